Context: an optimization exercise on an open-source flow, tuned for small area and few clock cycles. The choices shown serve that exercise and are no tape-out recipe. In this exercise RTL edits were held to simulation tests only and were not proved equivalent to the original. The runs stand in the order in which they began. Some may have run side by side, so a run need not build on the results above it, and the first need not be the original design. The series may have gaps, and a smaller design here may also do less where the tests do not look. No activity file was given, so power comes from the tool's default toggle rates.

**flow/run.sh**
```bash
#!/bin/bash
# synth_recipe.tcl (not shown) runs the flow's synth.tcl, then flattens the netlist and writes it again
# the make line also repeats each setting of config.mk as NAME=value (left out here)
make -C /OpenROAD-flow-scripts/flow DESIGN_CONFIG=/design/flow/config.mk WORK_HOME=/design/flow/orfs CLKGATE_MAP_FILE= SYNTH_SCRIPT=/design/flow/synth_recipe.tcl finish
```
**flow/config.mk**
```make
export PLATFORM = sky130hd
export DESIGN_NAME = ignition_power_supervisor
export DESIGN_NICKNAME = ignition_power_supervisor
export VERILOG_FILES = /design/flow/design.v
export SDC_FILE = /design/flow/constraint.sdc
export NUM_CORES = 4
export LEC_CHECK = 0
export CAP_MARGIN = 20
export CORE_MARGIN = 2
export CORE_UTILIZATION = 40
export SLEW_MARGIN = 20
```
**flow/constraint.sdc**
```tcl
create_clock -name core_clock -period 15.0 [get_ports {clk}]
set_input_delay 3.0000 -clock core_clock [delete_from_list [all_inputs] [get_ports {clk}]]
set_output_delay 3.0000 -clock core_clock [all_outputs]
set_load 0.01 [all_outputs]
```
**flow/design.v**
```verilog
package ips_pkg;
  localparam int CFG_W       = 24;
  localparam int NUM_CFG     = 8;
  localparam int CFG_IDX_W   = 3;
  localparam int IN_TDATA_W  = 40;
  localparam int IN_TUSER_W  = 2;
  localparam int OUT_TDATA_W = 8;
  typedef logic [CFG_W-1:0]     cfg_word_t;
  typedef logic [CFG_IDX_W-1:0] cfg_idx_t;
  localparam cfg_idx_t CFG_IGNITION_STABLE = 3'd0;
  localparam cfg_idx_t CFG_CRANK_GRACE     = 3'd1;
  localparam cfg_idx_t CFG_BUS_IDLE_SLEEP  = 3'd2;
  localparam cfg_idx_t CFG_SCREEN_ON_DELAY = 3'd3;
  localparam cfg_idx_t CFG_IGNITION_LOSS   = 3'd4;
  localparam cfg_idx_t CFG_SHUTDOWN_PULSE  = 3'd5;
  localparam cfg_idx_t CFG_SHUTDOWN_GAP    = 3'd6;
  localparam cfg_idx_t CFG_POWERDOWN_WAIT  = 3'd7;
  localparam logic [NUM_CFG*CFG_W-1:0] CFG_RESET = {
    24'd20000, 24'd500, 24'd500, 24'd2000,
    24'd2000, 24'd30000, 24'd3000, 24'd500
  };
  typedef enum logic [2:0] {
    MODE_WAIT    = 3'd0,
    MODE_RUN     = 3'd1,
    MODE_PULSE1  = 3'd2,
    MODE_GAP1    = 3'd3,
    MODE_PULSE2  = 3'd4,
    MODE_GAP2    = 3'd5,
    MODE_PDOWN   = 3'd6,
    MODE_SLEEP   = 3'd7
  } ips_mode_t;
  typedef enum logic [1:0] {
    OP_TICK     = 2'd0,
    OP_IGNITION = 2'd1,
    OP_BUS      = 2'd2,
    OP_RESET    = 2'd3
  } ips_op_t;
  typedef struct packed {
    ips_op_t     opcode;
    logic        ignition_on;
    logic        keep_dcdc_on;
    logic [31:0] now_ms;
  } ips_item_t;
  typedef struct packed {
    logic      dcdc_relay;
    logic      shutdown_relay;
    logic      screen_visible;
    ips_mode_t mode;
  } ips_result_t;
endpackage
import ips_pkg::*;
module ips_fsm #(
  parameter int IGNITION_GAP_RESET_MS = 1000,
  parameter int TIME_BITS             = 32
) (
  input  logic               clk,
  input  logic               rst,
  input  logic               step,
  input  ips_pkg::ips_item_t item,
  input  logic [ips_pkg::NUM_CFG-1:0][ips_pkg::CFG_W-1:0] cfg,
  output ips_pkg::ips_result_t result
);
  localparam int CMP_W = (TIME_BITS > CFG_W) ? TIME_BITS : CFG_W;
  ips_pkg::ips_mode_t mode, mode_next;
  logic [TIME_BITS-1:0] on_since, on_since_next;
  logic [TIME_BITS-1:0] on_last_seen, on_last_seen_next;
  logic [TIME_BITS-1:0] off_since, off_since_next;
  logic [TIME_BITS-1:0] running_since, running_since_next;
  logic [TIME_BITS-1:0] grace_start, grace_start_next;
  logic [TIME_BITS-1:0] phase_start, phase_start_next;
  logic [TIME_BITS-1:0] shutdown_start, shutdown_start_next;
  logic [TIME_BITS-1:0] last_bus_frame, last_bus_frame_next;
  logic on_pend, on_pend_next;
  logic off_pend, off_pend_next;
  logic run_act, run_act_next;
  logic dcdc, dcdc_next;
  logic scr_pend, scr_pend_next;
  logic cut, cut_next;
  logic shut, shut_next;
  function automatic logic elapsed(logic [TIME_BITS-1:0] t, logic [ips_pkg::CFG_W-1:0] d,
                                   logic [TIME_BITS-1:0] now_t);
    logic [TIME_BITS-1:0] diff;
    logic [CMP_W-1:0] diff_w;
    logic [CMP_W-1:0] lim_w;
    diff   = now_t - t;
    diff_w = diff;
    lim_w  = d;
    elapsed = (diff_w >= lim_w);
  endfunction
  function automatic logic gap_over(logic [TIME_BITS-1:0] t, logic [TIME_BITS-1:0] now_t);
    logic [TIME_BITS-1:0] diff;
    logic [CMP_W-1:0] diff_w;
    logic [CMP_W-1:0] lim_w;
    diff   = now_t - t;
    diff_w = diff;
    lim_w  = IGNITION_GAP_RESET_MS;
    gap_over = (diff_w > lim_w);
  endfunction
  always_comb begin
    logic [TIME_BITS-1:0] now_t;
    logic  grace;
    logic  busy;
    logic  asleep;
    now_t  = item.now_ms;
    grace  = 1'b0;
    busy   = 1'b0;
    asleep = 1'b0;
    mode_next           = mode;
    on_since_next       = on_since;
    on_last_seen_next   = on_last_seen;
    off_since_next      = off_since;
    running_since_next  = running_since;
    grace_start_next    = grace_start;
    phase_start_next    = phase_start;
    shutdown_start_next = shutdown_start;
    last_bus_frame_next = last_bus_frame;
    on_pend_next        = on_pend;
    off_pend_next       = off_pend;
    run_act_next        = run_act;
    dcdc_next           = dcdc;
    scr_pend_next       = scr_pend;
    cut_next            = cut;
    shut_next           = shut;
    case (item.opcode)
      OP_TICK: begin
        grace = (mode == MODE_RUN) && !elapsed(grace_start, cfg[CFG_CRANK_GRACE], now_t);
        busy  = on_pend || off_pend || run_act || (mode == MODE_RUN);
        if (mode == MODE_WAIT && !busy && last_bus_frame != '0 &&
            elapsed(last_bus_frame, cfg[CFG_BUS_IDLE_SLEEP], now_t)) begin
          mode_next           = MODE_SLEEP;
          run_act_next        = 1'b0;
          dcdc_next           = !cut;
          scr_pend_next       = 1'b0;
          on_pend_next        = 1'b0;
          on_since_next       = '0;
          on_last_seen_next   = '0;
          off_pend_next       = 1'b0;
          off_since_next      = '0;
          running_since_next  = '0;
          grace_start_next    = '0;
          phase_start_next    = '0;
          shutdown_start_next = '0;
          cut_next            = 1'b0;
          last_bus_frame_next = now_t;
          shut_next           = 1'b0;
        end
        asleep = (mode_next == MODE_SLEEP);
        if (!asleep) begin
          if (on_pend_next && on_last_seen_next != '0 &&
              gap_over(on_last_seen_next, now_t)) begin
            on_pend_next      = 1'b0;
            on_since_next     = '0;
            on_last_seen_next = '0;
            off_pend_next     = 1'b0;
            off_since_next    = '0;
          end
          case (mode_next)
            MODE_WAIT: begin
              if (on_pend_next &&
                  elapsed(on_since_next, cfg[CFG_IGNITION_STABLE], now_t)) begin
                mode_next          = MODE_RUN;
                run_act_next       = 1'b1;
                dcdc_next          = 1'b1;
                cut_next           = 1'b0;
                running_since_next = now_t;
                grace_start_next   = now_t;
                scr_pend_next      = 1'b1;
                on_pend_next       = 1'b0;
                on_since_next      = '0;
                off_pend_next      = 1'b0;
                off_since_next     = '0;
              end
            end
            MODE_RUN: begin
              if (scr_pend_next &&
                  elapsed(running_since_next, cfg[CFG_SCREEN_ON_DELAY], now_t)) begin
                scr_pend_next = 1'b0;
                if (off_pend_next && off_since_next == '0 && !grace) begin
                  off_since_next = now_t;
                end
              end else if (!scr_pend_next && off_pend_next && !grace) begin
                if (off_since_next == '0) begin
                  off_since_next = now_t;
                end
                if (elapsed(off_since_next, cfg[CFG_IGNITION_LOSS], now_t)) begin
                  mode_next           = MODE_PULSE1;
                  run_act_next        = 1'b0;
                  scr_pend_next       = 1'b0;
                  shut_next           = 1'b1;
                  cut_next            = 1'b0;
                  shutdown_start_next = now_t;
                  phase_start_next    = now_t;
                end
              end
            end
            MODE_PULSE1: begin
              if (elapsed(phase_start, cfg[CFG_SHUTDOWN_PULSE], now_t)) begin
                shut_next        = 1'b0;
                mode_next        = MODE_GAP1;
                phase_start_next = now_t;
              end
            end
            MODE_GAP1: begin
              if (elapsed(phase_start, cfg[CFG_SHUTDOWN_GAP], now_t)) begin
                shut_next        = 1'b1;
                mode_next        = MODE_PULSE2;
                phase_start_next = now_t;
              end
            end
            MODE_PULSE2: begin
              if (elapsed(phase_start, cfg[CFG_SHUTDOWN_PULSE], now_t)) begin
                shut_next        = 1'b0;
                mode_next        = MODE_GAP2;
                phase_start_next = now_t;
              end
            end
            MODE_GAP2: begin
              if (elapsed(phase_start, cfg[CFG_SHUTDOWN_GAP], now_t)) begin
                cut_next         = 1'b1;
                mode_next        = MODE_PDOWN;
                phase_start_next = now_t;
              end
            end
            MODE_PDOWN: begin
              if (elapsed(shutdown_start, cfg[CFG_POWERDOWN_WAIT], now_t)) begin
                mode_next           = MODE_WAIT;
                run_act_next        = 1'b0;
                dcdc_next           = !cut;
                scr_pend_next       = 1'b0;
                on_pend_next        = 1'b0;
                on_since_next       = '0;
                on_last_seen_next   = '0;
                off_pend_next       = 1'b0;
                off_since_next      = '0;
                running_since_next  = '0;
                grace_start_next    = '0;
                phase_start_next    = '0;
                shutdown_start_next = '0;
                cut_next            = 1'b0;
                last_bus_frame_next = now_t;
                shut_next           = 1'b0;
              end
            end
            default: begin
            end
          endcase
        end
      end
      OP_IGNITION: begin
        if (item.ignition_on) begin
          if (mode != MODE_RUN && mode != MODE_WAIT) begin
            shut_next           = 1'b0;
            mode_next           = MODE_WAIT;
            run_act_next        = 1'b0;
            dcdc_next           = 1'b1;
            scr_pend_next       = 1'b0;
            cut_next            = 1'b0;
            on_pend_next        = 1'b1;
            on_since_next       = now_t;
            on_last_seen_next   = now_t;
            running_since_next  = '0;
            grace_start_next    = '0;
            phase_start_next    = '0;
            shutdown_start_next = '0;
          end
          if (!on_pend_next || on_last_seen_next == '0 ||
              gap_over(on_last_seen_next, now_t)) begin
            on_pend_next  = 1'b1;
            on_since_next = now_t;
          end
          on_last_seen_next = now_t;
          off_pend_next     = 1'b0;
          off_since_next    = '0;
        end else begin
          on_pend_next      = 1'b0;
          on_since_next     = '0;
          on_last_seen_next = '0;
          off_pend_next     = 1'b1;
          if (!scr_pend && off_since == '0) begin
            off_since_next = now_t;
          end
        end
      end
      OP_BUS: begin
        last_bus_frame_next = now_t;
      end
      default: begin
        mode_next           = MODE_WAIT;
        run_act_next        = 1'b0;
        dcdc_next           = item.keep_dcdc_on || !cut;
        scr_pend_next       = 1'b0;
        on_pend_next        = 1'b0;
        on_since_next       = '0;
        on_last_seen_next   = '0;
        off_pend_next       = 1'b0;
        off_since_next      = '0;
        running_since_next  = '0;
        grace_start_next    = '0;
        phase_start_next    = '0;
        shutdown_start_next = '0;
        cut_next            = 1'b0;
        last_bus_frame_next = now_t;
        shut_next           = 1'b0;
      end
    endcase
  end
  always_ff @(posedge clk) begin
    if (rst) begin
      mode           <= MODE_WAIT;
      on_since       <= '0;
      on_last_seen   <= '0;
      off_since      <= '0;
      running_since  <= '0;
      grace_start    <= '0;
      phase_start    <= '0;
      shutdown_start <= '0;
      last_bus_frame <= '0;
      on_pend        <= 1'b0;
      off_pend       <= 1'b0;
      run_act        <= 1'b0;
      dcdc           <= 1'b0;
      scr_pend       <= 1'b0;
      cut            <= 1'b0;
      shut           <= 1'b0;
    end else if (step) begin
      mode           <= mode_next;
      on_since       <= on_since_next;
      on_last_seen   <= on_last_seen_next;
      off_since      <= off_since_next;
      running_since  <= running_since_next;
      grace_start    <= grace_start_next;
      phase_start    <= phase_start_next;
      shutdown_start <= shutdown_start_next;
      last_bus_frame <= last_bus_frame_next;
      on_pend        <= on_pend_next;
      off_pend       <= off_pend_next;
      run_act        <= run_act_next;
      dcdc           <= dcdc_next;
      scr_pend       <= scr_pend_next;
      cut            <= cut_next;
      shut           <= shut_next;
    end
  end
  assign result.dcdc_relay     = dcdc_next;
  assign result.shutdown_relay = shut_next;
  assign result.screen_visible = (mode_next == MODE_RUN) && !scr_pend_next;
  assign result.mode           = mode_next;
endmodule
import ips_pkg::*;
module ignition_power_supervisor #(
  parameter int IGNITION_GAP_RESET_MS = 1000,
  parameter int TIME_BITS             = 32
) (
  input  logic                             clk,
  input  logic                             rst,
  input  logic                             s_tvalid,
  output logic                             s_tready,
  input  logic [ips_pkg::IN_TDATA_W-1:0]   s_tdata,    
  input  logic [ips_pkg::IN_TUSER_W-1:0]   s_tuser,    
  output logic                             m_tvalid,
  input  logic                             m_tready,
  output logic [ips_pkg::OUT_TDATA_W-1:0]  m_tdata,    
  input  logic                             cfg_valid,
  output logic                             cfg_ready,
  input  ips_pkg::cfg_idx_t                cfg_index,
  input  ips_pkg::cfg_word_t               cfg_data
);
  logic [ips_pkg::NUM_CFG-1:0][ips_pkg::CFG_W-1:0] cfg;
  ips_pkg::ips_item_t   in_item;
  logic        in_valid;
  ips_pkg::ips_result_t out_res;
  logic        out_valid;
  ips_pkg::ips_result_t res_next;
  logic        advance;
  assign cfg_ready = 1'b1;
  always_ff @(posedge clk) begin
    if (rst) begin
      for (int i = 0; i < NUM_CFG; i++) begin
        cfg[i] <= CFG_RESET[i*CFG_W +: CFG_W];
      end
    end else if (cfg_valid) begin
      cfg[cfg_index] <= cfg_data;
    end
  end
  assign advance  = in_valid && (!out_valid || m_tready);
  assign s_tready = !in_valid || advance;
  always_ff @(posedge clk) begin
    if (rst) begin
      in_valid <= 1'b0;
    end else if (s_tvalid && s_tready) begin
      in_valid <= 1'b1;
    end else if (advance) begin
      in_valid <= 1'b0;
    end
  end
  always_ff @(posedge clk) begin
    if (s_tvalid && s_tready) begin
      in_item.opcode       <= ips_pkg::ips_op_t'(s_tuser);
      in_item.ignition_on  <= s_tdata[0];
      in_item.keep_dcdc_on <= s_tdata[1];
      in_item.now_ms       <= s_tdata[33:2];
    end
  end
  ips_fsm #(
    .IGNITION_GAP_RESET_MS (IGNITION_GAP_RESET_MS),
    .TIME_BITS             (TIME_BITS)
  ) u_fsm (
    .clk    (clk),
    .rst    (rst),
    .step   (advance),
    .item   (in_item),
    .cfg    (cfg),
    .result (res_next)
  );
  always_ff @(posedge clk) begin
    if (rst) begin
      out_valid <= 1'b0;
    end else if (advance) begin
      out_valid <= 1'b1;
    end else if (m_tready) begin
      out_valid <= 1'b0;
    end
  end
  always_ff @(posedge clk) begin
    if (advance) begin
      out_res <= res_next;
    end
  end
  assign m_tvalid = out_valid;
  assign m_tdata  = {2'b00, out_res.mode, out_res.screen_visible,
                     out_res.shutdown_relay, out_res.dcdc_relay};
endmodule
```
==> metrics.log, run 1 <==
[metrics] result of the run: finished clean
[metrics] Data arrival, critical path: 14.60 ns
[metrics] Largest stage delay, worst path: a little over 0.5 ns
[metrics] worst IR drop on VDD: about 90 uV
[metrics] number of antenna violations at the first check in global routing: 9
[metrics] post-synthesis share of cell area spent on full adders, half adders and majority gates: around 15%
[metrics] routed wire length: roughly 160 mm
[metrics] worst clock skew on the final layout: 0.02747 ns
[metrics] Final GP Congestion: 0.9637
[metrics] achievable frequency: roughly 71 MHz
[metrics] data required time at the worst endpoint: about 15 ns
[metrics] global-route wire length before repair: ~240 mm
[metrics] detailed-placement wirelength estimate: between 100 and 150 mm
[metrics] worst setup path startpoint: in_item[0]$_DFFE_PP_
[metrics] cell type contributing the most total cell area after synthesis: sky130_fd_sc_hd__dfxtp_1
[metrics] post-synthesis async set-or-reset flop share: 0%
[metrics] start point of the worst min-delay path: u_fsm.running_since[0]$_SDFFE_PP0P_
[metrics] most used flip-flop cell after synthesis: sky130_fd_sc_hd__dfxtp_1
[metrics] Placement Setup Slack: roughly 0.31 ns
[metrics] number of distinct standard cells referenced by the synthesized netlist: about 100
[metrics] wire per inst: roughly 23 um
[metrics] number of instances in the synthesized netlist: about 5500
[metrics] count of buffers from port buffering: 75
[metrics] cell area after technology mapping: 0.04202 mm2
[metrics] number of H-tree branching levels: 2
[metrics] PnR worst setup slack: between 0.8 and 0.9 ns
[metrics] area of all placed cells without fillers: ~0.047 mm2
[metrics] area of the core: ~0.10 mm2
[metrics] ranking of synthesized cells by instance count: 561 x sky130_fd_sc_hd__nor2_1, 529 x sky130_fd_sc_hd__nand2_1, 521 x sky130_fd_sc_hd__a21oi_1
[metrics] Antenna Violating Nets Remaining: 0
[metrics] Worst Path Class, Setup: flip-flop to flip-flop
[metrics] via count: approximately 42000
[metrics] Crit path top cell by count: sky130_fd_sc_hd__buf_4
[metrics] Inserted Clock Buffers: approximately 60
[metrics] summed negative setup slack over all endpoints: 0 ns
[metrics] power density of the placed cells: between 90 and 100 mW/mm2
[metrics] post-synthesis compound-gate area fraction: a little under 30%
[metrics] area share of the leading cell type in the synthesized netlist: between 20% and 30%
[metrics] share of the cycle needed by the critical path after routing: about 94%
[metrics] residual DRC count: 0
[metrics] CP max FO: 15
[metrics] final count of hold timing violations: 0
[metrics] area of placed instances: around 0.045 mm2
[metrics] number of core rows: 118
[metrics] Max-slew headroom: about a fifth
[metrics] fraction of synthesized cell area in xor and xnor cells: roughly 3.6%
[metrics] final layout net count: around 6100
[metrics] Post-Route Utilization: a little under half
[metrics] Worst-Skew Late Latency: 0.67 ns
[metrics] syn avg cell area: 7.656 um2
[metrics] setup repair after global routing missed its margin: no
[metrics] actual transition at the worst max-transition pin: approximately 1.2 ns
[metrics] Die Area: between 0.1 and 0.15 mm2
[metrics] effective utilization at floorplan: approximately two fifths
[metrics] Slowest-stage cell, CP: sky130_fd_sc_hd__or4_4
[metrics] sort of element at the start of the critical path: flip-flop
[metrics] violation count after the first detailed-route iteration: approximately 4400
[metrics] DR pass1 iterations: 6
[metrics] remaining global-route overflow: 0
[metrics] buffer depth of the longest clock path: 3
[metrics] Crit Reg-Reg Startpoint: in_item[0]$_DFFE_PP_
[metrics] number of top-level pins: 85
[metrics] part of the Yosys area used for sequential elements: between 20% and 30%
[metrics] Syn-to-layout area delta: 11.33%
[metrics] via count of the first global-routing pass: roughly 39000
[metrics] number of hold buffers added after CTS: 0
[metrics] Clock Sink Count: 502
[metrics] final setup violating endpoints: 0
[metrics] largest net degree at the start of global routing: 85
[metrics] portion of netlist area occupied by mux cells: under 10%
[metrics] clock edge transition at the registers on the reported setup and hold paths: roughly 0.06 ns
[metrics] Die X-Extent: around 330 um
[metrics] cell with the most instances after synthesis: sky130_fd_sc_hd__nor2_1
[metrics] dominant cells by area after synthesis: sky130_fd_sc_hd__dfxtp_1 22%, sky130_fd_sc_hd__ha_1 14%, sky130_fd_sc_hd__a21oi_1 6.2%
[metrics] Yosys warning count: 2
[metrics] Pins Over Slew Limit: 0
[metrics] Worst Hold Margin: 0.4522 ns
[metrics] floorplan die height: 328.1 um
[metrics] GRT Util Overall: around 28%
[metrics] vias per cell: between 6 and 7
[metrics] shortest period the worst path allows: roughly 14 ns
[metrics] count of flip-flops with a built-in enable after synthesis: 42
[metrics] Simple-Gate Fraction of Synth Area: a little under a fifth
[metrics] Leakage: ~0.018 uW
[metrics] dominant combinational cell family by area after synthesis: compound AO/OA/AOI/OAI gates
[metrics] max capacitance violation total: 0
[metrics] category of the worst setup path capture point: flip-flop
[metrics] worst hold path class: flip-flop to flip-flop
[metrics] Root Driver: sky130_fd_sc_hd__clkbuf_16
[metrics] fraction of final layout cells sized beyond drive strength 1: between 5 and 6%
[metrics] flip-flop and latch count after synthesis: around 500
[metrics] TritonCTS clock tree: done
[metrics] number of diodes: 0
## report_power, final
group / internal [uW] / switching, uW
Clock: 930 / 637
Sequential: 1390 / 28.6
Combinational: 496 / 874
Total: 2810 / 1540
## critical path: cells and delay by family, from the launching register on
kind,cells,cell delay [ns]
compound gates,26,5.46
xor+xnor,2,0.35
fa+ha+maj,6,1.89
buf+inv,8,1.38
flops,1,0.43
simple gates,22,4.40
## logic make-up (layout without fill, tap and decap cells)
family,count (synthesis),in the layout
flip-flops,502,502
buffers and inverters,686,744
adder cells (fa/ha/maj),489,489
AND/OR/NAND/NOR,1719,1719
AO/OA/AOI/OAI,1834,1834
other,2,3
multiplexers,84,84
XOR/XNOR,173,173
## layout by cell type (no fill, tap or decap), types with 42 or more instances in the layout
cell type / count
sky130_fd_sc_hd__nor2_1: 560
sky130_fd_sc_hd__nand2_1: 527
sky130_fd_sc_hd__a21oi_1: 516
sky130_fd_sc_hd__ha_1: 479
sky130_fd_sc_hd__dfxtp_1: 460
sky130_fd_sc_hd__inv_1: 424
sky130_fd_sc_hd__o21ai_0: 259
sky130_fd_sc_hd__a22oi_1: 199
sky130_fd_sc_hd__a21o_1: 150
sky130_fd_sc_hd__buf_4: 124
sky130_fd_sc_hd__nand3_1: 117
sky130_fd_sc_hd__xnor2_1: 112
sky130_fd_sc_hd__mux2i_1: 83
sky130_fd_sc_hd__nor3_1: 79
sky130_fd_sc_hd__clkdlybuf4s50_1: 74
sky130_fd_sc_hd__o21a_1: 71
sky130_fd_sc_hd__nand4_1: 65
sky130_fd_sc_hd__nor2b_1: 65
sky130_fd_sc_hd__a22o_1: 64
sky130_fd_sc_hd__nand2b_1: 63
sky130_fd_sc_hd__a211oi_1: 61
sky130_fd_sc_hd__xor2_1: 61
sky130_fd_sc_hd__clkbuf_16: 60
sky130_fd_sc_hd__nor4_1: 52
sky130_fd_sc_hd__a31oi_1: 51
sky130_fd_sc_hd__edfxtp_1: 42
## repair_timing
item,in CTS,in global routing
endpoints found under the setup margin,0,206
gates resized for setup,0,16
setup buffers,0,6
## final timing paths
check                           slack (ns)                             endpoint  cells after the start
worst min-delay path                  0.45  u_fsm.running_since[0]$_SDFFE_PP0P_                      2
worst max-delay path                  0.86                 out_res[3]$_DFFE_PP_                     64
worst min register to register        0.45  u_fsm.running_since[0]$_SDFFE_PP0P_                      2
worst max register to register        0.86                 out_res[3]$_DFFE_PP_                     64
## state kept, by name, summed over array words and instances (netlist names)
signal / flops
cfg: 192
in_item: 36
in_valid: 1
out_res: 6
out_valid: 1
u_fsm.cut: 1
u_fsm.dcdc: 1
u_fsm.grace_start: 32
u_fsm.last_bus_frame: 32
u_fsm.mode: 3
u_fsm.off_pend: 1
u_fsm.off_since: 32
u_fsm.on_last_seen: 32
u_fsm.on_pend: 1
u_fsm.on_since: 32
u_fsm.phase_start: 32
u_fsm.run_act: 1
u_fsm.running_since: 32
u_fsm.scr_pend: 1
u_fsm.shut: 1
u_fsm.shutdown_start: 32
## routing by layer
layer	global-route usage, %	up-vias	share of wire [%]
li1	-	20123	-
met1	39.33	20007	45
met4	12.91	2	5.1
met2	43.22	1586	42
met5	0	-	0.0082
met3	4.130	318	7.9
## cell type report
class	instances	area, um2
Fill cell	10498	57010
Multi-Input combinational cell	4302	29100
Sequential cell	502	10470
Timing Repair Buffer	206	1823
Tap cell	1380	1727
Clock buffer	80	1625
Inverter	427	1603
Clock inverter	31	431.7
## per-stage QoR
stage,cells,total power (uW)
final,6928,4353
after floorplan,5490,2352
after CTS,6921,4339
after global placement,6809,2759
after global routing,6928,4562
after detailed placement,6810,2772
Testbench counts, summed over its fixed seeds: cycles 36,032.
==> run 2: changes to the inputs <==
==> flow/design.v (replaced) <==
package ips_pkg;
  localparam int CFG_W       = 24;
  localparam int NUM_CFG     = 8;
  localparam int CFG_IDX_W   = 3;
  localparam int IN_TDATA_W  = 40;
  localparam int IN_TUSER_W  = 2;
  localparam int OUT_TDATA_W = 8;
  typedef logic [CFG_W-1:0]     cfg_word_t;
  typedef logic [CFG_IDX_W-1:0] cfg_idx_t;
  localparam cfg_idx_t CFG_IGNITION_STABLE = 3'd0;
  localparam cfg_idx_t CFG_CRANK_GRACE     = 3'd1;
  localparam cfg_idx_t CFG_BUS_IDLE_SLEEP  = 3'd2;
  localparam cfg_idx_t CFG_SCREEN_ON_DELAY = 3'd3;
  localparam cfg_idx_t CFG_IGNITION_LOSS   = 3'd4;
  localparam cfg_idx_t CFG_SHUTDOWN_PULSE  = 3'd5;
  localparam cfg_idx_t CFG_SHUTDOWN_GAP    = 3'd6;
  localparam cfg_idx_t CFG_POWERDOWN_WAIT  = 3'd7;
  localparam logic [NUM_CFG*CFG_W-1:0] CFG_RESET = {
    24'd20000, 24'd500, 24'd500, 24'd2000,
    24'd2000, 24'd30000, 24'd3000, 24'd500
  };
  typedef enum logic [2:0] {
    MODE_WAIT    = 3'd0,
    MODE_RUN     = 3'd1,
    MODE_PULSE1  = 3'd2,
    MODE_GAP1    = 3'd3,
    MODE_PULSE2  = 3'd4,
    MODE_GAP2    = 3'd5,
    MODE_PDOWN   = 3'd6,
    MODE_SLEEP   = 3'd7
  } ips_mode_t;
  typedef enum logic [1:0] {
    OP_TICK     = 2'd0,
    OP_IGNITION = 2'd1,
    OP_BUS      = 2'd2,
    OP_RESET    = 2'd3
  } ips_op_t;
  typedef struct packed {
    ips_op_t     opcode;
    logic        ignition_on;
    logic        keep_dcdc_on;
    logic [31:0] now_ms;
  } ips_item_t;
  typedef struct packed {
    logic      dcdc_relay;
    logic      shutdown_relay;
    logic      screen_visible;
    ips_mode_t mode;
  } ips_result_t;
endpackage
import ips_pkg::*;
module ips_fsm #(
  parameter int IGNITION_GAP_RESET_MS = 1000,
  parameter int TIME_BITS             = 32
) (
  input  logic               clk,
  input  logic               rst,
  input  logic               step,
  input  ips_pkg::ips_item_t item,
  input  logic [ips_pkg::NUM_CFG-1:0][ips_pkg::CFG_W-1:0] cfg,
  output ips_pkg::ips_result_t result
);
  localparam int CMP_W = (TIME_BITS > CFG_W) ? TIME_BITS : CFG_W;
  ips_pkg::ips_mode_t mode, mode_next;
  logic [TIME_BITS-1:0] ts_a, ts_a_next;
  logic [TIME_BITS-1:0] ts_b, ts_b_next;
  logic [TIME_BITS-1:0] ts_l, ts_l_next;
  logic on_pend, on_pend_next;
  logic off_pend, off_pend_next;
  logic dcdc, dcdc_next;
  logic scr_pend, scr_pend_next;
  function automatic logic ge(logic [TIME_BITS-1:0] diff, logic [CMP_W-1:0] lim);
    logic [CMP_W-1:0] diff_w;
    diff_w = diff;
    ge = (diff_w >= lim);
  endfunction
  logic [TIME_BITS-1:0] now_t;
  logic [TIME_BITS-1:0] d_a, d_b, d_l;
  logic [CMP_W-1:0] lim_a, lim_b, lim_g, lim_l;
  logic el_a, el_b, el_g, el_l;
  logic a_zero, b_zero, l_zero;
  assign now_t  = item.now_ms;
  assign d_a    = now_t - ts_a;
  assign d_b    = now_t - ts_b;
  assign d_l    = now_t - ts_l;
  assign a_zero = (ts_a == '0);
  assign b_zero = (ts_b == '0);
  assign l_zero = (ts_l == '0);
  always_comb begin
    lim_a = '0;
    case (mode)
      MODE_WAIT:               lim_a[CFG_W-1:0] = cfg[CFG_IGNITION_STABLE];
      MODE_PULSE1, MODE_PULSE2: lim_a[CFG_W-1:0] = cfg[CFG_SHUTDOWN_PULSE];
      MODE_GAP1, MODE_GAP2:     lim_a[CFG_W-1:0] = cfg[CFG_SHUTDOWN_GAP];
      default:                 lim_a[CFG_W-1:0] = cfg[CFG_SCREEN_ON_DELAY];
    endcase
  end
  always_comb begin
    lim_b = '0;
    case (mode)
      MODE_WAIT: lim_b = IGNITION_GAP_RESET_MS + 1;
      MODE_RUN:  lim_b[CFG_W-1:0] = cfg[CFG_IGNITION_LOSS];
      default:   lim_b[CFG_W-1:0] = cfg[CFG_POWERDOWN_WAIT];
    endcase
  end
  always_comb begin
    lim_g = '0;
    lim_g[CFG_W-1:0] = cfg[CFG_CRANK_GRACE];
    lim_l = '0;
    lim_l[CFG_W-1:0] = cfg[CFG_BUS_IDLE_SLEEP];
  end
  assign el_a = ge(d_a, lim_a);
  assign el_b = ge(d_b, lim_b);
  assign el_g = ge(d_a, lim_g);
  assign el_l = ge(d_l, lim_l);
  always_comb begin
    logic grace;
    logic gap;
    logic loss;
    mode_next     = mode;
    ts_a_next     = ts_a;
    ts_b_next     = ts_b;
    ts_l_next     = ts_l;
    on_pend_next  = on_pend;
    off_pend_next = off_pend;
    dcdc_next     = dcdc;
    scr_pend_next = scr_pend;
    grace = !el_g;
    gap   = !b_zero && el_b;
    loss  = b_zero ? (lim_b == '0) : el_b;
    case (item.opcode)
      OP_TICK: begin
        case (mode)
          MODE_WAIT: begin
            if (!on_pend && !off_pend && !l_zero && el_l) begin
              mode_next     = MODE_SLEEP;
              dcdc_next     = 1'b1;
              ts_l_next     = now_t;
            end else if (on_pend) begin
              if (gap) begin
                on_pend_next  = 1'b0;
              end else if (el_a) begin
                mode_next     = MODE_RUN;
                dcdc_next     = 1'b1;
                ts_a_next     = now_t;
                ts_b_next     = '0;
                scr_pend_next = 1'b1;
                on_pend_next  = 1'b0;
                off_pend_next = 1'b0;
              end
            end
          end
          MODE_RUN: begin
            if (scr_pend && el_a) begin
              scr_pend_next = 1'b0;
              if (off_pend && b_zero && !grace) ts_b_next = now_t;
            end else if (!scr_pend && off_pend && !grace) begin
              if (b_zero) ts_b_next = now_t;
              if (loss) begin
                mode_next = MODE_PULSE1;
                ts_a_next = now_t;
                ts_b_next = now_t;
              end
            end
          end
          MODE_PULSE1: if (el_a) begin mode_next = MODE_GAP1;   ts_a_next = now_t; end
          MODE_GAP1:   if (el_a) begin mode_next = MODE_PULSE2; ts_a_next = now_t; end
          MODE_PULSE2: if (el_a) begin mode_next = MODE_GAP2;   ts_a_next = now_t; end
          MODE_GAP2:   if (el_a) begin mode_next = MODE_PDOWN;  ts_a_next = now_t; end
          MODE_PDOWN: begin
            if (el_b) begin
              mode_next     = MODE_WAIT;
              dcdc_next     = 1'b0;
              on_pend_next  = 1'b0;
              off_pend_next = 1'b0;
              ts_l_next     = now_t;
            end
          end
          default: begin
          end
        endcase
      end
      OP_IGNITION: begin
        if (item.ignition_on) begin
          off_pend_next = 1'b0;
          case (mode)
            MODE_WAIT: begin
              if (!on_pend || b_zero || el_b) begin
                on_pend_next = 1'b1;
                ts_a_next    = now_t;
              end
              ts_b_next = now_t;
            end
            MODE_RUN: begin
              ts_b_next = '0;
            end
            default: begin
              mode_next     = MODE_WAIT;
              dcdc_next     = 1'b1;
              on_pend_next  = 1'b1;
              ts_a_next     = now_t;
              ts_b_next     = now_t;
            end
          endcase
        end else begin
          on_pend_next  = 1'b0;
          off_pend_next = 1'b1;
          if (mode == MODE_RUN && !scr_pend && b_zero) ts_b_next = now_t;
        end
      end
      OP_BUS: begin
        ts_l_next = now_t;
      end
      default: begin
        mode_next     = MODE_WAIT;
        dcdc_next     = item.keep_dcdc_on || (mode != MODE_PDOWN);
        scr_pend_next = 1'b0;
        on_pend_next  = 1'b0;
        off_pend_next = 1'b0;
        ts_l_next     = now_t;
      end
    endcase
  end
  always_ff @(posedge clk) begin
    if (rst) begin
      mode     <= MODE_WAIT;
      ts_a     <= '0;
      ts_b     <= '0;
      ts_l     <= '0;
      on_pend  <= 1'b0;
      off_pend <= 1'b0;
      dcdc     <= 1'b0;
      scr_pend <= 1'b0;
    end else if (step) begin
      mode     <= mode_next;
      ts_a     <= ts_a_next;
      ts_b     <= ts_b_next;
      ts_l     <= ts_l_next;
      on_pend  <= on_pend_next;
      off_pend <= off_pend_next;
      dcdc     <= dcdc_next;
      scr_pend <= scr_pend_next;
    end
  end
  assign result.dcdc_relay     = dcdc;
  assign result.shutdown_relay = (mode == MODE_PULSE1) || (mode == MODE_PULSE2);
  assign result.screen_visible = (mode == MODE_RUN) && !scr_pend;
  assign result.mode           = mode;
endmodule
import ips_pkg::*;
module ignition_power_supervisor #(
  parameter int IGNITION_GAP_RESET_MS = 1000,
  parameter int TIME_BITS             = 32
) (
  input  logic                             clk,
  input  logic                             rst,
  input  logic                             s_tvalid,
  output logic                             s_tready,
  input  logic [ips_pkg::IN_TDATA_W-1:0]   s_tdata,    
  input  logic [ips_pkg::IN_TUSER_W-1:0]   s_tuser,    
  output logic                             m_tvalid,
  input  logic                             m_tready,
  output logic [ips_pkg::OUT_TDATA_W-1:0]  m_tdata,    
  input  logic                             cfg_valid,
  output logic                             cfg_ready,
  input  ips_pkg::cfg_idx_t                cfg_index,
  input  ips_pkg::cfg_word_t               cfg_data
);
  logic [ips_pkg::NUM_CFG-1:0][ips_pkg::CFG_W-1:0] cfg;
  ips_pkg::ips_item_t   in_item;
  ips_pkg::ips_result_t res;
  logic        out_valid;
  logic        accept;
  assign cfg_ready = 1'b1;
  always_ff @(posedge clk) begin
    if (rst) begin
      for (int i = 0; i < NUM_CFG; i++) begin
        cfg[i] <= CFG_RESET[i*CFG_W +: CFG_W];
      end
    end else if (cfg_valid) begin
      cfg[cfg_index] <= cfg_data;
    end
  end
  assign s_tready = !out_valid || m_tready;
  assign accept   = s_tvalid && s_tready;
  assign in_item.opcode       = ips_pkg::ips_op_t'(s_tuser);
  assign in_item.ignition_on  = s_tdata[0];
  assign in_item.keep_dcdc_on = s_tdata[1];
  assign in_item.now_ms       = s_tdata[33:2];
  ips_fsm #(
    .IGNITION_GAP_RESET_MS (IGNITION_GAP_RESET_MS),
    .TIME_BITS             (TIME_BITS)
  ) u_fsm (
    .clk    (clk),
    .rst    (rst),
    .step   (accept),
    .item   (in_item),
    .cfg    (cfg),
    .result (res)
  );
  always_ff @(posedge clk) begin
    if (rst) begin
      out_valid <= 1'b0;
    end else if (accept) begin
      out_valid <= 1'b1;
    end else if (m_tready) begin
      out_valid <= 1'b0;
    end
  end
  assign m_tvalid = out_valid;
  assign m_tdata  = {2'b00, res.mode, res.screen_visible,
                     res.shutdown_relay, res.dcdc_relay};
endmodule
==> run 2 against run 1 <==
  * Still clean on timing, DRC and antenna
  * Count of clock-buffer cells in the layout down 33
  * Global-route usage down 0.97 points
  * Sequential share of layout area increased by 1.2 points
  * Non-clock buffer count fell by 104
  * Worst hold slack improved by 0.0063 ns
  * Flip-flop and latch count decreased by 206
  * Critical path type is now primary input to flip-flop
  * Highest routed layer is now met4
==> metrics.log, run 2 <==
[metrics] result of the run: finished clean
[metrics] Die X-Extent: 242.0 um (-26%)
[metrics] floorplan die height: 242.0 um (-26%)
[metrics] worst setup path startpoint: s_tdata[2]
[metrics] number of instances in the synthesized netlist: 3039 (-45%)
[metrics] Largest stage delay, worst path: 0.79 ns (+0.28 ns)
[metrics] area share of the leading cell type in the synthesized netlist: 26.15% (+4.2 points)
[metrics] fraction of final layout cells sized beyond drive strength 1: 4.493% (-1.2 points)
[metrics] Data arrival, critical path: 10.89 ns (-3.71 ns)
[metrics] share of the cycle needed by the critical path after routing: 69.39% (-25 points)
[metrics] number of distinct standard cells referenced by the synthesized netlist: 84 (-18%)
[metrics] syn avg cell area: 7.455 um2 (-2.6%)
[metrics] shortest period the worst path allows: 10.41 ns (-3.735 ns)
[metrics] Clock Sink Count: 296 (-41%)
[metrics] most common library cell in the layout ignoring fill and taps: sky130_fd_sc_hd__nor2_1
[metrics] most frequent cells in the layout: 356 x sky130_fd_sc_hd__nor2_1, 352 x sky130_fd_sc_hd__nand2_1, 293 x sky130_fd_sc_hd__dfxtp_1, 291 x sky130_fd_sc_hd__a21oi_1, 197 x sky130_fd_sc_hd__ha_1
[metrics] part of the Yosys area used for sequential elements: 26.15% (+1.2 points)
[metrics] FF+latch area: 0.005932 mm2 (-43%)
[metrics] most used flip-flop cell after synthesis: sky130_fd_sc_hd__dfxtp_1
[metrics] global-route wire length before repair: 126.8 mm (-46%)
[metrics] summed negative setup slack over all endpoints: 0 ns (unchanged)
[metrics] routed wire length: 82.58 mm (-48%)
[metrics] area of placed instances: 0.02388 mm2 (-46%)
[metrics] cell area after technology mapping: 0.02266 mm2 (-46%)
[metrics] Worst Setup EP: u_fsm.ts_a[13]$_SDFFE_PP0P_
[metrics] wire per inst: 21.82 um (-4.8%)
[metrics] Post-CTS Setup Inserts: 0 (unchanged)
[metrics] Die Area: 0.05856 mm2 (-46%)
[metrics] clock edge transition at the registers on the reported setup and hold paths: 0.05 ns (about the same)
[metrics] flip-flop count of the largest register, all copies and words added: 192 (unchanged)
[metrics] number of hold buffers added after CTS: 0 (unchanged)
[metrics] post-synthesis async set-or-reset flop share: 0% (unchanged)
[metrics] number of top-level pins: 85 (unchanged)
[metrics] category of the worst setup path capture point: flip-flop
[metrics] remaining global-route overflow: 0 (unchanged)
[metrics] Worst Path Class, Setup: primary input to flip-flop
[metrics] PnR worst setup slack: 4.592 ns (+3.735 ns)
[metrics] number of H-tree branching levels: 2 (unchanged)
[metrics] effective utilization at floorplan: 40.34% (-0.15 points)
[metrics] cell with the most instances after synthesis: sky130_fd_sc_hd__nor2_1
[metrics] count of flip-flops with a built-in enable after synthesis: 0 (-100%)
[metrics] vias per cell: 5.989 (-1.3%)
[metrics] fillers: 5805 (-45%)
[metrics] power density of the placed cells: 100.7 mW/mm2 (+8.3%)
[metrics] R2R Setup Slk: 7.52 ns (+6.66 ns)
[metrics] cell type contributing the most total cell area after synthesis: sky130_fd_sc_hd__dfxtp_1
[metrics] Antenna Violating Nets Remaining: 0 (unchanged)
[metrics] Inserted Clock Buffers: 38 (-36%)
[metrics] area of the core: 0.05617 mm2 (-46%)
[metrics] violation count after the first detailed-route iteration: 1953 (-55%)
[metrics] number of antenna violations at the first check in global routing: 0 (-9)
[metrics] via count of the first global-routing pass: 21638 (-44%)
[metrics] Syn-to-layout area delta: 11.07%
[metrics] number of cells upsized or downsized after cts: 0 (unchanged)
[metrics] setup repair after global routing missed its margin: no
[metrics] detailed-placement wirelength estimate: 62.33 mm (-47%)
[metrics] Yosys warning count: 2 (unchanged)
[metrics] count of buffers from port buffering: 75 (unchanged)
[metrics] DR pass1 iterations: 6 (unchanged)
[metrics] residual DRC count: 0 (unchanged)
[metrics] Root Driver: sky130_fd_sc_hd__clkbuf_16
[metrics] Crit Reg-Reg Startpoint: u_fsm.ts_l[0]$_SDFFE_PP0P_
[metrics] largest net degree at the start of global routing: 104 (+22%)
[metrics] Final GP Congestion: 0.9881 (+2.5%)
[metrics] Most flops, register: cfg
[metrics] dominant cells by area after synthesis: sky130_fd_sc_hd__dfxtp_1 26%, sky130_fd_sc_hd__ha_1 11%, sky130_fd_sc_hd__a21oi_1 6.5%
[metrics] max capacitance violation total: 0 (unchanged)
[metrics] GRT Util Overall: 27.36% (-0.97 points)
[metrics] Worst-Skew Late Latency: 0.57 ns (-0.10 ns)
[metrics] CP max FO: 21 (+6)
[metrics] Pins Over Slew Limit: 0 (unchanged)
[metrics] Max-slew headroom: 16.16% (-4.4 points)
[metrics] data required time at the worst endpoint: 15.48 ns (+0.02 ns)
[metrics] worst clock skew on the final layout: 0.02273 ns (-0.004733 ns)
[metrics] Slowest-stage cell, CP: sky130_fd_sc_hd__nor3_4
[metrics] actual transition at the worst max-transition pin: 1.255 ns (+0.06817 ns)
[metrics] number of core rows: 87 (-26%)
[metrics] R2R depth: 23 (-64%)
[metrics] buffer depth of the longest clock path: 3 (unchanged)
[metrics] via count: 22661 (-46%)
[metrics] Worst Hold Margin: 0.4585 ns (+0.006341 ns)
[metrics] TritonCTS clock tree: done
[metrics] final count of hold timing violations: 0 (unchanged)
[metrics] sort of element at the start of the critical path: primary input
[metrics] number of cells on the worst hold path: 2 (unchanged)
[metrics] final setup violating endpoints: 0 (unchanged)
[metrics] Leakage: 0.009619 uW (-47%)
[metrics] worst IR drop on VDD: 69.66 uV (-23%)
[metrics] Reg2Reg Capture Point: u_fsm.ts_a[13]$_SDFFE_PP0P_
[metrics] worst hold path class: flip-flop to flip-flop
[metrics] Placement Setup Slack: 4.212 ns (+3.899 ns)
[metrics] final layout net count: 3275 (-46%)
[metrics] ranking of synthesized cells by instance count: 360 x sky130_fd_sc_hd__nor2_1, 352 x sky130_fd_sc_hd__nand2_1, 296 x sky130_fd_sc_hd__dfxtp_1
[metrics] achievable frequency: 96.08 MHz (+36%)
[metrics] area used by multi-input combinational logic: 0.01537 mm2 (-47%)
[metrics] area of all placed cells without fillers: 0.02516 mm2 (-46%)
[metrics] flip-flop and latch count after synthesis: 296 (-41%)
==> run 2: cell count changes after synthesis, sizes merged, moves of 61 or more <==
cell    change
a22o       -61
dfxtp     -164
inv       -240
nor2      -201
a21o      -101
a21oi     -230
xnor2      -69
nand3      -68
o21ai     -115
clkbuf     -66
a22oi      -68
nand2     -177
ha        -282
==> run 2: how the worst min path moves through the flow <==
stage                                start                           to  slack (ns)
6_report       u_fsm.ts_a[24]$_SDFFE_PP0P_  u_fsm.ts_a[24]$_SDFFE_PP0P_        0.46
5_1_grt        u_fsm.ts_a[30]$_SDFFE_PP0P_  u_fsm.ts_a[30]$_SDFFE_PP0P_        0.47
4_1_cts         u_fsm.ts_a[6]$_SDFFE_PP0P_   u_fsm.ts_a[6]$_SDFFE_PP0P_        0.46
3_5_place_dp    u_fsm.ts_a[5]$_SDFFE_PP0P_   u_fsm.ts_a[5]$_SDFFE_PP0P_        0.45
3_3_place_gp   u_fsm.ts_a[13]$_SDFFE_PP0P_  u_fsm.ts_a[13]$_SDFFE_PP0P_        0.44
2_1_floorplan          cfg[5]$_SDFFE_PP1P_          cfg[5]$_SDFFE_PP1P_        0.43
==> run 2: layout make-up <==
type | instances | share of cell area, %
well taps | 756 | 3.759
multi-input cells | 2376 | 61.10
flip-flops and latches | 296 | 23.57
diodes | 1 | 0.009944
repair buffers | 102 | 3.774
inverters | 186 | 2.779
clock inverters | 20 | 0.9298
clock buffers | 47 | 4.077
==> run 2: metrics by stage <==
step,util [%],power (uW),instances
6_report,44.80,2535,3784
5_1_grt,44.80,2652,3783
4_1_cts,44.77,2538,3783
3_5_place_dp,42.52,1597,3716
3_3_place_gp,42.51,1581,3716
2_1_floorplan,-,1345,3040
==> run 2: worst max-delay path: cells and delay by family <==
family	cells	cell delay, ns
AOI/OAI and AO/OA	12	3.16
xor gates and xnor gates	1	0.34
adders and majority gates	3	0.94
buffers and inverters	5	1.63
muxes	1	0.24
and+or+nand+nor	3	1.51
==> run 2: cell families (layout without fill, tap and decap cells) <==
family | count (synthesis) | count (layout) | synth area share [%]
AOI/OAI and AO/OA | 915 | 915 | 26.50
xor gates and xnor gates | 79 | 79 | 3.054
other | 2 | 4 | 0.03315
muxes | 130 | 130 | 5.749
adders and majority gates | 201 | 201 | 11.23
DFF | 296 | 296 | 26.15
and+or+nand+nor | 1048 | 1048 | 20.97
buffers and inverters | 368 | 355 | 6.307
==> run 2: report_power, final <==
part | internal [uW] | switching (uW) | total, uW
sequential | 818 | 21.8 | 840
combinational | 263 | 494 | 758
clock | 558 | 379 | 938
==> run 2: per-layer routing <==
layer	wire, um	up-vias	global-route usage (%)
met3	4715	174	3.102
li1	-	10890	-
met5	0	-	0
met4	4047	0	12.29
met2	37770	767	45.43
met1	36050	10830	35.67
Testbench counts for the RTL of run 2, summed over its fixed seeds: cycles 36,016.
==> run 3: changes to the inputs <==
==> flow/design.v (replaced) <==
package ips_pkg;
  localparam int CFG_W       = 24;
  localparam int NUM_CFG     = 8;
  localparam int CFG_IDX_W   = 3;
  localparam int IN_TDATA_W  = 40;
  localparam int IN_TUSER_W  = 2;
  localparam int OUT_TDATA_W = 8;
  typedef logic [CFG_W-1:0]     cfg_word_t;
  typedef logic [CFG_IDX_W-1:0] cfg_idx_t;
  localparam cfg_idx_t CFG_IGNITION_STABLE = 3'd0;
  localparam cfg_idx_t CFG_CRANK_GRACE     = 3'd1;
  localparam cfg_idx_t CFG_BUS_IDLE_SLEEP  = 3'd2;
  localparam cfg_idx_t CFG_SCREEN_ON_DELAY = 3'd3;
  localparam cfg_idx_t CFG_IGNITION_LOSS   = 3'd4;
  localparam cfg_idx_t CFG_SHUTDOWN_PULSE  = 3'd5;
  localparam cfg_idx_t CFG_SHUTDOWN_GAP    = 3'd6;
  localparam cfg_idx_t CFG_POWERDOWN_WAIT  = 3'd7;
  localparam logic [NUM_CFG*CFG_W-1:0] CFG_RESET = {
    24'd20000, 24'd500, 24'd500, 24'd2000,
    24'd2000, 24'd30000, 24'd3000, 24'd500
  };
  typedef enum logic [2:0] {
    MODE_WAIT    = 3'd0,
    MODE_RUN     = 3'd1,
    MODE_PULSE1  = 3'd2,
    MODE_GAP1    = 3'd3,
    MODE_PULSE2  = 3'd4,
    MODE_GAP2    = 3'd5,
    MODE_PDOWN   = 3'd6,
    MODE_SLEEP   = 3'd7
  } ips_mode_t;
  typedef enum logic [1:0] {
    OP_TICK     = 2'd0,
    OP_IGNITION = 2'd1,
    OP_BUS      = 2'd2,
    OP_RESET    = 2'd3
  } ips_op_t;
  typedef struct packed {
    ips_op_t     opcode;
    logic        ignition_on;
    logic        keep_dcdc_on;
    logic [31:0] now_ms;
  } ips_item_t;
  typedef struct packed {
    logic      dcdc_relay;
    logic      shutdown_relay;
    logic      screen_visible;
    ips_mode_t mode;
  } ips_result_t;
endpackage
import ips_pkg::*;
module ips_fsm #(
  parameter int IGNITION_GAP_RESET_MS = 1000,
  parameter int TIME_BITS             = 32
) (
  input  logic               clk,
  input  logic               rst,
  input  logic               step,
  input  ips_pkg::ips_item_t item,
  input  logic [ips_pkg::NUM_CFG-1:0][ips_pkg::CFG_W-1:0] ncfg,   
  output ips_pkg::ips_result_t result
);
  localparam int LO_W = (TIME_BITS < CFG_W) ? TIME_BITS : CFG_W;
  localparam logic [CFG_W-1:0] GAP_LIM = IGNITION_GAP_RESET_MS + 1;
  ips_pkg::ips_mode_t mode, mode_next;
  logic [TIME_BITS-1:0] nts_a, nts_a_next;
  logic [TIME_BITS-1:0] nts_b, nts_b_next;
  logic [TIME_BITS-1:0] nts_l, nts_l_next;
  logic on_pend, on_pend_next;
  logic off_pend, off_pend_next;
  logic dcdc, dcdc_next;
  logic scr_pend, scr_pend_next;
  function automatic logic [TIME_BITS-1:0] diff(logic [TIME_BITS-1:0] a,
                                                logic [TIME_BITS-1:0] nb);
    logic c;
    c = 1'b1;
    for (int i = 0; i < TIME_BITS; i++) begin
      diff[i] = a[i] ^ nb[i] ^ c;
      c       = (a[i] & nb[i]) | (a[i] & c) | (nb[i] & c);
    end
  endfunction
  function automatic logic ge(logic [TIME_BITS-1:0] x, logic [CFG_W-1:0] nd);
    logic c;
    logic hi;
    c  = 1'b1;
    hi = 1'b0;
    for (int i = 0; i < CFG_W; i++) begin
      if (i < TIME_BITS) c = (x[i] & nd[i]) | (x[i] & c) | (nd[i] & c);
      else               c = nd[i] & c;
    end
    for (int i = CFG_W; i < TIME_BITS; i++) hi = hi | x[i];
    ge = c | hi;
  endfunction
  logic [TIME_BITS-1:0] now_t, nnow;
  logic                 sel_l;
  logic [TIME_BITS-1:0] nop2;
  logic [TIME_BITS-1:0] d_a, d_2;
  logic [CFG_W-1:0]     nlim_a, nlim_2;
  logic                 el_a, el_g, el_2;
  logic                 op2_unset;
  assign now_t = item.now_ms;
  assign nnow  = ~item.now_ms;
  assign sel_l     = (mode == MODE_WAIT) && !on_pend;
  assign nop2      = sel_l ? nts_l : nts_b;
  assign op2_unset = &nop2;
  assign d_a       = diff(now_t, nts_a);
  assign d_2       = diff(now_t, nop2);
  always_comb begin
    case (mode)
      MODE_WAIT:                nlim_a = ncfg[CFG_IGNITION_STABLE];
      MODE_PULSE1, MODE_PULSE2: nlim_a = ncfg[CFG_SHUTDOWN_PULSE];
      MODE_GAP1, MODE_GAP2:     nlim_a = ncfg[CFG_SHUTDOWN_GAP];
      default:                  nlim_a = ncfg[CFG_SCREEN_ON_DELAY];
    endcase
  end
  always_comb begin
    case (mode)
      MODE_WAIT: nlim_2 = sel_l ? ncfg[CFG_BUS_IDLE_SLEEP] : ~GAP_LIM;
      MODE_RUN:  nlim_2 = ncfg[CFG_IGNITION_LOSS];
      default:   nlim_2 = ncfg[CFG_POWERDOWN_WAIT];
    endcase
  end
  assign el_a = ge(d_a, nlim_a);
  assign el_g = ge(d_a, ncfg[CFG_CRANK_GRACE]);
  assign el_2 = ge(d_2, nlim_2);
  always_comb begin
    logic grace;
    logic gap;
    logic loss;
    mode_next     = mode;
    nts_a_next    = nts_a;
    nts_b_next    = nts_b;
    nts_l_next    = nts_l;
    on_pend_next  = on_pend;
    off_pend_next = off_pend;
    dcdc_next     = dcdc;
    scr_pend_next = scr_pend;
    grace = !el_g;
    gap   = !op2_unset && el_2;
    loss  = op2_unset ? (&ncfg[CFG_IGNITION_LOSS]) : el_2;
    case (item.opcode)
      OP_TICK: begin
        case (mode)
          MODE_WAIT: begin
            if (!on_pend) begin
              if (!off_pend && !op2_unset && el_2) begin
                mode_next  = MODE_SLEEP;
                dcdc_next  = 1'b1;
                nts_l_next = nnow;
              end
            end else if (gap) begin
              on_pend_next  = 1'b0;
            end else if (el_a) begin
              mode_next     = MODE_RUN;
              dcdc_next     = 1'b1;
              nts_a_next    = nnow;
              nts_b_next    = '1;
              scr_pend_next = 1'b1;
              on_pend_next  = 1'b0;
              off_pend_next = 1'b0;
            end
          end
          MODE_RUN: begin
            if (scr_pend && el_a) begin
              scr_pend_next = 1'b0;
              if (off_pend && op2_unset && !grace) nts_b_next = nnow;
            end else if (!scr_pend && off_pend && !grace) begin
              if (op2_unset) nts_b_next = nnow;
              if (loss) begin
                mode_next  = MODE_PULSE1;
                nts_a_next = nnow;
                nts_b_next = nnow;
              end
            end
          end
          MODE_PULSE1: if (el_a) begin mode_next = MODE_GAP1;   nts_a_next = nnow; end
          MODE_GAP1:   if (el_a) begin mode_next = MODE_PULSE2; nts_a_next = nnow; end
          MODE_PULSE2: if (el_a) begin mode_next = MODE_GAP2;   nts_a_next = nnow; end
          MODE_GAP2:   if (el_a) begin mode_next = MODE_PDOWN;                     end
          MODE_PDOWN: begin
            if (el_2) begin
              mode_next     = MODE_WAIT;
              dcdc_next     = 1'b0;
              on_pend_next  = 1'b0;
              off_pend_next = 1'b0;
              nts_l_next    = nnow;
            end
          end
          default: begin
          end
        endcase
      end
      OP_IGNITION: begin
        if (item.ignition_on) begin
          off_pend_next = 1'b0;
          case (mode)
            MODE_WAIT: begin
              if (!on_pend || op2_unset || el_2) begin
                on_pend_next = 1'b1;
                nts_a_next   = nnow;
              end
              nts_b_next = nnow;
            end
            MODE_RUN: begin
              nts_b_next = '1;
            end
            default: begin
              mode_next    = MODE_WAIT;
              dcdc_next    = 1'b1;
              on_pend_next = 1'b1;
              nts_a_next   = nnow;
              nts_b_next   = nnow;
            end
          endcase
        end else begin
          on_pend_next  = 1'b0;
          off_pend_next = 1'b1;
          if (mode == MODE_RUN && !scr_pend && op2_unset) nts_b_next = nnow;
        end
      end
      OP_BUS: begin
        nts_l_next = nnow;
      end
      default: begin
        mode_next     = MODE_WAIT;
        dcdc_next     = item.keep_dcdc_on || (mode != MODE_PDOWN);
        scr_pend_next = 1'b0;
        on_pend_next  = 1'b0;
        off_pend_next = 1'b0;
        nts_l_next    = nnow;
      end
    endcase
  end
  always_ff @(posedge clk) begin
    if (step) begin
      nts_a <= nts_a_next;
      nts_b <= nts_b_next;
    end
  end
  always_ff @(posedge clk) begin
    if (rst) begin
      mode     <= MODE_WAIT;
      nts_l    <= '1;
      on_pend  <= 1'b0;
      off_pend <= 1'b0;
      dcdc     <= 1'b0;
      scr_pend <= 1'b0;
    end else if (step) begin
      mode     <= mode_next;
      nts_l    <= nts_l_next;
      on_pend  <= on_pend_next;
      off_pend <= off_pend_next;
      dcdc     <= dcdc_next;
      scr_pend <= scr_pend_next;
    end
  end
  assign result.dcdc_relay     = dcdc;
  assign result.shutdown_relay = (mode == MODE_PULSE1) || (mode == MODE_PULSE2);
  assign result.screen_visible = (mode == MODE_RUN) && !scr_pend;
  assign result.mode           = mode;
endmodule
import ips_pkg::*;
module ignition_power_supervisor #(
  parameter int IGNITION_GAP_RESET_MS = 1000,
  parameter int TIME_BITS             = 32
) (
  input  logic                             clk,
  input  logic                             rst,
  input  logic                             s_tvalid,
  output logic                             s_tready,
  input  logic [ips_pkg::IN_TDATA_W-1:0]   s_tdata,    
  input  logic [ips_pkg::IN_TUSER_W-1:0]   s_tuser,    
  output logic                             m_tvalid,
  input  logic                             m_tready,
  output logic [ips_pkg::OUT_TDATA_W-1:0]  m_tdata,    
  input  logic                             cfg_valid,
  output logic                             cfg_ready,
  input  ips_pkg::cfg_idx_t                cfg_index,
  input  ips_pkg::cfg_word_t               cfg_data
);
  logic [ips_pkg::NUM_CFG-1:0][ips_pkg::CFG_W-1:0] ncfg;
  ips_pkg::ips_item_t   in_item;
  ips_pkg::ips_result_t res;
  logic        out_valid;
  logic        accept;
  assign cfg_ready = 1'b1;
  logic [ips_pkg::CFG_W-1:0] cfg_d0, cfg_d1;
  assign cfg_d0 = ~cfg_data & {ips_pkg::CFG_W{!rst}};
  assign cfg_d1 = ~cfg_data | {ips_pkg::CFG_W{rst}};
  for (genvar i = 0; i < NUM_CFG; i++) begin : g_cfg
    logic                      cfg_we;
    logic [ips_pkg::CFG_W-1:0] cfg_rv;
    assign cfg_we = rst || (cfg_valid && cfg_index == i);
    assign cfg_rv = CFG_RESET[i*CFG_W +: CFG_W];
    always_ff @(posedge clk) begin
      if (cfg_we) begin
        for (int b = 0; b < CFG_W; b++) begin
          ncfg[i][b] <= cfg_rv[b] ? cfg_d0[b] : cfg_d1[b];
        end
      end
    end
  end
  assign s_tready = !out_valid || m_tready;
  assign accept   = s_tvalid && s_tready;
  assign in_item.opcode       = ips_pkg::ips_op_t'(s_tuser);
  assign in_item.ignition_on  = s_tdata[0];
  assign in_item.keep_dcdc_on = s_tdata[1];
  assign in_item.now_ms       = s_tdata[33:2];
  ips_fsm #(
    .IGNITION_GAP_RESET_MS (IGNITION_GAP_RESET_MS),
    .TIME_BITS             (TIME_BITS)
  ) u_fsm (
    .clk    (clk),
    .rst    (rst),
    .step   (accept),
    .item   (in_item),
    .ncfg   (ncfg),
    .result (res)
  );
  always_ff @(posedge clk) begin
    if (rst) begin
      out_valid <= 1'b0;
    end else if (accept) begin
      out_valid <= 1'b1;
    end else if (m_tready) begin
      out_valid <= 1'b0;
    end
  end
  assign m_tvalid = out_valid;
  assign m_tdata  = {2'b00, res.mode, res.screen_visible,
                     res.shutdown_relay, res.dcdc_relay};
endmodule
--- a/flow/config.mk
+++ b/flow/config.mk
@@ -5,6 +5,7 @@
 export SDC_FILE = /design/flow/constraint.sdc
 export NUM_CORES = 4
 export LEC_CHECK = 0
+export ABC_AREA = 1
 export CAP_MARGIN = 20
 export CORE_MARGIN = 2
 export CORE_UTILIZATION = 40
==> run 3 against run 2 <==
  * The layout now fails its checks (negative setup slack)
  * Power down 7.0%
  * Sequential power up 18%
  * Clock skew down 0.0026 ns
  * Register-to-register slack worse by 6.6 ns
  * Critical endpoint is now u_fsm.nts_a[24]$_DFFE_PP_
==> metrics.log, run 3 <==
[metrics] Worst-Skew Late Latency: 0.52 ns (-0.05 ns)
[metrics] flip-flop and latch count after synthesis: 296 (unchanged)
[metrics] data required time at the worst endpoint: 15.21 ns (-0.27 ns)
[metrics] cell type contributing the most total cell area after synthesis: sky130_fd_sc_hd__edfxtp_1
[metrics] Largest stage delay, worst path: 0.45 ns (-0.34 ns)
[metrics] FF+latch area: 0.008488 mm2 (+43%)
[metrics] CP max FO: 16 (-24%)
[metrics] R2R depth: 48 (+110%)
[metrics] effective utilization at floorplan: 40.39% (+0.052 points)
[metrics] area of the core: 0.03531 mm2 (-37%)
[metrics] flip-flop count of the largest register, all copies and words added: 192 (unchanged)
[metrics] wire per inst: 18.53 um (-15%)
[metrics] category of the worst setup path capture point: flip-flop
[metrics] dominant cells by area after synthesis: sky130_fd_sc_hd__edfxtp_1 54%, sky130_fd_sc_hd__nand2_1 11%, sky130_fd_sc_hd__fa_1 8.4%
[metrics] ranking of synthesized cells by instance count: 422 x sky130_fd_sc_hd__nand2_1, 256 x sky130_fd_sc_hd__edfxtp_1, 133 x sky130_fd_sc_hd__inv_1
[metrics] number of distinct standard cells referenced by the synthesized netlist: 48 (-43%)
[metrics] area of placed instances: 0.01603 mm2 (-33%)
[metrics] count of flip-flops with a built-in enable after synthesis: 256 (+256)
[metrics] actual transition at the worst max-transition pin: 1.083 ns (-0.1727 ns)
[metrics] max capacitance violation total: 0 (unchanged)
[metrics] cell class contributing the biggest share of worst-path delay: adder cells
[metrics] sort of element at the start of the critical path: primary input
[metrics] buffer depth of the longest clock path: 3 (unchanged)
[metrics] R2R Setup Slk: 0.89 ns (-6.63 ns)
[metrics] Placement Setup Slack: -1.357 ns (-5.569 ns)
[metrics] Worst Hold Margin: 0.4738 ns (+0.01529 ns)
[metrics] fraction of final layout cells sized beyond drive strength 1: 16.11% (+12 points)
[metrics] Die Area: 0.03718 mm2 (-37%)
[metrics] Pins Over Slew Limit: 0 (unchanged)
[metrics] power density of the placed cells: 135.3 mW/mm2 (+34%)
[metrics] area used by multi-input combinational logic: 0.005386 mm2 (-65%)
[metrics] PnR worst setup slack: -0.2231 ns (-4.815 ns)
[metrics] shortest period the worst path allows: 15.22 ns (+4.815 ns)
[metrics] Slowest-stage cell, CP: sky130_fd_sc_hd__fa_1
[metrics] Syn-to-layout area delta: 22.20%
[metrics] achievable frequency: 65.69 MHz (-32%)
[metrics] global-route wire length before repair: 56.08 mm (-56%)
[metrics] post-synthesis async set-or-reset flop share: 0% (unchanged)
[metrics] residual DRC count: 0 (unchanged)
[metrics] number of top-level pins: 85 (unchanged)
[metrics] worst clock skew on the final layout: 0.02015 ns (-0.002586 ns)
[metrics] Leakage: 0.006787 uW (-29%)
[metrics] area share of the leading cell type in the synthesized netlist: 53.90% (+28 points)
[metrics] remaining global-route overflow: 0 (unchanged)
[metrics] largest net degree at the start of global routing: 51 (-51%)
[metrics] number of cells on the worst hold path: 2 (unchanged)
[metrics] Worst Path Class, Setup: primary input to flip-flop
[metrics] Clock Sink Count: 296 (unchanged)
[metrics] post-route total power: 2358 uW (-7.0%)
[metrics] via count: 9976 (-56%)
[metrics] count of buffers from port buffering: 75 (unchanged)
[metrics] final count of hold timing violations: 0 (unchanged)
[metrics] Crit Reg-Reg Startpoint: u_fsm.mode[1]$_SDFFE_PP0P_
[metrics] hold path endpoint: u_fsm.nts_l[29]$_SDFFE_PP1P_
[metrics] Post-Route Utilization: 49.35% (+4.6 points)
[metrics] Final GP Congestion: 0.8431 (-15%)
[metrics] area of all placed cells without fillers: 0.01743 mm2 (-31%)
[metrics] number of diodes: 0 (-1)
[metrics] number of H-tree branching levels: 2 (unchanged)
[metrics] result of the run: failed layout checks
[metrics] Inserted Clock Buffers: 34 (-11%)
[metrics] number of antenna violations at the first check in global routing: 0 (unchanged)
[metrics] TritonCTS clock tree: done
[metrics] floorplan die height: 192.8 um (-20%)
[metrics] Max-slew headroom: 27.38% (+11 points)
[metrics] Yosys warning count: 2 (unchanged)
[metrics] via count of the first global-routing pass: 9975 (-54%)
[metrics] number of core rows: 69 (-21%)
[metrics] share of the cycle needed by the critical path after routing: 101.5% (+32 points)
[metrics] worst IR drop on VDD: 74.57 uV (+7.0%)
[metrics] number of hold buffers added after CTS: 0 (unchanged)
[metrics] worst hold path class: flip-flop to flip-flop
[metrics] detailed-placement wirelength estimate: 24.56 mm (-61%)
[metrics] Reg2Reg Capture Point: u_fsm.nts_a[24]$_DFFE_PP_
[metrics] cell area after technology mapping: 0.01426 mm2 (-37%)
[metrics] routed wire length: 36.49 mm (-56%)
[metrics] Crit path top cell by count: sky130_fd_sc_hd__fa_2
[metrics] cell with the most instances after synthesis: sky130_fd_sc_hd__nand2_1
[metrics] GRT Util Overall: 20.18% (-7.2 points)
[metrics] Data arrival, critical path: 15.43 ns (+4.54 ns)
[metrics] violation count after the first detailed-route iteration: 693 (-65%)
[metrics] setup repair after global routing missed its margin: yes
[metrics] most used flip-flop cell after synthesis: sky130_fd_sc_hd__edfxtp_1
[metrics] final setup violating endpoints: 99 (+99)
[metrics] number of instances in the synthesized netlist: 1365 (-55%)
[metrics] vias per cell: 5.067 (-15%)
[metrics] part of the Yosys area used for sequential elements: 59.52% (+33 points)
[metrics] syn avg cell area: 10.45 um2 (+40%)
[metrics] DR pass1 iterations: 7 (+1)
[metrics] most frequent cells in the layout: 415 x sky130_fd_sc_hd__nand2_1, 256 x sky130_fd_sc_hd__edfxtp_1, 127 x sky130_fd_sc_hd__inv_1, 72 x sky130_fd_sc_hd__clkdlybuf4s50_1, 60 x sky130_fd_sc_hd__a21oi_1
[metrics] most common library cell in the layout ignoring fill and taps: sky130_fd_sc_hd__nand2_1
[metrics] Most flops, register: ncfg
[metrics] final layout net count: 1621 (-51%)
[metrics] violated checks: negative setup slack
[metrics] Antenna Violating Nets Remaining: 0 (unchanged)
[metrics] start point of the worst min-delay path: u_fsm.nts_l[29]$_SDFFE_PP1P_
[metrics] Crit path buffers/inverters: 7 (+2)
[metrics] Die X-Extent: 192.8 um (-20%)
[metrics] Root Driver: sky130_fd_sc_hd__clkbuf_16
[metrics] fillers: 3187 (-45%)
[metrics] clock edge transition at the registers on the reported setup and hold paths: 0.06 ns (about the same)
[run 3: cell count changes in the layout (fill, tap and decap cells not counted), sizes merged, moves of 68 or more]
cell and change:
mux2i -127, nor2 -289, edfxtp +256, a211oi -68, a21oi -229, nand2 +79
a22oi -131, dfxtp -256, ha -192
[run 3: power by group]
group | internal [uW] | leakage (uW) | switching, uW
logic | 219 | 0.00347 | 354
registers | 970 | 0.00279 | 22.2
clock network | 454 | 0.000523 | 339
[run 3: worst max path at each step]
stage	start	endpoint	slack, ns	depth (start not counted)
4_1_cts	s_tdata[2]	u_fsm.nts_b[24]$_DFFE_PP_	-0.34	50
3_3_place_gp	s_tdata[2]	u_fsm.nts_b[5]$_DFFE_PP_	-1.33	44
3_5_place_dp	s_tdata[2]	u_fsm.nts_b[5]$_DFFE_PP_	-1.36	46
6_report	s_tdata[2]	u_fsm.nts_a[24]$_DFFE_PP_	-0.22	47
2_1_floorplan	s_tdata[2]	u_fsm.nts_a[0]$_DFFE_PP_	-0.14	44
5_1_grt	s_tdata[2]	u_fsm.nts_a[0]$_DFFE_PP_	-0.52	47
[run 3: kinds of logic after synthesis]
family	synth area share, %
compound gates	8.115
xor+xnor	0.1843
fa+ha+maj	8.861
buf+inv	5.194
flops	59.52
mux	0.1404
other cells	0.05266
simple gates	17.93
[run 3: worst min-delay path: stages, from the launching register on]
cell and delay [ns]:
sky130_fd_sc_hd__dfxtp_1 0.32, sky130_fd_sc_hd__a21oi_1 0.06, sky130_fd_sc_hd__o21ai_1 0.06
[run 3: layer usage]
metal  wire (um)  vias to the layer above  track usage [%]
met1       16600                     4820            28.26
met2       17510                      253            33.75
met5           0                        -                0
met3        1841                       48            2.691
li1            -                     4855                -
met4         535                        0            3.905
[run 3: layout make-up]
type	instances	share of cell area, %
Multi-Input combinational cell	883	30.91
Sequential cell	296	48.71
Inverter	140	3.145
Clock buffer	44	5.457
Clock inverter	18	0.7108
Timing Repair Buffer	127	7.761
Tap cell	461	3.310
[run 3: metrics by stage]
step,TNS (ns),instances
2_1_floorplan,-6.184,1366
3_3_place_gp,-120.43,1898
3_5_place_dp,-124.47,1898
4_1_cts,-26.89,1968
5_1_grt,-44.72,1969
6_report,-14.79,1969
[run 3: repair_timing]
action,in CTS,in global routing
setup buffers,7,3
gates cloned,2,2
endpoints found under the setup margin,103,103
gates resized for setup,28,38
pin swaps,12,24
Testbench counts for the RTL of run 3, summed over its fixed seeds: cycles 36,016.
==> run 4: changes to the inputs <==
--- a/flow/config.mk
+++ b/flow/config.mk
@@ -9,4 +9,5 @@
 export CAP_MARGIN = 20
 export CORE_MARGIN = 2
 export CORE_UTILIZATION = 40
+export CTS_BUF_LIST = sky130_fd_sc_hd__clkbuf_4
 export SLEW_MARGIN = 20
==> run 4 against run 3 <==
  * Still fails the layout checks on negative setup slack
  * Critical path depth increased by 3
  * Non-clock buffer count increased by 10
  * Worst hold slack got worse by 0.00093 ns
  * Register-to-register slack got worse by 0.11 ns
  * Power decreased by 2.1%
  * Maximum frequency increased by 0.24%
  * Global-route usage increased by 0.63 points
  * Die area unchanged
  * Clock skew increased by 0.043 ns
==> metrics.log, run 4 <==
[metrics] power density of the placed cells: 132.1 mW/mm2 (-2.4%)
[metrics] summed negative setup slack over all endpoints: -7.514 ns (+7.275 ns)
[metrics] number of distinct standard cells referenced by the synthesized netlist: 48 (unchanged)
[metrics] Max-slew headroom: 27.10% (-0.28 points)
[metrics] Worst Path Class, Setup: primary input to flip-flop
[metrics] vias per cell: 5.001 (-1.3%)
[metrics] Slowest-stage cell, CP: sky130_fd_sc_hd__fa_1
[metrics] floorplan die height: 192.8 um (unchanged)
[metrics] Antenna Violating Nets Remaining: 0 (unchanged)
[metrics] Final GP Congestion: 0.8431 (unchanged)
[metrics] most frequent cells in the layout: 415 x sky130_fd_sc_hd__nand2_1, 256 x sky130_fd_sc_hd__edfxtp_1, 127 x sky130_fd_sc_hd__inv_1, 120 x sky130_fd_sc_hd__clkbuf_4, 72 x sky130_fd_sc_hd__clkdlybuf4s50_1
[metrics] number of core rows: 69 (unchanged)
[metrics] worst clock skew on the final layout: 0.06287 ns (+0.04272 ns)
[metrics] part of the Yosys area used for sequential elements: 59.52% (unchanged)
[metrics] ranking of synthesized cells by instance count: 422 x sky130_fd_sc_hd__nand2_1, 256 x sky130_fd_sc_hd__edfxtp_1, 133 x sky130_fd_sc_hd__inv_1
[metrics] area of the core: 0.03531 mm2 (unchanged)
[metrics] Most flops, register: ncfg
[metrics] Die Area: 0.03718 mm2 (unchanged)
[metrics] most common library cell in the layout ignoring fill and taps: sky130_fd_sc_hd__nand2_1
[metrics] final layout net count: 1680 (+3.6%)
[metrics] count of buffers from port buffering: 75 (unchanged)
[metrics] R2R depth: 51 (+6.3%)
[metrics] violated checks: negative setup slack
[metrics] Leakage: 0.006937 uW (+2.2%)
[metrics] worst hold path class: flip-flop to flip-flop
[metrics] cell area after technology mapping: 0.01426 mm2 (unchanged)
[metrics] Reg2Reg Capture Point: u_fsm.nts_a[19]$_DFFE_PP_
[metrics] category of the worst setup path capture point: flip-flop
[metrics] global-route wire length before repair: 57.49 mm (+2.5%)
[metrics] number of top-level pins: 85 (unchanged)
[metrics] post-route total power: 2309 uW (-2.1%)
[metrics] buffer depth of the longest clock path: 3 (unchanged)
[metrics] Crit Reg-Reg Startpoint: u_fsm.mode[1]$_SDFFE_PP0P_
[metrics] flip-flop and latch count after synthesis: 296 (unchanged)
[metrics] routed wire length: 37.44 mm (+2.6%)
[metrics] violation count after the first detailed-route iteration: 711 (+2.6%)
[metrics] data required time at the worst endpoint: 15.40 ns (+0.19 ns)
[metrics] sort of element at the start of the critical path: primary input
[metrics] Die X-Extent: 192.8 um (unchanged)
[metrics] cell type contributing the most total cell area after synthesis: sky130_fd_sc_hd__edfxtp_1
[metrics] final setup violating endpoints: 65 (-34%)
[metrics] most used flip-flop cell after synthesis: sky130_fd_sc_hd__edfxtp_1
[metrics] detailed-placement wirelength estimate: 24.56 mm (unchanged)
[metrics] via count of the first global-routing pass: 10461 (+4.9%)
[metrics] Worst-Skew Late Latency: 0.69 ns (+0.17 ns)
[metrics] via count: 10312 (+3.4%)
[metrics] Yosys warning count: 2 (unchanged)
[metrics] final count of hold timing violations: 0 (unchanged)
[metrics] wire per inst: 18.16 um (-2.0%)
[metrics] remaining global-route overflow: 0 (unchanged)
[metrics] number of H-tree branching levels: 3 (+1)
[metrics] Inserted Clock Buffers: 83 (+140%)
[metrics] post-synthesis async set-or-reset flop share: 0% (unchanged)
[metrics] actual transition at the worst max-transition pin: 1.087 ns (+0.004179 ns)
[metrics] effective utilization at floorplan: 40.39% (unchanged)
[metrics] residual DRC count: 0 (unchanged)
[metrics] area of all placed cells without fillers: 0.01748 mm2 (+0.31%)
[metrics] count of flip-flops with a built-in enable after synthesis: 256 (unchanged)
[metrics] cell with the most instances after synthesis: sky130_fd_sc_hd__nand2_1
[metrics] GRT Util Overall: 20.81% (+0.63 points)
[metrics] result of the run: failed layout checks
[metrics] clock edge transition at the registers on the reported setup and hold paths: 0.06 ns (about the same)
[metrics] number of antenna violations at the first check in global routing: 1 (+1)
[metrics] shortest period the worst path allows: 15.19 ns (-0.03713 ns)
[metrics] fraction of final layout cells sized beyond drive strength 1: 20.14% (+4.0 points)
[metrics] worst IR drop on VDD: 59.65 uV (-20%)
[metrics] Syn-to-layout area delta: 22.57%
[metrics] flip-flop count of the largest register, all copies and words added: 192 (unchanged)
[metrics] area of placed instances: 0.01603 mm2 (unchanged)
[metrics] area share of the leading cell type in the synthesized netlist: 53.90% (unchanged)
[metrics] worst setup path startpoint: s_tdata[2]
[metrics] Worst Setup EP: u_fsm.nts_a[19]$_DFFE_PP_
[metrics] share of the cycle needed by the critical path after routing: 101.2% (-0.25 points)
[metrics] Pins Over Slew Limit: 0 (unchanged)
[metrics] R2R Setup Slk: 0.78 ns (-0.11 ns)
[metrics] number of instances in the synthesized netlist: 1365 (unchanged)
[metrics] syn avg cell area: 10.45 um2 (unchanged)
[metrics] TritonCTS clock tree: done
[metrics] number of hold buffers added after CTS: 0 (unchanged)
[metrics] Crit path top cell by count: sky130_fd_sc_hd__fa_2
[metrics] largest net degree at the start of global routing: 51 (unchanged)
[metrics] setup repair after global routing missed its margin: yes
[metrics] max capacitance violation total: 0 (unchanged)
[metrics] Largest stage delay, worst path: 0.45 ns (about the same)
[metrics] PnR worst setup slack: -0.1860 ns (+0.03713 ns)
[metrics] achievable frequency: 65.85 MHz (+0.24%)
[metrics] Root Driver: sky130_fd_sc_hd__clkbuf_4
[metrics] Data arrival, critical path: 15.59 ns (+0.16 ns)
[metrics] CP max FO: 8 (-8)
[metrics] DR pass1 iterations: 5 (-2)
[metrics] dominant cells by area after synthesis: sky130_fd_sc_hd__edfxtp_1 54%, sky130_fd_sc_hd__nand2_1 11%, sky130_fd_sc_hd__fa_1 8.4%
[metrics] Clock Sink Count: 296 (unchanged)
run 4: cell type report:
type,count,area (um2)
Clock buffer,120,900.9
Antenna cell,2,5.005
Tap cell,461,576.8
Sequential cell,296,8488
Timing Repair Buffer,137,1439
Clock inverter,23,151.4
Inverter,140,548.0
Multi-Input combinational cell,883,5371
Fill cell,3225,17830
run 4: worst min path at each step:
stage          cells after the start                         from                           to  slack [ns]
2_1_floorplan                      2      u_fsm.dcdc$_SDFFE_PP0P_      u_fsm.dcdc$_SDFFE_PP0P_        0.44
3_5_place_dp                       2  u_fsm.nts_l[8]$_SDFFE_PP1P_  u_fsm.nts_l[8]$_SDFFE_PP1P_        0.46
4_1_cts                            2  u_fsm.nts_l[8]$_SDFFE_PP1P_  u_fsm.nts_l[8]$_SDFFE_PP1P_        0.47
3_3_place_gp                       2  u_fsm.nts_l[9]$_SDFFE_PP1P_  u_fsm.nts_l[9]$_SDFFE_PP1P_        0.45
5_1_grt                            2  u_fsm.nts_l[0]$_SDFFE_PP1P_  u_fsm.nts_l[0]$_SDFFE_PP1P_        0.50
6_report                           2  u_fsm.nts_l[5]$_SDFFE_PP1P_  u_fsm.nts_l[5]$_SDFFE_PP1P_        0.47
run 4: logic make-up after synthesis:
kind of cell,after synthesis,synth area share (%)
compound gates,204,8.115
xor+xnor,3,0.1843
fa+ha+maj,65,8.861
buf+inv,187,5.194
flops,296,59.52
mux,2,0.1404
other cells,2,0.05266
simple gates,606,17.93
run 4: layer usage:
metal / wire, um / vias up / track usage (%) / part of all wire [%]
li1: - / 5033 / - / -
met1: 16740 / 4977 / 27.79 / 45
met2: 18120 / 258 / 34.35 / 48
met3: 1950 / 44 / 4.055 / 5.2
met4: 631 / 0 / 6.254 / 1.7
met5: 0 / - / 0 / 0
run 4: worst max-delay path: cells and delay by family:
family	cells	cell delay, ns
adders and majority gates	31	10.49
buffers and inverters	11	1.06
and+or+nand+nor	7	0.81
AOI/OAI and AO/OA	1	0.18
run 4: where the power goes:
group | internal (uW) | switching, uW | leakage, uW
Sequential | 969 | 22.3 | 0.00279
Combinational | 222 | 358 | 0.00352
Clock | 401 | 337 | 0.000627
run 4: repair_timing:
| item | 4_1_cts | 5_1_grt |
|---|---|---|
| gates resized for setup | 28 | 42 |
| setup endpoints to repair | 103 | 103 |
| cloned | 5 | 1 |
| pin swaps | 15 | 22 |
| hold endpoints to repair | 0 | 0 |
| setup buffers | 14 | 4 |
run 4: through the flow:
step / hold slack [ns] / cells / setup slack [ns] / utilization, %
after floorplan: 0.4394 / 1366 / -0.1441 / -
after global placement: 0.4505 / 1898 / -1.331 / 45.39
after detailed placement: 0.4593 / 1898 / -1.357 / 45.39
after CTS: 0.4737 / 2059 / -0.2573 / 49.21
after global routing: 0.4980 / 2062 / -0.3974 / 49.51
final: 0.4729 / 2062 / -0.1860 / 49.51
==> run 5: changes to the inputs <==
--- a/flow/design.v
+++ b/flow/design.v
@@ -70,31 +70,34 @@
   logic off_pend, off_pend_next;
   logic dcdc, dcdc_next;
   logic scr_pend, scr_pend_next;
-  function automatic logic [TIME_BITS-1:0] diff(logic [TIME_BITS-1:0] a,
-                                                logic [TIME_BITS-1:0] nb);
+  function automatic logic elapsed(logic [TIME_BITS-1:0] now_v,
+                                   logic [TIME_BITS-1:0] nt,
+                                   logic [CFG_W-1:0] nd);
     logic c;
-    c = 1'b1;
-    for (int i = 0; i < TIME_BITS; i++) begin
-      diff[i] = a[i] ^ nb[i] ^ c;
-      c       = (a[i] & nb[i]) | (a[i] & c) | (nb[i] & c);
-    end
-  endfunction
-  function automatic logic ge(logic [TIME_BITS-1:0] x, logic [CFG_W-1:0] nd);
-    logic c;
-    logic hi;
+    logic cc;
+    logic x;
+    logic eq_hi;
+    logic wrap_hi;
     c  = 1'b1;
-    hi = 1'b0;
-    for (int i = 0; i < CFG_W; i++) begin
-      if (i < TIME_BITS) c = (x[i] & nd[i]) | (x[i] & c) | (nd[i] & c);
-      else               c = nd[i] & c;
+    cc = 1'b1;
+    for (int i = 0; i < LO_W; i++) begin
+      x  = now_v[i] ^ nt[i] ^ c;
+      c  = (now_v[i] & nt[i]) | (now_v[i] & c) | (nt[i] & c);
+      cc = (x & nd[i]) | (x & cc) | (nd[i] & cc);
+    end
+    for (int i = LO_W; i < CFG_W; i++) cc = cc & nd[i];
+    eq_hi   = 1'b1;
+    wrap_hi = 1'b1;
+    for (int i = LO_W; i < TIME_BITS; i++) begin
+      eq_hi = eq_hi & (now_v[i] ^ nt[i]);
+      if (i == LO_W) wrap_hi = wrap_hi & !(now_v[i] ^ nt[i]);
+      else           wrap_hi = wrap_hi & !(now_v[i] ^ nt[i] ^ (now_v[i-1] | nt[i-1]));
     end
-    for (int i = CFG_W; i < TIME_BITS; i++) hi = hi | x[i];
-    ge = c | hi;
+    elapsed = cc | !(c ? eq_hi : wrap_hi);
   endfunction
   logic [TIME_BITS-1:0] now_t, nnow;
   logic                 sel_l;
   logic [TIME_BITS-1:0] nop2;
-  logic [TIME_BITS-1:0] d_a, d_2;
   logic [CFG_W-1:0]     nlim_a, nlim_2;
   logic                 el_a, el_g, el_2;
   logic                 op2_unset;
@@ -103,8 +106,6 @@
   assign sel_l     = (mode == MODE_WAIT) && !on_pend;
   assign nop2      = sel_l ? nts_l : nts_b;
   assign op2_unset = &nop2;
-  assign d_a       = diff(now_t, nts_a);
-  assign d_2       = diff(now_t, nop2);
   always_comb begin
     case (mode)
       MODE_WAIT:                nlim_a = ncfg[CFG_IGNITION_STABLE];
@@ -120,9 +121,9 @@
       default:   nlim_2 = ncfg[CFG_POWERDOWN_WAIT];
     endcase
   end
-  assign el_a = ge(d_a, nlim_a);
-  assign el_g = ge(d_a, ncfg[CFG_CRANK_GRACE]);
-  assign el_2 = ge(d_2, nlim_2);
+  assign el_a = elapsed(now_t, nts_a, nlim_a);
+  assign el_g = elapsed(now_t, nts_a, ncfg[CFG_CRANK_GRACE]);
+  assign el_2 = elapsed(now_t, nop2, nlim_2);
   always_comb begin
     logic grace;
     logic gap;
--- a/flow/config.mk
+++ b/flow/config.mk
@@ -9,5 +9,4 @@
 export CAP_MARGIN = 20
 export CORE_MARGIN = 2
 export CORE_UTILIZATION = 40
-export CTS_BUF_LIST = sky130_fd_sc_hd__clkbuf_4
 export SLEW_MARGIN = 20
==> run 5 against run 4 <==
  * Now clean on timing, DRC and antenna
  * Sequential share of layout area is 1.2 points higher
  * Synthesized cell count is 0.95% higher
  * Critical path depth is 11 lower
  * Critical endpoint is now u_fsm.nts_b[31]$_DFFE_PP_
  * Highest routed layer unchanged
==> metrics.log, run 5 <==
[metrics] Largest stage delay, worst path: 0.48 ns (+0.03 ns)
[metrics] cell type contributing the most total cell area after synthesis: sky130_fd_sc_hd__edfxtp_1
[metrics] number of diodes: 0 (-2)
[metrics] Pins Over Slew Limit: 0 (unchanged)
[metrics] floorplan die height: 194.0 um (+0.62%)
[metrics] Data arrival, critical path: 14.73 ns (-0.86 ns)
[metrics] setup repair after global routing missed its margin: no
[metrics] Crit path buffers/inverters: 6 (-5)
[metrics] result of the run: finished clean
[metrics] final count of hold timing violations: 0 (unchanged)
[metrics] Yosys warning count: 2 (unchanged)
[metrics] number of cells on the worst hold path: 2 (unchanged)
[metrics] Post-Route Utilization: 47.93% (-1.6 points)
[metrics] cell class contributing the biggest share of worst-path delay: adder cells
[metrics] dominant cells by area after synthesis: sky130_fd_sc_hd__edfxtp_1 53%, sky130_fd_sc_hd__nand2_1 9.1%, sky130_fd_sc_hd__fa_1 6.4%
[metrics] clock edge transition at the registers on the reported setup and hold paths: 0.06 ns (about the same)
[metrics] count of buffers from port buffering: 75 (unchanged)
[metrics] Crit Reg-Reg Startpoint: u_fsm.mode[1]$_SDFFE_PP0P_
[metrics] Root Driver: sky130_fd_sc_hd__clkbuf_16
[metrics] Max-slew headroom: 37.05% (+9.9 points)
[metrics] global-route wire length before repair: 55.82 mm (-2.9%)
[metrics] remaining global-route overflow: 0 (unchanged)
[metrics] Slowest-stage cell, CP: sky130_fd_sc_hd__clkdlybuf4s50_1
[metrics] syn avg cell area: 10.48 um2 (+0.31%)
[metrics] detailed-placement wirelength estimate: 23.62 mm (-3.8%)
[metrics] part of the Yosys area used for sequential elements: 58.78% (-0.74 points)
[metrics] Inserted Clock Buffers: 34 (-59%)
[metrics] achievable frequency: 68.90 MHz (+4.6%)
[metrics] effective utilization at floorplan: 40.60% (+0.21 points)
[metrics] CP max FO: 14 (+6)
[metrics] fraction of final layout cells sized beyond drive strength 1: 10.55% (-9.6 points)
[metrics] sort of element at the start of the critical path: primary input
[metrics] via count: 10013 (-2.9%)
[metrics] worst hold path class: flip-flop to flip-flop
[metrics] actual transition at the worst max-transition pin: 0.9442 ns (-0.1426 ns)
[metrics] R2R depth: 40 (-22%)
[metrics] number of antenna violations at the first check in global routing: 0 (-1)
[metrics] most common library cell in the layout ignoring fill and taps: sky130_fd_sc_hd__nand2_1
[metrics] Syn-to-layout area delta: 18.06%
[metrics] Clock Sink Count: 296 (unchanged)
[metrics] number of top-level pins: 85 (unchanged)
[metrics] violation count after the first detailed-route iteration: 671 (-5.6%)
[metrics] Reg2Reg Capture Point: u_fsm.nts_b[31]$_DFFE_PP_
[metrics] buffer depth of the longest clock path: 3 (unchanged)
[metrics] category of the worst setup path capture point: flip-flop
[metrics] count of flip-flops with a built-in enable after synthesis: 256 (unchanged)
[metrics] max capacitance violation total: 0 (unchanged)
[metrics] most frequent cells in the layout: 351 x sky130_fd_sc_hd__nand2_1, 256 x sky130_fd_sc_hd__edfxtp_1, 175 x sky130_fd_sc_hd__inv_1, 84 x sky130_fd_sc_hd__nor2_1, 74 x sky130_fd_sc_hd__clkdlybuf4s50_1
[metrics] wire per inst: 18.25 um (+0.53%)
[metrics] GRT Util Overall: 19.17% (-1.6 points)
[metrics] area share of the leading cell type in the synthesized netlist: 53.23% (-0.67 points)
[metrics] number of hold buffers added after CTS: 0 (unchanged)
[metrics] final setup violating endpoints: 0 (-100%)
[metrics] via count of the first global-routing pass: 9992 (-4.5%)
[metrics] cell with the most instances after synthesis: sky130_fd_sc_hd__nand2_1
[metrics] most used flip-flop cell after synthesis: sky130_fd_sc_hd__edfxtp_1
[metrics] post-route total power: 2358 uW (+2.1%)
[metrics] final layout net count: 1622 (-3.5%)
[metrics] Worst Path Class, Setup: primary input to flip-flop
[metrics] Worst-Skew Late Latency: 0.51 ns (-0.18 ns)
[metrics] largest net degree at the start of global routing: 65 (+27%)
[metrics] flip-flop and latch count after synthesis: 296 (unchanged)
[metrics] routed wire length: 35.93 mm (-4.0%)
[metrics] vias per cell: 5.088 (+1.7%)
[metrics] Die X-Extent: 194.0 um (+0.62%)
[metrics] R2R Setup Slk: 2.26 ns (+1.48 ns)
[metrics] data required time at the worst endpoint: 15.21 ns (-0.19 ns)
[metrics] Worst Hold Margin: 0.4694 ns (-0.003444 ns)
[metrics] Crit path top cell by count: sky130_fd_sc_hd__fa_1
[metrics] start point of the worst min-delay path: u_fsm.nts_l[31]$_SDFFE_PP1P_
[metrics] Most flops, register: ncfg
[metrics] number of distinct standard cells referenced by the synthesized netlist: 52 (+8.3%)
[metrics] Die Area: 0.03764 mm2 (+1.2%)
[metrics] DR pass1 iterations: 5 (unchanged)
[metrics] number of H-tree branching levels: 2 (-1)
[metrics] post-synthesis async set-or-reset flop share: 0% (unchanged)
[metrics] number of instances in the synthesized netlist: 1378 (+0.95%)
[metrics] ranking of synthesized cells by instance count: 351 x sky130_fd_sc_hd__nand2_1, 256 x sky130_fd_sc_hd__edfxtp_1, 175 x sky130_fd_sc_hd__inv_1
[metrics] summed negative setup slack over all endpoints: 0 ns (+7.514 ns)
[metrics] worst clock skew on the final layout: 0.01045 ns (-0.05242 ns)
[metrics] shortest period the worst path allows: 14.51 ns (-0.6731 ns)
[metrics] flip-flop count of the largest register, all copies and words added: 192 (unchanged)
[metrics] TritonCTS clock tree: done
[metrics] residual DRC count: 0 (unchanged)
[metrics] number of core rows: 69 (unchanged)
[metrics] worst IR drop on VDD: 67.25 uV (+13%)
[metrics] cell area after technology mapping: 0.01444 mm2 (+1.3%)
[metrics] power density of the placed cells: 138.3 mW/mm2 (+4.7%)
[metrics] Final GP Congestion: 0.8416 (-0.18%)
[metrics] Leakage: 0.006952 uW (+0.21%)
[metrics] area of the core: 0.03557 mm2 (+0.73%)
[metrics] share of the cycle needed by the critical path after routing: 96.75% (-4.5 points)
[metrics] hold path endpoint: u_fsm.nts_l[31]$_SDFFE_PP1P_
[metrics] Antenna Violating Nets Remaining: 0 (unchanged)
==> run 5: changes by cell type after synthesis, sizes merged, moves of 15 or more <==
cell / before / now
inv: 139 / 181
nor2: 71 / 89
nand2: 432 / 369
o22ai: 8 / 23
a21oi: 63 / 45
==> run 5: layout make-up <==
class                           count  area, um2
Sequential cell                   296       8488
Fill cell                        3294      18520
Multi-Input combinational cell    857       5126
Clock buffer                       44      929.6
Tap cell                          461      576.8
Timing Repair Buffer              112       1131
Inverter                          182      683.2
Clock inverter                     16      113.9
==> run 5: logic make-up (layout without fill, tap and decap cells) <==
logic type | Yosys count | count (layout) | share of synthesized area, %
simple gates | 578 | 578 | 17.73
mux | 16 | 16 | 1.109
compound gates | 187 | 187 | 7.538
flops | 296 | 296 | 58.78
other cells | 2 | 3 | 0.05200
xor+xnor | 8 | 8 | 0.4851
fa+ha+maj | 65 | 65 | 8.023
buf+inv | 226 | 354 | 6.290
==> run 5: power breakdown <==
group | total (uW) | internal [uW] | switching [uW]
clock | 782 | 456 | 326
sequential | 996 | 972 | 24.1
combinational | 580 | 217 | 363
total | 2360 | 1650 | 713
==> run 5: worst max-delay path by stage <==
stage	endpoint	slack [ns]	start	depth (start not counted)
after floorplan	u_fsm.nts_b[0]$_DFFE_PP_	0.14	s_tdata[2]	36
after global placement	u_fsm.nts_b[14]$_DFFE_PP_	-0.53	s_tdata[2]	38
after detailed placement	u_fsm.nts_b[14]$_DFFE_PP_	-0.62	s_tdata[2]	38
after CTS	u_fsm.nts_b[15]$_DFFE_PP_	0.04	s_tdata[2]	38
after global routing	u_fsm.nts_b[26]$_DFFE_PP_	0.02	s_tdata[2]	39
final	u_fsm.nts_b[31]$_DFFE_PP_	0.49	s_tdata[2]	39
==> run 5: worst reg2reg max path: cells and delay by family, from the launching register on <==
family                     cells  cell delay (ns)
and+or+nand+nor               10             1.14
muxes                          1             0.26
AOI/OAI and AO/OA              2             0.42
adders and majority gates     22             9.03
DFF                            1             0.38
buffers and inverters          5             1.21
==> run 5: per-layer routing <==
metal	vias up	wire [um]	share of wire [%]	track usage, %
met1	4854	16230	45	25.82
met4	0	1005	2.8	6.285
met3	61	1634	4.5	2.835
met5	-	0	0	0
li1	4878	-	-	-
met2	220	17060	47	31.94
==> run 5: stage by stage <==
step / worst slack (ns) / instances / instance area [um2]
finish: 0.4871 / 1968 / 17050
global route: 0.01723 / 1968 / 17050
CTS: 0.03510 / 1967 / 17020
detailed placement: -0.6219 / 1905 / 15920
global placement: -0.5259 / 1905 / 15920
floorplan: 0.1404 / 1379 / 14460
==> run 5: timing repair <==
| item | CTS | global route |
|---|---|---|
| gates resized for setup | 3 | 6 |
| gates cloned | 1 | 0 |
| setup buffers | 1 | 1 |
| endpoints found under the setup margin | 32 | 64 |
Testbench counts for the RTL of run 5, summed over its fixed seeds: cycles 36,016.
==> run 6: changes to the inputs <==
--- a/flow/config.mk
+++ b/flow/config.mk
@@ -8,5 +8,8 @@
 export ABC_AREA = 1
 export CAP_MARGIN = 20
 export CORE_MARGIN = 2
-export CORE_UTILIZATION = 40
+export CORE_UTILIZATION = 65
+export CTS_BUF_LIST = sky130_fd_sc_hd__clkbuf_8
+export CTS_CLUSTER_DIAMETER = 60
+export CTS_CLUSTER_SIZE = 16
 export SLEW_MARGIN = 20
==> run 6 against run 5 <==
  * Worst hold slack better by 0.012 ns
  * Power shrank 15%
  * Core utilization is 26 points higher
  * Worst setup slack gained 0.054 ns
  * Sequential power about the same
  * Cell area fell by 5.2%
  * Count of clock-buffer cells in the layout decreased by 20
  * Via count up 0.11%
  * First-iteration DRC count rose by 28%
  * Clock power down 45%
  * Die area fell by 38%
  * Wire length fell by 6.0%
==> metrics.log, run 6 <==
[metrics] wire per inst: 19.15 um (+4.9%)
[metrics] shortest period the worst path allows: 14.46 ns (-0.05408 ns)
[metrics] fraction of final layout cells sized beyond drive strength 1: 9.238% (-1.3 points)
[metrics] part of the Yosys area used for sequential elements: 58.78% (unchanged)
[metrics] Pins Over Slew Limit: 0 (unchanged)
[metrics] final count of hold timing violations: 0 (unchanged)
[metrics] number of instances in the synthesized netlist: 1378 (unchanged)
[metrics] via count: 10024 (+0.11%)
[metrics] flip-flop count of the largest register, all copies and words added: 192 (unchanged)
[metrics] detailed-placement wirelength estimate: 22.81 mm (-3.4%)
[metrics] Max-slew headroom: 30.95% (-6.1 points)
[metrics] worst IR drop on VDD: 93.99 uV (+40%)
[metrics] worst hold path class: flip-flop to flip-flop
[metrics] Yosys warning count: 2 (unchanged)
[metrics] setup repair after global routing missed its margin: no
[metrics] Finished Layout Cells: 1763 (-10%)
[metrics] number of diodes: 0 (unchanged)
[metrics] post-route total power: 1999 uW (-15%)
[metrics] count of buffers from port buffering: 75 (unchanged)
[metrics] Crit path top cell by count: sky130_fd_sc_hd__fa_1
[metrics] cell area after technology mapping: 0.01444 mm2 (unchanged)
[metrics] most frequent cells in the layout: 351 x sky130_fd_sc_hd__nand2_1, 256 x sky130_fd_sc_hd__edfxtp_1, 186 x sky130_fd_sc_hd__inv_1, 84 x sky130_fd_sc_hd__nor2_1, 74 x sky130_fd_sc_hd__clkdlybuf4s50_1
[metrics] global-route wire length before repair: 52.72 mm (-5.6%)
[metrics] Clock Sink Count: 296 (unchanged)
[metrics] clock network fraction of design power: 21.5% (-12 points)
[metrics] R2R depth: 38 (-5.0%)
[metrics] Most flops, register: ncfg
[metrics] Root Driver: sky130_fd_sc_hd__clkbuf_8
[metrics] number of top-level pins: 85 (unchanged)
[metrics] TritonCTS clock tree: done
[metrics] start point of the worst min-delay path: u_fsm.nts_l[5]$_SDFFE_PP1P_
[metrics] Largest stage delay, worst path: 0.51 ns (+0.03 ns)
[metrics] area of the core: 0.02182 mm2 (-39%)
[metrics] flip-flop and latch count after synthesis: 296 (unchanged)
[metrics] most used flip-flop cell after synthesis: sky130_fd_sc_hd__edfxtp_1
[metrics] switching share of total power: 32.31% (+2.1 points)
[metrics] cell type contributing the most total cell area after synthesis: sky130_fd_sc_hd__edfxtp_1
[metrics] share of the cycle needed by the critical path after routing: 96.39% (-0.36 points)
[metrics] remaining global-route overflow: 0 (unchanged)
[metrics] effective utilization at floorplan: 66.17% (+26 points)
[metrics] sort of element at the start of the critical path: primary input
[metrics] floorplan die height: 153.1 um (-21%)
[metrics] buffer depth of the longest clock path: 3 (unchanged)
[metrics] residual DRC count: 0 (unchanged)
[metrics] Reg2Reg Capture Point: u_fsm.nts_a[27]$_DFFE_PP_
[metrics] PnR worst setup slack: 0.5412 ns (+0.05408 ns)
[metrics] combinational group share of total power: 28.8% (+4.2 points)
[metrics] number of H-tree branching levels: 1 (-1)
[metrics] data required time at the worst endpoint: 15.29 ns (+0.08 ns)
[metrics] vias per cell: 5.686 (+12%)
[metrics] Final GP Congestion: 0.8927 (+6.1%)
[metrics] post-synthesis async set-or-reset flop share: 0% (unchanged)
[metrics] R2R Setup Slk: 1.68 ns (-0.58 ns)
[metrics] actual transition at the worst max-transition pin: 1.036 ns (+0.09162 ns)
[metrics] category of the worst setup path capture point: flip-flop
[metrics] worst clock skew on the final layout: 0.02897 ns (+0.01852 ns)
[metrics] Data arrival, critical path: 14.74 ns (about the same)
[metrics] Slowest-stage cell, CP: sky130_fd_sc_hd__clkdlybuf4s50_1
[metrics] fillers: 1608 (-51%)
[metrics] count of flip-flops with a built-in enable after synthesis: 256 (unchanged)
[metrics] Worst Path Class, Setup: primary input to flip-flop
[metrics] Placement Setup Slack: -0.5722 ns (+0.04963 ns)
[metrics] final setup violating endpoints: 0 (unchanged)
[metrics] Antenna Violating Nets Remaining: 0 (unchanged)
[metrics] GRT Util Overall: 29.12% (+9.9 points)
[metrics] clock edge transition at the registers on the reported setup and hold paths: 0.10 ns (+0.04 ns)
[metrics] cell with the most instances after synthesis: sky130_fd_sc_hd__nand2_1
[metrics] cell count after placement: 1718 (-9.8%)
[metrics] number of hold buffers added after CTS: 0 (unchanged)
[metrics] CP max FO: 9 (-5)
[metrics] area share of the leading cell type in the synthesized netlist: 53.23% (unchanged)
[metrics] Syn-to-layout area delta: 11.93%
[metrics] number of distinct standard cells referenced by the synthesized netlist: 52 (unchanged)
[metrics] number of core rows: 54 (-22%)
[metrics] via count of the first global-routing pass: 9901 (-0.91%)
[metrics] number of cells on the worst hold path: 2 (unchanged)
[metrics] routed wire length: 33.76 mm (-6.0%)
[metrics] Worst-Skew Late Latency: 0.59 ns (+0.08 ns)
[metrics] power density of the placed cells: 123.7 mW/mm2 (-11%)
[metrics] Inserted Clock Buffers: 23 (-32%)
[metrics] largest net degree at the start of global routing: 65 (unchanged)
[metrics] sequential group share of total power: 49.8% (+7.5 points)
[metrics] Worst Hold Margin: 0.4812 ns (+0.01177 ns)
[metrics] DR pass1 iterations: 5 (unchanged)
[metrics] Internal Power: 1354 uW (-18%)
[metrics] achievable frequency: 69.16 MHz (+0.37%)
[metrics] ranking of synthesized cells by instance count: 351 x sky130_fd_sc_hd__nand2_1, 256 x sky130_fd_sc_hd__edfxtp_1, 175 x sky130_fd_sc_hd__inv_1
[metrics] number of antenna violations at the first check in global routing: 0 (unchanged)
[metrics] Die X-Extent: 153.1 um (-21%)
[metrics] dominant cells by area after synthesis: sky130_fd_sc_hd__edfxtp_1 53%, sky130_fd_sc_hd__nand2_1 9.1%, sky130_fd_sc_hd__fa_1 6.4%
[metrics] max capacitance violation total: 0 (unchanged)
[metrics] result of the run: finished clean
[metrics] final layout net count: 1605 (-1.0%)
[metrics] hold path endpoint: u_fsm.nts_l[5]$_SDFFE_PP1P_
[metrics] syn avg cell area: 10.48 um2 (unchanged)
[metrics] Crit Reg-Reg Startpoint: u_fsm.mode[1]$_SDFFE_PP0P_
[metrics] Net Sw Power: 645.9 uW (-9.4%)
[metrics] most common library cell in the layout ignoring fill and taps: sky130_fd_sc_hd__nand2_1
[metrics] Leakage: 0.006674 uW (-4.0%)
[metrics] Die Area: 0.02343 mm2 (-38%)
[metrics] worst setup path startpoint: s_tdata[2]
[metrics] violation count after the first detailed-route iteration: 862 (+28%)
-- run 6: stage by stage --
stage          TNS (ns)  area, um2  utilization (%)
6_report              0      16160            74.07
5_1_grt               0      16160            74.07
4_1_cts               0      16130            73.91
3_5_place_dp     -33.47      15650            71.69
3_3_place_gp     -25.66      15650            71.69
2_1_floorplan         0      14460                -
-- run 6: area by class of cell --
| cell class | count | area [um2] | area share (%) |
|---|---|---|---|
| flip-flops and latches | 296 | 8488 | 52.51 |
| multi-input cells | 857 | 5126 | 31.71 |
| repair buffers | 106 | 1077 | 6.665 |
| inverters | 182 | 683.2 | 4.226 |
| well taps | 280 | 350.3 | 2.167 |
| clock buffers | 24 | 330.3 | 2.043 |
| clock inverters | 18 | 108.9 | 0.6734 |
-- run 6: how the worst max path moves through the flow --
stage,end
3_5_place_dp,u_fsm.nts_b[15]$_DFFE_PP_
5_1_grt,u_fsm.nts_b[1]$_DFFE_PP_
6_report,u_fsm.nts_b[0]$_DFFE_PP_
4_1_cts,u_fsm.nts_b[5]$_DFFE_PP_
2_1_floorplan,u_fsm.nts_b[0]$_DFFE_PP_
3_3_place_gp,u_fsm.nts_b[15]$_DFFE_PP_
-- run 6: kinds of logic (layout without fill, tap and decap cells) --
logic type	Yosys count	count (layout)	synth area share, %
adder cells (fa/ha/maj)	65	65	8.023
XOR/XNOR	8	8	0.4851
other	2	3	0.05200
flip-flops	296	296	58.78
AO/OA/AOI/OAI	187	187	7.538
AND/OR/NAND/NOR	578	578	17.73
multiplexers	16	16	1.109
buffers and inverters	226	330	6.290
-- run 6: repair_timing --
action,4_1_cts,5_1_grt
cloned,1,0
gates resized for setup,2,8
setup endpoints to repair,8,68
setup buffers,1,1
-- run 6: critical path, delay by kind of cell --
| kind | cells | cell delay, ns |
|---|---|---|
| buffers and inverters | 6 | 1.08 |
| AO/OA/AOI/OAI | 3 | 0.35 |
| AND/OR/NAND/NOR | 6 | 0.54 |
| adder cells (fa/ha/maj) | 24 | 9.77 |
-- run 6: layer usage --
metal	track usage [%]	part of all wire, %	up-vias
met5	0	0	-
met4	7.672	2.3	0
met3	3.856	7.8	68
met2	48.72	48	396
met1	40.92	42	4742
li1	-	-	4818
-- run 6: power groups by stage --
stage	Clock (uW)	Combinational [uW]	Sequential (uW)
6_report	429	575	995
3_5_place_dp	0	568	1010
4_1_cts	433	573	995
2_1_floorplan	0	401	1010
3_3_place_gp	0	553	1010
5_1_grt	460	646	1000
==> run 7: changes to the inputs <==
--- a/flow/config.mk
+++ b/flow/config.mk
@@ -9,7 +9,7 @@
 export CAP_MARGIN = 20
 export CORE_MARGIN = 2
 export CORE_UTILIZATION = 65
-export CTS_BUF_LIST = sky130_fd_sc_hd__clkbuf_8
-export CTS_CLUSTER_DIAMETER = 60
-export CTS_CLUSTER_SIZE = 16
+export CTS_BUF_LIST = sky130_fd_sc_hd__clkbuf_16
+export CTS_CLUSTER_DIAMETER = 80
+export CTS_CLUSTER_SIZE = 30
 export SLEW_MARGIN = 20
==> run 7 against run 6 <==
  * Maximum frequency decreased by 0.49%
  * Clock power is 3% higher
  * Register-to-register slack lost 0.06 ns
  * Highest routed layer unchanged
  * Critical endpoint is now u_fsm.nts_b[14]$_DFFE_PP_
  * Power rose by 0.88%
  * Clock skew down 0.0063 ns
  * Still clean on timing, DRC and antenna
  * Global-route usage is essentially flat
  * First-iteration DRC count rose by 2.4%
  * Cell area about the same
  * Sequential share of layout area is essentially flat
  * Final cell count decreased by 1.0%
==> metrics.log, run 7 <==
[metrics] dominant combinational cell family by area after synthesis: simple AND/OR/NAND/NOR gates
[metrics] worst hold path class: flip-flop to flip-flop
[metrics] Root Driver: sky130_fd_sc_hd__clkbuf_16
[metrics] Placement Setup Slack: -0.5722 ns (unchanged)
[metrics] Largest stage delay, worst path: 0.52 ns (about the same)
[metrics] clock network fraction of design power: 21.9% (+0.4 points)
[metrics] Worst Path Class, Setup: primary input to flip-flop
[metrics] number of distinct standard cells referenced by the synthesized netlist: 52 (unchanged)
[metrics] setup repair after global routing missed its margin: no
[metrics] start point of the worst min-delay path: u_fsm.nts_l[5]$_SDFFE_PP1P_
[metrics] Max-slew headroom: 33.06% (+2.1 points)
[metrics] dominant cells by area after synthesis: sky130_fd_sc_hd__edfxtp_1 53%, sky130_fd_sc_hd__nand2_1 9.1%, sky130_fd_sc_hd__fa_1 6.4%
[metrics] R2R Setup Slk: 1.62 ns (-0.06 ns)
[metrics] residual DRC count: 0 (unchanged)
[metrics] final setup violating endpoints: 0 (unchanged)
[metrics] Clock Sink Count: 296 (unchanged)
[metrics] via count: 9979 (-0.45%)
[metrics] Net Sw Power: 642.7 uW (-0.50%)
[metrics] Slowest-stage cell, CP: sky130_fd_sc_hd__clkdlybuf4s50_1
[metrics] final count of hold timing violations: 0 (unchanged)
[metrics] Most flops, register: ncfg
[metrics] area of the core: 0.02182 mm2 (unchanged)
[metrics] category of the worst setup path capture point: flip-flop
[metrics] share of the cycle needed by the critical path after routing: 96.87% (+0.48 points)
[metrics] syn avg cell area: 10.48 um2 (unchanged)
[metrics] Crit Reg-Reg Startpoint: u_fsm.mode[1]$_SDFFE_PP0P_
[metrics] cell type contributing the most total cell area after synthesis: sky130_fd_sc_hd__edfxtp_1
[metrics] worst IR drop on VDD: 110.3 uV (+17%)
[metrics] Syn-to-layout area delta: 11.84% (about the same)
[metrics] routed wire length: 33.75 mm (about the same)
[metrics] switching share of total power: 31.86% (-0.44 points)
[metrics] Internal Power: 1374 uW (+1.5%)
[metrics] sequential group share of total power: 49.3% (-0.5 points)
[metrics] number of top-level pins: 85 (unchanged)
[metrics] number of H-tree branching levels: 1 (unchanged)
[metrics] number of instances in the synthesized netlist: 1378 (unchanged)
[metrics] area share of the leading cell type in the synthesized netlist: 53.23% (unchanged)
[metrics] Pins Over Slew Limit: 0 (unchanged)
[metrics] post-synthesis async set-or-reset flop share: 0% (unchanged)
[metrics] most common library cell in the layout ignoring fill and taps: sky130_fd_sc_hd__nand2_1
[metrics] clock edge transition at the registers on the reported setup and hold paths: 0.11 ns (about the same)
[metrics] sort of element at the start of the critical path: primary input
[metrics] actual transition at the worst max-transition pin: 1.004 ns (-0.03167 ns)
[metrics] largest net degree at the start of global routing: 65 (unchanged)
[metrics] wire per inst: 19.34 um (+1.0%)
[metrics] vias per cell: 5.719 (+0.58%)
[metrics] Die Area: 0.02343 mm2 (unchanged)
[metrics] most frequent cells in the layout: 351 x sky130_fd_sc_hd__nand2_1, 256 x sky130_fd_sc_hd__edfxtp_1, 180 x sky130_fd_sc_hd__inv_1, 84 x sky130_fd_sc_hd__nor2_1, 74 x sky130_fd_sc_hd__clkdlybuf4s50_1
[metrics] Leakage: 0.006646 uW (-0.42%)
[metrics] remaining global-route overflow: 0 (unchanged)
[metrics] part of the Yosys area used for sequential elements: 58.78% (unchanged)
[metrics] combinational group share of total power: 28.7% (about the same)
[metrics] Die X-Extent: 153.1 um (unchanged)
[metrics] most used flip-flop cell after synthesis: sky130_fd_sc_hd__edfxtp_1
[metrics] Final GP Congestion: 0.8927 (unchanged)
[metrics] area of placed instances: 0.01565 mm2 (unchanged)
[metrics] DR pass1 iterations: 5 (unchanged)
[metrics] Yosys warning count: 2 (unchanged)
[metrics] Inserted Clock Buffers: 14 (-39%)
[metrics] Simple-Gate Fraction of Synth Area: 17.73% (unchanged)
[metrics] hold path endpoint: u_fsm.nts_l[5]$_SDFFE_PP1P_
[metrics] number of cells on the worst hold path: 2 (unchanged)
[metrics] number of antenna violations at the first check in global routing: 0 (unchanged)
[metrics] portion of netlist area occupied by mux cells: 1.109% (unchanged)
[metrics] TritonCTS clock tree: done
[metrics] ranking of synthesized cells by instance count: 351 x sky130_fd_sc_hd__nand2_1, 256 x sky130_fd_sc_hd__edfxtp_1, 175 x sky130_fd_sc_hd__inv_1
[metrics] data required time at the worst endpoint: 15.22 ns (-0.07 ns)
[metrics] buffer depth of the longest clock path: 3 (unchanged)
[metrics] final layout net count: 1596 (-0.56%)
[metrics] Crit path top cell by count: sky130_fd_sc_hd__fa_1
[metrics] shortest period the worst path allows: 14.53 ns (+0.07129 ns)
[metrics] worst clock skew on the final layout: 0.02266 ns (-0.006307 ns)
[metrics] cell area after technology mapping: 0.01444 mm2 (unchanged)
[metrics] R2R depth: 41 (+7.9%)
[metrics] GRT Util Overall: 29.12% (about the same)
[metrics] flip-flop and latch count after synthesis: 296 (unchanged)
[metrics] Worst-Skew Late Latency: 0.51 ns (-0.08 ns)
[metrics] post-synthesis compound-gate area fraction: 7.538% (unchanged)
[metrics] cell with the most instances after synthesis: sky130_fd_sc_hd__nand2_1
[metrics] floorplan die height: 153.1 um (unchanged)
[metrics] flip-flop count of the largest register, all copies and words added: 192 (unchanged)
[metrics] result of the run: finished clean
[metrics] detailed-placement wirelength estimate: 22.81 mm (unchanged)
[metrics] violation count after the first detailed-route iteration: 883 (+2.4%)
[metrics] Reg2Reg Capture Point: u_fsm.nts_b[14]$_DFFE_PP_
[metrics] number of core rows: 54 (unchanged)
[metrics] number of diodes: 0 (unchanged)
[metrics] achievable frequency: 68.82 MHz (-0.49%)
[metrics] count of buffers from port buffering: 75 (unchanged)
[metrics] max capacitance violation total: 0 (unchanged)
[metrics] post-synthesis share of cell area spent on full adders, half adders and majority gates: 8.023% (unchanged)
[metrics] global-route wire length before repair: 52.58 mm (-0.26%)
[metrics] fraction of synthesized cell area in xor and xnor cells: 0.4852% (unchanged)
[metrics] count of flip-flops with a built-in enable after synthesis: 256 (unchanged)
[metrics] PnR worst setup slack: 0.4699 ns (-0.07129 ns)
[metrics] effective utilization at floorplan: 66.17% (unchanged)
[metrics] Antenna Violating Nets Remaining: 0 (unchanged)
[metrics] power density of the placed cells: 124.9 mW/mm2 (+0.96%)
[metrics] CP max FO: 14 (+5)
[metrics] fraction of final layout cells sized beyond drive strength 1: 8.601% (-0.64 points)
[metrics] via count of the first global-routing pass: 9909 (+0.081%)
[metrics] area of all placed cells without fillers: 0.01615 mm2 (about the same)
[metrics] number of hold buffers added after CTS: 0 (unchanged)
[metrics] Data arrival, critical path: 14.75 ns (about the same)
==> run 7: layer usage <==
layer	up-vias	track usage, %	part of all wire, %
met1	4743	41.13	42
li1	4801	-	-
met4	0	8.510	2.6
met5	-	0	0
met2	371	48.64	49
met3	64	3.176	6.7
==> run 7: repair_timing <==
action / in CTS / in global routing
resized for setup: 3 / 6
gates cloned: 1 / 0
setup buffers: 2 / 0
setup endpoints to repair: 32 / 68
==> run 7: power by group through the flow <==
stage | clock, uW | sequential [uW] | combinational [uW]
global placement | 0 | 1010 | 553
detailed placement | 0 | 1010 | 568
CTS | 447 | 995 | 578
floorplan | 0 | 1010 | 401
global route | 473 | 1000 | 650
finish | 443 | 995 | 579
==> run 7: area by class of cell <==
cell class	count	area, um2
fillers	1570	5672
multi-input cells	857	5129
repair buffers	106	1066
clock inverters	9	60.06
well taps	280	350.3
clock buffers	15	375.4
inverters	182	683.2
flip-flops and latches	296	8488
==> run 7: how the worst max path moves through the flow <==
stage / end / slack, ns / startpoint
finish: u_fsm.nts_b[14]$_DFFE_PP_ / 0.47 / s_tdata[2]
global route: u_fsm.nts_b[1]$_DFFE_PP_ / 0.001 / s_tdata[2]
CTS: u_fsm.nts_b[5]$_DFFE_PP_ / 0.05 / s_tdata[2]
detailed placement: u_fsm.nts_b[15]$_DFFE_PP_ / -0.57 / s_tdata[2]
global placement: u_fsm.nts_b[15]$_DFFE_PP_ / -0.46 / s_tdata[2]
floorplan: u_fsm.nts_b[0]$_DFFE_PP_ / 0.14 / s_tdata[2]
==> run 7: cells by family (layout without fill, tap and decap cells) <==
family          Yosys count  in the layout
simple gates            578            578
flops                   296            296
buf+inv                 226            312
compound gates          187            187
fa+ha+maj                65             65
mux                      16             16
xor+xnor                  8              8
other cells               2              3
==> run 7: through the flow <==
| step | total power (uW) | std cells | utilization, % | hold slack (ns) | setup TNS [ns] |
|---|---|---|---|---|---|
| floorplan | 1410 | 1379 | - | 0.4426 | 0 |
| global placement | 1563 | 1718 | 71.69 | 0.4505 | -25.66 |
| detailed placement | 1582 | 1718 | 71.69 | 0.4609 | -33.47 |
| CTS | 2020 | 1745 | 73.94 | 0.4860 | 0 |
| global route | 2124 | 1745 | 74.01 | 0.5062 | 0 |
| finish | 2017 | 1745 | 74.01 | 0.4841 | 0 |
==> run 7: worst max-delay path: cells and delay by family <==
| kind | cells | cell delay [ns] |
|---|---|---|
| buffers and inverters | 6 | 1.11 |
| AO/OA/AOI/OAI | 3 | 0.37 |
| AND/OR/NAND/NOR | 6 | 0.55 |
| adder cells (fa/ha/maj) | 24 | 9.72 |
==> run 8: changes to the inputs <==
==> flow/flow/run.sh (new file) <==
#!/bin/bash
# Standard layout with two changes: the port buffers use the smallest
# buffer cell (repair_design still upsizes any that need it), and clock tree
# synthesis clusters the flip-flops into larger groups under clkbuf_8
# without dummy balancing loads. Each tool's output is logged under orfs/logs;
# the make run's output goes to flow_make.log here.
set -euo pipefail
export BUFFER_PORTS_ARGS="-buffer_cell sky130_fd_sc_hd__buf_1"
export CTS_ARGS="-sink_clustering_enable -repair_clock_nets -dont_use_dummy_load -sink_clustering_size 16 -sink_clustering_max_diameter 60 -buf_list sky130_fd_sc_hd__clkbuf_8"
bash standard.sh > flow_make.log 2>&1
==> flow/standard.sh (new file) <==
#!/bin/bash
# synth_recipe.tcl (not shown) runs the flow's synth.tcl, then flattens the netlist and writes it again
# the make line also repeats each setting of config.mk as NAME=value (left out here)
make -C /OpenROAD-flow-scripts/flow DESIGN_CONFIG=/design/flow/config.mk WORK_HOME=/design/flow/orfs CLKGATE_MAP_FILE= SYNTH_SCRIPT=/design/flow/synth_recipe.tcl "${@:-finish}"
--- a/flow/config.mk
+++ b/flow/config.mk
@@ -9,7 +9,4 @@
 export CAP_MARGIN = 20
 export CORE_MARGIN = 2
 export CORE_UTILIZATION = 65
-export CTS_BUF_LIST = sky130_fd_sc_hd__clkbuf_16
-export CTS_CLUSTER_DIAMETER = 80
-export CTS_CLUSTER_SIZE = 30
 export SLEW_MARGIN = 20
removed: flow/run.sh
==> run 8 against run 7 <==
  * Area after synthesis unchanged
  * Maximum frequency up 0.48%
  * Clock skew up 0.031 ns
  * Core utilization down 3.0 points
  * Flip-flop and latch count unchanged
  * Critical path depth down 1
  * Worst hold slack worse by 0.011 ns
  * Combinational power down 4.5%
  * Count of clock-buffer cells in the layout up 9
  * Critical path type unchanged
  * Highest routed layer unchanged
==> metrics.log, run 8 <==
[metrics] Root Driver: sky130_fd_sc_hd__clkbuf_8
[metrics] Worst-Skew Late Latency: 0.57 ns (+0.06 ns)
[metrics] area of the core: 0.02182 mm2 (unchanged)
[metrics] global-route wire length before repair: 52.01 mm (-1.1%)
[metrics] R2R depth: 39 (-4.9%)
[metrics] ranking of synthesized cells by instance count: 351 x sky130_fd_sc_hd__nand2_1, 256 x sky130_fd_sc_hd__edfxtp_1, 175 x sky130_fd_sc_hd__inv_1
[metrics] floorplan die height: 153.1 um (unchanged)
[metrics] via count: 9910 (-0.69%)
[metrics] Slowest-stage cell, CP: sky130_fd_sc_hd__fa_1
[metrics] count of buffers from port buffering: 75 (unchanged)
[metrics] number of distinct standard cells referenced by the synthesized netlist: 52 (unchanged)
[metrics] final count of hold timing violations: 0 (unchanged)
[metrics] via count of the first global-routing pass: 9703 (-2.1%)
[metrics] detailed-placement wirelength estimate: 22.51 mm (-1.3%)
[metrics] Largest stage delay, worst path: 0.46 ns (-0.06 ns)
[metrics] number of cells upsized or downsized after cts: 0 (-3)
[metrics] switching share of total power: 32.20% (+0.34 points)
[metrics] category of the worst setup path capture point: flip-flop
[metrics] Net Sw Power: 622.0 uW (-3.2%)
[metrics] number of top-level pins: 85 (unchanged)
[metrics] sequential group share of total power: 51.5% (+2.2 points)
[metrics] combinational group share of total power: 28.6% (about the same)
[metrics] number of antenna violations at the first check in global routing: 0 (unchanged)
[metrics] Worst Hold Margin: 0.4730 ns (-0.01110 ns)
[metrics] number of H-tree branching levels: 1 (unchanged)
[metrics] Post-CTS Setup Inserts: 0 (-2)
[metrics] number of core rows: 54 (unchanged)
[metrics] Die X-Extent: 153.1 um (unchanged)
[metrics] Crit path top cell by count: sky130_fd_sc_hd__fa_1
[metrics] Final GP Congestion: 0.8593 (-3.7%)
[metrics] Max-slew headroom: 28.79% (-4.3 points)
[metrics] dominant cells by area after synthesis: sky130_fd_sc_hd__edfxtp_1 53%, sky130_fd_sc_hd__nand2_1 9.1%, sky130_fd_sc_hd__fa_1 6.4%
[metrics] worst clock skew on the final layout: 0.05405 ns (+0.03138 ns)
[metrics] R2R Setup Slk: 2.03 ns (+0.41 ns)
[metrics] result of the run: finished clean
[metrics] Antenna Violating Nets Remaining: 0 (unchanged)
[metrics] number of diodes: 0 (unchanged)
[metrics] final setup violating endpoints: 0 (unchanged)
[metrics] violation count after the first detailed-route iteration: 836 (-5.3%)
[metrics] post-synthesis share of cell area spent on full adders, half adders and majority gates: 8.023% (unchanged)
[metrics] Clock Sink Count: 296 (unchanged)
[metrics] Most flops, register: ncfg
[metrics] cell with the most instances after synthesis: sky130_fd_sc_hd__nand2_1
[metrics] Leakage: 0.006356 uW (-4.4%)
[metrics] remaining global-route overflow: 0 (unchanged)
[metrics] achievable frequency: 69.15 MHz (+0.48%)
[metrics] portion of netlist area occupied by mux cells: 1.109% (unchanged)
[metrics] data required time at the worst endpoint: 15.25 ns (+0.03 ns)
[metrics] routed wire length: 32.97 mm (-2.3%)
[metrics] syn avg cell area: 10.48 um2 (unchanged)
[metrics] most common library cell in the layout ignoring fill and taps: sky130_fd_sc_hd__nand2_1
[metrics] flip-flop and latch count after synthesis: 296 (unchanged)
[metrics] dominant combinational cell family by area after synthesis: simple AND/OR/NAND/NOR gates
[metrics] Yosys warning count: 2 (unchanged)
[metrics] GRT Util Overall: 28.71% (-0.41 points)
[metrics] final layout net count: 1601 (+0.31%)
[metrics] DR pass1 iterations: 5 (unchanged)
[metrics] Simple-Gate Fraction of Synth Area: 17.73% (unchanged)
[metrics] part of the Yosys area used for sequential elements: 58.78% (unchanged)
[metrics] post-synthesis async set-or-reset flop share: 0% (unchanged)
[metrics] wire per inst: 18.95 um (-2.0%)
[metrics] Data arrival, critical path: 14.71 ns (-0.04 ns)
[metrics] largest net degree at the start of global routing: 51 (-22%)
[metrics] fraction of final layout cells sized beyond drive strength 1: 8.082% (-0.52 points)
[metrics] cell type contributing the most total cell area after synthesis: sky130_fd_sc_hd__edfxtp_1
[metrics] CP max FO: 18 (+4)
[metrics] Pins Over Slew Limit: 0 (unchanged)
[metrics] area share of the leading cell type in the synthesized netlist: 53.23% (unchanged)
[metrics] cell area after technology mapping: 0.01444 mm2 (unchanged)
[metrics] clock network fraction of design power: 19.9% (-2.0 points)
[metrics] flip-flop count of the largest register, all copies and words added: 192 (unchanged)
[metrics] number of hold buffers added after CTS: 0 (unchanged)
[metrics] power density of the placed cells: 124.6 mW/mm2 (-0.20%)
[metrics] shortest period the worst path allows: 14.46 ns (-0.06974 ns)
[metrics] most used flip-flop cell after synthesis: sky130_fd_sc_hd__edfxtp_1
[metrics] TritonCTS clock tree: done
[metrics] vias per cell: 5.695 (-0.41%)
[metrics] Die Area: 0.02343 mm2 (unchanged)
[metrics] effective utilization at floorplan: 66.17% (unchanged)
[metrics] clock edge transition at the registers on the reported setup and hold paths: 0.09 ns (-0.02 ns)
[metrics] number of cells on the worst hold path: 2 (unchanged)
[metrics] residual DRC count: 0 (unchanged)
[metrics] share of the cycle needed by the critical path after routing: 96.40% (-0.46 points)
[metrics] sort of element at the start of the critical path: primary input
[metrics] actual transition at the worst max-transition pin: 1.068 ns (+0.06404 ns)
[metrics] worst hold path class: flip-flop to flip-flop
[metrics] Inserted Clock Buffers: 24 (+10)
[metrics] count of flip-flops with a built-in enable after synthesis: 256 (unchanged)
[metrics] post-synthesis compound-gate area fraction: 7.538% (unchanged)
[metrics] Internal Power: 1310 uW (-4.7%)
[metrics] max capacitance violation total: 0 (unchanged)
[metrics] summed negative setup slack over all endpoints: 0 ns (unchanged)
[metrics] fraction of synthesized cell area in xor and xnor cells: 0.4852% (unchanged)
[metrics] setup repair after global routing missed its margin: no
[metrics] Worst Path Class, Setup: primary input to flip-flop
[metrics] most frequent cells in the layout: 351 x sky130_fd_sc_hd__nand2_1, 256 x sky130_fd_sc_hd__edfxtp_1, 174 x sky130_fd_sc_hd__inv_1, 84 x sky130_fd_sc_hd__nor2_1, 74 x sky130_fd_sc_hd__buf_1
[metrics] Syn-to-layout area delta: 7.321%
[metrics] worst IR drop on VDD: 95.95 uV (-13%)
[metrics] number of instances in the synthesized netlist: 1378 (unchanged)
[metrics] buffer depth of the longest clock path: 3 (unchanged)
## run 8: cell count changes in the layout (fill, tap and decap cells not counted), moves of 4 or more
cell and delta:
sky130_fd_sc_hd__buf_1 +74, sky130_fd_sc_hd__clkbuf_8 +24, sky130_fd_sc_hd__inv_1 -6, sky130_fd_sc_hd__clkdlybuf4s50_1 -74
sky130_fd_sc_hd__fa_1 +9, sky130_fd_sc_hd__fa_2 -9, sky130_fd_sc_hd__clkbuf_16 -15, sky130_fd_sc_hd__buf_4 -4
## run 8: logic make-up (layout without fill, tap and decap cells)
family | Yosys count | count (layout)
adders and majority gates | 65 | 65
and+or+nand+nor | 578 | 578
AOI/OAI and AO/OA | 187 | 187
muxes | 16 | 16
xor gates and xnor gates | 8 | 8
buffers and inverters | 226 | 307
DFF | 296 | 296
other | 2 | 3
## run 8: critical path, delay by kind of cell
kind,cells,cell delay [ns]
and+or+nand+nor,6,0.54
buffers and inverters,5,0.61
AOI/OAI and AO/OA,3,0.36
adders and majority gates,24,10.18
## run 8: metrics by stage
step	std cells	util [%]	setup WS [ns]	total power [uW]	cell area, um2
floorplan	1379	-	0.1404	1410	14460
global placement	1716	69.50	-0.04430	1549	15170
detailed placement	1716	69.50	-0.1074	1564	15170
CTS	1740	71.02	0.4657	1937	15500
global route	1740	71.02	0.02707	2046	15500
finish	1740	71.02	0.5397	1932	15500
## run 8: power by group through the flow
stage | Sequential, uW | Combinational [uW] | Clock [uW]
2_1_floorplan | 1010 | 401 | 0
3_3_place_gp | 1010 | 539 | 0
3_5_place_dp | 1010 | 551 | 0
4_1_cts | 994 | 553 | 390
5_1_grt | 1000 | 627 | 417
6_report | 994 | 553 | 385
## run 8: worst paths after layout
check                              startpoint                      endpoint
setup reg to reg   u_fsm.mode[1]$_SDFFE_PP0P_  u_fsm.nts_l[31]$_SDFFE_PP1P_
setup / recovery                   s_tdata[2]     u_fsm.nts_b[19]$_DFFE_PP_
hold reg to reg   u_fsm.nts_l[6]$_SDFFE_PP1P_   u_fsm.nts_l[6]$_SDFFE_PP1P_
hold / removal    u_fsm.nts_l[6]$_SDFFE_PP1P_   u_fsm.nts_l[6]$_SDFFE_PP1P_
## run 8: layout make-up
cell class / count / area [um2]
Fill cell: 1646 / 6325
Timing Repair Buffer: 101 / 540.5
Tap cell: 280 / 350.3
Multi-Input combinational cell: 857 / 5106
Sequential cell: 296 / 8488
Inverter: 182 / 683.2
Clock buffer: 24 / 330.3
## run 8: routing by layer
| metal | global-route usage, % | part of all wire (%) |
|---|---|---|
| met1 | 40.36 | 42 |
| met2 | 47.73 | 48 |
| met3 | 4.395 | 7.5 |
| met4 | 7.319 | 2.2 |
| met5 | 0 | 0 |
==> run 9: changes to the inputs <==
--- a/flow/design.v
+++ b/flow/design.v
@@ -63,9 +63,10 @@
   localparam int LO_W = (TIME_BITS < CFG_W) ? TIME_BITS : CFG_W;
   localparam logic [CFG_W-1:0] GAP_LIM = IGNITION_GAP_RESET_MS + 1;
   ips_pkg::ips_mode_t mode, mode_next;
-  logic [TIME_BITS-1:0] nts_a, nts_a_next;
-  logic [TIME_BITS-1:0] nts_b, nts_b_next;
-  logic [TIME_BITS-1:0] nts_l, nts_l_next;
+  logic [TIME_BITS-1:0] nts_a, nts_b, nts_l;
+  logic b_zero, b_zero_next;
+  logic l_zero;
+  logic a_wr, b_wr, b_clr, l_wr;
   logic on_pend, on_pend_next;
   logic off_pend, off_pend_next;
   logic dcdc, dcdc_next;
@@ -96,6 +97,7 @@
     elapsed = cc | !(c ? eq_hi : wrap_hi);
   endfunction
   logic [TIME_BITS-1:0] now_t, nnow;
+  logic                 now_zero;
   logic                 sel_l;
   logic [TIME_BITS-1:0] nop2;
   logic [CFG_W-1:0]     nlim_a, nlim_2;
@@ -103,9 +105,10 @@
   logic                 op2_unset;
   assign now_t = item.now_ms;
   assign nnow  = ~item.now_ms;
+  assign now_zero = (now_t == '0);
   assign sel_l     = (mode == MODE_WAIT) && !on_pend;
   assign nop2      = sel_l ? nts_l : nts_b;
-  assign op2_unset = &nop2;
+  assign op2_unset = sel_l ? l_zero : b_zero;
   always_comb begin
     case (mode)
       MODE_WAIT:                nlim_a = ncfg[CFG_IGNITION_STABLE];
@@ -129,9 +132,10 @@
     logic gap;
     logic loss;
     mode_next     = mode;
-    nts_a_next    = nts_a;
-    nts_b_next    = nts_b;
-    nts_l_next    = nts_l;
+    a_wr          = 1'b0;
+    b_wr          = 1'b0;
+    l_wr          = 1'b0;
+    b_clr         = 1'b0;
     on_pend_next  = on_pend;
     off_pend_next = off_pend;
     dcdc_next     = dcdc;
@@ -147,15 +151,15 @@
               if (!off_pend && !op2_unset && el_2) begin
                 mode_next  = MODE_SLEEP;
                 dcdc_next  = 1'b1;
-                nts_l_next = nnow;
+                l_wr       = 1'b1;
               end
             end else if (gap) begin
               on_pend_next  = 1'b0;
             end else if (el_a) begin
               mode_next     = MODE_RUN;
               dcdc_next     = 1'b1;
-              nts_a_next    = nnow;
-              nts_b_next    = '1;
+              a_wr          = 1'b1;
+              b_clr         = 1'b1;
               scr_pend_next = 1'b1;
               on_pend_next  = 1'b0;
               off_pend_next = 1'b0;
@@ -164,27 +168,27 @@
           MODE_RUN: begin
             if (scr_pend && el_a) begin
               scr_pend_next = 1'b0;
-              if (off_pend && op2_unset && !grace) nts_b_next = nnow;
+              if (off_pend && op2_unset && !grace) b_wr = 1'b1;
             end else if (!scr_pend && off_pend && !grace) begin
-              if (op2_unset) nts_b_next = nnow;
+              if (op2_unset) b_wr = 1'b1;
               if (loss) begin
                 mode_next  = MODE_PULSE1;
-                nts_a_next = nnow;
-                nts_b_next = nnow;
+                a_wr       = 1'b1;
+                b_wr       = 1'b1;
               end
             end
           end
-          MODE_PULSE1: if (el_a) begin mode_next = MODE_GAP1;   nts_a_next = nnow; end
-          MODE_GAP1:   if (el_a) begin mode_next = MODE_PULSE2; nts_a_next = nnow; end
-          MODE_PULSE2: if (el_a) begin mode_next = MODE_GAP2;   nts_a_next = nnow; end
-          MODE_GAP2:   if (el_a) begin mode_next = MODE_PDOWN;                     end
+          MODE_PULSE1: if (el_a) begin mode_next = MODE_GAP1;   a_wr = 1'b1; end
+          MODE_GAP1:   if (el_a) begin mode_next = MODE_PULSE2; a_wr = 1'b1; end
+          MODE_PULSE2: if (el_a) begin mode_next = MODE_GAP2;   a_wr = 1'b1; end
+          MODE_GAP2:   if (el_a) begin mode_next = MODE_PDOWN;                end
           MODE_PDOWN: begin
             if (el_2) begin
               mode_next     = MODE_WAIT;
               dcdc_next     = 1'b0;
               on_pend_next  = 1'b0;
               off_pend_next = 1'b0;
-              nts_l_next    = nnow;
+              l_wr          = 1'b1;
             end
           end
           default: begin
@@ -198,29 +202,29 @@
             MODE_WAIT: begin
               if (!on_pend || op2_unset || el_2) begin
                 on_pend_next = 1'b1;
-                nts_a_next   = nnow;
+                a_wr         = 1'b1;
               end
-              nts_b_next = nnow;
+              b_wr = 1'b1;
             end
             MODE_RUN: begin
-              nts_b_next = '1;
+              b_clr = 1'b1;
             end
             default: begin
               mode_next    = MODE_WAIT;
               dcdc_next    = 1'b1;
               on_pend_next = 1'b1;
-              nts_a_next   = nnow;
-              nts_b_next   = nnow;
+              a_wr         = 1'b1;
+              b_wr         = 1'b1;
             end
           endcase
         end else begin
           on_pend_next  = 1'b0;
           off_pend_next = 1'b1;
-          if (mode == MODE_RUN && !scr_pend && op2_unset) nts_b_next = nnow;
+          if (mode == MODE_RUN && !scr_pend && op2_unset) b_wr = 1'b1;
         end
       end
       OP_BUS: begin
-        nts_l_next = nnow;
+        l_wr = 1'b1;
       end
       default: begin
         mode_next     = MODE_WAIT;
@@ -228,27 +232,29 @@
         scr_pend_next = 1'b0;
         on_pend_next  = 1'b0;
         off_pend_next = 1'b0;
-        nts_l_next    = nnow;
+        l_wr          = 1'b1;
       end
     endcase
   end
+  assign b_zero_next = b_wr ? now_zero : (b_clr || b_zero);
   always_ff @(posedge clk) begin
-    if (step) begin
-      nts_a <= nts_a_next;
-      nts_b <= nts_b_next;
-    end
+    if (step && a_wr) nts_a <= nnow;
+    if (step && b_wr) nts_b <= nnow;
+    if (step && l_wr) nts_l <= nnow;
   end
   always_ff @(posedge clk) begin
     if (rst) begin
       mode     <= MODE_WAIT;
-      nts_l    <= '1;
+      b_zero   <= 1'b1;
+      l_zero   <= 1'b1;
       on_pend  <= 1'b0;
       off_pend <= 1'b0;
       dcdc     <= 1'b0;
       scr_pend <= 1'b0;
     end else if (step) begin
       mode     <= mode_next;
-      nts_l    <= nts_l_next;
+      b_zero   <= b_zero_next;
+      if (l_wr) l_zero <= now_zero;
       on_pend  <= on_pend_next;
       off_pend <= off_pend_next;
       dcdc     <= dcdc_next;
==> run 9 against run 8 <==
  * Sequential share of layout area increased by 2.3 points
  * Area after synthesis decreased by 1.1%
  * Worst setup slack got worse by 0.089 ns
  * Flip-flop and latch count increased by 2
  * Core utilization increased by 0.45 points
  * Clock skew decreased by 0.014 ns
  * Power decreased by 2.1%
  * Worst hold slack improved by 0.0079 ns
==> metrics.log, run 9 <==
[metrics] category of the worst setup path capture point: flip-flop
[metrics] remaining global-route overflow: 0 (unchanged)
[metrics] flip-flop and latch count after synthesis: 298 (+0.68%)
[metrics] Finished Layout Cells: 1627 (-6.5%)
[metrics] FF+latch area: 0.008848 mm2 (+4.2%)
[metrics] count of buffers from port buffering: 75 (unchanged)
[metrics] routed wire length: 32.80 mm (-0.51%)
[metrics] Post-Route Utilization: 71.47% (+0.45 points)
[metrics] largest net degree at the start of global routing: 39 (-24%)
[metrics] worst IR drop on VDD: 81.23 uV (-15%)
[metrics] CP max FO: 5 (-13)
[metrics] met3 GRT Util: 3.072% (-1.3 points)
[metrics] Antenna Violating Nets Remaining: 0 (unchanged)
[metrics] worst clock skew on the final layout: 0.04016 ns (-0.01389 ns)
[metrics] most frequent cells in the layout: 310 x sky130_fd_sc_hd__nand2_1, 288 x sky130_fd_sc_hd__edfxtp_1, 158 x sky130_fd_sc_hd__inv_1, 75 x sky130_fd_sc_hd__buf_1, 55 x sky130_fd_sc_hd__nor2_1
[metrics] area used by multi-input combinational logic: 0.004740 mm2 (-7.2%)
[metrics] syn avg cell area: 11.42 um2 (+8.9%)
[metrics] cell with the most instances after synthesis: sky130_fd_sc_hd__nand2_1
[metrics] sort of element at the start of the critical path: primary input
[metrics] Final GP Congestion: 0.9353 (+8.8%)
[metrics] cell count after placement: 1598 (-6.9%)
[metrics] Root Driver: sky130_fd_sc_hd__clkbuf_8
[metrics] number of instances in the synthesized netlist: 1251 (-9.2%)
[metrics] power density of the placed cells: 122.1 mW/mm2 (-2.1%)
[metrics] met1 Track Usage GR: 39.12% (-1.2 points)
[metrics] clock edge transition at the registers on the reported setup and hold paths: 0.07 ns (-0.02 ns)
[metrics] area of the core: 0.02169 mm2 (-0.62%)
[metrics] Worst Path Class, Setup: primary input to flip-flop
[metrics] GRT Util Overall: 28.61% (-0.095 points)
[metrics] post-synthesis async set-or-reset flop share: 0% (unchanged)
[metrics] flip-flop count of the largest register, all copies and words added: 192 (unchanged)
[metrics] data required time at the worst endpoint: 15.29 ns (+0.04 ns)
[metrics] floorplan die height: 152.2 um (-0.54%)
[metrics] Largest stage delay, worst path: 0.45 ns (about the same)
[metrics] Clock Sink Count: 298 (+0.68%)
[metrics] number of cells upsized or downsized after cts: 0 (unchanged)
[metrics] part of the Yosys area used for sequential elements: 61.96% (+3.2 points)
[metrics] final setup violating endpoints: 0 (unchanged)
[metrics] number of distinct standard cells referenced by the synthesized netlist: 52 (unchanged)
[metrics] final layout net count: 1488 (-7.1%)
[metrics] worst hold path class: flip-flop to flip-flop
[metrics] share of the cycle needed by the critical path after routing: 96.99% (+0.59 points)
[metrics] via count: 9351 (-5.6%)
[metrics] count of flip-flops with a built-in enable after synthesis: 288 (+13%)
[metrics] violation count after the first detailed-route iteration: 768 (-8.1%)
[metrics] DR pass1 iterations: 6 (+1)
[metrics] Most flops, register: ncfg
[metrics] Max-slew headroom: 34.80% (+6.0 points)
[metrics] dominant cells by area after synthesis: sky130_fd_sc_hd__edfxtp_1 61%, sky130_fd_sc_hd__nand2_1 8.1%, sky130_fd_sc_hd__fa_1 6.4%
[metrics] Die X-Extent: 152.2 um (-0.54%)
[metrics] most common library cell in the layout ignoring fill and taps: sky130_fd_sc_hd__nand2_1
[metrics] cell type contributing the most total cell area after synthesis: sky130_fd_sc_hd__edfxtp_1
[metrics] portion of netlist area occupied by mux cells: 2.243% (+1.1 points)
[metrics] buffer depth of the longest clock path: 3 (unchanged)
[metrics] result of the run: finished clean
[metrics] fraction of synthesized cell area in xor and xnor cells: 0.4906% (+0.0054 points)
[metrics] wire per inst: 20.16 um (+6.4%)
[metrics] number of diodes: 0 (unchanged)
[metrics] number of top-level pins: 85 (unchanged)
[metrics] number of antenna violations at the first check in global routing: 1 (+1)
[metrics] TritonCTS clock tree: done
[metrics] number of H-tree branching levels: 1 (unchanged)
[metrics] Yosys warning count: 2 (unchanged)
[metrics] most used flip-flop cell after synthesis: sky130_fd_sc_hd__edfxtp_1
[metrics] shortest period the worst path allows: 14.55 ns (+0.08879 ns)
[metrics] dominant combinational cell family by area after synthesis: simple AND/OR/NAND/NOR gates
[metrics] routing layer with the top usage in global route: met2
[metrics] area share of the leading cell type in the synthesized netlist: 60.56% (+7.3 points)
[metrics] fillers: 1608 (-2.3%)
[metrics] Simple-Gate Fraction of Synth Area: 14.81% (-2.9 points)
[metrics] number of hold buffers added after CTS: 0 (unchanged)
[metrics] Crit path top cell by count: sky130_fd_sc_hd__fa_1
[metrics] Data arrival, critical path: 14.84 ns (+0.13 ns)
[metrics] cell area after technology mapping: 0.01428 mm2 (-1.1%)
[metrics] max capacitance violation total: 0 (unchanged)
[metrics] Leakage: 0.006213 uW (-2.2%)
[metrics] final count of hold timing violations: 0 (unchanged)
[metrics] global-route wire length before repair: 50.49 mm (-2.9%)
[metrics] post-synthesis share of cell area spent on full adders, half adders and majority gates: 8.113% (+0.090 points)
[metrics] Syn-to-layout area delta: 8.534%
[metrics] effective utilization at floorplan: 65.85% (-0.33 points)
[metrics] Worst Hold Margin: 0.4809 ns (+0.007941 ns)
[metrics] Die Area: 0.02317 mm2 (-1.1%)
[metrics] residual DRC count: 0 (unchanged)
[metrics] Post-CTS Setup Inserts: 0 (unchanged)
[metrics] detailed-placement wirelength estimate: 23.01 mm (+2.2%)
[metrics] vias per cell: 5.747 (+0.91%)
[metrics] number of core rows: 54 (unchanged)
[metrics] achievable frequency: 68.73 MHz (-0.61%)
[metrics] via count of the first global-routing pass: 9281 (-4.3%)
[metrics] post-synthesis compound-gate area fraction: 6.790% (-0.75 points)
[metrics] global routing usage on met2: 47.88% (+0.15 points)
[metrics] Inserted Clock Buffers: 27 (+13%)
[metrics] Pins Over Slew Limit: 0 (unchanged)
[metrics] fraction of final layout cells sized beyond drive strength 1: 9.131% (+1.0 points)
[metrics] Slowest-stage cell, CP: sky130_fd_sc_hd__fa_1
[metrics] actual transition at the worst max-transition pin: 0.9744 ns (-0.09382 ns)
[metrics] ranking of synthesized cells by instance count: 310 x sky130_fd_sc_hd__nand2_1, 288 x sky130_fd_sc_hd__edfxtp_1, 158 x sky130_fd_sc_hd__inv_1
[metrics] Worst-Skew Late Latency: 0.59 ns (+0.02 ns)
run 9: where the power goes:
| group | switching, uW | internal [uW] | total [uW] |
|---|---|---|---|
| logic | 310 | 169 | 480 |
| clock network | 252 | 160 | 412 |
| registers | 19.4 | 981 | 1000 |
run 9: final timing paths:
check / start / slack [ns] / cells after the start / endpoint
setup / recovery: s_tdata[2] / 0.45 / 36 / u_fsm.nts_a[15]$_DFFE_PP_
hold / removal: u_fsm.l_zero$_SDFFE_PP1P_ / 0.48 / 2 / u_fsm.l_zero$_SDFFE_PP1P_
setup reg to reg: u_fsm.mode[2]$_SDFFE_PP0P_ / 1.91 / 39 / u_fsm.nts_a[15]$_DFFE_PP_
hold reg to reg: u_fsm.l_zero$_SDFFE_PP1P_ / 0.48 / 2 / u_fsm.l_zero$_SDFFE_PP1P_
run 9: metrics by stage:
stage          total power, uW  area [um2]  setup TNS, ns  setup slack, ns
5_1_grt                   1986       15500        -0.4851         -0.03710
3_5_place_dp              1496       15070         -8.793          -0.2129
3_3_place_gp              1483       15070         -2.325         -0.08027
2_1_floorplan             1349       14300              0          0.01866
6_report                  1892       15500              0           0.4509
4_1_cts                   1895       15440              0           0.3250
run 9: area by class of cell:
type | count | area share [%]
clock buffer | 27 | 2.397
inverter | 167 | 4.060
multi-input combinational | 754 | 30.58
sequential | 298 | 57.09
tap | 280 | 2.260
timing repair buffer | 101 | 3.616
run 9: critical path: cells and delay by family:
family / cells / cell delay, ns
AOI/OAI and AO/OA: 5 / 0.73
adders and majority gates: 24 / 10.01
and+or+nand+nor: 3 / 0.55
buffers and inverters: 4 / 0.54
run 9: logic make-up (layout without fill, tap and decap cells):
logic type | Yosys count | after routing
simple gates | 488 | 488
flops | 298 | 298
buf+inv | 200 | 295
compound gates | 158 | 158
fa+ha+maj | 65 | 65
mux | 32 | 32
xor+xnor | 8 | 8
other cells | 2 | 3
run 9: per-layer routing:
metal	wire length, um	up-vias
li1	-	4458
met1	13650	4491
met2	16020	326
met3	1886	74
met4	1238	2
met5	8	-
Testbench counts for the RTL of run 9, summed over its fixed seeds: cycles 36,016.
==> run 10: changes to the inputs <==
==> flow/run.sh (new file) <==
#!/bin/bash
# synth_recipe.tcl (not shown) runs the flow's synth.tcl, then flattens the netlist and writes it again
# the make line also repeats each setting of config.mk as NAME=value (left out here)
make -C /OpenROAD-flow-scripts/flow DESIGN_CONFIG=/design/flow/config.mk WORK_HOME=/design/flow/orfs CLKGATE_MAP_FILE= SYNTH_SCRIPT=/design/flow/synth_recipe.tcl finish
--- a/flow/config.mk
+++ b/flow/config.mk
@@ -9,4 +9,7 @@
 export CAP_MARGIN = 20
 export CORE_MARGIN = 2
 export CORE_UTILIZATION = 65
+export CTS_BUF_LIST = sky130_fd_sc_hd__clkbuf_8
+export CTS_CLUSTER_DIAMETER = 60
+export CTS_CLUSTER_SIZE = 16
 export SLEW_MARGIN = 20
removed: flow/flow/run.sh
removed: flow/standard.sh
==> run 10 against run 9 <==
  * Non-clock buffer count rose by 5
  * Area after synthesis unchanged
  * Worst setup slack gained 0.12 ns
  * Cell area grew 4.2%
  * Via count rose by 1.8%
  * Largest power group unchanged
==> metrics.log, run 10 <==
[metrics] length of routed met2 wiring: 16.64 mm (+3.9%)
[metrics] cell with the most instances after synthesis: sky130_fd_sc_hd__nand2_1
[metrics] via count: 9520 (+1.8%)
[metrics] sort of element at the start of the critical path: primary input
[metrics] fraction of final layout cells sized beyond drive strength 1: 10.23% (+1.1 points)
[metrics] final layout net count: 1490 (+0.13%)
[metrics] dominant cells by area after synthesis: sky130_fd_sc_hd__edfxtp_1 61%, sky130_fd_sc_hd__nand2_1 8.1%, sky130_fd_sc_hd__fa_1 6.4%
[metrics] Max-slew headroom: 25.37% (-9.4 points)
[metrics] area of the core: 0.02169 mm2 (unchanged)
[metrics] Finished Layout Cells: 1648 (+1.3%)
[metrics] count of buffers from port buffering: 75 (unchanged)
[metrics] number of antenna violations at the first check in global routing: 0 (-1)
[metrics] area share of the leading cell type in the synthesized netlist: 60.56% (unchanged)
[metrics] Top Layer Used: met4
[metrics] actual transition at the worst max-transition pin: 1.115 ns (+0.1409 ns)
[metrics] Yosys warning count: 2 (unchanged)
[metrics] effective utilization at floorplan: 65.85% (unchanged)
[metrics] most used flip-flop cell after synthesis: sky130_fd_sc_hd__edfxtp_1
[metrics] via count of the first global-routing pass: 9641 (+3.9%)
[metrics] largest net degree at the start of global routing: 39 (unchanged)
[metrics] TritonCTS clock tree: done
[metrics] post-route total power: 1970 uW (+4.1%)
[metrics] part of the Yosys area used for sequential elements: 61.96% (unchanged)
[metrics] number of top-level pins: 85 (unchanged)
[metrics] CP max FO: 16 (+11)
[metrics] number of H-tree branching levels: 1 (unchanged)
[metrics] data required time at the worst endpoint: 15.29 ns (about the same)
[metrics] buffer depth of the longest clock path: 3 (unchanged)
[metrics] wire per inst: 20.38 um (+1.1%)
[metrics] number of distinct standard cells referenced by the synthesized netlist: 52 (unchanged)
[metrics] Final GP Congestion: 0.9137 (-2.3%)
[metrics] final setup violating endpoints: 0 (unchanged)
[metrics] syn avg cell area: 11.42 um2 (unchanged)
[metrics] Placement Setup Slack: -0.5898 ns (-0.3769 ns)
[metrics] ranking of synthesized cells by instance count: 310 x sky130_fd_sc_hd__nand2_1, 288 x sky130_fd_sc_hd__edfxtp_1, 158 x sky130_fd_sc_hd__inv_1
[metrics] global-route wire length before repair: 51.89 mm (+2.8%)
[metrics] floorplan die height: 152.2 um (unchanged)
[metrics] Simple-Gate Fraction of Synth Area: 14.81% (unchanged)
[metrics] summed negative setup slack over all endpoints: 0 ns (unchanged)
[metrics] shortest period the worst path allows: 14.43 ns (-0.1154 ns)
[metrics] flip-flop and latch count after synthesis: 298 (unchanged)
[metrics] most frequent cells in the layout: 310 x sky130_fd_sc_hd__nand2_1, 288 x sky130_fd_sc_hd__edfxtp_1, 171 x sky130_fd_sc_hd__inv_1, 75 x sky130_fd_sc_hd__clkdlybuf4s50_1, 55 x sky130_fd_sc_hd__nor2_1
[metrics] Largest stage delay, worst path: 0.49 ns (+0.04 ns)
[metrics] number of diodes: 0 (unchanged)
[metrics] Post-Route Utilization: 74.44% (+3.0 points)
[metrics] Crit path top cell by count: sky130_fd_sc_hd__fa_1
[metrics] DR pass1 iterations: 5 (-1)
[metrics] worst clock skew on the final layout: 0.03930 ns (-0.0008575 ns)
[metrics] worst hold path class: flip-flop to flip-flop
[metrics] worst setup path startpoint: s_tdata[2]
[metrics] final count of hold timing violations: 0 (unchanged)
[metrics] Crit path buffers/inverters: 6 (+2)
[metrics] max capacitance violation total: 0 (unchanged)
[metrics] dominant combinational cell family by area after synthesis: simple AND/OR/NAND/NOR gates
[metrics] PnR worst setup slack: 0.5663 ns (+0.1154 ns)
[metrics] cell class contributing the biggest share of worst-path delay: adder cells
[metrics] post-synthesis async set-or-reset flop share: 0% (unchanged)
[metrics] portion of netlist area occupied by mux cells: 2.243% (unchanged)
[metrics] Root Driver: sky130_fd_sc_hd__clkbuf_8
[metrics] number of instances in the synthesized netlist: 1251 (unchanged)
[metrics] vias per cell: 5.777 (+0.51%)
[metrics] Inserted Clock Buffers: 24 (-11%)
[metrics] Syn-to-layout area delta: 13.05%
[metrics] category of the worst setup path capture point: flip-flop
[metrics] Slowest-stage cell, CP: sky130_fd_sc_hd__clkdlybuf4s50_1
[metrics] Antenna Violating Nets Remaining: 0 (unchanged)
[metrics] cell type contributing the most total cell area after synthesis: sky130_fd_sc_hd__edfxtp_1
[metrics] post-synthesis compound-gate area fraction: 6.790% (unchanged)
[metrics] cell count after placement: 1602 (+0.25%)
[metrics] remaining global-route overflow: 0 (unchanged)
[metrics] GRT Util Overall: 29.27% (+0.66 points)
[metrics] fillers: 1484 (-7.7%)
[metrics] Post-Route M1 WL: 13.40 mm (-1.8%)
[metrics] R2R depth: 41 (+5.1%)
[metrics] Leakage: 0.006536 uW (+5.2%)
[metrics] Worst Setup EP: u_fsm.nts_a[8]$_DFFE_PP_
[metrics] Worst-Skew Late Latency: 0.59 ns (about the same)
[metrics] Crit Reg-Reg Startpoint: u_fsm.mode[2]$_SDFFE_PP0P_
[metrics] number of core rows: 54 (unchanged)
[metrics] post-synthesis share of cell area spent on full adders, half adders and majority gates: 8.113% (unchanged)
[metrics] R2R Setup Slk: 2.22 ns (+0.31 ns)
[metrics] clock edge transition at the registers on the reported setup and hold paths: 0.10 ns (+0.03 ns)
[metrics] detailed-placement wirelength estimate: 23.28 mm (+1.2%)
[metrics] Most flops, register: ncfg
[metrics] worst IR drop on VDD: 91.91 uV (+13%)
[metrics] violation count after the first detailed-route iteration: 715 (-6.9%)
[metrics] count of flip-flops with a built-in enable after synthesis: 288 (unchanged)
[metrics] result of the run: finished clean
[metrics] CP Depth: 41 (+14%)
[metrics] power density of the placed cells: 122.0 mW/mm2 (about the same)
[metrics] total met3 wirelength after detailed routing: 2.042 mm (+8.3%)
[metrics] share of the cycle needed by the critical path after routing: 96.22% (-0.77 points)
[metrics] residual DRC count: 0 (unchanged)
[metrics] Pins Over Slew Limit: 0 (unchanged)
[metrics] setup repair after global routing missed its margin: no
[metrics] cell area after technology mapping: 0.01428 mm2 (unchanged)
[metrics] fraction of synthesized cell area in xor and xnor cells: 0.4906% (unchanged)
[metrics] Data arrival, critical path: 14.72 ns (-0.12 ns)
[metrics] Die X-Extent: 152.2 um (unchanged)
[metrics] routed wire length: 33.59 mm (+2.4%)
[metrics] most common library cell in the layout ignoring fill and taps: sky130_fd_sc_hd__nand2_1
[metrics] Worst Path Class, Setup: primary input to flip-flop
[metrics] flip-flop count of the largest register, all copies and words added: 192 (unchanged)
[metrics] Die Area: 0.02317 mm2 (unchanged)
[metrics] achievable frequency: 69.28 MHz (+0.80%)
[metrics] Clock Sink Count: 298 (unchanged)
[metrics] Reg2Reg Capture Point: u_fsm.nts_a[8]$_DFFE_PP_
run 10: cell counts after synthesis:
No cell type changed its count.
run 10: layout make-up:
| cell class | instances | area [um2] | share of cell area, % |
|---|---|---|---|
| Clock inverter | 19 | 151.4 | 0.9377 |
| Timing Repair Buffer | 106 | 1059 | 6.556 |
| Sequential cell | 298 | 8848 | 54.80 |
| Inverter | 167 | 629.4 | 3.898 |
| Clock buffer | 24 | 330.3 | 2.046 |
| Multi-Input combinational cell | 754 | 4777 | 29.59 |
| Tap cell | 280 | 350.3 | 2.170 |
run 10: worst min path at each step:
stage | startpoint | endpoint | depth (start not counted)
2_1_floorplan | u_fsm.l_zero$_SDFFE_PP1P_ | u_fsm.l_zero$_SDFFE_PP1P_ | 2
3_3_place_gp | u_fsm.l_zero$_SDFFE_PP1P_ | u_fsm.l_zero$_SDFFE_PP1P_ | 2
3_5_place_dp | u_fsm.b_zero$_SDFFE_PP1P_ | u_fsm.b_zero$_SDFFE_PP1P_ | 2
4_1_cts | u_fsm.l_zero$_SDFFE_PP1P_ | u_fsm.l_zero$_SDFFE_PP1P_ | 2
5_1_grt | u_fsm.l_zero$_SDFFE_PP1P_ | u_fsm.l_zero$_SDFFE_PP1P_ | 2
6_report | u_fsm.l_zero$_SDFFE_PP1P_ | u_fsm.l_zero$_SDFFE_PP1P_ | 2
run 10: what timing repair did:
action                                 CTS  global route
pin swaps                                2             2
endpoints found under the hold margin    0             0
setup endpoints to repair               32            69
setup buffers                            0             2
resized for setup                        5            10
cloned                                   1             0
hold buffers                             0             0
run 10: power breakdown:
group	total [uW]	internal [uW]	leakage [uW]	switching (uW)
sequential	1000	981	0.00286	20.0
clock	462	191	0.000293	271
combinational	507	189	0.00338	318
run 10: logic make-up after synthesis:
family          Yosys count
mux                      32
flops                   298
compound gates          158
buf+inv                 200
fa+ha+maj                65
other cells               2
xor+xnor                  8
simple gates            488
run 10: metal layers:
layer	track usage, %	vias to the layer above
met4	12.28	0
met1	39.21	4598
li1	-	4480
met2	49.81	368
met3	2.901	74
met5	0	-
run 10: stage by stage:
stage / cell area [um2] / hold slack [ns]
global placement: 15570 / 0.4822
floorplan: 14300 / 0.4465
detailed placement: 15570 / 0.4987
CTS: 16100 / 0.5148
finish: 16150 / 0.5163
global route: 16150 / 0.5315
run 10: worst min-delay path, stage by stage (launching register included):
cell                      delay [ns]
sky130_fd_sc_hd__dfxtp_1        0.34
sky130_fd_sc_hd__o21ai_0        0.07
sky130_fd_sc_hd__nand3_1        0.06
==> run 11: changes to the inputs <==
==> flow/flow/run.sh (new file) <==
#!/bin/bash
# Standard layout with two changes: the port buffers use the smallest
# buffer cell (repair_design still upsizes any that need it), and clock tree
# synthesis clusters the flip-flops into larger groups under clkbuf_8
# without dummy balancing loads. Each tool's output is logged under orfs/logs;
# the make run's output goes to flow_make.log here.
set -euo pipefail
export BUFFER_PORTS_ARGS="-buffer_cell sky130_fd_sc_hd__buf_1"
export CTS_ARGS="-sink_clustering_enable -repair_clock_nets -dont_use_dummy_load -sink_clustering_size 30 -sink_clustering_max_diameter 80 -buf_list sky130_fd_sc_hd__clkbuf_16"
bash standard.sh > flow_make.log 2>&1
==> flow/standard.sh (new file) <==
#!/bin/bash
# synth_recipe.tcl (not shown) runs the flow's synth.tcl, then flattens the netlist and writes it again
# the make line also repeats each setting of config.mk as NAME=value (left out here)
make -C /OpenROAD-flow-scripts/flow DESIGN_CONFIG=/design/flow/config.mk WORK_HOME=/design/flow/orfs CLKGATE_MAP_FILE= SYNTH_SCRIPT=/design/flow/synth_recipe.tcl "${@:-finish}"
--- a/flow/config.mk
+++ b/flow/config.mk
@@ -9,7 +9,4 @@
 export CAP_MARGIN = 20
 export CORE_MARGIN = 2
 export CORE_UTILIZATION = 65
-export CTS_BUF_LIST = sky130_fd_sc_hd__clkbuf_8
-export CTS_CLUSTER_DIAMETER = 60
-export CTS_CLUSTER_SIZE = 16
 export SLEW_MARGIN = 20
removed: flow/run.sh
==> run 11 against run 10 <==
  * Still clean
  * Area after synthesis unchanged
  * Register-to-register slack worse by 0.28 ns
  * Die area unchanged
  * Synthesized cell count unchanged
  * Clock power down 11%
  * Critical path depth down 5
==> metrics.log, run 11 <==
[metrics] result of the run: finished clean
[metrics] cell with the most instances after synthesis: sky130_fd_sc_hd__nand2_1
[metrics] wire per inst: 20.12 um (-1.3%)
[metrics] final count of hold timing violations: 0 (unchanged)
[metrics] Crit path top cell by count: sky130_fd_sc_hd__fa_1
[metrics] fraction of final layout cells sized beyond drive strength 1: 8.315% (-1.9 points)
[metrics] number of diodes: 0 (unchanged)
[metrics] number of antenna violations at the first check in global routing: 1 (+1)
[metrics] buffer depth of the longest clock path: 3 (unchanged)
[metrics] number of instances in the synthesized netlist: 1251 (unchanged)
[metrics] count of flip-flops with a built-in enable after synthesis: 288 (unchanged)
[metrics] Inserted Clock Buffers: 14 (-42%)
[metrics] final setup violating endpoints: 0 (unchanged)
[metrics] area of the core: 0.02169 mm2 (unchanged)
[metrics] Data arrival, critical path: 14.81 ns (+0.09 ns)
[metrics] Largest stage delay, worst path: 0.45 ns (-0.04 ns)
[metrics] Worst Path Class, Setup: primary input to flip-flop
[metrics] post-synthesis async set-or-reset flop share: 0% (unchanged)
[metrics] Antenna Violating Nets Remaining: 0 (unchanged)
[metrics] number of H-tree branching levels: 1 (unchanged)
[metrics] data required time at the worst endpoint: 15.25 ns (-0.04 ns)
[metrics] GRT Util Overall: 28.23% (-1.0 points)
[metrics] fillers: 1597 (+7.6%)
[metrics] floorplan die height: 152.2 um (unchanged)
[metrics] number of top-level pins: 85 (unchanged)
[metrics] most common library cell in the layout ignoring fill and taps: sky130_fd_sc_hd__nand2_1
[metrics] TritonCTS clock tree: done
[metrics] dominant cells by area after synthesis: sky130_fd_sc_hd__edfxtp_1 61%, sky130_fd_sc_hd__nand2_1 8.1%, sky130_fd_sc_hd__fa_1 6.4%
[metrics] worst clock skew on the final layout: 0.03835 ns (-0.0009484 ns)
[metrics] Clock Sink Count: 298 (unchanged)
[metrics] final layout net count: 1476 (-0.94%)
[metrics] flip-flop count of the largest register, all copies and words added: 192 (unchanged)
[metrics] largest net degree at the start of global routing: 39 (unchanged)
[metrics] ranking of synthesized cells by instance count: 310 x sky130_fd_sc_hd__nand2_1, 288 x sky130_fd_sc_hd__edfxtp_1, 158 x sky130_fd_sc_hd__inv_1
[metrics] worst hold path class: flip-flop to flip-flop
[metrics] effective utilization at floorplan: 65.85% (unchanged)
[metrics] actual transition at the worst max-transition pin: 0.9890 ns (-0.1262 ns)
[metrics] count of buffers from port buffering: 75 (unchanged)
[metrics] flip-flop and latch count after synthesis: 298 (unchanged)
[metrics] Root Driver: sky130_fd_sc_hd__clkbuf_16
[metrics] total met3 wirelength after detailed routing: 2.093 mm (+2.5%)
[metrics] via count: 9310 (-2.2%)
[metrics] power density of the placed cells: 121.8 mW/mm2 (-0.20%)
[metrics] category of the worst setup path capture point: flip-flop
[metrics] Pins Over Slew Limit: 0 (unchanged)
[metrics] most used flip-flop cell after synthesis: sky130_fd_sc_hd__edfxtp_1
[metrics] Leakage: 0.006204 uW (-5.1%)
[metrics] Die Area: 0.02317 mm2 (unchanged)
[metrics] Most flops, register: ncfg
[metrics] cell type contributing the most total cell area after synthesis: sky130_fd_sc_hd__edfxtp_1
[metrics] clock edge transition at the registers on the reported setup and hold paths: 0.08 ns (-0.02 ns)
[metrics] number of core rows: 54 (unchanged)
[metrics] share of the cycle needed by the critical path after routing: 97.06% (+0.84 points)
[metrics] detailed-placement wirelength estimate: 23.01 mm (-1.2%)
[metrics] FF+latch area: 0.008848 mm2 (unchanged)
[metrics] max capacitance violation total: 0 (unchanged)
[metrics] syn avg cell area: 11.42 um2 (unchanged)
[metrics] CP max FO: 4 (-12)
[metrics] number of hold buffers added after CTS: 0 (unchanged)
[metrics] R2R depth: 40 (-2.4%)
[metrics] sort of element at the start of the critical path: primary input
[metrics] routed wire length: 32.50 mm (-3.2%)
[metrics] remaining global-route overflow: 0 (unchanged)
[metrics] cell area after technology mapping: 0.01428 mm2 (unchanged)
[metrics] cell count after placement: 1598 (-0.25%)
[metrics] achievable frequency: 68.68 MHz (-0.87%)
[metrics] most frequent cells in the layout: 310 x sky130_fd_sc_hd__nand2_1, 288 x sky130_fd_sc_hd__edfxtp_1, 158 x sky130_fd_sc_hd__inv_1, 75 x sky130_fd_sc_hd__buf_1, 55 x sky130_fd_sc_hd__nor2_1
[metrics] Final GP Congestion: 0.9353 (+2.4%)
[metrics] worst IR drop on VDD: 110.5 uV (+20%)
[metrics] Max-slew headroom: 33.82% (+8.4 points)
[metrics] Top Layer Used: met5
[metrics] DR pass1 iterations: 5 (unchanged)
[metrics] Finished Layout Cells: 1615 (-2.0%)
[metrics] violation count after the first detailed-route iteration: 849 (+19%)
[metrics] shortest period the worst path allows: 14.56 ns (+0.1259 ns)
[metrics] Worst-Skew Late Latency: 0.51 ns (-0.08 ns)
[metrics] area used by multi-input combinational logic: 0.004740 mm2 (-0.79%)
[metrics] via count of the first global-routing pass: 9208 (-4.5%)
[metrics] Syn-to-layout area delta: 8.621%
[metrics] post-route total power: 1889 uW (-4.1%)
[metrics] Die X-Extent: 152.2 um (unchanged)
[metrics] number of cells on the worst hold path: 2 (unchanged)
[metrics] length of routed met2 wiring: 16.14 mm (-3.0%)
[metrics] global-route wire length before repair: 49.94 mm (-3.8%)
[metrics] area share of the leading cell type in the synthesized netlist: 60.56% (unchanged)
[metrics] Post-Route M1 WL: 13.14 mm (-1.9%)
[metrics] residual DRC count: 0 (unchanged)
[metrics] number of distinct standard cells referenced by the synthesized netlist: 52 (unchanged)
[metrics] part of the Yosys area used for sequential elements: 61.96% (unchanged)
[metrics] Yosys warning count: 2 (unchanged)
[metrics] vias per cell: 5.765 (-0.21%)
[metrics] Slowest-stage cell, CP: sky130_fd_sc_hd__fa_1
## run 11: cell types whose count changed in the layout (fill, tap and decap cells not counted), sizes merged
cell | previous run | this run
bufinv | 2 | 0
bufbuf | 1 | 0
clkbuf | 24 | 16
buf | 30 | 100
clkdlybuf4s50 | 75 | 0
inv | 184 | 167
## run 11: path summary, 6_finish.rpt
check,startpoint,endpoint,slack [ns]
worst max-delay path,s_tdata[2],u_fsm.nts_a[14]$_DFFE_PP_,0.44
worst min-delay path,u_fsm.l_zero$_SDFFE_PP1P_,u_fsm.l_zero$_SDFFE_PP1P_,0.48
worst max register to register,u_fsm.mode[2]$_SDFFE_PP0P_,u_fsm.nts_a[14]$_DFFE_PP_,1.94
worst min register to register,u_fsm.l_zero$_SDFFE_PP1P_,u_fsm.l_zero$_SDFFE_PP1P_,0.48
## run 11: cell families (layout without fill, tap and decap cells)
family,after synthesis,in the layout,share of synthesized area (%)
AO/OA/AOI/OAI,158,158,6.790
XOR/XNOR,8,8,0.4906
adder cells (fa/ha/maj),65,65,8.113
buffers and inverters,200,283,5.546
flip-flops,298,298,61.96
multiplexers,32,32,2.243
other,2,3,0.05259
AND/OR/NAND/NOR,488,488,14.81
## run 11: area by class of cell
cell class,count,share of cell area [%]
well taps,280,2.258
inverters,167,4.057
clock buffers,14,2.258
flip-flops and latches,298,57.04
multi-input cells,754,30.55
repair buffers,102,3.831
## run 11: power by group
part           switching, uW  internal (uW)
sequential              19.2            981
clock                    240            169
combinational            309            170
total                    568           1320
## run 11: repair_timing
action / CTS / global route
gates resized for setup: 0 / 6
endpoints found under the setup margin: 0 / 63
setup buffers: 0 / 1
## run 11: routing by layer
layer	vias to the layer above	track usage, %
li1	4435	-
met1	4485	38.30
met2	328	47.83
met3	60	3.328
met4	2	10.41
met5	-	0
## run 11: worst max-delay path: cells and delay by family
kind	cells	cell delay (ns)
adders and majority gates	24	10.00
AOI/OAI and AO/OA	5	0.94
buffers and inverters	5	0.67
and+or+nand+nor	2	0.19
## run 11: metrics by stage
step	util, %	area (um2)	setup TNS (ns)	setup slack, ns	hold slack [ns]
finish	71.52	15510	0	0.4404	0.4840
global route	71.52	15510	-1.181	-0.06056	0.5188
CTS	71.09	15420	0	0.2448	0.4833
detailed placement	69.48	15070	-8.793	-0.2129	0.4700
global placement	69.48	15070	-2.325	-0.08027	0.4648
floorplan	-	14300	0	0.01866	0.4465
==> run 12: changes to the inputs <==
--- a/flow/flow/run.sh
+++ b/flow/flow/run.sh
@@ -6,5 +6,5 @@
 # the make run's output goes to flow_make.log here.
 set -euo pipefail
 export BUFFER_PORTS_ARGS="-buffer_cell sky130_fd_sc_hd__buf_1"
-export CTS_ARGS="-sink_clustering_enable -repair_clock_nets -dont_use_dummy_load -sink_clustering_size 30 -sink_clustering_max_diameter 80 -buf_list sky130_fd_sc_hd__clkbuf_16"
+export CTS_ARGS="-sink_clustering_enable -repair_clock_nets -dont_use_dummy_load -sink_clustering_size 10 -sink_clustering_max_diameter 50 -buf_list sky130_fd_sc_hd__clkbuf_4"
 bash standard.sh > flow_make.log 2>&1
==> run 12 against run 11 <==
  * Synthesized cell count did not move
  * Register-to-register slack got worse by 0.03 ns
  * Wire length rose by 0.86%
  * Global-route usage rose by 0.59 points
  * Combinational power barely moved
  * Clock power fell by 11%
  * Non-clock buffer count did not move
  * Count of clock-buffer cells in the layout rose by 23
  * Worst hold slack got worse by 0.0032 ns
  * First-iteration DRC count fell by 8.6%
  * Critical path type unchanged
  * Largest power group unchanged
  * Highest routed layer unchanged
==> metrics.log, run 12 <==
[metrics] residual DRC count: 0 (unchanged)
[metrics] post-synthesis share of cell area spent on full adders, half adders and majority gates: 8.113% (unchanged)
[metrics] Most flops, register: ncfg
[metrics] floorplan die height: 152.2 um (unchanged)
[metrics] R2R Setup Slk: 1.91 ns (-0.03 ns)
[metrics] number of H-tree branching levels: 2 (+1)
[metrics] final layout net count: 1499 (+1.6%)
[metrics] Syn-to-layout area delta: 7.990%
[metrics] clock edge transition at the registers on the reported setup and hold paths: 0.07 ns (about the same)
[metrics] sort of element at the start of the critical path: primary input
[metrics] number of antenna violations at the first check in global routing: 2 (+1)
[metrics] category of the worst setup path capture point: flip-flop
[metrics] cell area after technology mapping: 0.01428 mm2 (unchanged)
[metrics] max capacitance violation total: 0 (unchanged)
[metrics] wire per inst: 20.00 um (-0.61%)
[metrics] via count of the first global-routing pass: 9381 (+1.9%)
[metrics] TritonCTS clock tree: done
[metrics] Data arrival, critical path: 14.82 ns (about the same)
[metrics] number of hold buffers added after CTS: 0 (unchanged)
[metrics] Crit path top cell by count: sky130_fd_sc_hd__fa_1
[metrics] final count of hold timing violations: 0 (unchanged)
[metrics] largest net degree at the start of global routing: 39 (unchanged)
[metrics] most frequent cells in the layout: 310 x sky130_fd_sc_hd__nand2_1, 288 x sky130_fd_sc_hd__edfxtp_1, 158 x sky130_fd_sc_hd__inv_1, 75 x sky130_fd_sc_hd__buf_1, 55 x sky130_fd_sc_hd__nor2_1
[metrics] worst IR drop on VDD: 97.82 uV (-11%)
[metrics] Final GP Congestion: 0.9353 (unchanged)
[metrics] Root Driver: sky130_fd_sc_hd__clkbuf_4
[metrics] Simple-Gate Fraction of Synth Area: 14.81% (unchanged)
[metrics] Die Area: 0.02317 mm2 (unchanged)
[metrics] count of flip-flops with a built-in enable after synthesis: 288 (unchanged)
[metrics] Die X-Extent: 152.2 um (unchanged)
[metrics] detailed-placement wirelength estimate: 23.01 mm (unchanged)
[metrics] most used flip-flop cell after synthesis: sky130_fd_sc_hd__edfxtp_1
[metrics] number of distinct standard cells referenced by the synthesized netlist: 52 (unchanged)
[metrics] Finished Layout Cells: 1639 (+1.5%)
[metrics] number of instances in the synthesized netlist: 1251 (unchanged)
[metrics] via count: 9507 (+2.1%)
[metrics] Yosys warning count: 2 (unchanged)
[metrics] routed wire length: 32.78 mm (+0.86%)
[metrics] Largest stage delay, worst path: 0.45 ns (about the same)
[metrics] achievable frequency: 68.88 MHz (+0.29%)
[metrics] summed negative setup slack over all endpoints: 0 ns (unchanged)
[metrics] cell type contributing the most total cell area after synthesis: sky130_fd_sc_hd__edfxtp_1
[metrics] Worst-Skew Late Latency: 0.65 ns (+0.14 ns)
[metrics] ranking of synthesized cells by instance count: 310 x sky130_fd_sc_hd__nand2_1, 288 x sky130_fd_sc_hd__edfxtp_1, 158 x sky130_fd_sc_hd__inv_1
[metrics] most common library cell in the layout ignoring fill and taps: sky130_fd_sc_hd__nand2_1
[metrics] fraction of final layout cells sized beyond drive strength 1: 9.720% (+1.4 points)
[metrics] fraction of synthesized cell area in xor and xnor cells: 0.4906% (unchanged)
[metrics] dominant combinational cell family by area after synthesis: simple AND/OR/NAND/NOR gates
[metrics] data required time at the worst endpoint: 15.31 ns (+0.06 ns)
[metrics] flip-flop count of the largest register, all copies and words added: 192 (unchanged)
[metrics] portion of netlist area occupied by mux cells: 2.243% (unchanged)
[metrics] Slowest-stage cell, CP: sky130_fd_sc_hd__fa_1
[metrics] Antenna Violating Nets Remaining: 0 (unchanged)
[metrics] part of the Yosys area used for sequential elements: 61.96% (unchanged)
[metrics] CP max FO: 9 (+5)
[metrics] post-synthesis compound-gate area fraction: 6.790% (unchanged)
[metrics] PnR worst setup slack: 0.4827 ns (+0.04237 ns)
[metrics] cell with the most instances after synthesis: sky130_fd_sc_hd__nand2_1
[metrics] Worst Hold Margin: 0.4808 ns (-0.003210 ns)
[metrics] violation count after the first detailed-route iteration: 776 (-8.6%)
[metrics] flip-flop and latch count after synthesis: 298 (unchanged)
[metrics] Max-slew headroom: 34.43% (+0.61 points)
[metrics] cell class contributing the biggest share of worst-path delay: adder cells
[metrics] syn avg cell area: 11.42 um2 (unchanged)
[metrics] dominant cells by area after synthesis: sky130_fd_sc_hd__edfxtp_1 61%, sky130_fd_sc_hd__nand2_1 8.1%, sky130_fd_sc_hd__fa_1 6.4%
[metrics] vias per cell: 5.800 (+0.62%)
[metrics] share of the cycle needed by the critical path after routing: 96.78% (-0.28 points)
[metrics] post-synthesis async set-or-reset flop share: 0% (unchanged)
[metrics] final setup violating endpoints: 0 (unchanged)
[metrics] Leakage: 0.006199 uW (about the same)
[metrics] DR pass1 iterations: 5 (unchanged)
[metrics] shortest period the worst path allows: 14.52 ns (-0.04237 ns)
[metrics] Crit path buffers/inverters: 5 (unchanged)
[metrics] Pins Over Slew Limit: 0 (unchanged)
[metrics] global-route wire length before repair: 50.65 mm (+1.4%)
[metrics] worst clock skew on the final layout: 0.06919 ns (+0.03084 ns)
[metrics] area share of the leading cell type in the synthesized netlist: 60.56% (unchanged)
[metrics] number of top-level pins: 85 (unchanged)
[metrics] effective utilization at floorplan: 65.85% (unchanged)
[metrics] area of the core: 0.02169 mm2 (unchanged)
[metrics] GRT Util Overall: 28.82% (+0.59 points)
[metrics] remaining global-route overflow: 0 (unchanged)
[metrics] number of core rows: 54 (unchanged)
[metrics] cell count after placement: 1598 (unchanged)
[metrics] actual transition at the worst max-transition pin: 0.9799 ns (-0.009135 ns)
[metrics] worst hold path class: flip-flop to flip-flop
[metrics] count of buffers from port buffering: 75 (unchanged)
[metrics] power density of the placed cells: 119.4 mW/mm2 (-2.0%)
[metrics] Worst Path Class, Setup: primary input to flip-flop
[metrics] Clock Sink Count: 298 (unchanged)
[metrics] buffer depth of the longest clock path: 3 (unchanged)
[metrics] Placement Setup Slack: -0.2129 ns (unchanged)
[metrics] result of the run: finished clean
[metrics] Inserted Clock Buffers: 37 (+23)
-- run 12: cell types whose count changed in the layout (fill, tap and decap cells not counted), sizes merged --
| cell | before | now |
|---|---|---|
| clkbuf | 16 | 38 |
| buf | 100 | 101 |
| diode | 0 | 1 |
-- run 12: power by group --
group / leakage [uW] / switching (uW) / internal, uW
registers: 0.00286 / 19.2 / 981
logic: 0.00317 / 309 / 170
clock network: 0.000170 / 248 / 114
total: 0.00620 / 576 / 1270
-- run 12: worst min-delay path: cells and delay by family (launching register included) --
family | cells | cell delay, ns
DFF | 1 | 0.31
and+or+nand+nor | 1 | 0.06
AOI/OAI and AO/OA | 1 | 0.06
-- run 12: metal layers --
| metal | part of all wire (%) | track usage (%) |
|---|---|---|
| met5 | 0.021 | 0 |
| met4 | 4.0 | 11.97 |
| met3 | 7.0 | 4.266 |
| met2 | 49 | 47.90 |
| met1 | 40 | 38.75 |
-- run 12: final timing paths --
kind | from | endpoint | cells past startpoint
max | s_tdata[2] | u_fsm.nts_a[16]$_DFFE_PP_ | 37
max reg2reg | u_fsm.mode[2]$_SDFFE_PP0P_ | u_fsm.nts_a[16]$_DFFE_PP_ | 40
min | u_fsm.l_zero$_SDFFE_PP1P_ | u_fsm.l_zero$_SDFFE_PP1P_ | 2
min reg2reg | u_fsm.l_zero$_SDFFE_PP1P_ | u_fsm.l_zero$_SDFFE_PP1P_ | 2
-- run 12: cells by family (layout without fill, tap and decap cells) --
logic type / after synthesis / in the layout
adders and majority gates: 65 / 65
buffers and inverters: 200 / 306
muxes: 32 / 32
DFF: 298 / 298
and+or+nand+nor: 488 / 488
AOI/OAI and AO/OA: 158 / 158
other: 2 / 4
xor gates and xnor gates: 8 / 8
-- run 12: metrics by stage --
| step | instance area, um2 | power, uW | utilization [%] |
|---|---|---|---|
| 3_3_place_gp | 15070 | 1483 | 69.48 |
| 4_1_cts | 15350 | 1849 | 70.76 |
| 5_1_grt | 15420 | 1941 | 71.11 |
| 3_5_place_dp | 15070 | 1496 | 69.48 |
| 2_1_floorplan | 14300 | 1349 | - |
| 6_report | 15420 | 1841 | 71.11 |
-- run 12: repair_timing --
item / 4_1_cts / 5_1_grt
gates resized for setup: 0 / 4
endpoints found under the setup margin: 0 / 31
setup buffers: 0 / 1
-- run 12: layout make-up --
cell class	count	area [um2]
flip-flops and latches	298	8848
fillers	1620	6266
multi-input cells	754	4733
inverters	167	629.4
repair buffers	102	580.6
well taps	280	350.3
clock buffers	37	277.8
diodes	1	2.502
==> run 13: changes to the inputs <==
--- a/flow/config.mk
+++ b/flow/config.mk
@@ -8,5 +8,5 @@
 export ABC_AREA = 1
 export CAP_MARGIN = 20
 export CORE_MARGIN = 2
-export CORE_UTILIZATION = 65
+export CORE_UTILIZATION = 78
 export SLEW_MARGIN = 20
==> run 13 against run 12 <==
  * Clock power down 1%
  * Largest power group unchanged
  * Critical path type unchanged
  * Highest routed layer is now met4
  * Worst setup slack worse by 0.041 ns
  * Non-clock buffer count down 5
  * Sequential share of layout area up 0.54 points
  * Synthesized cell count unchanged
  * Flip-flop and latch count unchanged
  * Wire length up 7.7%
  * Critical endpoint is now u_fsm.nts_a[15]$_DFFE_PP_
==> metrics.log, run 13 <==
[metrics] count of flip-flops with a built-in enable after synthesis: 288 (unchanged)
[metrics] cell count after placement: 1544 (-3.4%)
[metrics] global-route wire length before repair: 54.62 mm (+7.8%)
[metrics] shortest period the worst path allows: 14.56 ns (+0.04061 ns)
[metrics] number of top-level pins: 85 (unchanged)
[metrics] routed wire length: 35.29 mm (+7.7%)
[metrics] residual DRC count: 0 (unchanged)
[metrics] Finished Layout Cells: 1582 (-3.5%)
[metrics] Max-slew headroom: 24.56% (-9.9 points)
[metrics] flip-flop count of the largest register, all copies and words added: 192 (unchanged)
[metrics] wire per inst: 22.31 um (+12%)
[metrics] post-synthesis compound-gate area fraction: 6.790% (unchanged)
[metrics] worst clock skew on the final layout: 0.05485 ns (-0.01434 ns)
[metrics] ranking of synthesized cells by instance count: 310 x sky130_fd_sc_hd__nand2_1, 288 x sky130_fd_sc_hd__edfxtp_1, 158 x sky130_fd_sc_hd__inv_1
[metrics] dominant cells by area after synthesis: sky130_fd_sc_hd__edfxtp_1 61%, sky130_fd_sc_hd__nand2_1 8.1%, sky130_fd_sc_hd__fa_1 6.4%
[metrics] number of H-tree branching levels: 2 (unchanged)
[metrics] area of placed instances: 0.01497 mm2 (-0.67%)
[metrics] CP max FO: 10 (+1)
[metrics] fraction of final layout cells sized beyond drive strength 1: 9.320% (-0.40 points)
[metrics] cell type contributing the most total cell area after synthesis: sky130_fd_sc_hd__edfxtp_1
[metrics] Worst Path Class, Setup: primary input to flip-flop
[metrics] Simple-Gate Fraction of Synth Area: 14.81% (unchanged)
[metrics] detailed-placement wirelength estimate: 24.29 mm (+5.6%)
[metrics] GRT Util Overall: 37.21% (+8.4 points)
[metrics] switching share of total power: 32.21% (+0.92 points)
[metrics] final layout net count: 1493 (-0.40%)
[metrics] most used flip-flop cell after synthesis: sky130_fd_sc_hd__edfxtp_1
[metrics] sort of element at the start of the critical path: primary input
[metrics] fillers: 951 (-41%)
[metrics] Data arrival, critical path: 14.87 ns (+0.05 ns)
[metrics] portion of netlist area occupied by mux cells: 2.243% (unchanged)
[metrics] worst hold path class: flip-flop to flip-flop
[metrics] clock edge transition at the registers on the reported setup and hold paths: 0.09 ns (+0.02 ns)
[metrics] most common library cell in the layout ignoring fill and taps: sky130_fd_sc_hd__nand2_1
[metrics] largest net degree at the start of global routing: 37 (-5.1%)
[metrics] via count: 10011 (+5.3%)
[metrics] result of the run: finished clean
[metrics] TritonCTS clock tree: done
[metrics] area of all placed cells without fillers: 0.01528 mm2 (-0.93%)
[metrics] Post-Route Utilization: 85.05% (+14 points)
[metrics] share of the cycle needed by the critical path after routing: 97.05% (+0.27 points)
[metrics] area share of the leading cell type in the synthesized netlist: 60.56% (unchanged)
[metrics] Root Driver: sky130_fd_sc_hd__clkbuf_4
[metrics] sequential group share of total power: 54.0% (-0.3 points)
[metrics] remaining global-route overflow: 0 (unchanged)
[metrics] number of antenna violations at the first check in global routing: 1 (-1)
[metrics] effective utilization at floorplan: 79.50% (+14 points)
[metrics] post-synthesis share of cell area spent on full adders, half adders and majority gates: 8.113% (unchanged)
[metrics] Syn-to-layout area delta: 6.983%
[metrics] Most flops, register: ncfg
[metrics] actual transition at the worst max-transition pin: 1.127 ns (+0.1475 ns)
[metrics] Largest stage delay, worst path: 0.45 ns (about the same)
[metrics] vias per cell: 6.328 (+9.1%)
[metrics] combinational group share of total power: 26.8% (+0.8 points)
[metrics] achievable frequency: 68.69 MHz (-0.28%)
[metrics] number of distinct standard cells referenced by the synthesized netlist: 52 (unchanged)
[metrics] Slowest-stage cell, CP: sky130_fd_sc_hd__fa_1
[metrics] summed negative setup slack over all endpoints: 0 ns (unchanged)
[metrics] data required time at the worst endpoint: 15.31 ns (about the same)
[metrics] cell with the most instances after synthesis: sky130_fd_sc_hd__nand2_1
[metrics] post-synthesis async set-or-reset flop share: 0% (unchanged)
[metrics] dominant combinational cell family by area after synthesis: simple AND/OR/NAND/NOR gates
[metrics] worst IR drop on VDD: 94.91 uV (-3.0%)
[metrics] Final GP Congestion: 0.9320 (-0.35%)
[metrics] syn avg cell area: 11.42 um2 (unchanged)
[metrics] Pins Over Slew Limit: 0 (unchanged)
[metrics] violation count after the first detailed-route iteration: 954 (+23%)
[metrics] Yosys warning count: 2 (unchanged)
[metrics] final count of hold timing violations: 0 (unchanged)
[metrics] Clock Sink Count: 298 (unchanged)
[metrics] Worst-Skew Late Latency: 0.64 ns (about the same)
[metrics] cell area after technology mapping: 0.01428 mm2 (unchanged)
[metrics] Net Sw Power: 599.0 uW (+4.0%)
[metrics] flip-flop and latch count after synthesis: 298 (unchanged)
[metrics] Leakage: 0.006154 uW (-0.72%)
[metrics] buffer depth of the longest clock path: 3 (unchanged)
[metrics] number of core rows: 49 (-9.3%)
[metrics] most frequent cells in the layout: 310 x sky130_fd_sc_hd__nand2_1, 288 x sky130_fd_sc_hd__edfxtp_1, 158 x sky130_fd_sc_hd__inv_1, 75 x sky130_fd_sc_hd__buf_1, 55 x sky130_fd_sc_hd__nor2_1
[metrics] setup repair after global routing missed its margin: no
[metrics] final setup violating endpoints: 0 (unchanged)
[metrics] fraction of synthesized cell area in xor and xnor cells: 0.4906% (unchanged)
[metrics] part of the Yosys area used for sequential elements: 61.96% (unchanged)
[metrics] count of buffers from port buffering: 75 (unchanged)
[metrics] Crit path top cell by count: sky130_fd_sc_hd__fa_1
[metrics] clock network fraction of design power: 19.3% (-0.4 points)
[metrics] Inserted Clock Buffers: 36 (-2.7%)
[metrics] via count of the first global-routing pass: 10430 (+11%)
[metrics] floorplan die height: 139.3 um (-8.5%)
[metrics] area of the core: 0.01796 mm2 (-17%)
[metrics] Die X-Extent: 139.3 um (-8.5%)
[metrics] number of instances in the synthesized netlist: 1251 (unchanged)
[metrics] Antenna Violating Nets Remaining: 0 (unchanged)
[metrics] max capacitance violation total: 0 (unchanged)
[metrics] power density of the placed cells: 121.7 mW/mm2 (+2.0%)
[metrics] Internal Power: 1261 uW (-0.35%)
[metrics] DR pass1 iterations: 5 (unchanged)
[metrics] Post-CTS Setup Inserts: 0 (unchanged)
[metrics] category of the worst setup path capture point: flip-flop
[metrics] Die Area: 0.01941 mm2 (-16%)
-- run 13: changes by cell type in the layout (fill, tap and decap cells not counted) --
cell	change
sky130_fd_sc_hd__o21ai_2	-2
sky130_fd_sc_hd__a21oi_2	+1
sky130_fd_sc_hd__a21oi_1	-1
sky130_fd_sc_hd__buf_4	-1
sky130_fd_sc_hd__nor2_4	-1
sky130_fd_sc_hd__nor2_2	+1
sky130_fd_sc_hd__o21ai_4	+2
sky130_fd_sc_hd__o41ai_2	-1
sky130_fd_sc_hd__buf_12	-3
sky130_fd_sc_hd__clkbuf_4	-1
sky130_fd_sc_hd__o41ai_1	+1
sky130_fd_sc_hd__buf_6	-1
-- run 13: cell type report --
class                   count  area, um2  share of cell area, %
inverters                 167      629.4                  4.119
diodes                      1      2.502                0.01638
well taps                 229      286.5                  1.875
repair buffers             97      501.7                  3.284
clock buffers              36      270.3                  1.769
flip-flops and latches    298       8848                  57.92
multi-input cells         754       4740                  31.02
-- run 13: final timing paths --
kind / from / to / slack [ns] / cells past startpoint
max: s_tdata[2] / u_fsm.nts_a[15]$_DFFE_PP_ / 0.44 / 36
min: u_fsm.l_zero$_SDFFE_PP1P_ / u_fsm.l_zero$_SDFFE_PP1P_ / 0.49 / 2
max reg2reg: u_fsm.mode[2]$_SDFFE_PP0P_ / u_fsm.nts_a[15]$_DFFE_PP_ / 1.83 / 40
min reg2reg: u_fsm.l_zero$_SDFFE_PP1P_ / u_fsm.l_zero$_SDFFE_PP1P_ / 0.49 / 2
-- run 13: cell families after synthesis --
kind of cell / after synthesis
compound gates: 158
xor+xnor: 8
fa+ha+maj: 65
buf+inv: 200
flops: 298
mux: 32
other cells: 2
simple gates: 488
-- run 13: layer usage --
| layer | part of all wire, % | GRT usage (%) | vias up |
|---|---|---|---|
| met5 | 0 | 0 | - |
| met1 | 35 | 48.13 | 4738 |
| met2 | 49 | 61.82 | 657 |
| met3 | 9.9 | 6.332 | 128 |
| li1 | - | - | 4488 |
| met4 | 5.5 | 18.98 | 0 |
-- run 13: power groups by stage --
stage	registers [uW]	logic [uW]	clock network [uW]
after floorplan	1020	333	0
after global placement	1020	455	0
after detailed placement	1020	482	0
after CTS	1000	490	357
after global routing	1010	546	386
final	1000	498	358
-- run 13: per-stage QoR --
stage / hold slack (ns) / worst slack [ns] / power [uW]
floorplan: 0.4465 / 0.01866 / 1349
detailed placement: 0.4731 / -0.2585 / 1504
global placement: 0.4649 / -0.02720 / 1471
global route: 0.5365 / 0.01502 / 1940
finish: 0.4909 / 0.4421 / 1860
CTS: 0.4865 / 0.3053 / 1849
-- run 13: worst max-delay path: cells and delay by family --
family,cells,cell delay [ns]
adders and majority gates,24,10.11
AOI/OAI and AO/OA,5,0.72
and+or+nand+nor,3,0.52
buffers and inverters,4,0.49
-- run 13: timing repair --
action / 4_1_cts / 5_1_grt
hold buffers: 0 / 0
setup endpoints to repair: 0 / 64
resized for setup: 0 / 4
==> run 14: changes to the inputs <==
--- a/flow/config.mk
+++ b/flow/config.mk
@@ -8,5 +8,5 @@
 export ABC_AREA = 1
 export CAP_MARGIN = 20
 export CORE_MARGIN = 2
-export CORE_UTILIZATION = 78
+export CORE_UTILIZATION = 50
 export SLEW_MARGIN = 20
==> run 14 against run 13 <==
  * Power fell by 0.90%
  * Clock skew rose by 0.025 ns
  * Sequential share of layout area decreased by 0.73 points
  * Non-clock buffer count is 2 higher
  * Register-to-register slack improved by 0.15 ns
  * Maximum frequency up 0.72%
  * Sequential power is essentially flat
  * Critical path type unchanged
==> metrics.log, run 14 <==
[metrics] result of the run: finished clean
[metrics] achievable frequency: 69.19 MHz (+0.72%)
[metrics] shortest period the worst path allows: 14.45 ns (-0.1043 ns)
[metrics] final setup violating endpoints: 0 (unchanged)
[metrics] global-route wire length before repair: 50.33 mm (-7.9%)
[metrics] category of the worst setup path capture point: flip-flop
[metrics] worst hold path class: flip-flop to flip-flop
[metrics] via count: 9172 (-8.4%)
[metrics] final layout net count: 1498 (+0.33%)
[metrics] Clock Sink Count: 298 (unchanged)
[metrics] vias per cell: 5.283 (-17%)
[metrics] detailed-placement wirelength estimate: 22.83 mm (-6.0%)
[metrics] Most flops, register: ncfg
[metrics] power density of the placed cells: 119.1 mW/mm2 (-2.1%)
[metrics] cell count after placement: 1696 (+9.8%)
[metrics] Inserted Clock Buffers: 39 (+8.3%)
[metrics] part of the Yosys area used for sequential elements: 61.96% (unchanged)
[metrics] Die Area: 0.02993 mm2 (+54%)
[metrics] routed wire length: 32.88 mm (-6.8%)
[metrics] cell area after technology mapping: 0.01428 mm2 (unchanged)
[metrics] setup repair after global routing missed its margin: no
[metrics] Slowest-stage cell, CP: sky130_fd_sc_hd__fa_2
[metrics] largest net degree at the start of global routing: 39 (+5.4%)
[metrics] DR pass1 iterations: 7 (+2)
[metrics] fillers: 2490 (+160%)
[metrics] violation count after the first detailed-route iteration: 613 (-36%)
[metrics] Syn-to-layout area delta: 8.340%
[metrics] Finished Layout Cells: 1736 (+9.7%)
[metrics] worst clock skew on the final layout: 0.07997 ns (+0.02511 ns)
[metrics] max capacitance violation total: 0 (unchanged)
[metrics] number of H-tree branching levels: 2 (unchanged)
[metrics] Max-slew headroom: 30.74% (+6.2 points)
[metrics] summed negative setup slack over all endpoints: 0 ns (unchanged)
[metrics] number of hold buffers added after CTS: 0 (unchanged)
[metrics] effective utilization at floorplan: 51.12% (-28 points)
[metrics] Root Driver: sky130_fd_sc_hd__clkbuf_4
[metrics] post-route total power: 1843 uW (-0.90%)
[metrics] residual DRC count: 0 (unchanged)
[metrics] buffer depth of the longest clock path: 3 (unchanged)
[metrics] final count of hold timing violations: 0 (unchanged)
[metrics] count of buffers from port buffering: 75 (unchanged)
[metrics] data required time at the worst endpoint: 15.29 ns (-0.02 ns)
[metrics] number of distinct standard cells referenced by the synthesized netlist: 52 (unchanged)
[metrics] Final GP Congestion: 0.9021 (-3.2%)
[metrics] Yosys warning count: 2 (unchanged)
[metrics] Worst-Skew Late Latency: 0.66 ns (+0.02 ns)
[metrics] number of top-level pins: 85 (unchanged)
[metrics] remaining global-route overflow: 0 (unchanged)
[metrics] flip-flop and latch count after synthesis: 298 (unchanged)
[metrics] cell with the most instances after synthesis: sky130_fd_sc_hd__nand2_1
[metrics] sort of element at the start of the critical path: primary input
[metrics] Pins Over Slew Limit: 0 (unchanged)
[metrics] most used flip-flop cell after synthesis: sky130_fd_sc_hd__edfxtp_1
[metrics] number of core rows: 61 (+24%)
[metrics] most common library cell in the layout ignoring fill and taps: sky130_fd_sc_hd__nand2_1
[metrics] Crit path top cell by count: sky130_fd_sc_hd__fa_1
[metrics] flip-flop count of the largest register, all copies and words added: 192 (unchanged)
[metrics] post-synthesis async set-or-reset flop share: 0% (unchanged)
[metrics] number of antenna violations at the first check in global routing: 1 (unchanged)
[metrics] cell type contributing the most total cell area after synthesis: sky130_fd_sc_hd__edfxtp_1
[metrics] Worst Path Class, Setup: primary input to flip-flop
[metrics] area share of the leading cell type in the synthesized netlist: 60.56% (unchanged)
[metrics] floorplan die height: 173.0 um (+24%)
[metrics] clock edge transition at the registers on the reported setup and hold paths: 0.04 ns (-0.05 ns)
[metrics] wire per inst: 18.94 um (-15%)
[metrics] count of flip-flops with a built-in enable after synthesis: 288 (unchanged)
[metrics] TritonCTS clock tree: done
[metrics] dominant cells by area after synthesis: sky130_fd_sc_hd__edfxtp_1 61%, sky130_fd_sc_hd__nand2_1 8.1%, sky130_fd_sc_hd__fa_1 6.4%
[metrics] syn avg cell area: 11.42 um2 (unchanged)
[metrics] fraction of final layout cells sized beyond drive strength 1: 9.506% (+0.19 points)
[metrics] Leakage: 0.006174 uW (+0.32%)
[metrics] worst IR drop on VDD: 76.74 uV (-19%)
[metrics] Die X-Extent: 173.0 um (+24%)
[metrics] GRT Util Overall: 22.18% (-15 points)
[metrics] Largest stage delay, worst path: 0.52 ns (+0.07 ns)
[metrics] Antenna Violating Nets Remaining: 0 (unchanged)
[metrics] share of the cycle needed by the critical path after routing: 96.36% (-0.70 points)
[metrics] number of instances in the synthesized netlist: 1251 (unchanged)
[metrics] Worst Hold Margin: 0.4794 ns (-0.01157 ns)
[metrics] via count of the first global-routing pass: 8824 (-15%)
[metrics] ranking of synthesized cells by instance count: 310 x sky130_fd_sc_hd__nand2_1, 288 x sky130_fd_sc_hd__edfxtp_1, 158 x sky130_fd_sc_hd__inv_1
[metrics] Data arrival, critical path: 14.74 ns (-0.13 ns)
[metrics] actual transition at the worst max-transition pin: 1.036 ns (-0.09088 ns)
[metrics] most frequent cells in the layout: 310 x sky130_fd_sc_hd__nand2_1, 288 x sky130_fd_sc_hd__edfxtp_1, 158 x sky130_fd_sc_hd__inv_1, 75 x sky130_fd_sc_hd__buf_1, 55 x sky130_fd_sc_hd__nor2_1
[metrics] CP max FO: 16 (+6)
[metrics] Post-Route Utilization: 55.39% (-30 points)
[metrics] area of the core: 0.02793 mm2 (+56%)
run 14: cell counts after synthesis:
Identical to the previous run, type by type.
run 14: through the flow:
step | setup WS, ns | cell area [um2]
final | 0.5464 | 15470
after global routing | 0.02399 | 15470
after CTS | 0.3099 | 15460
after detailed placement | -0.3055 | 15170
after global placement | -0.1507 | 15170
after floorplan | 0.01866 | 14300
run 14: worst paths after layout:
kind                                   start                   endpoint  slack, ns  cells after the start
setup reg to reg  u_fsm.mode[2]$_SDFFE_PP0P_  u_fsm.nts_l[16]$_DFFE_PP_       1.98                     38
setup / recovery                  s_tdata[2]  u_fsm.nts_b[30]$_DFFE_PP_       0.55                     37
hold / removal     u_fsm.l_zero$_SDFFE_PP1P_  u_fsm.l_zero$_SDFFE_PP1P_       0.48                      2
hold reg to reg    u_fsm.l_zero$_SDFFE_PP1P_  u_fsm.l_zero$_SDFFE_PP1P_       0.48                      2
run 14: area by class of cell:
class	count	area, um2	share of cell area [%]
inverters	167	629.4	4.068
multi-input cells	754	4723	30.53
repair buffers	99	503.0	3.251
well taps	378	473.0	3.057
diodes	1	2.502	0.01617
flip-flops and latches	298	8848	57.19
clock buffers	39	292.8	1.892
run 14: layer usage:
| layer | vias to the layer above | wire, um | track usage (%) |
|---|---|---|---|
| li1 | 4484 | - | - |
| met1 | 4388 | 14360 | 30.34 |
| met2 | 245 | 16020 | 37.48 |
| met3 | 55 | 1626 | 2.704 |
| met4 | 0 | 881 | 6.568 |
| met5 | - | 0 | 0 |
run 14: cells by family (layout without fill, tap and decap cells):
group / Yosys count / count (layout) / synth area share, %
buffers and inverters: 200 / 305 / 5.546
other: 2 / 4 / 0.05259
and+or+nand+nor: 488 / 488 / 14.81
muxes: 32 / 32 / 2.243
DFF: 298 / 298 / 61.96
adders and majority gates: 65 / 65 / 8.113
xor gates and xnor gates: 8 / 8 / 0.4906
AOI/OAI and AO/OA: 158 / 158 / 6.790
run 14: critical path: cells and delay by family:
| kind | cells | cell delay (ns) |
|---|---|---|
| AND/OR/NAND/NOR | 6 | 0.54 |
| AO/OA/AOI/OAI | 2 | 0.38 |
| adder cells (fa/ha/maj) | 24 | 10.23 |
| buffers and inverters | 5 | 0.57 |
run 14: what timing repair did:
item	4_1_cts	5_1_grt
gates resized for setup	0	3
endpoints found under the setup margin	0	33
setup buffers	0	0
run 14: where the power goes:
group          internal, uW  switching, uW  total, uW  leakage (uW)
sequential              981           18.1        999       0.00286
clock                   120            251        371      0.000179
combinational           167            305        472       0.00314
==> run 15: changes to the inputs <==
==> flow/flow/run.sh (replaced) <==
#!/bin/bash
# The standard layout (standard.sh) with three changes:
#  - synthesis maps the logic with flow/abc_area.script (an area-recovering
#    ABC mapping) in place of ORFS's area script; everything else in the
#    synthesis, registers included, is synth_recipe.tcl unchanged;
#  - the port buffers use the smallest buffer cell (repair_design still
#    upsizes any that need it);
#  - clock tree synthesis clusters the flip-flops under clkbuf_8 leaf
#    buffers without dummy balancing loads.
# Each tool logs to orfs/logs as usual; make's output goes to flow_make.log.
set -euo pipefail
HERE=$(pwd)
cat > "$HERE/synth_wrap.tcl" <<EOT
proc abc {args} {
  set i [lsearch \$args -script]
  if { \$i >= 0 } { lset args [expr {\$i + 1}] $HERE/flow/abc_area.script }
  yosys abc {*}\$args
}
source $HERE/synth_recipe.tcl
EOT
sed "s#SYNTH_SCRIPT=[^ ]*#SYNTH_SCRIPT=$HERE/synth_wrap.tcl#" standard.sh > standard_wrap.sh
grep -q "SYNTH_SCRIPT=$HERE/synth_wrap.tcl" standard_wrap.sh
export BUFFER_PORTS_ARGS="-buffer_cell sky130_fd_sc_hd__buf_1"
export CTS_ARGS="-sink_clustering_enable -repair_clock_nets -dont_use_dummy_load -sink_clustering_size 16 -sink_clustering_max_diameter 60 -buf_list sky130_fd_sc_hd__clkbuf_8"
bash standard_wrap.sh > flow_make.log 2>&1
==> flow/flow/abc_area.script (new file) <==
strash
dch
map -a
topo
--- a/flow/config.mk
+++ b/flow/config.mk
@@ -8,5 +8,5 @@
 export ABC_AREA = 1
 export CAP_MARGIN = 20
 export CORE_MARGIN = 2
-export CORE_UTILIZATION = 50
+export CORE_UTILIZATION = 65
 export SLEW_MARGIN = 20
==> run 15 against run 14 <==
  * Still clean
  * Cell area fell by 2.5%
  * Sequential share of layout area rose by 1.5 points
  * Final cell count fell by 16%
  * Core utilization rose by 18 points
  * Flip-flop and latch count did not move
  * Non-clock buffer count rose by 20
  * Wire length fell by 7.6%
  * Count of clock-buffer cells in the layout fell by 16
  * Largest power group unchanged
  * Highest routed layer unchanged
==> metrics.log, run 15 <==
[metrics] CP max FO: 6 (-10)
[metrics] DR pass1 iterations: 7 (unchanged)
[metrics] most frequent cells in the layout: 288 x sky130_fd_sc_hd__edfxtp_1, 167 x sky130_fd_sc_hd__clkinv_1, 133 x sky130_fd_sc_hd__nand2_1, 75 x sky130_fd_sc_hd__nor2_1, 74 x sky130_fd_sc_hd__buf_1
[metrics] Crit Reg-Reg Startpoint: u_fsm.mode[0]$_SDFFE_PP0P_
[metrics] ranking of synthesized cells by instance count: 288 x sky130_fd_sc_hd__edfxtp_1, 168 x sky130_fd_sc_hd__clkinv_1, 133 x sky130_fd_sc_hd__nand2_1
[metrics] hold path endpoint: u_fsm.l_zero$_SDFFE_PP1P_
[metrics] remaining global-route overflow: 0 (unchanged)
[metrics] Crit path buffers/inverters: 9 (+4)
[metrics] area of the core: 0.02043 mm2 (-27%)
[metrics] final setup violating endpoints: 0 (unchanged)
[metrics] Most flops, register: ncfg
[metrics] dominant cells by area after synthesis: sky130_fd_sc_hd__edfxtp_1 63%, sky130_fd_sc_hd__fa_1 6.8%, sky130_fd_sc_hd__clkinv_1 4.6%
[metrics] worst clock skew on the final layout: 0.04752 ns (-0.03244 ns)
[metrics] flip-flop and latch count after synthesis: 298 (unchanged)
[metrics] Worst Path Class, Setup: primary input to flip-flop
[metrics] number of cells on the worst hold path: 2 (unchanged)
[metrics] number of core rows: 52 (-15%)
[metrics] Root Driver: sky130_fd_sc_hd__clkbuf_8
[metrics] most used flip-flop cell after synthesis: sky130_fd_sc_hd__edfxtp_1
[metrics] share of the cycle needed by the critical path after routing: 97.01% (+0.65 points)
[metrics] TritonCTS clock tree: done
[metrics] CP Depth: 44 (+19%)
[metrics] actual transition at the worst max-transition pin: 0.7371 ns (-0.2994 ns)
[metrics] Reg2Reg Capture Point: u_fsm.mode[0]$_SDFFE_PP0P_
[metrics] most common library cell in the layout ignoring fill and taps: sky130_fd_sc_hd__edfxtp_1
[metrics] number of distinct standard cells referenced by the synthesized netlist: 35 (-33%)
[metrics] effective utilization at floorplan: 66.77% (+16 points)
[metrics] number of diodes: 0 (-1)
[metrics] Crit path top cell by count: sky130_fd_sc_hd__fa_1
[metrics] detailed-placement wirelength estimate: 20.30 mm (-11%)
[metrics] R2R Setup Slk: 1.47 ns (-0.51 ns)
[metrics] start point of the worst min-delay path: u_fsm.l_zero$_SDFFE_PP1P_
[metrics] Worst-Skew Late Latency: 0.57 ns (-0.09 ns)
[metrics] Pins Over Slew Limit: 0 (unchanged)
[metrics] clock edge transition at the registers on the reported setup and hold paths: 0.10 ns (+0.06 ns)
[metrics] max capacitance violation total: 0 (unchanged)
[metrics] cell class contributing the biggest share of worst-path delay: adder cells
[metrics] cell with the most instances after synthesis: sky130_fd_sc_hd__edfxtp_1
[metrics] largest net degree at the start of global routing: 31 (-21%)
[metrics] result of the run: finished clean
[metrics] R2R depth: 45 (+18%)
[metrics] cell area after technology mapping: 0.01364 mm2 (-4.5%)
[metrics] power density of the placed cells: 119.7 mW/mm2 (+0.50%)
[metrics] Yosys warning count: 2 (unchanged)
[metrics] Worst Hold Margin: 0.4908 ns (+0.01148 ns)
[metrics] worst IR drop on VDD: 86.92 uV (+13%)
[metrics] Data arrival, critical path: 15.04 ns (+0.30 ns)
[metrics] global-route wire length before repair: 46.34 mm (-7.9%)
[metrics] via count of the first global-routing pass: 8342 (-5.5%)
[metrics] wire per inst: 20.78 um (+9.7%)
[metrics] Max-slew headroom: 50.85% (+20 points)
[metrics] number of instances in the synthesized netlist: 1053 (-16%)
[metrics] Slowest-stage cell, CP: sky130_fd_sc_hd__fa_1
[metrics] number of top-level pins: 85 (unchanged)
[metrics] number of hold buffers added after CTS: 0 (unchanged)
[metrics] post-synthesis async set-or-reset flop share: 0% (unchanged)
[metrics] summed negative setup slack over all endpoints: 0 ns (unchanged)
[metrics] GRT Util Overall: 28.23% (+6.0 points)
[metrics] cell type contributing the most total cell area after synthesis: sky130_fd_sc_hd__edfxtp_1
[metrics] part of the Yosys area used for sequential elements: 64.86% (+2.9 points)
[metrics] buffer depth of the longest clock path: 3 (unchanged)
[metrics] category of the worst setup path capture point: flip-flop
[metrics] sort of element at the start of the critical path: primary input
[metrics] count of buffers from port buffering: 75 (unchanged)
[metrics] vias per cell: 5.946 (+13%)
[metrics] Syn-to-layout area delta: 10.59%
[metrics] floorplan die height: 148.9 um (-14%)
[metrics] residual DRC count: 0 (unchanged)
[metrics] count of flip-flops with a built-in enable after synthesis: 288 (unchanged)
[metrics] Clock Sink Count: 298 (unchanged)
[metrics] routed wire length: 30.38 mm (-7.6%)
[metrics] achievable frequency: 68.72 MHz (-0.67%)
[metrics] Antenna Violating Nets Remaining: 0 (unchanged)
[metrics] via count: 8693 (-5.2%)
[metrics] Die X-Extent: 148.9 um (-14%)
[metrics] flip-flop count of the largest register, all copies and words added: 192 (unchanged)
[metrics] Post-Route Utilization: 73.85% (+18 points)
[metrics] final layout net count: 1333 (-11%)
[metrics] Final GP Congestion: 0.8960 (-0.68%)
[metrics] Die Area: 0.02216 mm2 (-26%)
[metrics] final count of hold timing violations: 0 (unchanged)
[metrics] syn avg cell area: 12.96 um2 (+13%)
[metrics] number of antenna violations at the first check in global routing: 0 (-1)
[metrics] number of H-tree branching levels: 1 (-1)
[metrics] data required time at the worst endpoint: 15.49 ns (+0.20 ns)
[metrics] setup repair after global routing missed its margin: no
[metrics] Inserted Clock Buffers: 23 (-41%)
[metrics] worst hold path class: flip-flop to flip-flop
[metrics] area share of the leading cell type in the synthesized netlist: 63.40% (+2.8 points)
[metrics] Largest stage delay, worst path: 0.45 ns (-0.07 ns)
[metrics] fraction of final layout cells sized beyond drive strength 1: 7.718% (-1.8 points)
[metrics] shortest period the worst path allows: 14.55 ns (+0.09746 ns)
[metrics] violation count after the first detailed-route iteration: 670 (+9.3%)
[metrics] Leakage: 0.005221 uW (-15%)
-- run 15: changes by cell type after synthesis, moves of 21 or more --
cell / previous run / this run
sky130_fd_sc_hd__a22oi_1: 1 / 32
sky130_fd_sc_hd__clkbuf_1: 21 / 0
sky130_fd_sc_hd__clkinv_1: 0 / 168
sky130_fd_sc_hd__inv_1: 158 / 0
sky130_fd_sc_hd__maj3_1: 0 / 30
sky130_fd_sc_hd__nand2_1: 310 / 133
sky130_fd_sc_hd__nor2_1: 58 / 81
sky130_fd_sc_hd__o21ai_0: 61 / 40
-- run 15: layer usage --
layer	global-route usage, %	part of all wire [%]	vias to the layer above
met5	0	0	-
met4	6.333	1.6	0
met3	3.547	8.3	37
met1	41.12	42	4225
li1	-	-	4056
met2	46.76	48	375
-- run 15: stage by stage --
| step | instances | worst slack, ns | cell area [um2] | power, uW |
|---|---|---|---|---|
| final | 1462 | 0.4489 | 15090 | 1806 |
| after detailed placement | 1435 | -0.5446 | 14670 | 1443 |
| after global routing | 1462 | 0.006706 | 15090 | 1892 |
| after global placement | 1435 | -0.4150 | 14670 | 1432 |
| after CTS | 1458 | 0.01811 | 14990 | 1807 |
| after floorplan | 1054 | 0.1209 | 13660 | 1302 |
-- run 15: final cells by class --
type | count | area, um2
Clock buffer | 23 | 316.6
Fill cell | 1413 | 5343
Inverter | 168 | 630.6
Multi-Input combinational cell | 584 | 4218
Sequential cell | 298 | 8848
Tap cell | 270 | 337.8
Timing Repair Buffer | 119 | 735.7
-- run 15: worst max path at each step --
stage / slack [ns] / start / end
CTS: 0.02 / s_tdata[2] / u_fsm.mode[2]$_SDFFE_PP0P_
finish: 0.45 / s_tdata[2] / u_fsm.mode[0]$_SDFFE_PP0P_
global route: 0.007 / s_tdata[2] / u_fsm.mode[0]$_SDFFE_PP0P_
floorplan: 0.12 / s_tdata[2] / u_fsm.nts_a[0]$_DFFE_PP_
detailed placement: -0.54 / s_tdata[2] / u_fsm.mode[2]$_SDFFE_PP0P_
global placement: -0.42 / s_tdata[2] / u_fsm.nts_b[16]$_DFFE_PP_
-- run 15: tightest hold or removal path, cell delays in order, from the launching register on --
cell and delay (ns):
sky130_fd_sc_hd__dfxtp_1 0.33, sky130_fd_sc_hd__nand2_1 0.06, sky130_fd_sc_hd__nand3_1 0.07
-- run 15: logic make-up (layout without fill, tap and decap cells) --
| family | count (synthesis) | in the layout | share of synthesized area, % |
|---|---|---|---|
| AO/OA/AOI/OAI | 163 | 163 | 8.071 |
| XOR/XNOR | 7 | 7 | 0.4494 |
| adder cells (fa/ha/maj) | 95 | 95 | 10.69 |
| buffers and inverters | 172 | 310 | 4.843 |
| flip-flops | 298 | 298 | 64.86 |
| multiplexers | 32 | 32 | 2.348 |
| other | 2 | 3 | 0.05505 |
| AND/OR/NAND/NOR | 284 | 284 | 8.676 |
-- run 15: where the power goes --
part	switching [uW]	leakage [uW]	internal, uW
clock	239	0.000165	138
sequential	21.0	0.00286	982
combinational	261	0.00220	165
total	522	0.00522	1280
-- run 15: timing repair --
action,in CTS,in global routing
setup buffers,0,2
endpoints found under the setup margin,0,71
hold endpoints to repair,0,0
resized for setup,0,9
==> run 16: changes to the inputs <==
==> flow/flow/abc_area.script (replaced) <==
&get -n
&st
&dch
&nf -R 1000
&put
topo
==> run 16 against run 15 <==
  * Largest cell class unchanged
  * Critical endpoint is now u_fsm.nts_b[18]$_DFFE_PP_
  * Flip-flop and latch count stayed put
  * Sequential power hardly changed
  * Cell area down 1.7%
==> metrics.log, run 16 <==
[metrics] cell with the most instances after synthesis: sky130_fd_sc_hd__edfxtp_1
[metrics] Die X-Extent: 147.9 um (-0.63%)
[metrics] post-synthesis async set-or-reset flop share: 0% (unchanged)
[metrics] Worst Path Class, Setup: primary input to flip-flop
[metrics] number of distinct standard cells referenced by the synthesized netlist: 49 (+40%)
[metrics] Yosys warning count: 2 (unchanged)
[metrics] via count: 8143 (-6.3%)
[metrics] actual transition at the worst max-transition pin: 1.046 ns (+0.3089 ns)
[metrics] cell type contributing the most total cell area after synthesis: sky130_fd_sc_hd__edfxtp_1
[metrics] number of top-level pins: 85 (unchanged)
[metrics] residual DRC count: 0 (unchanged)
[metrics] Post-Route Utilization: 73.09% (-0.76 points)
[metrics] effective utilization at floorplan: 66.34% (-0.43 points)
[metrics] category of the worst setup path capture point: flip-flop
[metrics] length of routed met2 wiring: 14.54 mm (-1.1%)
[metrics] most common library cell in the layout ignoring fill and taps: sky130_fd_sc_hd__edfxtp_1
[metrics] DR pass1 iterations: 7 (unchanged)
[metrics] number of H-tree branching levels: 1 (unchanged)
[metrics] start point of the worst min-delay path: u_fsm.l_zero$_SDFFE_PP1P_
[metrics] cell area after technology mapping: 0.01347 mm2 (-1.3%)
[metrics] result of the run: finished clean
[metrics] vias per cell: 6.188 (+4.1%)
[metrics] achievable frequency: 68.62 MHz (-0.15%)
[metrics] final count of hold timing violations: 0 (unchanged)
[metrics] violation count after the first detailed-route iteration: 727 (+8.5%)
[metrics] number of hold buffers added after CTS: 0 (unchanged)
[metrics] total met3 wirelength after detailed routing: 2.110 mm (-16%)
[metrics] buffer depth of the longest clock path: 3 (unchanged)
[metrics] sequential group share of total power: 59.7% (+4.2 points)
[metrics] setup repair after global routing missed its margin: no
[metrics] clock network fraction of design power: 22.5% (+1.6 points)
[metrics] worst IR drop on VDD: 85.02 uV (-2.2%)
[metrics] routed wire length: 29.49 mm (-2.9%)
[metrics] number of core rows: 52 (unchanged)
[metrics] remaining global-route overflow: 0 (unchanged)
[metrics] Top Layer Used: met4
[metrics] Pins Over Slew Limit: 0 (unchanged)
[metrics] ranking of synthesized cells by instance count: 288 x sky130_fd_sc_hd__edfxtp_1, 92 x sky130_fd_sc_hd__clkinv_1, 71 x sky130_fd_sc_hd__nor2_1
[metrics] cell count after placement: 1290 (-10%)
[metrics] area share of the leading cell type in the synthesized netlist: 64.22% (+0.82 points)
[metrics] number of antenna violations at the first check in global routing: 0 (unchanged)
[metrics] Net Sw Power: 430.4 uW (-17%)
[metrics] Post-Route M1 WL: 12.14 mm (-4.3%)
[metrics] Final GP Congestion: 0.9275 (+3.5%)
[metrics] Die Area: 0.02188 mm2 (-1.3%)
[metrics] CP max FO: 16 (+10)
[metrics] Antenna Violating Nets Remaining: 0 (unchanged)
[metrics] most used flip-flop cell after synthesis: sky130_fd_sc_hd__edfxtp_1
[metrics] Leakage: 0.005142 uW (-1.5%)
[metrics] shortest period the worst path allows: 14.57 ns (+0.02121 ns)
[metrics] most frequent cells in the layout: 288 x sky130_fd_sc_hd__edfxtp_1, 92 x sky130_fd_sc_hd__clkinv_1, 74 x sky130_fd_sc_hd__buf_1, 67 x sky130_fd_sc_hd__nor2_1, 64 x sky130_fd_sc_hd__maj3_1
[metrics] flip-flop count of the largest register, all copies and words added: 192 (unchanged)
[metrics] Clock Sink Count: 298 (unchanged)
[metrics] syn avg cell area: 14.80 um2 (+14%)
[metrics] Syn-to-layout area delta: 10.17%
[metrics] global-route wire length before repair: 45.78 mm (-1.2%)
[metrics] area of the core: 0.02030 mm2 (-0.64%)
[metrics] switching share of total power: 25.72% (-3.2 points)
[metrics] Slowest-stage cell, CP: sky130_fd_sc_hd__fa_1
[metrics] Max-slew headroom: 30.27% (-21 points)
[metrics] part of the Yosys area used for sequential elements: 65.71% (+0.84 points)
[metrics] Root Driver: sky130_fd_sc_hd__clkbuf_8
[metrics] max capacitance violation total: 0 (unchanged)
[metrics] post-route total power: 1673 uW (-7.3%)
[metrics] Most flops, register: ncfg
[metrics] count of buffers from port buffering: 75 (unchanged)
[metrics] data required time at the worst endpoint: 15.29 ns (-0.20 ns)
[metrics] Crit path top cell by count: sky130_fd_sc_hd__fa_1
[metrics] share of the cycle needed by the critical path after routing: 97.15% (+0.14 points)
[metrics] wire per inst: 22.41 um (+7.8%)
[metrics] clock edge transition at the registers on the reported setup and hold paths: 0.10 ns (about the same)
[metrics] worst hold path class: flip-flop to flip-flop
[metrics] largest net degree at the start of global routing: 56 (+81%)
[metrics] flip-flop and latch count after synthesis: 298 (unchanged)
[metrics] count of flip-flops with a built-in enable after synthesis: 288 (unchanged)
[metrics] Finished Layout Cells: 1316 (-10%)
[metrics] fillers: 1358 (-3.9%)
[metrics] fraction of final layout cells sized beyond drive strength 1: 7.935% (+0.22 points)
[metrics] worst setup path startpoint: s_tdata[2]
[metrics] TritonCTS clock tree: done
[metrics] final layout net count: 1187 (-11%)
[metrics] GRT Util Overall: 27.81% (-0.41 points)
[metrics] dominant cells by area after synthesis: sky130_fd_sc_hd__edfxtp_1 64%, sky130_fd_sc_hd__fa_1 6.8%, sky130_fd_sc_hd__maj3_1 4.8%
[metrics] worst clock skew on the final layout: 0.04766 ns (+0.0001365 ns)
[metrics] final setup violating endpoints: 0 (unchanged)
[metrics] Data arrival, critical path: 14.86 ns (-0.18 ns)
[metrics] Inserted Clock Buffers: 23 (unchanged)
[metrics] floorplan die height: 147.9 um (-0.63%)
[metrics] Internal Power: 1243 uW (-3.2%)
[metrics] Largest stage delay, worst path: 0.57 ns (+0.12 ns)
[metrics] via count of the first global-routing pass: 8485 (+1.7%)
[metrics] Crit Reg-Reg Startpoint: u_fsm.mode[2]$_SDFFE_PP0P_
[metrics] number of instances in the synthesized netlist: 910 (-14%)
[metrics] combinational group share of total power: 17.7% (-5.9 points)
[metrics] detailed-placement wirelength estimate: 19.54 mm (-3.8%)
[metrics] sort of element at the start of the critical path: primary input
[metrics] number of diodes: 0 (unchanged)
[metrics] Worst-Skew Late Latency: 0.56 ns (about the same)
[metrics] power density of the placed cells: 112.8 mW/mm2 (-5.8%)
## run 16: logic make-up after synthesis
| logic type | Yosys count | synth area share, % |
|---|---|---|
| AO/OA/AOI/OAI | 132 | 7.303 |
| XOR/XNOR | 13 | 0.8455 |
| adder cells (fa/ha/maj) | 129 | 13.36 |
| buffers and inverters | 96 | 2.787 |
| flip-flops | 298 | 65.71 |
| multiplexers | 38 | 2.834 |
| other | 2 | 0.05577 |
| AND/OR/NAND/NOR | 202 | 7.108 |
## run 16: worst max-delay path: cells and delay by family
family | cells | cell delay [ns]
AOI/OAI and AO/OA | 4 | 0.69
adders and majority gates | 24 | 10.11
buffers and inverters | 4 | 0.60
and+or+nand+nor | 4 | 0.44
## run 16: power by group through the flow
stage	Clock, uW	Combinational (uW)	Sequential (uW)
final	377	297	1000
after global routing	411	328	1010
after CTS	385	296	1000
after detailed placement	0	294	1020
after global placement	0	283	1010
after floorplan	0	199	1010
## run 16: repair_timing
| item | 4_1_cts | 5_1_grt |
|---|---|---|
| gates cloned | 1 | 0 |
| setup buffers | 1 | 1 |
| pin swaps | 2 | 3 |
| gates resized for setup | 3 | 11 |
| setup endpoints to repair | 35 | 68 |
## run 16: path summary, 6_finish.rpt
path	cells after the start	endpoint	slack (ns)
worst min-delay path	2	u_fsm.l_zero$_SDFFE_PP1P_	0.46
worst max register to register	39	u_fsm.mode[2]$_SDFFE_PP0P_	1.68
worst min register to register	2	u_fsm.l_zero$_SDFFE_PP1P_	0.46
worst max-delay path	36	u_fsm.nts_b[18]$_DFFE_PP_	0.43
## run 16: cell type report
cell class              count  area, um2  share of cell area (%)
inverters                  92      345.3                   2.328
clock buffers              23      316.6                   2.134
flip-flops and latches    298       8848                   59.64
repair buffers            115      645.6                   4.351
well taps                 270      337.8                   2.277
multi-input cells         518       4343                   29.27
## run 16: per-layer routing
layer  vias up  track usage [%]
met3        57            3.549
met2       331            47.49
met5         -                0
met4         0            8.381
li1       3694                -
met1      4061            38.20
## run 16: stage by stage
step	hold slack [ns]	cell area [um2]	setup TNS, ns	setup WS [ns]
finish	0.4553	14840	0	0.4277
CTS	0.4596	14780	0	0.02690
global route	0.4808	14840	0	0.0001670
detailed placement	0.4419	14430	-51.83	-0.9722
global placement	0.4285	14430	-43.26	-0.8565
floorplan	0.4116	13490	0	0.003874
==> run 17: changes to the inputs <==
--- a/flow/config.mk
+++ b/flow/config.mk
@@ -6,7 +6,7 @@
 export NUM_CORES = 4
 export LEC_CHECK = 0
 export ABC_AREA = 1
-export CAP_MARGIN = 20
+export CAP_MARGIN = 5
 export CORE_MARGIN = 2
 export CORE_UTILIZATION = 65
-export SLEW_MARGIN = 20
+export SLEW_MARGIN = 5
==> run 17 against run 16 <==
  * Sequential power is essentially flat
  * Core utilization unchanged
  * First-iteration DRC count unchanged
  * Via count stayed put
  * Register-to-register slack about the same
  * Non-clock buffer count is the same
  * Cell area is the same
  * Power unchanged
  * Die area unchanged
  * Largest cell class unchanged
==> metrics.log, run 17 <==
[metrics] Max-slew headroom: 30.27% (unchanged)
[metrics] Syn-to-layout area delta: 10.17% (unchanged)
[metrics] number of H-tree branching levels: 1 (unchanged)
[metrics] share of the cycle needed by the critical path after routing: 97.15% (unchanged)
[metrics] max capacitance violation total: 0 (unchanged)
[metrics] Internal Power: 1243 uW (unchanged)
[metrics] setup repair after global routing missed its margin: no
[metrics] R2R depth: 39 (unchanged)
[metrics] DR pass1 iterations: 7 (unchanged)
[metrics] Inserted Clock Buffers: 23 (unchanged)
[metrics] number of core rows: 52 (unchanged)
[metrics] most frequent cells in the layout: 288 x sky130_fd_sc_hd__edfxtp_1, 92 x sky130_fd_sc_hd__clkinv_1, 74 x sky130_fd_sc_hd__buf_1, 67 x sky130_fd_sc_hd__nor2_1, 64 x sky130_fd_sc_hd__maj3_1
[metrics] data required time at the worst endpoint: 15.29 ns (about the same)
[metrics] via count of the first global-routing pass: 8485 (unchanged)
[metrics] global routing usage on met2: 47.49% (unchanged)
[metrics] number of distinct standard cells referenced by the synthesized netlist: 49 (unchanged)
[metrics] most used flip-flop cell after synthesis: sky130_fd_sc_hd__edfxtp_1
[metrics] CP Depth: 36 (unchanged)
[metrics] Data arrival, critical path: 14.86 ns (about the same)
[metrics] number of hold buffers added after CTS: 0 (unchanged)
[metrics] shortest period the worst path allows: 14.57 ns (unchanged)
[metrics] cell count after placement: 1290 (unchanged)
[metrics] clock network fraction of design power: 22.5% (about the same)
[metrics] Worst-Skew Late Latency: 0.56 ns (about the same)
[metrics] Worst Path Class, Setup: primary input to flip-flop
[metrics] met1 Track Usage GR: 38.20% (unchanged)
[metrics] cell with the most instances after synthesis: sky130_fd_sc_hd__edfxtp_1
[metrics] Leakage: 0.005142 uW (unchanged)
[metrics] count of buffers from port buffering: 75 (unchanged)
[metrics] vias per cell: 6.188 (unchanged)
[metrics] Die Area: 0.02188 mm2 (unchanged)
[metrics] GRT Util Overall: 27.81% (unchanged)
[metrics] number of instances in the synthesized netlist: 910 (unchanged)
[metrics] achievable frequency: 68.62 MHz (unchanged)
[metrics] Finished Layout Cells: 1316 (unchanged)
[metrics] power density of the placed cells: 112.8 mW/mm2 (unchanged)
[metrics] number of cells on the worst hold path: 2 (unchanged)
[metrics] result of the run: finished clean
[metrics] CP max FO: 16 (unchanged)
[metrics] Net Sw Power: 430.4 uW (unchanged)
[metrics] final setup violating endpoints: 0 (unchanged)
[metrics] Largest stage delay, worst path: 0.57 ns (about the same)
[metrics] Die X-Extent: 147.9 um (unchanged)
[metrics] detailed-placement wirelength estimate: 19.54 mm (unchanged)
[metrics] via count: 8143 (unchanged)
[metrics] routing layer with the top usage in global route: met2
[metrics] area share of the leading cell type in the synthesized netlist: 64.22% (unchanged)
[metrics] syn avg cell area: 14.80 um2 (unchanged)
[metrics] post-route total power: 1673 uW (unchanged)
[metrics] area of all placed cells without fillers: 0.01484 mm2 (unchanged)
[metrics] routed wire length: 29.49 mm (unchanged)
[metrics] cell type contributing the most total cell area after synthesis: sky130_fd_sc_hd__edfxtp_1
[metrics] area of placed instances: 0.01443 mm2 (unchanged)
[metrics] TritonCTS clock tree: done
[metrics] final count of hold timing violations: 0 (unchanged)
[metrics] fraction of final layout cells sized beyond drive strength 1: 7.935% (unchanged)
[metrics] global-route wire length before repair: 45.78 mm (unchanged)
[metrics] floorplan die height: 147.9 um (unchanged)
[metrics] worst clock skew on the final layout: 0.04766 ns (unchanged)
[metrics] count of flip-flops with a built-in enable after synthesis: 288 (unchanged)
[metrics] Final GP Congestion: 0.9275 (unchanged)
[metrics] violation count after the first detailed-route iteration: 727 (unchanged)
[metrics] effective utilization at floorplan: 66.34% (unchanged)
[metrics] Crit path buffers/inverters: 4 (unchanged)
[metrics] number of antenna violations at the first check in global routing: 0 (unchanged)
[metrics] buffer depth of the longest clock path: 3 (unchanged)
[metrics] sequential group share of total power: 59.7% (about the same)
[metrics] switching share of total power: 25.72% (unchanged)
[metrics] category of the worst setup path capture point: flip-flop
[metrics] number of top-level pins: 85 (unchanged)
[metrics] flip-flop count of the largest register, all copies and words added: 192 (unchanged)
[metrics] Most flops, register: ncfg
[metrics] Crit path top cell by count: sky130_fd_sc_hd__fa_1
[metrics] clock edge transition at the registers on the reported setup and hold paths: 0.10 ns (about the same)
[metrics] number of diodes: 0 (unchanged)
[metrics] final layout net count: 1187 (unchanged)
[metrics] most common library cell in the layout ignoring fill and taps: sky130_fd_sc_hd__edfxtp_1
[metrics] dominant cells by area after synthesis: sky130_fd_sc_hd__edfxtp_1 64%, sky130_fd_sc_hd__fa_1 6.8%, sky130_fd_sc_hd__maj3_1 4.8%
[metrics] residual DRC count: 0 (unchanged)
[metrics] cell class contributing the biggest share of worst-path delay: adder cells
[metrics] area of the core: 0.02030 mm2 (unchanged)
[metrics] Post-Route Utilization: 73.09% (unchanged)
[metrics] wire per inst: 22.41 um (unchanged)
[metrics] worst hold path class: flip-flop to flip-flop
[metrics] Root Driver: sky130_fd_sc_hd__clkbuf_8
[metrics] Slowest-stage cell, CP: sky130_fd_sc_hd__fa_1
[metrics] Antenna Violating Nets Remaining: 0 (unchanged)
[metrics] worst IR drop on VDD: 85.02 uV (unchanged)
[metrics] cell area after technology mapping: 0.01347 mm2 (unchanged)
[metrics] met3 GRT Util: 3.549% (unchanged)
[metrics] actual transition at the worst max-transition pin: 1.046 ns (unchanged)
[metrics] post-synthesis async set-or-reset flop share: 0% (unchanged)
[metrics] combinational group share of total power: 17.7% (about the same)
[metrics] Pins Over Slew Limit: 0 (unchanged)
[metrics] flip-flop and latch count after synthesis: 298 (unchanged)
[metrics] ranking of synthesized cells by instance count: 288 x sky130_fd_sc_hd__edfxtp_1, 92 x sky130_fd_sc_hd__clkinv_1, 71 x sky130_fd_sc_hd__nor2_1
[metrics] Clock Sink Count: 298 (unchanged)
[metrics] remaining global-route overflow: 0 (unchanged)
[metrics] sort of element at the start of the critical path: primary input
[metrics] largest net degree at the start of global routing: 56 (unchanged)
[metrics] part of the Yosys area used for sequential elements: 65.71% (unchanged)
[metrics] Yosys warning count: 2 (unchanged)
## run 17: cell counts after synthesis
No cell type changed its count.
## run 17: metrics by stage
stage | setup TNS [ns] | hold slack [ns] | setup slack, ns
floorplan | 0 | 0.4116 | 0.003874
global placement | -43.26 | 0.4285 | -0.8565
detailed placement | -51.83 | 0.4419 | -0.9722
CTS | 0 | 0.4596 | 0.02690
global route | 0 | 0.4808 | 0.0001670
finish | 0 | 0.4553 | 0.4277
## run 17: path summary, 6_finish.rpt
| path | from | endpoint | slack [ns] |
|---|---|---|---|
| worst min register to register | u_fsm.l_zero$_SDFFE_PP1P_ | u_fsm.l_zero$_SDFFE_PP1P_ | 0.46 |
| worst max register to register | u_fsm.mode[2]$_SDFFE_PP0P_ | u_fsm.mode[2]$_SDFFE_PP0P_ | 1.68 |
| worst min-delay path | u_fsm.l_zero$_SDFFE_PP1P_ | u_fsm.l_zero$_SDFFE_PP1P_ | 0.46 |
| worst max-delay path | s_tdata[2] | u_fsm.nts_b[18]$_DFFE_PP_ | 0.43 |
## run 17: what timing repair did
action	in CTS	in global routing
pin swaps	2	3
gates cloned	1	0
gates resized for setup	3	11
setup buffers	1	1
setup endpoints to repair	35	68
## run 17: per-layer routing
| layer | part of all wire (%) | vias up |
|---|---|---|
| met5 | 0 | - |
| met4 | 2.4 | 0 |
| met3 | 7.2 | 57 |
| met2 | 49 | 331 |
| met1 | 41 | 4061 |
| li1 | - | 3694 |
## run 17: cell families after synthesis
family / synth area share [%]
buffers and inverters: 2.787
adders and majority gates: 13.36
and+or+nand+nor: 7.108
other: 0.05577
xor gates and xnor gates: 0.8455
AOI/OAI and AO/OA: 7.303
muxes: 2.834
DFF: 65.71
## run 17: layout make-up
cell class                      instances  area [um2]
Sequential cell                       298        8848
Fill cell                            1358        5463
Multi-Input combinational cell        518        4343
Timing Repair Buffer                  115       645.6
Inverter                               92       345.3
Tap cell                              270       337.8
Clock buffer                           23       316.6
## run 17: tightest hold or removal path, cell delays in order (launching register included)
cell                      delay, ns
sky130_fd_sc_hd__dfxtp_1       0.32
sky130_fd_sc_hd__nand2_1       0.06
sky130_fd_sc_hd__nand2_1       0.04
## run 17: power groups by stage
stage	sequential (uW)	combinational, uW	clock [uW]
2_1_floorplan	1010	199	0
3_3_place_gp	1010	283	0
3_5_place_dp	1020	294	0
4_1_cts	1000	296	385
5_1_grt	1010	328	411
6_report	1000	297	377
==> run 18: changes to the inputs <==
--- a/flow/design.v
+++ b/flow/design.v
@@ -109,21 +109,19 @@
   assign sel_l     = (mode == MODE_WAIT) && !on_pend;
   assign nop2      = sel_l ? nts_l : nts_b;
   assign op2_unset = sel_l ? l_zero : b_zero;
-  always_comb begin
-    case (mode)
-      MODE_WAIT:                nlim_a = ncfg[CFG_IGNITION_STABLE];
-      MODE_PULSE1, MODE_PULSE2: nlim_a = ncfg[CFG_SHUTDOWN_PULSE];
-      MODE_GAP1, MODE_GAP2:     nlim_a = ncfg[CFG_SHUTDOWN_GAP];
-      default:                  nlim_a = ncfg[CFG_SCREEN_ON_DELAY];
-    endcase
-  end
-  always_comb begin
-    case (mode)
-      MODE_WAIT: nlim_2 = sel_l ? ncfg[CFG_BUS_IDLE_SLEEP] : ~GAP_LIM;
-      MODE_RUN:  nlim_2 = ncfg[CFG_IGNITION_LOSS];
-      default:   nlim_2 = ncfg[CFG_POWERDOWN_WAIT];
-    endcase
-  end
+  logic m_wait, m_run, m_pulse, m_gap;
+  assign m_wait  = (mode == MODE_WAIT);
+  assign m_run   = (mode == MODE_RUN);
+  assign m_pulse = (mode == MODE_PULSE1) || (mode == MODE_PULSE2);
+  assign m_gap   = (mode == MODE_GAP1) || (mode == MODE_GAP2);
+  assign nlim_a = ({CFG_W{m_wait}}  & ncfg[CFG_IGNITION_STABLE])
+                | ({CFG_W{m_run}}   & ncfg[CFG_SCREEN_ON_DELAY])
+                | ({CFG_W{m_pulse}} & ncfg[CFG_SHUTDOWN_PULSE])
+                | ({CFG_W{m_gap}}   & ncfg[CFG_SHUTDOWN_GAP]);
+  assign nlim_2 = ({CFG_W{m_wait && on_pend}}  & ~GAP_LIM)
+                | ({CFG_W{m_wait && !on_pend}} & ncfg[CFG_BUS_IDLE_SLEEP])
+                | ({CFG_W{m_run}}              & ncfg[CFG_IGNITION_LOSS])
+                | ({CFG_W{!m_wait && !m_run}}  & ncfg[CFG_POWERDOWN_WAIT]);
   assign el_a = elapsed(now_t, nts_a, nlim_a);
   assign el_g = elapsed(now_t, nts_a, ncfg[CFG_CRANK_GRACE]);
   assign el_2 = elapsed(now_t, nop2, nlim_2);
--- a/flow/config.mk
+++ b/flow/config.mk
@@ -6,7 +6,7 @@
 export NUM_CORES = 4
 export LEC_CHECK = 0
 export ABC_AREA = 1
-export CAP_MARGIN = 5
+export CAP_MARGIN = 20
 export CORE_MARGIN = 2
 export CORE_UTILIZATION = 65
-export SLEW_MARGIN = 5
+export SLEW_MARGIN = 20
==> run 18 against run 17 <==
  * Still clean
  * Final cell count fell by 2.9%
  * Wire length fell by 0.35%
  * Worst hold slack improved by 0.0032 ns
  * Critical path depth did not move
  * Count of clock-buffer cells in the layout did not move
  * Area after synthesis fell by 0.67%
  * Sequential power barely moved
  * Critical path type unchanged
  * Critical endpoint is now u_fsm.nts_a[18]$_DFFE_PP_
==> metrics.log, run 18 <==
[metrics] Crit path top cell by count: sky130_fd_sc_hd__fa_1
[metrics] Die X-Extent: 147.5 um (-0.32%)
[metrics] routed wire length: 29.38 mm (-0.35%)
[metrics] detailed-placement wirelength estimate: 18.77 mm (-3.9%)
[metrics] most frequent cells in the layout: 288 x sky130_fd_sc_hd__edfxtp_1, 92 x sky130_fd_sc_hd__clkinv_1, 74 x sky130_fd_sc_hd__buf_1, 63 x sky130_fd_sc_hd__maj3_1, 38 x sky130_fd_sc_hd__fa_1
[metrics] fraction of synthesized cell area in xor and xnor cells: 0.5893% (-0.26 points)
[metrics] syn avg cell area: 15.38 um2 (+3.9%)
[metrics] category of the worst setup path capture point: flip-flop
[metrics] Clock Sink Count: 298 (unchanged)
[metrics] wire per inst: 22.99 um (+2.6%)
[metrics] dominant combinational cell family by area after synthesis: adder cells
[metrics] Die Area: 0.02174 mm2 (-0.65%)
[metrics] flip-flop count of the largest register, all copies and words added: 192 (unchanged)
[metrics] R2R Setup Slk: 1.83 ns (+0.15 ns)
[metrics] TritonCTS clock tree: done
[metrics] fraction of final layout cells sized beyond drive strength 1: 8.234% (+0.30 points)
[metrics] Pins Over Slew Limit: 0 (unchanged)
[metrics] most common library cell in the layout ignoring fill and taps: sky130_fd_sc_hd__edfxtp_1
[metrics] part of the Yosys area used for sequential elements: 66.15% (+0.44 points)
[metrics] result of the run: finished clean
[metrics] Root Driver: sky130_fd_sc_hd__clkbuf_8
[metrics] via count: 7955 (-2.3%)
[metrics] worst hold path class: flip-flop to flip-flop
[metrics] portion of netlist area occupied by mux cells: 2.619% (-0.21 points)
[metrics] ranking of synthesized cells by instance count: 288 x sky130_fd_sc_hd__edfxtp_1, 92 x sky130_fd_sc_hd__clkinv_1, 63 x sky130_fd_sc_hd__maj3_1
[metrics] data required time at the worst endpoint: 15.24 ns (-0.05 ns)
[metrics] clock edge transition at the registers on the reported setup and hold paths: 0.09 ns (about the same)
[metrics] routing layer with the top usage in global route: met2
[metrics] number of distinct standard cells referenced by the synthesized netlist: 47 (-4.1%)
[metrics] number of top-level pins: 85 (unchanged)
[metrics] area used by multi-input combinational logic: 0.004222 mm2 (-2.8%)
[metrics] Post-Route Utilization: 72.96% (-0.13 points)
[metrics] effective utilization at floorplan: 66.11% (-0.23 points)
[metrics] area of placed instances: 0.01434 mm2 (-0.64%)
[metrics] CP max FO: 16 (unchanged)
[metrics] Worst-Skew Late Latency: 0.55 ns (about the same)
[metrics] max capacitance violation total: 0 (unchanged)
[metrics] Worst Path Class, Setup: primary input to flip-flop
[metrics] most used flip-flop cell after synthesis: sky130_fd_sc_hd__edfxtp_1
[metrics] largest net degree at the start of global routing: 56 (unchanged)
[metrics] met1 Track Usage GR: 40.35% (+2.2 points)
[metrics] area share of the leading cell type in the synthesized netlist: 64.65% (+0.43 points)
[metrics] number of core rows: 52 (unchanged)
[metrics] FF+latch area: 0.008848 mm2 (unchanged)
[metrics] post-synthesis compound-gate area fraction: 8.727% (+1.4 points)
[metrics] DR pass1 iterations: 6 (-1)
[metrics] shortest period the worst path allows: 14.65 ns (+0.07290 ns)
[metrics] cell with the most instances after synthesis: sky130_fd_sc_hd__edfxtp_1
[metrics] Crit path buffers/inverters: 5 (+1)
[metrics] final layout net count: 1149 (-3.2%)
[metrics] cell class contributing the biggest share of worst-path delay: adder cells
[metrics] number of hold buffers added after CTS: 0 (unchanged)
[metrics] share of the cycle needed by the critical path after routing: 97.63% (+0.49 points)
[metrics] fillers: 1309 (-3.6%)
[metrics] worst clock skew on the final layout: 0.03751 ns (-0.01015 ns)
[metrics] final count of hold timing violations: 0 (unchanged)
[metrics] achievable frequency: 68.28 MHz (-0.50%)
[metrics] Worst Hold Margin: 0.4585 ns (+0.003167 ns)
[metrics] number of diodes: 0 (unchanged)
[metrics] cell area after technology mapping: 0.01338 mm2 (-0.67%)
[metrics] via count of the first global-routing pass: 8251 (-2.8%)
[metrics] dominant cells by area after synthesis: sky130_fd_sc_hd__edfxtp_1 65%, sky130_fd_sc_hd__fa_1 6.9%, sky130_fd_sc_hd__maj3_1 4.7%
[metrics] Max-slew headroom: 26.44% (-3.8 points)
[metrics] Yosys warning count: 2 (unchanged)
[metrics] Most flops, register: ncfg
[metrics] count of buffers from port buffering: 75 (unchanged)
[metrics] Slowest-stage cell, CP: sky130_fd_sc_hd__fa_1
[metrics] post-synthesis async set-or-reset flop share: 0% (unchanged)
[metrics] global routing usage on met2: 45.14% (-2.3 points)
[metrics] number of antenna violations at the first check in global routing: 0 (unchanged)
[metrics] worst IR drop on VDD: 90.79 uV (+6.8%)
[metrics] post-synthesis share of cell area spent on full adders, half adders and majority gates: 13.38% (+0.015 points)
[metrics] cell type contributing the most total cell area after synthesis: sky130_fd_sc_hd__edfxtp_1
[metrics] Largest stage delay, worst path: 0.44 ns (-0.13 ns)
[metrics] remaining global-route overflow: 0 (unchanged)
[metrics] GRT Util Overall: 27.69% (-0.13 points)
[metrics] cell count after placement: 1250 (-3.1%)
[metrics] number of H-tree branching levels: 1 (unchanged)
[metrics] global-route wire length before repair: 45.46 mm (-0.69%)
[metrics] violation count after the first detailed-route iteration: 773 (+6.3%)
[metrics] count of flip-flops with a built-in enable after synthesis: 288 (unchanged)
[metrics] Final GP Congestion: 0.9143 (-1.4%)
[metrics] area of all placed cells without fillers: 0.01476 mm2 (-0.50%)
[metrics] area of the core: 0.02023 mm2 (-0.32%)
[metrics] Data arrival, critical path: 14.88 ns (+0.02 ns)
[metrics] Simple-Gate Fraction of Synth Area: 5.622% (-1.5 points)
[metrics] buffer depth of the longest clock path: 3 (unchanged)
[metrics] number of instances in the synthesized netlist: 870 (-4.4%)
[metrics] Syn-to-layout area delta: 10.36%
[metrics] Antenna Violating Nets Remaining: 0 (unchanged)
[metrics] power density of the placed cells: 116.6 mW/mm2 (+3.4%)
[metrics] flip-flop and latch count after synthesis: 298 (unchanged)
[metrics] floorplan die height: 147.5 um (-0.32%)
[metrics] final setup violating endpoints: 0 (unchanged)
[metrics] met3 GRT Util: 3.611% (+0.062 points)
[metrics] Inserted Clock Buffers: 23 (unchanged)
[metrics] vias per cell: 6.225 (+0.60%)
[metrics] post-route total power: 1722 uW (+2.9%)
[metrics] sort of element at the start of the critical path: primary input
[metrics] Finished Layout Cells: 1278 (-2.9%)
[metrics] actual transition at the worst max-transition pin: 1.103 ns (+0.05746 ns)
[metrics] Leakage: 0.005016 uW (-2.4%)
[metrics] residual DRC count: 0 (unchanged)
[metrics] setup repair after global routing missed its margin: no
[run 18: changes by cell type in the layout (fill, tap and decap cells not counted), sizes merged, moves of 6 or more]
cell,before,now
a221o,0,17
nand2,50,31
o21ai,34,13
a21boi,1,13
a21oi,16,38
a221oi,17,11
nor2,72,34
[run 18: layer usage]
| metal | routed length, um | part of all wire [%] |
|---|---|---|
| met5 | 0 | 0 |
| met4 | 738 | 2.5 |
| met1 | 12200 | 42 |
| met2 | 14110 | 48 |
| met3 | 2335 | 7.9 |
[run 18: worst paths after layout]
path                               from                         to  cells after the start
max                          s_tdata[2]  u_fsm.nts_a[18]$_DFFE_PP_                     36
min             u_fsm.dcdc$_SDFFE_PP0P_    u_fsm.dcdc$_SDFFE_PP0P_                      2
max reg2reg  u_fsm.mode[2]$_SDFFE_PP0P_  u_fsm.nts_a[17]$_DFFE_PP_                     36
min reg2reg     u_fsm.dcdc$_SDFFE_PP0P_    u_fsm.dcdc$_SDFFE_PP0P_                      2
[run 18: cell families after synthesis]
family                   Yosys count
multiplexers                      35
XOR/XNOR                           9
other                              2
flip-flops                       298
AO/OA/AOI/OAI                    154
AND/OR/NAND/NOR                  147
buffers and inverters             97
adder cells (fa/ha/maj)          128
[run 18: power by group]
group	internal, uW	switching (uW)	total (uW)
registers	981	20.6	1000
clock network	138	237	375
logic	151	195	346
total	1270	453	1720
[run 18: stage by stage]
stage	setup slack [ns]	TNS, ns
3_3_place_gp	-0.7607	-38.59
4_1_cts	0.05059	0
2_1_floorplan	0.01768	0
5_1_grt	0.02809	0
6_report	0.3548	0
3_5_place_dp	-0.8825	-50.86
[run 18: what timing repair did]
action                     in CTS  in global routing
gates cloned                    2                  0
setup endpoints to repair      52                 68
pin swaps                       2                  2
gates resized for setup         3                  8
setup buffers                   3                  0
[run 18: worst reg2reg max path: cells and delay by family (launching register included)]
| family | cells | cell delay (ns) |
|---|---|---|
| buf+inv | 2 | 0.30 |
| simple gates | 4 | 1.06 |
| compound gates | 4 | 0.90 |
| flops | 1 | 0.45 |
| mux | 1 | 0.16 |
| fa+ha+maj | 25 | 10.01 |
[run 18: final cells by class]
cell class,count,area share (%)
Timing Repair Buffer,118,4.695
Multi-Input combinational cell,477,28.60
Sequential cell,298,59.94
Tap cell,270,2.288
Clock buffer,23,2.144
Inverter,92,2.339
Testbench counts for the RTL of run 18, summed over its fixed seeds: cycles 36,016.
==> run 19: changes to the inputs <==
--- a/flow/config.mk
+++ b/flow/config.mk
@@ -8,5 +8,5 @@
 export ABC_AREA = 1
 export CAP_MARGIN = 20
 export CORE_MARGIN = 2
-export CORE_UTILIZATION = 65
+export CORE_UTILIZATION = 50
 export SLEW_MARGIN = 20
==> run 19 against run 18 <==
  * Still clean
  * Wire length up 1.4%
  * Synthesized cell count unchanged
  * Clock skew up 0.028 ns
==> metrics.log, run 19 <==
[metrics] result of the run: finished clean
[metrics] number of distinct standard cells referenced by the synthesized netlist: 47 (unchanged)
[metrics] Largest stage delay, worst path: 0.44 ns (about the same)
[metrics] worst IR drop on VDD: 65.91 uV (-27%)
[metrics] detailed-placement wirelength estimate: 19.01 mm (+1.3%)
[metrics] ranking of synthesized cells by instance count: 288 x sky130_fd_sc_hd__edfxtp_1, 92 x sky130_fd_sc_hd__clkinv_1, 63 x sky130_fd_sc_hd__maj3_1
[metrics] Slowest-stage cell, CP: sky130_fd_sc_hd__fa_1
[metrics] number of hold buffers added after CTS: 0 (unchanged)
[metrics] vias per cell: 5.794 (-6.9%)
[metrics] Syn-to-layout area delta: 11.28%
[metrics] max capacitance violation total: 0 (unchanged)
[metrics] global routing usage on met2: 34.96% (-10 points)
[metrics] final count of hold timing violations: 0 (unchanged)
[metrics] power density of the placed cells: 117.3 mW/mm2 (+0.59%)
[metrics] most common library cell in the layout ignoring fill and taps: sky130_fd_sc_hd__edfxtp_1
[metrics] share of the cycle needed by the critical path after routing: 96.56% (-1.1 points)
[metrics] count of flip-flops with a built-in enable after synthesis: 288 (unchanged)
[metrics] flip-flop count of the largest register, all copies and words added: 192 (unchanged)
[metrics] part of the Yosys area used for sequential elements: 66.15% (unchanged)
[metrics] Pins Over Slew Limit: 0 (unchanged)
[metrics] routing layer with the top usage in global route: met2
[metrics] Die X-Extent: 167.6 um (+14%)
[metrics] Final GP Congestion: 0.8118 (-11%)
[metrics] routed wire length: 29.80 mm (+1.4%)
[metrics] via count of the first global-routing pass: 7835 (-5.0%)
[metrics] flip-flop and latch count after synthesis: 298 (unchanged)
[metrics] Max-slew headroom: 39.72% (+13 points)
[metrics] violation count after the first detailed-route iteration: 770 (-0.39%)
[metrics] Clock Sink Count: 298 (unchanged)
[metrics] worst hold path class: flip-flop to flip-flop
[metrics] syn avg cell area: 15.38 um2 (unchanged)
[metrics] cell type contributing the most total cell area after synthesis: sky130_fd_sc_hd__edfxtp_1
[metrics] floorplan die height: 167.6 um (+14%)
[metrics] Post-Route Utilization: 56.96% (-16 points)
[metrics] category of the worst setup path capture point: flip-flop
[metrics] effective utilization at floorplan: 51.19% (-15 points)
[metrics] met3 GRT Util: 2.694% (-0.92 points)
[metrics] Die Area: 0.02808 mm2 (+29%)
[metrics] clock edge transition at the registers on the reported setup and hold paths: 0.10 ns (about the same)
[metrics] Worst-Skew Late Latency: 0.58 ns (+0.03 ns)
[metrics] Data arrival, critical path: 14.92 ns (+0.04 ns)
[metrics] final layout net count: 1145 (-0.35%)
[metrics] cell area after technology mapping: 0.01338 mm2 (unchanged)
[metrics] final setup violating endpoints: 0 (unchanged)
[metrics] wire per inst: 22.24 um (-3.3%)
[metrics] Finished Layout Cells: 1340 (+4.9%)
[metrics] buffer depth of the longest clock path: 3 (unchanged)
[metrics] shortest period the worst path allows: 14.48 ns (-0.1606 ns)
[metrics] residual DRC count: 0 (unchanged)
[metrics] Antenna Violating Nets Remaining: 0 (unchanged)
[metrics] most used flip-flop cell after synthesis: sky130_fd_sc_hd__edfxtp_1
[metrics] remaining global-route overflow: 0 (unchanged)
[metrics] achievable frequency: 69.04 MHz (+1.1%)
[metrics] number of core rows: 59 (+13%)
[metrics] post-synthesis async set-or-reset flop share: 0% (unchanged)
[metrics] cell with the most instances after synthesis: sky130_fd_sc_hd__edfxtp_1
[metrics] via count: 7764 (-2.4%)
[metrics] R2R Setup Slk: 2.26 ns (+0.43 ns)
[metrics] area of the core: 0.02613 mm2 (+29%)
[metrics] CP max FO: 4 (-12)
[metrics] dominant cells by area after synthesis: sky130_fd_sc_hd__edfxtp_1 65%, sky130_fd_sc_hd__fa_1 6.9%, sky130_fd_sc_hd__maj3_1 4.7%
[metrics] data required time at the worst endpoint: 15.44 ns (+0.20 ns)
[metrics] fraction of final layout cells sized beyond drive strength 1: 8.367% (+0.13 points)
[metrics] cell count after placement: 1308 (+4.6%)
[metrics] number of antenna violations at the first check in global routing: 1 (+1)
[metrics] most frequent cells in the layout: 288 x sky130_fd_sc_hd__edfxtp_1, 92 x sky130_fd_sc_hd__clkinv_1, 74 x sky130_fd_sc_hd__buf_1, 63 x sky130_fd_sc_hd__maj3_1
[metrics] TritonCTS clock tree: done
[metrics] Crit path top cell by count: sky130_fd_sc_hd__fa_1
[metrics] number of top-level pins: 85 (unchanged)
[metrics] number of H-tree branching levels: 1 (unchanged)
[metrics] summed negative setup slack over all endpoints: 0 ns (unchanged)
[metrics] Worst Path Class, Setup: primary input to flip-flop
[metrics] count of buffers from port buffering: 75 (unchanged)
[metrics] worst clock skew on the final layout: 0.06549 ns (+0.02798 ns)
[metrics] Root Driver: sky130_fd_sc_hd__clkbuf_8
[metrics] met1 Track Usage GR: 31.57% (-8.8 points)
[metrics] GRT Util Overall: 21.50% (-6.2 points)
[metrics] largest net degree at the start of global routing: 56 (unchanged)
[metrics] Inserted Clock Buffers: 27 (+17%)
[metrics] setup repair after global routing missed its margin: no
[metrics] area share of the leading cell type in the synthesized netlist: 64.65% (unchanged)
[metrics] sort of element at the start of the critical path: primary input
[metrics] DR pass1 iterations: 5 (-1)
[metrics] Yosys warning count: 2 (unchanged)
[metrics] Leakage: 0.005019 uW (about the same)
[metrics] number of instances in the synthesized netlist: 870 (unchanged)
[metrics] Most flops, register: ncfg
[metrics] global-route wire length before repair: 45.85 mm (+0.85%)
[metrics] actual transition at the worst max-transition pin: 0.9042 ns (-0.1992 ns)
run 19: cell count changes in the layout (fill, tap and decap cells not counted), sizes merged:
cell    before  now
buf        117  108
bufbuf       1    0
clkbuf      23   30
diode        0    1
nor2        34   33
run 19: what timing repair did:
item                                    CTS  global route
endpoints found under the setup margin   20            68
pin swaps                                 2             1
setup buffers                             1             1
gates resized for setup                   0            10
cloned                                    0             2
run 19: metrics by stage:
step                      instance area [um2]  setup WS [ns]  hold WS [ns]  total power [uW]
after global routing                    14880        0.04586        0.4805              1829
after detailed placement                14400        -0.7380        0.4460              1358
after CTS                               14790        0.01720        0.4571              1761
final                                   14890         0.5154        0.4550              1747
after floorplan                         13410        0.01768        0.4145              1245
after global placement                  14370        -0.8306        0.4288              1351
run 19: final cells by class:
type	instances	area (um2)
clock buffer	27	371.6
multi-input combinational	476	4215
inverter	92	345.3
fill	2232	11250
timing repair buffer	111	683.2
tap	335	419.2
sequential	298	8848
antenna	1	2.502
run 19: routing by layer:
| metal | wire, um | share of wire (%) |
|---|---|---|
| met1 | 13770 | 46 |
| met2 | 14070 | 47 |
| met3 | 1377 | 4.6 |
| met4 | 579 | 1.9 |
| met5 | 0 | 0 |
run 19: logic make-up after synthesis:
logic type                 after synthesis  synth area share, %
adders and majority gates              128                13.38
xor gates and xnor gates                 9               0.5893
buffers and inverters                   97                2.862
AOI/OAI and AO/OA                      154                8.727
DFF                                    298                66.15
and+or+nand+nor                        147                5.622
other                                    2              0.05614
muxes                                   35                2.619
run 19: report_power, final:
part | total, uW | internal (uW) | switching [uW] | leakage (uW)
sequential | 1000 | 981 | 19.5 | 0.00286
clock | 408 | 160 | 248 | 0.000194
combinational | 338 | 148 | 190 | 0.00196
total | 1750 | 1290 | 458 | 0.00502
run 19: critical path: cells and delay by family:
family                     cells  cell delay, ns
buffers and inverters          4            0.51
and+or+nand+nor                5            1.06
AOI/OAI and AO/OA              3            0.46
adders and majority gates     25            9.88
run 19: final timing paths:
kind	startpoint	endpoint	cells after the start
hold / removal	u_fsm.l_zero$_SDFFE_PP1P_	u_fsm.l_zero$_SDFFE_PP1P_	2
setup reg to reg	u_fsm.mode[2]$_SDFFE_PP0P_	u_fsm.mode[0]$_SDFFE_PP0P_	37
setup / recovery	s_tdata[2]	u_fsm.mode[0]$_SDFFE_PP0P_	37
hold reg to reg	u_fsm.l_zero$_SDFFE_PP1P_	u_fsm.l_zero$_SDFFE_PP1P_	2
==> run 20: changes to the inputs <==
--- a/flow/flow/run.sh
+++ b/flow/flow/run.sh
@@ -5,7 +5,7 @@
 #    synthesis, registers included, is synth_recipe.tcl unchanged;
 #  - the port buffers use the smallest buffer cell (repair_design still
 #    upsizes any that need it);
-#  - clock tree synthesis clusters the flip-flops under clkbuf_8 leaf
+#  - clock tree synthesis clusters the flip-flops under clkbuf_4 leaf
 #    buffers without dummy balancing loads.
 # Each tool logs to orfs/logs as usual; make's output goes to flow_make.log.
 set -euo pipefail
@@ -21,5 +21,5 @@
 sed "s#SYNTH_SCRIPT=[^ ]*#SYNTH_SCRIPT=$HERE/synth_wrap.tcl#" standard.sh > standard_wrap.sh
 grep -q "SYNTH_SCRIPT=$HERE/synth_wrap.tcl" standard_wrap.sh
 export BUFFER_PORTS_ARGS="-buffer_cell sky130_fd_sc_hd__buf_1"
-export CTS_ARGS="-sink_clustering_enable -repair_clock_nets -dont_use_dummy_load -sink_clustering_size 16 -sink_clustering_max_diameter 60 -buf_list sky130_fd_sc_hd__clkbuf_8"
+export CTS_ARGS="-sink_clustering_enable -repair_clock_nets -dont_use_dummy_load -sink_clustering_size 10 -sink_clustering_max_diameter 50 -buf_list sky130_fd_sc_hd__clkbuf_4"
 bash standard_wrap.sh > flow_make.log 2>&1
--- a/flow/config.mk
+++ b/flow/config.mk
@@ -8,5 +8,6 @@
 export ABC_AREA = 1
 export CAP_MARGIN = 20
 export CORE_MARGIN = 2
-export CORE_UTILIZATION = 50
+export CORE_UTILIZATION = 65
+export GPL_TIMING_DRIVEN = 0
 export SLEW_MARGIN = 20
==> run 20 against run 19 <==
  * Core utilization up 16 points
  * Largest power group unchanged
  * Sequential share of layout area rose by 0.54 points
  * Via count grew 3.7%
  * Worst setup slack worse by 0.23 ns
  * Power down 2.6%
  * First-iteration DRC count down 2.7%
  * Critical path type unchanged
  * Critical endpoint is now u_fsm.nts_a[30]$_DFFE_PP_
  * Flip-flop and latch count unchanged
  * Final cell count fell by 5.1%
  * Combinational power increased by 3%
  * Register-to-register slack lost 1.1 ns
  * Die area fell by 23%
  * Still clean on timing, DRC and antenna
  * Non-clock buffer count shrank 13
==> metrics.log, run 20 <==
[metrics] detailed-placement wirelength estimate: 19.14 mm (+0.70%)
[metrics] via count: 8052 (+3.7%)
[metrics] Slowest-stage cell, CP: sky130_fd_sc_hd__fa_1
[metrics] area of placed instances: 0.01432 mm2 (-0.58%)
[metrics] share of the cycle needed by the critical path after routing: 98.10% (+1.5 points)
[metrics] part of the Yosys area used for sequential elements: 66.15% (unchanged)
[metrics] residual DRC count: 0 (unchanged)
[metrics] Post-Route Utilization: 72.90% (+16 points)
[metrics] area share of the leading cell type in the synthesized netlist: 64.65% (unchanged)
[metrics] worst clock skew on the final layout: 0.08850 ns (+0.02300 ns)
[metrics] count of buffers from port buffering: 75 (unchanged)
[metrics] data required time at the worst endpoint: 15.31 ns (-0.13 ns)
[metrics] most used flip-flop cell after synthesis: sky130_fd_sc_hd__edfxtp_1
[metrics] Pins Over Slew Limit: 0 (unchanged)
[metrics] number of top-level pins: 85 (unchanged)
[metrics] effective utilization at floorplan: 66.11% (+15 points)
[metrics] fillers: 1362 (-39%)
[metrics] syn avg cell area: 15.38 um2 (unchanged)
[metrics] Worst-Skew Late Latency: 0.65 ns (+0.07 ns)
[metrics] area of the core: 0.02023 mm2 (-23%)
[metrics] max capacitance violation total: 0 (unchanged)
[metrics] number of distinct standard cells referenced by the synthesized netlist: 47 (unchanged)
[metrics] length of routed met2 wiring: 14.06 mm (about the same)
[metrics] most common library cell in the layout ignoring fill and taps: sky130_fd_sc_hd__edfxtp_1
[metrics] Die X-Extent: 147.5 um (-12%)
[metrics] R2R depth: 35 (-5.4%)
[metrics] dominant cells by area after synthesis: sky130_fd_sc_hd__edfxtp_1 65%, sky130_fd_sc_hd__fa_1 6.9%, sky130_fd_sc_hd__maj3_1 4.7%
[metrics] TritonCTS clock tree: done
[metrics] flip-flop count of the largest register, all copies and words added: 192 (unchanged)
[metrics] Placement Setup Slack: -1.282 ns (-0.5440 ns)
[metrics] category of the worst setup path capture point: flip-flop
[metrics] area of all placed cells without fillers: 0.01475 mm2 (-0.90%)
[metrics] number of core rows: 52 (-12%)
[metrics] Final GP Congestion: 0.9110 (+12%)
[metrics] DR pass1 iterations: 7 (+2)
[metrics] cell area after technology mapping: 0.01338 mm2 (unchanged)
[metrics] sort of element at the start of the critical path: primary input
[metrics] global-route wire length before repair: 45.80 mm (-0.10%)
[metrics] fraction of final layout cells sized beyond drive strength 1: 8.991% (+0.62 points)
[metrics] Antenna Violating Nets Remaining: 0 (unchanged)
[metrics] final layout net count: 1142 (-0.26%)
[metrics] count of flip-flops with a built-in enable after synthesis: 288 (unchanged)
[metrics] routed wire length: 29.50 mm (-0.98%)
[metrics] wire per inst: 23.19 um (+4.3%)
[metrics] Inserted Clock Buffers: 36 (+33%)
[metrics] violation count after the first detailed-route iteration: 749 (-2.7%)
[metrics] number of antenna violations at the first check in global routing: 1 (unchanged)
[metrics] Top Layer Used: met4
[metrics] power density of the placed cells: 115.3 mW/mm2 (-1.7%)
[metrics] flip-flop and latch count after synthesis: 298 (unchanged)
[metrics] buffer depth of the longest clock path: 3 (unchanged)
[metrics] remaining global-route overflow: 0 (unchanged)
[metrics] ranking of synthesized cells by instance count: 288 x sky130_fd_sc_hd__edfxtp_1, 92 x sky130_fd_sc_hd__clkinv_1, 63 x sky130_fd_sc_hd__maj3_1
[metrics] achievable frequency: 67.96 MHz (-1.6%)
[metrics] number of hold buffers added after CTS: 0 (unchanged)
[metrics] GRT Util Overall: 28.00% (+6.5 points)
[metrics] Die Area: 0.02174 mm2 (-23%)
[metrics] Post-Route M1 WL: 12.23 mm (-11%)
[metrics] Largest stage delay, worst path: 0.45 ns (about the same)
[metrics] Clock Sink Count: 298 (unchanged)
[metrics] CP max FO: 8 (+4)
[metrics] cell type contributing the most total cell area after synthesis: sky130_fd_sc_hd__edfxtp_1
[metrics] worst hold path class: flip-flop to flip-flop
[metrics] Yosys warning count: 2 (unchanged)
[metrics] floorplan die height: 147.5 um (-12%)
[metrics] PnR worst setup slack: 0.2849 ns (-0.2305 ns)
[metrics] largest net degree at the start of global routing: 55 (-1.8%)
[metrics] final setup violating endpoints: 0 (unchanged)
[metrics] actual transition at the worst max-transition pin: 1.158 ns (+0.2541 ns)
[metrics] setup repair after global routing missed its margin: no
[metrics] result of the run: finished clean
[metrics] Leakage: 0.004981 uW (-0.75%)
[metrics] shortest period the worst path allows: 14.72 ns (+0.2305 ns)
[metrics] Crit path top cell by count: sky130_fd_sc_hd__fa_1
[metrics] number of instances in the synthesized netlist: 870 (unchanged)
[metrics] summed negative setup slack over all endpoints: 0 ns (unchanged)
[metrics] Worst Hold Margin: 0.4665 ns (+0.01148 ns)
[metrics] final count of hold timing violations: 0 (unchanged)
[metrics] worst IR drop on VDD: 88.30 uV (+34%)
[metrics] Data arrival, critical path: 15.02 ns (+0.10 ns)
[metrics] Most flops, register: ncfg
[metrics] total met3 wirelength after detailed routing: 2.448 mm (+78%)
[metrics] number of H-tree branching levels: 2 (+1)
[metrics] Max-slew headroom: 22.78% (-17 points)
[metrics] Syn-to-layout area delta: 10.28%
[metrics] vias per cell: 6.330 (+9.3%)
[metrics] via count of the first global-routing pass: 8255 (+5.4%)
[metrics] Worst Path Class, Setup: primary input to flip-flop
[metrics] cell with the most instances after synthesis: sky130_fd_sc_hd__edfxtp_1
[metrics] most frequent cells in the layout: 288 x sky130_fd_sc_hd__edfxtp_1, 90 x sky130_fd_sc_hd__clkinv_1, 74 x sky130_fd_sc_hd__buf_1, 63 x sky130_fd_sc_hd__maj3_1, 37 x sky130_fd_sc_hd__fa_1
[metrics] clock edge transition at the registers on the reported setup and hold paths: 0.10 ns (about the same)
[metrics] post-synthesis async set-or-reset flop share: 0% (unchanged)
[metrics] number of cells on the worst hold path: 2 (unchanged)
[metrics] Root Driver: sky130_fd_sc_hd__clkbuf_4
[run 20: cell counts after synthesis]
Identical to the previous run, type by type.
[run 20: stage by stage]
stage	total power, uW	std cells
floorplan	1245	871
global placement	1336	1216
detailed placement	1361	1227
CTS	1707	1270
global route	1780	1272
finish	1701	1272
[run 20: layout make-up]
type,count,area (um2),share of cell area (%)
antenna,1,2.502,0.01696
buffer,5,37.54,0.2545
clock buffer,36,270.3,1.832
inverter,92,349.1,2.366
multi-input combinational,477,4258,28.86
sequential,298,8848,59.98
tap,270,337.8,2.290
timing repair buffer,93,648.1,4.394
[run 20: per-layer routing]
layer,track usage [%],vias to the layer above
li1,-,3631
met1,41.05,3991
met2,44.60,366
met3,4.228,64
met4,8.510,0
met5,0,-
[run 20: worst paths after layout]
path / from / end / slack (ns)
worst max register to register: u_fsm.mode[2]$_SDFFE_PP0P_ / u_fsm.nts_a[30]$_DFFE_PP_ / 1.19
worst max-delay path: s_tdata[2] / u_fsm.nts_a[30]$_DFFE_PP_ / 0.28
worst min-delay path: u_fsm.l_zero$_SDFFE_PP1P_ / u_fsm.l_zero$_SDFFE_PP1P_ / 0.47
worst min register to register: u_fsm.l_zero$_SDFFE_PP1P_ / u_fsm.l_zero$_SDFFE_PP1P_ / 0.47
[run 20: power breakdown]
| part | leakage, uW | switching (uW) | internal, uW | total, uW |
|---|---|---|---|---|
| combinational | 0.00196 | 194 | 153 | 347 |
| clock | 0.000166 | 242 | 111 | 353 |
| sequential | 0.00286 | 20.8 | 981 | 1000 |
| total | 0.00498 | 456 | 1250 | 1700 |
[run 20: cells by family (layout without fill, tap and decap cells)]
family / Yosys count / count (layout) / share of synthesized area, %
buffers and inverters: 97 / 226 / 2.862
multiplexers: 35 / 35 / 2.619
AO/OA/AOI/OAI: 154 / 154 / 8.727
XOR/XNOR: 9 / 9 / 0.5893
flip-flops: 298 / 298 / 66.15
other: 2 / 4 / 0.05614
adder cells (fa/ha/maj): 128 / 128 / 13.38
AND/OR/NAND/NOR: 147 / 148 / 5.622
[run 20: critical path: cells and delay by family]
family	cells	cell delay [ns]
adders and majority gates	24	9.94
buffers and inverters	3	0.49
AOI/OAI and AO/OA	5	1.17
and+or+nand+nor	4	0.42
[run 20: what timing repair did]
action                                  in CTS  in global routing
endpoints found under the setup margin      67                 69
gates cloned                                 1                  1
resized for setup                            5                 10
hold endpoints to repair                     0                  0
setup buffers                                6                  0
pin swaps                                    3                  1
==> run 21: changes to the inputs <==
--- a/flow/config.mk
+++ b/flow/config.mk
@@ -9,5 +9,4 @@
 export CAP_MARGIN = 20
 export CORE_MARGIN = 2
 export CORE_UTILIZATION = 65
-export GPL_TIMING_DRIVEN = 0
 export SLEW_MARGIN = 20
==> run 21 against run 20 <==
  * Maximum frequency increased by 1.2%
  * Cell area is 0.75% lower
  * Count of clock-buffer cells in the layout rose by 1
  * Largest power group unchanged
  * Critical path depth up 1
  * Synthesized cell count stayed put
==> metrics.log, run 21 <==
[metrics] result of the run: finished clean
[metrics] cell area after technology mapping: 0.01338 mm2 (unchanged)
[metrics] count of flip-flops with a built-in enable after synthesis: 288 (unchanged)
[metrics] DR pass1 iterations: 5 (-2)
[metrics] number of H-tree branching levels: 2 (unchanged)
[metrics] dominant cells by area after synthesis: sky130_fd_sc_hd__edfxtp_1 65%, sky130_fd_sc_hd__fa_1 6.9%, sky130_fd_sc_hd__maj3_1 4.7%
[metrics] buffer depth of the longest clock path: 3 (unchanged)
[metrics] flip-flop count of the largest register, all copies and words added: 192 (unchanged)
[metrics] cell count after placement: 1250 (+1.9%)
[metrics] Post-CTS Setup Inserts: 0 (-6)
[metrics] setup repair after global routing missed its margin: no
[metrics] syn avg cell area: 15.38 um2 (unchanged)
[metrics] Worst Hold Margin: 0.4592 ns (-0.007252 ns)
[metrics] Die Area: 0.02174 mm2 (unchanged)
[metrics] Data arrival, critical path: 15.05 ns (+0.03 ns)
[metrics] global-route wire length before repair: 45.34 mm (-1.0%)
[metrics] Crit Reg-Reg Startpoint: u_fsm.mode[2]$_SDFFE_PP0P_
[metrics] data required time at the worst endpoint: 15.51 ns (+0.20 ns)
[metrics] R2R Setup Slk: 1.88 ns (+0.69 ns)
[metrics] area of the core: 0.02023 mm2 (unchanged)
[metrics] Worst-Skew Late Latency: 0.65 ns (about the same)
[metrics] Final GP Congestion: 0.9143 (+0.36%)
[metrics] area share of the leading cell type in the synthesized netlist: 64.65% (unchanged)
[metrics] Finished Layout Cells: 1289 (+1.3%)
[metrics] most common library cell in the layout ignoring fill and taps: sky130_fd_sc_hd__edfxtp_1
[metrics] Yosys warning count: 2 (unchanged)
[metrics] number of cells on the worst hold path: 2 (unchanged)
[metrics] residual DRC count: 0 (unchanged)
[metrics] Pins Over Slew Limit: 0 (unchanged)
[metrics] switching share of total power: 26.94% (+0.11 points)
[metrics] Net Sw Power: 458.6 uW (+0.48%)
[metrics] Slowest-stage cell, CP: sky130_fd_sc_hd__fa_1
[metrics] final count of hold timing violations: 0 (unchanged)
[metrics] total met3 wirelength after detailed routing: 2.330 mm (-4.8%)
[metrics] power density of the placed cells: 116.3 mW/mm2 (+0.82%)
[metrics] portion of netlist area occupied by mux cells: 2.619% (unchanged)
[metrics] worst hold path class: flip-flop to flip-flop
[metrics] Largest stage delay, worst path: 0.44 ns (about the same)
[metrics] share of the cycle needed by the critical path after routing: 96.93% (-1.2 points)
[metrics] cell type contributing the most total cell area after synthesis: sky130_fd_sc_hd__edfxtp_1
[metrics] via count of the first global-routing pass: 8278 (+0.28%)
[metrics] Antenna Violating Nets Remaining: 0 (unchanged)
[metrics] cell with the most instances after synthesis: sky130_fd_sc_hd__edfxtp_1
[metrics] final setup violating endpoints: 0 (unchanged)
[metrics] Max-slew headroom: 28.63% (+5.9 points)
[metrics] clock edge transition at the registers on the reported setup and hold paths: 0.08 ns (-0.02 ns)
[metrics] hold path endpoint: u_fsm.dcdc$_SDFFE_PP0P_
[metrics] final layout net count: 1159 (+1.5%)
[metrics] clock network fraction of design power: 21.1% (+0.4 points)
[metrics] fraction of final layout cells sized beyond drive strength 1: 8.939% (-0.052 points)
[metrics] Worst Path Class, Setup: primary input to flip-flop
[metrics] routed wire length: 29.32 mm (-0.63%)
[metrics] R2R depth: 37 (+5.7%)
[metrics] violation count after the first detailed-route iteration: 746 (-0.40%)
[metrics] post-synthesis compound-gate area fraction: 8.727% (unchanged)
[metrics] via count: 7988 (-0.79%)
[metrics] number of distinct standard cells referenced by the synthesized netlist: 47 (unchanged)
[metrics] count of buffers from port buffering: 75 (unchanged)
[metrics] category of the worst setup path capture point: flip-flop
[metrics] Die X-Extent: 147.5 um (unchanged)
[metrics] floorplan die height: 147.5 um (unchanged)
[metrics] shortest period the worst path allows: 14.54 ns (-0.1753 ns)
[metrics] number of core rows: 52 (unchanged)
[metrics] actual transition at the worst max-transition pin: 1.071 ns (-0.08779 ns)
[metrics] dominant combinational cell family by area after synthesis: adder cells
[metrics] most used flip-flop cell after synthesis: sky130_fd_sc_hd__edfxtp_1
[metrics] Syn-to-layout area delta: 9.456%
[metrics] ranking of synthesized cells by instance count: 288 x sky130_fd_sc_hd__edfxtp_1, 92 x sky130_fd_sc_hd__clkinv_1, 63 x sky130_fd_sc_hd__maj3_1
[metrics] Top Layer Used: met4
[metrics] Most flops, register: ncfg
[metrics] Clock Sink Count: 298 (unchanged)
[metrics] largest net degree at the start of global routing: 56 (+1.8%)
[metrics] flip-flop and latch count after synthesis: 298 (unchanged)
[metrics] achievable frequency: 68.78 MHz (+1.2%)
[metrics] part of the Yosys area used for sequential elements: 66.15% (unchanged)
[metrics] wire per inst: 22.74 um (-1.9%)
[metrics] post-synthesis async set-or-reset flop share: 0% (unchanged)
[metrics] Inserted Clock Buffers: 37 (+2.8%)
[metrics] fraction of synthesized cell area in xor and xnor cells: 0.5893% (unchanged)
[metrics] number of antenna violations at the first check in global routing: 1 (unchanged)
[metrics] Crit path top cell by count: sky130_fd_sc_hd__fa_1
[metrics] length of routed met2 wiring: 13.95 mm (-0.79%)
[metrics] post-route total power: 1703 uW (about the same)
[metrics] start point of the worst min-delay path: u_fsm.dcdc$_SDFFE_PP0P_
[metrics] vias per cell: 6.197 (-2.1%)
[metrics] sequential group share of total power: 58.8% (about the same)
[metrics] Root Driver: sky130_fd_sc_hd__clkbuf_4
[metrics] combinational group share of total power: 20.1% (-0.3 points)
[metrics] Simple-Gate Fraction of Synth Area: 5.622% (unchanged)
[metrics] effective utilization at floorplan: 66.11% (unchanged)
[metrics] post-synthesis share of cell area spent on full adders, half adders and majority gates: 13.38% (unchanged)
[metrics] GRT Util Overall: 27.76% (-0.24 points)
[metrics] Leakage: 0.004986 uW (about the same)
[metrics] number of instances in the synthesized netlist: 870 (unchanged)
[metrics] detailed-placement wirelength estimate: 18.77 mm (-1.9%)
[metrics] Internal Power: 1244 uW (about the same)
[metrics] max capacitance violation total: 0 (unchanged)
[metrics] worst clock skew on the final layout: 0.06311 ns (-0.02538 ns)
[metrics] CP max FO: 4 (-4)
[metrics] Post-Route M1 WL: 12.23 mm (about the same)
[metrics] Reg2Reg Capture Point: u_fsm.mode[2]$_SDFFE_PP0P_
[metrics] remaining global-route overflow: 0 (unchanged)
[metrics] most frequent cells in the layout: 288 x sky130_fd_sc_hd__edfxtp_1, 92 x sky130_fd_sc_hd__clkinv_1, 74 x sky130_fd_sc_hd__buf_1, 63 x sky130_fd_sc_hd__maj3_1, 40 x sky130_fd_sc_hd__fa_1
[metrics] TritonCTS clock tree: done
[metrics] worst setup path startpoint: s_tdata[2]
[metrics] number of top-level pins: 85 (unchanged)
[metrics] worst IR drop on VDD: 76.32 uV (-14%)
[metrics] sort of element at the start of the critical path: primary input
[metrics] Post-Route Utilization: 72.36% (-0.54 points)
-- run 21: cell counts after synthesis --
No cell type changed its count.
-- run 21: area by class of cell --
type | instances | area, um2
Sequential cell | 298 | 8848
Antenna cell | 1 | 2.502
Fill cell | 1339 | 5593
Inverter | 92 | 345.3
Tap cell | 270 | 337.8
Multi-Input combinational cell | 477 | 4217
Clock buffer | 37 | 277.8
Timing Repair Buffer | 114 | 613.1
-- run 21: kinds of logic (layout without fill, tap and decap cells) --
family / after synthesis / count (layout)
compound gates: 154 / 154
fa+ha+maj: 128 / 128
simple gates: 147 / 148
flops: 298 / 298
other cells: 2 / 4
buf+inv: 97 / 243
mux: 35 / 35
xor+xnor: 9 / 9
-- run 21: worst max-delay path: cells and delay by family --
family / cells / cell delay (ns)
simple gates: 5 / 1.07
buf+inv: 4 / 0.50
compound gates: 3 / 0.46
fa+ha+maj: 25 / 10.01
-- run 21: worst max-delay path by stage --
stage,to,cells past startpoint
6_report,u_fsm.mode[2]$_SDFFE_PP0P_,37
5_1_grt,u_fsm.mode[2]$_SDFFE_PP0P_,35
4_1_cts,u_fsm.nts_b[1]$_DFFE_PP_,34
3_5_place_dp,u_fsm.nts_b[17]$_DFFE_PP_,34
3_3_place_gp,u_fsm.nts_b[15]$_DFFE_PP_,34
2_1_floorplan,u_fsm.nts_a[0]$_DFFE_PP_,33
-- run 21: metrics by stage --
stage,setup TNS [ns],area [um2],setup WS (ns)
CTS,0,14620,0.05834
floorplan,0,13410,0.01768
global route,0,14640,0.02306
detailed placement,-50.86,14340,-0.8825
global placement,-38.59,14340,-0.7607
finish,0,14640,0.4602
-- run 21: what timing repair did --
item / 4_1_cts / 5_1_grt
setup endpoints to repair: 32 / 68
endpoints found under the hold margin: 0 / 0
gates cloned: 1 / 0
hold buffers: 0 / 0
pin swaps: 1 / 1
resized for setup: 1 / 7
-- run 21: power groups by stage --
| stage | Sequential [uW] | Combinational (uW) | Clock (uW) |
|---|---|---|---|
| floorplan | 1010 | 232 | 0 |
| global placement | 1020 | 329 | 0 |
| detailed placement | 1020 | 341 | 0 |
| CTS | 1000 | 343 | 366 |
| global route | 1010 | 376 | 391 |
| finish | 1000 | 342 | 359 |
-- run 21: metal layers --
| layer | track usage, % | vias to the layer above |
|---|---|---|
| li1 | - | 3644 |
| met1 | 40.08 | 3919 |
| met2 | 44.32 | 369 |
| met3 | 4.444 | 56 |
| met4 | 9.087 | 0 |
| met5 | 0 | - |
==> run 22: changes to the inputs <==
--- a/flow/flow/run.sh
+++ b/flow/flow/run.sh
@@ -21,5 +21,5 @@
 sed "s#SYNTH_SCRIPT=[^ ]*#SYNTH_SCRIPT=$HERE/synth_wrap.tcl#" standard.sh > standard_wrap.sh
 grep -q "SYNTH_SCRIPT=$HERE/synth_wrap.tcl" standard_wrap.sh
 export BUFFER_PORTS_ARGS="-buffer_cell sky130_fd_sc_hd__buf_1"
-export CTS_ARGS="-sink_clustering_enable -repair_clock_nets -dont_use_dummy_load -sink_clustering_size 10 -sink_clustering_max_diameter 50 -buf_list sky130_fd_sc_hd__clkbuf_4"
+export CTS_ARGS="-sink_clustering_enable -repair_clock_nets -dont_use_dummy_load -sink_clustering_size 12 -sink_clustering_max_diameter 50 -buf_list {sky130_fd_sc_hd__clkbuf_2 sky130_fd_sc_hd__clkbuf_4 sky130_fd_sc_hd__clkbuf_8}"
 bash standard_wrap.sh > flow_make.log 2>&1
==> run 22 against run 21 <==
  * Maximum frequency shrank 1.1%
  * Largest power group unchanged
  * Flip-flop and latch count stayed put
  * Non-clock buffer count increased by 7
  * Critical endpoint is now u_fsm.nts_l[9]$_DFFE_PP_
  * Worst hold slack gained 0.0012 ns
  * Critical path type unchanged
  * Sequential power about the same
  * Core utilization rose by 1.6 points
  * Power rose by 6.2%
  * Critical path depth decreased by 1
  * Combinational power rose by 1%
  * Highest routed layer unchanged
==> metrics.log, run 22 <==
[metrics] result of the run: finished clean
[metrics] final layout net count: 1163 (+0.35%)
[metrics] post-route total power: 1809 uW (+6.2%)
[metrics] Most flops, register: ncfg
[metrics] count of buffers from port buffering: 75 (unchanged)
[metrics] fillers: 1299 (-3.0%)
[metrics] wire per inst: 22.99 um (+1.1%)
[metrics] number of distinct standard cells referenced by the synthesized netlist: 47 (unchanged)
[metrics] Crit path buffers/inverters: 6 (+2)
[metrics] cell with the most instances after synthesis: sky130_fd_sc_hd__edfxtp_1
[metrics] Placement Setup Slack: -0.8825 ns (unchanged)
[metrics] Yosys warning count: 2 (unchanged)
[metrics] data required time at the worst endpoint: 15.20 ns (-0.31 ns)
[metrics] post-synthesis async set-or-reset flop share: 0% (unchanged)
[metrics] ranking of synthesized cells by instance count: 288 x sky130_fd_sc_hd__edfxtp_1, 92 x sky130_fd_sc_hd__clkinv_1, 63 x sky130_fd_sc_hd__maj3_1
[metrics] Finished Layout Cells: 1292 (+0.23%)
[metrics] Root Driver: sky130_fd_sc_hd__clkbuf_8
[metrics] worst hold path class: flip-flop to flip-flop
[metrics] number of antenna violations at the first check in global routing: 0 (-1)
[metrics] flip-flop and latch count after synthesis: 298 (unchanged)
[metrics] worst clock skew on the final layout: 0.03676 ns (-0.02635 ns)
[metrics] cell area after technology mapping: 0.01338 mm2 (unchanged)
[metrics] most used flip-flop cell after synthesis: sky130_fd_sc_hd__edfxtp_1
[metrics] Clock Sink Count: 298 (unchanged)
[metrics] achievable frequency: 68.05 MHz (-1.1%)
[metrics] number of H-tree branching levels: 2 (unchanged)
[metrics] violation count after the first detailed-route iteration: 716 (-4.0%)
[metrics] Worst Path Class, Setup: primary input to flip-flop
[metrics] Worst Hold Margin: 0.4604 ns (+0.001196 ns)
[metrics] global-route wire length before repair: 45.86 mm (+1.1%)
[metrics] share of the cycle needed by the critical path after routing: 97.97% (+1.0 points)
[metrics] portion of netlist area occupied by mux cells: 2.619% (unchanged)
[metrics] Antenna Violating Nets Remaining: 0 (unchanged)
[metrics] actual transition at the worst max-transition pin: 1.063 ns (-0.007324 ns)
[metrics] most frequent cells in the layout: 288 x sky130_fd_sc_hd__edfxtp_1, 92 x sky130_fd_sc_hd__clkinv_1, 74 x sky130_fd_sc_hd__buf_1, 63 x sky130_fd_sc_hd__maj3_1
[metrics] post-synthesis share of cell area spent on full adders, half adders and majority gates: 13.38% (unchanged)
[metrics] area share of the leading cell type in the synthesized netlist: 64.65% (unchanged)
[metrics] DR pass1 iterations: 7 (+2)
[metrics] Die X-Extent: 147.5 um (unchanged)
[metrics] count of flip-flops with a built-in enable after synthesis: 288 (unchanged)
[metrics] dominant cells by area after synthesis: sky130_fd_sc_hd__edfxtp_1 65%, sky130_fd_sc_hd__fa_1 6.9%, sky130_fd_sc_hd__maj3_1 4.7%
[metrics] part of the Yosys area used for sequential elements: 66.15% (unchanged)
[metrics] number of diodes: 0 (-1)
[metrics] vias per cell: 6.224 (+0.44%)
[metrics] Max-slew headroom: 29.12% (+0.49 points)
[metrics] cell class contributing the biggest share of worst-path delay: adder cells
[metrics] category of the worst setup path capture point: flip-flop
[metrics] power density of the placed cells: 120.9 mW/mm2 (+4.0%)
[metrics] syn avg cell area: 15.38 um2 (unchanged)
[metrics] final setup violating endpoints: 0 (unchanged)
[metrics] TritonCTS clock tree: done
[metrics] residual DRC count: 0 (unchanged)
[metrics] cell count after placement: 1250 (unchanged)
[metrics] fraction of final layout cells sized beyond drive strength 1: 9.491% (+0.55 points)
[metrics] dominant combinational cell family by area after synthesis: adder cells
[metrics] Syn-to-layout area delta: 11.81%
[metrics] Worst-Skew Late Latency: 0.54 ns (-0.11 ns)
[metrics] detailed-placement wirelength estimate: 18.77 mm (unchanged)
[metrics] sort of element at the start of the critical path: primary input
[metrics] Leakage: 0.005113 uW (+2.6%)
[metrics] floorplan die height: 147.5 um (unchanged)
[metrics] effective utilization at floorplan: 66.11% (unchanged)
[metrics] CP max FO: 13 (+9)
[metrics] Crit path top cell by count: sky130_fd_sc_hd__fa_1
[metrics] worst IR drop on VDD: 91.77 uV (+20%)
[metrics] number of top-level pins: 85 (unchanged)
[metrics] routed wire length: 29.70 mm (+1.3%)
[metrics] fraction of synthesized cell area in xor and xnor cells: 0.5893% (unchanged)
[metrics] max capacitance violation total: 0 (unchanged)
[metrics] most common library cell in the layout ignoring fill and taps: sky130_fd_sc_hd__edfxtp_1
[metrics] setup repair after global routing missed its margin: no
[metrics] post-synthesis compound-gate area fraction: 8.727% (unchanged)
[metrics] Slowest-stage cell, CP: sky130_fd_sc_hd__fa_1
[metrics] number of instances in the synthesized netlist: 870 (unchanged)
[metrics] Data arrival, critical path: 14.89 ns (-0.16 ns)
[metrics] shortest period the worst path allows: 14.70 ns (+0.1561 ns)
[metrics] largest net degree at the start of global routing: 56 (unchanged)
[metrics] Largest stage delay, worst path: 0.44 ns (about the same)
[metrics] final count of hold timing violations: 0 (unchanged)
[metrics] flip-flop count of the largest register, all copies and words added: 192 (unchanged)
[metrics] number of core rows: 52 (unchanged)
[metrics] via count: 8042 (+0.68%)
[metrics] Inserted Clock Buffers: 34 (-8.1%)
[metrics] clock edge transition at the registers on the reported setup and hold paths: 0.05 ns (-0.03 ns)
[metrics] number of hold buffers added after CTS: 0 (unchanged)
[metrics] Pins Over Slew Limit: 0 (unchanged)
[metrics] cell type contributing the most total cell area after synthesis: sky130_fd_sc_hd__edfxtp_1
[metrics] PnR worst setup slack: 0.3041 ns (-0.1561 ns)
[metrics] Die Area: 0.02174 mm2 (unchanged)
[metrics] via count of the first global-routing pass: 8323 (+0.54%)
[metrics] remaining global-route overflow: 0 (unchanged)
[metrics] Post-Route Utilization: 73.92% (+1.6 points)
[metrics] Final GP Congestion: 0.9143 (unchanged)
[metrics] buffer depth of the longest clock path: 3 (unchanged)
[metrics] area of the core: 0.02023 mm2 (unchanged)
[metrics] GRT Util Overall: 28.26% (+0.50 points)
[metrics] R2R Setup Slk: 1.82 ns (-0.06 ns)
[metrics] Simple-Gate Fraction of Synth Area: 5.622% (unchanged)
==> run 22: cell counts after synthesis <==
No cell type changed its count.
==> run 22: cell families (layout without fill, tap and decap cells) <==
| kind of cell | Yosys count | after routing |
|---|---|---|
| xor gates and xnor gates | 9 | 9 |
| DFF | 298 | 298 |
| AOI/OAI and AO/OA | 154 | 154 |
| buffers and inverters | 97 | 247 |
| and+or+nand+nor | 147 | 148 |
| muxes | 35 | 35 |
| adders and majority gates | 128 | 128 |
| other | 2 | 3 |
==> run 22: stage by stage <==
step / setup TNS (ns) / area, um2
detailed placement: -50.86 / 14340
finish: 0 / 14960
CTS: 0 / 14930
global placement: -38.59 / 14340
global route: 0 / 14960
floorplan: 0 / 13410
==> run 22: path summary, 6_finish.rpt <==
check,startpoint,endpoint,cells past startpoint
min reg2reg,u_fsm.dcdc$_SDFFE_PP0P_,u_fsm.dcdc$_SDFFE_PP0P_,2
max reg2reg,u_fsm.mode[2]$_SDFFE_PP0P_,u_fsm.nts_l[9]$_DFFE_PP_,36
min,u_fsm.dcdc$_SDFFE_PP0P_,u_fsm.dcdc$_SDFFE_PP0P_,2
max,s_tdata[2],u_fsm.nts_l[9]$_DFFE_PP_,36
==> run 22: worst reg2reg max path, delay by kind of cell, from the launching register on <==
kind	cells	cell delay, ns
DFF	1	0.43
adders and majority gates	25	10.03
buffers and inverters	3	0.50
and+or+nand+nor	5	1.28
muxes	1	0.17
AOI/OAI and AO/OA	2	0.45
==> run 22: cell type report <==
class / instances / area [um2] / share of cell area, %
clock buffers: 34 / 467.9 / 3.129
multi-input cells: 477 / 4222 / 28.22
inverters: 92 / 345.3 / 2.309
repair buffers: 121 / 735.7 / 4.919
well taps: 270 / 337.8 / 2.259
flip-flops and latches: 298 / 8848 / 59.16
==> run 22: what timing repair did <==
| action | 4_1_cts | 5_1_grt |
|---|---|---|
| gates cloned | 2 | 0 |
| pin swaps | 2 | 2 |
| setup endpoints to repair | 53 | 68 |
| resized for setup | 3 | 9 |
| setup buffers | 5 | 1 |
==> run 22: report_power, final <==
| group | total, uW | leakage [uW] | switching [uW] | internal [uW] |
|---|---|---|---|---|
| clock network | 460 | 0.000244 | 258 | 202 |
| logic | 346 | 0.00201 | 195 | 152 |
| registers | 1000 | 0.00286 | 20.7 | 981 |
| total | 1810 | 0.00511 | 473 | 1340 |
==> run 22: per-layer routing <==
metal | track usage (%) | share of wire (%)
met1 | 40.09 | 43
met2 | 45.40 | 48
met3 | 5.432 | 6.9
met4 | 8.846 | 2.6
met5 | 0 | 0
==> run 23: changes to the inputs <==
--- a/flow/design.v
+++ b/flow/design.v
@@ -57,13 +57,13 @@
   input  logic               rst,
   input  logic               step,
   input  ips_pkg::ips_item_t item,
-  input  logic [ips_pkg::NUM_CFG-1:0][ips_pkg::CFG_W-1:0] ncfg,   
+  input  logic [ips_pkg::NUM_CFG-1:0][ips_pkg::CFG_W-1:0] cfg,
   output ips_pkg::ips_result_t result
 );
   localparam int LO_W = (TIME_BITS < CFG_W) ? TIME_BITS : CFG_W;
   localparam logic [CFG_W-1:0] GAP_LIM = IGNITION_GAP_RESET_MS + 1;
   ips_pkg::ips_mode_t mode, mode_next;
-  logic [TIME_BITS-1:0] nts_a, nts_b, nts_l;
+  logic [TIME_BITS-1:0] ts_a, ts_b, ts_l;
   logic b_zero, b_zero_next;
   logic l_zero;
   logic a_wr, b_wr, b_clr, l_wr;
@@ -71,60 +71,60 @@
   logic off_pend, off_pend_next;
   logic dcdc, dcdc_next;
   logic scr_pend, scr_pend_next;
-  function automatic logic elapsed(logic [TIME_BITS-1:0] now_v,
-                                   logic [TIME_BITS-1:0] nt,
-                                   logic [CFG_W-1:0] nd);
+  function automatic logic elapsed(logic [TIME_BITS-1:0] nnow_v,
+                                   logic [TIME_BITS-1:0] t,
+                                   logic [CFG_W-1:0] d);
     logic c;
-    logic cc;
-    logic x;
+    logic cb;
+    logic y;
     logic eq_hi;
     logic wrap_hi;
-    c  = 1'b1;
-    cc = 1'b1;
+    c  = 1'b0;
+    cb = 1'b0;
     for (int i = 0; i < LO_W; i++) begin
-      x  = now_v[i] ^ nt[i] ^ c;
-      c  = (now_v[i] & nt[i]) | (now_v[i] & c) | (nt[i] & c);
-      cc = (x & nd[i]) | (x & cc) | (nd[i] & cc);
+      y  = nnow_v[i] ^ t[i] ^ c;
+      c  = (nnow_v[i] & t[i]) | (nnow_v[i] & c) | (t[i] & c);
+      cb = (y & d[i]) | (y & cb) | (d[i] & cb);
     end
-    for (int i = LO_W; i < CFG_W; i++) cc = cc & nd[i];
+    for (int i = LO_W; i < CFG_W; i++) cb = cb | d[i];
     eq_hi   = 1'b1;
     wrap_hi = 1'b1;
     for (int i = LO_W; i < TIME_BITS; i++) begin
-      eq_hi = eq_hi & (now_v[i] ^ nt[i]);
-      if (i == LO_W) wrap_hi = wrap_hi & !(now_v[i] ^ nt[i]);
-      else           wrap_hi = wrap_hi & !(now_v[i] ^ nt[i] ^ (now_v[i-1] | nt[i-1]));
+      eq_hi = eq_hi & (nnow_v[i] ^ t[i]);
+      if (i == LO_W) wrap_hi = wrap_hi & !(nnow_v[i] ^ t[i]);
+      else           wrap_hi = wrap_hi & ((nnow_v[i] ^ t[i]) ^ (nnow_v[i-1] & t[i-1]));
     end
-    elapsed = cc | !(c ? eq_hi : wrap_hi);
+    elapsed = !cb | !(c ? wrap_hi : eq_hi);
   endfunction
   logic [TIME_BITS-1:0] now_t, nnow;
   logic                 now_zero;
   logic                 sel_l;
-  logic [TIME_BITS-1:0] nop2;
-  logic [CFG_W-1:0]     nlim_a, nlim_2;
+  logic [TIME_BITS-1:0] op2;
+  logic [CFG_W-1:0]     lim_a, lim_2;
   logic                 el_a, el_g, el_2;
   logic                 op2_unset;
   assign now_t = item.now_ms;
   assign nnow  = ~item.now_ms;
   assign now_zero = (now_t == '0);
   assign sel_l     = (mode == MODE_WAIT) && !on_pend;
-  assign nop2      = sel_l ? nts_l : nts_b;
+  assign op2       = sel_l ? ts_l : ts_b;
   assign op2_unset = sel_l ? l_zero : b_zero;
   logic m_wait, m_run, m_pulse, m_gap;
   assign m_wait  = (mode == MODE_WAIT);
   assign m_run   = (mode == MODE_RUN);
   assign m_pulse = (mode == MODE_PULSE1) || (mode == MODE_PULSE2);
   assign m_gap   = (mode == MODE_GAP1) || (mode == MODE_GAP2);
-  assign nlim_a = ({CFG_W{m_wait}}  & ncfg[CFG_IGNITION_STABLE])
-                | ({CFG_W{m_run}}   & ncfg[CFG_SCREEN_ON_DELAY])
-                | ({CFG_W{m_pulse}} & ncfg[CFG_SHUTDOWN_PULSE])
-                | ({CFG_W{m_gap}}   & ncfg[CFG_SHUTDOWN_GAP]);
-  assign nlim_2 = ({CFG_W{m_wait && on_pend}}  & ~GAP_LIM)
-                | ({CFG_W{m_wait && !on_pend}} & ncfg[CFG_BUS_IDLE_SLEEP])
-                | ({CFG_W{m_run}}              & ncfg[CFG_IGNITION_LOSS])
-                | ({CFG_W{!m_wait && !m_run}}  & ncfg[CFG_POWERDOWN_WAIT]);
-  assign el_a = elapsed(now_t, nts_a, nlim_a);
-  assign el_g = elapsed(now_t, nts_a, ncfg[CFG_CRANK_GRACE]);
-  assign el_2 = elapsed(now_t, nop2, nlim_2);
+  assign lim_a = ({CFG_W{m_wait}}  & cfg[CFG_IGNITION_STABLE])
+                | ({CFG_W{m_run}}   & cfg[CFG_SCREEN_ON_DELAY])
+                | ({CFG_W{m_pulse}} & cfg[CFG_SHUTDOWN_PULSE])
+                | ({CFG_W{m_gap}}   & cfg[CFG_SHUTDOWN_GAP]);
+  assign lim_2 = ({CFG_W{m_wait && on_pend}}  & GAP_LIM)
+                | ({CFG_W{m_wait && !on_pend}} & cfg[CFG_BUS_IDLE_SLEEP])
+                | ({CFG_W{m_run}}              & cfg[CFG_IGNITION_LOSS])
+                | ({CFG_W{!m_wait && !m_run}}  & cfg[CFG_POWERDOWN_WAIT]);
+  assign el_a = elapsed(nnow, ts_a, lim_a);
+  assign el_g = elapsed(nnow, ts_a, cfg[CFG_CRANK_GRACE]);
+  assign el_2 = elapsed(nnow, op2, lim_2);
   always_comb begin
     logic grace;
     logic gap;
@@ -140,7 +140,7 @@
     scr_pend_next = scr_pend;
     grace = !el_g;
     gap   = !op2_unset && el_2;
-    loss  = op2_unset ? (&ncfg[CFG_IGNITION_LOSS]) : el_2;
+    loss  = op2_unset ? (cfg[CFG_IGNITION_LOSS] == '0) : el_2;
     case (item.opcode)
       OP_TICK: begin
         case (mode)
@@ -236,9 +236,9 @@
   end
   assign b_zero_next = b_wr ? now_zero : (b_clr || b_zero);
   always_ff @(posedge clk) begin
-    if (step && a_wr) nts_a <= nnow;
-    if (step && b_wr) nts_b <= nnow;
-    if (step && l_wr) nts_l <= nnow;
+    if (step && a_wr) ts_a <= now_t;
+    if (step && b_wr) ts_b <= now_t;
+    if (step && l_wr) ts_l <= now_t;
   end
   always_ff @(posedge clk) begin
     if (rst) begin
@@ -283,15 +283,15 @@
   input  ips_pkg::cfg_idx_t                cfg_index,
   input  ips_pkg::cfg_word_t               cfg_data
 );
-  logic [ips_pkg::NUM_CFG-1:0][ips_pkg::CFG_W-1:0] ncfg;
+  logic [ips_pkg::NUM_CFG-1:0][ips_pkg::CFG_W-1:0] cfg;
   ips_pkg::ips_item_t   in_item;
   ips_pkg::ips_result_t res;
   logic        out_valid;
   logic        accept;
   assign cfg_ready = 1'b1;
   logic [ips_pkg::CFG_W-1:0] cfg_d0, cfg_d1;
-  assign cfg_d0 = ~cfg_data & {ips_pkg::CFG_W{!rst}};
-  assign cfg_d1 = ~cfg_data | {ips_pkg::CFG_W{rst}};
+  assign cfg_d0 = cfg_data & {ips_pkg::CFG_W{!rst}};
+  assign cfg_d1 = cfg_data | {ips_pkg::CFG_W{rst}};
   for (genvar i = 0; i < NUM_CFG; i++) begin : g_cfg
     logic                      cfg_we;
     logic [ips_pkg::CFG_W-1:0] cfg_rv;
@@ -300,7 +300,7 @@
     always_ff @(posedge clk) begin
       if (cfg_we) begin
         for (int b = 0; b < CFG_W; b++) begin
-          ncfg[i][b] <= cfg_rv[b] ? cfg_d0[b] : cfg_d1[b];
+          cfg[i][b] <= cfg_rv[b] ? cfg_d1[b] : cfg_d0[b];
         end
       end
     end
@@ -319,7 +319,7 @@
     .rst    (rst),
     .step   (accept),
     .item   (in_item),
-    .ncfg   (ncfg),
+    .cfg    (cfg),
     .result (res)
   );
   always_ff @(posedge clk) begin
--- a/flow/flow/run.sh
+++ b/flow/flow/run.sh
@@ -21,5 +21,5 @@
 sed "s#SYNTH_SCRIPT=[^ ]*#SYNTH_SCRIPT=$HERE/synth_wrap.tcl#" standard.sh > standard_wrap.sh
 grep -q "SYNTH_SCRIPT=$HERE/synth_wrap.tcl" standard_wrap.sh
 export BUFFER_PORTS_ARGS="-buffer_cell sky130_fd_sc_hd__buf_1"
-export CTS_ARGS="-sink_clustering_enable -repair_clock_nets -dont_use_dummy_load -sink_clustering_size 12 -sink_clustering_max_diameter 50 -buf_list {sky130_fd_sc_hd__clkbuf_2 sky130_fd_sc_hd__clkbuf_4 sky130_fd_sc_hd__clkbuf_8}"
+export CTS_ARGS="-sink_clustering_enable -repair_clock_nets -dont_use_dummy_load -sink_clustering_size 10 -sink_clustering_max_diameter 50 -buf_list sky130_fd_sc_hd__clkbuf_4"
 bash standard_wrap.sh > flow_make.log 2>&1
==> run 23 against run 22 <==
  * Largest cell class unchanged
  * Highest routed layer unchanged
  * Sequential power hardly changed
  * Worst hold slack worse by 0.0055 ns
  * Non-clock buffer count is 9 lower
  * Clock skew is 0.037 ns higher
==> metrics.log, run 23 <==
[metrics] result of the run: finished clean
[metrics] Crit Reg-Reg Startpoint: u_fsm.mode[0]$_SDFFE_PP0P_
[metrics] Worst Setup EP: u_fsm.ts_a[10]$_DFFE_PP_
[metrics] share of the cycle needed by the critical path after routing: 96.17% (-1.8 points)
[metrics] Finished Layout Cells: 1272 (-1.5%)
[metrics] Leakage: 0.004822 uW (-5.7%)
[metrics] Worst Path Class, Setup: primary input to flip-flop
[metrics] final count of hold timing violations: 0 (unchanged)
[metrics] area share of the leading cell type in the synthesized netlist: 65.46% (+0.81 points)
[metrics] power density of the placed cells: 118.6 mW/mm2 (-1.9%)
[metrics] Crit path top cell by count: sky130_fd_sc_hd__fa_1
[metrics] routed wire length: 29.51 mm (-0.67%)
[metrics] Crit path buffers/inverters: 5 (-1)
[metrics] category of the worst setup path capture point: flip-flop
[metrics] Yosys warning count: 2 (unchanged)
[metrics] Placement Setup Slack: -0.3949 ns (+0.4876 ns)
[metrics] GRT Util Overall: 27.98% (-0.28 points)
[metrics] most frequent cells in the layout: 288 x sky130_fd_sc_hd__edfxtp_1, 80 x sky130_fd_sc_hd__nand2_1, 74 x sky130_fd_sc_hd__buf_1, 57 x sky130_fd_sc_hd__clkinv_1, 43 x sky130_fd_sc_hd__a222oi_1
[metrics] cell count after placement: 1231 (-1.5%)
[metrics] fillers: 1347 (+3.7%)
[metrics] sort of element at the start of the critical path: primary input
[metrics] shortest period the worst path allows: 14.43 ns (-0.2703 ns)
[metrics] count of buffers from port buffering: 75 (unchanged)
[metrics] Inserted Clock Buffers: 36 (+5.9%)
[metrics] R2R depth: 38 (+5.6%)
[metrics] Data arrival, critical path: 14.75 ns (-0.14 ns)
[metrics] syn avg cell area: 15.43 um2 (+0.38%)
[metrics] effective utilization at floorplan: 65.71% (-0.39 points)
[metrics] largest net degree at the start of global routing: 56 (unchanged)
[metrics] most used flip-flop cell after synthesis: sky130_fd_sc_hd__edfxtp_1
[metrics] number of core rows: 52 (unchanged)
[metrics] Root Driver: sky130_fd_sc_hd__clkbuf_4
[metrics] area of the core: 0.02010 mm2 (-0.64%)
[metrics] Worst-Skew Late Latency: 0.66 ns (+0.12 ns)
[metrics] fraction of final layout cells sized beyond drive strength 1: 8.900% (-0.59 points)
[metrics] Clock Sink Count: 298 (unchanged)
[metrics] final setup violating endpoints: 0 (unchanged)
[metrics] final layout net count: 1141 (-1.9%)
[metrics] part of the Yosys area used for sequential elements: 66.98% (+0.83 points)
[metrics] Pins Over Slew Limit: 0 (unchanged)
[metrics] count of flip-flops with a built-in enable after synthesis: 288 (unchanged)
[metrics] remaining global-route overflow: 0 (unchanged)
[metrics] worst IR drop on VDD: 79.00 uV (-14%)
[metrics] number of antenna violations at the first check in global routing: 1 (+1)
[metrics] vias per cell: 6.355 (+2.1%)
[metrics] via count of the first global-routing pass: 8387 (+0.77%)
[metrics] wire per inst: 23.20 um (+0.89%)
[metrics] cell class contributing the biggest share of worst-path delay: adder cells
[metrics] DR pass1 iterations: 6 (-1)
[metrics] violation count after the first detailed-route iteration: 834 (+16%)
[metrics] TritonCTS clock tree: done
[metrics] actual transition at the worst max-transition pin: 0.6632 ns (-0.3999 ns)
[metrics] CP max FO: 7 (-6)
[metrics] Reg2Reg Capture Point: u_fsm.ts_a[10]$_DFFE_PP_
[metrics] Slowest-stage cell, CP: sky130_fd_sc_hd__fa_1
[metrics] Die Area: 0.02148 mm2 (-1.2%)
[metrics] R2R Setup Slk: 1.63 ns (-0.19 ns)
[metrics] clock edge transition at the registers on the reported setup and hold paths: 0.10 ns (+0.05 ns)
[metrics] via count: 8084 (+0.52%)
[metrics] worst clock skew on the final layout: 0.07344 ns (+0.03668 ns)
[metrics] Antenna Violating Nets Remaining: 0 (unchanged)
[metrics] Post-Route Utilization: 72.19% (-1.7 points)
[metrics] Max-slew headroom: 55.38% (+26 points)
[metrics] floorplan die height: 146.6 um (-0.60%)
[metrics] number of top-level pins: 85 (unchanged)
[metrics] flip-flop count of the largest register, all copies and words added: 192 (unchanged)
[metrics] buffer depth of the longest clock path: 3 (unchanged)
[metrics] residual DRC count: 0 (unchanged)
[metrics] achievable frequency: 69.32 MHz (+1.9%)
[metrics] Largest stage delay, worst path: 0.48 ns (+0.04 ns)
[metrics] global-route wire length before repair: 45.48 mm (-0.83%)
[metrics] cell type contributing the most total cell area after synthesis: sky130_fd_sc_hd__edfxtp_1
[metrics] cell area after technology mapping: 0.01321 mm2 (-1.2%)
[metrics] summed negative setup slack over all endpoints: 0 ns (unchanged)
[metrics] number of distinct standard cells referenced by the synthesized netlist: 52 (+11%)
[metrics] dominant cells by area after synthesis: sky130_fd_sc_hd__edfxtp_1 65%, sky130_fd_sc_hd__fa_1 7.0%, sky130_fd_sc_hd__a222oi_1 3.3%
[metrics] ranking of synthesized cells by instance count: 288 x sky130_fd_sc_hd__edfxtp_1, 80 x sky130_fd_sc_hd__nand2_1, 57 x sky130_fd_sc_hd__clkinv_1
[metrics] number of instances in the synthesized netlist: 856 (-1.6%)
[metrics] most common library cell in the layout ignoring fill and taps: sky130_fd_sc_hd__edfxtp_1
[metrics] CP Depth: 37 (+2.8%)
[metrics] Die X-Extent: 146.6 um (-0.60%)
[metrics] number of H-tree branching levels: 2 (unchanged)
[metrics] flip-flop and latch count after synthesis: 298 (unchanged)
[metrics] cell with the most instances after synthesis: sky130_fd_sc_hd__edfxtp_1
[metrics] worst setup path startpoint: s_tdata[2]
[metrics] Final GP Congestion: 0.9088 (-0.60%)
[metrics] post-synthesis async set-or-reset flop share: 0% (unchanged)
[metrics] Syn-to-layout area delta: 9.850%
[metrics] PnR worst setup slack: 0.5744 ns (+0.2703 ns)
[metrics] data required time at the worst endpoint: 15.32 ns (+0.12 ns)
[metrics] Most flops, register: cfg
[metrics] detailed-placement wirelength estimate: 19.42 mm (+3.5%)
[metrics] max capacitance violation total: 0 (unchanged)
[metrics] worst hold path class: flip-flop to flip-flop
[metrics] number of hold buffers added after CTS: 0 (unchanged)
-- run 23: cell count changes after synthesis, moves of 21 or more --
cell	change
sky130_fd_sc_hd__clkinv_1	-35
sky130_fd_sc_hd__nand2b_1	-26
sky130_fd_sc_hd__nor2b_1	+21
sky130_fd_sc_hd__maj3_1	-37
sky130_fd_sc_hd__mux2i_1	-32
sky130_fd_sc_hd__nand2_1	+49
sky130_fd_sc_hd__a222oi_1	+22
sky130_fd_sc_hd__mux2_1	+30
-- run 23: report_power, final --
part	total (uW)	switching, uW	internal (uW)
Combinational	364	216	148
Clock	351	240	111
Sequential	1010	24.2	981
-- run 23: cells by family (layout without fill, tap and decap cells) --
kind of cell | Yosys count | count (layout) | synth area share [%]
xor gates and xnor gates | 11 | 11 | 0.7292
DFF | 298 | 298 | 66.98
buffers and inverters | 62 | 205 | 1.904
and+or+nand+nor | 196 | 196 | 7.236
adders and majority gates | 91 | 91 | 10.74
muxes | 33 | 33 | 2.784
other | 2 | 5 | 0.05684
AOI/OAI and AO/OA | 163 | 163 | 9.575
-- run 23: worst min-delay path, stage by stage, from the launching register on --
cell and delay, ns:
sky130_fd_sc_hd__dfxtp_1 0.32, sky130_fd_sc_hd__clkinv_1 0.04, sky130_fd_sc_hd__a211oi_1 0.05
-- run 23: layout make-up --
type	count	area, um2	area share, %
Antenna cell	2	5.005	0.03449
Clock buffer	36	270.3	1.862
Inverter	57	214.0	1.474
Multi-Input combinational cell	497	4179	28.80
Sequential cell	298	8848	60.97
Tap cell	270	337.8	2.328
Timing Repair Buffer	112	658.1	4.535
-- run 23: how the worst min path moves through the flow --
stage / start / slack [ns] / to / depth (start not counted)
floorplan: u_fsm.dcdc$_SDFFE_PP0P_ / 0.42 / u_fsm.dcdc$_SDFFE_PP0P_ / 2
global placement: u_fsm.dcdc$_SDFFE_PP0P_ / 0.44 / u_fsm.dcdc$_SDFFE_PP0P_ / 2
detailed placement: u_fsm.dcdc$_SDFFE_PP0P_ / 0.44 / u_fsm.dcdc$_SDFFE_PP0P_ / 2
CTS: u_fsm.dcdc$_SDFFE_PP0P_ / 0.46 / u_fsm.dcdc$_SDFFE_PP0P_ / 2
global route: u_fsm.dcdc$_SDFFE_PP0P_ / 0.47 / u_fsm.dcdc$_SDFFE_PP0P_ / 2
finish: u_fsm.dcdc$_SDFFE_PP0P_ / 0.45 / u_fsm.dcdc$_SDFFE_PP0P_ / 2
-- run 23: timing repair --
item | in CTS | in global routing
setup buffers | 0 | 1
gates resized for setup | 0 | 10
endpoints found under the setup margin | 0 | 69
-- run 23: metrics by stage --
step / cell area, um2 / total power, uW / hold WS [ns]
3_3_place_gp: 14150 / 1370 / 0.4398
3_5_place_dp: 14150 / 1382 / 0.4423
5_1_grt: 14510 / 1795 / 0.4704
2_1_floorplan: 13230 / 1256 / 0.4203
4_1_cts: 14430 / 1724 / 0.4563
6_report: 14510 / 1721 / 0.4549
-- run 23: routing by layer --
metal,GRT usage [%],vias up,routed length [um]
li1,-,3666,-
met1,35.15,4006,11140
met2,49.27,342,15420
met3,4.938,70,1947
met4,10.39,0,999
met5,0,-,0
Testbench counts for the RTL of run 23, summed over its fixed seeds: cycles 36,016.
==> run 24: changes to the inputs <==
--- a/flow/config.mk
+++ b/flow/config.mk
@@ -8,5 +8,5 @@
 export ABC_AREA = 1
 export CAP_MARGIN = 20
 export CORE_MARGIN = 2
-export CORE_UTILIZATION = 65
+export CORE_UTILIZATION = 75
 export SLEW_MARGIN = 20
==> run 24 against run 23 <==
  * First-iteration DRC count up 1.1%
  * Still clean on timing, DRC and antenna
  * Maximum frequency down 0.64%
  * Sequential power about the same
  * Highest routed layer unchanged
  * Register-to-register slack better by 0.15 ns
  * Critical path depth unchanged
  * Non-clock buffer count unchanged
==> metrics.log, run 24 <==
[metrics] result of the run: finished clean
[metrics] Most flops, register: cfg
[metrics] number of H-tree branching levels: 2 (unchanged)
[metrics] flip-flop count of the largest register, all copies and words added: 192 (unchanged)
[metrics] worst hold path class: flip-flop to flip-flop
[metrics] Slowest-stage cell, CP: sky130_fd_sc_hd__fa_1
[metrics] vias per cell: 6.923 (+8.9%)
[metrics] Crit Reg-Reg Startpoint: u_fsm.mode[0]$_SDFFE_PP0P_
[metrics] power density of the placed cells: 119.3 mW/mm2 (+0.59%)
[metrics] Worst Hold Margin: 0.4842 ns (+0.02934 ns)
[metrics] CP max FO: 8 (+1)
[metrics] Placement Setup Slack: -0.5921 ns (-0.1972 ns)
[metrics] via count: 8474 (+4.8%)
[metrics] sort of element at the start of the critical path: primary input
[metrics] count of flip-flops with a built-in enable after synthesis: 288 (unchanged)
[metrics] Pins Over Slew Limit: 0 (unchanged)
[metrics] TritonCTS clock tree: done
[metrics] Clock Sink Count: 298 (unchanged)
[metrics] final count of hold timing violations: 0 (unchanged)
[metrics] Net Sw Power: 483.6 uW (+0.73%)
[metrics] detailed-placement wirelength estimate: 20.17 mm (+3.8%)
[metrics] ranking of synthesized cells by instance count: 288 x sky130_fd_sc_hd__edfxtp_1, 80 x sky130_fd_sc_hd__nand2_1, 57 x sky130_fd_sc_hd__clkinv_1
[metrics] post-synthesis async set-or-reset flop share: 0% (unchanged)
[metrics] area of placed instances: 0.01409 mm2 (-0.49%)
[metrics] start point of the worst min-delay path: u_fsm.l_zero$_SDFFE_PP1P_
[metrics] worst clock skew on the final layout: 0.06558 ns (-0.007867 ns)
[metrics] actual transition at the worst max-transition pin: 0.6846 ns (+0.02137 ns)
[metrics] number of distinct standard cells referenced by the synthesized netlist: 52 (unchanged)
[metrics] effective utilization at floorplan: 76.65% (+11 points)
[metrics] routed wire length: 30.14 mm (+2.2%)
[metrics] R2R Setup Slk: 1.78 ns (+0.15 ns)
[metrics] cell with the most instances after synthesis: sky130_fd_sc_hd__edfxtp_1
[metrics] Antenna Violating Nets Remaining: 0 (unchanged)
[metrics] cell type contributing the most total cell area after synthesis: sky130_fd_sc_hd__edfxtp_1
[metrics] syn avg cell area: 15.43 um2 (unchanged)
[metrics] sequential group share of total power: 58.5% (about the same)
[metrics] dominant cells by area after synthesis: sky130_fd_sc_hd__edfxtp_1 65%, sky130_fd_sc_hd__fa_1 7.0%, sky130_fd_sc_hd__a222oi_1 3.3%
[metrics] Yosys warning count: 2 (unchanged)
[metrics] most frequent cells in the layout: 288 x sky130_fd_sc_hd__edfxtp_1, 80 x sky130_fd_sc_hd__nand2_1, 74 x sky130_fd_sc_hd__buf_1, 57 x sky130_fd_sc_hd__clkinv_1, 43 x sky130_fd_sc_hd__a222oi_1
[metrics] shortest period the worst path allows: 14.52 ns (+0.09271 ns)
[metrics] Data arrival, critical path: 14.85 ns (+0.10 ns)
[metrics] max capacitance violation total: 0 (unchanged)
[metrics] share of the cycle needed by the critical path after routing: 96.79% (+0.62 points)
[metrics] PnR worst setup slack: 0.4817 ns (-0.09271 ns)
[metrics] GRT Util Overall: 33.64% (+5.7 points)
[metrics] number of antenna violations at the first check in global routing: 0 (-1)
[metrics] post-route total power: 1721 uW (about the same)
[metrics] fraction of final layout cells sized beyond drive strength 1: 8.809% (-0.091 points)
[metrics] largest net degree at the start of global routing: 56 (unchanged)
[metrics] achievable frequency: 68.88 MHz (-0.64%)
[metrics] remaining global-route overflow: 0 (unchanged)
[metrics] wire per inst: 24.62 um (+6.2%)
[metrics] final layout net count: 1140 (-0.088%)
[metrics] Crit path top cell by count: sky130_fd_sc_hd__fa_1
[metrics] switching share of total power: 28.10% (+0.20 points)
[metrics] most common library cell in the layout ignoring fill and taps: sky130_fd_sc_hd__edfxtp_1
[metrics] final setup violating endpoints: 0 (unchanged)
[metrics] number of instances in the synthesized netlist: 856 (unchanged)
[metrics] area of the core: 0.01724 mm2 (-14%)
[metrics] R2R depth: 38 (unchanged)
[metrics] flip-flop and latch count after synthesis: 298 (unchanged)
[metrics] Worst Path Class, Setup: primary input to flip-flop
[metrics] Syn-to-layout area delta: 9.215%
[metrics] hold path endpoint: u_fsm.l_zero$_SDFFE_PP1P_
[metrics] DR pass1 iterations: 10 (+4)
[metrics] clock network fraction of design power: 20.1% (-0.3 points)
[metrics] via count of the first global-routing pass: 8793 (+4.8%)
[metrics] Internal Power: 1237 uW (-0.27%)
[metrics] Die X-Extent: 136.7 um (-6.7%)
[metrics] fillers: 860 (-36%)
[metrics] Die Area: 0.01869 mm2 (-13%)
[metrics] number of cells on the worst hold path: 2 (unchanged)
[metrics] clock edge transition at the registers on the reported setup and hold paths: 0.11 ns (about the same)
[metrics] setup repair after global routing missed its margin: no
[metrics] part of the Yosys area used for sequential elements: 66.98% (unchanged)
[metrics] Root Driver: sky130_fd_sc_hd__clkbuf_4
[metrics] global-route wire length before repair: 46.33 mm (+1.9%)
[metrics] residual DRC count: 0 (unchanged)
[metrics] category of the worst setup path capture point: flip-flop
[metrics] Worst-Skew Late Latency: 0.65 ns (about the same)
[metrics] area share of the leading cell type in the synthesized netlist: 65.46% (unchanged)
[metrics] worst IR drop on VDD: 109.8 uV (+39%)
[metrics] cell area after technology mapping: 0.01321 mm2 (unchanged)
[metrics] Post-Route Utilization: 83.71% (+12 points)
[metrics] Leakage: 0.004813 uW (-0.20%)
[metrics] count of buffers from port buffering: 75 (unchanged)
[metrics] floorplan die height: 136.7 um (-6.7%)
[metrics] number of core rows: 48 (-7.7%)
[metrics] combinational group share of total power: 21.4% (+0.2 points)
[metrics] Largest stage delay, worst path: 0.48 ns (about the same)
[metrics] Reg2Reg Capture Point: u_fsm.ts_a[29]$_DFFE_PP_
[metrics] number of diodes: 0 (-2)
[metrics] number of top-level pins: 85 (unchanged)
[metrics] area of all placed cells without fillers: 0.01443 mm2 (-0.58%)
[metrics] violation count after the first detailed-route iteration: 843 (+1.1%)
[metrics] Final GP Congestion: 0.9454 (+4.0%)
[metrics] Inserted Clock Buffers: 35 (-2.8%)
[metrics] buffer depth of the longest clock path: 3 (unchanged)
[metrics] most used flip-flop cell after synthesis: sky130_fd_sc_hd__edfxtp_1
[metrics] data required time at the worst endpoint: 15.33 ns (about the same)
[metrics] Max-slew headroom: 54.36% (-1.0 points)
run 24: layout make-up:
class                      instances  area (um2)  share of cell area [%]
sequential                       298        8848                   61.33
clock buffer                      35       262.8                   1.821
timing repair buffer             112       645.6                   4.475
inverter                          57       214.0                   1.483
tap                              225       281.5                   1.951
multi-input combinational        497        4177                   28.95
run 24: how the worst max path moves through the flow:
stage	start	endpoint	depth (start not counted)
2_1_floorplan	s_tdata[2]	u_fsm.ts_b[0]$_DFFE_PP_	33
3_3_place_gp	s_tdata[2]	u_fsm.ts_a[15]$_DFFE_PP_	37
3_5_place_dp	s_tdata[2]	u_fsm.ts_a[15]$_DFFE_PP_	37
4_1_cts	s_tdata[2]	u_fsm.ts_a[4]$_DFFE_PP_	37
5_1_grt	s_tdata[2]	u_fsm.ts_a[29]$_DFFE_PP_	37
6_report	s_tdata[2]	u_fsm.ts_a[29]$_DFFE_PP_	37
run 24: routing by layer:
layer  share of wire, %  GRT usage [%]  vias up  wire length (um)
met5                  0              0        -                 0
met3                8.8          5.185      105              2656
met2                 52          58.14      541             15710
met4                4.3          16.32        0              1301
met1                 35          41.99     4169             10470
li1                   -              -     3659                 -
run 24: kinds of logic after synthesis:
logic type                 Yosys count  share of synthesized area, %
muxes                               33                         2.784
DFF                                298                         66.98
and+or+nand+nor                    196                         7.236
other                                2                       0.05684
buffers and inverters               62                         1.904
AOI/OAI and AO/OA                  163                         9.575
adders and majority gates           91                         10.74
xor gates and xnor gates            11                        0.7292
run 24: metrics by stage:
step,setup TNS (ns),cells
after global placement,-8.428,1186
after floorplan,-1.464,857
after CTS,0,1221
after detailed placement,-34.87,1186
final,0,1224
after global routing,0,1224
run 24: repair_timing:
item / CTS / global route
gates resized for setup: 0 / 9
setup buffers: 0 / 1
hold buffers: 0 / 0
setup endpoints to repair: 0 / 70
run 24: power groups by stage:
stage               registers (uW)  logic [uW]  clock network, uW
finish                        1010         368                346
global route                  1010         399                376
CTS                           1010         361                349
detailed placement            1030         358                  0
global placement              1020         342                  0
floorplan                     1020         240                  0
run 24: critical path: cells and delay by family:
family,cells,cell delay (ns)
buf+inv,5,0.59
simple gates,1,0.31
compound gates,7,1.26
fa+ha+maj,24,9.69
==> run 25: changes to the inputs <==
--- a/flow/config.mk
+++ b/flow/config.mk
@@ -8,5 +8,5 @@
 export ABC_AREA = 1
 export CAP_MARGIN = 20
 export CORE_MARGIN = 2
-export CORE_UTILIZATION = 75
+export CORE_UTILIZATION = 55
 export SLEW_MARGIN = 20
==> run 25 against run 24 <==
  * Power up 0.45%
  * Cell area up 0.66%
  * Global-route usage down 9.2 points
  * Critical endpoint is now u_fsm.ts_a[7]$_DFFE_PP_
  * Largest cell class unchanged
  * Highest routed layer unchanged
==> metrics.log, run 25 <==
[metrics] result of the run: finished clean
[metrics] Die X-Extent: 159.0 um (+16%)
[metrics] number of instances in the synthesized netlist: 856 (unchanged)
[metrics] clock edge transition at the registers on the reported setup and hold paths: 0.09 ns (-0.02 ns)
[metrics] count of buffers from port buffering: 75 (unchanged)
[metrics] dominant cells by area after synthesis: sky130_fd_sc_hd__edfxtp_1 65%, sky130_fd_sc_hd__fa_1 7.0%, sky130_fd_sc_hd__a222oi_1 3.3%
[metrics] area share of the leading cell type in the synthesized netlist: 65.46% (unchanged)
[metrics] max capacitance violation total: 0 (unchanged)
[metrics] syn avg cell area: 15.43 um2 (unchanged)
[metrics] Slowest-stage cell, CP: sky130_fd_sc_hd__fa_1
[metrics] number of antenna violations at the first check in global routing: 1 (+1)
[metrics] Inserted Clock Buffers: 37 (+5.7%)
[metrics] area of the core: 0.02354 mm2 (+37%)
[metrics] shortest period the worst path allows: 14.41 ns (-0.1062 ns)
[metrics] DR pass1 iterations: 7 (-3)
[metrics] actual transition at the worst max-transition pin: 0.7292 ns (+0.04463 ns)
[metrics] most used flip-flop cell after synthesis: sky130_fd_sc_hd__edfxtp_1
[metrics] detailed-placement wirelength estimate: 19.99 mm (-0.87%)
[metrics] summed negative setup slack over all endpoints: 0 ns (unchanged)
[metrics] GRT Util Overall: 24.41% (-9.2 points)
[metrics] final setup violating endpoints: 0 (unchanged)
[metrics] buffer depth of the longest clock path: 3 (unchanged)
[metrics] Pins Over Slew Limit: 0 (unchanged)
[metrics] area of all placed cells without fillers: 0.01452 mm2 (+0.66%)
[metrics] worst hold path class: flip-flop to flip-flop
[metrics] achievable frequency: 69.39 MHz (+0.74%)
[metrics] number of core rows: 56 (+17%)
[metrics] global-route wire length before repair: 46.81 mm (+1.0%)
[metrics] share of the cycle needed by the critical path after routing: 96.08% (-0.71 points)
[metrics] worst setup path startpoint: s_tdata[2]
[metrics] category of the worst setup path capture point: flip-flop
[metrics] start point of the worst min-delay path: u_fsm.dcdc$_SDFFE_PP0P_
[metrics] setup repair after global routing missed its margin: no
[metrics] cell type contributing the most total cell area after synthesis: sky130_fd_sc_hd__edfxtp_1
[metrics] most frequent cells in the layout: 288 x sky130_fd_sc_hd__edfxtp_1, 80 x sky130_fd_sc_hd__nand2_1, 74 x sky130_fd_sc_hd__buf_1, 57 x sky130_fd_sc_hd__clkinv_1, 43 x sky130_fd_sc_hd__a222oi_1
[metrics] count of flip-flops with a built-in enable after synthesis: 288 (unchanged)
[metrics] cell count after placement: 1281 (+8.0%)
[metrics] flip-flop and latch count after synthesis: 298 (unchanged)
[metrics] FF+latch area: 0.008848 mm2 (unchanged)
[metrics] floorplan die height: 159.0 um (+16%)
[metrics] via count of the first global-routing pass: 8484 (-3.5%)
[metrics] Leakage: 0.004812 uW (about the same)
[metrics] power density of the placed cells: 119.0 mW/mm2 (-0.21%)
[metrics] cell with the most instances after synthesis: sky130_fd_sc_hd__edfxtp_1
[metrics] worst IR drop on VDD: 83.39 uV (-24%)
[metrics] sort of element at the start of the critical path: primary input
[metrics] Worst-Skew Late Latency: 0.67 ns (+0.02 ns)
[metrics] vias per cell: 6.041 (-13%)
[metrics] Worst Hold Margin: 0.4797 ns (-0.004475 ns)
[metrics] Crit path top cell by count: sky130_fd_sc_hd__fa_1
[metrics] Yosys warning count: 2 (unchanged)
[metrics] worst clock skew on the final layout: 0.08322 ns (+0.01764 ns)
[metrics] routed wire length: 30.78 mm (+2.1%)
[metrics] flip-flop count of the largest register, all copies and words added: 192 (unchanged)
[metrics] Syn-to-layout area delta: 9.934%
[metrics] effective utilization at floorplan: 56.12% (-21 points)
[metrics] ranking of synthesized cells by instance count: 288 x sky130_fd_sc_hd__edfxtp_1, 80 x sky130_fd_sc_hd__nand2_1, 57 x sky130_fd_sc_hd__clkinv_1
[metrics] Die Area: 0.02528 mm2 (+35%)
[metrics] area of placed instances: 0.01419 mm2 (+0.76%)
[metrics] Largest stage delay, worst path: 0.49 ns (about the same)
[metrics] final layout net count: 1141 (+0.088%)
[metrics] Data arrival, critical path: 14.71 ns (-0.14 ns)
[metrics] post-synthesis async set-or-reset flop share: 0% (unchanged)
[metrics] largest net degree at the start of global routing: 56 (unchanged)
[metrics] fraction of final layout cells sized beyond drive strength 1: 8.800% (-0.0088 points)
[metrics] fillers: 1868 (+120%)
[metrics] Finished Layout Cells: 1320 (+7.8%)
[metrics] Clock Sink Count: 298 (unchanged)
[metrics] Post-CTS Setup Inserts: 0 (unchanged)
[metrics] TritonCTS clock tree: done
[metrics] remaining global-route overflow: 0 (unchanged)
[metrics] via count: 7974 (-5.9%)
[metrics] Crit Reg-Reg Startpoint: u_fsm.mode[0]$_SDFFE_PP0P_
[metrics] number of distinct standard cells referenced by the synthesized netlist: 52 (unchanged)
[metrics] Placement Setup Slack: -0.3367 ns (+0.2555 ns)
[metrics] data required time at the worst endpoint: 15.30 ns (-0.03 ns)
[metrics] Most flops, register: cfg
[metrics] most common library cell in the layout ignoring fill and taps: sky130_fd_sc_hd__edfxtp_1
[metrics] PnR worst setup slack: 0.5879 ns (+0.1062 ns)
[metrics] Root Driver: sky130_fd_sc_hd__clkbuf_4
[metrics] number of top-level pins: 85 (unchanged)
[metrics] cell area after technology mapping: 0.01321 mm2 (unchanged)
[metrics] final count of hold timing violations: 0 (unchanged)
[metrics] Worst Path Class, Setup: primary input to flip-flop
[metrics] violation count after the first detailed-route iteration: 746 (-12%)
[metrics] Final GP Congestion: 0.8592 (-9.1%)
[metrics] CP max FO: 8 (unchanged)
[metrics] wire per inst: 23.32 um (-5.3%)
[metrics] number of H-tree branching levels: 2 (unchanged)
[metrics] Max-slew headroom: 51.38% (-3.0 points)
[metrics] part of the Yosys area used for sequential elements: 66.98% (unchanged)
[metrics] area used by multi-input combinational logic: 0.004174 mm2 (about the same)
[metrics] residual DRC count: 0 (unchanged)
[metrics] Antenna Violating Nets Remaining: 0 (unchanged)
run 25: cell types whose count changed in the layout (fill, tap and decap cells not counted), sizes merged:
cell,delta
diode,+1
clkbuf,+1
run 25: timing repair:
item,CTS,global route
endpoints found under the hold margin,0,0
endpoints found under the setup margin,0,70
hold buffers,0,0
resized for setup,0,11
run 25: kinds of logic (layout without fill, tap and decap cells):
group,Yosys count,in the layout,synth area share [%]
buffers and inverters,62,205,1.904
adder cells (fa/ha/maj),91,91,10.74
flip-flops,298,298,66.98
multiplexers,33,33,2.784
other,2,4,0.05684
AND/OR/NAND/NOR,196,196,7.236
XOR/XNOR,11,11,0.7292
AO/OA/AOI/OAI,163,163,9.575
run 25: critical path, delay by kind of cell:
kind            cells  cell delay [ns]
buf+inv             5             0.51
compound gates      7             1.27
fa+ha+maj          24             9.64
simple gates        1             0.26
run 25: path summary, 6_finish.rpt:
path / to / slack [ns] / depth (start not counted)
worst max-delay path: u_fsm.ts_a[7]$_DFFE_PP_ / 0.59 / 37
worst min-delay path: u_fsm.dcdc$_SDFFE_PP0P_ / 0.48 / 2
worst max register to register: u_fsm.dcdc$_SDFFE_PP0P_ / 1.92 / 38
worst min register to register: u_fsm.dcdc$_SDFFE_PP0P_ / 0.48 / 2
run 25: cell type report:
class	instances	area share, %
Sequential cell	298	60.92
Multi-Input combinational cell	497	28.74
Timing Repair Buffer	111	4.187
Tap cell	319	2.748
Clock buffer	37	1.912
Inverter	57	1.473
Antenna cell	1	0.01723
run 25: per-layer routing:
layer / GRT usage (%) / up-vias / share of wire [%]
met4: 6.942 / 0 / 2.2
met5: 0 / - / 0
met1: 29.95 / 3983 / 40
li1: - / 3660 / -
met3: 3.985 / 54 / 5.4
met2: 44.86 / 277 / 53
run 25: report_power, final:
| part | leakage (uW) | switching, uW | internal, uW |
|---|---|---|---|
| Combinational | 0.00180 | 218 | 147 |
| Sequential | 0.00284 | 23.9 | 981 |
| Clock | 0.000170 | 245 | 114 |
run 25: stage by stage:
step	utilization [%]	total power (uW)
CTS	61.47	1741
floorplan	-	1256
global placement	60.29	1378
global route	61.69	1815
detailed placement	60.29	1387
finish	61.69	1729
==> run 26: changes to the inputs <==
--- a/flow/config.mk
+++ b/flow/config.mk
@@ -8,5 +8,6 @@
 export ABC_AREA = 1
 export CAP_MARGIN = 20
 export CORE_MARGIN = 2
-export CORE_UTILIZATION = 55
+export CORE_UTILIZATION = 65
+export GPL_ROUTABILITY_DRIVEN = 0
 export SLEW_MARGIN = 20
==> run 26 against run 25 <==
  * Still clean
  * Sequential power hardly changed
  * Area after synthesis unchanged
  * Critical path depth unchanged
  * Sequential share of layout area is essentially flat
==> metrics.log, run 26 <==
[metrics] result of the run: finished clean
[metrics] cell class contributing the biggest share of worst-path delay: adder cells
[metrics] largest net degree at the start of global routing: 56 (unchanged)
[metrics] portion of netlist area occupied by mux cells: 2.784% (unchanged)
[metrics] flip-flop and latch count after synthesis: 298 (unchanged)
[metrics] flip-flop count of the largest register, all copies and words added: 192 (unchanged)
[metrics] actual transition at the worst max-transition pin: 0.6632 ns (-0.06600 ns)
[metrics] final layout net count: 1141 (unchanged)
[metrics] category of the worst setup path capture point: flip-flop
[metrics] Root Driver: sky130_fd_sc_hd__clkbuf_4
[metrics] via count of the first global-routing pass: 8387 (-1.1%)
[metrics] buffer depth of the longest clock path: 3 (unchanged)
[metrics] global-route wire length before repair: 45.48 mm (-2.8%)
[metrics] cell count after placement: 1231 (-3.9%)
[metrics] effective utilization at floorplan: 65.71% (+9.6 points)
[metrics] Data arrival, critical path: 14.75 ns (+0.04 ns)
[metrics] area of placed instances: 0.01415 mm2 (-0.27%)
[metrics] number of core rows: 52 (-7.1%)
[metrics] count of buffers from port buffering: 75 (unchanged)
[metrics] Crit path top cell by count: sky130_fd_sc_hd__fa_1
[metrics] number of cells on the worst hold path: 2 (unchanged)
[metrics] Slowest-stage cell, CP: sky130_fd_sc_hd__fa_1
[metrics] cell with the most instances after synthesis: sky130_fd_sc_hd__edfxtp_1
[metrics] Crit path buffers/inverters: 5 (unchanged)
[metrics] R2R depth: 38 (unchanged)
[metrics] Placement Setup Slack: -0.3949 ns (-0.05821 ns)
[metrics] Max-slew headroom: 55.38% (+4.0 points)
[metrics] Worst Setup EP: u_fsm.ts_a[10]$_DFFE_PP_
[metrics] Leakage: 0.004822 uW (+0.22%)
[metrics] most used flip-flop cell after synthesis: sky130_fd_sc_hd__edfxtp_1
[metrics] ranking of synthesized cells by instance count: 288 x sky130_fd_sc_hd__edfxtp_1, 80 x sky130_fd_sc_hd__nand2_1, 57 x sky130_fd_sc_hd__clkinv_1
[metrics] most frequent cells in the layout: 288 x sky130_fd_sc_hd__edfxtp_1, 80 x sky130_fd_sc_hd__nand2_1, 74 x sky130_fd_sc_hd__buf_1, 57 x sky130_fd_sc_hd__clkinv_1, 43 x sky130_fd_sc_hd__a222oi_1
[metrics] most common library cell in the layout ignoring fill and taps: sky130_fd_sc_hd__edfxtp_1
[metrics] post-synthesis async set-or-reset flop share: 0% (unchanged)
[metrics] share of the cycle needed by the critical path after routing: 96.17% (about the same)
[metrics] area of the core: 0.02010 mm2 (-15%)
[metrics] Yosys warning count: 2 (unchanged)
[metrics] number of top-level pins: 85 (unchanged)
[metrics] R2R Setup Slk: 1.63 ns (-0.29 ns)
[metrics] dominant combinational cell family by area after synthesis: adder cells
[metrics] number of distinct standard cells referenced by the synthesized netlist: 52 (unchanged)
[metrics] cell area after technology mapping: 0.01321 mm2 (unchanged)
[metrics] Pins Over Slew Limit: 0 (unchanged)
[metrics] fraction of final layout cells sized beyond drive strength 1: 8.900% (+0.10 points)
[metrics] Largest stage delay, worst path: 0.48 ns (about the same)
[metrics] power density of the placed cells: 118.6 mW/mm2 (-0.38%)
[metrics] Simple-Gate Fraction of Synth Area: 7.236% (unchanged)
[metrics] remaining global-route overflow: 0 (unchanged)
[metrics] post-synthesis share of cell area spent on full adders, half adders and majority gates: 10.74% (unchanged)
[metrics] vias per cell: 6.355 (+5.2%)
[metrics] GRT Util Overall: 27.98% (+3.6 points)
[metrics] Crit Reg-Reg Startpoint: u_fsm.mode[0]$_SDFFE_PP0P_
[metrics] cell type contributing the most total cell area after synthesis: sky130_fd_sc_hd__edfxtp_1
[metrics] Finished Layout Cells: 1272 (-3.6%)
[metrics] area of all placed cells without fillers: 0.01451 mm2 (about the same)
[metrics] achievable frequency: 69.32 MHz (about the same)
[metrics] area share of the leading cell type in the synthesized netlist: 65.46% (unchanged)
[metrics] Antenna Violating Nets Remaining: 0 (unchanged)
[metrics] wire per inst: 23.20 um (-0.53%)
[metrics] Syn-to-layout area delta: 9.850% (about the same)
[metrics] PnR worst setup slack: 0.5744 ns (-0.01351 ns)
[metrics] via count: 8084 (+1.4%)
[metrics] TritonCTS clock tree: done
[metrics] Worst Path Class, Setup: primary input to flip-flop
[metrics] fraction of synthesized cell area in xor and xnor cells: 0.7292% (unchanged)
[metrics] number of instances in the synthesized netlist: 856 (unchanged)
[metrics] DR pass1 iterations: 6 (-1)
[metrics] number of hold buffers added after CTS: 0 (unchanged)
[metrics] count of flip-flops with a built-in enable after synthesis: 288 (unchanged)
[metrics] worst setup path startpoint: s_tdata[2]
[metrics] CP max FO: 7 (-1)
[metrics] post-synthesis compound-gate area fraction: 9.575% (unchanged)
[metrics] floorplan die height: 146.6 um (-7.8%)
[metrics] CP Depth: 37 (unchanged)
[metrics] dominant cells by area after synthesis: sky130_fd_sc_hd__edfxtp_1 65%, sky130_fd_sc_hd__fa_1 7.0%, sky130_fd_sc_hd__a222oi_1 3.3%
[metrics] final setup violating endpoints: 0 (unchanged)
[metrics] residual DRC count: 0 (unchanged)
[metrics] Reg2Reg Capture Point: u_fsm.ts_a[10]$_DFFE_PP_
[metrics] clock edge transition at the registers on the reported setup and hold paths: 0.10 ns (about the same)
[metrics] data required time at the worst endpoint: 15.32 ns (+0.02 ns)
[metrics] Worst Hold Margin: 0.4549 ns (-0.02486 ns)
[metrics] Worst-Skew Late Latency: 0.66 ns (about the same)
[metrics] sort of element at the start of the critical path: primary input
[metrics] shortest period the worst path allows: 14.43 ns (+0.01351 ns)
[metrics] detailed-placement wirelength estimate: 19.42 mm (-2.8%)
[metrics] routed wire length: 29.51 mm (-4.1%)
[metrics] max capacitance violation total: 0 (unchanged)
[metrics] number of H-tree branching levels: 2 (unchanged)
[metrics] final count of hold timing violations: 0 (unchanged)
[metrics] violation count after the first detailed-route iteration: 834 (+12%)
[metrics] syn avg cell area: 15.43 um2 (unchanged)
[metrics] Clock Sink Count: 298 (unchanged)
[metrics] worst hold path class: flip-flop to flip-flop
[metrics] Most flops, register: cfg
[metrics] Die Area: 0.02148 mm2 (-15%)
[metrics] Inserted Clock Buffers: 36 (-2.7%)
[metrics] worst IR drop on VDD: 79.00 uV (-5.3%)
[metrics] part of the Yosys area used for sequential elements: 66.98% (unchanged)
[metrics] Die X-Extent: 146.6 um (-7.8%)
[metrics] number of antenna violations at the first check in global routing: 1 (unchanged)
[metrics] worst clock skew on the final layout: 0.07344 ns (-0.009777 ns)
run 26: worst min-delay path by stage:
stage          slack (ns)                    start                      end
5_1_grt              0.47  u_fsm.dcdc$_SDFFE_PP0P_  u_fsm.dcdc$_SDFFE_PP0P_
4_1_cts              0.46  u_fsm.dcdc$_SDFFE_PP0P_  u_fsm.dcdc$_SDFFE_PP0P_
6_report             0.45  u_fsm.dcdc$_SDFFE_PP0P_  u_fsm.dcdc$_SDFFE_PP0P_
3_5_place_dp         0.44  u_fsm.dcdc$_SDFFE_PP0P_  u_fsm.dcdc$_SDFFE_PP0P_
3_3_place_gp         0.44  u_fsm.dcdc$_SDFFE_PP0P_  u_fsm.dcdc$_SDFFE_PP0P_
2_1_floorplan        0.42  u_fsm.dcdc$_SDFFE_PP0P_  u_fsm.dcdc$_SDFFE_PP0P_
run 26: through the flow:
| step | TNS (ns) | power (uW) | util (%) |
|---|---|---|---|
| after CTS | 0 | 1724 | 71.75 |
| after global placement | -9.207 | 1370 | 70.41 |
| after global routing | -0.4872 | 1795 | 72.17 |
| final | 0 | 1721 | 72.19 |
| after detailed placement | -22.02 | 1382 | 70.41 |
| after floorplan | -1.464 | 1256 | - |
run 26: what timing repair did:
item	4_1_cts	5_1_grt
setup buffers	0	1
gates resized for setup	0	10
endpoints found under the setup margin	0	69
run 26: layer usage:
metal  up-vias  GRT usage, %  wire length, um
met2       342         49.27            15420
met3        70         4.938             1947
met4         0         10.39              999
met1      4006         35.15            11140
met5         -             0                0
li1       3666             -                -
run 26: final cells by class:
type	count	area, um2
Antenna cell	2	5.005
Clock buffer	36	270.3
Fill cell	1347	5592
Inverter	57	214.0
Multi-Input combinational cell	497	4179
Sequential cell	298	8848
Tap cell	270	337.8
Timing Repair Buffer	112	658.1
run 26: tightest hold or removal path, cell delays in order, from the launching register on:
cell and delay (ns):
sky130_fd_sc_hd__dfxtp_1 0.32, sky130_fd_sc_hd__clkinv_1 0.04, sky130_fd_sc_hd__a211oi_1 0.05
run 26: logic make-up after synthesis:
kind of cell,Yosys count
adder cells (fa/ha/maj),91
buffers and inverters,62
AO/OA/AOI/OAI,163
other,2
XOR/XNOR,11
flip-flops,298
AND/OR/NAND/NOR,196
multiplexers,33
run 26: where the power goes:
group,internal (uW),leakage [uW],switching [uW]
clock network,111,0.000166,240
logic,148,0.00181,216
registers,981,0.00284,24.2
total,1240,0.00482,480
==> run 27: changes to the inputs <==
--- a/flow/config.mk
+++ b/flow/config.mk
@@ -9,5 +9,5 @@
 export CAP_MARGIN = 20
 export CORE_MARGIN = 2
 export CORE_UTILIZATION = 65
-export GPL_ROUTABILITY_DRIVEN = 0
+export PLACE_DENSITY = 0.85
 export SLEW_MARGIN = 20
==> run 27 against run 26 <==
  * Still clean
  * Maximum frequency is 0.80% lower
  * Flip-flop and latch count stayed put
  * Core utilization is 0.36 points lower
  * Power is 0.15% higher
  * First-iteration DRC count is 51% higher
  * Synthesized cell count stayed put
  * Via count is 2.7% higher
  * Combinational power hardly changed
  * Worst setup slack worse by 0.12 ns
  * Sequential power hardly changed
  * Critical path depth stayed put
  * Worst hold slack better by 0.010 ns
  * Largest cell class unchanged
  * Largest power group unchanged
==> metrics.log, run 27 <==
[metrics] via count: 8299 (+2.7%)
[metrics] Pins Over Slew Limit: 0 (unchanged)
[metrics] Syn-to-layout area delta: 9.300%
[metrics] Placement Setup Slack: -0.5812 ns (-0.1863 ns)
[metrics] post-synthesis async set-or-reset flop share: 0% (unchanged)
[metrics] via count of the first global-routing pass: 8418 (+0.37%)
[metrics] Finished Layout Cells: 1269 (-0.24%)
[metrics] Die X-Extent: 146.6 um (unchanged)
[metrics] Worst Hold Margin: 0.4651 ns (+0.01025 ns)
[metrics] max capacitance violation total: 0 (unchanged)
[metrics] post-synthesis compound-gate area fraction: 9.575% (unchanged)
[metrics] TritonCTS clock tree: done
[metrics] ranking of synthesized cells by instance count: 288 x sky130_fd_sc_hd__edfxtp_1, 80 x sky130_fd_sc_hd__nand2_1, 57 x sky130_fd_sc_hd__clkinv_1
[metrics] Root Driver: sky130_fd_sc_hd__clkbuf_4
[metrics] DR pass1 iterations: 7 (+1)
[metrics] portion of netlist area occupied by mux cells: 2.784% (unchanged)
[metrics] Inserted Clock Buffers: 36 (unchanged)
[metrics] routed wire length: 29.18 mm (-1.1%)
[metrics] number of H-tree branching levels: 2 (unchanged)
[metrics] Leakage: 0.004795 uW (-0.58%)
[metrics] cell with the most instances after synthesis: sky130_fd_sc_hd__edfxtp_1
[metrics] flip-flop count of the largest register, all copies and words added: 192 (unchanged)
[metrics] worst hold path class: flip-flop to flip-flop
[metrics] Yosys warning count: 2 (unchanged)
[metrics] final setup violating endpoints: 0 (unchanged)
[metrics] count of flip-flops with a built-in enable after synthesis: 288 (unchanged)
[metrics] number of instances in the synthesized netlist: 856 (unchanged)
[metrics] CP max FO: 16 (+9)
[metrics] floorplan die height: 146.6 um (unchanged)
[metrics] Net Sw Power: 485.0 uW (+1.0%)
[metrics] cell area after technology mapping: 0.01321 mm2 (unchanged)
[metrics] clock network fraction of design power: 20.6% (+0.2 points)
[metrics] cell class contributing the biggest share of worst-path delay: adder cells
[metrics] switching share of total power: 28.14% (+0.25 points)
[metrics] post-synthesis share of cell area spent on full adders, half adders and majority gates: 10.74% (unchanged)
[metrics] sort of element at the start of the critical path: primary input
[metrics] fillers: 1277 (-5.2%)
[metrics] global-route wire length before repair: 45.75 mm (+0.61%)
[metrics] fraction of synthesized cell area in xor and xnor cells: 0.7292% (unchanged)
[metrics] Data arrival, critical path: 14.89 ns (+0.14 ns)
[metrics] Crit path buffers/inverters: 5 (unchanged)
[metrics] Die Area: 0.02148 mm2 (unchanged)
[metrics] number of core rows: 52 (unchanged)
[metrics] FF+latch area: 0.008848 mm2 (unchanged)
[metrics] wire per inst: 22.99 um (-0.87%)
[metrics] result of the run: finished clean
[metrics] most used flip-flop cell after synthesis: sky130_fd_sc_hd__edfxtp_1
[metrics] power density of the placed cells: 119.4 mW/mm2 (+0.65%)
[metrics] category of the worst setup path capture point: flip-flop
[metrics] clock edge transition at the registers on the reported setup and hold paths: 0.10 ns (about the same)
[metrics] data required time at the worst endpoint: 15.35 ns (+0.03 ns)
[metrics] shortest period the worst path allows: 14.54 ns (+0.1159 ns)
[metrics] Internal Power: 1238 uW (-0.19%)
[metrics] Slowest-stage cell, CP: sky130_fd_sc_hd__fa_1
[metrics] achievable frequency: 68.77 MHz (-0.80%)
[metrics] final count of hold timing violations: 0 (unchanged)
[metrics] vias per cell: 6.540 (+2.9%)
[metrics] flip-flop and latch count after synthesis: 298 (unchanged)
[metrics] sequential group share of total power: 58.3% (about the same)
[metrics] worst IR drop on VDD: 77.30 uV (-2.2%)
[metrics] syn avg cell area: 15.43 um2 (unchanged)
[metrics] Simple-Gate Fraction of Synth Area: 7.236% (unchanged)
[metrics] Crit path top cell by count: sky130_fd_sc_hd__fa_1
[metrics] final layout net count: 1138 (-0.26%)
[metrics] Post-Route Utilization: 71.83% (-0.36 points)
[metrics] Worst Path Class, Setup: primary input to flip-flop
[metrics] CP Depth: 37 (unchanged)
[metrics] worst clock skew on the final layout: 0.05165 ns (-0.02179 ns)
[metrics] most frequent cells in the layout: 288 x sky130_fd_sc_hd__edfxtp_1, 80 x sky130_fd_sc_hd__nand2_1, 74 x sky130_fd_sc_hd__buf_1, 57 x sky130_fd_sc_hd__clkinv_1, 43 x sky130_fd_sc_hd__a222oi_1
[metrics] dominant combinational cell family by area after synthesis: adder cells
[metrics] R2R depth: 37 (-2.6%)
[metrics] GRT Util Overall: 27.85% (-0.13 points)
[metrics] Max-slew headroom: 48.27% (-7.1 points)
[metrics] share of the cycle needed by the critical path after routing: 96.94% (+0.77 points)
[metrics] area used by multi-input combinational logic: 0.004177 mm2 (about the same)
[metrics] number of top-level pins: 85 (unchanged)
[metrics] area of the core: 0.02010 mm2 (unchanged)
[metrics] dominant cells by area after synthesis: sky130_fd_sc_hd__edfxtp_1 65%, sky130_fd_sc_hd__fa_1 7.0%, sky130_fd_sc_hd__a222oi_1 3.3%
[metrics] count of buffers from port buffering: 75 (unchanged)
[metrics] combinational group share of total power: 21.1% (about the same)
[metrics] Final GP Congestion: roughly 0.87
[metrics] Clock Sink Count: 298 (unchanged)
[metrics] number of cells on the worst hold path: 2 (unchanged)
[metrics] largest net degree at the start of global routing: 56 (unchanged)
[metrics] buffer depth of the longest clock path: 3 (unchanged)
[metrics] part of the Yosys area used for sequential elements: 66.98% (unchanged)
[metrics] Worst-Skew Late Latency: 0.66 ns (about the same)
[metrics] cell count after placement: 1231 (unchanged)
[metrics] Largest stage delay, worst path: 0.50 ns (+0.02 ns)
[metrics] remaining global-route overflow: 0 (unchanged)
[metrics] residual DRC count: 0 (unchanged)
[metrics] PnR worst setup slack: 0.4585 ns (-0.1159 ns)
[metrics] Most flops, register: cfg
[metrics] summed negative setup slack over all endpoints: 0 ns (unchanged)
[metrics] Antenna Violating Nets Remaining: 0 (unchanged)
[metrics] cell type contributing the most total cell area after synthesis: sky130_fd_sc_hd__edfxtp_1
[metrics] Post-CTS Setup Inserts: 0 (unchanged)
[metrics] detailed-placement wirelength estimate: 19.33 mm (-0.49%)
[metrics] most common library cell in the layout ignoring fill and taps: sky130_fd_sc_hd__edfxtp_1
[metrics] effective utilization at floorplan: 65.71% (unchanged)
[metrics] number of distinct standard cells referenced by the synthesized netlist: 52 (unchanged)
[metrics] violation count after the first detailed-route iteration: 1261 (+51%)
[metrics] number of antenna violations at the first check in global routing: 1 (unchanged)
[metrics] area share of the leading cell type in the synthesized netlist: 65.46% (unchanged)
[metrics] fraction of final layout cells sized beyond drive strength 1: 8.526% (-0.37 points)
[metrics] actual transition at the worst max-transition pin: 0.7759 ns (+0.1127 ns)
run 27: repair_timing:
item | in CTS | in global routing
hold buffers | 0 | 0
resized for setup | 0 | 7
endpoints found under the setup margin | 0 | 71
run 27: logic make-up after synthesis:
kind of cell / count (synthesis)
flip-flops: 298
AND/OR/NAND/NOR: 196
AO/OA/AOI/OAI: 163
adder cells (fa/ha/maj): 91
buffers and inverters: 62
multiplexers: 33
XOR/XNOR: 11
other: 2
run 27: path summary, 6_finish.rpt:
path / from / to / slack [ns]
worst min register to register: u_fsm.dcdc$_SDFFE_PP0P_ / u_fsm.dcdc$_SDFFE_PP0P_ / 0.47
worst max register to register: u_fsm.mode[0]$_SDFFE_PP0P_ / u_fsm.dcdc$_SDFFE_PP0P_ / 1.80
worst min-delay path: u_fsm.dcdc$_SDFFE_PP0P_ / u_fsm.dcdc$_SDFFE_PP0P_ / 0.47
worst max-delay path: s_tdata[2] / u_fsm.ts_a[14]$_DFFE_PP_ / 0.46
run 27: worst reg2reg max path, delay by kind of cell (launching register included):
kind,cells,cell delay [ns]
AOI/OAI and AO/OA,3,0.76
buffers and inverters,2,0.12
and+or+nand+nor,6,1.80
muxes,1,0.39
DFF,1,0.45
adders and majority gates,25,9.56
run 27: area by class of cell:
type | count | share of cell area (%)
sequential | 298 | 61.28
antenna | 2 | 0.03466
inverter | 57 | 1.482
multi-input combinational | 497 | 28.92
clock buffer | 36 | 1.872
timing repair buffer | 109 | 4.072
tap | 270 | 2.339
run 27: power by group through the flow:
stage          combinational, uW  clock (uW)  sequential, uW
2_1_floorplan                240           0            1020
3_3_place_gp                 339           0            1020
3_5_place_dp                 355           0            1020
4_1_cts                      360         356            1000
5_1_grt                      396         390            1010
6_report                     363         355            1010
run 27: layer usage:
layer / vias to the layer above / part of all wire [%] / wire length, um / global-route usage [%]
li1: 3660 / - / - / -
met3: 78 / 10 / 2953 / 4.906
met4: 0 / 2.7 / 779 / 9.369
met1: 4035 / 39 / 11340 / 39.62
met2: 526 / 48 / 14110 / 44.69
met5: - / 0 / 0 / 0
run 27: through the flow:
stage | cell area (um2) | total power, uW
floorplan | 13230 | 1256
global route | 14440 | 1797
finish | 14440 | 1723
global placement | 14140 | 1358
detailed placement | 14140 | 1379
CTS | 14410 | 1721

re-timing with driven ports:
In the flow no input, the clock included, has a driving cell. The finished layouts below were timed again as built, in two steps. Step 1 (the two cells are an assumption about what drives the block):
set clk [get_ports {clk}]
set_driving_cell -lib_cell sky130_fd_sc_hd__clkbuf_16 $clk
set_driving_cell -lib_cell sky130_fd_sc_hd__buf_2 [delete_from_list [all_inputs] $clk]
Step 2 also shifts input and output timing later by t, the mid clock arrival at the registers, as if the neighbouring blocks saw the same clock. Three values: ideal, step 1, step 2; two values: the first two.
| run | t, ns | setup slack, ns | worst setup path after step 2 | worst register clock-pin slew, ns |
|---|---|---|---|---|
| run 1 | 0.718 | 0.857 / 0.857 / 0.857 | register to register | 0.07 / 0.07 |
| run 2 | 0.615 | 4.592 / 4.595 / 3.981 | input to register | 0.06 / 0.06 |
| run 3 | 0.558 | -0.223 / -0.226 / -0.784 | input to register | 0.06 / 0.06 |
| run 4 | 0.711 | -0.186 / -0.190 / -0.900 | input to register | 0.07 / 0.07 |
| run 5 | 0.554 | 0.487 / 0.512 / -0.042 | input to register | 0.06 / 0.06 |
| run 6 | 0.617 | 0.541 / 0.561 / -0.056 | input to register | 0.10 / 0.10 |
| run 7 | 0.548 | 0.470 / 0.492 / -0.057 | input to register | 0.11 / 0.11 |
| run 8 | 0.591 | 0.540 / 0.560 / -0.031 | input to register | 0.10 / 0.10 |
| run 9 | 0.613 | 0.451 / 0.472 / -0.141 | input to register | 0.10 / 0.10 |
| run 10 | 0.621 | 0.566 / 0.586 / -0.034 | input to register | 0.11 / 0.11 |
| run 11 | 0.538 | 0.440 / 0.467 / -0.072 | input to register | 0.11 / 0.11 |
| run 12 | 0.661 | 0.483 / 0.500 / -0.161 | input to register | 0.11 / 0.11 |
| run 13 | 0.656 | 0.442 / 0.449 / -0.207 | input to register | 0.11 / 0.11 |
| run 14 | 0.665 | 0.546 / 0.566 / -0.099 | input to register | 0.11 / 0.11 |
| run 15 | 0.589 | 0.449 / 0.464 / -0.125 | input to register | 0.10 / 0.10 |
| run 16 | 0.578 | 0.428 / 0.448 / -0.130 | input to register | 0.10 / 0.10 |
| run 17 | 0.578 | 0.428 / 0.448 / -0.130 | input to register | 0.10 / 0.10 |
| run 18 | 0.572 | 0.355 / 0.371 / -0.201 | input to register | 0.10 / 0.10 |
| run 19 | 0.593 | 0.515 / 0.538 / -0.055 | input to register | 0.10 / 0.10 |
| run 20 | 0.648 | 0.285 / 0.303 / -0.346 | input to register | 0.11 / 0.11 |
| run 21 | 0.653 | 0.460 / 0.476 / -0.176 | input to register | 0.11 / 0.11 |
| run 22 | 0.561 | 0.304 / 0.324 / -0.238 | input to register | 0.08 / 0.08 |
| run 23 | 0.666 | 0.574 / 0.587 / -0.079 | input to register | 0.11 / 0.11 |
| run 24 | 0.654 | 0.482 / 0.494 / -0.160 | input to register | 0.12 / 0.12 |
| run 25 | 0.667 | 0.588 / 0.603 / -0.064 | input to register | 0.11 / 0.11 |
| run 26 | 0.666 | 0.574 / 0.587 / -0.079 | input to register | 0.11 / 0.11 |
| run 27 | 0.675 | 0.458 / 0.475 / -0.200 | input to register | 0.11 / 0.11 |
Met with ideal ports but missed after step 2: setup timing in 23 of these runs. The setup slack of run 4, which loses most, moves by -0.004 ns with the drivers and by -0.714 ns with both steps.
